This is an optimization exercise on Yosys and OpenROAD, whose aim is small area, a short achievable clock period and few clock cycles, not a production implementation. RTL that was checked went through simulation tests only; none was proved equivalent to the original. Runs are listed by start time; runs that overlapped did not see each other's results, and the first one shown may already differ from the original design. Not every run is shown, and edits may drop behaviour that the tests do not exercise. Function not checked in runs 5 to 8, 13, 14, 17, 18, 21, 23 and 24: the RTL went through the layout flow alone. No activity file was given, so power comes from the tool's default toggle rates.

File: design/flow/constraint.sdc
create_clock -name core_clock -period 12.5 [get_ports {clock}]
set_input_delay 2.5000 -clock core_clock [delete_from_list [all_inputs] [get_ports {clock}]]
set_output_delay 2.5000 -clock core_clock [all_outputs]
set_load 0.01 [all_outputs]
File: design/flow/run.sh
#!/bin/bash
# synth_recipe.tcl (not shown) runs the flow's synth.tcl, then flattens the netlist and writes it again
# the make line also repeats each setting of config.mk as NAME=value (left out here)
make -C /OpenROAD-flow-scripts/flow DESIGN_CONFIG=/design/flow/config.mk WORK_HOME=/design/flow/orfs CLKGATE_MAP_FILE= SYNTH_SCRIPT=/design/flow/synth_recipe.tcl finish
File: design/flow/design.v
`timescale 1ns/1ns
module equity_regs
(
	input  logic                        clock,
	input  logic                        rst_n,
	input  logic                        awvalid,
	output logic                        awready,
	input  logic [5-1:0]          awaddr,
	input  logic                        wvalid,
	output logic                        wready,
	input  logic [32-1:0]          wdata,
	output logic                        bvalid,
	input  logic                        bready,
	output logic [1:0]                  bresp,
	input  logic                        arvalid,
	output logic                        arready,
	input  logic [5-1:0]          araddr,
	output logic                        rvalid,
	input  logic                        rready,
	output logic [32-1:0]          rdata,
	output logic [1:0]                  rresp,
	input  logic                        done,
	input  logic                        cfg_error,
	input  logic [16-1:0]           win_count,
	input  logic [16-1:0]           tie_count,
	input  logic [16-1:0]           loss_count,
	input  logic [16-1:0]           board_count,
	output logic                        start,
	output logic [12*2-1:0]    hole,  
	output logic [17:0]                 flop
);
	localparam logic [1:0] RESP_OKAY   = 2'b00;
	localparam logic [1:0] RESP_SLVERR = 2'b10;
	localparam logic [2:0] IDX_CTRL   = 3'(5'h00 >> 2);
	localparam logic [2:0] IDX_STATUS = 3'(5'h04 >> 2);
	localparam logic [2:0] IDX_HOLE   = 3'(5'h08 >> 2);
	localparam logic [2:0] IDX_FLOP   = 3'(5'h0C >> 2);
	localparam logic [2:0] IDX_WIN    = 3'(5'h10 >> 2);
	localparam logic [2:0] IDX_TIE    = 3'(5'h14 >> 2);
	localparam logic [2:0] IDX_LOSS   = 3'(5'h18 >> 2);
	localparam logic [2:0] IDX_BOARDS = 3'(5'h1C >> 2);
	logic [32-1:0] hole_q;
	logic [32-1:0] flop_q;
	logic               busy;
	logic               done_flag;
	logic               err_flag;
	logic               wr_hs;  
	logic               wr_ok;
	logic               rd_hs;
	logic               rd_ok;
	logic [2:0]         wr_idx;
	logic [2:0]         rd_idx;
	logic [32-1:0] rd_word;
	assign wr_hs   = awvalid && wvalid && !bvalid;
	assign awready = wr_hs;
	assign wready  = wr_hs;
	assign arready = !rvalid;  
	assign rd_hs   = arvalid && arready;
	assign wr_idx = awaddr[5-1:2];
	assign rd_idx = araddr[5-1:2];
	assign rd_ok  = araddr[1:0] == 2'b00;  
	assign wr_ok = awaddr[1:0] == 2'b00 && !busy
		&& (wr_idx == IDX_CTRL || wr_idx == IDX_HOLE || wr_idx == IDX_FLOP);
	for (genvar i = 0; i < 2*2; i++)
	begin : g_hole
		assign hole[6*i +: 6] = hole_q[8*i +: 6];
	end
	for (genvar i = 0; i < 3; i++)
	begin : g_flop
		assign flop[6*i +: 6] = flop_q[8*i +: 6];  
	end
	always_ff @(posedge clock)
	begin
		if (!rst_n)
		begin
			bvalid    <= 1'b0;
			rvalid    <= 1'b0;
			start     <= 1'b0;
			busy      <= 1'b0;
			done_flag <= 1'b0;
			err_flag  <= 1'b0;
		end
		else
		begin
			start <= 1'b0;
			if (wr_hs)
				bvalid <= 1'b1;
			else if (bready)
				bvalid <= 1'b0;
			if (rd_hs)
				rvalid <= 1'b1;
			else if (rready)
				rvalid <= 1'b0;
			if (wr_hs && wr_ok && wr_idx == IDX_CTRL && wdata[0])
			begin
				start     <= 1'b1;  
				busy      <= 1'b1;
				done_flag <= 1'b0;
				err_flag  <= 1'b0;
			end
			else
			begin
				if (done)
					busy <= 1'b0;
				done_flag <= done_flag || done;
				if (!start)
					err_flag <= err_flag || cfg_error;  
			end
		end
	end
	always_ff @(posedge clock)
	begin
		if (wr_hs)
			bresp <= wr_ok ? RESP_OKAY : RESP_SLVERR;
		if (wr_hs && wr_ok && wr_idx == IDX_HOLE)
			hole_q <= wdata;
		if (wr_hs && wr_ok && wr_idx == IDX_FLOP)
			flop_q <= wdata;
		if (rd_hs)
		begin
			rdata <= rd_word;
			rresp <= rd_ok ? RESP_OKAY : RESP_SLVERR;
		end
	end
	always_comb
	begin
		rd_word = '0;
		if (rd_ok)
			case (rd_idx)
				IDX_STATUS: rd_word = 32'({err_flag, done_flag, busy});
				IDX_HOLE:   rd_word = hole_q;
				IDX_FLOP:   rd_word = flop_q;
				IDX_WIN:    rd_word = 32'(win_count);
				IDX_TIE:    rd_word = 32'(tie_count);
				IDX_LOSS:   rd_word = 32'(loss_count);
				IDX_BOARDS: rd_word = 32'(board_count);
				default:    rd_word = '0;
			endcase
	end
endmodule
`timescale 1ns/1ns
module board_enumerator
(
	input  logic                         clock,
	input  logic                         rst_n,
	input  logic                         start,
	input  logic [12*2-1:0]     hole,
	input  logic [17:0]                  flop,
	output logic                         board_valid,
	output logic [5:0]                   turn,
	output logic [5:0]                   river,
	output logic                         enum_last,  
	output logic                         cfg_error
);
	localparam int N_KNOWN  = 2*2 + 3;
	localparam int LAST_IDX = 52 - 1;
	logic [6*N_KNOWN-1:0]  known;
	logic [52-1:0] known_mask;
	logic [52-1:0] used;  
	logic                  bad_cfg;
	logic                  running;
	logic [5:0]            t_idx;
	logic [5:0]            r_idx;
	logic                  row_end;
	logic                  final_step;
	function automatic logic [5:0] idx_to_card(input logic [5:0] idx);
		idx_to_card = {2'(idx / 13), 4'(idx % 13)};
	endfunction
	assign known = {flop, hole};
	always_comb
	begin
		known_mask = '0;
		bad_cfg    = 1'b0;
		for (int i = 0; i < N_KNOWN; i++)
		begin
			if (known[6*i +: 4] > 4'(13 - 1))
				bad_cfg = 1'b1;
			else
				known_mask[6'(known[6*i+4 +: 2] * 13 + known[6*i +: 4])] = 1'b1;
			for (int j = i + 1; j < N_KNOWN; j++)
				if (known[6*i +: 6] == known[6*j +: 6])
					bad_cfg = 1'b1;
		end
	end
	assign row_end    = used[t_idx] || r_idx == 6'(LAST_IDX);  
	assign final_step = t_idx == 6'(LAST_IDX - 1);  
	always_ff @(posedge clock)
	begin
		if (!rst_n)
		begin
			running     <= 1'b0;
			cfg_error   <= 1'b0;
			board_valid <= 1'b0;
			enum_last   <= 1'b0;
			t_idx       <= '0;
			r_idx       <= '0;
		end
		else if (start)
		begin
			cfg_error   <= bad_cfg;
			running     <= !bad_cfg;  
			board_valid <= 1'b0;
			enum_last   <= 1'b0;
			t_idx       <= 6'd0;
			r_idx       <= 6'd1;
		end
		else
		begin
			board_valid <= running && !used[t_idx] && !used[r_idx];
			enum_last   <= running && final_step;
			if (running)
			begin
				if (final_step)
					running <= 1'b0;
				else if (row_end)
				begin
					t_idx <= t_idx + 6'd1;
					r_idx <= t_idx + 6'd2;
				end
				else
					r_idx <= r_idx + 6'd1;
			end
		end
	end
	always_ff @(posedge clock)
	begin
		if (start)
			used <= known_mask;
		turn  <= idx_to_card(t_idx);
		river <= idx_to_card(r_idx);
	end
endmodule
`timescale 1ns/1ns
module hand_ranker
(
	input  logic        clock,
	input  logic        rst_n,
	input  logic [11:0] hole_pair,
	input  logic [17:0] flop,
	input  logic [5:0]  turn,
	input  logic [5:0]  river,
	input  logic        board_valid,
	output logic [6:0]  strength
);
	localparam logic [2:0] CAT_HIGH       = 3'd0;
	localparam logic [2:0] CAT_PAIR       = 3'd1;
	localparam logic [2:0] CAT_TWO_PAIR   = 3'd2;
	localparam logic [2:0] CAT_TRIPS      = 3'd3;
	localparam logic [2:0] CAT_STRAIGHT   = 3'd4;
	localparam logic [2:0] CAT_FLUSH      = 3'd5;
	localparam logic [2:0] CAT_FULL_HOUSE = 3'd6;
	localparam logic [2:0] CAT_QUADS      = 3'd7;
	localparam logic [3:0] RANK_FIVE      = 4'd3;  
	logic [41:0]         cards;
	logic [2:0]          hist [13];  
	logic [2:0]          suit_cnt [4];
	logic [13-1:0] present;
	logic [13-1:0] flush_mask;  
	logic [1:0]          flush_suit;
	logic                flush;
	logic                has_quad;
	logic                has_trip;
	logic                has_trip2;
	logic                has_pair;
	logic                has_pair2;
	logic                straight;
	logic [3:0]          quad_r;
	logic [3:0]          trip_r;
	logic [3:0]          pair_r;
	logic [3:0]          straight_r;
	logic [3:0]          high_r;
	logic [3:0]          flush_r;
	logic [6:0]          next_strength;
	assign cards = {river, turn, flop, hole_pair};
	always_comb
	begin
		for (int r = 0; r < 13; r++)
			hist[r] = 3'd0;
		for (int s = 0; s < 4; s++)
			suit_cnt[s] = 3'd0;
		present = '0;
		for (int i = 0; i < 7; i++)
		begin
			hist[cards[6*i +: 4]]       = hist[cards[6*i +: 4]] + 3'd1;
			suit_cnt[cards[6*i+4 +: 2]] = suit_cnt[cards[6*i+4 +: 2]] + 3'd1;
			present[cards[6*i +: 4]]    = 1'b1;
		end
	end
	always_comb
	begin
		flush      = 1'b0;
		flush_suit = '0;
		flush_mask = '0;
		for (int s = 0; s < 4; s++)
			if (suit_cnt[s] >= 3'd5)
			begin
				flush      = 1'b1;
				flush_suit = 2'(s);
			end
		for (int i = 0; i < 7; i++)
			if (cards[6*i+4 +: 2] == flush_suit)
				flush_mask[cards[6*i +: 4]] = 1'b1;
	end
	always_comb
	begin
		has_quad   = 1'b0;
		has_trip   = 1'b0;
		has_trip2  = 1'b0;
		has_pair   = 1'b0;
		has_pair2  = 1'b0;
		straight   = 1'b0;
		quad_r     = '0;
		trip_r     = '0;
		pair_r     = '0;
		straight_r = '0;
		high_r     = '0;
		flush_r    = '0;
		for (int r = 0; r < 13; r++)
		begin
			if (present[r])
				high_r = 4'(r);
			if (flush_mask[r])
				flush_r = 4'(r);
			case (hist[r])
				3'd4:
				begin
					has_quad = 1'b1;
					quad_r   = 4'(r);
				end
				3'd3:
				begin
					has_trip2 = has_trip;  
					has_trip  = 1'b1;
					trip_r    = 4'(r);
				end
				3'd2:
				begin
					has_pair2 = has_pair;
					has_pair  = 1'b1;
					pair_r    = 4'(r);
				end
				default: ;
			endcase
		end
		if (present[13-1] && &present[3:0])
		begin
			straight   = 1'b1;  
			straight_r = RANK_FIVE;
		end
		for (int t = 4; t < 13; t++)
			if (&present[t -: 5])
			begin
				straight   = 1'b1;
				straight_r = 4'(t);
			end
	end
	always_comb
	begin
		if (has_quad)
			next_strength = {CAT_QUADS, quad_r};
		else if (has_trip && (has_pair || has_trip2))
			next_strength = {CAT_FULL_HOUSE, trip_r};
		else if (flush)
			next_strength = {CAT_FLUSH, flush_r};
		else if (straight)
			next_strength = {CAT_STRAIGHT, straight_r};
		else if (has_trip)
			next_strength = {CAT_TRIPS, trip_r};
		else if (has_pair2)
			next_strength = {CAT_TWO_PAIR, pair_r};  
		else if (has_pair)
			next_strength = {CAT_PAIR, pair_r};
		else
			next_strength = {CAT_HIGH, high_r};
	end
	always_ff @(posedge clock)
	begin
		if (!rst_n)
			strength <= '0;
		else if (board_valid)
			strength <= next_strength;  
	end
endmodule
`timescale 1ns/1ns
module outcome_tally
(
	input  logic                          clock,
	input  logic                          rst_n,
	input  logic                          start,
	input  logic [7*2-1:0]      strength,  
	input  logic                          score_valid,  
	input  logic                          enum_last,
	input  logic                          cfg_error,
	output logic [16-1:0]             win_count,
	output logic [16-1:0]             tie_count,
	output logic [16-1:0]             loss_count,
	output logic [16-1:0]             board_count,
	output logic                          done
);
	logic       last_d;  
	logic       done_q;
	logic       err_seen;
	logic [6:0] p1;
	logic [6:0] p2;
	assign p1 = strength[6:0];
	assign p2 = strength[13:7];
	always_ff @(posedge clock)
	begin
		if (!rst_n)
		begin
			last_d      <= 1'b0;
			done_q      <= 1'b0;
			err_seen    <= 1'b0;
			win_count   <= '0;
			tie_count   <= '0;
			loss_count  <= '0;
			board_count <= '0;
		end
		else
		begin
			last_d   <= enum_last && !start;
			done_q   <= last_d;  
			err_seen <= start ? 1'b0 : cfg_error;
			if (start)
			begin
				win_count   <= '0;
				tie_count   <= '0;
				loss_count  <= '0;
				board_count <= '0;
			end
			else if (score_valid)
			begin
				board_count <= board_count + 1'b1;
				if (p1 > p2)
					win_count <= win_count + 1'b1;
				else if (p1 == p2)
					tie_count <= tie_count + 1'b1;  
				else
					loss_count <= loss_count + 1'b1;
			end
		end
	end
	assign done = done_q || (cfg_error && !err_seen);
endmodule
`timescale 1ns/1ns
module equity_top
(
	input  logic               clock,
	input  logic               rst_n,
	input  logic               awvalid,
	output logic               awready,
	input  logic [5-1:0] awaddr,
	input  logic               wvalid,
	output logic               wready,
	input  logic [32-1:0] wdata,
	output logic               bvalid,
	input  logic               bready,
	output logic [1:0]         bresp,
	input  logic               arvalid,
	output logic               arready,
	input  logic [5-1:0] araddr,
	output logic               rvalid,
	input  logic               rready,
	output logic [32-1:0] rdata,
	output logic [1:0]         rresp
);
	logic                       start;
	logic                       done;
	logic                       cfg_error;
	logic                       board_valid;
	logic                       score_valid;
	logic                       enum_last;
	logic [12*2-1:0]   hole;
	logic [17:0]                flop;
	logic [5:0]                 turn;
	logic [5:0]                 river;
	logic [7*2-1:0]    strength;
	logic [16-1:0]          win_count;
	logic [16-1:0]          tie_count;
	logic [16-1:0]          loss_count;
	logic [16-1:0]          board_count;
	equity_regs i_regs (.*);  
	board_enumerator i_enum
	(
		.clock       (clock),
		.rst_n       (rst_n),
		.start       (start),
		.hole        (hole),
		.flop        (flop),
		.board_valid (board_valid),
		.turn        (turn),
		.river       (river),
		.enum_last   (enum_last),
		.cfg_error   (cfg_error)
	);
	for (genvar p = 0; p < 2; p++)
	begin : g_rank
		hand_ranker i_ranker
		(
			.clock       (clock),
			.rst_n       (rst_n),
			.hole_pair   (hole[12*p +: 12]),
			.flop        (flop),
			.turn        (turn),
			.river       (river),
			.board_valid (board_valid),
			.strength    (strength[7*p +: 7])
		);
	end
	always_ff @(posedge clock)
	begin
		if (!rst_n)
			score_valid <= 1'b0;
		else
			score_valid <= board_valid;
	end
	outcome_tally i_tally (.*);
endmodule
File: design/flow/config.mk
export PLATFORM = sky130hd
export DESIGN_NAME = equity_top
export DESIGN_NICKNAME = equity_top
export VERILOG_FILES = /design/flow/design.v
export SDC_FILE = /design/flow/constraint.sdc
export NUM_CORES = 4
export LEC_CHECK = 0
export CAP_MARGIN = 20
export CORE_MARGIN = 2
export CORE_UTILIZATION = 30
export SLEW_MARGIN = 20
==> out/results.tsv, run 1 <==
stage	metric	value	unit
placed_design	dpl.hpwl	196.2	mm
clocking	ctsHoldBuffers	0	
grt	grt_pass1_wl	355.2	mm
setup_path	worst_path_most_repeated_cell	a21oi_1	
grt	grt_pass1_vias	48750	
logic_synthesis	syn-cell-area	42080	sq um
grt	overflow	0	
outcome	outcome	no timing/DRC/antenna violations	
final_layout	nNetsFinal	6276	
detailed_routing	drt-initial-drc-count	7543	
logic_synthesis	synth_comb_area_leader	compound AO/OA/AOI/OAI gates	
detailed_routing	post_drt_wl_per_cell	31.77	um
detailed_routing	wl	251.8	mm
setup_path	crit_path_end_kind	flop	
logic_synthesis	async_flop_share	0	
setup_path	cp.required	12.91	ns
logic_synthesis	ys_seq_area_frac	0.1622	
clocking	cts_buffer_depth	3	
logic_synthesis	synthSimpleGateAreaFrac	0.2959	
setup_path	arrival	12.46	ns
setup_path	critical_path_class	reg2reg	
sta	relSlewSlack	0.1887	
final_layout	fin_area	48220	sq um
clocking	clock_latency	0.59	ns
clocking	clkSlewWorstSetupHoldPaths	0.06	ns
final_layout	final_common_cell	nand2_1	
floorplanning	core	139400	sq um
detailed_routing	vias_per_cell	6.589	
sta	period_needed	12.06	ns
logic_synthesis	synth-edff-count	150	
logic_synthesis	muxShareOfSynthArea	0.05313	
placed_design	gp_congestion	1.095	
setup_path	reg2regPathDepth	55	
setup_path	r2r_slack	0.44	ns
setup_path	worstSetupStartpointType	flop	
sta	fmax	82.95	MHz
placed_design	dpl-instance-area	46840	sq um
setup_path	r2r-end	g_rank[1].i_ranker.strength[1]	
final_layout	syn2layout_area_growth	14.58	%
logic_synthesis	synth_compound_area_frac	0.3022	
hold_path	min_to	i_tally.done_q	
logic_synthesis	yosysWarnings	7	
setup_path	cp_slowest_cell	or4b_4	
sta	tns	0	ns
final_layout	stdcell_count	7927	
setup_path	worst_path_largest_cell_delay	0.50	ns
clocking	root_buffer	clkbuf_16	
floorplanning	start_util	0.3020	
setup_path	r2r_start	i_regs.hole_q[25]	
hold_path	hp-start	i_tally.last_d	
placed_design	numPortBuffers	87	
final_layout	layout-drive-gt1-share	0.1189	
clocking	cts_sinks	266	
sta	rsz0062_at_grt	yes	
logic_synthesis	synthXorXnorAreaFrac	0.06312	
logic_synthesis	synth-main-ff-cell	edfxtp_1	
final_layout	most-common-layout-cells	639 x nand2_1, 636 x nor2_1, 423 x buf_4	
placed_design	place_inst	7846	
floorplanning	die_h	378.5	um
sta	setup_viol	0	
sta	period_share	0.9644	
floorplanning	rows	137	
logic_synthesis	yosysUniqueCellTypes	130	
clocking	h-tree-depth	2	
detailed_routing	drc_errors	0	
detailed_routing	drt_first_pass_iters	9	
floorplanning	dieWidth	378.5	um
logic_synthesis	ys_ff_latch	266	
logic_synthesis	postSynthCellCount	5870	
hold_path	min_path_type	reg2reg	
grt	antenna_found_initial	12	
grt	grt_max_degree	74	
logic_synthesis	synth_adder_area_share	0.06499	
run	max_cap_viol_count	0	
detailed_routing	final_antenna_net_count	0	
detailed_routing	num_vias	52230	
setup_path	cp_max_fo	12	
logic_synthesis	synth.avg_cell_area	7.169	sq um
sta	hold_viol	0	
hold_path	min_path_cells	1	
floorplanning	boundaryPins	90	
grt	grtUsageTotal	0.3369	
clocking	cts_tree	done	
clocking	cts-buffers-inserted	34	
sta	clock_skew	0.03249	ns
sta	tightest_slew	1.208	ns
floorplanning	dieArea	143300	sq um
sta	slew_viol_final	0	
==> cells in the mapped netlist, drive strengths merged, types with 132 or more instances <==
cell type,n,area (sq um)
xor2,132,1156
clkbuf,299,1122
nor2,641,2419
edfxtp,150,4504
nor3,188,972.2
ha,192,2402
inv,204,765.7
a21oi,351,1772
nand2,643,2426
xnor2,164,1455
nand3,248,1251
o21ai,289,1446
==> repair_timing <==
item,4_1_cts,5_1_grt
setup endpoints to repair,0,14
setup buffers,0,13
resized for setup,0,30
==> per-stage QoR <==
stage	hold slack (ns)	utilization	setup WS [ns]
2_1_floorplan	0.4119	-	0.3848
3_3_place_gp	0.4266	0.3361	0.5139
3_5_place_dp	0.4220	0.3361	0.4013
4_1_cts	0.4351	0.3440	0.3361
5_1_grt	0.4507	0.3459	-0.04889
6_report	0.4311	0.3460	0.4447
==> kinds of logic (layout without fill, tap and decap cells) <==
| kind of cell | Yosys count | count (layout) |
|---|---|---|
| simple gates | 2500 | 2500 |
| compound gates | 1809 | 1809 |
| buf+inv | 612 | 786 |
| xor+xnor | 298 | 298 |
| flops | 266 | 266 |
| fa+ha+maj | 211 | 211 |
| mux | 173 | 173 |
| other cells | 1 | 8 |
==> state kept, by name (all words and copies together), names as in the netlist, 16 cells and up <==
name and cells:
i_enum.used 52, i_regs.flop_q 32, i_regs.hole_q 32, i_regs.rdata 32
i_tally.board_count 16, i_tally.loss_count 16, i_tally.tie_count 16, i_tally.win_count 16
==> metal layers <==
metal	up-vias	routed length [um]	GRT usage
met5	-	93	0
met4	12	19520	0.2082
met3	1000	26960	0.08207
met2	3578	108300	0.5217
met1	25140	96970	0.4189
li1	22500	-	-
==> worst max-delay path by stage <==
stage                      start                              to  slack [ns]  depth (start not counted)
6_report       i_regs.hole_q[25]  g_rank[1].i_ranker.strength[1]        0.44                         55
5_1_grt        i_regs.hole_q[25]  g_rank[1].i_ranker.strength[1]       -0.05                         55
4_1_cts        i_regs.hole_q[24]  g_rank[1].i_ranker.strength[1]        0.34                         55
3_5_place_dp   i_regs.hole_q[24]  g_rank[1].i_ranker.strength[1]        0.40                         55
3_3_place_gp   i_regs.hole_q[24]  g_rank[1].i_ranker.strength[1]        0.51                         55
2_1_floorplan  i_regs.hole_q[24]  g_rank[1].i_ranker.strength[1]        0.38                         63
==> area by class of cell <==
class	count	area (sq um)
fill	14910	91140
antenna	6	15.01
sequential	266	6828
tap	1876	2347
inverter	211	792.0
timing repair buffer	515	4113
clock inverter	21	192.7
clock buffer	39	900.9
multi-input combinational	4993	33030
==> worst max-delay path: cells and delay by family, from the launching register on <==
kind | cells | cell delay [ns]
muxes | 1 | 0.21
and+or+nand+nor | 12 | 2.95
AOI/OAI and AO/OA | 30 | 5.17
adders and majority gates | 7 | 2.21
DFF | 1 | 0.45
buffers and inverters | 5 | 0.86
Testbench counts, summed over its fixed seeds: cycles 112,606.
Power of run 1 is not shown: the default activity estimate is doubtful for this run.
==> run 2: changes to the inputs <==
==> design/flow/design.v (replaced) <==
`timescale 1ns/1ns
module equity_regs
(
	input  logic                        clock,
	input  logic                        rst_n,
	input  logic                        awvalid,
	output logic                        awready,
	input  logic [5-1:0]          awaddr,
	input  logic                        wvalid,
	output logic                        wready,
	input  logic [32-1:0]          wdata,
	output logic                        bvalid,
	input  logic                        bready,
	output logic [1:0]                  bresp,
	input  logic                        arvalid,
	output logic                        arready,
	input  logic [5-1:0]          araddr,
	output logic                        rvalid,
	input  logic                        rready,
	output logic [32-1:0]          rdata,
	output logic [1:0]                  rresp,
	input  logic                        done,       
	input  logic                        cfg_bad,    
	input  logic                        dup_seen,   
	input  logic [10-1:0]           win_count,
	input  logic [10-1:0]           nl_count,   
	output logic                        go,         
	output logic                        start,      
	output logic [32-1:0]          hole_word,
	output logic [32-1:0]          flop_word
);
	localparam logic [1:0] RESP_OKAY   = 2'b00;
	localparam logic [1:0] RESP_SLVERR = 2'b10;
	localparam logic [2:0] IDX_CTRL   = 3'(5'h00 >> 2);
	localparam logic [2:0] IDX_STATUS = 3'(5'h04 >> 2);
	localparam logic [2:0] IDX_HOLE   = 3'(5'h08 >> 2);
	localparam logic [2:0] IDX_FLOP   = 3'(5'h0C >> 2);
	localparam logic [2:0] IDX_WIN    = 3'(5'h10 >> 2);
	localparam logic [2:0] IDX_TIE    = 3'(5'h14 >> 2);
	localparam logic [2:0] IDX_LOSS   = 3'(5'h18 >> 2);
	localparam logic [2:0] IDX_BOARDS = 3'(5'h1C >> 2);
	logic [32-1:0] hole_q;
	logic [32-1:0] flop_q;
	logic               busy;
	logic               done_flag;
	logic               err_flag;
	logic               wr_hs;  
	logic               wr_ok;
	logic               rd_hs;
	logic               rd_ok;
	logic [2:0]         wr_idx;
	logic [2:0]         rd_idx;
	logic [32-1:0] rd_word;
	logic [10-1:0]  tie_count;
	logic [10-1:0]  loss_count;
	logic [10-1:0]  board_count;
	assign awready = !bvalid;  
	assign wready  = !bvalid;
	assign arready = !rvalid;  
	assign wr_hs   = awvalid && wvalid && !bvalid;
	assign rd_hs   = arvalid && !rvalid;
	assign wr_idx = awaddr[5-1:2];
	assign rd_idx = araddr[5-1:2];
	assign rd_ok  = araddr[1:0] == 2'b00;  
	assign wr_ok = awaddr[1:0] == 2'b00 && !busy
		&& (wr_idx == IDX_CTRL || wr_idx == IDX_HOLE || wr_idx == IDX_FLOP);
	assign go    = wr_hs && wr_ok && wr_idx == IDX_CTRL && wdata[0];
	assign start = go && !cfg_bad;
	assign hole_word = hole_q;
	assign flop_word = flop_q;
	always_ff @(posedge clock)
	begin
		if (!rst_n)
		begin
			bvalid    <= 1'b0;
			rvalid    <= 1'b0;
			busy      <= 1'b0;
			done_flag <= 1'b0;
			err_flag  <= 1'b0;
		end
		else
		begin
			if (wr_hs)
				bvalid <= 1'b1;
			else if (bready)
				bvalid <= 1'b0;
			if (rd_hs)
				rvalid <= 1'b1;
			else if (rready)
				rvalid <= 1'b0;
			if (go)
			begin
				busy      <= !cfg_bad;
				done_flag <= cfg_bad;
				err_flag  <= cfg_bad;
			end
			else if (done)
			begin
				busy      <= 1'b0;
				done_flag <= 1'b1;
				err_flag  <= dup_seen;
			end
		end
	end
	always_ff @(posedge clock)
	begin
		if (wr_hs)
			bresp <= wr_ok ? RESP_OKAY : RESP_SLVERR;
		if (wr_hs && wr_ok && wr_idx == IDX_HOLE)
			hole_q <= wdata;
		if (wr_hs && wr_ok && wr_idx == IDX_FLOP)
			flop_q <= wdata;
		if (rd_hs)
		begin
			rdata <= rd_word;
			rresp <= rd_ok ? RESP_OKAY : RESP_SLVERR;
		end
	end
	assign tie_count   = nl_count - win_count;
	assign loss_count  = err_flag ? '0 : 10'(990) - nl_count;
	assign board_count = err_flag ? '0 : 10'(990);
	always_comb
	begin
		rd_word = '0;
		if (rd_ok)
			case (rd_idx)
				IDX_STATUS: rd_word = 32'({err_flag, done_flag, busy});
				IDX_HOLE:   rd_word = hole_q;
				IDX_FLOP:   rd_word = flop_q;
				IDX_WIN:    rd_word = 32'(win_count);
				IDX_TIE:    rd_word = 32'(tie_count);
				IDX_LOSS:   rd_word = 32'(loss_count);
				IDX_BOARDS: rd_word = 32'(board_count);
				default:    rd_word = '0;
			endcase
	end
endmodule
`timescale 1ns/1ns
module board_enumerator
(
	input  logic                  clock,
	input  logic                  rst_n,
	input  logic                  start,
	input  logic [32-1:0]    hole_word,
	input  logic [32-1:0]    flop_word,
	output logic                  cfg_bad,   
	output logic                  dup_seen,  
	output logic [3*13-1:0] flop_th,   
	output logic [2*13-1:0] hole_th0,  
	output logic [2*13-1:0] hole_th1,
	output logic [1:0]            cand,      
	output logic [1:0]            k4,        
	output logic [1:0]            k5,        
	output logic [7:0]            fmax,      
	output logic                  same,      
	output logic                  run,       
	output logic                  last,
	output logic [3:0]            a,
	output logic [3:0]            b,
	output logic [13-1:0]   a_hot,
	output logic [13-1:0]   b_hot,
	output logic [4:0]            live_a,    
	output logic [4:0]            live_b
);
	localparam logic [3:0] TOP = 4'(13 - 1);
	logic [5:0]          card [7];  
	logic [13-1:0] oh [7];    
	logic [3:0]          sh [7];    
	logic [1:0]          suit_a;
	logic [1:0]          suit_b;
	logic [3:0]          spec;      
	logic                valid_b;
	logic [1:0]          cand_n;
	logic [1:0]          k4_n;
	logic [1:0]          k5_n;
	logic [3:0]          fmax_n [2];
	logic [1:0]          suit_n [2];
	logic [3:0]          occ_a;     
	logic [3:0]          occ_b;
	logic                dup_a;
	for (genvar i = 0; i < 4; i++)
	begin : g_hole
		assign card[i] = hole_word[8*i +: 6];
	end
	for (genvar i = 0; i < 3; i++)
	begin : g_flop
		assign card[4+i] = flop_word[8*i +: 6];
	end
	always_comb
	begin
		cfg_bad = 1'b0;
		for (int i = 0; i < 7; i++)
		begin
			if (card[i][3:0] > TOP)
				cfg_bad = 1'b1;
			for (int r = 0; r < 13; r++)
				oh[i][r] = card[i][3:0] == 4'(r);
			for (int s = 0; s < 4; s++)
				sh[i][s] = card[i][5:4] == 2'(s);
		end
		for (int r = 0; r < 13; r++)
		begin
			flop_th[3*r]   = oh[4][r] || oh[5][r] || oh[6][r];
			flop_th[3*r+1] = (oh[4][r] && oh[5][r]) || (oh[4][r] && oh[6][r]) || (oh[5][r] && oh[6][r]);
			flop_th[3*r+2] = oh[4][r] && oh[5][r] && oh[6][r];
			hole_th0[2*r]   = oh[0][r] || oh[1][r];
			hole_th0[2*r+1] = oh[0][r] && oh[1][r];
			hole_th1[2*r]   = oh[2][r] || oh[3][r];
			hole_th1[2*r+1] = oh[2][r] && oh[3][r];
		end
	end
	function automatic logic [2:0] ones5(input logic [4:0] v);
		ones5 = 3'(v[0]) + 3'(v[1]) + 3'(v[2]) + 3'(v[3]) + 3'(v[4]);
	endfunction
	function automatic logic [2:0] ones4(input logic [3:0] v);
		ones4 = 3'(v[0]) + 3'(v[1]) + 3'(v[2]) + 3'(v[3]);
	endfunction
	for (genvar p = 0; p < 2; p++)
	begin : g_player
		logic [4:0] in_s [4];
		always_comb
		begin
			for (int s = 0; s < 4; s++)
				in_s[s] = {sh[6][s], sh[5][s], sh[4][s], sh[2*p+1][s], sh[2*p][s]};
			cand_n[p] = 1'b0;
			k4_n[p]   = 1'b0;
			k5_n[p]   = 1'b0;
			suit_n[p] = '0;
			for (int s = 0; s < 4; s++)
				if (ones5(in_s[s]) >= 3'd3)
				begin
					cand_n[p] = 1'b1;
					k4_n[p]   = ones5(in_s[s]) >= 3'd4;
					k5_n[p]   = &in_s[s];
					suit_n[p] = 2'(s);
				end
			fmax_n[p] = '0;
			for (int r = 0; r < 13; r++)
				if ((oh[2*p][r] && in_s[suit_n[p]][0]) || (oh[2*p+1][r] && in_s[suit_n[p]][1])
					|| (oh[4][r] && in_s[suit_n[p]][2]) || (oh[5][r] && in_s[suit_n[p]][3])
					|| (oh[6][r] && in_s[suit_n[p]][4]))
					fmax_n[p] = 4'(r);
		end
	end
	always_ff @(posedge clock)
	begin
		cand   <= cand_n;
		k4     <= k4_n;
		k5     <= k5_n;
		fmax   <= {fmax_n[1], fmax_n[0]};
		suit_a <= suit_n[0];
		suit_b <= suit_n[1];
	end
	assign same    = cand[0] && cand[1] && suit_a == suit_b;
	assign valid_b = cand[1] && !same;
	always_comb
	begin
		for (int s = 0; s < 4; s++)
			spec[s] = (cand[0] && suit_a == 2'(s)) || (valid_b && suit_b == 2'(s));
		for (int r = 0; r < 13; r++)
		begin
			a_hot[r] = a == 4'(r);
			b_hot[r] = b == 4'(r);
		end
	end
	always_comb
	begin
		logic [3:0] seen;
		occ_a = '0;
		occ_b = '0;
		seen  = '0;
		dup_a = 1'b0;
		for (int i = 0; i < 7; i++)
		begin
			for (int s = 0; s < 4; s++)
			begin
				dup_a    = dup_a || (seen[s] && card[i][3:0] == a && sh[i][s]);
				seen[s]  = seen[s] || (card[i][3:0] == a && sh[i][s]);
			end
			occ_a = occ_a | ({4{card[i][3:0] == a}} & sh[i]);
			occ_b = occ_b | ({4{card[i][3:0] == b}} & sh[i]);
		end
	end
	assign live_a = {ones4(~occ_a & ~spec), valid_b && !occ_a[suit_b], cand[0] && !occ_a[suit_a]};
	assign live_b = {ones4(~occ_b & ~spec), valid_b && !occ_b[suit_b], cand[0] && !occ_b[suit_a]};
	assign last = run && a == TOP && b == TOP;
	always_ff @(posedge clock)
	begin
		if (!rst_n)
		begin
			run      <= 1'b0;
			dup_seen <= 1'b0;
		end
		else if (start)
		begin
			run      <= 1'b1;
			dup_seen <= 1'b0;
			a        <= 4'd0;
			b        <= 4'd0;
		end
		else if (run)
		begin
			dup_seen <= dup_seen || dup_a;
			if (b == TOP)
			begin
				if (a == TOP)
					run <= 1'b0;
				a <= a + 4'd1;
				b <= a + 4'd1;
			end
			else
				b <= b + 4'd1;
		end
	end
endmodule
`timescale 1ns/1ns
module hand_ranker
(
	input  logic [3*13-1:0] flop_th,   
	input  logic [2*13-1:0] hole_th,
	input  logic [13-1:0]   a_hot,     
	input  logic [13-1:0]   b_hot,     
	output logic [6:0]            strength
);
	localparam logic [2:0] CAT_HIGH       = 3'd0;
	localparam logic [2:0] CAT_PAIR       = 3'd1;
	localparam logic [2:0] CAT_TWO_PAIR   = 3'd2;
	localparam logic [2:0] CAT_TRIPS      = 3'd3;
	localparam logic [2:0] CAT_STRAIGHT   = 3'd4;
	localparam logic [2:0] CAT_FULL_HOUSE = 3'd6;
	localparam logic [2:0] CAT_QUADS      = 3'd7;
	logic [13-1:0] present;
	logic [13-1:0] pair;    
	logic [13-1:0] trip;    
	logic [13-1:0] quad;
	logic [13-1:0] str_top;  
	logic [13-1:0] mask;
	logic                has_trip;
	logic                has_trip2;
	logic                has_pair;
	logic                has_pair2;
	logic [2:0]          cat;
	logic [3:0]          top;
	always_comb
	begin
		for (int r = 0; r < 13; r++)
		begin
			logic b1, b2, b3, b4, one, two;
			logic t2, t3, t4;
			b1  = flop_th[3*r] || hole_th[2*r];
			b2  = flop_th[3*r+1] || (flop_th[3*r] && hole_th[2*r]) || hole_th[2*r+1];
			b3  = flop_th[3*r+2] || (flop_th[3*r+1] && hole_th[2*r]) || (flop_th[3*r] && hole_th[2*r+1]);
			b4  = (flop_th[3*r+2] && hole_th[2*r]) || (flop_th[3*r+1] && hole_th[2*r+1]);
			one = a_hot[r] || b_hot[r];
			two = a_hot[r] && b_hot[r];
			present[r] = b1 || one;
			t2 = b2 || (b1 && one) || two;
			t3 = b3 || (b2 && one) || (b1 && two);
			t4 = b4 || (b3 && one) || (b2 && two);
			pair[r] = t2 && !t3;
			trip[r] = t3 && !t4;
			quad[r] = t4;
		end
	end
	always_comb
	begin
		str_top = '0;
		str_top[3] = present[13-1] && &present[3:0];
		for (int t = 4; t < 13; t++)
			str_top[t] = &present[t -: 5];
	end
	function automatic logic two_plus(input logic [13-1:0] m);
		logic seen;
		two_plus = 1'b0;
		seen     = 1'b0;
		for (int r = 0; r < 13; r++)
		begin
			two_plus = two_plus || (seen && m[r]);
			seen     = seen || m[r];
		end
	endfunction
	assign has_trip  = |trip;
	assign has_pair  = |pair;
	assign has_trip2 = two_plus(trip);
	assign has_pair2 = two_plus(pair);
	always_comb
	begin
		if (|quad)
		begin
			cat  = CAT_QUADS;
			mask = quad;
		end
		else if (has_trip && (has_pair || has_trip2))
		begin
			cat  = CAT_FULL_HOUSE;
			mask = trip;
		end
		else if (|str_top)
		begin
			cat  = CAT_STRAIGHT;
			mask = str_top;
		end
		else if (has_trip)
		begin
			cat  = CAT_TRIPS;
			mask = trip;
		end
		else if (has_pair2)
		begin
			cat  = CAT_TWO_PAIR;
			mask = pair;
		end
		else if (has_pair)
		begin
			cat  = CAT_PAIR;
			mask = pair;
		end
		else
		begin
			cat  = CAT_HIGH;
			mask = present;
		end
	end
	always_comb
	begin
		top = '0;
		for (int r = 0; r < 13; r++)
			if (mask[r])
				top = 4'(r);
	end
	assign strength = {cat, top};
endmodule
`timescale 1ns/1ns
module outcome_tally
(
	input  logic              clock,
	input  logic              rst_n,
	input  logic              go,         
	input  logic              run,
	input  logic              last,
	input  logic [3:0]        a,
	input  logic [3:0]        b,
	input  logic [4:0]        live_a,     
	input  logic [4:0]        live_b,
	input  logic [13:0]       strength,   
	input  logic              dup_seen,   
	input  logic [1:0]        cand,
	input  logic [1:0]        k4,
	input  logic [1:0]        k5,
	input  logic [7:0]        fmax,
	input  logic              same,
	output logic [10-1:0] win_count,
	output logic [10-1:0] nl_count,   
	output logic              done
);
	localparam int T_N = 0;
	localparam int T_A = 1;
	localparam int T_B = 2;
	localparam int C_NN = 0;
	localparam int C_NA = 1;
	localparam int C_NB = 2;
	localparam int C_AN = 3;
	localparam int C_AA = 4;
	localparam int C_AB = 5;
	localparam int C_BN = 6;
	localparam int C_BA = 7;
	localparam int C_BB = 8;
	logic        v1;
	logic        last1;
	logic [13:0] nf1;
	logic [4:0]  w_nn1;
	logic [1:0]  w_na1, w_nb1, w_an1, w_bn1;
	logic [3:0]  w_x1;    
	logic [5:0]  fcmp1;   
	logic        v2;
	logic        last2;
	logic [4:0]  win_inc;
	logic [4:0]  nl_inc;
	logic [4:0]  w_nn;
	logic [1:0]  w_na, w_nb, w_an, w_bn;
	logic [3:0]  w_x;
	logic [5:0]  fcmp;
	logic [4:0]  w_n;
	logic [4:0]  nl_n;
	always_ff @(posedge clock)
	begin
		if (!rst_n)
		begin
			v1    <= 1'b0;
			last1 <= 1'b0;
			v2    <= 1'b0;
			last2 <= 1'b0;
			done  <= 1'b0;
		end
		else
		begin
			v1    <= run && !go;
			last1 <= last && !go;
			v2    <= v1 && !go;
			last2 <= last1 && !go;
			done  <= last2 && !go;
		end
	end
	always_comb
	begin
		logic [2:0] na, nb;
		logic       aa, ab, ba, bb;  
		logic [3:0] m0, m1;
		na = live_a[4:2];
		nb = live_b[4:2];
		aa = live_a[0];
		ba = live_a[1];
		ab = live_b[0];
		bb = live_b[1];
		if (a != b)
		begin
			w_nn = 5'(na * nb);
			w_na = 2'(na & {3{ab}});
			w_nb = 2'(na & {3{bb}});
			w_an = 2'(nb & {3{aa}});
			w_bn = 2'(nb & {3{ba}});
			w_x  = {ba && bb, ba && ab, aa && bb, aa && ab};
		end
		else
		begin
			w_nn = 5'((na * (na - 3'd1)) >> 1);
			w_na = '0;
			w_nb = '0;
			w_an = 2'(na & {3{aa}});
			w_bn = 2'(na & {3{ba}});
			w_x  = {1'b0, 1'b0, aa && ba, 1'b0};
		end
		m0 = fmax[3:0];
		m1 = fmax[7:4];
		fcmp[1:0] = {m0 > m1, m0 == m1};
		fcmp[3:2] = {m0 > m1 && m0 > a, m0 == m1 || (a >= m0 && a >= m1)};
		fcmp[5:4] = {m0 > m1 && m0 > b, m0 == m1 || (b >= m0 && b >= m1)};
	end
	always_ff @(posedge clock)
	begin
		nf1     <= strength;
		w_nn1   <= w_nn;
		w_na1   <= w_na;
		w_nb1   <= w_nb;
		w_an1   <= w_an;
		w_bn1   <= w_bn;
		w_x1    <= w_x;
		fcmp1   <= fcmp;
		win_inc <= w_n;
		nl_inc  <= nl_n;
	end
	logic [8:0] win_c;
	logic [8:0] nl_c;
	always_comb
	begin
		logic [6:0] s0, s1;
		logic       lo0, lo1, gt, eq;
		logic       in0a, in0b, in1a, in1b;
		logic [1:0] c0, c1;
		logic       f0, f1, fl0, fl1;
		logic       win, tie;
		s0  = nf1[6:0];
		s1  = nf1[13:7];
		lo0 = !(s0[6] && s0[5]);  
		lo1 = !(s1[6] && s1[5]);
		gt  = s0 > s1;
		eq  = s0 == s1;
		for (int ta = 0; ta < 3; ta++)
			for (int tb = 0; tb < 3; tb++)
			begin
				in0a = ta == T_A;
				in0b = tb == T_A;
				in1a = (ta == T_A && same) || ta == T_B;
				in1b = (tb == T_A && same) || tb == T_B;
				c0 = 2'(in0a) + 2'(in0b);
				c1 = 2'(in1a) + 2'(in1b);
				f0 = cand[0] && (k5[0] || (k4[0] && c0 != 2'd0) || c0 == 2'd2);
				f1 = cand[1] && (k5[1] || (k4[1] && c1 != 2'd0) || c1 == 2'd2);
				fl0 = f0 && lo0;
				fl1 = f1 && lo1;
				if (fl0 && fl1)
				begin
					if (in0b)
						{win, tie} = fcmp1[5:4];
					else if (in0a)
						{win, tie} = fcmp1[3:2];
					else
						{win, tie} = fcmp1[1:0];
				end
				else if (fl0)
				begin
					win = lo1;
					tie = 1'b0;
				end
				else if (fl1)
				begin
					win = !lo0;
					tie = 1'b0;
				end
				else
				begin
					win = gt;
					tie = eq;
				end
				win_c[ta*3+tb] = win;
				nl_c[ta*3+tb]  = win || tie;
			end
	end
	function automatic logic [4:0] boards(input logic [8:0] hit,
		input logic [4:0] nn, input logic [1:0] na, input logic [1:0] nb,
		input logic [1:0] an, input logic [1:0] bn, input logic [3:0] x);
		logic [3:0] s2;
		logic [2:0] s1;
		s2 = (hit[C_NA] ? 4'(na) : 4'd0) + (hit[C_NB] ? 4'(nb) : 4'd0)
			+ (hit[C_AN] ? 4'(an) : 4'd0) + (hit[C_BN] ? 4'(bn) : 4'd0);
		s1 = 3'(hit[C_AA] && x[0]) + 3'(hit[C_AB] && x[1]) + 3'(hit[C_BA] && x[2]) + 3'(hit[C_BB] && x[3]);
		boards = (hit[C_NN] ? nn : 5'd0) + 5'(s2) + 5'(s1);
	endfunction
	assign w_n  = boards(win_c, w_nn1, w_na1, w_nb1, w_an1, w_bn1, w_x1);
	assign nl_n = boards(nl_c, w_nn1, w_na1, w_nb1, w_an1, w_bn1, w_x1);
	always_ff @(posedge clock)
	begin
		if (!rst_n || go)
		begin
			win_count <= '0;
			nl_count  <= '0;
		end
		else if (done && dup_seen)
		begin
			win_count <= '0;
			nl_count  <= '0;
		end
		else if (v2)
		begin
			win_count <= win_count + 10'(win_inc);
			nl_count  <= nl_count + 10'(nl_inc);
		end
	end
endmodule
`timescale 1ns/1ns
module equity_top
(
	input  logic               clock,
	input  logic               rst_n,
	input  logic               awvalid,
	output logic               awready,
	input  logic [5-1:0] awaddr,
	input  logic               wvalid,
	output logic               wready,
	input  logic [32-1:0] wdata,
	output logic               bvalid,
	input  logic               bready,
	output logic [1:0]         bresp,
	input  logic               arvalid,
	output logic               arready,
	input  logic [5-1:0] araddr,
	output logic               rvalid,
	input  logic               rready,
	output logic [32-1:0] rdata,
	output logic [1:0]         rresp
);
	logic                  go;
	logic                  start;
	logic                  done;
	logic                  cfg_bad;
	logic                  dup_seen;
	logic [32-1:0]    hole_word;
	logic [32-1:0]    flop_word;
	logic [3*13-1:0] flop_th;
	logic [2*13-1:0] hole_th0;
	logic [2*13-1:0] hole_th1;
	logic [1:0]            cand;
	logic [1:0]            k4;
	logic [1:0]            k5;
	logic [7:0]            fmax;
	logic                  same;
	logic                  run;
	logic                  last;
	logic [3:0]            a;
	logic [3:0]            b;
	logic [13-1:0]   a_hot;
	logic [13-1:0]   b_hot;
	logic [4:0]            live_a;
	logic [4:0]            live_b;
	logic [13:0]           strength;
	logic [10-1:0]     win_count;
	logic [10-1:0]     nl_count;
	equity_regs i_regs (.*);  
	board_enumerator i_enum (.*);
	hand_ranker i_rank0
	(
		.flop_th  (flop_th),
		.hole_th  (hole_th0),
		.a_hot    (a_hot),
		.b_hot    (b_hot),
		.strength (strength[6:0])
	);
	hand_ranker i_rank1
	(
		.flop_th  (flop_th),
		.hole_th  (hole_th1),
		.a_hot    (a_hot),
		.b_hot    (b_hot),
		.strength (strength[13:7])
	);
	outcome_tally i_tally (.*);
endmodule
==> run 2 against run 1 <==
- sequential share of layout area grew 4.9 points
- core utilization shrank 1.2 points
- first-iteration DRC count shrank 53%
- setup slack gained 5.5 ns
- clock skew shrank 0.020 ns
- count of clock-buffer cells in the layout shrank 6
- global-route usage shrank 12 points
- final cell count shrank 49%
- critical path depth shrank 29
- register-to-register slack gained 5.5 ns
- critical path type unchanged
- critical endpoint is now i_tally.w_nn1[3]
- highest routed layer is now met4
==> out/results.tsv, run 2 <==
stage	metric	value	unit	change
outcome	outcome	no timing/DRC/antenna violations		
clocking	post_cts_resized	0		unchanged
power_and_ir_drop	p_comb_frac	0.069		
logic_synthesis	ys_ff_latch	203		-24%
detailed_routing	wl	95.67	mm	-62%
logic_synthesis	async_flop_share	0		unchanged
setup_path	cp.required	12.99	ns	+0.08 ns
final_layout	most-common-layout-cells	292 x nor2_1, 255 x nand2_1, 182 x a21oi_1		
grt	antenna_found_initial	1		-11
logic_synthesis	yosysMostFrequentCell	nor2_1		
detailed_routing	num_vias	25340		-51%
clocking	clock_latency	0.57	ns	-0.02 ns
detailed_routing	post_drt_wl_per_cell	23.49	um	-26%
logic_synthesis	synth-edff-count	106		-29%
detailed_routing	final_antenna_net_count	0		unchanged
setup_path	r2r_slack	5.93	ns	+5.49 ns
sta	setup_viol	0		unchanged
final_layout	layout-drive-gt1-share	0.08333		-0.03561
sta	period_share	0.5256		-0.4388
clocking	cts_sinks	203		-24%
clocking	cts-buffers-inserted	26		-24%
setup_path	worstSetupStartpointType	flop		
floorplanning	die_h	288.8	um	-24%
power_and_ir_drop	switchingPower	394.6	uW	
power_and_ir_drop	cellLeakagePower	9.994	nW	
sta	hold_viol	0		unchanged
clocking	cts_setup_buffers	0		unchanged
sta	fmax	152.2	MHz	+83%
setup_path	crit_start	i_enum.a[3]		
setup_path	reg2regPathDepth	26		-53%
setup_path	critical_path.top_delay_family	adder cells		
grt	grt_pass1_vias	23690		-51%
clocking	clkSlewWorstSetupHoldPaths	0.06	ns	about the same
power_and_ir_drop	intPower	1.247	mW	
placed_design	numPortBuffers	87		unchanged
power_and_ir_drop	sw_frac_of_total	0.2404		
setup_path	cp.depth	26		-53%
logic_synthesis	synth_top_area_cell	edfxtp_1		
power_and_ir_drop	seq_power_share	0.440		
detailed_routing	drc_errors	0		unchanged
setup_path	r2r-end	i_tally.w_nn1[3]		
logic_synthesis	yosysUniqueCellTypes	125		-3.8%
floorplanning	start_util	0.3026		+0.0006632
detailed_routing	vias_per_cell	6.223		-5.6%
placed_design	dpl.hpwl	69.12	mm	-65%
grt	grt_max_degree	45		-39%
placed_design	gp_congestion	1.018		-7.0%
sta	rsz0062_at_grt	no		
setup_path	r2r_start	i_enum.a[3]		
setup_path	cp_max_fo	24		+12
setup_path	critical_path_class	reg2reg		
grt	grt_pass1_wl	143.1	mm	-60%
setup_path	worst_path_largest_cell_delay	1.06	ns	+0.56 ns
floorplanning	rows	104		-24%
final_layout	final_common_cell	nor2_1		
grt	grtUsageTotal	0.2202		-0.1167
logic_synthesis	synth_common_cells	294 x nor2_1, 255 x nand2_1, 184 x a21oi_1		
setup_path	arrival	7.06	ns	-5.40 ns
power_and_ir_drop	fin_total_pwr	1.642	mW	
logic_synthesis	postSynthCellCount	3044		-48%
sta	tightest_slew	1.166	ns	-0.04213 ns
power_and_ir_drop	vdd_drop_max	0.09038	mV	
final_layout	top_regs	i_regs.flop_q (32), i_regs.hole_q (32), i_regs.rdata (32)		
logic_synthesis	synth-main-ff-cell	edfxtp_1		
setup_path	cp_slowest_cell	edfxtp_1		
power_and_ir_drop	power_density	61.09	nW/um^2	
final_layout	fin_area	26870	sq um	-44%
hold_path	hp-start	i_tally.last2		
sta	relSlewSlack	0.2183		+0.02959
hold_path	min_path_type	reg2reg		
placed_design	dpl-instance-area	25890	sq um	-45%
clocking	ctsHoldBuffers	0		unchanged
run	max_cap_viol_count	0		unchanged
logic_synthesis	ys_seq_area_frac	0.2106		+0.04836
logic_synthesis	yosysWarnings	11		+4
sta	period_needed	6.570	ns	-5.485 ns
final_layout	diodes	0		-6
logic_synthesis	synth.avg_cell_area	7.995	sq um	+12%
logic_synthesis	synth.area.top_cells	edfxtp_1 13%, dfxtp_1 8.0%, ha_1 5.3%, nor2_1 4.5%, nand2_1 3.9%		
clocking	cts_tree	done		
setup_path	endpoint	i_tally.w_nn1[3]		
floorplanning	dieArea	83420	sq um	-42%
logic_synthesis	synth_top_area_frac	0.1308		+0.02376
final_layout	nNetsFinal	3188		-49%
sta	tns	0	ns	unchanged
power_and_ir_drop	clkPwrFrac	0.491		
detailed_routing	drt_first_pass_iters	7		-2
hold_path	min_path_cells	1		unchanged
clocking	cts_buffer_depth	3		unchanged
logic_synthesis	syn-cell-area	24340	sq um	-42%
final_layout	syn2layout_area_growth	10.43	%	
setup_path	crit_buf_inv	4		-1
clocking	root_buffer	clkbuf_16		
clocking	h-tree-depth	1		-1
grt	overflow	0		unchanged
floorplanning	boundaryPins	90		unchanged
floorplanning	dieWidth	288.8	um	-24%
setup_path	crit_path_end_kind	flop		
sta	slew_viol_final	0		unchanged
floorplanning	core	80420	sq um	-42%
sta	clock_skew	0.01202	ns	-0.02047 ns
detailed_routing	drt-initial-drc-count	3514		-53%
run 2: final cells by class:
type / instances / area (sq um)
Clock buffer: 33 / 728.2
Clock inverter: 15 / 188.9
Fill cell: 8466 / 53540
Inverter: 150 / 563.0
Multi-Input combinational cell: 2457 / 17550
Sequential cell: 203 / 5125
Tap cell: 1060 / 1326
Timing Repair Buffer: 154 / 1389
run 2: logic make-up (layout without fill, tap and decap cells):
group,Yosys count,count (layout),synth area share
AND/OR/NAND/NOR,1159,1159,0.2709
other,1,3,0.0001541
XOR/XNOR,111,111,0.03995
flip-flops,203,203,0.2106
AO/OA/AOI/OAI,918,918,0.2619
multiplexers,55,55,0.02653
adder cells (fa/ha/maj),211,211,0.1159
buffers and inverters,386,352,0.07408
run 2: how the worst min path moves through the flow:
stage                        end
finish              i_tally.done
global route        i_tally.done
detailed placement  i_tally.done
global placement    i_tally.done
CTS                 i_tally.done
floorplan           i_tally.done
run 2: worst reg2reg max path: stages, from the launching register on:
cell and delay (ns):
edfxtp_1 1.06, xor2_1 0.14, nor4_1 0.72, a22o_1 0.30
a21o_1 0.12, a21o_1 0.11, a31oi_1 0.05, o21ai_0 0.15
a31oi_1 0.12, nor2b_1 0.20, ha_1 0.30, fa_1 0.47
inv_1 0.09, ha_1 0.34, inv_1 0.15, ha_1 0.15
inv_1 0.04, ha_1 0.28, nor2_1 0.06, fa_1 0.51
inv_1 0.06, fa_1 0.43, xnor2_1 0.19, xnor2_1 0.16
xnor2_1 0.16, nand2_1 0.07, o21ai_0 0.06
run 2: per-layer routing:
metal  up-vias  routed length [um]  share of wire  track usage
met4         0                7095          0.074       0.1371
li1      11410                   -              -            -
met3       379               10170           0.11      0.05512
met5         -                   0              0            0
met1     11980               38880           0.41       0.2845
met2      1578               39520           0.41       0.3281
run 2: power by group through the flow:
stage	Combinational, mW	Sequential (mW)	Clock, mW
floorplan	0.0583	0.737	0
global placement	0.111	0.736	0
detailed placement	0.113	0.736	0
CTS	0.113	0.722	0.824
global route	0.124	0.723	0.848
finish	0.113	0.722	0.807
run 2: stage by stage:
step / setup WS, ns / util / hold slack, ns / cells
final: 5.930 / 0.3342 / 0.4297 / 4072
after global routing: 5.470 / 0.3342 / 0.4573 / 4072
after CTS: 6.005 / 0.3333 / 0.4327 / 4070
after detailed placement: 5.995 / 0.3219 / 0.4190 / 4022
after global placement: 6.022 / 0.3217 / 0.4090 / 4020
after floorplan: 6.656 / - / 0.4057 / 3046
Testbench counts for the RTL of run 2, summed over its fixed seeds: cycles 10,560.
==> run 3: changes to the inputs <==
==> design/flow/config.mk (replaced) <==
export PLATFORM = sky130hd
export DESIGN_NAME = equity_top
export DESIGN_NICKNAME = equity_top
export VERILOG_FILES = /design/flow/design.v
export SDC_FILE = /design/flow/constraint.sdc
export NUM_CORES = 4
export LEC_CHECK = 0
export CAP_MARGIN = 50
export CORE_MARGIN = 2
export CORE_UTILIZATION = 50
export SLEW_MARGIN = 50
==> run 3 against run 2 <==
- flip-flop and latch count is the same
- via count grew 2.0%
- non-clock buffer count grew 23
- critical path type unchanged
- still clean on timing, DRC and antenna
- clock power shrank 6.1%
==> out/results.tsv, run 3 <==
stage	metric	value	unit	change
outcome	outcome	no timing/DRC/antenna violations		
logic_synthesis	synth_top_area_cell	edfxtp_1		
placed_design	numPortBuffers	87		unchanged
setup_path	critical_path_class	reg2reg		
floorplanning	boundaryPins	90		unchanged
grt	grt_max_degree	45		unchanged
final_layout	syn2layout_area_growth	10.23	%	
hold_path	min_path_cells	1		unchanged
placed_design	dpl.hpwl	73.85	mm	+6.9%
grt	grt_use_met1	0.4753		+0.1908
detailed_routing	drc_errors	0		unchanged
logic_synthesis	ys_ff_latch	203		unchanged
floorplanning	start_util	0.5087		+0.2060
hold_path	min_path_type	reg2reg		
clocking	root_buffer	clkbuf_16		
sta	period_needed	6.369	ns	-0.2008 ns
detailed_routing	wl	101.2	mm	+5.8%
floorplanning	rows	80		-23%
sta	worst_slack	6.131	ns	+0.2008 ns
clocking	h-tree-depth	1		unchanged
setup_path	cp_slowest_cell	edfxtp_1		
clocking	clkSlewWorstSetupHoldPaths	0.06	ns	about the same
setup_path	arrival	6.85	ns	-0.21 ns
grt	grt_use_met3	0.08021		+0.02509
setup_path	r2r_start	i_enum.a[2]		
setup_path	worst_path_largest_cell_delay	0.61	ns	-0.45 ns
final_layout	most-common-layout-cells	289 x nor2_1, 253 x nand2_1, 181 x a21oi_1		
final_layout	nNetsFinal	3210		+0.69%
placed_design	dpl-instance-area	25800	sq um	-0.34%
logic_synthesis	ys_seq_area_frac	0.2106		unchanged
detailed_routing	num_vias	25860		+2.0%
detailed_routing	final_antenna_net_count	0		unchanged
logic_synthesis	synth.avg_cell_area	7.995	sq um	unchanged
setup_path	r2r_slack	6.13	ns	+0.20 ns
sta	clock_skew	0.03172	ns	+0.01970 ns
power_and_ir_drop	clkPwrFrac	0.473		-0.018
power_and_ir_drop	intPower	1.210	mW	-3.0%
setup_path	crit_buf_inv	6		+2
logic_synthesis	postSynthCellCount	3044		unchanged
power_and_ir_drop	switchingPower	391.0	uW	-0.91%
grt	grt_pass1_wl	151.0	mm	+5.5%
placed_design	gp_congestion	1.050		+3.1%
final_layout	layout-drive-gt1-share	0.1042		+0.02089
final_layout	final_common_cell	nor2_1		
grt	met2_usage	0.6173		+0.2892
hold_path	min_to	i_tally.v2		
floorplanning	core	47850	sq um	-41%
logic_synthesis	syn-cell-area	24340	sq um	unchanged
floorplanning	die_h	224.6	um	-22%
logic_synthesis	synth_top_area_frac	0.1308		unchanged
sta	tightest_slew	0.8395	ns	-0.3260 ns
grt	top_usage_layer	met2		
setup_path	r2r-end	i_tally.w_nn1[3]		
logic_synthesis	synth-edff-count	106		unchanged
power_and_ir_drop	p_comb_frac	0.073		+0.004
final_layout	fin_area	26830	sq um	-0.18%
sta	hold_viol	0		unchanged
floorplanning	dieWidth	224.6	um	-22%
sta	slew_viol_final	0		unchanged
detailed_routing	post_drt_wl_per_cell	27.74	um	+18%
hold_path	hp-start	i_tally.v1		
logic_synthesis	yosysWarnings	11		unchanged
floorplanning	dieArea	50450	sq um	-40%
sta	period_share	0.5095		-0.01607
logic_synthesis	yosysMostFrequentCell	nor2_1		
setup_path	reg2regPathDepth	28		+7.7%
clocking	clock_latency	0.58	ns	about the same
power_and_ir_drop	power_density	59.68	nW/um^2	-2.3%
setup_path	critical_path.top_delay_family	adder cells		
placed_design	pre_cts_ws	6.056	ns	+0.06169 ns
clocking	cts_buffer_depth	3		unchanged
clocking	cts_sinks	203		unchanged
logic_synthesis	async_flop_share	0		unchanged
power_and_ir_drop	seq_power_share	0.454		+0.014
clocking	ctsHoldBuffers	0		unchanged
grt	overflow	0		unchanged
logic_synthesis	yosysUniqueCellTypes	125		unchanged
sta	tns	0	ns	unchanged
grt	grt_pass1_vias	24590		+3.8%
clocking	cts-buffers-inserted	25		-3.8%
setup_path	worstSetupStartpointType	flop		
sta	fmax	157.0	MHz	+3.2%
run	max_cap_viol_count	0		unchanged
sta	rsz0062_at_grt	no		
setup_path	cp_max_fo	11		-54%
clocking	cts_setup_buffers	0		unchanged
setup_path	crit_path_end_kind	flop		
sta	setup_viol	0		unchanged
final_layout	top_regs	i_regs.flop_q (32), i_regs.hole_q (32), i_regs.rdata (32)		
power_and_ir_drop	vdd_drop_max	0.07757	mV	-14%
grt	antenna_found_initial	2		+1
power_and_ir_drop	cellLeakagePower	10.18	nW	+1.9%
sta	relSlewSlack	0.4403		+0.2220
clocking	cts_tree	done		
logic_synthesis	synth-main-ff-cell	edfxtp_1		
clocking	post_cts_resized	0		unchanged
detailed_routing	drt-initial-drc-count	3031		-14%
final_layout	fillers	4404		-48%
detailed_routing	vias_per_cell	7.088		+14%
logic_synthesis	synth_common_cells	294 x nor2_1, 255 x nand2_1, 184 x a21oi_1		
power_and_ir_drop	sw_frac_of_total	0.2442		+0.003835
setup_path	cp.required	12.98	ns	about the same
logic_synthesis	synth.area.top_cells	edfxtp_1 13%, dfxtp_1 8.0%, ha_1 5.3%, nor2_1 4.5%, nand2_1 3.9%		
detailed_routing	drt_first_pass_iters	9		+2
grt	grtUsageTotal	0.3910		+0.1708
-- run 3: power groups by stage --
stage               registers (mW)  logic [mW]  clock network [mW]
detailed placement           0.741       0.115                   0
floorplan                    0.737      0.0583                   0
CTS                          0.727       0.116               0.770
finish                       0.727       0.116               0.758
global placement             0.742       0.110                   0
global route                 0.727       0.127               0.792
-- run 3: logic make-up after synthesis --
kind of cell,count (synthesis),synth area share
XOR/XNOR,111,0.03995
AND/OR/NAND/NOR,1159,0.2709
flip-flops,203,0.2106
AO/OA/AOI/OAI,918,0.2619
buffers and inverters,386,0.07408
other,1,0.0001541
multiplexers,55,0.02653
adder cells (fa/ha/maj),211,0.1159
-- run 3: how the worst max path moves through the flow --
stage / to / cells after the start / from / slack (ns)
3_3_place_gp: i_tally.w_nn1[3] / 26 / i_enum.a[2] / 5.87
4_1_cts: i_tally.nl_inc[4] / 25 / i_tally.nf1[8] / 6.03
6_report: i_tally.w_nn1[3] / 28 / i_enum.a[2] / 6.13
3_5_place_dp: i_tally.nl_inc[4] / 25 / i_tally.nf1[8] / 6.06
5_1_grt: i_tally.w_nn1[3] / 28 / i_enum.a[2] / 5.67
2_1_floorplan: i_tally.w_nn1[3] / 28 / i_enum.a[2] / 6.66
-- run 3: per-stage QoR --
step                      hold slack [ns]  total power [mW]  utilization  instances
after floorplan                    0.4057            0.7955            -       3046
after global placement             0.4123            0.8515       0.5300       3583
after detailed placement           0.4112            0.8564       0.5392       3597
after CTS                          0.4252             1.612       0.5568       3642
after global routing               0.4451             1.646       0.5606       3647
final                              0.4244             1.601       0.5607       3648
-- run 3: layout make-up --
type | instances | area (sq um) | share of cell area
clock buffer | 27 | 653.1 | 0.02435
inverter | 150 | 563.0 | 0.02099
antenna | 1 | 2.502 | 0.00009328
sequential | 203 | 5125 | 0.1910
timing repair buffer | 177 | 1585 | 0.05909
tap | 615 | 769.5 | 0.02868
multi-input combinational | 2457 | 17940 | 0.6687
clock inverter | 18 | 188.9 | 0.007043
-- run 3: per-layer routing --
layer | vias up | routed length, um
met5 | - | 18
met4 | 2 | 8544
met3 | 472 | 10400
met2 | 1707 | 44280
met1 | 12220 | 37950
li1 | 11450 | -
==> run 4: changes to the inputs <==
--- a/design/flow/config.mk
+++ b/design/flow/config.mk
@@ -5,7 +5,7 @@
 export SDC_FILE = /design/flow/constraint.sdc
 export NUM_CORES = 4
 export LEC_CHECK = 0
-export CAP_MARGIN = 50
+export CAP_MARGIN = 20
 export CORE_MARGIN = 2
 export CORE_UTILIZATION = 50
-export SLEW_MARGIN = 50
+export SLEW_MARGIN = 70
==> run 4 against run 3 <==
- critical path depth grew 2
- clock power is essentially flat
- synthesized cell count is the same
- via count grew 2.9%
- final area grew 5.9%
- setup slack lost 0.088 ns
- critical path type unchanged
- critical endpoint unchanged
- largest power group unchanged
==> out/results.tsv, run 4 <==
stage	metric	value	unit	change
power_and_ir_drop	fin_total_pwr	1.603	mW	+0.13%
sta	hold_viol	0		unchanged
setup_path	critical_path_class	reg2reg		
clocking	cts_tree	done		
logic_synthesis	ys_seq_area_frac	0.2106		unchanged
detailed_routing	final_antenna_net_count	0		unchanged
clocking	post_cts_resized	0		unchanged
setup_path	cp_slowest_cell	fa_1		
logic_synthesis	ys_ff_latch	203		unchanged
power_and_ir_drop	vdd_drop_max	0.08536	mV	+10%
logic_synthesis	synth.area.top_cells	edfxtp_1 13%, dfxtp_1 8.0%, ha_1 5.3%, nor2_1 4.5%, nand2_1 3.9%		
power_and_ir_drop	cellLeakagePower	10.88	nW	+6.9%
detailed_routing	post_drt_wl_per_cell	27.46	um	-0.99%
logic_synthesis	synth_common_cells	294 x nor2_1, 255 x nand2_1, 184 x a21oi_1		
floorplanning	dieWidth	224.6	um	unchanged
floorplanning	rows	80		unchanged
detailed_routing	wl	103.4	mm	+2.2%
sta	clock_skew	0.02900	ns	-0.002713 ns
setup_path	crit_path_end_kind	flop		
final_layout	nNetsFinal	3324		+3.6%
detailed_routing	drt-initial-drc-count	3441		+14%
floorplanning	dieArea	50450	sq um	unchanged
final_layout	most-common-layout-cells	274 x nor2_1, 250 x nand2_1, 170 x a21oi_1		
setup_path	arrival	6.93	ns	+0.08 ns
sta	tns	0	ns	unchanged
clocking	root_buffer	clkbuf_16		
floorplanning	start_util	0.5087		unchanged
logic_synthesis	synth-edff-count	106		unchanged
setup_path	r2r_slack	6.04	ns	-0.09 ns
sta	period_needed	6.457	ns	+0.08755 ns
clocking	ctsHoldBuffers	0		unchanged
detailed_routing	drt_first_pass_iters	6		-3
final_layout	fillers	4329		-1.7%
run	max_cap_viol_count	0		unchanged
sta	rsz0062_at_grt	no		
setup_path	cp.required	12.98	ns	about the same
floorplanning	core	47850	sq um	unchanged
logic_synthesis	async_flop_share	0		unchanged
sta	slew_viol_final	0		unchanged
grt	grtUsageTotal	0.3982		+0.007207
setup_path	worst_path_largest_cell_delay	0.50	ns	-0.11 ns
grt	grt_pass1_wl	153.5	mm	+1.6%
setup_path	worstSetupStartpointType	flop		
final_layout	top_regs	i_regs.flop_q (32), i_regs.hole_q (32), i_regs.rdata (32)		
outcome	outcome	no timing/DRC/antenna violations		
placed_design	gp_congestion	1.050		unchanged
final_layout	final_core_util	0.5938		+0.03308
grt	grt_max_degree	45		unchanged
power_and_ir_drop	power_density	56.43	nW/um^2	-5.4%
logic_synthesis	postSynthCellCount	3044		unchanged
logic_synthesis	synth_top_area_cell	edfxtp_1		
detailed_routing	num_vias	26620		+2.9%
detailed_routing	vias_per_cell	7.072		-0.23%
clocking	clock_latency	0.58	ns	about the same
logic_synthesis	synth-main-ff-cell	edfxtp_1		
hold_path	min_path_type	reg2reg		
clocking	clkSlewWorstSetupHoldPaths	0.06	ns	about the same
placed_design	numPortBuffers	87		unchanged
placed_design	dpl.hpwl	75.60	mm	+2.4%
sta	setup_viol	0		unchanged
clocking	h-tree-depth	1		unchanged
clocking	cts_sinks	203		unchanged
clocking	cts_setup_buffers	0		unchanged
clocking	cts-buffers-inserted	24		-4.0%
detailed_routing	drc_errors	0		unchanged
sta	fmax	154.9	MHz	-1.4%
logic_synthesis	synth.avg_cell_area	7.995	sq um	unchanged
sta	period_share	0.5166		+0.007004
logic_synthesis	yosysUniqueCellTypes	125		unchanged
floorplanning	boundaryPins	90		unchanged
grt	overflow	0		unchanged
clocking	cts_buffer_depth	3		unchanged
logic_synthesis	yosysMostFrequentCell	nor2_1		
final_layout	syn2layout_area_growth	16.73	%	
logic_synthesis	synth_top_area_frac	0.1308		unchanged
setup_path	cp_max_fo	11		unchanged
logic_synthesis	syn-cell-area	24340	sq um	unchanged
grt	grt_pass1_vias	25120		+2.2%
final_layout	layout-drive-gt1-share	0.1662		+0.06202
final_layout	final_common_cell	nor2_1		
grt	antenna_found_initial	2		unchanged
floorplanning	die_h	224.6	um	unchanged
logic_synthesis	yosysWarnings	11		unchanged
[run 4: cell counts after synthesis]
Identical to the previous run, type by type.
[run 4: layout make-up]
class,count,area [sq um],area share
clock inverter,10,140.1,0.004933
multi-input combinational,2457,18820,0.6623
sequential,203,5126,0.1804
timing repair buffer,292,2277,0.08016
inverter,150,563.0,0.01982
tap,615,769.5,0.02709
clock buffer,34,709.4,0.02497
antenna,3,7.507,0.0002642
[run 4: logic make-up (layout without fill, tap and decap cells)]
kind of cell / after synthesis / in the layout / share of synthesized area
mux: 55 / 55 / 0.02653
compound gates: 918 / 918 / 0.2619
fa+ha+maj: 211 / 211 / 0.1159
buf+inv: 386 / 486 / 0.07408
xor+xnor: 111 / 111 / 0.03995
flops: 203 / 203 / 0.2106
simple gates: 1159 / 1159 / 0.2709
other cells: 1 / 6 / 0.0001541
[run 4: routing by layer]
layer | global-route usage | up-vias | part of all wire
met4 | 0.3021 | 0 | 0.089
met1 | 0.4881 | 12640 | 0.37
met2 | 0.6188 | 1818 | 0.44
met5 | 0 | - | 0
li1 | - | 11680 | -
met3 | 0.07864 | 488 | 0.10
[run 4: through the flow]
step                      setup slack, ns  hold WS (ns)  instances  cell area (sq um)
after floorplan                     6.656        0.4057       3046              24340
after global placement              5.867        0.4123       3583              25360
after detailed placement            6.053        0.4112       3697              27120
after CTS                           6.000        0.4259       3741              27970
after global routing                5.628        0.4490       3761              28400
final                               6.043        0.4266       3764              28410
[run 4: power by group]
group	internal, mW	switching, mW	total (mW)
Sequential	0.715	0.0121	0.727
Clock	0.442	0.315	0.757
Combinational	0.0554	0.0639	0.119
Total	1.21	0.391	1.60
[run 4: final timing paths]
path,cells after the start,end,from
setup / recovery,30,i_tally.w_nn1[3],i_enum.a[2]
hold / removal,1,i_tally.v2,i_tally.v1
setup reg to reg,30,i_tally.w_nn1[3],i_enum.a[2]
hold reg to reg,1,i_tally.v2,i_tally.v1
[run 4: worst max-delay path, delay by kind of cell (launching register included)]
family | cells | cell delay, ns
AO/OA/AOI/OAI | 7 | 1.41
XOR/XNOR | 4 | 0.71
adder cells (fa/ha/maj) | 7 | 2.39
buffers and inverters | 8 | 1.14
flip-flops | 1 | 0.33
AND/OR/NAND/NOR | 4 | 0.41
==> run 5: changes to the inputs <==
--- a/design/flow/design.v
+++ b/design/flow/design.v
@@ -19,13 +19,12 @@
 	input  logic                        rready,
 	output logic [32-1:0]          rdata,
 	output logic [1:0]                  rresp,
-	input  logic                        done,       
-	input  logic                        cfg_bad,    
-	input  logic                        dup_seen,   
+	input  logic                        fin,        
+	input  logic                        fin_bad,    
 	input  logic [10-1:0]           win_count,
 	input  logic [10-1:0]           nl_count,   
 	output logic                        go,         
-	output logic                        start,      
+	output logic                        err,        
 	output logic [32-1:0]          hole_word,
 	output logic [32-1:0]          flop_word
 );
@@ -65,9 +64,9 @@
 	assign wr_ok = awaddr[1:0] == 2'b00 && !busy
 		&& (wr_idx == IDX_CTRL || wr_idx == IDX_HOLE || wr_idx == IDX_FLOP);
 	assign go    = wr_hs && wr_ok && wr_idx == IDX_CTRL && wdata[0];
-	assign start = go && !cfg_bad;
 	assign hole_word = hole_q;
 	assign flop_word = flop_q;
+	assign err       = err_flag;
 	always_ff @(posedge clock)
 	begin
 		if (!rst_n)
@@ -90,15 +89,15 @@
 				rvalid <= 1'b0;
 			if (go)
 			begin
-				busy      <= !cfg_bad;
-				done_flag <= cfg_bad;
-				err_flag  <= cfg_bad;
+				busy      <= 1'b1;
+				done_flag <= 1'b0;
+				err_flag  <= 1'b0;
 			end
-			else if (done)
+			else if (fin)
 			begin
 				busy      <= 1'b0;
 				done_flag <= 1'b1;
-				err_flag  <= dup_seen;
+				err_flag  <= fin_bad;
 			end
 		end
 	end
@@ -140,21 +139,20 @@
 (
 	input  logic                  clock,
 	input  logic                  rst_n,
-	input  logic                  start,
+	input  logic                  go,
 	input  logic [32-1:0]    hole_word,
 	input  logic [32-1:0]    flop_word,
-	output logic                  cfg_bad,   
-	output logic                  dup_seen,  
-	output logic [3*13-1:0] flop_th,   
-	output logic [2*13-1:0] hole_th0,  
-	output logic [2*13-1:0] hole_th1,
+	output logic [4*13-1:0] base0,     
+	output logic [4*13-1:0] base1,
 	output logic [1:0]            cand,      
 	output logic [1:0]            k4,        
 	output logic [1:0]            k5,        
 	output logic [7:0]            fmax,      
 	output logic                  same,      
 	output logic                  run,       
-	output logic                  last,
+	output logic                  first,     
+	output logic                  fin,       
+	output logic                  fin_bad,   
 	output logic [3:0]            a,
 	output logic [3:0]            b,
 	output logic [13-1:0]   a_hot,
@@ -166,15 +164,17 @@
 	logic [5:0]          card [7];  
 	logic [13-1:0] oh [7];    
 	logic [3:0]          sh [7];    
-	logic [1:0]          suit_a;
-	logic [1:0]          suit_b;
+	logic                cfg_bad_n;
+	logic                cfg_bad;   
+	logic                dup_seen;  
 	logic [3:0]          spec;      
 	logic                valid_b;
-	logic [1:0]          cand_n;
-	logic [1:0]          k4_n;
-	logic [1:0]          k5_n;
-	logic [3:0]          fmax_n [2];
-	logic [1:0]          suit_n [2];
+	logic [3:0]          ge3_n [2];
+	logic [3:0]          ge4_n [2];
+	logic [3:0]          eq5_n [2];
+	logic [3:0]          ge3 [2];   
+	logic [3:0]          fm_n [3];  
+	logic [4*13-1:0] base_n [2];
 	logic [3:0]          occ_a;     
 	logic [3:0]          occ_b;
 	logic                dup_a;
@@ -188,81 +188,77 @@
 	end
 	always_comb
 	begin
-		cfg_bad = 1'b0;
+		cfg_bad_n = 1'b0;
 		for (int i = 0; i < 7; i++)
 		begin
 			if (card[i][3:0] > TOP)
-				cfg_bad = 1'b1;
+				cfg_bad_n = 1'b1;
 			for (int r = 0; r < 13; r++)
 				oh[i][r] = card[i][3:0] == 4'(r);
 			for (int s = 0; s < 4; s++)
 				sh[i][s] = card[i][5:4] == 2'(s);
 		end
-		for (int r = 0; r < 13; r++)
-		begin
-			flop_th[3*r]   = oh[4][r] || oh[5][r] || oh[6][r];
-			flop_th[3*r+1] = (oh[4][r] && oh[5][r]) || (oh[4][r] && oh[6][r]) || (oh[5][r] && oh[6][r]);
-			flop_th[3*r+2] = oh[4][r] && oh[5][r] && oh[6][r];
-			hole_th0[2*r]   = oh[0][r] || oh[1][r];
-			hole_th0[2*r+1] = oh[0][r] && oh[1][r];
-			hole_th1[2*r]   = oh[2][r] || oh[3][r];
-			hole_th1[2*r+1] = oh[2][r] && oh[3][r];
-		end
 	end
-	function automatic logic [2:0] ones5(input logic [4:0] v);
-		ones5 = 3'(v[0]) + 3'(v[1]) + 3'(v[2]) + 3'(v[3]) + 3'(v[4]);
-	endfunction
 	function automatic logic [2:0] ones4(input logic [3:0] v);
 		ones4 = 3'(v[0]) + 3'(v[1]) + 3'(v[2]) + 3'(v[3]);
 	endfunction
 	for (genvar p = 0; p < 2; p++)
 	begin : g_player
-		logic [4:0] in_s [4];
+		logic       f1, f2, f3, h1, h2;
 		always_comb
 		begin
-			for (int s = 0; s < 4; s++)
-				in_s[s] = {sh[6][s], sh[5][s], sh[4][s], sh[2*p+1][s], sh[2*p][s]};
-			cand_n[p] = 1'b0;
-			k4_n[p]   = 1'b0;
-			k5_n[p]   = 1'b0;
-			suit_n[p] = '0;
-			for (int s = 0; s < 4; s++)
-				if (ones5(in_s[s]) >= 3'd3)
-				begin
-					cand_n[p] = 1'b1;
-					k4_n[p]   = ones5(in_s[s]) >= 3'd4;
-					k5_n[p]   = &in_s[s];
-					suit_n[p] = 2'(s);
-				end
-			fmax_n[p] = '0;
 			for (int r = 0; r < 13; r++)
-				if ((oh[2*p][r] && in_s[suit_n[p]][0]) || (oh[2*p+1][r] && in_s[suit_n[p]][1])
-					|| (oh[4][r] && in_s[suit_n[p]][2]) || (oh[5][r] && in_s[suit_n[p]][3])
-					|| (oh[6][r] && in_s[suit_n[p]][4]))
-					fmax_n[p] = 4'(r);
+			begin
+				f1 = oh[4][r] || oh[5][r] || oh[6][r];
+				f2 = (oh[4][r] && oh[5][r]) || (oh[4][r] && oh[6][r]) || (oh[5][r] && oh[6][r]);
+				f3 = oh[4][r] && oh[5][r] && oh[6][r];
+				h1 = oh[2*p][r] || oh[2*p+1][r];
+				h2 = oh[2*p][r] && oh[2*p+1][r];
+				base_n[p][4*r]   = f1 || h1;
+				base_n[p][4*r+1] = f2 || (f1 && h1) || h2;
+				base_n[p][4*r+2] = f3 || (f2 && h1) || (f1 && h2);
+				base_n[p][4*r+3] = (f3 && h1) || (f2 && h2);
+			end
+			for (int s = 0; s < 4; s++)
+			begin
+				f1 = sh[4][s] || sh[5][s] || sh[6][s];
+				f2 = (sh[4][s] && sh[5][s]) || (sh[4][s] && sh[6][s]) || (sh[5][s] && sh[6][s]);
+				f3 = sh[4][s] && sh[5][s] && sh[6][s];
+				h1 = sh[2*p][s] || sh[2*p+1][s];
+				h2 = sh[2*p][s] && sh[2*p+1][s];
+				ge3_n[p][s] = f3 || (f2 && h1) || (f1 && h2);
+				ge4_n[p][s] = (f3 && h1) || (f2 && h2);
+				eq5_n[p][s] = f3 && h2;
+			end
 		end
 	end
-	always_ff @(posedge clock)
+	function automatic logic [3:0] max4(input logic [3:0] x, input logic [3:0] y);
+		max4 = x > y ? x : y;
+	endfunction
+	always_comb
 	begin
-		cand   <= cand_n;
-		k4     <= k4_n;
-		k5     <= k5_n;
-		fmax   <= {fmax_n[1], fmax_n[0]};
-		suit_a <= suit_n[0];
-		suit_b <= suit_n[1];
+		logic [3:0] r [7];
+		for (int i = 0; i < 7; i++)
+			r[i] = |(sh[i] & ge3_n[0]) ? card[i][3:0] : 4'd0;
+		fm_n[0] = max4(max4(r[4], r[5]), r[6]);
+		fm_n[1] = max4(r[0], r[1]);
+		fm_n[2] = max4(r[2], r[3]);
 	end
-	assign same    = cand[0] && cand[1] && suit_a == suit_b;
-	assign valid_b = cand[1] && !same;
-	always_comb
+	always_ff @(posedge clock)
 	begin
-		for (int s = 0; s < 4; s++)
-			spec[s] = (cand[0] && suit_a == 2'(s)) || (valid_b && suit_b == 2'(s));
-		for (int r = 0; r < 13; r++)
-		begin
-			a_hot[r] = a == 4'(r);
-			b_hot[r] = b == 4'(r);
-		end
+		cfg_bad <= cfg_bad_n;
+		base0   <= base_n[0];
+		base1   <= base_n[1];
+		ge3[0]  <= ge3_n[0];
+		ge3[1]  <= ge3_n[1];
+		k4      <= {|ge4_n[1], |ge4_n[0]};
+		k5      <= {|eq5_n[1], |eq5_n[0]};
+		fmax    <= {max4(fm_n[0], fm_n[2]), max4(fm_n[0], fm_n[1])};
 	end
+	assign cand    = {|ge3[1], |ge3[0]};
+	assign same    = |(ge3[0] & ge3[1]);
+	assign valid_b = cand[1] && !same;
+	assign spec    = ge3[0] | ge3[1];
 	always_comb
 	begin
 		logic [3:0] seen;
@@ -281,9 +277,11 @@
 			occ_b = occ_b | ({4{card[i][3:0] == b}} & sh[i]);
 		end
 	end
-	assign live_a = {ones4(~occ_a & ~spec), valid_b && !occ_a[suit_b], cand[0] && !occ_a[suit_a]};
-	assign live_b = {ones4(~occ_b & ~spec), valid_b && !occ_b[suit_b], cand[0] && !occ_b[suit_a]};
-	assign last = run && a == TOP && b == TOP;
+	assign live_a = {ones4(~occ_a & ~spec), valid_b && |(ge3[1] & ~occ_a), |(ge3[0] & ~occ_a)};
+	assign live_b = {ones4(~occ_b & ~spec), valid_b && |(ge3[1] & ~occ_b), |(ge3[0] & ~occ_b)};
+	assign first   = run && a_hot[0] && b_hot[0];
+	assign fin     = run && a_hot[13-1];
+	assign fin_bad = cfg_bad || dup_seen || dup_a;
 	always_ff @(posedge clock)
 	begin
 		if (!rst_n)
@@ -291,35 +289,47 @@
 			run      <= 1'b0;
 			dup_seen <= 1'b0;
 		end
-		else if (start)
+		else if (go)
 		begin
 			run      <= 1'b1;
 			dup_seen <= 1'b0;
-			a        <= 4'd0;
-			b        <= 4'd0;
 		end
 		else if (run)
 		begin
 			dup_seen <= dup_seen || dup_a;
-			if (b == TOP)
-			begin
-				if (a == TOP)
-					run <= 1'b0;
-				a <= a + 4'd1;
-				b <= a + 4'd1;
-			end
-			else
-				b <= b + 4'd1;
+			if (fin)
+				run <= 1'b0;
+		end
+	end
+	always_ff @(posedge clock)
+	begin
+		if (!run || fin)
+		begin
+			a     <= 4'd0;
+			b     <= 4'd0;
+			a_hot <= 13'(1);
+			b_hot <= 13'(1);
+		end
+		else if (b_hot[13-1])
+		begin
+			a     <= a + 4'd1;
+			b     <= a + 4'd1;
+			a_hot <= a_hot << 1;
+			b_hot <= a_hot << 1;
+		end
+		else
+		begin
+			b     <= b + 4'd1;
+			b_hot <= b_hot << 1;
 		end
 	end
 endmodule
 `timescale 1ns/1ns
 module hand_ranker
 (
-	input  logic [3*13-1:0] flop_th,   
-	input  logic [2*13-1:0] hole_th,
-	input  logic [13-1:0]   a_hot,     
-	input  logic [13-1:0]   b_hot,     
+	input  logic [4*13-1:0] base,      
+	input  logic [13-1:0]   one,       
+	input  logic [13-1:0]   two,       
 	output logic [6:0]            strength
 );
 	localparam logic [2:0] CAT_HIGH       = 3'd0;
@@ -330,33 +340,33 @@
 	localparam logic [2:0] CAT_FULL_HOUSE = 3'd6;
 	localparam logic [2:0] CAT_QUADS      = 3'd7;
 	logic [13-1:0] present;
-	logic [13-1:0] pair;    
-	logic [13-1:0] trip;    
+	logic [13-1:0] pair;     
+	logic [13-1:0] trip;     
 	logic [13-1:0] quad;
 	logic [13-1:0] str_top;  
-	logic [13-1:0] mask;
 	logic                has_trip;
 	logic                has_trip2;
 	logic                has_pair;
 	logic                has_pair2;
-	logic [2:0]          cat;
-	logic [3:0]          top;
+	logic [3:0]          top_quad;
+	logic [3:0]          top_trip;
+	logic [3:0]          top_pair;
+	logic [3:0]          top_str;
+	logic [3:0]          top_high;
 	always_comb
 	begin
 		for (int r = 0; r < 13; r++)
 		begin
-			logic b1, b2, b3, b4, one, two;
+			logic b1, b2, b3, b4;
 			logic t2, t3, t4;
-			b1  = flop_th[3*r] || hole_th[2*r];
-			b2  = flop_th[3*r+1] || (flop_th[3*r] && hole_th[2*r]) || hole_th[2*r+1];
-			b3  = flop_th[3*r+2] || (flop_th[3*r+1] && hole_th[2*r]) || (flop_th[3*r] && hole_th[2*r+1]);
-			b4  = (flop_th[3*r+2] && hole_th[2*r]) || (flop_th[3*r+1] && hole_th[2*r+1]);
-			one = a_hot[r] || b_hot[r];
-			two = a_hot[r] && b_hot[r];
-			present[r] = b1 || one;
-			t2 = b2 || (b1 && one) || two;
-			t3 = b3 || (b2 && one) || (b1 && two);
-			t4 = b4 || (b3 && one) || (b2 && two);
+			b1 = base[4*r];
+			b2 = base[4*r+1];
+			b3 = base[4*r+2];
+			b4 = base[4*r+3];
+			present[r] = b1 || one[r];
+			t2 = b2 || (b1 && one[r]) || two[r];
+			t3 = b3 || (b2 && one[r]) || (b1 && two[r]);
+			t4 = b4 || (b3 && one[r]) || (b2 && two[r]);
 			pair[r] = t2 && !t3;
 			trip[r] = t3 && !t4;
 			quad[r] = t4;
@@ -369,89 +379,83 @@
 		for (int t = 4; t < 13; t++)
 			str_top[t] = &present[t -: 5];
 	end
-	function automatic logic two_plus(input logic [13-1:0] m);
-		logic seen;
-		two_plus = 1'b0;
-		seen     = 1'b0;
-		for (int r = 0; r < 13; r++)
+	function automatic logic [1:0] any_two(input logic [15:0] m);
+		logic [7:0] any1, two1;
+		logic [3:0] any2, two2;
+		logic [1:0] any3, two3;
+		for (int i = 0; i < 8; i++)
 		begin
-			two_plus = two_plus || (seen && m[r]);
-			seen     = seen || m[r];
+			any1[i] = m[2*i] || m[2*i+1];
+			two1[i] = m[2*i] && m[2*i+1];
 		end
-	endfunction
-	assign has_trip  = |trip;
-	assign has_pair  = |pair;
-	assign has_trip2 = two_plus(trip);
-	assign has_pair2 = two_plus(pair);
-	always_comb
-	begin
-		if (|quad)
+		for (int i = 0; i < 4; i++)
 		begin
-			cat  = CAT_QUADS;
-			mask = quad;
+			any2[i] = any1[2*i] || any1[2*i+1];
+			two2[i] = two1[2*i] || two1[2*i+1] || (any1[2*i] && any1[2*i+1]);
 		end
-		else if (has_trip && (has_pair || has_trip2))
+		for (int i = 0; i < 2; i++)
 		begin
-			cat  = CAT_FULL_HOUSE;
-			mask = trip;
+			any3[i] = any2[2*i] || any2[2*i+1];
+			two3[i] = two2[2*i] || two2[2*i+1] || (any2[2*i] && any2[2*i+1]);
 		end
-		else if (|str_top)
+		any_two = {two3[0] || two3[1] || (any3[0] && any3[1]), any3[0] || any3[1]};
+	endfunction
+	function automatic logic [3:0] top16(input logic [15:0] m);
+		logic [1:0] t4 [4];
+		logic [3:0] any4;
+		for (int i = 0; i < 4; i++)
 		begin
-			cat  = CAT_STRAIGHT;
-			mask = str_top;
+			any4[i] = |m[4*i +: 4];
+			t4[i]   = m[4*i+3] ? 2'd3 : m[4*i+2] ? 2'd2 : m[4*i+1] ? 2'd1 : 2'd0;
 		end
+		top16 = any4[3] ? {2'd3, t4[3]} : any4[2] ? {2'd2, t4[2]} : any4[1] ? {2'd1, t4[1]} : {2'd0, t4[0]};
+	endfunction
+	assign {has_trip2, has_trip} = any_two(16'(trip));
+	assign {has_pair2, has_pair} = any_two(16'(pair));
+	assign top_quad = top16(16'(quad));
+	assign top_trip = top16(16'(trip));
+	assign top_pair = top16(16'(pair));
+	assign top_str  = top16(16'(str_top));
+	assign top_high = top16(16'(present));
+	always_comb
+	begin
+		if (|quad)
+			strength = {CAT_QUADS, top_quad};
+		else if (has_trip && (has_pair || has_trip2))
+			strength = {CAT_FULL_HOUSE, top_trip};
+		else if (|str_top)
+			strength = {CAT_STRAIGHT, top_str};
 		else if (has_trip)
-		begin
-			cat  = CAT_TRIPS;
-			mask = trip;
-		end
+			strength = {CAT_TRIPS, top_trip};
 		else if (has_pair2)
-		begin
-			cat  = CAT_TWO_PAIR;
-			mask = pair;
-		end
+			strength = {CAT_TWO_PAIR, top_pair};
 		else if (has_pair)
-		begin
-			cat  = CAT_PAIR;
-			mask = pair;
-		end
+			strength = {CAT_PAIR, top_pair};
 		else
-		begin
-			cat  = CAT_HIGH;
-			mask = present;
-		end
+			strength = {CAT_HIGH, top_high};
 	end
-	always_comb
-	begin
-		top = '0;
-		for (int r = 0; r < 13; r++)
-			if (mask[r])
-				top = 4'(r);
-	end
-	assign strength = {cat, top};
 endmodule
 `timescale 1ns/1ns
 module outcome_tally
 (
 	input  logic              clock,
 	input  logic              rst_n,
-	input  logic              go,         
 	input  logic              run,
-	input  logic              last,
+	input  logic              first,      
+	input  logic              fin,
+	input  logic              err,        
 	input  logic [3:0]        a,
 	input  logic [3:0]        b,
 	input  logic [4:0]        live_a,     
 	input  logic [4:0]        live_b,
 	input  logic [13:0]       strength,   
-	input  logic              dup_seen,   
 	input  logic [1:0]        cand,
 	input  logic [1:0]        k4,
 	input  logic [1:0]        k5,
 	input  logic [7:0]        fmax,
 	input  logic              same,
 	output logic [10-1:0] win_count,
-	output logic [10-1:0] nl_count,   
-	output logic              done
+	output logic [10-1:0] nl_count    
 );
 	localparam int T_N = 0;
 	localparam int T_A = 1;
@@ -482,6 +486,7 @@
 	logic [5:0]  fcmp;
 	logic [4:0]  w_n;
 	logic [4:0]  nl_n;
+	logic        first1, first2;
 	always_ff @(posedge clock)
 	begin
 		if (!rst_n)
@@ -490,16 +495,16 @@
 			last1 <= 1'b0;
 			v2    <= 1'b0;
 			last2 <= 1'b0;
-			done  <= 1'b0;
 		end
 		else
 		begin
-			v1    <= run && !go;
-			last1 <= last && !go;
-			v2    <= v1 && !go;
-			last2 <= last1 && !go;
-			done  <= last2 && !go;
+			v1    <= run;
+			last1 <= fin;
+			v2    <= v1;
+			last2 <= last1;
 		end
+		first1 <= first;
+		first2 <= first1;
 	end
 	always_comb
 	begin
@@ -620,20 +625,23 @@
 	assign nl_n = boards(nl_c, w_nn1, w_na1, w_nb1, w_an1, w_bn1, w_x1);
 	always_ff @(posedge clock)
 	begin
-		if (!rst_n || go)
-		begin
-			win_count <= '0;
-			nl_count  <= '0;
-		end
-		else if (done && dup_seen)
+		if (v2)
 		begin
-			win_count <= '0;
-			nl_count  <= '0;
-		end
-		else if (v2)
-		begin
-			win_count <= win_count + 10'(win_inc);
-			nl_count  <= nl_count + 10'(nl_inc);
+			if (last2 && err)
+			begin
+				win_count <= '0;
+				nl_count  <= '0;
+			end
+			else if (first2)
+			begin
+				win_count <= 10'(win_inc);
+				nl_count  <= 10'(nl_inc);
+			end
+			else
+			begin
+				win_count <= win_count + 10'(win_inc);
+				nl_count  <= nl_count + 10'(nl_inc);
+			end
 		end
 	end
 endmodule
@@ -660,26 +668,26 @@
 	output logic [1:0]         rresp
 );
 	logic                  go;
-	logic                  start;
-	logic                  done;
-	logic                  cfg_bad;
-	logic                  dup_seen;
+	logic                  err;
+	logic                  fin;
+	logic                  fin_bad;
+	logic                  first;
 	logic [32-1:0]    hole_word;
 	logic [32-1:0]    flop_word;
-	logic [3*13-1:0] flop_th;
-	logic [2*13-1:0] hole_th0;
-	logic [2*13-1:0] hole_th1;
+	logic [4*13-1:0] base0;
+	logic [4*13-1:0] base1;
 	logic [1:0]            cand;
 	logic [1:0]            k4;
 	logic [1:0]            k5;
 	logic [7:0]            fmax;
 	logic                  same;
 	logic                  run;
-	logic                  last;
 	logic [3:0]            a;
 	logic [3:0]            b;
 	logic [13-1:0]   a_hot;
 	logic [13-1:0]   b_hot;
+	logic [13-1:0]   one;
+	logic [13-1:0]   two;
 	logic [4:0]            live_a;
 	logic [4:0]            live_b;
 	logic [13:0]           strength;
@@ -687,20 +695,20 @@
 	logic [10-1:0]     nl_count;
 	equity_regs i_regs (.*);  
 	board_enumerator i_enum (.*);
+	assign one = a_hot | b_hot;
+	assign two = a_hot & b_hot;
 	hand_ranker i_rank0
 	(
-		.flop_th  (flop_th),
-		.hole_th  (hole_th0),
-		.a_hot    (a_hot),
-		.b_hot    (b_hot),
+		.base     (base0),
+		.one      (one),
+		.two      (two),
 		.strength (strength[6:0])
 	);
 	hand_ranker i_rank1
 	(
-		.flop_th  (flop_th),
-		.hole_th  (hole_th1),
-		.a_hot    (a_hot),
-		.b_hot    (b_hot),
+		.base     (base1),
+		.one      (one),
+		.two      (two),
 		.strength (strength[13:7])
 	);
 	outcome_tally i_tally (.*);
--- a/design/flow/config.mk
+++ b/design/flow/config.mk
@@ -7,5 +7,5 @@
 export LEC_CHECK = 0
 export CAP_MARGIN = 20
 export CORE_MARGIN = 2
-export CORE_UTILIZATION = 50
-export SLEW_MARGIN = 70
+export CORE_UTILIZATION = 30
+export SLEW_MARGIN = 20
==> run 5 against run 4 <==
- clock skew up 0.0014 ns
- setup slack worse by 0.26 ns
- maximum frequency is 3.9% lower
- count of clock-buffer cells in the layout increased by 12
- first-iteration DRC count down 33%
- wire length is 23% lower
- register-to-register slack worse by 0.26 ns
- die area is 62% higher
- critical path depth is 3 lower
- total power up 53%
- final area down 5.4%
- largest cell class unchanged
==> out/results.tsv, run 5 <==
stage	metric	value	unit	change
outcome	outcome	no timing/DRC/antenna violations		
floorplanning	boundaryPins	90		unchanged
power_and_ir_drop	cellLeakagePower	10.28	nW	-5.5%
final_layout	final_core_util	0.3412		-0.2526
setup_path	cp_max_fo	24		+13
final_layout	most-common-layout-cells	266 x nand2_1, 225 x nor2_1, 218 x dfxtp_1		
clocking	post_cts_resized	0		unchanged
floorplanning	start_util	0.3020		-0.2067
logic_synthesis	synth_compound_area_frac	0.2407		-0.02118
floorplanning	die_h	285.5	um	+27%
logic_synthesis	synth.area.top_cells	dfxtp_1 18%, edfxtp_1 15%, ha_1 5.5%, nand2_1 4.2%, a21oi_1 4.0%		
final_layout	register_area	7929	sq um	+55%
detailed_routing	num_vias	21720		-18%
logic_synthesis	postSynthCellCount	2808		-7.8%
grt	overflow	0		unchanged
logic_synthesis	ys_ff_latch	337		+66%
floorplanning	rows	103		+29%
placed_design	place_inst	3816		+3.2%
placed_design	dpl.hpwl	60.86	mm	-19%
setup_path	cp_slowest_cell	edfxtp_1		
sta	hold_viol	0		unchanged
sta	clock_skew	0.03036	ns	+0.001358 ns
logic_synthesis	syn-cell-area	23780	sq um	-2.3%
logic_synthesis	synthXorXnorAreaFrac	0.04714		+0.007196
floorplanning	dieArea	81540	sq um	+62%
sta	relSlewSlack	0.2372		
power_and_ir_drop	power_density	91.34	nW/um^2	+62%
clocking	root_buffer	clkbuf_16		
run	max_cap_viol_count	0		unchanged
logic_synthesis	synth_top_area_cell	dfxtp_1		
sta	period_share	0.5374		+0.02082
grt	grt_pass1_vias	20360		-19%
final_layout	final_common_cell	nand2_1		
detailed_routing	drt-initial-drc-count	2308		-33%
floorplanning	core	78740	sq um	+65%
final_layout	syn2layout_area_growth	12.96	%	
logic_synthesis	synth_adder_area_share	0.08545		-0.03049
final_layout	stdcell_count	3887		+3.3%
detailed_routing	post_drt_wl_per_cell	20.49	um	-25%
final_layout	diodes	0		-3
sta	tightest_slew	1.134	ns	
clocking	cts_sinks	337		+66%
detailed_routing	wl	79.64	mm	-23%
final_layout	nNetsFinal	2988		-10%
sta	worst_slack	5.783	ns	-0.2603 ns
final_layout	layout-drive-gt1-share	0.05464		-0.1116
logic_synthesis	ys_seq_area_frac	0.3334		+0.1228
clocking	h-tree-depth	2		+1
setup_path	cp.required	12.99	ns	about the same
detailed_routing	vias_per_cell	5.587		-21%
logic_synthesis	synth_comb_area_leader	compound AO/OA/AOI/OAI gates		
power_and_ir_drop	vdd_drop_max	0.1033	mV	+21%
clocking	cts_setup_buffers	0		unchanged
sta	fmax	148.9	MHz	-3.9%
placed_design	pre_cts_ws	5.935	ns	-0.1182 ns
grt	grtUsageTotal	0.1903		-0.2080
sta	rsz0062_at_grt	no		
final_layout	top_regs	i_enum.base0 (52), i_enum.base1 (52)		
clocking	clock_latency	0.57	ns	about the same
logic_synthesis	yosysMostFrequentCell	nand2_1		
setup_path	worstSetupStartpointType	flop		
hold_path	min_path_type	reg2reg		
placed_design	gp_congestion	0.9988		-4.8%
logic_synthesis	synth-main-ff-cell	dfxtp_1		
logic_synthesis	synth_top_area_frac	0.1844		+0.05357
clocking	clkSlewWorstSetupHoldPaths	0.06	ns	about the same
detailed_routing	final_antenna_net_count	0		unchanged
grt	grt_max_degree	64		+42%
placed_design	dpl-instance-area	25490	sq um	-6.0%
setup_path	crit_path_end_kind	flop		
final_layout	fillers	8135		+88%
sta	tns	0	ns	unchanged
logic_synthesis	yosysUniqueCellTypes	90		-28%
clocking	cts_tree	done		
clocking	cts_buffer_depth	3		unchanged
grt	grt_pass1_wl	121.2	mm	-21%
clocking	ctsHoldBuffers	0		unchanged
logic_synthesis	synth.avg_cell_area	8.469	sq um	+5.9%
final_layout	multi_input_area	14730	sq um	-22%
logic_synthesis	synth-edff-count	118		+11%
detailed_routing	drc_errors	0		unchanged
logic_synthesis	synthSimpleGateAreaFrac	0.2191		-0.05180
logic_synthesis	synth_common_cells	266 x nand2_1, 227 x nor2_1, 219 x dfxtp_1		
grt	antenna_found_initial	3		+1
floorplanning	dieWidth	285.5	um	+27%
logic_synthesis	yosysWarnings	19		+8
sta	slew_viol_final	0		unchanged
placed_design	numPortBuffers	87		unchanged
setup_path	arrival	7.20	ns	+0.27 ns
logic_synthesis	muxShareOfSynthArea	0.02515		-0.001378
clocking	cts-buffers-inserted	38		+58%
final_layout	fin_area	26860	sq um	-5.4%
logic_synthesis	async_flop_share	0		unchanged
sta	period_needed	6.717	ns	+0.2603 ns
setup_path	critical_path_class	reg2reg		
power_and_ir_drop	fin_total_pwr	2.454	mW	+53%
sta	setup_viol	0		unchanged
setup_path	worst_path_largest_cell_delay	0.92	ns	+0.42 ns
sta	holdWs	0.3480	ns	-0.07861 ns
detailed_routing	drt_first_pass_iters	6		unchanged
==> run 5: kinds of logic after synthesis <==
kind of cell               Yosys count
AOI/OAI and AO/OA                  833
xor gates and xnor gates           128
adders and majority gates          149
buffers and inverters              288
DFF                                337
muxes                               52
other                                1
and+or+nand+nor                   1020
==> run 5: path summary, 6_finish.rpt <==
path / startpoint / to / slack, ns / cells past startpoint
worst max-delay path: i_regs.hole_q[12] / i_enum.fmax[2] / 5.78 / 27
worst min-delay path: i_tally.first1 / i_tally.first2 / 0.35 / 0
worst max register to register: i_regs.hole_q[12] / i_enum.fmax[2] / 5.78 / 27
worst min register to register: i_tally.first1 / i_tally.first2 / 0.35 / 0
==> run 5: final cells by class <==
cell class                 instances  share of cell area
clock buffer                      46             0.03843
clock inverter                    24             0.01150
inverter                         139             0.01942
multi-input combinational       2185              0.5484
sequential                       337              0.2952
tap                             1050             0.04891
timing repair buffer             106             0.03819
==> run 5: power breakdown <==
group          leakage (nW)  switching (mW)  internal (mW)
clock network         0.658           0.488          0.721
logic                  6.75          0.0484         0.0459
registers              2.88         0.00717           1.14
total                  10.3           0.543           1.91
==> run 5: critical path: cells and delay by family, from the launching register on <==
kind | cells | cell delay (ns)
DFF | 1 | 0.92
AOI/OAI and AO/OA | 11 | 2.22
buffers and inverters | 1 | 0.12
and+or+nand+nor | 9 | 1.53
adders and majority gates | 4 | 1.34
muxes | 2 | 0.49
==> run 5: routing by layer <==
layer,part of all wire,track usage,wire length (um)
met1,0.44,0.2507,35380
met2,0.45,0.3094,36210
met3,0.060,0.02998,4744
met4,0.041,0.07971,3290
met5,0.00015,0,12
==> run 6: changes to the inputs <==
==> design/flow/flow/run.sh (new file) <==
#!/bin/bash
# Standard layout, with timing repair aimed well below the clock period
cp standard.sh standard_sh_copy.log
export SETUP_SLACK_MARGIN=8.5
bash standard.sh > standard.log 2>&1
==> design/flow/standard.sh (new file) <==
#!/bin/bash
# synth_recipe.tcl (not shown) runs the flow's synth.tcl, then flattens the netlist and writes it again
# the make line also repeats each setting of config.mk as NAME=value (left out here)
make -C /OpenROAD-flow-scripts/flow DESIGN_CONFIG=/design/flow/config.mk WORK_HOME=/design/flow/orfs CLKGATE_MAP_FILE= SYNTH_SCRIPT=/design/flow/synth_recipe.tcl "${@:-finish}"
removed: design/flow/run.sh
==> run 6 against run 5 <==
- still clean
- non-clock buffer count rose by 119
- register-to-register slack improved by 1.3 ns
- synthesized area did not move
- maximum frequency rose by 24%
- worst hold slack improved by 0.072 ns
==> out/results.tsv, run 6 <==
stage	metric	value	unit	change
setup_path	critical_path_class	reg2reg		
detailed_routing	num_vias	22230		+2.4%
detailed_routing	drc_errors	0		unchanged
grt	overflow	0		unchanged
setup_path	crit_path_end_kind	flop		
logic_synthesis	yosysUniqueCellTypes	90		unchanged
sta	clock_skew	0.02405	ns	-0.006315 ns
sta	fmax	183.9	MHz	+24%
logic_synthesis	yosysMostFrequentCell	nand2_1		
detailed_routing	drt_first_pass_iters	6		unchanged
floorplanning	rows	103		unchanged
clocking	h-tree-depth	2		unchanged
final_layout	layout-drive-gt1-share	0.1389		+0.08422
setup_path	reg2regPathDepth	21		-22%
floorplanning	core	78740	sq um	unchanged
logic_synthesis	synth.avg_cell_area	8.469	sq um	unchanged
final_layout	most-common-layout-cells	257 x nand2_1, 220 x nor2_1, 206 x dfxtp_1		
final_layout	fillers	8055		-0.98%
clocking	cts-buffers-inserted	39		+2.6%
power_and_ir_drop	p_comb_frac	0.042		+0.004
final_layout	nNetsFinal	3110		+4.1%
setup_path	cp.required	12.99	ns	about the same
clocking	root_buffer	clkbuf_16		
clocking	clkSlewWorstSetupHoldPaths	0.06	ns	about the same
logic_synthesis	synth.area.top_cells	dfxtp_1 18%, edfxtp_1 15%, ha_1 5.5%, nand2_1 4.2%, a21oi_1 4.0%		
power_and_ir_drop	power_density	85.90	nW/um^2	-6.0%
placed_design	dpl-instance-area	25830	sq um	+1.3%
grt	grt_max_degree	64		unchanged
power_and_ir_drop	clkPwrFrac	0.492		about the same
floorplanning	start_util	0.3020		unchanged
logic_synthesis	synth-main-ff-cell	dfxtp_1		
clocking	cts_buffer_depth	3		unchanged
power_and_ir_drop	seq_power_share	0.467		-0.002
hold_path	min_path_type	reg2reg		
grt	grtUsageTotal	0.1987		+0.008470
logic_synthesis	ys_seq_area_frac	0.3334		unchanged
sta	tightest_slew	1.090	ns	-0.04342 ns
detailed_routing	wl	83.62	mm	+5.0%
grt	antenna_found_initial	3		unchanged
setup_path	r2r_slack	7.06	ns	+1.28 ns
sta	hold_viol	0		unchanged
logic_synthesis	syn-cell-area	23780	sq um	unchanged
setup_path	endpoint	i_tally.nl_inc[4]		
final_layout	top_regs	i_enum.base0 (52), i_enum.base1 (52)		
logic_synthesis	synth_common_cells	266 x nand2_1, 227 x nor2_1, 219 x dfxtp_1		
setup_path	cp_max_fo	5		-79%
floorplanning	die_h	285.5	um	unchanged
sta	tns	0	ns	unchanged
sta	holdWs	0.4195	ns	+0.07158 ns
setup_path	r2r_start	i_tally.nf1[8]		
power_and_ir_drop	vdd_drop_max	0.08715	mV	-16%
detailed_routing	post_drt_wl_per_cell	20.84	um	+1.7%
power_and_ir_drop	intPower	1.906	mW	-0.21%
detailed_routing	final_antenna_net_count	0		unchanged
final_layout	syn2layout_area_growth	20.55	%	
grt	grt_pass1_wl	126.0	mm	+3.9%
logic_synthesis	synth_top_area_frac	0.1844		unchanged
logic_synthesis	ys_ff_latch	337		unchanged
sta	rsz0062_at_grt	yes		
floorplanning	dieWidth	285.5	um	unchanged
placed_design	gp_congestion	0.9900		-0.88%
setup_path	arrival	5.92	ns	-1.28 ns
logic_synthesis	synth_top_area_cell	dfxtp_1		
clocking	ctsHoldBuffers	0		unchanged
run	max_cap_viol_count	0		unchanged
outcome	outcome	no timing/DRC/antenna violations		
floorplanning	boundaryPins	90		unchanged
power_and_ir_drop	switchingPower	556.2	uW	+2.4%
power_and_ir_drop	cellLeakagePower	11.07	nW	+7.7%
sta	slew_viol_final	0		unchanged
logic_synthesis	yosysWarnings	19		unchanged
final_layout	final_common_cell	nand2_1		
detailed_routing	drt-initial-drc-count	2222		-3.7%
sta	period_needed	5.438	ns	-1.279 ns
grt	grt_pass1_vias	20960		+2.9%
floorplanning	dieArea	81540	sq um	unchanged
clocking	cts_tree	done		
setup_path	crit_start	i_tally.nf1[8]		
setup_path	worstSetupStartpointType	flop		
detailed_routing	vias_per_cell	5.541		-0.81%
placed_design	numPortBuffers	87		unchanged
logic_synthesis	async_flop_share	0		unchanged
logic_synthesis	postSynthCellCount	2808		unchanged
clocking	clock_latency	0.58	ns	about the same
power_and_ir_drop	sw_frac_of_total	0.2259		+0.004400
sta	period_share	0.4350		-0.1024
setup_path	r2r-end	i_tally.nl_inc[4]		
sta	relSlewSlack	0.2639		+0.02669
sta	setup_viol	0		unchanged
logic_synthesis	synth-edff-count	118		unchanged
clocking	cts_sinks	337		unchanged
placed_design	dpl.hpwl	61.27	mm	+0.67%
final_layout	fin_area	28670	sq um	+6.7%
-- run 6: cell counts after synthesis --
No cell type changed its count.
-- run 6: how the worst min path moves through the flow --
stage	from	end	slack, ns	cells after the start
floorplan	i_tally.first1	i_tally.first2	0.31	0
global placement	i_tally.first1	i_tally.first2	0.40	0
detailed placement	i_tally.first1	i_tally.first2	0.39	0
CTS	i_tally.first1	i_tally.first2	0.40	0
global route	i_tally.first1	i_tally.first2	0.42	0
finish	i_tally.first1	i_tally.first2	0.42	0
-- run 6: cell families after synthesis --
| family | after synthesis | synth area share |
|---|---|---|
| AND/OR/NAND/NOR | 1020 | 0.2191 |
| AO/OA/AOI/OAI | 833 | 0.2407 |
| flip-flops | 337 | 0.3334 |
| buffers and inverters | 288 | 0.04893 |
| adder cells (fa/ha/maj) | 149 | 0.08545 |
| XOR/XNOR | 128 | 0.04714 |
| multiplexers | 52 | 0.02515 |
| other | 1 | 0.0001577 |
-- run 6: worst max-delay path: stages (launching register included) --
cell and delay, ns:
dfxtp_1 0.30, inv_1 0.03, ha_1 0.27, nor2b_1 0.13, o21a_1 0.16, o21a_1 0.16, o21a_1 0.16, o21a_1 0.20
o21ai_4 0.20, a21boi_4 0.11, o311a_4 0.37, o31a_1 0.31, fa_1 0.51, fa_1 0.46, ha_4 0.18, fa_1 0.51
fa_1 0.45, ha_1 0.29, a21o_1 0.16, a21oi_2 0.13, xnor2_1 0.14, xnor2_1 0.13
-- run 6: layer usage --
layer	track usage	vias up	wire (um)
li1	-	10590	-
met1	0.2611	10640	36420
met2	0.3235	807	38150
met3	0.02919	195	5298
met4	0.08822	0	3749
met5	0	-	0
-- run 6: area by class of cell --
| class | instances | area [sq um] | area share |
|---|---|---|---|
| clock inverters | 21 | 230.2 | 0.008031 |
| clock buffers | 51 | 1112 | 0.03880 |
| flip-flops and latches | 337 | 7954 | 0.2775 |
| repair buffers | 225 | 2023 | 0.07058 |
| diodes | 2 | 5.005 | 0.0001746 |
| multi-input cells | 2187 | 15490 | 0.5404 |
| well taps | 1050 | 1314 | 0.04583 |
| inverters | 139 | 535.5 | 0.01868 |
-- run 6: metrics by stage --
step	util	instances	power, mW	setup slack [ns]
2_1_floorplan	-	2810	1.220	7.196
3_3_place_gp	0.3280	3814	1.268	6.531
3_5_place_dp	0.3280	3814	1.268	6.451
4_1_cts	0.3590	3987	2.477	7.056
5_1_grt	0.3640	4010	2.532	6.869
6_report	0.3641	4012	2.462	7.062
-- run 6: timing repair --
action / CTS / global route
gates resized for setup: 89 / 48
cloned: 2 / 0
pin swaps: 55 / 37
endpoints found under the hold margin: 0 / 0
endpoints found under the setup margin: 123 / 115
setup buffers: 99 / 22
-- run 6: power groups by stage --
| stage | registers, mW | logic [mW] | clock network [mW] |
|---|---|---|---|
| 2_1_floorplan | 1.18 | 0.0448 | 0 |
| 3_3_place_gp | 1.17 | 0.0936 | 0 |
| 3_5_place_dp | 1.17 | 0.0935 | 0 |
| 4_1_cts | 1.15 | 0.0987 | 1.23 |
| 5_1_grt | 1.15 | 0.111 | 1.27 |
| 6_report | 1.15 | 0.102 | 1.21 |
==> run 7: changes to the inputs <==
--- a/design/flow/design.v
+++ b/design/flow/design.v
@@ -149,16 +149,16 @@
 	output logic [1:0]            k5,        
 	output logic [7:0]            fmax,      
 	output logic                  same,      
-	output logic                  run,       
+	output logic [1:0]            run,       
 	output logic                  first,     
 	output logic                  fin,       
 	output logic                  fin_bad,   
-	output logic [3:0]            a,
-	output logic [3:0]            b,
-	output logic [13-1:0]   a_hot,
-	output logic [13-1:0]   b_hot,
-	output logic [4:0]            live_a,    
-	output logic [4:0]            live_b
+	output logic [7:0]            a,         
+	output logic [7:0]            b,
+	output logic [2*13-1:0] a_hot,
+	output logic [2*13-1:0] b_hot,
+	output logic [9:0]            live_a,    
+	output logic [9:0]            live_b
 );
 	localparam logic [3:0] TOP = 4'(13 - 1);
 	logic [5:0]          card [7];  
@@ -173,11 +173,8 @@
 	logic [3:0]          ge4_n [2];
 	logic [3:0]          eq5_n [2];
 	logic [3:0]          ge3 [2];   
-	logic [3:0]          fm_n [3];  
+	logic [3:0]          fm_n [2];  
 	logic [4*13-1:0] base_n [2];
-	logic [3:0]          occ_a;     
-	logic [3:0]          occ_b;
-	logic                dup_a;
 	for (genvar i = 0; i < 4; i++)
 	begin : g_hole
 		assign card[i] = hole_word[8*i +: 6];
@@ -200,7 +197,13 @@
 		end
 	end
 	function automatic logic [2:0] ones4(input logic [3:0] v);
-		ones4 = 3'(v[0]) + 3'(v[1]) + 3'(v[2]) + 3'(v[3]);
+		case (v)
+			4'b0000:                                     ones4 = 3'd0;
+			4'b0001, 4'b0010, 4'b0100, 4'b1000:          ones4 = 3'd1;
+			4'b0111, 4'b1011, 4'b1101, 4'b1110:          ones4 = 3'd3;
+			4'b1111:                                     ones4 = 3'd4;
+			default:                                     ones4 = 3'd2;
+		endcase
 	endfunction
 	for (genvar p = 0; p < 2; p++)
 	begin : g_player
@@ -232,17 +235,32 @@
 			end
 		end
 	end
-	function automatic logic [3:0] max4(input logic [3:0] x, input logic [3:0] y);
-		max4 = x > y ? x : y;
+	function automatic logic [3:0] top16(input logic [15:0] m);
+		logic [1:0] t4 [4];
+		logic [3:0] any4;
+		for (int i = 0; i < 4; i++)
+		begin
+			any4[i] = |m[4*i +: 4];
+			t4[i]   = m[4*i+3] ? 2'd3 : m[4*i+2] ? 2'd2 : m[4*i+1] ? 2'd1 : 2'd0;
+		end
+		top16 = any4[3] ? {2'd3, t4[3]} : any4[2] ? {2'd2, t4[2]} : any4[1] ? {2'd1, t4[1]} : {2'd0, t4[0]};
 	endfunction
 	always_comb
 	begin
-		logic [3:0] r [7];
+		logic [6:0]          in_a;
+		logic [13-1:0] fl;
+		logic [13-1:0] m0;
+		logic [13-1:0] m1;
 		for (int i = 0; i < 7; i++)
-			r[i] = |(sh[i] & ge3_n[0]) ? card[i][3:0] : 4'd0;
-		fm_n[0] = max4(max4(r[4], r[5]), r[6]);
-		fm_n[1] = max4(r[0], r[1]);
-		fm_n[2] = max4(r[2], r[3]);
+			in_a[i] = |(sh[i] & ge3[0]);
+		for (int r = 0; r < 13; r++)
+		begin
+			fl[r] = (oh[4][r] && in_a[4]) || (oh[5][r] && in_a[5]) || (oh[6][r] && in_a[6]);
+			m0[r] = fl[r] || (oh[0][r] && in_a[0]) || (oh[1][r] && in_a[1]);
+			m1[r] = fl[r] || (oh[2][r] && in_a[2]) || (oh[3][r] && in_a[3]);
+		end
+		fm_n[0] = top16(16'(m0));
+		fm_n[1] = top16(16'(m1));
 	end
 	always_ff @(posedge clock)
 	begin
@@ -253,75 +271,91 @@
 		ge3[1]  <= ge3_n[1];
 		k4      <= {|ge4_n[1], |ge4_n[0]};
 		k5      <= {|eq5_n[1], |eq5_n[0]};
-		fmax    <= {max4(fm_n[0], fm_n[2]), max4(fm_n[0], fm_n[1])};
+		fmax    <= {fm_n[1], fm_n[0]};
 	end
 	assign cand    = {|ge3[1], |ge3[0]};
 	assign same    = |(ge3[0] & ge3[1]);
 	assign valid_b = cand[1] && !same;
 	assign spec    = ge3[0] | ge3[1];
-	always_comb
-	begin
+	function automatic logic [4:0] occ_of(input logic [3:0] x, input logic [41:0] cs, input logic [27:0] ss);
 		logic [3:0] seen;
-		occ_a = '0;
-		occ_b = '0;
-		seen  = '0;
-		dup_a = 1'b0;
+		logic       dup;
+		seen = '0;
+		dup  = 1'b0;
 		for (int i = 0; i < 7; i++)
 		begin
-			for (int s = 0; s < 4; s++)
-			begin
-				dup_a    = dup_a || (seen[s] && card[i][3:0] == a && sh[i][s]);
-				seen[s]  = seen[s] || (card[i][3:0] == a && sh[i][s]);
-			end
-			occ_a = occ_a | ({4{card[i][3:0] == a}} & sh[i]);
-			occ_b = occ_b | ({4{card[i][3:0] == b}} & sh[i]);
+			dup  = dup || (|(seen & ss[4*i +: 4]) && cs[6*i +: 4] == x);
+			seen = seen | ({4{cs[6*i +: 4] == x}} & ss[4*i +: 4]);
 		end
-	end
-	assign live_a = {ones4(~occ_a & ~spec), valid_b && |(ge3[1] & ~occ_a), |(ge3[0] & ~occ_a)};
-	assign live_b = {ones4(~occ_b & ~spec), valid_b && |(ge3[1] & ~occ_b), |(ge3[0] & ~occ_b)};
-	assign first   = run && a_hot[0] && b_hot[0];
-	assign fin     = run && a_hot[13-1];
-	assign fin_bad = cfg_bad || dup_seen || dup_a;
-	always_ff @(posedge clock)
-	begin
-		if (!rst_n)
+		occ_of = {dup, seen};
+	endfunction
+	logic [41:0] cs;
+	logic [27:0] ss;
+	logic [1:0]  dup_a;
+	always_comb
+		for (int i = 0; i < 7; i++)
 		begin
-			run      <= 1'b0;
-			dup_seen <= 1'b0;
+			cs[6*i +: 6] = card[i];
+			ss[4*i +: 4] = sh[i];
 		end
-		else if (go)
-		begin
-			run      <= 1'b1;
-			dup_seen <= 1'b0;
+	function automatic logic [4:0] live_of(input logic [3:0] occ, input logic [3:0] sp,
+		input logic [3:0] sa, input logic [3:0] sb, input logic vb);
+		live_of = {ones4(~occ & ~sp), vb && |(sb & ~occ), |(sa & ~occ)};
+	endfunction
+	for (genvar l = 0; l < 2; l++)
+	begin : g_lane
+		localparam logic [3:0] A0   = l == 0 ? 4'd0 : 4'd4;   
+		localparam logic [3:0] AEND = l == 0 ? 4'd3 : TOP;    
+		logic [4:0] oa;
+		logic [4:0] ob;
+		logic       lane_fin;
+		assign oa = occ_of(a[4*l +: 4], cs, ss);
+		assign ob = occ_of(b[4*l +: 4], cs, ss);
+		assign dup_a[l] = oa[4];
+		assign live_a[5*l +: 5] = live_of(oa[3:0], spec, ge3[0], ge3[1], valid_b);
+		assign live_b[5*l +: 5] = live_of(ob[3:0], spec, ge3[0], ge3[1], valid_b);
+		assign lane_fin = run[l] && a_hot[13*l + AEND] && b_hot[13*l + 13 - 1];
+		always_ff @(posedge clock)
+		begin
+			if (!rst_n)
+				run[l] <= 1'b0;
+			else if (go)
+				run[l] <= 1'b1;
+			else if (lane_fin)
+				run[l] <= 1'b0;
 		end
-		else if (run)
+		always_ff @(posedge clock)
 		begin
-			dup_seen <= dup_seen || dup_a;
-			if (fin)
-				run <= 1'b0;
+			if (!run[l] || lane_fin)
+			begin
+				a[4*l +: 4]                   <= A0;
+				b[4*l +: 4]                   <= A0;
+				a_hot[13*l +: 13] <= 13'(1) << A0;
+				b_hot[13*l +: 13] <= 13'(1) << A0;
+			end
+			else if (b_hot[13*l + 13 - 1])
+			begin
+				a[4*l +: 4]                   <= a[4*l +: 4] + 4'd1;
+				b[4*l +: 4]                   <= a[4*l +: 4] + 4'd1;
+				a_hot[13*l +: 13] <= a_hot[13*l +: 13] << 1;
+				b_hot[13*l +: 13] <= a_hot[13*l +: 13] << 1;
+			end
+			else
+			begin
+				b[4*l +: 4]                   <= b[4*l +: 4] + 4'd1;
+				b_hot[13*l +: 13] <= b_hot[13*l +: 13] << 1;
+			end
 		end
 	end
+	assign first   = run[0] && a_hot[0] && b_hot[0];
+	assign fin     = run[0] && a_hot[3] && b_hot[13-1];
+	assign fin_bad = cfg_bad || dup_seen || dup_a[0];
 	always_ff @(posedge clock)
 	begin
-		if (!run || fin)
-		begin
-			a     <= 4'd0;
-			b     <= 4'd0;
-			a_hot <= 13'(1);
-			b_hot <= 13'(1);
-		end
-		else if (b_hot[13-1])
-		begin
-			a     <= a + 4'd1;
-			b     <= a + 4'd1;
-			a_hot <= a_hot << 1;
-			b_hot <= a_hot << 1;
-		end
+		if (!rst_n || go)
+			dup_seen <= 1'b0;
 		else
-		begin
-			b     <= b + 4'd1;
-			b_hot <= b_hot << 1;
-		end
+			dup_seen <= dup_seen || (run[0] && dup_a[0]) || (run[1] && dup_a[1]);
 	end
 endmodule
 `timescale 1ns/1ns
@@ -436,14 +470,11 @@
 	end
 endmodule
 `timescale 1ns/1ns
-module outcome_tally
+module pair_tally
 (
 	input  logic              clock,
 	input  logic              rst_n,
 	input  logic              run,
-	input  logic              first,      
-	input  logic              fin,
-	input  logic              err,        
 	input  logic [3:0]        a,
 	input  logic [3:0]        b,
 	input  logic [4:0]        live_a,     
@@ -454,8 +485,9 @@
 	input  logic [1:0]        k5,
 	input  logic [7:0]        fmax,
 	input  logic              same,
-	output logic [10-1:0] win_count,
-	output logic [10-1:0] nl_count    
+	output logic              v2,
+	output logic [13:0]       win_part,   
+	output logic [13:0]       nl_part     
 );
 	localparam int T_N = 0;
 	localparam int T_A = 1;
@@ -470,42 +502,41 @@
 	localparam int C_BA = 7;
 	localparam int C_BB = 8;
 	logic        v1;
-	logic        last1;
 	logic [13:0] nf1;
 	logic [4:0]  w_nn1;
 	logic [1:0]  w_na1, w_nb1, w_an1, w_bn1;
 	logic [3:0]  w_x1;    
 	logic [5:0]  fcmp1;   
-	logic        v2;
-	logic        last2;
-	logic [4:0]  win_inc;
-	logic [4:0]  nl_inc;
 	logic [4:0]  w_nn;
 	logic [1:0]  w_na, w_nb, w_an, w_bn;
 	logic [3:0]  w_x;
 	logic [5:0]  fcmp;
-	logic [4:0]  w_n;
-	logic [4:0]  nl_n;
-	logic        first1, first2;
+	logic [13:0] win_n;
+	logic [13:0] nl_n;
 	always_ff @(posedge clock)
 	begin
 		if (!rst_n)
 		begin
-			v1    <= 1'b0;
-			last1 <= 1'b0;
-			v2    <= 1'b0;
-			last2 <= 1'b0;
+			v1 <= 1'b0;
+			v2 <= 1'b0;
 		end
 		else
 		begin
-			v1    <= run;
-			last1 <= fin;
-			v2    <= v1;
-			last2 <= last1;
+			v1 <= run;
+			v2 <= v1;
 		end
-		first1 <= first;
-		first2 <= first1;
 	end
+	function automatic logic [4:0] pairs(input logic [2:0] x, input logic [2:0] y, input logic one_rank);
+		if (one_rank)
+			case (x)
+				3'd2:    pairs = 5'd1;
+				3'd3:    pairs = 5'd3;
+				3'd4:    pairs = 5'd6;
+				default: pairs = 5'd0;
+			endcase
+		else
+			pairs = 5'(x * y);
+	endfunction
 	always_comb
 	begin
 		logic [2:0] na, nb;
@@ -517,9 +548,9 @@
 		ba = live_a[1];
 		ab = live_b[0];
 		bb = live_b[1];
+		w_nn = pairs(na, nb, a == b);
 		if (a != b)
 		begin
-			w_nn = 5'(na * nb);
 			w_na = 2'(na & {3{ab}});
 			w_nb = 2'(na & {3{bb}});
 			w_an = 2'(nb & {3{aa}});
@@ -528,7 +559,6 @@
 		end
 		else
 		begin
-			w_nn = 5'((na * (na - 3'd1)) >> 1);
 			w_na = '0;
 			w_nb = '0;
 			w_an = 2'(na & {3{aa}});
@@ -551,9 +581,25 @@
 		w_bn1   <= w_bn;
 		w_x1    <= w_x;
 		fcmp1   <= fcmp;
-		win_inc <= w_n;
-		nl_inc  <= nl_n;
+		win_part <= win_n;
+		nl_part  <= nl_n;
 	end
+	function automatic logic [1:0] cmp7(input logic [6:0] x, input logic [6:0] y);
+		logic [6:0] g, e;
+		logic       gt;
+		g  = x & ~y;
+		e  = ~(x ^ y);
+		gt = 1'b0;
+		for (int i = 0; i < 7; i++)
+		begin
+			logic t;
+			t = g[i];
+			for (int j = i + 1; j < 7; j++)
+				t = t && e[j];
+			gt = gt || t;
+		end
+		cmp7 = {gt, &e};
+	endfunction
 	logic [8:0] win_c;
 	logic [8:0] nl_c;
 	always_comb
@@ -568,8 +614,7 @@
 		s1  = nf1[13:7];
 		lo0 = !(s0[6] && s0[5]);  
 		lo1 = !(s1[6] && s1[5]);
-		gt  = s0 > s1;
-		eq  = s0 == s1;
+		{gt, eq} = cmp7(s0, s1);
 		for (int ta = 0; ta < 3; ta++)
 			for (int tb = 0; tb < 3; tb++)
 			begin
@@ -611,28 +656,107 @@
 				nl_c[ta*3+tb]  = win || tie;
 			end
 	end
-	function automatic logic [4:0] boards(input logic [8:0] hit,
+	function automatic logic [13:0] parts(input logic [8:0] hit,
 		input logic [4:0] nn, input logic [1:0] na, input logic [1:0] nb,
 		input logic [1:0] an, input logic [1:0] bn, input logic [3:0] x);
-		logic [3:0] s2;
-		logic [2:0] s1;
-		s2 = (hit[C_NA] ? 4'(na) : 4'd0) + (hit[C_NB] ? 4'(nb) : 4'd0)
-			+ (hit[C_AN] ? 4'(an) : 4'd0) + (hit[C_BN] ? 4'(bn) : 4'd0);
+		logic [2:0] sa, sb, s1;
+		sa = (hit[C_NA] ? 3'(na) : 3'd0) + (hit[C_NB] ? 3'(nb) : 3'd0);
+		sb = (hit[C_AN] ? 3'(an) : 3'd0) + (hit[C_BN] ? 3'(bn) : 3'd0);
 		s1 = 3'(hit[C_AA] && x[0]) + 3'(hit[C_AB] && x[1]) + 3'(hit[C_BA] && x[2]) + 3'(hit[C_BB] && x[3]);
-		boards = (hit[C_NN] ? nn : 5'd0) + 5'(s2) + 5'(s1);
+		parts = {sa, sb, s1, hit[C_NN] ? nn : 5'd0};
 	endfunction
-	assign w_n  = boards(win_c, w_nn1, w_na1, w_nb1, w_an1, w_bn1, w_x1);
-	assign nl_n = boards(nl_c, w_nn1, w_na1, w_nb1, w_an1, w_bn1, w_x1);
+	assign win_n = parts(win_c, w_nn1, w_na1, w_nb1, w_an1, w_bn1, w_x1);
+	assign nl_n  = parts(nl_c, w_nn1, w_na1, w_nb1, w_an1, w_bn1, w_x1);
+endmodule
+module outcome_tally
+(
+	input  logic                          clock,
+	input  logic                          rst_n,
+	input  logic [2-1:0]           run,
+	input  logic                          first,      
+	input  logic                          fin,
+	input  logic                          err,        
+	input  logic [4*2-1:0]         a,
+	input  logic [4*2-1:0]         b,
+	input  logic [5*2-1:0]         live_a,     
+	input  logic [5*2-1:0]         live_b,
+	input  logic [14*2-1:0]        strength,   
+	input  logic [1:0]                    cand,
+	input  logic [1:0]                    k4,
+	input  logic [1:0]                    k5,
+	input  logic [7:0]                    fmax,
+	input  logic                          same,
+	output logic [10-1:0]             win_count,
+	output logic [10-1:0]             nl_count    
+);
+	logic [2-1:0] v2;
+	logic [13:0]         win_part [2];
+	logic [13:0]         nl_part [2];
+	logic                v3;
+	logic [5:0]          win_inc;
+	logic [5:0]          nl_inc;
+	logic                first1, first2, first3;
+	logic                last1, last2, last3;
+	for (genvar l = 0; l < 2; l++)
+	begin : g_lane
+		pair_tally i_lane
+		(
+			.clock    (clock),
+			.rst_n    (rst_n),
+			.run      (run[l]),
+			.a        (a[4*l +: 4]),
+			.b        (b[4*l +: 4]),
+			.live_a   (live_a[5*l +: 5]),
+			.live_b   (live_b[5*l +: 5]),
+			.strength (strength[14*l +: 14]),
+			.cand     (cand),
+			.k4       (k4),
+			.k5       (k5),
+			.fmax     (fmax),
+			.same     (same),
+			.v2       (v2[l]),
+			.win_part (win_part[l]),
+			.nl_part  (nl_part[l])
+		);
+	end
 	always_ff @(posedge clock)
 	begin
-		if (v2)
+		if (!rst_n)
 		begin
-			if (last2 && err)
+			last1 <= 1'b0;
+			last2 <= 1'b0;
+			last3 <= 1'b0;
+			v3    <= 1'b0;
+		end
+		else
+		begin
+			last1 <= fin;
+			last2 <= last1;
+			last3 <= last2;
+			v3    <= v2[0];
+		end
+		first1 <= first;
+		first2 <= first1;
+		first3 <= first2;
+	end
+	function automatic logic [5:0] lane_sum(input logic [13:0] p);
+		lane_sum = 6'(p[4:0]) + 6'(p[7:5]) + 6'(p[10:8]) + 6'(p[13:11]);
+	endfunction
+	always_ff @(posedge clock)
+	begin
+		win_inc <= (v2[0] ? lane_sum(win_part[0]) : 6'd0) + (v2[1] ? lane_sum(win_part[1]) : 6'd0);
+		nl_inc  <= (v2[0] ? lane_sum(nl_part[0]) : 6'd0) + (v2[1] ? lane_sum(nl_part[1]) : 6'd0);
+	end
+	always_ff @(posedge clock)
+	begin
+		if (v3)
+		begin
+			if (last3 && err)
 			begin
 				win_count <= '0;
 				nl_count  <= '0;
 			end
-			else if (first2)
+			else if (first3)
 			begin
 				win_count <= 10'(win_inc);
 				nl_count  <= 10'(nl_inc);
@@ -667,49 +791,90 @@
 	output logic [32-1:0] rdata,
 	output logic [1:0]         rresp
 );
-	logic                  go;
-	logic                  err;
-	logic                  fin;
-	logic                  fin_bad;
-	logic                  first;
-	logic [32-1:0]    hole_word;
-	logic [32-1:0]    flop_word;
-	logic [4*13-1:0] base0;
-	logic [4*13-1:0] base1;
-	logic [1:0]            cand;
-	logic [1:0]            k4;
-	logic [1:0]            k5;
-	logic [7:0]            fmax;
-	logic                  same;
-	logic                  run;
-	logic [3:0]            a;
-	logic [3:0]            b;
-	logic [13-1:0]   a_hot;
-	logic [13-1:0]   b_hot;
-	logic [13-1:0]   one;
-	logic [13-1:0]   two;
-	logic [4:0]            live_a;
-	logic [4:0]            live_b;
-	logic [13:0]           strength;
-	logic [10-1:0]     win_count;
-	logic [10-1:0]     nl_count;
-	equity_regs i_regs (.*);  
-	board_enumerator i_enum (.*);
-	assign one = a_hot | b_hot;
-	assign two = a_hot & b_hot;
-	hand_ranker i_rank0
-	(
-		.base     (base0),
-		.one      (one),
-		.two      (two),
-		.strength (strength[6:0])
-	);
-	hand_ranker i_rank1
+	logic                          go;
+	logic                          err;
+	logic                          fin;
+	logic                          fin_bad;
+	logic                          first;
+	logic [32-1:0]            hole_word;
+	logic [32-1:0]            flop_word;
+	logic [4*13-1:0]         base0;
+	logic [4*13-1:0]         base1;
+	logic [1:0]                    cand;
+	logic [1:0]                    k4;
+	logic [1:0]                    k5;
+	logic [7:0]                    fmax;
+	logic                          same;
+	logic [2-1:0]           run;
+	logic [4*2-1:0]         a;
+	logic [4*2-1:0]         b;
+	logic [13*2-1:0]  a_hot;
+	logic [13*2-1:0]  b_hot;
+	logic [5*2-1:0]         live_a;
+	logic [5*2-1:0]         live_b;
+	logic [14*2-1:0]        strength;
+	logic [10-1:0]             win_count;
+	logic [10-1:0]             nl_count;
+	logic                          fin1;      
+	logic                          fin_bad1;
+	always_ff @(posedge clock)
+	begin
+		if (!rst_n)
+			fin1 <= 1'b0;
+		else
+			fin1 <= fin;
+		fin_bad1 <= fin_bad;
+	end
+	equity_regs i_regs
 	(
-		.base     (base1),
-		.one      (one),
-		.two      (two),
-		.strength (strength[13:7])
+		.clock     (clock),
+		.rst_n     (rst_n),
+		.awvalid   (awvalid),
+		.awready   (awready),
+		.awaddr    (awaddr),
+		.wvalid    (wvalid),
+		.wready    (wready),
+		.wdata     (wdata),
+		.bvalid    (bvalid),
+		.bready    (bready),
+		.bresp     (bresp),
+		.arvalid   (arvalid),
+		.arready   (arready),
+		.araddr    (araddr),
+		.rvalid    (rvalid),
+		.rready    (rready),
+		.rdata     (rdata),
+		.rresp     (rresp),
+		.fin       (fin1),
+		.fin_bad   (fin_bad1),
+		.win_count (win_count),
+		.nl_count  (nl_count),
+		.go        (go),
+		.err       (err),
+		.hole_word (hole_word),
+		.flop_word (flop_word)
 	);
+	board_enumerator i_enum (.*);
+	for (genvar l = 0; l < 2; l++)
+	begin : g_lane
+		logic [13-1:0] one;
+		logic [13-1:0] two;
+		assign one = a_hot[13*l +: 13] | b_hot[13*l +: 13];
+		assign two = a_hot[13*l +: 13] & b_hot[13*l +: 13];
+		hand_ranker i_rank0
+		(
+			.base     (base0),
+			.one      (one),
+			.two      (two),
+			.strength (strength[14*l +: 7])
+		);
+		hand_ranker i_rank1
+		(
+			.base     (base1),
+			.one      (one),
+			.two      (two),
+			.strength (strength[14*l+7 +: 7])
+		);
+	end
 	outcome_tally i_tally (.*);
 endmodule
==> run 7 against run 6 <==
- still clean
- core utilization is 0.96 points lower
- non-clock buffer count is 80 higher
- die area is 45% higher
- register-to-register slack better by 1.1 ns
- wire length is 61% higher
- synthesized cell count is 55% higher
- global-route usage is 2.3 points higher
- critical path type unchanged
- highest routed layer is now met5
==> out/results.tsv, run 7 <==
stage	metric	value	unit	change
final_layout	nNetsFinal	4677		+50%
grt	grtUsageTotal	0.2216		+0.02290
setup_path	worstSetupStartpointType	flop		
final_layout	final_common_cell	nand2_1		
clocking	cts_sinks	463		+37%
sta	tns	0	ns	unchanged
hold_path	min_path_type	reg2reg		
hold_path	min_path_cells	0		unchanged
placed_design	dpl.hpwl	100.7	mm	+64%
outcome	outcome	no timing/DRC/antenna violations		
floorplanning	die_h	343.7	um	+20%
placed_design	pre_cts_ws	7.308	ns	+0.8572 ns
clocking	cts_buffer_depth	3		unchanged
logic_synthesis	postSynthCellCount	4362		+55%
final_layout	syn2layout_area_growth	17.07	%	
logic_synthesis	ys_seq_area_frac	0.3019		-0.03150
sta	clock_skew	0.03204	ns	+0.007998 ns
hold_path	hp-start	i_tally.first1		
logic_synthesis	async_flop_share	0		unchanged
final_layout	top_regs	i_enum.base0 (52), i_enum.base1 (52)		
floorplanning	core	114300	sq um	+45%
setup_path	cp.required	13.08	ns	+0.09 ns
hold_path	min_to	i_tally.first2		
final_layout	most-common-layout-cells	435 x nand2_1, 434 x nor2_1, 399 x a21oi_1		
clocking	ctsHoldBuffers	0		unchanged
logic_synthesis	synth-main-ff-cell	dfxtp_1		
logic_synthesis	yosysWarnings	24		+5
sta	relSlewSlack	0.2400		-0.02387
clocking	root_buffer	clkbuf_16		
grt	grt_pass1_vias	32290		+54%
setup_path	arrival	4.95	ns	-0.97 ns
setup_path	r2r_slack	8.13	ns	+1.06 ns
sta	tightest_slew	1.140	ns	+0.04965 ns
detailed_routing	num_vias	34150		+54%
sta	worst_slack	8.126	ns	+1.064 ns
placed_design	gp_congestion	0.9925		+0.25%
setup_path	r2r_start	i_regs.hole_q[8]		
clocking	clkSlewWorstSetupHoldPaths	0.06	ns	about the same
setup_path	critical_path_class	reg2reg		
logic_synthesis	ys_ff_latch	463		+37%
placed_design	place_inst	5710		+50%
placed_design	numPortBuffers	87		unchanged
sta	setup_viol	0		unchanged
logic_synthesis	synth-edff-count	118		unchanged
setup_path	cp_max_fo	7		+2
final_layout	layout-drive-gt1-share	0.1132		-0.02568
detailed_routing	vias_per_cell	5.700		+2.9%
sta	holdWs	0.3317	ns	-0.08781 ns
grt	antenna_found_initial	3		unchanged
detailed_routing	final_antenna_net_count	0		unchanged
sta	fmax	228.6	MHz	+24%
logic_synthesis	synth_common_cells	448 x nor2_1, 444 x nand2_1, 402 x a21oi_1		
logic_synthesis	syn-cell-area	34620	sq um	+46%
sta	slew_viol_final	0		unchanged
detailed_routing	drt_first_pass_iters	9		+3
final_layout	stdcell_count	5992		+49%
run	max_cap_viol_count	0		unchanged
logic_synthesis	yosysUniqueCellTypes	96		+6.7%
setup_path	crit_path_end_kind	flop		
detailed_routing	drc_errors	0		unchanged
logic_synthesis	synth.avg_cell_area	7.936	sq um	-6.3%
grt	grt_max_degree	53		-17%
floorplanning	rows	124		+20%
logic_synthesis	synth.area.top_cells	dfxtp_1 20%, edfxtp_1 10%, a21oi_1 5.8%, ha_1 5.2%, nor2_1 4.9%		
logic_synthesis	synth_top_area_frac	0.1995		+0.01515
sta	hold_viol	0		unchanged
detailed_routing	wl	134.7	mm	+61%
clocking	clock_latency	0.65	ns	+0.07 ns
grt	grt_pass1_wl	199.5	mm	+58%
floorplanning	dieWidth	343.7	um	+20%
clocking	cts-buffers-inserted	51		+31%
sta	rsz0062_at_grt	yes		
detailed_routing	post_drt_wl_per_cell	22.48	um	+7.8%
final_layout	diodes	0		-2
clocking	h-tree-depth	2		unchanged
setup_path	reg2regPathDepth	17		-19%
setup_path	r2r-end	i_tally.g_lane[0].i_lane.w_nn1[4]		
sta	period_share	0.3499		-0.08509
detailed_routing	drt-initial-drc-count	3540		+59%
floorplanning	dieArea	118100	sq um	+45%
floorplanning	boundaryPins	90		unchanged
grt	overflow	0		unchanged
floorplanning	start_util	0.3028		+0.0007494
logic_synthesis	yosysMostFrequentCell	nor2_1		
sta	period_needed	4.374	ns	-1.064 ns
logic_synthesis	synth_top_area_cell	dfxtp_1		
clocking	cts_tree	done		
final_layout	fillers	11760		+46%
==> run 7: cell count changes after synthesis, sizes merged, moves of 44 or more <==
cell / previous run / this run
a21o: 71 / 130
nor2: 227 / 448
xor2: 73 / 127
a21oi: 190 / 403
o21ai: 131 / 231
nand2b: 86 / 130
xnor2: 55 / 106
and2: 49 / 100
clkbuf: 104 / 181
dfxtp: 219 / 345
buf: 45 / 102
nor3: 60 / 127
nand2: 266 / 444
==> run 7: how the worst max path moves through the flow <==
| stage | from | slack, ns | end |
|---|---|---|---|
| 5_1_grt | i_regs.hole_q[8] | 8.07 | i_tally.g_lane[0].i_lane.w_nn1[4] |
| 3_5_place_dp | araddr[3] | 7.31 | i_regs.rdata[29] |
| 6_report | i_regs.hole_q[8] | 8.13 | i_tally.g_lane[0].i_lane.w_nn1[4] |
| 3_3_place_gp | araddr[3] | 7.44 | i_regs.rdata[20] |
| 2_1_floorplan | awaddr[4] | 8.46 | i_regs.flop_q[0] |
| 4_1_cts | awaddr[4] | 8.24 | i_regs.flop_q[29] |
==> run 7: metrics by stage <==
stage | utilization | area [sq um]
after global placement | 0.3209 | 36690
after detailed placement | 0.3209 | 36690
after floorplan | - | 34890
final | 0.3544 | 40530
after global routing | 0.3544 | 40530
after CTS | 0.3495 | 39960
==> run 7: layout make-up <==
class / instances / area [sq um] / area share
Sequential cell: 463 / 10510 / 0.2593
Tap cell: 1512 / 1892 / 0.04668
Clock buffer: 67 / 1406 / 0.03470
Multi-Input combinational cell: 3480 / 23320 / 0.5754
Inverter: 138 / 520.5 / 0.01284
Timing Repair Buffer: 305 / 2535 / 0.06255
Clock inverter: 27 / 345.3 / 0.008521
==> run 7: kinds of logic after synthesis <==
kind of cell / Yosys count / synth area share
other: 1 / 0.0001083
buffers and inverters: 421 / 0.04915
AOI/OAI and AO/OA: 1312 / 0.2515
and+or+nand+nor: 1671 / 0.2353
adders and majority gates: 205 / 0.08273
muxes: 56 / 0.02013
DFF: 463 / 0.3019
xor gates and xnor gates: 233 / 0.05917
==> run 7: layer usage <==
metal | vias to the layer above | wire length (um) | track usage
met5 | - | 43 | 0
met4 | 6 | 8569 | 0.1264
met3 | 392 | 9798 | 0.03111
met2 | 1528 | 60140 | 0.3529
met1 | 16310 | 56140 | 0.2873
li1 | 15920 | - | -
==> run 7: repair_timing <==
action	CTS	global route
setup buffers	146	38
pin swaps	43	26
endpoints found under the setup margin	142	71
gates cloned	0	1
gates resized for setup	146	53
==> run 7: critical path, stage by stage (launching register included) <==
cell and delay (ns):
edfxtp_1 0.52, buf_6 0.19, xor2_4 0.14, nor4_4 0.53, a222oi_1 0.18, buf_4 0.20, and3_4 0.18, nand2_2 0.14
xor2_4 0.25, nor2_2 0.06, a21o_1 0.17, nor2_2 0.11, fa_1 0.41, ha_2 0.21, fa_2 0.35, xor2_2 0.15
or3_4 0.37, a21oi_2 0.14
Power of run 7 is not shown: the default activity estimate is doubtful for this run.
==> run 8: changes to the inputs <==
--- a/design/flow/design.v
+++ b/design/flow/design.v
@@ -173,7 +173,7 @@
 	logic [3:0]          ge4_n [2];
 	logic [3:0]          eq5_n [2];
 	logic [3:0]          ge3 [2];   
-	logic [3:0]          fm_n [2];  
+	logic [3:0]          fm_n [3];  
 	logic [4*13-1:0] base_n [2];
 	for (genvar i = 0; i < 4; i++)
 	begin : g_hole
@@ -197,13 +197,7 @@
 		end
 	end
 	function automatic logic [2:0] ones4(input logic [3:0] v);
-		case (v)
-			4'b0000:                                     ones4 = 3'd0;
-			4'b0001, 4'b0010, 4'b0100, 4'b1000:          ones4 = 3'd1;
-			4'b0111, 4'b1011, 4'b1101, 4'b1110:          ones4 = 3'd3;
-			4'b1111:                                     ones4 = 3'd4;
-			default:                                     ones4 = 3'd2;
-		endcase
+		ones4 = 3'(v[0]) + 3'(v[1]) + 3'(v[2]) + 3'(v[3]);
 	endfunction
 	for (genvar p = 0; p < 2; p++)
 	begin : g_player
@@ -235,32 +229,17 @@
 			end
 		end
 	end
-	function automatic logic [3:0] top16(input logic [15:0] m);
-		logic [1:0] t4 [4];
-		logic [3:0] any4;
-		for (int i = 0; i < 4; i++)
-		begin
-			any4[i] = |m[4*i +: 4];
-			t4[i]   = m[4*i+3] ? 2'd3 : m[4*i+2] ? 2'd2 : m[4*i+1] ? 2'd1 : 2'd0;
-		end
-		top16 = any4[3] ? {2'd3, t4[3]} : any4[2] ? {2'd2, t4[2]} : any4[1] ? {2'd1, t4[1]} : {2'd0, t4[0]};
+	function automatic logic [3:0] max4(input logic [3:0] x, input logic [3:0] y);
+		max4 = x > y ? x : y;
 	endfunction
 	always_comb
 	begin
-		logic [6:0]          in_a;
-		logic [13-1:0] fl;
-		logic [13-1:0] m0;
-		logic [13-1:0] m1;
+		logic [3:0] r [7];
 		for (int i = 0; i < 7; i++)
-			in_a[i] = |(sh[i] & ge3[0]);
-		for (int r = 0; r < 13; r++)
-		begin
-			fl[r] = (oh[4][r] && in_a[4]) || (oh[5][r] && in_a[5]) || (oh[6][r] && in_a[6]);
-			m0[r] = fl[r] || (oh[0][r] && in_a[0]) || (oh[1][r] && in_a[1]);
-			m1[r] = fl[r] || (oh[2][r] && in_a[2]) || (oh[3][r] && in_a[3]);
-		end
-		fm_n[0] = top16(16'(m0));
-		fm_n[1] = top16(16'(m1));
+			r[i] = |(sh[i] & ge3_n[0]) ? card[i][3:0] : 4'd0;
+		fm_n[0] = max4(max4(r[4], r[5]), r[6]);
+		fm_n[1] = max4(r[0], r[1]);
+		fm_n[2] = max4(r[2], r[3]);
 	end
 	always_ff @(posedge clock)
 	begin
@@ -271,7 +250,7 @@
 		ge3[1]  <= ge3_n[1];
 		k4      <= {|ge4_n[1], |ge4_n[0]};
 		k5      <= {|eq5_n[1], |eq5_n[0]};
-		fmax    <= {fm_n[1], fm_n[0]};
+		fmax    <= {max4(fm_n[0], fm_n[2]), max4(fm_n[0], fm_n[1])};
 	end
 	assign cand    = {|ge3[1], |ge3[0]};
 	assign same    = |(ge3[0] & ge3[1]);
@@ -486,8 +465,8 @@
 	input  logic [7:0]        fmax,
 	input  logic              same,
 	output logic              v2,
-	output logic [13:0]       win_part,   
-	output logic [13:0]       nl_part     
+	output logic [4:0]        win_inc,
+	output logic [4:0]        nl_inc      
 );
 	localparam int T_N = 0;
 	localparam int T_A = 1;
@@ -511,8 +490,8 @@
 	logic [1:0]  w_na, w_nb, w_an, w_bn;
 	logic [3:0]  w_x;
 	logic [5:0]  fcmp;
-	logic [13:0] win_n;
-	logic [13:0] nl_n;
+	logic [4:0]  w_n;
+	logic [4:0]  nl_n;
 	always_ff @(posedge clock)
 	begin
 		if (!rst_n)
@@ -526,17 +505,6 @@
 			v2 <= v1;
 		end
 	end
-	function automatic logic [4:0] pairs(input logic [2:0] x, input logic [2:0] y, input logic one_rank);
-		if (one_rank)
-			case (x)
-				3'd2:    pairs = 5'd1;
-				3'd3:    pairs = 5'd3;
-				3'd4:    pairs = 5'd6;
-				default: pairs = 5'd0;
-			endcase
-		else
-			pairs = 5'(x * y);
-	endfunction
 	always_comb
 	begin
 		logic [2:0] na, nb;
@@ -548,9 +516,9 @@
 		ba = live_a[1];
 		ab = live_b[0];
 		bb = live_b[1];
-		w_nn = pairs(na, nb, a == b);
 		if (a != b)
 		begin
+			w_nn = 5'(na * nb);
 			w_na = 2'(na & {3{ab}});
 			w_nb = 2'(na & {3{bb}});
 			w_an = 2'(nb & {3{aa}});
@@ -559,6 +527,7 @@
 		end
 		else
 		begin
+			w_nn = 5'((na * (na - 3'd1)) >> 1);
 			w_na = '0;
 			w_nb = '0;
 			w_an = 2'(na & {3{aa}});
@@ -581,25 +550,9 @@
 		w_bn1   <= w_bn;
 		w_x1    <= w_x;
 		fcmp1   <= fcmp;
-		win_part <= win_n;
-		nl_part  <= nl_n;
+		win_inc <= w_n;
+		nl_inc  <= nl_n;
 	end
-	function automatic logic [1:0] cmp7(input logic [6:0] x, input logic [6:0] y);
-		logic [6:0] g, e;
-		logic       gt;
-		g  = x & ~y;
-		e  = ~(x ^ y);
-		gt = 1'b0;
-		for (int i = 0; i < 7; i++)
-		begin
-			logic t;
-			t = g[i];
-			for (int j = i + 1; j < 7; j++)
-				t = t && e[j];
-			gt = gt || t;
-		end
-		cmp7 = {gt, &e};
-	endfunction
 	logic [8:0] win_c;
 	logic [8:0] nl_c;
 	always_comb
@@ -614,7 +567,8 @@
 		s1  = nf1[13:7];
 		lo0 = !(s0[6] && s0[5]);  
 		lo1 = !(s1[6] && s1[5]);
-		{gt, eq} = cmp7(s0, s1);
+		gt  = s0 > s1;
+		eq  = s0 == s1;
 		for (int ta = 0; ta < 3; ta++)
 			for (int tb = 0; tb < 3; tb++)
 			begin
@@ -656,17 +610,18 @@
 				nl_c[ta*3+tb]  = win || tie;
 			end
 	end
-	function automatic logic [13:0] parts(input logic [8:0] hit,
+	function automatic logic [4:0] boards(input logic [8:0] hit,
 		input logic [4:0] nn, input logic [1:0] na, input logic [1:0] nb,
 		input logic [1:0] an, input logic [1:0] bn, input logic [3:0] x);
-		logic [2:0] sa, sb, s1;
-		sa = (hit[C_NA] ? 3'(na) : 3'd0) + (hit[C_NB] ? 3'(nb) : 3'd0);
-		sb = (hit[C_AN] ? 3'(an) : 3'd0) + (hit[C_BN] ? 3'(bn) : 3'd0);
+		logic [3:0] s2;
+		logic [2:0] s1;
+		s2 = (hit[C_NA] ? 4'(na) : 4'd0) + (hit[C_NB] ? 4'(nb) : 4'd0)
+			+ (hit[C_AN] ? 4'(an) : 4'd0) + (hit[C_BN] ? 4'(bn) : 4'd0);
 		s1 = 3'(hit[C_AA] && x[0]) + 3'(hit[C_AB] && x[1]) + 3'(hit[C_BA] && x[2]) + 3'(hit[C_BB] && x[3]);
-		parts = {sa, sb, s1, hit[C_NN] ? nn : 5'd0};
+		boards = (hit[C_NN] ? nn : 5'd0) + 5'(s2) + 5'(s1);
 	endfunction
-	assign win_n = parts(win_c, w_nn1, w_na1, w_nb1, w_an1, w_bn1, w_x1);
-	assign nl_n  = parts(nl_c, w_nn1, w_na1, w_nb1, w_an1, w_bn1, w_x1);
+	assign w_n  = boards(win_c, w_nn1, w_na1, w_nb1, w_an1, w_bn1, w_x1);
+	assign nl_n = boards(nl_c, w_nn1, w_na1, w_nb1, w_an1, w_bn1, w_x1);
 endmodule
 module outcome_tally
 (
@@ -690,13 +645,12 @@
 	output logic [10-1:0]             nl_count    
 );
 	logic [2-1:0] v2;
-	logic [13:0]         win_part [2];
-	logic [13:0]         nl_part [2];
-	logic                v3;
-	logic [5:0]          win_inc;
-	logic [5:0]          nl_inc;
-	logic                first1, first2, first3;
-	logic                last1, last2, last3;
+	logic [4:0]          win_inc [2];
+	logic [4:0]          nl_inc [2];
+	logic [5:0]          win_sum;
+	logic [5:0]          nl_sum;
+	logic                first1, first2;
+	logic                last1, last2;
 	for (genvar l = 0; l < 2; l++)
 	begin : g_lane
 		pair_tally i_lane
@@ -715,8 +669,8 @@
 			.fmax     (fmax),
 			.same     (same),
 			.v2       (v2[l]),
-			.win_part (win_part[l]),
-			.nl_part  (nl_part[l])
+			.win_inc  (win_inc[l]),
+			.nl_inc   (nl_inc[l])
 		);
 	end
 	always_ff @(posedge clock)
@@ -725,46 +679,35 @@
 		begin
 			last1 <= 1'b0;
 			last2 <= 1'b0;
-			last3 <= 1'b0;
-			v3    <= 1'b0;
 		end
 		else
 		begin
 			last1 <= fin;
 			last2 <= last1;
-			last3 <= last2;
-			v3    <= v2[0];
 		end
 		first1 <= first;
 		first2 <= first1;
-		first3 <= first2;
 	end
-	function automatic logic [5:0] lane_sum(input logic [13:0] p);
-		lane_sum = 6'(p[4:0]) + 6'(p[7:5]) + 6'(p[10:8]) + 6'(p[13:11]);
-	endfunction
+	assign win_sum = (v2[0] ? 6'(win_inc[0]) : 6'd0) + (v2[1] ? 6'(win_inc[1]) : 6'd0);
+	assign nl_sum  = (v2[0] ? 6'(nl_inc[0]) : 6'd0) + (v2[1] ? 6'(nl_inc[1]) : 6'd0);
 	always_ff @(posedge clock)
 	begin
-		win_inc <= (v2[0] ? lane_sum(win_part[0]) : 6'd0) + (v2[1] ? lane_sum(win_part[1]) : 6'd0);
-		nl_inc  <= (v2[0] ? lane_sum(nl_part[0]) : 6'd0) + (v2[1] ? lane_sum(nl_part[1]) : 6'd0);
-	end
-	always_ff @(posedge clock)
-	begin
-		if (v3)
+		if (v2[0])
 		begin
-			if (last3 && err)
+			if (last2 && err)
 			begin
 				win_count <= '0;
 				nl_count  <= '0;
 			end
-			else if (first3)
+			else if (first2)
 			begin
-				win_count <= 10'(win_inc);
-				nl_count  <= 10'(nl_inc);
+				win_count <= 10'(win_sum);
+				nl_count  <= 10'(nl_sum);
 			end
 			else
 			begin
-				win_count <= win_count + 10'(win_inc);
-				nl_count  <= nl_count + 10'(nl_inc);
+				win_count <= win_count + 10'(win_sum);
+				nl_count  <= nl_count + 10'(nl_sum);
 			end
 		end
 	end
@@ -815,45 +758,7 @@
 	logic [14*2-1:0]        strength;
 	logic [10-1:0]             win_count;
 	logic [10-1:0]             nl_count;
-	logic                          fin1;      
-	logic                          fin_bad1;
-	always_ff @(posedge clock)
-	begin
-		if (!rst_n)
-			fin1 <= 1'b0;
-		else
-			fin1 <= fin;
-		fin_bad1 <= fin_bad;
-	end
-	equity_regs i_regs
-	(
-		.clock     (clock),
-		.rst_n     (rst_n),
-		.awvalid   (awvalid),
-		.awready   (awready),
-		.awaddr    (awaddr),
-		.wvalid    (wvalid),
-		.wready    (wready),
-		.wdata     (wdata),
-		.bvalid    (bvalid),
-		.bready    (bready),
-		.bresp     (bresp),
-		.arvalid   (arvalid),
-		.arready   (arready),
-		.araddr    (araddr),
-		.rvalid    (rvalid),
-		.rready    (rready),
-		.rdata     (rdata),
-		.rresp     (rresp),
-		.fin       (fin1),
-		.fin_bad   (fin_bad1),
-		.win_count (win_count),
-		.nl_count  (nl_count),
-		.go        (go),
-		.err       (err),
-		.hole_word (hole_word),
-		.flop_word (flop_word)
-	);
+	equity_regs i_regs (.*);  
 	board_enumerator i_enum (.*);
 	for (genvar l = 0; l < 2; l++)
 	begin : g_lane
==> run 8 against run 7 <==
- synthesized cell count decreased by 3.0%
- final area increased by 0.65%
- critical path type unchanged
- maximum frequency decreased by 20%
- still clean on timing, DRC and antenna
- non-clock buffer count increased by 52
- sequential share of layout area decreased by 2.8 points
- critical path depth increased by 12
==> out/results.tsv, run 8 <==
stage	metric	value	unit	change
sta	holdWs	0.3289	ns	-0.002884 ns
final_layout	fillers	11280		-4.1%
placed_design	numPortBuffers	87		unchanged
floorplanning	die_h	339.2	um	-1.3%
setup_path	worst_path_largest_cell_delay	0.42	ns	-0.11 ns
sta	period_share	0.4370		+0.08705
sta	fmax	183.1	MHz	-20%
grt	grt_pass1_vias	31040		-3.9%
sta	relSlewSlack	0.1445		-0.09556
clocking	clkSlewWorstSetupHoldPaths	0.06	ns	about the same
placed_design	gp_congestion	0.9826		-1.0%
final_layout	top_regs	i_enum.base0 (52), i_enum.base1 (52)		
power_and_ir_drop	fin_total_pwr	3.063	mW	
grt	overflow	0		unchanged
grt	grt_max_degree	54		+1.9%
floorplanning	dieArea	115000	sq um	-2.6%
detailed_routing	wl	131.9	mm	-2.0%
detailed_routing	vias_per_cell	5.702		about the same
logic_synthesis	postSynthCellCount	4232		-3.0%
setup_path	worstSetupStartpointType	flop		
grt	antenna_found_initial	1		-2
sta	tns	0	ns	unchanged
floorplanning	boundaryPins	90		unchanged
power_and_ir_drop	vdd_drop_max	0.1067	mV	
placed_design	dpl-instance-area	35910	sq um	-2.1%
clocking	root_buffer	clkbuf_16		
setup_path	cp_max_fo	7		unchanged
logic_synthesis	synth_top_area_frac	0.1735		-0.02605
power_and_ir_drop	switchingPower	745.2	uW	
final_layout	nNetsFinal	4626		-1.1%
final_layout	final_common_cell	nand2_1		
logic_synthesis	yosysMostFrequentCell	nand2_1		
run	max_cap_viol_count	0		unchanged
clocking	cts-buffers-inserted	51		unchanged
placed_design	dpl.hpwl	97.00	mm	-3.6%
logic_synthesis	yosysUniqueCellTypes	105		+9.4%
detailed_routing	drc_errors	0		unchanged
logic_synthesis	synth_common_cells	496 x nand2_1, 322 x a21oi_1, 303 x nor2_1		
power_and_ir_drop	cellLeakagePower	15.99	nW	
power_and_ir_drop	sw_frac_of_total	0.2433		
final_layout	register_area	9455	sq um	-10%
final_layout	multi_input_area	23940	sq um	+2.7%
detailed_routing	num_vias	33610		-1.6%
power_and_ir_drop	seq_power_share	0.453		
power_and_ir_drop	power_density	75.10	nW/um^2	
logic_synthesis	synth-edff-count	118		unchanged
floorplanning	core	111000	sq um	-2.9%
setup_path	arrival	5.98	ns	+1.03 ns
hold_path	min_path_type	reg2reg		
clocking	cts_tree	done		
floorplanning	dieWidth	339.2	um	-1.3%
sta	clock_skew	0.02894	ns	-0.003102 ns
logic_synthesis	synth_top_area_cell	dfxtp_1		
setup_path	critical_path_class	reg2reg		
sta	setup_viol	0		unchanged
final_layout	fin_area	40790	sq um	+0.65%
logic_synthesis	synth.area.top_cells	dfxtp_1 17%, edfxtp_1 11%, ha_1 6.1%, nand2_1 5.5%, a21oi_1 4.8%		
logic_synthesis	ys_ff_latch	410		-11%
sta	hold_viol	0		unchanged
logic_synthesis	synth-main-ff-cell	dfxtp_1		
floorplanning	start_util	0.3037		+0.0009315
detailed_routing	drt_first_pass_iters	6		-3
sta	rsz0062_at_grt	yes		
clocking	h-tree-depth	2		unchanged
floorplanning	rows	122		-1.6%
power_and_ir_drop	p_comb_frac	0.040		
detailed_routing	post_drt_wl_per_cell	22.39	um	-0.40%
logic_synthesis	synth.avg_cell_area	7.963	sq um	+0.34%
final_layout	most-common-layout-cells	477 x nand2_1, 302 x a21oi_1, 289 x nor2_1		
sta	period_needed	5.462	ns	+1.088 ns
logic_synthesis	async_flop_share	0		unchanged
grt	grt_pass1_wl	196.2	mm	-1.6%
final_layout	layout-drive-gt1-share	0.1655		+0.05236
grt	grtUsageTotal	0.2198		-0.001785
power_and_ir_drop	clkPwrFrac	0.508		
detailed_routing	drt-initial-drc-count	4030		+14%
clocking	cts_buffer_depth	3		unchanged
detailed_routing	final_antenna_net_count	0		unchanged
sta	slew_viol_final	0		unchanged
logic_synthesis	syn-cell-area	33700	sq um	-2.6%
clocking	ctsHoldBuffers	0		unchanged
setup_path	cp_slowest_cell	edfxtp_1		
final_layout	final_core_util	0.3676		+0.01314
logic_synthesis	yosysWarnings	22		-8.3%
setup_path	cp.required	13.01	ns	-0.07 ns
sta	tightest_slew	1.251	ns	+0.1110 ns
outcome	outcome	no timing/DRC/antenna violations		
clocking	clock_latency	0.64	ns	about the same
clocking	cts_sinks	410		-11%
power_and_ir_drop	intPower	2.318	mW	
final_layout	syn2layout_area_growth	21.04	%	
logic_synthesis	ys_seq_area_frac	0.2786		-0.02327
setup_path	crit_path_end_kind	flop		
## run 8: changes by cell type after synthesis, sizes merged, moves of 24 or more
cell / before / now
nor2: 448 / 303
o21ai: 231 / 199
nand2: 444 / 496
a31oi: 24 / 49
o221ai: 9 / 33
a21oi: 403 / 325
inv: 138 / 168
dfxtp: 345 / 292
a221o: 44 / 17
## run 8: power by group through the flow
| stage | Combinational [mW] | Clock, mW | Sequential (mW) |
|---|---|---|---|
| 2_1_floorplan | 0.0540 | 0 | 1.42 |
| 3_3_place_gp | 0.111 | 0 | 1.42 |
| 3_5_place_dp | 0.112 | 0 | 1.42 |
| 4_1_cts | 0.117 | 1.58 | 1.39 |
| 5_1_grt | 0.131 | 1.63 | 1.39 |
| 6_report | 0.121 | 1.55 | 1.39 |
## run 8: critical path: cells and delay by family (launching register included)
kind / cells / cell delay (ns)
AOI/OAI and AO/OA: 12 / 1.82
buffers and inverters: 4 / 0.50
adders and majority gates: 4 / 1.06
muxes: 2 / 0.60
and+or+nand+nor: 7 / 0.90
DFF: 1 / 0.42
## run 8: final timing paths
kind | start | to | slack, ns | depth (start not counted)
setup / recovery | i_regs.hole_q[5] | i_enum.fmax[4] | 7.04 | 29
hold / removal | i_tally.first1 | i_tally.first2 | 0.33 | 0
setup reg to reg | i_regs.hole_q[5] | i_enum.fmax[4] | 7.04 | 29
hold reg to reg | i_tally.first1 | i_tally.first2 | 0.33 | 0
## run 8: cells by family after synthesis
kind of cell / Yosys count / share of synthesized area
compound gates: 1266 / 0.2542
xor+xnor: 239 / 0.06211
fa+ha+maj: 245 / 0.1001
buf+inv: 451 / 0.05417
flops: 410 / 0.2786
mux: 52 / 0.01897
other cells: 1 / 0.0001113
simple gates: 1568 / 0.2318
## run 8: what timing repair did
action / 4_1_cts / 5_1_grt
resized for setup: 246 / 122
setup buffers: 198 / 39
endpoints found under the setup margin: 183 / 134
hold endpoints to repair: 0 / 0
cloned: 1 / 0
pin swaps: 109 / 86
## run 8: stage by stage
stage,instances,worst slack (ns)
after floorplan,4235,7.448
after global placement,5560,6.142
after detailed placement,5560,6.130
after CTS,5853,7.026
after global routing,5892,6.810
final,5894,7.038
## run 8: metal layers
metal  GRT usage  share of wire  vias to the layer above
met5           0              0                        -
met4     0.08083          0.042                        0
met3     0.03763          0.085                      292
met2      0.3442           0.44                     1604
met1      0.3023           0.44                    16120
li1            -              -                    15590
## run 8: layout make-up
class / instances / area share
clock buffer: 65 / 0.03604
multi-input combinational: 3374 / 0.5870
tap: 1488 / 0.04564
clock inverter: 29 / 0.006932
antenna: 2 / 0.0001227
timing repair buffer: 357 / 0.07665
sequential: 410 / 0.2318
inverter: 169 / 0.01583
==> run 9: changes to the inputs <==
--- a/design/flow/design.v
+++ b/design/flow/design.v
@@ -149,16 +149,16 @@
 	output logic [1:0]            k5,        
 	output logic [7:0]            fmax,      
 	output logic                  same,      
-	output logic [1:0]            run,       
+	output logic [1:0]            pv,        
 	output logic                  first,     
 	output logic                  fin,       
 	output logic                  fin_bad,   
-	output logic [7:0]            a,         
-	output logic [7:0]            b,
-	output logic [2*13-1:0] a_hot,
-	output logic [2*13-1:0] b_hot,
+	output logic [2*13-1:0] one,       
+	output logic [2*13-1:0] two,       
+	output logic [1:0]            eqab,      
 	output logic [9:0]            live_a,    
-	output logic [9:0]            live_b
+	output logic [9:0]            live_b,
+	output logic [11:0]           fcmp       
 );
 	localparam logic [3:0] TOP = 4'(13 - 1);
 	logic [5:0]          card [7];  
@@ -173,7 +173,7 @@
 	logic [3:0]          ge4_n [2];
 	logic [3:0]          eq5_n [2];
 	logic [3:0]          ge3 [2];   
-	logic [3:0]          fm_n [3];  
+	logic [3:0]          fm_n [2];  
 	logic [4*13-1:0] base_n [2];
 	for (genvar i = 0; i < 4; i++)
 	begin : g_hole
@@ -197,7 +197,13 @@
 		end
 	end
 	function automatic logic [2:0] ones4(input logic [3:0] v);
-		ones4 = 3'(v[0]) + 3'(v[1]) + 3'(v[2]) + 3'(v[3]);
+		case (v)
+			4'b0000:                                     ones4 = 3'd0;
+			4'b0001, 4'b0010, 4'b0100, 4'b1000:          ones4 = 3'd1;
+			4'b0111, 4'b1011, 4'b1101, 4'b1110:          ones4 = 3'd3;
+			4'b1111:                                     ones4 = 3'd4;
+			default:                                     ones4 = 3'd2;
+		endcase
 	endfunction
 	for (genvar p = 0; p < 2; p++)
 	begin : g_player
@@ -229,17 +235,32 @@
 			end
 		end
 	end
-	function automatic logic [3:0] max4(input logic [3:0] x, input logic [3:0] y);
-		max4 = x > y ? x : y;
+	function automatic logic [3:0] top16(input logic [15:0] m);
+		logic [1:0] t4 [4];
+		logic [3:0] any4;
+		for (int i = 0; i < 4; i++)
+		begin
+			any4[i] = |m[4*i +: 4];
+			t4[i]   = m[4*i+3] ? 2'd3 : m[4*i+2] ? 2'd2 : m[4*i+1] ? 2'd1 : 2'd0;
+		end
+		top16 = any4[3] ? {2'd3, t4[3]} : any4[2] ? {2'd2, t4[2]} : any4[1] ? {2'd1, t4[1]} : {2'd0, t4[0]};
 	endfunction
 	always_comb
 	begin
-		logic [3:0] r [7];
+		logic [6:0]          in_a;
+		logic [13-1:0] fl;
+		logic [13-1:0] m0;
+		logic [13-1:0] m1;
 		for (int i = 0; i < 7; i++)
-			r[i] = |(sh[i] & ge3_n[0]) ? card[i][3:0] : 4'd0;
-		fm_n[0] = max4(max4(r[4], r[5]), r[6]);
-		fm_n[1] = max4(r[0], r[1]);
-		fm_n[2] = max4(r[2], r[3]);
+			in_a[i] = |(sh[i] & ge3[0]);
+		for (int r = 0; r < 13; r++)
+		begin
+			fl[r] = (oh[4][r] && in_a[4]) || (oh[5][r] && in_a[5]) || (oh[6][r] && in_a[6]);
+			m0[r] = fl[r] || (oh[0][r] && in_a[0]) || (oh[1][r] && in_a[1]);
+			m1[r] = fl[r] || (oh[2][r] && in_a[2]) || (oh[3][r] && in_a[3]);
+		end
+		fm_n[0] = top16(16'(m0));
+		fm_n[1] = top16(16'(m1));
 	end
 	always_ff @(posedge clock)
 	begin
@@ -250,7 +271,7 @@
 		ge3[1]  <= ge3_n[1];
 		k4      <= {|ge4_n[1], |ge4_n[0]};
 		k5      <= {|eq5_n[1], |eq5_n[0]};
-		fmax    <= {max4(fm_n[0], fm_n[2]), max4(fm_n[0], fm_n[1])};
+		fmax    <= {fm_n[1], fm_n[0]};
 	end
 	assign cand    = {|ge3[1], |ge3[0]};
 	assign same    = |(ge3[0] & ge3[1]);
@@ -281,54 +302,83 @@
 		input logic [3:0] sa, input logic [3:0] sb, input logic vb);
 		live_of = {ones4(~occ & ~sp), vb && |(sb & ~occ), |(sa & ~occ)};
 	endfunction
+	logic [1:0] run;    
+	logic [7:0] a;      
+	logic [7:0] b;
+	logic [1:0] lane_fin;
 	for (genvar l = 0; l < 2; l++)
 	begin : g_lane
 		localparam logic [3:0] A0   = l == 0 ? 4'd0 : 4'd4;   
 		localparam logic [3:0] AEND = l == 0 ? 4'd3 : TOP;    
+		logic [3:0] la;
+		logic [3:0] lb;
 		logic [4:0] oa;
 		logic [4:0] ob;
-		logic       lane_fin;
-		assign oa = occ_of(a[4*l +: 4], cs, ss);
-		assign ob = occ_of(b[4*l +: 4], cs, ss);
+		logic [3:0] m0;
+		logic [3:0] m1;
+		assign la = a[4*l +: 4];
+		assign lb = b[4*l +: 4];
+		assign oa = occ_of(la, cs, ss);
+		assign ob = occ_of(lb, cs, ss);
 		assign dup_a[l] = oa[4];
-		assign live_a[5*l +: 5] = live_of(oa[3:0], spec, ge3[0], ge3[1], valid_b);
-		assign live_b[5*l +: 5] = live_of(ob[3:0], spec, ge3[0], ge3[1], valid_b);
-		assign lane_fin = run[l] && a_hot[13*l + AEND] && b_hot[13*l + 13 - 1];
+		assign lane_fin[l] = run[l] && la == AEND && lb == TOP;
+		assign m0 = fmax[3:0];
+		assign m1 = fmax[7:4];
 		always_ff @(posedge clock)
 		begin
 			if (!rst_n)
+			begin
 				run[l] <= 1'b0;
-			else if (go)
-				run[l] <= 1'b1;
-			else if (lane_fin)
-				run[l] <= 1'b0;
+				pv[l]  <= 1'b0;
+			end
+			else
+			begin
+				if (go)
+					run[l] <= 1'b1;
+				else if (lane_fin[l])
+					run[l] <= 1'b0;
+				pv[l] <= run[l];
+			end
 		end
 		always_ff @(posedge clock)
 		begin
-			if (!run[l] || lane_fin)
+			if (!run[l] || lane_fin[l])
+			begin
+				a[4*l +: 4] <= A0;
+				b[4*l +: 4] <= A0;
+			end
+			else if (lb == TOP)
 			begin
-				a[4*l +: 4]                   <= A0;
-				b[4*l +: 4]                   <= A0;
-				a_hot[13*l +: 13] <= 13'(1) << A0;
-				b_hot[13*l +: 13] <= 13'(1) << A0;
-			end
-			else if (b_hot[13*l + 13 - 1])
-			begin
-				a[4*l +: 4]                   <= a[4*l +: 4] + 4'd1;
-				b[4*l +: 4]                   <= a[4*l +: 4] + 4'd1;
-				a_hot[13*l +: 13] <= a_hot[13*l +: 13] << 1;
-				b_hot[13*l +: 13] <= a_hot[13*l +: 13] << 1;
+				a[4*l +: 4] <= la + 4'd1;
+				b[4*l +: 4] <= la + 4'd1;
 			end
 			else
+				b[4*l +: 4] <= lb + 4'd1;
+		end
+		always_ff @(posedge clock)
+		begin
+			for (int r = 0; r < 13; r++)
 			begin
-				b[4*l +: 4]                   <= b[4*l +: 4] + 4'd1;
-				b_hot[13*l +: 13] <= b_hot[13*l +: 13] << 1;
+				one[13*l + r] <= la == 4'(r) || lb == 4'(r);
+				two[13*l + r] <= la == 4'(r) && lb == 4'(r);
 			end
+			eqab[l]            <= la == lb;
+			live_a[5*l +: 5]   <= live_of(oa[3:0], spec, ge3[0], ge3[1], valid_b);
+			live_b[5*l +: 5]   <= live_of(ob[3:0], spec, ge3[0], ge3[1], valid_b);
+			fcmp[6*l +: 6] <= {m0 > m1 && m0 > lb, m0 == m1 || (lb >= m0 && lb >= m1),
+				m0 > m1 && m0 > la, m0 == m1 || (la >= m0 && la >= m1),
+				m0 > m1, m0 == m1};
 		end
 	end
-	assign first   = run[0] && a_hot[0] && b_hot[0];
-	assign fin     = run[0] && a_hot[3] && b_hot[13-1];
-	assign fin_bad = cfg_bad || dup_seen || dup_a[0];
+	always_ff @(posedge clock)
+	begin
+		if (!rst_n)
+			fin <= 1'b0;
+		else
+			fin <= lane_fin[0];
+		first   <= run[0] && a[3:0] == 4'd0 && b[3:0] == 4'd0;
+		fin_bad <= cfg_bad || dup_seen || dup_a[0];
+	end
 	always_ff @(posedge clock)
 	begin
 		if (!rst_n || go)
@@ -453,20 +503,19 @@
 (
 	input  logic              clock,
 	input  logic              rst_n,
-	input  logic              run,
-	input  logic [3:0]        a,
-	input  logic [3:0]        b,
+	input  logic              pv,
+	input  logic              eqab,
+	input  logic [5:0]        fcmp,       
 	input  logic [4:0]        live_a,     
 	input  logic [4:0]        live_b,
 	input  logic [13:0]       strength,   
 	input  logic [1:0]        cand,
 	input  logic [1:0]        k4,
 	input  logic [1:0]        k5,
-	input  logic [7:0]        fmax,
 	input  logic              same,
 	output logic              v2,
-	output logic [4:0]        win_inc,
-	output logic [4:0]        nl_inc      
+	output logic [13:0]       win_part,   
+	output logic [13:0]       nl_part     
 );
 	localparam int T_N = 0;
 	localparam int T_A = 1;
@@ -489,9 +538,8 @@
 	logic [4:0]  w_nn;
 	logic [1:0]  w_na, w_nb, w_an, w_bn;
 	logic [3:0]  w_x;
-	logic [5:0]  fcmp;
-	logic [4:0]  w_n;
-	logic [4:0]  nl_n;
+	logic [13:0] win_n;
+	logic [13:0] nl_n;
 	always_ff @(posedge clock)
 	begin
 		if (!rst_n)
@@ -501,24 +549,34 @@
 		end
 		else
 		begin
-			v1 <= run;
+			v1 <= pv;
 			v2 <= v1;
 		end
 	end
+	function automatic logic [4:0] pairs(input logic [2:0] x, input logic [2:0] y, input logic one_rank);
+		if (one_rank)
+			case (x)
+				3'd2:    pairs = 5'd1;
+				3'd3:    pairs = 5'd3;
+				3'd4:    pairs = 5'd6;
+				default: pairs = 5'd0;
+			endcase
+		else
+			pairs = 5'(x * y);
+	endfunction
 	always_comb
 	begin
 		logic [2:0] na, nb;
 		logic       aa, ab, ba, bb;  
-		logic [3:0] m0, m1;
 		na = live_a[4:2];
 		nb = live_b[4:2];
 		aa = live_a[0];
 		ba = live_a[1];
 		ab = live_b[0];
 		bb = live_b[1];
-		if (a != b)
+		w_nn = pairs(na, nb, eqab);
+		if (!eqab)
 		begin
-			w_nn = 5'(na * nb);
 			w_na = 2'(na & {3{ab}});
 			w_nb = 2'(na & {3{bb}});
 			w_an = 2'(nb & {3{aa}});
@@ -527,18 +585,12 @@
 		end
 		else
 		begin
-			w_nn = 5'((na * (na - 3'd1)) >> 1);
 			w_na = '0;
 			w_nb = '0;
 			w_an = 2'(na & {3{aa}});
 			w_bn = 2'(na & {3{ba}});
 			w_x  = {1'b0, 1'b0, aa && ba, 1'b0};
 		end
-		m0 = fmax[3:0];
-		m1 = fmax[7:4];
-		fcmp[1:0] = {m0 > m1, m0 == m1};
-		fcmp[3:2] = {m0 > m1 && m0 > a, m0 == m1 || (a >= m0 && a >= m1)};
-		fcmp[5:4] = {m0 > m1 && m0 > b, m0 == m1 || (b >= m0 && b >= m1)};
 	end
 	always_ff @(posedge clock)
 	begin
@@ -550,9 +602,25 @@
 		w_bn1   <= w_bn;
 		w_x1    <= w_x;
 		fcmp1   <= fcmp;
-		win_inc <= w_n;
-		nl_inc  <= nl_n;
+		win_part <= win_n;
+		nl_part  <= nl_n;
 	end
+	function automatic logic [1:0] cmp7(input logic [6:0] x, input logic [6:0] y);
+		logic [6:0] g, e;
+		logic       gt;
+		g  = x & ~y;
+		e  = ~(x ^ y);
+		gt = 1'b0;
+		for (int i = 0; i < 7; i++)
+		begin
+			logic t;
+			t = g[i];
+			for (int j = i + 1; j < 7; j++)
+				t = t && e[j];
+			gt = gt || t;
+		end
+		cmp7 = {gt, &e};
+	endfunction
 	logic [8:0] win_c;
 	logic [8:0] nl_c;
 	always_comb
@@ -567,8 +635,7 @@
 		s1  = nf1[13:7];
 		lo0 = !(s0[6] && s0[5]);  
 		lo1 = !(s1[6] && s1[5]);
-		gt  = s0 > s1;
-		eq  = s0 == s1;
+		{gt, eq} = cmp7(s0, s1);
 		for (int ta = 0; ta < 3; ta++)
 			for (int tb = 0; tb < 3; tb++)
 			begin
@@ -610,67 +677,65 @@
 				nl_c[ta*3+tb]  = win || tie;
 			end
 	end
-	function automatic logic [4:0] boards(input logic [8:0] hit,
+	function automatic logic [13:0] parts(input logic [8:0] hit,
 		input logic [4:0] nn, input logic [1:0] na, input logic [1:0] nb,
 		input logic [1:0] an, input logic [1:0] bn, input logic [3:0] x);
-		logic [3:0] s2;
-		logic [2:0] s1;
-		s2 = (hit[C_NA] ? 4'(na) : 4'd0) + (hit[C_NB] ? 4'(nb) : 4'd0)
-			+ (hit[C_AN] ? 4'(an) : 4'd0) + (hit[C_BN] ? 4'(bn) : 4'd0);
+		logic [2:0] sa, sb, s1;
+		sa = (hit[C_NA] ? 3'(na) : 3'd0) + (hit[C_NB] ? 3'(nb) : 3'd0);
+		sb = (hit[C_AN] ? 3'(an) : 3'd0) + (hit[C_BN] ? 3'(bn) : 3'd0);
 		s1 = 3'(hit[C_AA] && x[0]) + 3'(hit[C_AB] && x[1]) + 3'(hit[C_BA] && x[2]) + 3'(hit[C_BB] && x[3]);
-		boards = (hit[C_NN] ? nn : 5'd0) + 5'(s2) + 5'(s1);
+		parts = {sa, sb, s1, hit[C_NN] ? nn : 5'd0};
 	endfunction
-	assign w_n  = boards(win_c, w_nn1, w_na1, w_nb1, w_an1, w_bn1, w_x1);
-	assign nl_n = boards(nl_c, w_nn1, w_na1, w_nb1, w_an1, w_bn1, w_x1);
+	assign win_n = parts(win_c, w_nn1, w_na1, w_nb1, w_an1, w_bn1, w_x1);
+	assign nl_n  = parts(nl_c, w_nn1, w_na1, w_nb1, w_an1, w_bn1, w_x1);
 endmodule
 module outcome_tally
 (
 	input  logic                          clock,
 	input  logic                          rst_n,
-	input  logic [2-1:0]           run,
+	input  logic [2-1:0]           pv,
 	input  logic                          first,      
 	input  logic                          fin,
 	input  logic                          err,        
-	input  logic [4*2-1:0]         a,
-	input  logic [4*2-1:0]         b,
+	input  logic [2-1:0]           eqab,
+	input  logic [6*2-1:0]         fcmp,
 	input  logic [5*2-1:0]         live_a,     
 	input  logic [5*2-1:0]         live_b,
 	input  logic [14*2-1:0]        strength,   
 	input  logic [1:0]                    cand,
 	input  logic [1:0]                    k4,
 	input  logic [1:0]                    k5,
-	input  logic [7:0]                    fmax,
 	input  logic                          same,
 	output logic [10-1:0]             win_count,
 	output logic [10-1:0]             nl_count    
 );
 	logic [2-1:0] v2;
-	logic [4:0]          win_inc [2];
-	logic [4:0]          nl_inc [2];
-	logic [5:0]          win_sum;
-	logic [5:0]          nl_sum;
-	logic                first1, first2;
-	logic                last1, last2;
+	logic [13:0]         win_part [2];
+	logic [13:0]         nl_part [2];
+	logic                v3;
+	logic [5:0]          win_inc;
+	logic [5:0]          nl_inc;
+	logic                first1, first2, first3;
+	logic                last1, last2, last3;
 	for (genvar l = 0; l < 2; l++)
 	begin : g_lane
 		pair_tally i_lane
 		(
 			.clock    (clock),
 			.rst_n    (rst_n),
-			.run      (run[l]),
-			.a        (a[4*l +: 4]),
-			.b        (b[4*l +: 4]),
+			.pv       (pv[l]),
+			.eqab     (eqab[l]),
+			.fcmp     (fcmp[6*l +: 6]),
 			.live_a   (live_a[5*l +: 5]),
 			.live_b   (live_b[5*l +: 5]),
 			.strength (strength[14*l +: 14]),
 			.cand     (cand),
 			.k4       (k4),
 			.k5       (k5),
-			.fmax     (fmax),
 			.same     (same),
 			.v2       (v2[l]),
-			.win_inc  (win_inc[l]),
-			.nl_inc   (nl_inc[l])
+			.win_part (win_part[l]),
+			.nl_part  (nl_part[l])
 		);
 	end
 	always_ff @(posedge clock)
@@ -679,35 +744,46 @@
 		begin
 			last1 <= 1'b0;
 			last2 <= 1'b0;
+			last3 <= 1'b0;
+			v3    <= 1'b0;
 		end
 		else
 		begin
 			last1 <= fin;
 			last2 <= last1;
+			last3 <= last2;
+			v3    <= v2[0];
 		end
 		first1 <= first;
 		first2 <= first1;
+		first3 <= first2;
+	end
+	function automatic logic [5:0] lane_sum(input logic [13:0] p);
+		lane_sum = 6'(p[4:0]) + 6'(p[7:5]) + 6'(p[10:8]) + 6'(p[13:11]);
+	endfunction
+	always_ff @(posedge clock)
+	begin
+		win_inc <= (v2[0] ? lane_sum(win_part[0]) : 6'd0) + (v2[1] ? lane_sum(win_part[1]) : 6'd0);
+		nl_inc  <= (v2[0] ? lane_sum(nl_part[0]) : 6'd0) + (v2[1] ? lane_sum(nl_part[1]) : 6'd0);
 	end
-	assign win_sum = (v2[0] ? 6'(win_inc[0]) : 6'd0) + (v2[1] ? 6'(win_inc[1]) : 6'd0);
-	assign nl_sum  = (v2[0] ? 6'(nl_inc[0]) : 6'd0) + (v2[1] ? 6'(nl_inc[1]) : 6'd0);
 	always_ff @(posedge clock)
 	begin
-		if (v2[0])
+		if (v3)
 		begin
-			if (last2 && err)
+			if (last3 && err)
 			begin
 				win_count <= '0;
 				nl_count  <= '0;
 			end
-			else if (first2)
+			else if (first3)
 			begin
-				win_count <= 10'(win_sum);
-				nl_count  <= 10'(nl_sum);
+				win_count <= 10'(win_inc);
+				nl_count  <= 10'(nl_inc);
 			end
 			else
 			begin
-				win_count <= win_count + 10'(win_sum);
-				nl_count  <= nl_count + 10'(nl_sum);
+				win_count <= win_count + 10'(win_inc);
+				nl_count  <= nl_count + 10'(nl_inc);
 			end
 		end
 	end
@@ -748,36 +824,70 @@
 	logic [1:0]                    k5;
 	logic [7:0]                    fmax;
 	logic                          same;
-	logic [2-1:0]           run;
-	logic [4*2-1:0]         a;
-	logic [4*2-1:0]         b;
-	logic [13*2-1:0]  a_hot;
-	logic [13*2-1:0]  b_hot;
+	logic [2-1:0]           pv;
+	logic [2-1:0]           eqab;
+	logic [6*2-1:0]         fcmp;
+	logic [13*2-1:0]  one;
+	logic [13*2-1:0]  two;
 	logic [5*2-1:0]         live_a;
 	logic [5*2-1:0]         live_b;
 	logic [14*2-1:0]        strength;
 	logic [10-1:0]             win_count;
 	logic [10-1:0]             nl_count;
-	equity_regs i_regs (.*);  
+	logic                          fin1;      
+	logic                          fin_bad1;
+	always_ff @(posedge clock)
+	begin
+		if (!rst_n)
+			fin1 <= 1'b0;
+		else
+			fin1 <= fin;
+		fin_bad1 <= fin_bad;
+	end
+	equity_regs i_regs
+	(
+		.clock     (clock),
+		.rst_n     (rst_n),
+		.awvalid   (awvalid),
+		.awready   (awready),
+		.awaddr    (awaddr),
+		.wvalid    (wvalid),
+		.wready    (wready),
+		.wdata     (wdata),
+		.bvalid    (bvalid),
+		.bready    (bready),
+		.bresp     (bresp),
+		.arvalid   (arvalid),
+		.arready   (arready),
+		.araddr    (araddr),
+		.rvalid    (rvalid),
+		.rready    (rready),
+		.rdata     (rdata),
+		.rresp     (rresp),
+		.fin       (fin1),
+		.fin_bad   (fin_bad1),
+		.win_count (win_count),
+		.nl_count  (nl_count),
+		.go        (go),
+		.err       (err),
+		.hole_word (hole_word),
+		.flop_word (flop_word)
+	);
 	board_enumerator i_enum (.*);
 	for (genvar l = 0; l < 2; l++)
 	begin : g_lane
-		logic [13-1:0] one;
-		logic [13-1:0] two;
-		assign one = a_hot[13*l +: 13] | b_hot[13*l +: 13];
-		assign two = a_hot[13*l +: 13] & b_hot[13*l +: 13];
 		hand_ranker i_rank0
 		(
 			.base     (base0),
-			.one      (one),
-			.two      (two),
+			.one      (one[13*l +: 13]),
+			.two      (two[13*l +: 13]),
 			.strength (strength[14*l +: 7])
 		);
 		hand_ranker i_rank1
 		(
 			.base     (base1),
-			.one      (one),
-			.two      (two),
+			.one      (one[13*l +: 13]),
+			.two      (two[13*l +: 13]),
 			.strength (strength[14*l+7 +: 7])
 		);
 	end
==> run 9 against run 8 <==
- still clean
- wire length about the same
- setup slack better by 1.5 ns
- final area down 3.8%
- synthesized cell count increased by 1.9%
- count of clock-buffer cells in the layout increased by 7
- via count down 0.47%
- first-iteration DRC count down 1.3%
- non-clock buffer count decreased by 229
- core utilization shrank 3.1 points
- maximum frequency grew 38%
- critical endpoint is now rdata[29]
- largest cell class unchanged
==> out/results.tsv, run 9 <==
stage	metric	value	unit	change
grt	antenna_found_initial	6		+5
final_layout	diodes	0		-2
detailed_routing	wl	131.9	mm	about the same
setup_path	cp_max_fo	1		-6
hold_path	hp-start	i_enum.fcmp[2]		
clocking	ctsHoldBuffers	0		unchanged
setup_path	cp_slowest_cell	edfxtp_1		
logic_synthesis	yosysMostFrequentCell	nor2_1		
sta	rsz0062_at_grt	no		
sta	clock_skew	0.07744	ns	+0.04850 ns
final_layout	final_common_cell	nor2_1		
clocking	cts-buffers-inserted	54		+5.9%
sta	period_share	0.3161		-0.1209
clocking	root_buffer	clkbuf_16		
detailed_routing	post_drt_wl_per_cell	22.77	um	+1.7%
sta	tns	0	ns	unchanged
floorplanning	dieWidth	346.6	um	+2.2%
logic_synthesis	yosysUniqueCellTypes	98		-6.7%
grt	grt_pass1_wl	194.2	mm	-1.0%
clocking	clock_latency	0.67	ns	+0.03 ns
logic_synthesis	synth_top_area_cell	dfxtp_1		
floorplanning	rows	125		+2.5%
clocking	h-tree-depth	2		unchanged
clocking	cts_sinks	508		+24%
sta	relSlewSlack	0.2340		+0.08954
setup_path	crit_chain	dlygate4sd2_1		
floorplanning	boundaryPins	90		unchanged
detailed_routing	final_antenna_net_count	0		unchanged
setup_path	crit_start	i_regs.rdata[29]		
final_layout	fillers	12160		+7.9%
detailed_routing	drt_first_pass_iters	7		+1
logic_synthesis	yosysWarnings	24		+9.1%
setup_path	critical_path.top_delay_family	flip-flops		
detailed_routing	drt-initial-drc-count	3976		-1.3%
logic_synthesis	async_flop_share	0		unchanged
setup_path	r2r_start	i_regs.hole_q[1]		
setup_path	arrival	1.45	ns	-4.53 ns
floorplanning	core	116400	sq um	+4.9%
floorplanning	start_util	0.3025		-0.001147
logic_synthesis	syn-cell-area	35200	sq um	+4.5%
placed_design	gp_congestion	1.054		+7.2%
logic_synthesis	postSynthCellCount	4311		+1.9%
placed_design	dpl.hpwl	100.8	mm	+4.0%
grt	grt_pass1_vias	30900		-0.44%
detailed_routing	num_vias	33450		-0.47%
sta	hold_viol	0		unchanged
clocking	clkSlewWorstSetupHoldPaths	0.07	ns	about the same
grt	grt_max_degree	34		-37%
setup_path	crit_path_end_kind	output pin		
floorplanning	dieArea	120100	sq um	+4.4%
sta	tightest_slew	1.142	ns	-0.1089 ns
sta	setup_viol	0		unchanged
sta	period_needed	3.951	ns	-1.511 ns
setup_path	worstSetupStartpointType	flop		
clocking	cts_buffer_depth	3		unchanged
detailed_routing	vias_per_cell	5.773		+1.2%
outcome	outcome	no timing/DRC/antenna violations		
placed_design	numPortBuffers	87		unchanged
final_layout	syn2layout_area_growth	11.41	%	
setup_path	critical_path_class	reg2out		
logic_synthesis	ys_seq_area_frac	0.3224		+0.04384
sta	slew_viol_final	0		unchanged
final_layout	top_regs	i_enum.base0 (52), i_enum.base1 (52)		
hold_path	min_path_type	reg2reg		
sta	fmax	253.1	MHz	+38%
final_layout	layout-drive-gt1-share	0.05363		-0.1119
logic_synthesis	ys_ff_latch	508		+24%
clocking	cts_tree	done		
logic_synthesis	synth-main-ff-cell	dfxtp_1		
logic_synthesis	synth.area.top_cells	dfxtp_1 22%, edfxtp_1 10%, ha_1 5.5%, nor2_1 5.0%, a21oi_1 4.4%		
detailed_routing	drc_errors	0		unchanged
setup_path	cp.required	10.00	ns	-3.01 ns
grt	grtUsageTotal	0.2104		-0.009398
setup_path	worst_path_largest_cell_delay	0.45	ns	+0.03 ns
setup_path	crit_buf_inv	1		-3
logic_synthesis	synth-edff-count	118		unchanged
logic_synthesis	synth_top_area_frac	0.2218		+0.04833
logic_synthesis	synth_common_cells	467 x nor2_1, 396 x nand2_1, 390 x dfxtp_1		
grt	overflow	0		unchanged
floorplanning	die_h	346.6	um	+2.2%
logic_synthesis	synth.avg_cell_area	8.166	sq um	+2.5%
run	max_cap_viol_count	0		unchanged
final_layout	nNetsFinal	4475		-3.3%
final_layout	most-common-layout-cells	464 x nor2_1, 395 x nand2_1, 389 x dfxtp_1		
run 9: final timing paths:
kind / cells after the start / slack [ns] / end
setup reg to reg: 12 / 8.71 / i_enum.live_a[8]
setup / recovery: 1 / 8.55 / rdata[29]
hold reg to reg: 0 / 0.33 / i_tally.g_lane[0].i_lane.fcmp1[2]
hold / removal: 0 / 0.33 / i_tally.g_lane[0].i_lane.fcmp1[2]
run 9: kinds of logic (layout without fill, tap and decap cells):
family | after synthesis | in the layout | share of synthesized area
DFF | 508 | 508 | 0.3224
xor gates and xnor gates | 194 | 194 | 0.04827
and+or+nand+nor | 1639 | 1642 | 0.2312
muxes | 34 | 34 | 0.01343
buffers and inverters | 399 | 354 | 0.04436
AOI/OAI and AO/OA | 1319 | 1319 | 0.2547
adders and majority gates | 217 | 217 | 0.08558
other | 1 | 2 | 0.0001065
run 9: repair_timing:
action / 4_1_cts / 5_1_grt
pin swaps: 4 / 0
setup endpoints to repair: 134 / 93
resized for setup: 51 / 8
setup buffers: 6 / 0
gates cloned: 3 / 0
run 9: layout make-up:
type                    instances  area [sq um]  area share
clock buffers                  72          1479     0.03771
clock inverters                29         447.9     0.01142
inverters                     125         469.2     0.01196
multi-input cells            3408         22390      0.5710
flip-flops and latches        508         11350      0.2894
well taps                    1524          1907     0.04862
repair buffers                128          1172     0.02989
run 9: per-layer routing:
| metal | track usage | wire (um) |
|---|---|---|
| met1 | 0.2781 | 56360 |
| met2 | 0.3279 | 57760 |
| met3 | 0.03679 | 10550 |
| met4 | 0.1090 | 7235 |
| met5 | 0 | 28 |
run 9: per-stage QoR:
step | worst slack [ns] | cell area [sq um] | hold WS, ns | util | std cells
2_1_floorplan | 8.099 | 35220 | 0.3096 | - | 4312
3_5_place_dp | 7.108 | 37180 | 0.3121 | 0.3195 | 5684
3_3_place_gp | 7.082 | 37180 | 0.3144 | 0.3195 | 5684
6_report | 8.549 | 39220 | 0.3254 | 0.3371 | 5794
5_1_grt | 8.522 | 39220 | 0.3352 | 0.3371 | 5794
4_1_cts | 8.479 | 39190 | 0.3290 | 0.3368 | 5794
Testbench counts for the RTL of run 9, summed over its fixed seeds: cycles 6,144.
Power of run 9 is not shown: the default activity estimate is doubtful for this run.
==> run 10: changes to the inputs <==
==> design/flow/flow/run.sh (replaced) <==
#!/bin/bash
# Standard layout, with timing repair aimed well below the clock period
cp standard.sh standard_sh_copy.log
export SETUP_SLACK_MARGIN=9.0
bash standard.sh > standard.log 2>&1
==> run 10 against run 9 <==
- flip-flop and latch count unchanged
- synthesized area unchanged
- die area unchanged
- critical path depth unchanged
- synthesized cell count unchanged
- core utilization increased by 0.53 points
- sequential share of layout area decreased by 0.34 points
- wire length increased by 3.8%
- clock skew decreased by 0.026 ns
- global-route usage increased by 0.89 points
- highest routed layer is now met4
==> out/results.tsv, run 10 <==
stage	metric	value	unit	change
grt	grtUsageTotal	0.2194		+0.008945
detailed_routing	wl_met3	11.33	mm	+7.4%
grt	antenna_found_initial	1		-5
sta	tns	0	ns	unchanged
floorplanning	die_h	346.6	um	unchanged
setup_path	cp_max_fo	1		unchanged
logic_synthesis	synth.avg_cell_area	8.166	sq um	unchanged
sta	hold_viol	0		unchanged
sta	relSlewSlack	0.2180		-0.01596
placed_design	dpl.hpwl	103.6	mm	+2.8%
detailed_routing	wl	137.0	mm	+3.8%
hold_path	min_path_cells	0		unchanged
floorplanning	start_util	0.3025		unchanged
detailed_routing	drc_errors	0		unchanged
logic_synthesis	synth_adder_area_share	0.08558		unchanged
detailed_routing	vias_per_cell	5.808		+0.59%
detailed_routing	dr_wl_met2	60.02	mm	+3.9%
logic_synthesis	syn-cell-area	35200	sq um	unchanged
clocking	cts_tree	done		
logic_synthesis	postSynthCellCount	4311		unchanged
logic_synthesis	ys_seq_area_frac	0.3224		unchanged
sta	clock_skew	0.05117	ns	-0.02627 ns
detailed_routing	drt-initial-drc-count	3399		-15%
logic_synthesis	yosysUniqueCellTypes	98		unchanged
logic_synthesis	yosysWarnings	24		unchanged
logic_synthesis	synth.area.top_cells	dfxtp_1 22%, edfxtp_1 10%, ha_1 5.5%, nor2_1 5.0%, a21oi_1 4.4%		
detailed_routing	wl_met1	57.96	mm	+2.8%
logic_synthesis	synth-main-ff-cell	dfxtp_1		
clocking	cts_buffer_depth	3		unchanged
sta	period_share	0.3036		-0.01253
detailed_routing	top_layer	met4		
floorplanning	dieArea	120100	sq um	unchanged
setup_path	reg2regPathDepth	9		-3
grt	grt_pass1_wl	201.3	mm	+3.6%
setup_path	worstSetupStartpointType	flop		
run	max_cap_viol_count	0		unchanged
detailed_routing	num_vias	33880		+1.3%
clocking	cts_sinks	508		unchanged
grt	overflow	0		unchanged
hold_path	hp-start	i_enum.fcmp[5]		
detailed_routing	drt_first_pass_iters	7		unchanged
sta	period_needed	3.795	ns	-0.1567 ns
grt	grt_max_degree	33		-2.9%
sta	setup_viol	0		unchanged
final_layout	most-common-layout-cells	461 x nor2_1, 395 x nand2_1, 359 x dfxtp_1		
final_layout	top_regs	i_enum.base0 (52), i_enum.base1 (52)		
clocking	clkSlewWorstSetupHoldPaths	0.07	ns	about the same
final_layout	syn2layout_area_growth	13.17	%	
setup_path	r2r_start	i_enum.base0[20]		
logic_synthesis	ys_ff_latch	508		unchanged
logic_synthesis	synth_common_cells	467 x nor2_1, 396 x nand2_1, 390 x dfxtp_1		
setup_path	crit_buf_inv	1		unchanged
floorplanning	boundaryPins	90		unchanged
logic_synthesis	synthXorXnorAreaFrac	0.04827		unchanged
sta	tightest_slew	1.162	ns	+0.02011 ns
floorplanning	rows	125		unchanged
detailed_routing	post_drt_wl_per_cell	23.49	um	+3.1%
logic_synthesis	yosysMostFrequentCell	nor2_1		
final_layout	final_core_util	0.3424		+0.005322
logic_synthesis	synth_comb_area_leader	compound AO/OA/AOI/OAI gates		
final_layout	layout-drive-gt1-share	0.09680		+0.04317
clocking	clock_latency	0.67	ns	about the same
placed_design	gp_congestion	1.023		-2.9%
setup_path	cp.required	10.00	ns	about the same
setup_path	r2r_slack	9.02	ns	+0.31 ns
setup_path	critical_path.top_delay_family	flip-flops		
floorplanning	core	116400	sq um	unchanged
logic_synthesis	synthSimpleGateAreaFrac	0.2312		unchanged
outcome	outcome	no timing/DRC/antenna violations		
setup_path	r2r-end	i_tally.g_lane[0].i_lane.nf1[0]		
logic_synthesis	synth_top_area_cell	dfxtp_1		
clocking	root_buffer	clkbuf_16		
sta	holdWs	0.3203	ns	-0.005182 ns
sta	rsz0062_at_grt	yes		
final_layout	final_common_cell	nor2_1		
logic_synthesis	async_flop_share	0		unchanged
logic_synthesis	synth_compound_area_frac	0.2547		unchanged
setup_path	worst_path_largest_cell_delay	0.46	ns	about the same
hold_path	min_path_type	reg2reg		
sta	fmax	263.5	MHz	+4.1%
setup_path	cp_slowest_cell	edfxtp_1		
final_layout	nNetsFinal	4512		+0.83%
logic_synthesis	synth-edff-count	118		unchanged
logic_synthesis	muxShareOfSynthArea	0.01343		unchanged
hold_path	min_to	i_tally.g_lane[0].i_lane.fcmp1[5]		
grt	grt_pass1_vias	31490		+1.9%
placed_design	numPortBuffers	87		unchanged
logic_synthesis	synth_top_area_frac	0.2218		unchanged
sta	slew_viol_final	0		unchanged
setup_path	critical_path_class	reg2out		
clocking	cts-buffers-inserted	54		unchanged
setup_path	crit_path_end_kind	output pin		
setup_path	arrival	1.29	ns	-0.16 ns
detailed_routing	final_antenna_net_count	0		unchanged
floorplanning	dieWidth	346.6	um	unchanged
clocking	h-tree-depth	2		unchanged
setup_path	crit_chain	buf_6		
[run 10: cell families (layout without fill, tap and decap cells)]
logic type               Yosys count  count (layout)
AO/OA/AOI/OAI                   1319            1319
AND/OR/NAND/NOR                 1639            1643
multiplexers                      34              34
buffers and inverters            399             391
other                              1               4
flip-flops                       508             508
adder cells (fa/ha/maj)          217             217
XOR/XNOR                         194             194
[run 10: worst max path at each step]
stage | startpoint | end | slack (ns) | cells past startpoint
floorplan | awaddr[4] | i_regs.flop_q[0] | 8.44 | 5
global placement | awaddr[4] | i_regs.hole_q[8] | 7.30 | 6
detailed placement | awaddr[4] | i_regs.hole_q[16] | 7.29 | 6
CTS | i_regs.rdata[4] | rdata[4] | 8.66 | 1
global route | i_regs.rdata[4] | rdata[4] | 8.68 | 1
finish | i_regs.rdata[4] | rdata[4] | 8.71 | 1
[run 10: layout make-up]
cell class              count  area [sq um]
clock buffers              67          1491
repair buffers            164          1359
well taps                1524          1907
flip-flops and latches    508         11390
diodes                      2         5.005
inverters                 125         471.7
clock inverters            35         374.1
multi-input cells        3409         22840
fillers                 12100         76520
[run 10: layer usage]
layer / GRT usage / vias to the layer above
li1: - / 15700
met1: 0.2852 / 16230
met2: 0.3450 / 1609
met3: 0.04168 / 334
met4: 0.1141 / 0
met5: 0 / -
[run 10: worst register-to-register path: stages (launching register included)]
cell	delay [ns]
dfxtp_1	0.73
a21o_1	0.21
a211oi_1	0.09
or4_1	0.66
nor4_4	0.50
o2111ai_1	0.21
a211oi_2	0.23
buf_4	0.18
a21oi_1	0.07
o31ai_1	0.47
[run 10: per-stage QoR]
stage | cell area, sq um | std cells | setup WS [ns]
2_1_floorplan | 35550 | 4312 | 8.435
4_1_cts | 39550 | 5820 | 8.663
3_5_place_dp | 37360 | 5682 | 7.288
6_report | 39840 | 5834 | 8.705
5_1_grt | 39840 | 5832 | 8.679
3_3_place_gp | 37360 | 5682 | 7.298
[run 10: what timing repair did]
| item | CTS | global route |
|---|---|---|
| setup buffers | 31 | 12 |
| resized for setup | 235 | 60 |
| hold buffers | 0 | 0 |
| pin swaps | 9 | 11 |
| endpoints found under the hold margin | 0 | 0 |
| endpoints found under the setup margin | 208 | 153 |
| cloned | 5 | 0 |
Power of run 10 is not shown: the default activity estimate is doubtful for this run.
==> run 11: changes to the inputs <==
--- a/design/flow/config.mk
+++ b/design/flow/config.mk
@@ -5,6 +5,7 @@
 export SDC_FILE = /design/flow/constraint.sdc
 export NUM_CORES = 4
 export LEC_CHECK = 0
+export ABC_AREA = 1
 export CAP_MARGIN = 20
 export CORE_MARGIN = 2
 export CORE_UTILIZATION = 30
==> run 11 against run 10 <==
- still clean
- core utilization about the same
- first-iteration DRC count grew 12%
- via count is 0.74% higher
- largest cell class unchanged
==> out/results.tsv, run 11 <==
stage	metric	value	unit	change
setup_path	crit_path_end_kind	output pin		
logic_synthesis	synth_top_area_frac	0.2279		+0.006132
clocking	root_buffer	clkbuf_16		
grt	antenna_found_initial	2		+1
setup_path	cp.required	10.00	ns	about the same
final_layout	most-common-layout-cells	1198 x nand2_1, 741 x inv_1, 681 x nor2_1		
sta	hold_viol	0		unchanged
clocking	cts_buffer_depth	3		unchanged
final_layout	syn2layout_area_growth	12.62	%	
final_layout	layout-drive-gt1-share	0.06432		-0.03247
placed_design	gp_congestion	1.021		-0.20%
setup_path	critical_path_class	reg2out		
grt	overflow	0		unchanged
power_and_ir_drop	power_density	89.63	nW/um^2	
sta	period_needed	3.779	ns	-0.01518 ns
sta	holdWs	0.3269	ns	+0.006650 ns
sta	slew_viol_final	0		unchanged
power_and_ir_drop	vdd_drop_max	0.1021	mV	
clocking	cts-buffers-inserted	54		unchanged
detailed_routing	wl	131.5	mm	-4.0%
setup_path	cp_max_fo	1		unchanged
detailed_routing	vias_per_cell	5.136		-12%
sta	fmax	264.6	MHz	+0.40%
outcome	outcome	no timing/DRC/antenna violations		
run	max_cap_viol_count	0		unchanged
logic_synthesis	synth.avg_cell_area	6.813	sq um	-17%
setup_path	critical_path.top_delay_family	flip-flops		
placed_design	place_inst	6524		+15%
detailed_routing	post_drt_wl_per_cell	19.78	um	-16%
setup_path	cp_slowest_cell	edfxtp_1		
final_layout	diodes	0		-2
clocking	clock_latency	0.68	ns	about the same
setup_path	worstSetupStartpointType	flop		
setup_path	crit_chain	buf_2		
grt	grtUsageTotal	0.2181		-0.001337
final_layout	final_common_cell	nand2_1		
detailed_routing	drc_errors	0		unchanged
floorplanning	boundaryPins	90		unchanged
hold_path	min_path_type	reg2reg		
logic_synthesis	yosysWarnings	24		unchanged
sta	tns	0	ns	unchanged
sta	period_share	0.3024		-0.001214
detailed_routing	drt_first_pass_iters	6		-1
sta	tightest_slew	1.024	ns	-0.1381 ns
logic_synthesis	synth.area.top_cells	dfxtp_1 23%, nand2_1 13%, edfxtp_1 10%, inv_1 8.3%, nor2_1 7.5%		
placed_design	numPortBuffers	87		unchanged
grt	grt_pass1_vias	30930		-1.8%
logic_synthesis	synth-main-ff-cell	dfxtp_1		
logic_synthesis	synth-edff-count	118		unchanged
floorplanning	dieWidth	341.9	um	-1.3%
logic_synthesis	postSynthCellCount	5028		+17%
grt	grt_pass1_wl	193.9	mm	-3.6%
sta	rsz0062_at_grt	yes		
setup_path	crit_buf_inv	1		unchanged
floorplanning	die_h	341.9	um	-1.3%
clocking	clkSlewWorstSetupHoldPaths	0.06	ns	about the same
final_layout	stdcell_count	6646		+14%
sta	clock_skew	0.06955	ns	+0.01838 ns
floorplanning	start_util	0.3037		+0.001137
clocking	h-tree-depth	2		unchanged
detailed_routing	drt-initial-drc-count	3820		+12%
setup_path	arrival	1.28	ns	about the same
final_layout	top_regs	i_enum.base0 (52), i_enum.base1 (52)		
power_and_ir_drop	cellLeakagePower	18.03	nW	
sta	relSlewSlack	0.3120		+0.09398
floorplanning	rows	123		-1.6%
logic_synthesis	ys_ff_latch	508		unchanged
logic_synthesis	yosysUniqueCellTypes	70		-29%
detailed_routing	num_vias	34130		+0.74%
logic_synthesis	synth_top_area_cell	dfxtp_1		
final_layout	nNetsFinal	5352		+19%
logic_synthesis	async_flop_share	0		unchanged
floorplanning	core	112800	sq um	-3.1%
logic_synthesis	ys_seq_area_frac	0.3313		+0.008915
clocking	cts_tree	done		
clocking	cts_sinks	508		unchanged
sta	setup_viol	0		unchanged
clocking	ctsHoldBuffers	0		unchanged
placed_design	dpl.hpwl	106.1	mm	+2.4%
grt	grt_max_degree	34		+3.0%
logic_synthesis	syn-cell-area	34260	sq um	-2.7%
floorplanning	dieArea	116900	sq um	-2.7%
detailed_routing	final_antenna_net_count	0		unchanged
logic_synthesis	yosysMostFrequentCell	nand2_1		
logic_synthesis	synth_common_cells	1201 x nand2_1, 753 x inv_1, 684 x nor2_1		
setup_path	worst_path_largest_cell_delay	0.44	ns	-0.02 ns
final_layout	fillers	11960		-1.1%
## run 11: cell type report
class                           instances  area (sq um)  share of cell area
Multi-Input combinational cell       3638         19470              0.5046
Sequential cell                       508         11350              0.2943
Inverter                              782          2959             0.07670
Tap cell                             1500          1877             0.04865
Clock buffer                           72          1544             0.04002
Timing Repair Buffer                  117          1087             0.02818
Clock inverter                         28         281.5            0.007297
Timing Repair inverter                  1         7.507           0.0001946
## run 11: routing by layer
| metal | vias up | routed length [um] | global-route usage |
|---|---|---|---|
| li1 | 16550 | - | - |
| met1 | 15910 | 59540 | 0.3087 |
| met2 | 1424 | 55560 | 0.3322 |
| met3 | 249 | 10430 | 0.03118 |
| met4 | 0 | 5945 | 0.08664 |
| met5 | - | 0 | 0 |
## run 11: logic make-up after synthesis
group / Yosys count / synth area share
AOI/OAI and AO/OA: 831 / 0.1461
xor gates and xnor gates: 101 / 0.02582
adders and majority gates: 201 / 0.08328
buffers and inverters: 884 / 0.1040
DFF: 508 / 0.3313
other: 1 / 0.0001095
and+or+nand+nor: 2502 / 0.3094
## run 11: path summary, 6_finish.rpt
check / slack (ns) / from / to / cells past startpoint
worst max-delay path: 8.72 / i_regs.rdata[4] / rdata[4] / 1
worst min-delay path: 0.33 / i_enum.fcmp[3] / i_tally.g_lane[0].i_lane.fcmp1[3] / 0
worst max register to register: 9.16 / i_enum.a[0] / i_enum.live_a[2] / 15
worst min register to register: 0.33 / i_enum.fcmp[3] / i_tally.g_lane[0].i_lane.fcmp1[3] / 0
## run 11: through the flow
| step | cell area (sq um) | setup slack, ns | util | power [mW] |
|---|---|---|---|---|
| after floorplan | 34320 | 8.074 | - | 1.798 |
| after global placement | 36520 | 7.700 | 0.3238 | 1.857 |
| after detailed placement | 36520 | 7.703 | 0.3238 | 1.857 |
| after CTS | 38430 | 8.689 | 0.3407 | 3.492 |
| after global routing | 38580 | 8.703 | 0.3420 | 3.563 |
| final | 38580 | 8.721 | 0.3420 | 3.458 |
## run 11: report_power, final
| group | switching [mW] | leakage (nW) | internal, mW | total (mW) |
|---|---|---|---|---|
| Clock | 0.746 | 0.882 | 0.889 | 1.63 |
| Sequential | 0.0116 | 4.27 | 1.69 | 1.71 |
| Combinational | 0.0708 | 12.9 | 0.0463 | 0.117 |
| Total | 0.828 | 18.0 | 2.63 | 3.46 |
## run 11: what timing repair did
action	in CTS	in global routing
pin swaps	9	8
resized for setup	196	23
cloned	5	0
setup buffers	10	7
endpoints found under the setup margin	147	121
==> run 12: changes to the inputs <==
--- a/design/flow/config.mk
+++ b/design/flow/config.mk
@@ -5,8 +5,7 @@
 export SDC_FILE = /design/flow/constraint.sdc
 export NUM_CORES = 4
 export LEC_CHECK = 0
-export ABC_AREA = 1
 export CAP_MARGIN = 20
 export CORE_MARGIN = 2
-export CORE_UTILIZATION = 30
+export CORE_UTILIZATION = 55
 export SLEW_MARGIN = 20
==> run 12 against run 11 <==
- still clean on timing, DRC and antenna
- die area is 44% lower
- flip-flop and latch count did not move
- count of clock-buffer cells in the layout unchanged
- global-route usage increased by 17 points
- final cell count shrank 22%
- critical path depth is the same
- wire length grew 0.74%
- non-clock buffer count increased by 48
- maximum frequency up 0.81%
- critical path type unchanged
- critical endpoint is now rdata[2]
==> out/results.tsv, run 12 <==
stage	metric	value	unit	change
clocking	cts-buffers-inserted	53		-1.9%
hold_path	min_path_type	reg2reg		
final_layout	most-common-layout-cells	461 x nor2_1, 395 x nand2_1, 366 x dfxtp_1		
clocking	cts_sinks	508		unchanged
final_layout	layout-drive-gt1-share	0.09545		+0.03113
sta	hold_viol	0		unchanged
sta	slew_viol_final	0		unchanged
setup_path	r2r_start	i_regs.flop_q[0]		
logic_synthesis	yosysWarnings	24		unchanged
grt	antenna_found_initial	3		+1
grt	grt_pass1_vias	31560		+2.0%
sta	rsz0062_at_grt	yes		
setup_path	cp_max_fo	1		unchanged
setup_path	reg2regPathDepth	9		-6
logic_synthesis	muxShareOfSynthArea	0.01343		+0.01343
detailed_routing	wl	132.5	mm	+0.74%
clocking	clkSlewWorstSetupHoldPaths	0.06	ns	about the same
setup_path	cp.required	10.00	ns	about the same
sta	period_needed	3.749	ns	-0.03045 ns
setup_path	crit_buf_inv	1		unchanged
sta	tns	0	ns	unchanged
detailed_routing	drt_first_pass_iters	6		unchanged
floorplanning	dieArea	66050	sq um	-44%
detailed_routing	drt-initial-drc-count	3583		-6.2%
logic_synthesis	syn-cell-area	35200	sq um	+2.8%
logic_synthesis	synth-main-ff-cell	dfxtp_1		
setup_path	arrival	1.25	ns	-0.03 ns
final_layout	nNetsFinal	4512		-16%
logic_synthesis	postSynthCellCount	4311		-14%
placed_design	dpl.hpwl	99.50	mm	-6.2%
clocking	clock_latency	0.65	ns	-0.03 ns
setup_path	cp_slowest_cell	edfxtp_1		
logic_synthesis	synthSimpleGateAreaFrac	0.2312		-0.07823
sta	clock_skew	0.04342	ns	-0.02613 ns
final_layout	multi_input_area	22830	sq um	+17%
logic_synthesis	synth.area.top_cells	dfxtp_1 22%, edfxtp_1 10%, ha_1 5.5%, nor2_1 5.0%, a21oi_1 4.4%		
logic_synthesis	synth_compound_area_frac	0.2547		+0.1086
logic_synthesis	synth_top_area_frac	0.2218		-0.006132
clocking	h-tree-depth	2		unchanged
floorplanning	start_util	0.5571		+0.2534
detailed_routing	drc_errors	0		unchanged
sta	setup_viol	0		unchanged
sta	period_share	0.2999		-0.002436
grt	grt_pass1_wl	195.9	mm	+0.99%
final_layout	top_regs	i_enum.base0 (52), i_enum.base1 (52)		
detailed_routing	post_drt_wl_per_cell	25.70	um	+30%
detailed_routing	vias_per_cell	6.580		+28%
sta	relSlewSlack	0.1461		-0.1659
final_layout	fillers	5588		-53%
logic_synthesis	ys_seq_area_frac	0.3224		-0.008915
floorplanning	boundaryPins	90		unchanged
clocking	root_buffer	clkbuf_16		
floorplanning	core	63200	sq um	-44%
hold_path	min_path_cells	0		unchanged
detailed_routing	final_antenna_net_count	0		unchanged
grt	grtUsageTotal	0.3892		+0.1712
logic_synthesis	synth_adder_area_share	0.08558		+0.002309
grt	overflow	0		unchanged
setup_path	crit_chain	buf_2		
sta	fmax	266.7	MHz	+0.81%
logic_synthesis	synth_top_area_cell	dfxtp_1		
final_layout	syn2layout_area_growth	11.08	%	
logic_synthesis	synth.avg_cell_area	8.166	sq um	+20%
detailed_routing	num_vias	33910		-0.64%
logic_synthesis	ys_ff_latch	508		unchanged
clocking	cts_buffer_depth	3		unchanged
hold_path	hp-start	i_enum.fcmp[4]		
setup_path	worstSetupStartpointType	flop		
logic_synthesis	synth-edff-count	118		unchanged
setup_path	crit_path_end_kind	output pin		
logic_synthesis	synth_common_cells	467 x nor2_1, 396 x nand2_1, 390 x dfxtp_1		
run	max_cap_viol_count	0		unchanged
setup_path	worst_path_largest_cell_delay	0.43	ns	about the same
clocking	cts_tree	done		
floorplanning	rows	92		-25%
final_layout	register_area	11380	sq um	+0.25%
final_layout	final_common_cell	nor2_1		
setup_path	crit_start	i_regs.rdata[2]		
setup_path	critical_path.top_delay_family	flip-flops		
floorplanning	die_h	257.0	um	-25%
logic_synthesis	yosysMostFrequentCell	nor2_1		
grt	grt_max_degree	33		-2.9%
outcome	outcome	no timing/DRC/antenna violations		
logic_synthesis	synth_comb_area_leader	compound AO/OA/AOI/OAI gates		
setup_path	critical_path_class	reg2out		
logic_synthesis	synthXorXnorAreaFrac	0.04827		+0.02244
logic_synthesis	yosysUniqueCellTypes	98		+40%
placed_design	gp_congestion	1.088		+6.5%
floorplanning	dieWidth	257.0	um	-25%
setup_path	cp.depth	1		unchanged
placed_design	numPortBuffers	87		unchanged
sta	tightest_slew	1.269	ns	+0.2450 ns
logic_synthesis	async_flop_share	0		unchanged
==> run 12: kinds of logic (layout without fill, tap and decap cells) <==
| logic type | after synthesis | after routing |
|---|---|---|
| other cells | 1 | 4 |
| mux | 34 | 34 |
| compound gates | 1319 | 1319 |
| xor+xnor | 194 | 194 |
| flops | 508 | 508 |
| simple gates | 1639 | 1643 |
| fa+ha+maj | 217 | 217 |
| buf+inv | 399 | 389 |
==> run 12: final timing paths <==
kind | to | slack (ns)
setup reg to reg | i_enum.live_b[8] | 9.03
hold reg to reg | i_tally.g_lane[0].i_lane.fcmp1[4] | 0.32
hold / removal | i_tally.g_lane[0].i_lane.fcmp1[4] | 0.32
setup / recovery | rdata[2] | 8.75
==> run 12: repair_timing <==
action                                  CTS  global route
pin swaps                                10             9
gates cloned                              6             1
hold buffers                              0             0
setup buffers                            23            14
gates resized for setup                 227            61
endpoints found under the setup margin  202           155
==> run 12: layer usage <==
layer  GRT usage  part of all wire
met2      0.6312              0.45
met3     0.07348             0.086
met5           0           0.00023
met4      0.2776             0.085
met1      0.4642              0.38
==> run 12: per-stage QoR <==
stage                     instances  worst slack (ns)  hold slack (ns)  instance area [sq um]  utilization
after floorplan                4312             8.435           0.3096                  35550            -
after global placement         5008             7.465           0.3118                  36540       0.5782
after detailed placement       5009             7.460           0.3121                  36550       0.5783
after CTS                      5137             8.739           0.3204                  38740       0.6130
after global routing           5152             8.751           0.3244                  39100       0.6187
final                          5154             8.751           0.3220                  39110       0.6188
==> run 12: cell type report <==
class                   instances  share of cell area
flip-flops and latches        508              0.2911
clock inverters                27            0.009247
well taps                     846             0.02707
multi-input cells            3409              0.5837
diodes                          2           0.0001280
repair buffers                165             0.03705
inverters                     125             0.01200
clock buffers                  72             0.03967
Power of run 12 is not shown: the default activity estimate is doubtful for this run.
==> run 13: changes to the inputs <==
--- a/design/flow/design.v
+++ b/design/flow/design.v
@@ -514,8 +514,8 @@
 	input  logic [1:0]        k5,
 	input  logic              same,
 	output logic              v2,
-	output logic [13:0]       win_part,   
-	output logic [13:0]       nl_part     
+	output logic [4:0]        win_sum,    
+	output logic [4:0]        nl_sum      
 );
 	localparam int T_N = 0;
 	localparam int T_A = 1;
@@ -538,8 +538,8 @@
 	logic [4:0]  w_nn;
 	logic [1:0]  w_na, w_nb, w_an, w_bn;
 	logic [3:0]  w_x;
-	logic [13:0] win_n;
-	logic [13:0] nl_n;
+	logic [4:0]  win_n;
+	logic [4:0]  nl_n;
 	always_ff @(posedge clock)
 	begin
 		if (!rst_n)
@@ -602,8 +602,8 @@
 		w_bn1   <= w_bn;
 		w_x1    <= w_x;
 		fcmp1   <= fcmp;
-		win_part <= win_n;
-		nl_part  <= nl_n;
+		win_sum <= win_n;
+		nl_sum  <= nl_n;
 	end
 	function automatic logic [1:0] cmp7(input logic [6:0] x, input logic [6:0] y);
 		logic [6:0] g, e;
@@ -677,17 +677,17 @@
 				nl_c[ta*3+tb]  = win || tie;
 			end
 	end
-	function automatic logic [13:0] parts(input logic [8:0] hit,
+	function automatic logic [4:0] boards(input logic [8:0] hit,
 		input logic [4:0] nn, input logic [1:0] na, input logic [1:0] nb,
 		input logic [1:0] an, input logic [1:0] bn, input logic [3:0] x);
 		logic [2:0] sa, sb, s1;
 		sa = (hit[C_NA] ? 3'(na) : 3'd0) + (hit[C_NB] ? 3'(nb) : 3'd0);
 		sb = (hit[C_AN] ? 3'(an) : 3'd0) + (hit[C_BN] ? 3'(bn) : 3'd0);
 		s1 = 3'(hit[C_AA] && x[0]) + 3'(hit[C_AB] && x[1]) + 3'(hit[C_BA] && x[2]) + 3'(hit[C_BB] && x[3]);
-		parts = {sa, sb, s1, hit[C_NN] ? nn : 5'd0};
+		boards = (hit[C_NN] ? nn : 5'd0) + 5'(sa) + 5'(sb) + 5'(s1);
 	endfunction
-	assign win_n = parts(win_c, w_nn1, w_na1, w_nb1, w_an1, w_bn1, w_x1);
-	assign nl_n  = parts(nl_c, w_nn1, w_na1, w_nb1, w_an1, w_bn1, w_x1);
+	assign win_n = boards(win_c, w_nn1, w_na1, w_nb1, w_an1, w_bn1, w_x1);
+	assign nl_n  = boards(nl_c, w_nn1, w_na1, w_nb1, w_an1, w_bn1, w_x1);
 endmodule
 module outcome_tally
 (
@@ -710,13 +710,12 @@
 	output logic [10-1:0]             nl_count    
 );
 	logic [2-1:0] v2;
-	logic [13:0]         win_part [2];
-	logic [13:0]         nl_part [2];
-	logic                v3;
-	logic [5:0]          win_inc;
-	logic [5:0]          nl_inc;
-	logic                first1, first2, first3;
-	logic                last1, last2, last3;
+	logic [4:0]          win_sum [2];
+	logic [4:0]          nl_sum [2];
+	logic [10-1:0]   win_inc;
+	logic [10-1:0]   nl_inc;
+	logic                first1, first2;
+	logic                last1, last2;
 	for (genvar l = 0; l < 2; l++)
 	begin : g_lane
 		pair_tally i_lane
@@ -734,8 +733,8 @@
 			.k5       (k5),
 			.same     (same),
 			.v2       (v2[l]),
-			.win_part (win_part[l]),
-			.nl_part  (nl_part[l])
+			.win_sum  (win_sum[l]),
+			.nl_sum   (nl_sum[l])
 		);
 	end
 	always_ff @(posedge clock)
@@ -744,46 +743,35 @@
 		begin
 			last1 <= 1'b0;
 			last2 <= 1'b0;
-			last3 <= 1'b0;
-			v3    <= 1'b0;
 		end
 		else
 		begin
 			last1 <= fin;
 			last2 <= last1;
-			last3 <= last2;
-			v3    <= v2[0];
 		end
 		first1 <= first;
 		first2 <= first1;
-		first3 <= first2;
 	end
-	function automatic logic [5:0] lane_sum(input logic [13:0] p);
-		lane_sum = 6'(p[4:0]) + 6'(p[7:5]) + 6'(p[10:8]) + 6'(p[13:11]);
-	endfunction
+	assign win_inc = (v2[0] ? 10'(win_sum[0]) : '0) + (v2[1] ? 10'(win_sum[1]) : '0);
+	assign nl_inc  = (v2[0] ? 10'(nl_sum[0]) : '0) + (v2[1] ? 10'(nl_sum[1]) : '0);
 	always_ff @(posedge clock)
 	begin
-		win_inc <= (v2[0] ? lane_sum(win_part[0]) : 6'd0) + (v2[1] ? lane_sum(win_part[1]) : 6'd0);
-		nl_inc  <= (v2[0] ? lane_sum(nl_part[0]) : 6'd0) + (v2[1] ? lane_sum(nl_part[1]) : 6'd0);
-	end
-	always_ff @(posedge clock)
-	begin
-		if (v3)
+		if (v2[0])
 		begin
-			if (last3 && err)
+			if (last2 && err)
 			begin
 				win_count <= '0;
 				nl_count  <= '0;
 			end
-			else if (first3)
+			else if (first2)
 			begin
-				win_count <= 10'(win_inc);
-				nl_count  <= 10'(nl_inc);
+				win_count <= win_inc;
+				nl_count  <= nl_inc;
 			end
 			else
 			begin
-				win_count <= win_count + 10'(win_inc);
-				nl_count  <= nl_count + 10'(nl_inc);
+				win_count <= win_count + win_inc;
+				nl_count  <= nl_count + nl_inc;
 			end
 		end
 	end
@@ -834,16 +822,6 @@
 	logic [14*2-1:0]        strength;
 	logic [10-1:0]             win_count;
 	logic [10-1:0]             nl_count;
-	logic                          fin1;      
-	logic                          fin_bad1;
-	always_ff @(posedge clock)
-	begin
-		if (!rst_n)
-			fin1 <= 1'b0;
-		else
-			fin1 <= fin;
-		fin_bad1 <= fin_bad;
-	end
 	equity_regs i_regs
 	(
 		.clock     (clock),
@@ -864,8 +842,8 @@
 		.rready    (rready),
 		.rdata     (rdata),
 		.rresp     (rresp),
-		.fin       (fin1),
-		.fin_bad   (fin_bad1),
+		.fin       (fin),
+		.fin_bad   (fin_bad),
 		.win_count (win_count),
 		.nl_count  (nl_count),
 		.go        (go),
--- a/design/flow/config.mk
+++ b/design/flow/config.mk
@@ -5,7 +5,8 @@
 export SDC_FILE = /design/flow/constraint.sdc
 export NUM_CORES = 4
 export LEC_CHECK = 0
+export ABC_AREA = 1
 export CAP_MARGIN = 20
 export CORE_MARGIN = 2
-export CORE_UTILIZATION = 55
+export CORE_UTILIZATION = 30
 export SLEW_MARGIN = 20
==> run 13 against run 12 <==
- non-clock buffer count decreased by 1
- global-route usage decreased by 16 points
- register-to-register slack got worse by 1.1 ns
- clock skew decreased by 0.011 ns
- synthesized area decreased by 5.0%
- critical endpoint is now i_tally.g_lane[0].i_lane.win_sum[4]
- flip-flop and latch count decreased by 52
- via count increased by 1.0%
==> out/results.tsv, run 13 <==
stage	metric	value	unit	change
placed_design	numPortBuffers	87		unchanged
logic_synthesis	synth_common_cells	1179 x nand2_1, 759 x inv_1, 666 x nor2_1		
power_and_ir_drop	sw_frac_of_total	0.2322		
logic_synthesis	yosysUniqueCellTypes	78		-20%
placed_design	place_inst	6458		+29%
power_and_ir_drop	seq_power_share	0.482		
logic_synthesis	synth_top_area_frac	0.2024		-0.01936
floorplanning	rows	122		+33%
setup_path	crit_path_end_kind	flop		
power_and_ir_drop	clkPwrFrac	0.476		
setup_path	r2r_start	i_enum.ge3[0][3]		
logic_synthesis	synth-main-ff-cell	dfxtp_1		
setup_path	reg2regPathDepth	22		+13
placed_design	gp_congestion	1.086		-0.19%
power_and_ir_drop	switchingPower	742.0	uW	
logic_synthesis	postSynthCellCount	4975		+15%
clocking	ctsHoldBuffers	0		unchanged
clocking	root_buffer	clkbuf_16		
floorplanning	dieArea	114100	sq um	+73%
detailed_routing	drc_errors	0		unchanged
final_layout	most-common-layout-cells	1160 x nand2_1, 725 x inv_1, 645 x nor2_1		
setup_path	cp_max_fo	13		+12
outcome	outcome	no timing/DRC/antenna violations		
final_layout	syn2layout_area_growth	15.44	%	
clocking	h-tree-depth	2		unchanged
hold_path	min_path_type	reg2reg		
final_layout	nNetsFinal	5324		+18%
sta	relSlewSlack	0.3066		+0.1605
setup_path	cp.required	13.03	ns	+3.03 ns
detailed_routing	drt_first_pass_iters	6		unchanged
logic_synthesis	syn-cell-area	33430	sq um	-5.0%
sta	tns	0	ns	unchanged
detailed_routing	post_drt_wl_per_cell	20.19	um	-21%
sta	fmax	217.2	MHz	-19%
clocking	cts_sinks	456		-10%
power_and_ir_drop	p_comb_frac	0.042		
detailed_routing	drt-initial-drc-count	3646		+1.8%
logic_synthesis	ys_ff_latch	456		-10%
final_layout	top_regs	i_enum.base0 (52), i_enum.base1 (52)		
detailed_routing	wl	133.7	mm	+0.97%
clocking	cts_buffer_depth	3		unchanged
power_and_ir_drop	vdd_drop_max	0.09387	mV	
clocking	clock_latency	0.63	ns	-0.02 ns
logic_synthesis	synth-edff-count	118		unchanged
logic_synthesis	yosysMostFrequentCell	nand2_1		
detailed_routing	vias_per_cell	5.172		-21%
setup_path	critical_path_class	reg2reg		
final_layout	stdcell_count	6624		+29%
hold_path	min_to	i_tally.g_lane[1].i_lane.fcmp1[5]		
grt	grtUsageTotal	0.2295		-0.1597
sta	hold_viol	0		unchanged
sta	clock_skew	0.03208	ns	-0.01134 ns
grt	overflow	0		unchanged
floorplanning	start_util	0.3021		-0.2550
setup_path	r2r-end	i_tally.g_lane[0].i_lane.win_sum[4]		
floorplanning	boundaryPins	90		unchanged
grt	grt_pass1_vias	32330		+2.4%
floorplanning	die_h	337.8	um	+31%
logic_synthesis	synth.area.top_cells	dfxtp_1 20%, nand2_1 13%, edfxtp_1 11%, inv_1 8.5%, nor2_1 7.5%		
clocking	cts-buffers-inserted	48		-9.4%
sta	setup_viol	0		unchanged
sta	rsz0062_at_grt	yes		
floorplanning	core	110700	sq um	+75%
setup_path	crit_start	i_enum.ge3[0][3]		
setup_path	worstSetupStartpointType	flop		
logic_synthesis	synth_top_area_cell	dfxtp_1		
final_layout	layout-drive-gt1-share	0.1188		+0.02339
grt	grt_max_degree	34		+3.0%
grt	antenna_found_initial	12		+9
sta	period_needed	4.603	ns	+0.8541 ns
sta	slew_viol_final	0		unchanged
run	max_cap_viol_count	0		unchanged
hold_path	hp-start	i_enum.fcmp[11]		
grt	grt_pass1_wl	198.1	mm	+1.1%
power_and_ir_drop	intPower	2.453	mW	
sta	tightest_slew	1.032	ns	-0.2369 ns
hold_path	min_path_cells	0		unchanged
power_and_ir_drop	power_density	82.80	nW/um^2	
setup_path	r2r_slack	7.90	ns	-1.13 ns
floorplanning	dieWidth	337.8	um	+31%
detailed_routing	final_antenna_net_count	0		unchanged
detailed_routing	num_vias	34260		+1.0%
logic_synthesis	async_flop_share	0		unchanged
placed_design	dpl.hpwl	108.0	mm	+8.5%
final_layout	final_common_cell	nand2_1		
power_and_ir_drop	cellLeakagePower	17.69	nW	
clocking	cts_tree	done		
logic_synthesis	yosysWarnings	23		-4.2%
clocking	clkSlewWorstSetupHoldPaths	0.06	ns	about the same
setup_path	arrival	5.13	ns	+3.88 ns
sta	period_share	0.3682		+0.06832
logic_synthesis	synth.avg_cell_area	6.719	sq um	-18%
logic_synthesis	ys_seq_area_frac	0.3084		-0.01402
-- run 13: cell types whose count changed in the layout (fill, tap and decap cells not counted), sizes merged, moves of 85 or more --
cell   change
nor2b    -104
inv      +682
nand2    +821
nor2     +264
nand3    +234
a21o      -85
and2     -118
-- run 13: metal layers --
| metal | vias up | track usage | routed length [um] |
|---|---|---|---|
| li1 | 16420 | - | - |
| met5 | - | 0 | 69 |
| met1 | 16020 | 0.3016 | 56660 |
| met4 | 12 | 0.1088 | 7178 |
| met2 | 1502 | 0.3675 | 58970 |
| met3 | 302 | 0.03638 | 10880 |
-- run 13: power by group through the flow --
stage	logic [mW]	clock network [mW]	registers, mW
floorplan	0.0620	0	1.57
global placement	0.120	0	1.57
detailed placement	0.121	0	1.57
CTS	0.126	1.55	1.54
global route	0.147	1.61	1.54
finish	0.134	1.52	1.54
-- run 13: stage by stage --
stage | hold WS (ns) | worst slack (ns) | instance area, sq um | power [mW] | utilization
global placement | 0.3137 | 7.059 | 35780 | 1.693 | 0.3233
finish | 0.3255 | 7.897 | 38590 | 3.195 | 0.3487
detailed placement | 0.3121 | 7.143 | 35780 | 1.693 | 0.3233
global route | 0.3322 | 7.630 | 38580 | 3.294 | 0.3486
CTS | 0.3266 | 7.913 | 38140 | 3.212 | 0.3446
floorplan | 0.3096 | 8.105 | 33670 | 1.633 | -
-- run 13: layout make-up --
type / instances / area, sq um
Antenna cell: 3 / 7.507
Fill cell: 11910 / 72080
Clock buffer: 63 / 1413
Inverter: 811 / 3077
Clock inverter: 26 / 289.0
Sequential cell: 456 / 10350
Timing Repair inverter: 1 / 7.507
Tap cell: 1488 / 1862
Multi-Input combinational cell: 3612 / 20130
Timing Repair Buffer: 164 / 1460
-- run 13: timing repair --
item | 4_1_cts | 5_1_grt
gates resized for setup | 302 | 67
setup buffers | 46 | 20
pin swaps | 46 | 31
gates cloned | 6 | 2
setup endpoints to repair | 190 | 127
-- run 13: kinds of logic (layout without fill, tap and decap cells) --
logic type / count (synthesis) / in the layout / share of synthesized area
and+or+nand+nor: 2494 / 2496 / 0.3238
buffers and inverters: 910 / 1065 / 0.1109
AOI/OAI and AO/OA: 830 / 830 / 0.1526
DFF: 456 / 456 / 0.3084
adders and majority gates: 181 / 181 / 0.07695
xor gates and xnor gates: 103 / 103 / 0.02721
other: 1 / 5 / 0.0001122
-- run 13: critical path, cell delays in order, from the launching register on --
cell and delay [ns]:
dfxtp_1 0.43, inv_4 0.13, o21ai_4 0.21, nor2_4 0.07, buf_4 0.16, nor2_2 0.15
nand2_1 0.10, o22ai_1 0.11, nand2_1 0.09, o211ai_1 0.16, inv_1 0.11, nand2_2 0.10
fa_1 0.41, fa_1 0.54, inv_1 0.05, fa_1 0.46, fa_2 0.38, fa_2 0.37
nand3_2 0.09, nand2_2 0.07, xnor2_2 0.14, xnor2_1 0.14, inv_1 0.05
-- run 13: worst max path at each step --
| stage | to | cells after the start | slack (ns) |
|---|---|---|---|
| 2_1_floorplan | i_tally.g_lane[1].i_lane.nl_sum[4] | 27 | 8.10 |
| 3_3_place_gp | i_tally.g_lane[1].i_lane.nl_sum[4] | 26 | 7.06 |
| 3_5_place_dp | i_tally.g_lane[1].i_lane.nl_sum[4] | 26 | 7.14 |
| 4_1_cts | i_tally.g_lane[1].i_lane.nl_sum[4] | 27 | 7.91 |
| 5_1_grt | i_tally.g_lane[0].i_lane.win_sum[4] | 24 | 7.63 |
| 6_report | i_tally.g_lane[0].i_lane.win_sum[4] | 22 | 7.90 |
==> run 14: changes to the inputs <==
--- a/design/flow/design.v
+++ b/design/flow/design.v
@@ -154,7 +154,6 @@
 	output logic                  fin,       
 	output logic                  fin_bad,   
 	output logic [2*13-1:0] one,       
-	output logic [2*13-1:0] two,       
 	output logic [1:0]            eqab,      
 	output logic [9:0]            live_a,    
 	output logic [9:0]            live_b,
@@ -306,6 +305,10 @@
 	logic [7:0] a;      
 	logic [7:0] b;
 	logic [1:0] lane_fin;
+	logic       m0_gt;
+	logic       m0_eq;
+	assign m0_gt = fmax[3:0] > fmax[7:4];
+	assign m0_eq = fmax[3:0] == fmax[7:4];
 	for (genvar l = 0; l < 2; l++)
 	begin : g_lane
 		localparam logic [3:0] A0   = l == 0 ? 4'd0 : 4'd4;   
@@ -316,6 +319,7 @@
 		logic [4:0] ob;
 		logic [3:0] m0;
 		logic [3:0] m1;
+		logic       g0a, g1a, g0b, g1b;
 		assign la = a[4*l +: 4];
 		assign lb = b[4*l +: 4];
 		assign oa = occ_of(la, cs, ss);
@@ -324,6 +328,10 @@
 		assign lane_fin[l] = run[l] && la == AEND && lb == TOP;
 		assign m0 = fmax[3:0];
 		assign m1 = fmax[7:4];
+		assign g0a = m0 > la;
+		assign g1a = m1 > la;
+		assign g0b = m0 > lb;
+		assign g1b = m1 > lb;
 		always_ff @(posedge clock)
 		begin
 			if (!rst_n)
@@ -358,16 +366,12 @@
 		always_ff @(posedge clock)
 		begin
 			for (int r = 0; r < 13; r++)
-			begin
 				one[13*l + r] <= la == 4'(r) || lb == 4'(r);
-				two[13*l + r] <= la == 4'(r) && lb == 4'(r);
-			end
 			eqab[l]            <= la == lb;
 			live_a[5*l +: 5]   <= live_of(oa[3:0], spec, ge3[0], ge3[1], valid_b);
 			live_b[5*l +: 5]   <= live_of(ob[3:0], spec, ge3[0], ge3[1], valid_b);
-			fcmp[6*l +: 6] <= {m0 > m1 && m0 > lb, m0 == m1 || (lb >= m0 && lb >= m1),
-				m0 > m1 && m0 > la, m0 == m1 || (la >= m0 && la >= m1),
-				m0 > m1, m0 == m1};
+			fcmp[6*l +: 6] <= {m0_gt && g0b, m0_eq || (!g0b && !g1b),
+				m0_gt && g0a, m0_eq || (!g0a && !g1a), m0_gt, m0_eq};
 		end
 	end
 	always_ff @(posedge clock)
@@ -514,8 +518,8 @@
 	input  logic [1:0]        k5,
 	input  logic              same,
 	output logic              v2,
-	output logic [4:0]        win_sum,    
-	output logic [4:0]        nl_sum      
+	output logic [13:0]       win_part,   
+	output logic [13:0]       nl_part     
 );
 	localparam int T_N = 0;
 	localparam int T_A = 1;
@@ -538,8 +542,8 @@
 	logic [4:0]  w_nn;
 	logic [1:0]  w_na, w_nb, w_an, w_bn;
 	logic [3:0]  w_x;
-	logic [4:0]  win_n;
-	logic [4:0]  nl_n;
+	logic [13:0] win_n;
+	logic [13:0] nl_n;
 	always_ff @(posedge clock)
 	begin
 		if (!rst_n)
@@ -602,8 +606,8 @@
 		w_bn1   <= w_bn;
 		w_x1    <= w_x;
 		fcmp1   <= fcmp;
-		win_sum <= win_n;
-		nl_sum  <= nl_n;
+		win_part <= win_n;
+		nl_part  <= nl_n;
 	end
 	function automatic logic [1:0] cmp7(input logic [6:0] x, input logic [6:0] y);
 		logic [6:0] g, e;
@@ -677,17 +681,17 @@
 				nl_c[ta*3+tb]  = win || tie;
 			end
 	end
-	function automatic logic [4:0] boards(input logic [8:0] hit,
+	function automatic logic [13:0] parts(input logic [8:0] hit,
 		input logic [4:0] nn, input logic [1:0] na, input logic [1:0] nb,
 		input logic [1:0] an, input logic [1:0] bn, input logic [3:0] x);
 		logic [2:0] sa, sb, s1;
 		sa = (hit[C_NA] ? 3'(na) : 3'd0) + (hit[C_NB] ? 3'(nb) : 3'd0);
 		sb = (hit[C_AN] ? 3'(an) : 3'd0) + (hit[C_BN] ? 3'(bn) : 3'd0);
 		s1 = 3'(hit[C_AA] && x[0]) + 3'(hit[C_AB] && x[1]) + 3'(hit[C_BA] && x[2]) + 3'(hit[C_BB] && x[3]);
-		boards = (hit[C_NN] ? nn : 5'd0) + 5'(sa) + 5'(sb) + 5'(s1);
+		parts = {sa, sb, s1, hit[C_NN] ? nn : 5'd0};
 	endfunction
-	assign win_n = boards(win_c, w_nn1, w_na1, w_nb1, w_an1, w_bn1, w_x1);
-	assign nl_n  = boards(nl_c, w_nn1, w_na1, w_nb1, w_an1, w_bn1, w_x1);
+	assign win_n = parts(win_c, w_nn1, w_na1, w_nb1, w_an1, w_bn1, w_x1);
+	assign nl_n  = parts(nl_c, w_nn1, w_na1, w_nb1, w_an1, w_bn1, w_x1);
 endmodule
 module outcome_tally
 (
@@ -710,10 +714,10 @@
 	output logic [10-1:0]             nl_count    
 );
 	logic [2-1:0] v2;
-	logic [4:0]          win_sum [2];
-	logic [4:0]          nl_sum [2];
-	logic [10-1:0]   win_inc;
-	logic [10-1:0]   nl_inc;
+	logic [13:0]         win_part [2];
+	logic [13:0]         nl_part [2];
+	logic [10-1:0]   win1;        
+	logic [10-1:0]   nl1;
 	logic                first1, first2;
 	logic                last1, last2;
 	for (genvar l = 0; l < 2; l++)
@@ -733,8 +737,8 @@
 			.k5       (k5),
 			.same     (same),
 			.v2       (v2[l]),
-			.win_sum  (win_sum[l]),
-			.nl_sum   (nl_sum[l])
+			.win_part (win_part[l]),
+			.nl_part  (nl_part[l])
 		);
 	end
 	always_ff @(posedge clock)
@@ -752,8 +756,25 @@
 		first1 <= first;
 		first2 <= first1;
 	end
-	assign win_inc = (v2[0] ? 10'(win_sum[0]) : '0) + (v2[1] ? 10'(win_sum[1]) : '0);
-	assign nl_inc  = (v2[0] ? 10'(nl_sum[0]) : '0) + (v2[1] ? 10'(nl_sum[1]) : '0);
+	function automatic logic [10-1:0] part_sum(input logic [13:0] p);
+		part_sum = 10'(p[4:0]) + 10'(p[7:5]) + 10'(p[10:8]) + 10'(p[13:11]);
+	endfunction
+	always_ff @(posedge clock)
+	begin
+		if (v2[1])
+		begin
+			if (first2)
+			begin
+				win1 <= part_sum(win_part[1]);
+				nl1  <= part_sum(nl_part[1]);
+			end
+			else
+			begin
+				win1 <= win1 + part_sum(win_part[1]);
+				nl1  <= nl1 + part_sum(nl_part[1]);
+			end
+		end
+	end
 	always_ff @(posedge clock)
 	begin
 		if (v2[0])
@@ -765,13 +786,18 @@
 			end
 			else if (first2)
 			begin
-				win_count <= win_inc;
-				nl_count  <= nl_inc;
+				win_count <= part_sum(win_part[0]);
+				nl_count  <= part_sum(nl_part[0]);
+			end
+			else if (last2)
+			begin
+				win_count <= win_count + part_sum(win_part[0]) + win1;
+				nl_count  <= nl_count + part_sum(nl_part[0]) + nl1;
 			end
 			else
 			begin
-				win_count <= win_count + win_inc;
-				nl_count  <= nl_count + nl_inc;
+				win_count <= win_count + part_sum(win_part[0]);
+				nl_count  <= nl_count + part_sum(nl_part[0]);
 			end
 		end
 	end
@@ -816,7 +842,6 @@
 	logic [2-1:0]           eqab;
 	logic [6*2-1:0]         fcmp;
 	logic [13*2-1:0]  one;
-	logic [13*2-1:0]  two;
 	logic [5*2-1:0]         live_a;
 	logic [5*2-1:0]         live_b;
 	logic [14*2-1:0]        strength;
@@ -854,18 +879,20 @@
 	board_enumerator i_enum (.*);
 	for (genvar l = 0; l < 2; l++)
 	begin : g_lane
+		logic [13-1:0] two;  
+		assign two = one[13*l +: 13] & {13{eqab[l]}};
 		hand_ranker i_rank0
 		(
 			.base     (base0),
 			.one      (one[13*l +: 13]),
-			.two      (two[13*l +: 13]),
+			.two      (two),
 			.strength (strength[14*l +: 7])
 		);
 		hand_ranker i_rank1
 		(
 			.base     (base1),
 			.one      (one[13*l +: 13]),
-			.two      (two[13*l +: 13]),
+			.two      (two),
 			.strength (strength[14*l+7 +: 7])
 		);
 	end
==> run 14 against run 13 <==
- sequential power up 7%
- synthesized cell count up 4.8%
- still clean on timing, DRC and antenna
- largest power group is now the clock network
- sequential share of layout area shrank 0.35 points
- largest cell class unchanged
- flip-flop and latch count increased by 30
- clock skew rose by 0.021 ns
==> out/results.tsv, run 14 <==
stage	metric	value	unit	change
floorplanning	dieArea	120700	sq um	+5.8%
final_layout	layout-drive-gt1-share	0.1232		+0.004353
final_layout	top_regs	i_enum.base0 (52), i_enum.base1 (52)		
sta	worst_slack	7.808	ns	-0.08944 ns
setup_path	arrival	5.10	ns	-0.03 ns
logic_synthesis	synth_common_cells	1099 x nand2_1, 847 x inv_1, 739 x nor2_1		
grt	grt_pass1_vias	33050		+2.2%
setup_path	cp_max_fo	3		-10
clocking	root_buffer	clkbuf_16		
grt	grt_pass1_wl	195.8	mm	-1.1%
placed_design	dpl.hpwl	105.5	mm	-2.3%
logic_synthesis	yosysMostFrequentCell	nand2_1		
logic_synthesis	synth-main-ff-cell	dfxtp_1		
detailed_routing	final_antenna_net_count	0		unchanged
hold_path	min_path_type	reg2reg		
grt	antenna_found_initial	3		-9
power_and_ir_drop	cellLeakagePower	19.38	nW	+9.6%
detailed_routing	drt-initial-drc-count	3345		-8.3%
detailed_routing	wl	131.8	mm	-1.4%
clocking	cts_sinks	486		+6.6%
setup_path	crit_path_end_kind	flop		
logic_synthesis	synth_top_area_frac	0.1968		-0.005592
sta	clock_skew	0.05271	ns	+0.02063 ns
outcome	outcome	no timing/DRC/antenna violations		
logic_synthesis	async_flop_share	0		unchanged
final_layout	nNetsFinal	5693		+6.9%
sta	tns	0	ns	unchanged
logic_synthesis	postSynthCellCount	5216		+4.8%
logic_synthesis	ys_seq_area_frac	0.3139		+0.005485
clocking	clock_latency	0.65	ns	+0.02 ns
placed_design	gp_congestion	1.025		-5.6%
detailed_routing	num_vias	35730		+4.3%
logic_synthesis	yosysWarnings	23		unchanged
logic_synthesis	synth.area.top_cells	dfxtp_1 20%, edfxtp_1 12%, nand2_1 12%, inv_1 9.0%, nor2_1 7.8%		
clocking	cts_buffer_depth	3		unchanged
floorplanning	dieWidth	347.5	um	+2.9%
grt	grt_max_degree	33		-2.9%
clocking	cts_tree	done		
logic_synthesis	synth.avg_cell_area	6.786	sq um	+0.99%
floorplanning	rows	126		+3.3%
power_and_ir_drop	power_density	84.43	nW/um^2	+2.0%
final_layout	syn2layout_area_growth	18.82	%	
floorplanning	boundaryPins	90		unchanged
run	max_cap_viol_count	0		unchanged
final_layout	fillers	12420		+4.3%
sta	slew_viol_final	0		unchanged
sta	rsz0062_at_grt	yes		
sta	hold_viol	0		unchanged
logic_synthesis	ys_ff_latch	486		+6.6%
grt	grtUsageTotal	0.2085		-0.02100
setup_path	cp_slowest_cell	fa_2		
sta	period_share	0.3754		+0.007155
logic_synthesis	synth_top_area_cell	dfxtp_1		
placed_design	numPortBuffers	87		unchanged
power_and_ir_drop	vdd_drop_max	0.09123	mV	-2.8%
sta	setup_viol	0		unchanged
floorplanning	start_util	0.3010		-0.001098
logic_synthesis	yosysUniqueCellTypes	72		-7.7%
grt	overflow	0		unchanged
sta	period_needed	4.693	ns	+0.08944 ns
sta	tightest_slew	1.103	ns	+0.07079 ns
final_layout	final_common_cell	nand2_1		
sta	relSlewSlack	0.2637		-0.04290
setup_path	critical_path_class	reg2reg		
detailed_routing	vias_per_cell	5.105		-1.3%
floorplanning	die_h	347.5	um	+2.9%
setup_path	worst_path_largest_cell_delay	0.52	ns	-0.02 ns
placed_design	pre_cts_ws	7.683	ns	+0.5393 ns
detailed_routing	drt_first_pass_iters	6		unchanged
power_and_ir_drop	fin_total_pwr	3.551	mW	+11%
logic_synthesis	syn-cell-area	35400	sq um	+5.9%
sta	fmax	213.1	MHz	-1.9%
detailed_routing	post_drt_wl_per_cell	18.83	um	-6.7%
clocking	h-tree-depth	2		unchanged
setup_path	worstSetupStartpointType	flop		
clocking	cts-buffers-inserted	54		+13%
final_layout	most-common-layout-cells	1085 x nand2_1, 810 x inv_1, 713 x nor2_1		
floorplanning	core	117600	sq um	+6.3%
detailed_routing	drc_errors	0		unchanged
clocking	clkSlewWorstSetupHoldPaths	0.06	ns	about the same
setup_path	cp.required	12.91	ns	-0.12 ns
logic_synthesis	synth-edff-count	138		+17%
==> run 14: changes by cell type after synthesis, moves of 73 or more <==
cell,change
nand3_1,-99
a21oi_1,+93
o21ai_0,+93
inv_1,+88
nand2_1,-80
nor2_1,+73
==> run 14: worst paths after layout <==
kind / startpoint / end / slack, ns / depth (start not counted)
hold / removal: i_tally.first1 / i_tally.first2 / 0.31 / 0
setup / recovery: i_tally.g_lane[0].i_lane.win_part[5] / i_tally.win_count[9] / 7.81 / 27
setup reg to reg: i_tally.g_lane[0].i_lane.win_part[5] / i_tally.win_count[9] / 7.81 / 27
hold reg to reg: i_tally.first1 / i_tally.first2 / 0.31 / 0
==> run 14: layout make-up <==
| class | count | area, sq um | share of cell area |
|---|---|---|---|
| multi-input combinational | 3750 | 21670 | 0.5152 |
| sequential | 486 | 11130 | 0.2647 |
| inverter | 901 | 3423 | 0.08140 |
| timing repair buffer | 223 | 1924 | 0.04576 |
| tap | 1536 | 1922 | 0.04570 |
| clock buffer | 69 | 1510 | 0.03591 |
| clock inverter | 33 | 469.2 | 0.01116 |
| timing repair inverter | 1 | 7.507 | 0.0001785 |
| antenna | 1 | 2.502 | 0.00005950 |
==> run 14: what timing repair did <==
item | 4_1_cts | 5_1_grt
hold buffers | 0 | 0
setup buffers | 73 | 47
endpoints found under the hold margin | 0 | 0
resized for setup | 284 | 133
gates cloned | 5 | 2
setup endpoints to repair | 209 | 135
pin swaps | 107 | 99
==> run 14: metrics by stage <==
step / hold WS, ns / instance area (sq um) / std cells / utilization
4_1_cts: 0.3065 / 41150 / 6950 / 0.3499
3_3_place_gp: 0.3106 / 38260 / 6770 / 0.3253
5_1_grt: 0.3135 / 42050 / 6999 / 0.3576
6_report: 0.3141 / 42060 / 7000 / 0.3576
3_5_place_dp: 0.3121 / 38260 / 6770 / 0.3253
2_1_floorplan: 0.3096 / 35810 / 5217 / -
==> run 14: routing by layer <==
layer  up-vias  track usage  wire [um]
met5         -            0          9
met4         2      0.09064       6045
met3       257      0.02805       8695
met2      1307       0.3363      59300
met1     16700       0.2782      57770
li1      17470            -          -
==> run 14: report_power, final <==
| part | internal [mW] | switching, mW |
|---|---|---|
| sequential | 1.63 | 0.0114 |
| clock | 1.04 | 0.710 |
| combinational | 0.0663 | 0.0914 |
==> run 14: kinds of logic (layout without fill, tap and decap cells) <==
logic type | after synthesis | in the layout | share of synthesized area
flops | 486 | 486 | 0.3139
fa+ha+maj | 227 | 227 | 0.08936
other cells | 1 | 3 | 0.0001059
xor+xnor | 141 | 141 | 0.03489
buf+inv | 982 | 1227 | 0.1075
compound gates | 1056 | 1056 | 0.1794
mux | 1 | 1 | 0.0002828
simple gates | 2322 | 2323 | 0.2745
==> run 14: worst max-delay path, delay by kind of cell (launching register included) <==
family | cells | cell delay [ns]
buffers and inverters | 4 | 0.22
and+or+nand+nor | 10 | 0.83
DFF | 1 | 0.33
xor gates and xnor gates | 2 | 0.42
AOI/OAI and AO/OA | 4 | 0.43
adders and majority gates | 7 | 2.24
==> run 15: changes to the inputs <==
--- a/design/flow/design.v
+++ b/design/flow/design.v
@@ -716,10 +716,11 @@
 	logic [2-1:0] v2;
 	logic [13:0]         win_part [2];
 	logic [13:0]         nl_part [2];
-	logic [10-1:0]   win1;        
-	logic [10-1:0]   nl1;
-	logic                first1, first2;
-	logic                last1, last2;
+	logic                v3;
+	logic [5:0]          win_inc;
+	logic [5:0]          nl_inc;
+	logic                first1, first2, first3;
+	logic                last1, last2, last3;
 	for (genvar l = 0; l < 2; l++)
 	begin : g_lane
 		pair_tally i_lane
@@ -747,57 +748,46 @@
 		begin
 			last1 <= 1'b0;
 			last2 <= 1'b0;
+			last3 <= 1'b0;
+			v3    <= 1'b0;
 		end
 		else
 		begin
 			last1 <= fin;
 			last2 <= last1;
+			last3 <= last2;
+			v3    <= v2[0];
 		end
 		first1 <= first;
 		first2 <= first1;
+		first3 <= first2;
 	end
-	function automatic logic [10-1:0] part_sum(input logic [13:0] p);
-		part_sum = 10'(p[4:0]) + 10'(p[7:5]) + 10'(p[10:8]) + 10'(p[13:11]);
+	function automatic logic [5:0] lane_sum(input logic [13:0] p);
+		lane_sum = 6'(p[4:0]) + 6'(p[7:5]) + 6'(p[10:8]) + 6'(p[13:11]);
 	endfunction
 	always_ff @(posedge clock)
 	begin
-		if (v2[1])
-		begin
-			if (first2)
-			begin
-				win1 <= part_sum(win_part[1]);
-				nl1  <= part_sum(nl_part[1]);
-			end
-			else
-			begin
-				win1 <= win1 + part_sum(win_part[1]);
-				nl1  <= nl1 + part_sum(nl_part[1]);
-			end
-		end
+		win_inc <= (v2[0] ? lane_sum(win_part[0]) : 6'd0) + (v2[1] ? lane_sum(win_part[1]) : 6'd0);
+		nl_inc  <= (v2[0] ? lane_sum(nl_part[0]) : 6'd0) + (v2[1] ? lane_sum(nl_part[1]) : 6'd0);
 	end
 	always_ff @(posedge clock)
 	begin
-		if (v2[0])
+		if (v3)
 		begin
-			if (last2 && err)
+			if (last3 && err)
 			begin
 				win_count <= '0;
 				nl_count  <= '0;
 			end
-			else if (first2)
+			else if (first3)
 			begin
-				win_count <= part_sum(win_part[0]);
-				nl_count  <= part_sum(nl_part[0]);
-			end
-			else if (last2)
-			begin
-				win_count <= win_count + part_sum(win_part[0]) + win1;
-				nl_count  <= nl_count + part_sum(nl_part[0]) + nl1;
+				win_count <= 10'(win_inc);
+				nl_count  <= 10'(nl_inc);
 			end
 			else
 			begin
-				win_count <= win_count + part_sum(win_part[0]);
-				nl_count  <= nl_count + part_sum(nl_part[0]);
+				win_count <= win_count + 10'(win_inc);
+				nl_count  <= nl_count + 10'(nl_inc);
 			end
 		end
 	end
@@ -847,6 +837,16 @@
 	logic [14*2-1:0]        strength;
 	logic [10-1:0]             win_count;
 	logic [10-1:0]             nl_count;
+	logic                          fin1;      
+	logic                          fin_bad1;
+	always_ff @(posedge clock)
+	begin
+		if (!rst_n)
+			fin1 <= 1'b0;
+		else
+			fin1 <= fin;
+		fin_bad1 <= fin_bad;
+	end
 	equity_regs i_regs
 	(
 		.clock     (clock),
@@ -867,8 +867,8 @@
 		.rready    (rready),
 		.rdata     (rdata),
 		.rresp     (rresp),
-		.fin       (fin),
-		.fin_bad   (fin_bad),
+		.fin       (fin1),
+		.fin_bad   (fin_bad1),
 		.win_count (win_count),
 		.nl_count  (nl_count),
 		.go        (go),
==> design/flow/flow/run.sh (replaced) <==
#!/bin/bash
# Standard layout, with timing repair aimed well below the clock period
cp standard.sh standard_sh_copy.log
export SETUP_SLACK_MARGIN=8.8
bash standard.sh > standard.log 2>&1
==> run 15 against run 14 <==
- synthesized area shrank 5.6%
- sequential share of layout area grew 2.2 points
- first-iteration DRC count grew 1.3%
- setup slack gained 0.95 ns
- register-to-register slack gained 1.2 ns
- non-clock buffer count shrank 104
- maximum frequency grew 25%
==> out/results.tsv, run 15 <==
stage	metric	value	unit	change
grt	grt_pass1_wl	189.9	mm	-3.0%
final_layout	final_common_cell	nand2_1		
sta	rsz0062_at_grt	yes		
logic_synthesis	ys_seq_area_frac	0.3241		+0.01019
detailed_routing	vias_per_cell	5.103		about the same
logic_synthesis	yosysMostFrequentCell	nand2_1		
final_layout	fin_area	37870	sq um	-10%
final_layout	fillers	12030		-3.1%
sta	hold_viol	0		unchanged
clocking	cts_sinks	482		-0.82%
sta	setup_viol	0		unchanged
grt	grt_max_degree	34		+3.0%
logic_synthesis	synth.avg_cell_area	6.776	sq um	-0.15%
logic_synthesis	yosysWarnings	24		+4.3%
logic_synthesis	postSynthCellCount	4932		-5.4%
detailed_routing	drt_first_pass_iters	6		unchanged
final_layout	multi_input_area	19190	sq um	-11%
clocking	ctsHoldBuffers	0		unchanged
logic_synthesis	synth.area.top_cells	dfxtp_1 22%, nand2_1 12%, edfxtp_1 11%, inv_1 8.9%, nor2_1 8.1%		
setup_path	crit_chain	buf_2		
logic_synthesis	synth_top_area_cell	dfxtp_1		
floorplanning	dieArea	114100	sq um	-5.5%
setup_path	arrival	1.24	ns	-3.86 ns
detailed_routing	final_antenna_net_count	0		unchanged
grt	overflow	0		unchanged
clocking	cts_tree	done		
floorplanning	rows	122		-3.2%
sta	tns	0	ns	unchanged
run	max_cap_viol_count	0		unchanged
setup_path	critical_path_class	reg2out		
logic_synthesis	syn-cell-area	33420	sq um	-5.6%
placed_design	gp_congestion	1.038		+1.3%
sta	fmax	267.2	MHz	+25%
outcome	outcome	no timing/DRC/antenna violations		
detailed_routing	drc_errors	0		unchanged
logic_synthesis	synth-main-ff-cell	dfxtp_1		
logic_synthesis	synth-edff-count	118		-14%
floorplanning	core	110500	sq um	-6.0%
logic_synthesis	synth_common_cells	1062 x nand2_1, 795 x inv_1, 723 x nor2_1		
grt	grtUsageTotal	0.2190		+0.01043
sta	period_needed	3.743	ns	-0.9498 ns
final_layout	register_area	10840	sq um	-2.6%
clocking	h-tree-depth	2		unchanged
logic_synthesis	synth_top_area_frac	0.2181		+0.02124
detailed_routing	post_drt_wl_per_cell	19.40	um	+3.0%
setup_path	critical_path.top_delay_family	flip-flops		
sta	tightest_slew	1.140	ns	+0.03672 ns
sta	slew_viol_final	0		unchanged
placed_design	dpl-instance-area	35880	sq um	-6.2%
final_layout	top_regs	i_enum.base0 (52), i_enum.base1 (52)		
setup_path	cp.required	10.00	ns	-2.91 ns
clocking	cts_buffer_depth	3		unchanged
hold_path	min_path_type	reg2reg		
clocking	cts-buffers-inserted	52		-3.7%
logic_synthesis	ys_ff_latch	482		-0.82%
setup_path	crit_buf_inv	1		-3
floorplanning	boundaryPins	90		unchanged
logic_synthesis	async_flop_share	0		unchanged
detailed_routing	num_vias	33440		-6.4%
detailed_routing	wl	127.1	mm	-3.5%
setup_path	cp_max_fo	1		-2
final_layout	diodes	0		-1
detailed_routing	drt-initial-drc-count	3389		+1.3%
final_layout	most-common-layout-cells	1060 x nand2_1, 785 x inv_1, 721 x nor2_1		
placed_design	dpl.hpwl	103.9	mm	-1.5%
sta	clock_skew	0.05355	ns	+0.0008419 ns
sta	relSlewSlack	0.2356		-0.02806
setup_path	worst_path_largest_cell_delay	0.42	ns	-0.10 ns
logic_synthesis	yosysUniqueCellTypes	69		-4.2%
floorplanning	dieWidth	337.8	um	-2.8%
floorplanning	start_util	0.3024		+0.001413
final_layout	layout-drive-gt1-share	0.06594		-0.05725
clocking	clock_latency	0.66	ns	about the same
grt	grt_pass1_vias	31070		-6.0%
setup_path	cp_slowest_cell	edfxtp_1		
clocking	root_buffer	clkbuf_16		
setup_path	worstSetupStartpointType	flop		
setup_path	crit_path_end_kind	output pin		
grt	antenna_found_initial	1		-2
floorplanning	die_h	337.8	um	-2.8%
clocking	clkSlewWorstSetupHoldPaths	0.06	ns	about the same
sta	period_share	0.2994		-0.07599
placed_design	numPortBuffers	87		unchanged
final_layout	syn2layout_area_growth	13.33	%	
final_layout	nNetsFinal	5279		-7.3%
==> run 15: through the flow <==
step / std cells / worst slack [ns] / hold slack (ns) / util
final: 6553 / 8.757 / 0.3195 / 0.3427
after global routing: 6553 / 8.716 / 0.3232 / 0.3427
after CTS: 6552 / 8.713 / 0.3249 / 0.3420
after detailed placement: 6442 / 7.370 / 0.3128 / 0.3246
after global placement: 6442 / 7.453 / 0.3098 / 0.3246
after floorplan: 4933 / 8.063 / 0.3096 / -
==> run 15: routing by layer <==
layer | track usage | vias to the layer above | share of wire
li1 | - | 16370 | -
met1 | 0.3088 | 15410 | 0.46
met2 | 0.3296 | 1405 | 0.42
met3 | 0.03126 | 249 | 0.077
met4 | 0.09835 | 2 | 0.049
met5 | 0 | - | 0.000087
==> run 15: cell type report <==
cell class | instances | share of cell area
Clock buffer | 63 | 0.03634
Clock inverter | 27 | 0.01077
Timing Repair Buffer | 119 | 0.02749
Sequential cell | 482 | 0.2862
Tap cell | 1488 | 0.04916
Inverter | 836 | 0.08342
Multi-Input combinational cell | 3538 | 0.5066
==> run 15: path summary, 6_finish.rpt <==
check                           slack [ns]               from  cells past startpoint             end
worst max-delay path                  8.76    i_regs.rdata[9]                      1        rdata[9]
worst min-delay path                  0.32     i_tally.first2                      0  i_tally.first3
worst max register to register        9.04  i_regs.hole_q[29]                     13  i_enum.fmax[4]
worst min register to register        0.32     i_tally.first2                      0  i_tally.first3
==> run 15: logic make-up (layout without fill, tap and decap cells) <==
| group | after synthesis | count (layout) | share of synthesized area |
|---|---|---|---|
| adder cells (fa/ha/maj) | 201 | 201 | 0.08537 |
| XOR/XNOR | 100 | 100 | 0.02621 |
| flip-flops | 482 | 482 | 0.3241 |
| buffers and inverters | 914 | 1045 | 0.1061 |
| other | 1 | 2 | 0.0001122 |
| AND/OR/NAND/NOR | 2252 | 2253 | 0.2808 |
| AO/OA/AOI/OAI | 982 | 982 | 0.1773 |
==> run 15: repair_timing <==
action | 4_1_cts | 5_1_grt
pin swaps | 7 | 4
cloned | 3 | 0
resized for setup | 194 | 26
endpoints found under the hold margin | 0 | 0
setup endpoints to repair | 128 | 91
setup buffers | 17 | 1
Testbench counts for the RTL of run 15, summed over its fixed seeds: cycles 6,144.
Power of run 15 is not shown: the default activity estimate is doubtful for this run.
==> run 16: changes to the inputs <==
==> design/flow/flow/run.sh (replaced) <==
#!/bin/bash
# Standard layout, with timing repair aimed well below the clock period
cp standard.sh standard_sh_copy.log
export SETUP_SLACK_MARGIN=9.0
bash standard.sh > standard.log 2>&1
==> run 16 against run 15 <==
- flip-flop and latch count did not move
- synthesized cell count did not move
- setup slack got worse by 0.0059 ns
- core utilization rose by 0.20 points
- count of clock-buffer cells in the layout rose by 4
- non-clock buffer count rose by 17
- synthesized area did not move
==> out/results.tsv, run 16 <==
stage	metric	value	unit	change
outcome	outcome	no timing/DRC/antenna violations		
setup_path	critical_path.top_delay_family	flip-flops		
setup_path	reg2regPathDepth	15		+2
setup_path	cp_slowest_cell	edfxtp_1		
floorplanning	rows	122		unchanged
run	max_cap_viol_count	0		unchanged
sta	fmax	266.8	MHz	-0.16%
final_layout	top_regs	i_enum.base0 (52), i_enum.base1 (52)		
grt	grtUsageTotal	0.2184		-0.0005888
placed_design	place_inst	6440		-0.031%
clocking	h-tree-depth	2		unchanged
logic_synthesis	ys_ff_latch	482		unchanged
grt	grt_pass1_wl	189.7	mm	about the same
placed_design	gp_congestion	1.050		+1.1%
logic_synthesis	yosysMostFrequentCell	nand2_1		
sta	rsz0062_at_grt	yes		
setup_path	worstSetupStartpointType	flop		
setup_path	crit_buf_inv	1		unchanged
logic_synthesis	yosysWarnings	24		unchanged
setup_path	arrival	1.25	ns	about the same
grt	grt_max_degree	34		unchanged
floorplanning	boundaryPins	90		unchanged
floorplanning	dieWidth	337.8	um	unchanged
detailed_routing	vias_per_cell	5.135		+0.62%
sta	period_share	0.2999		+0.0004704
setup_path	worst_path_largest_cell_delay	0.43	ns	about the same
sta	tns	0	ns	unchanged
setup_path	cp_max_fo	1		unchanged
detailed_routing	drc_errors	0		unchanged
final_layout	fillers	11960		-0.57%
final_layout	final_common_cell	nand2_1		
placed_design	pre_cts_ws	7.336	ns	-0.03443 ns
setup_path	endpoint	rdata[9]		
final_layout	nNetsFinal	5298		+0.36%
logic_synthesis	syn-cell-area	33420	sq um	unchanged
logic_synthesis	async_flop_share	0		unchanged
sta	period_needed	3.749	ns	+0.005880 ns
setup_path	cp.depth	1		unchanged
clocking	cts_sinks	482		unchanged
clocking	clkSlewWorstSetupHoldPaths	0.06	ns	about the same
setup_path	r2r_start	i_enum.a[0]		
clocking	cts-buffers-inserted	52		unchanged
setup_path	r2r-end	i_enum.live_a[2]		
setup_path	critical_path_class	reg2out		
logic_synthesis	synth-edff-count	118		unchanged
floorplanning	start_util	0.3024		unchanged
placed_design	numPortBuffers	87		unchanged
sta	relSlewSlack	0.2572		+0.02160
setup_path	r2r_slack	9.02	ns	-0.02 ns
placed_design	dpl.hpwl	102.4	mm	-1.5%
final_layout	layout-drive-gt1-share	0.07250		+0.006552
clocking	clock_latency	0.66	ns	about the same
floorplanning	die_h	337.8	um	unchanged
final_layout	syn2layout_area_growth	13.99	%	
sta	worst_slack	8.751	ns	-0.005880 ns
setup_path	crit_path_end_kind	output pin		
logic_synthesis	synth.area.top_cells	dfxtp_1 22%, nand2_1 12%, edfxtp_1 11%, inv_1 8.9%, nor2_1 8.1%		
floorplanning	core	110500	sq um	unchanged
setup_path	crit_chain	buf_2		
logic_synthesis	ys_seq_area_frac	0.3241		unchanged
sta	tightest_slew	1.111	ns	-0.02832 ns
sta	clock_skew	0.04096	ns	-0.01259 ns
setup_path	cp.required	10.00	ns	about the same
hold_path	min_path_type	reg2reg		
setup_path	crit_start	i_regs.rdata[9]		
logic_synthesis	synth_common_cells	1062 x nand2_1, 795 x inv_1, 723 x nor2_1		
detailed_routing	final_antenna_net_count	0		unchanged
logic_synthesis	synth_top_area_frac	0.2181		unchanged
sta	slew_viol_final	0		unchanged
detailed_routing	drt_first_pass_iters	7		+1
logic_synthesis	yosysUniqueCellTypes	69		unchanged
detailed_routing	num_vias	33780		+1.0%
grt	grt_pass1_vias	31310		+0.80%
final_layout	most-common-layout-cells	1060 x nand2_1, 779 x inv_1, 721 x nor2_1		
detailed_routing	wl	126.9	mm	-0.17%
floorplanning	dieArea	114100	sq um	unchanged
sta	setup_viol	0		unchanged
final_layout	stdcell_count	6579		+0.40%
clocking	cts_buffer_depth	3		unchanged
logic_synthesis	postSynthCellCount	4932		unchanged
clocking	cts_tree	done		
final_layout	final_core_util	0.3447		+0.002004
logic_synthesis	synth-main-ff-cell	dfxtp_1		
logic_synthesis	synth.avg_cell_area	6.776	sq um	unchanged
grt	antenna_found_initial	0		-1
sta	hold_viol	0		unchanged
detailed_routing	post_drt_wl_per_cell	19.29	um	-0.56%
detailed_routing	drt-initial-drc-count	3539		+4.4%
clocking	root_buffer	clkbuf_16		
logic_synthesis	synth_top_area_cell	dfxtp_1		
grt	overflow	0		unchanged
==> run 16: cell counts after synthesis <==
Identical to the previous run, type by type.
==> run 16: worst min-delay path by stage <==
stage	endpoint	slack (ns)	start	depth (start not counted)
after floorplan	fin_bad1	0.31	i_enum.fin_bad	0
after global placement	i_tally.g_lane[1].i_lane.fcmp1[5]	0.31	i_enum.fcmp[11]	0
after detailed placement	i_tally.first3	0.31	i_tally.first2	0
after CTS	i_tally.first2	0.32	i_tally.first1	0
after global routing	i_tally.g_lane[0].i_lane.fcmp1[3]	0.32	i_enum.fcmp[3]	0
final	i_tally.g_lane[0].i_lane.fcmp1[3]	0.32	i_enum.fcmp[3]	0
==> run 16: stage by stage <==
step | area, sq um | hold slack, ns
6_report | 38090 | 0.3206
4_1_cts | 37880 | 0.3244
3_3_place_gp | 35920 | 0.3117
5_1_grt | 38090 | 0.3247
3_5_place_dp | 35920 | 0.3128
2_1_floorplan | 33530 | 0.3096
==> run 16: logic make-up (layout without fill, tap and decap cells) <==
| kind of cell | after synthesis | after routing | synth area share |
|---|---|---|---|
| flip-flops | 482 | 482 | 0.3241 |
| buffers and inverters | 914 | 1069 | 0.1061 |
| AND/OR/NAND/NOR | 2252 | 2254 | 0.2808 |
| other | 1 | 3 | 0.0001122 |
| AO/OA/AOI/OAI | 982 | 982 | 0.1773 |
| adder cells (fa/ha/maj) | 201 | 201 | 0.08537 |
| XOR/XNOR | 100 | 100 | 0.02621 |
==> run 16: final cells by class <==
cell class              instances  area [sq um]  area share
multi-input cells            3539         19190      0.5038
flip-flops and latches        482         10840      0.2846
inverters                     836          3176     0.08337
well taps                    1488          1862     0.04888
clock buffers                  67          1516     0.03981
repair buffers                136          1172     0.03078
clock inverters                29         325.3    0.008540
repair inverters                1         7.507   0.0001971
diodes                          1         2.502  0.00006569
==> run 16: metal layers <==
metal	vias up	global-route usage	part of all wire
li1	16420	-	-
met1	15690	0.3065	0.46
met2	1407	0.3323	0.42
met3	263	0.03258	0.075
met4	0	0.09173	0.048
met5	-	0	0
==> run 16: timing repair <==
action / 4_1_cts / 5_1_grt
gates resized for setup: 199 / 29
setup buffers: 17 / 20
pin swaps: 11 / 4
endpoints found under the setup margin: 169 / 145
hold endpoints to repair: 0 / 0
hold buffers: 0 / 0
gates cloned: 5 / 0
Power of run 16 is not shown: the default activity estimate is doubtful for this run.
==> run 17: changes to the inputs <==
--- a/design/flow/design.v
+++ b/design/flow/design.v
@@ -149,15 +149,15 @@
 	output logic [1:0]            k5,        
 	output logic [7:0]            fmax,      
 	output logic                  same,      
-	output logic [1:0]            pv,        
-	output logic                  first,     
-	output logic                  fin,       
-	output logic                  fin_bad,   
-	output logic [2*13-1:0] one,       
-	output logic [1:0]            eqab,      
-	output logic [9:0]            live_a,    
-	output logic [9:0]            live_b,
-	output logic [11:0]           fcmp       
+	output logic [3-1:0]          pv,        
+	output logic                         first,     
+	output logic                         fin,       
+	output logic                         fin_bad,   
+	output logic [3*13-1:0] one,       
+	output logic [3-1:0]          eqab,      
+	output logic [5*3-1:0]        live_a,    
+	output logic [5*3-1:0]        live_b,
+	output logic [6*3-1:0]        fcmp       
 );
 	localparam logic [3:0] TOP = 4'(13 - 1);
 	logic [5:0]          card [7];  
@@ -290,7 +290,7 @@
 	endfunction
 	logic [41:0] cs;
 	logic [27:0] ss;
-	logic [1:0]  dup_a;
+	logic [3-1:0] dup_a;
 	always_comb
 		for (int i = 0; i < 7; i++)
 		begin
@@ -301,18 +301,20 @@
 		input logic [3:0] sa, input logic [3:0] sb, input logic vb);
 		live_of = {ones4(~occ & ~sp), vb && |(sb & ~occ), |(sa & ~occ)};
 	endfunction
-	logic [1:0] run;    
-	logic [7:0] a;      
-	logic [7:0] b;
-	logic [1:0] lane_fin;
+	logic [3-1:0]   run;    
+	logic [4*3-1:0] a;      
+	logic [4*3-1:0] b;
+	logic [3-1:0]   lane_fin;
 	logic       m0_gt;
 	logic       m0_eq;
 	assign m0_gt = fmax[3:0] > fmax[7:4];
 	assign m0_eq = fmax[3:0] == fmax[7:4];
-	for (genvar l = 0; l < 2; l++)
+	for (genvar l = 0; l < 3; l++)
 	begin : g_lane
-		localparam logic [3:0] A0   = l == 0 ? 4'd0 : 4'd4;   
-		localparam logic [3:0] AEND = l == 0 ? 4'd3 : TOP;    
+		localparam logic [3:0] A0 = l == 0 ? 4'd0 : l == 1 ? 4'd2 : 4'd5;
+		localparam logic [3:0] B0 = l == 0 ? 4'd0 : l == 1 ? 4'd8 : 4'd12;
+		localparam logic [3:0] AE = l == 0 ? 4'd2 : l == 1 ? 4'd5 : TOP;
+		localparam logic [3:0] BE = l == 0 ? 4'd7 : l == 1 ? 4'd11 : TOP;
 		logic [3:0] la;
 		logic [3:0] lb;
 		logic [4:0] oa;
@@ -325,7 +327,7 @@
 		assign oa = occ_of(la, cs, ss);
 		assign ob = occ_of(lb, cs, ss);
 		assign dup_a[l] = oa[4];
-		assign lane_fin[l] = run[l] && la == AEND && lb == TOP;
+		assign lane_fin[l] = run[l] && la == AE && lb == BE;
 		assign m0 = fmax[3:0];
 		assign m1 = fmax[7:4];
 		assign g0a = m0 > la;
@@ -353,7 +355,7 @@
 			if (!run[l] || lane_fin[l])
 			begin
 				a[4*l +: 4] <= A0;
-				b[4*l +: 4] <= A0;
+				b[4*l +: 4] <= B0;
 			end
 			else if (lb == TOP)
 			begin
@@ -381,14 +383,14 @@
 		else
 			fin <= lane_fin[0];
 		first   <= run[0] && a[3:0] == 4'd0 && b[3:0] == 4'd0;
-		fin_bad <= cfg_bad || dup_seen || dup_a[0];
+		fin_bad <= cfg_bad || dup_seen || |(run & dup_a);
 	end
 	always_ff @(posedge clock)
 	begin
 		if (!rst_n || go)
 			dup_seen <= 1'b0;
 		else
-			dup_seen <= dup_seen || (run[0] && dup_a[0]) || (run[1] && dup_a[1]);
+			dup_seen <= dup_seen || |(run & dup_a);
 	end
 endmodule
 `timescale 1ns/1ns
@@ -697,15 +699,15 @@
 (
 	input  logic                          clock,
 	input  logic                          rst_n,
-	input  logic [2-1:0]           pv,
+	input  logic [3-1:0]           pv,
 	input  logic                          first,      
 	input  logic                          fin,
 	input  logic                          err,        
-	input  logic [2-1:0]           eqab,
-	input  logic [6*2-1:0]         fcmp,
-	input  logic [5*2-1:0]         live_a,     
-	input  logic [5*2-1:0]         live_b,
-	input  logic [14*2-1:0]        strength,   
+	input  logic [3-1:0]           eqab,
+	input  logic [6*3-1:0]         fcmp,
+	input  logic [5*3-1:0]         live_a,     
+	input  logic [5*3-1:0]         live_b,
+	input  logic [14*3-1:0]        strength,   
 	input  logic [1:0]                    cand,
 	input  logic [1:0]                    k4,
 	input  logic [1:0]                    k5,
@@ -713,15 +715,15 @@
 	output logic [10-1:0]             win_count,
 	output logic [10-1:0]             nl_count    
 );
-	logic [2-1:0] v2;
-	logic [13:0]         win_part [2];
-	logic [13:0]         nl_part [2];
+	logic [3-1:0] v2;
+	logic [13:0]         win_part [3];
+	logic [13:0]         nl_part [3];
 	logic                v3;
 	logic [5:0]          win_inc;
 	logic [5:0]          nl_inc;
 	logic                first1, first2, first3;
 	logic                last1, last2, last3;
-	for (genvar l = 0; l < 2; l++)
+	for (genvar l = 0; l < 3; l++)
 	begin : g_lane
 		pair_tally i_lane
 		(
@@ -765,10 +767,22 @@
 	function automatic logic [5:0] lane_sum(input logic [13:0] p);
 		lane_sum = 6'(p[4:0]) + 6'(p[7:5]) + 6'(p[10:8]) + 6'(p[13:11]);
 	endfunction
+	logic [5:0] win_all;
+	logic [5:0] nl_all;
+	always_comb
+	begin
+		win_all = '0;
+		nl_all  = '0;
+		for (int l = 0; l < 3; l++)
+		begin
+			win_all = win_all + (v2[l] ? lane_sum(win_part[l]) : 6'd0);
+			nl_all  = nl_all + (v2[l] ? lane_sum(nl_part[l]) : 6'd0);
+		end
+	end
 	always_ff @(posedge clock)
 	begin
-		win_inc <= (v2[0] ? lane_sum(win_part[0]) : 6'd0) + (v2[1] ? lane_sum(win_part[1]) : 6'd0);
-		nl_inc  <= (v2[0] ? lane_sum(nl_part[0]) : 6'd0) + (v2[1] ? lane_sum(nl_part[1]) : 6'd0);
+		win_inc <= win_all;
+		nl_inc  <= nl_all;
 	end
 	always_ff @(posedge clock)
 	begin
@@ -828,13 +842,13 @@
 	logic [1:0]                    k5;
 	logic [7:0]                    fmax;
 	logic                          same;
-	logic [2-1:0]           pv;
-	logic [2-1:0]           eqab;
-	logic [6*2-1:0]         fcmp;
-	logic [13*2-1:0]  one;
-	logic [5*2-1:0]         live_a;
-	logic [5*2-1:0]         live_b;
-	logic [14*2-1:0]        strength;
+	logic [3-1:0]           pv;
+	logic [3-1:0]           eqab;
+	logic [6*3-1:0]         fcmp;
+	logic [13*3-1:0]  one;
+	logic [5*3-1:0]         live_a;
+	logic [5*3-1:0]         live_b;
+	logic [14*3-1:0]        strength;
 	logic [10-1:0]             win_count;
 	logic [10-1:0]             nl_count;
 	logic                          fin1;      
@@ -877,7 +891,7 @@
 		.flop_word (flop_word)
 	);
 	board_enumerator i_enum (.*);
-	for (genvar l = 0; l < 2; l++)
+	for (genvar l = 0; l < 3; l++)
 	begin : g_lane
 		logic [13-1:0] two;  
 		assign two = one[13*l +: 13] & {13{eqab[l]}};
==> run 17 against run 16 <==
- synthesized cell count increased by 35%
- count of clock-buffer cells in the layout is 21 higher
- critical endpoint is now rdata[10]
- final area is 32% higher
==> out/results.tsv, run 17 <==
stage	metric	value	unit	change
final_layout	syn2layout_area_growth	14.42	%	
final_layout	top_regs	i_enum.base0 (52), i_enum.base1 (52)		
setup_path	cp_slowest_cell	edfxtp_1		
sta	slew_viol_final	0		unchanged
setup_path	crit_chain	buf_6		
detailed_routing	wl	192.6	mm	+52%
logic_synthesis	synth_common_cells	1477 x nand2_1, 1092 x inv_1, 947 x nor2_1		
final_layout	register_area	12920	sq um	+19%
logic_synthesis	syn-cell-area	43930	sq um	+31%
floorplanning	core	145600	sq um	+32%
logic_synthesis	synth_top_area_cell	dfxtp_1		
setup_path	worst_path_largest_cell_delay	0.53	ns	+0.10 ns
detailed_routing	drt_first_pass_iters	8		+1
grt	overflow	0		unchanged
grt	grtUsageTotal	0.2484		+0.02998
logic_synthesis	postSynthCellCount	6673		+35%
logic_synthesis	synthSimpleGateAreaFrac	0.2938		+0.01294
clocking	ctsHoldBuffers	0		unchanged
floorplanning	rows	140		+15%
final_layout	most-common-layout-cells	1465 x nand2_1, 1059 x inv_1, 940 x nor2_1		
sta	holdWs	0.3262	ns	+0.005612 ns
hold_path	min_path_type	reg2reg		
logic_synthesis	synth.area.top_cells	dfxtp_1 21%, nand2_1 13%, inv_1 9.3%, nor2_1 8.1%, edfxtp_1 8.1%		
sta	fmax	257.1	MHz	-3.6%
detailed_routing	vias_per_cell	5.298		+3.2%
grt	grt_pass1_vias	42870		+37%
final_layout	final_common_cell	nand2_1		
placed_design	gp_congestion	1.069		+1.8%
clocking	cts-buffers-inserted	68		+31%
placed_design	numPortBuffers	87		unchanged
sta	tightest_slew	1.108	ns	-0.003139 ns
logic_synthesis	synth_compound_area_frac	0.1805		+0.003212
clocking	clkSlewWorstSetupHoldPaths	0.06	ns	about the same
floorplanning	boundaryPins	90		unchanged
final_layout	fillers	15720		+31%
logic_synthesis	ys_ff_latch	585		+21%
logic_synthesis	muxShareOfSynthArea	0		unchanged
sta	period_share	0.3111		+0.01123
sta	clock_skew	0.06069	ns	+0.01973 ns
grt	grt_max_degree	34		unchanged
floorplanning	dieArea	149500	sq um	+31%
setup_path	cp_max_fo	1		unchanged
sta	period_needed	3.889	ns	+0.1404 ns
logic_synthesis	synth-main-ff-cell	dfxtp_1		
logic_synthesis	ys_seq_area_frac	0.2935		-0.03060
logic_synthesis	yosysUniqueCellTypes	71		+2.9%
setup_path	crit_path_end_kind	output pin		
run	max_cap_viol_count	0		unchanged
logic_synthesis	synth_top_area_frac	0.2128		-0.005233
clocking	cts_buffer_depth	3		unchanged
detailed_routing	num_vias	46530		+38%
logic_synthesis	synth.avg_cell_area	6.583	sq um	-2.8%
setup_path	crit_buf_inv	1		unchanged
sta	hold_viol	0		unchanged
sta	relSlewSlack	0.2562		-0.0009960
final_layout	layout-drive-gt1-share	0.08379		+0.01130
grt	antenna_found_initial	2		+2
final_layout	nNetsFinal	7145		+35%
floorplanning	start_util	0.3018		-0.0006023
clocking	h-tree-depth	3		+1
logic_synthesis	yosysMostFrequentCell	nand2_1		
detailed_routing	drt-initial-drc-count	5286		+49%
floorplanning	dieWidth	386.7	um	+14%
logic_synthesis	yosysWarnings	24		unchanged
sta	setup_viol	0		unchanged
grt	grt_pass1_wl	278.8	mm	+47%
outcome	outcome	no timing/DRC/antenna violations		
clocking	clock_latency	0.72	ns	+0.06 ns
setup_path	worstSetupStartpointType	flop		
detailed_routing	final_antenna_net_count	0		unchanged
logic_synthesis	async_flop_share	0		unchanged
final_layout	multi_input_area	26720	sq um	+39%
logic_synthesis	synth_comb_area_leader	simple AND/OR/NAND/NOR gates		
logic_synthesis	synthXorXnorAreaFrac	0.02732		+0.001106
logic_synthesis	synth-edff-count	118		unchanged
placed_design	dpl.hpwl	155.8	mm	+52%
final_layout	final_core_util	0.3453		+0.0006280
clocking	cts_sinks	585		+21%
setup_path	arrival	1.39	ns	+0.14 ns
logic_synthesis	synth_adder_area_share	0.09514		+0.009767
detailed_routing	post_drt_wl_per_cell	21.93	um	+14%
setup_path	critical_path.top_delay_family	flip-flops		
clocking	root_buffer	clkbuf_16		
setup_path	critical_path_class	reg2out		
sta	rsz0062_at_grt	yes		
clocking	cts_tree	done		
detailed_routing	drc_errors	0		unchanged
setup_path	cp.required	10.00	ns	about the same
sta	tns	0	ns	unchanged
floorplanning	die_h	386.7	um	+14%
## run 17: cell type report
cell class / instances / share of cell area
timing repair buffer: 167 / 0.02830
inverter: 1140 / 0.08648
antenna: 3 / 0.0001494
clock inverter: 37 / 0.01095
timing repair inverter: 1 / 0.0001494
clock buffer: 88 / 0.03759
multi-input combinational: 4844 / 0.5317
tap: 1917 / 0.04772
sequential: 585 / 0.2570
## run 17: worst paths after layout
kind,start,end,slack (ns),depth (start not counted)
max,i_regs.rdata[10],rdata[10],8.61,1
min,i_enum.fcmp[16],i_tally.g_lane[2].i_lane.fcmp1[4],0.33,0
max reg2reg,i_tally.g_lane[1].i_lane.win_part[9],i_tally.win_inc[5],8.87,14
min reg2reg,i_enum.fcmp[16],i_tally.g_lane[2].i_lane.fcmp1[4],0.33,0
## run 17: through the flow
stage,cell area (sq um),setup WS [ns],instances
5_1_grt,50260,8.614,8780
2_1_floorplan,44000,8.063,6674
6_report,50260,8.611,8782
4_1_cts,49690,8.579,8744
3_5_place_dp,46920,7.634,8596
3_3_place_gp,46920,7.636,8596
## run 17: cells by family (layout without fill, tap and decap cells)
logic type               Yosys count  count (layout)
XOR/XNOR                         137             137
AND/OR/NAND/NOR                 3088            3088
flip-flops                       585             585
AO/OA/AOI/OAI                   1328            1328
adder cells (fa/ha/maj)          289             289
other                              1               5
buffers and inverters           1245            1433
## run 17: routing by layer
layer | global-route usage | share of wire | vias up
met5 | 0 | 0.00013 | -
met1 | 0.3518 | 0.45 | 21750
met3 | 0.03170 | 0.088 | 416
met2 | 0.3718 | 0.42 | 2329
met4 | 0.1169 | 0.051 | 4
li1 | - | - | 22030
## run 17: what timing repair did
action	4_1_cts	5_1_grt
resized for setup	282	99
pin swaps	40	34
cloned	3	0
endpoints found under the setup margin	170	118
setup buffers	20	35
Power of run 17 is not shown: the default activity estimate is doubtful for this run.
==> run 18: changes to the inputs <==
--- a/design/flow/design.v
+++ b/design/flow/design.v
@@ -142,22 +142,22 @@
 	input  logic                  go,
 	input  logic [32-1:0]    hole_word,
 	input  logic [32-1:0]    flop_word,
-	output logic [4*13-1:0] base0,     
-	output logic [4*13-1:0] base1,
+	output logic [(2*13+8)-1:0]    base0,     
+	output logic [(2*13+8)-1:0]    base1,
 	output logic [1:0]            cand,      
 	output logic [1:0]            k4,        
 	output logic [1:0]            k5,        
 	output logic [7:0]            fmax,      
 	output logic                  same,      
-	output logic [3-1:0]          pv,        
-	output logic                         first,     
-	output logic                         fin,       
-	output logic                         fin_bad,   
-	output logic [3*13-1:0] one,       
-	output logic [3-1:0]          eqab,      
-	output logic [5*3-1:0]        live_a,    
-	output logic [5*3-1:0]        live_b,
-	output logic [6*3-1:0]        fcmp       
+	output logic [1:0]            pv,        
+	output logic                  first,     
+	output logic                  fin,       
+	output logic                  fin_bad,   
+	output logic [2*13-1:0] one,       
+	output logic [1:0]            eqab,      
+	output logic [9:0]            live_a,    
+	output logic [9:0]            live_b,
+	output logic [11:0]           fcmp       
 );
 	localparam logic [3:0] TOP = 4'(13 - 1);
 	logic [5:0]          card [7];  
@@ -173,7 +173,7 @@
 	logic [3:0]          eq5_n [2];
 	logic [3:0]          ge3 [2];   
 	logic [3:0]          fm_n [2];  
-	logic [4*13-1:0] base_n [2];
+	logic [(2*13+8)-1:0]    base_n [2];
 	for (genvar i = 0; i < 4; i++)
 	begin : g_hole
 		assign card[i] = hole_word[8*i +: 6];
@@ -207,6 +207,8 @@
 	for (genvar p = 0; p < 2; p++)
 	begin : g_player
 		logic       f1, f2, f3, h1, h2;
+		logic [13-1:0] c1, c2, c3, c4;
+		logic [3:0]          i3, i4;
 		always_comb
 		begin
 			for (int r = 0; r < 13; r++)
@@ -216,11 +218,19 @@
 				f3 = oh[4][r] && oh[5][r] && oh[6][r];
 				h1 = oh[2*p][r] || oh[2*p+1][r];
 				h2 = oh[2*p][r] && oh[2*p+1][r];
-				base_n[p][4*r]   = f1 || h1;
-				base_n[p][4*r+1] = f2 || (f1 && h1) || h2;
-				base_n[p][4*r+2] = f3 || (f2 && h1) || (f1 && h2);
-				base_n[p][4*r+3] = (f3 && h1) || (f2 && h2);
+				c1[r] = f1 || h1;
+				c2[r] = f2 || (f1 && h1) || h2;
+				c3[r] = f3 || (f2 && h1) || (f1 && h2);
+				c4[r] = (f3 && h1) || (f2 && h2);
 			end
+			i3 = '0;
+			i4 = '0;
+			for (int r = 0; r < 13; r++)
+			begin
+				i3 = i3 | ({4{c3[r]}} & 4'(r + 1));
+				i4 = i4 | ({4{c4[r]}} & 4'(r + 1));
+			end
+			base_n[p] = {i4, i3, c2, c1};
 			for (int s = 0; s < 4; s++)
 			begin
 				f1 = sh[4][s] || sh[5][s] || sh[6][s];
@@ -290,7 +300,7 @@
 	endfunction
 	logic [41:0] cs;
 	logic [27:0] ss;
-	logic [3-1:0] dup_a;
+	logic [1:0]  dup_a;
 	always_comb
 		for (int i = 0; i < 7; i++)
 		begin
@@ -301,20 +311,18 @@
 		input logic [3:0] sa, input logic [3:0] sb, input logic vb);
 		live_of = {ones4(~occ & ~sp), vb && |(sb & ~occ), |(sa & ~occ)};
 	endfunction
-	logic [3-1:0]   run;    
-	logic [4*3-1:0] a;      
-	logic [4*3-1:0] b;
-	logic [3-1:0]   lane_fin;
+	logic [1:0] run;    
+	logic [7:0] a;      
+	logic [7:0] b;
+	logic [1:0] lane_fin;
 	logic       m0_gt;
 	logic       m0_eq;
 	assign m0_gt = fmax[3:0] > fmax[7:4];
 	assign m0_eq = fmax[3:0] == fmax[7:4];
-	for (genvar l = 0; l < 3; l++)
+	for (genvar l = 0; l < 2; l++)
 	begin : g_lane
-		localparam logic [3:0] A0 = l == 0 ? 4'd0 : l == 1 ? 4'd2 : 4'd5;
-		localparam logic [3:0] B0 = l == 0 ? 4'd0 : l == 1 ? 4'd8 : 4'd12;
-		localparam logic [3:0] AE = l == 0 ? 4'd2 : l == 1 ? 4'd5 : TOP;
-		localparam logic [3:0] BE = l == 0 ? 4'd7 : l == 1 ? 4'd11 : TOP;
+		localparam logic [3:0] A0   = l == 0 ? 4'd0 : 4'd4;   
+		localparam logic [3:0] AEND = l == 0 ? 4'd3 : TOP;    
 		logic [3:0] la;
 		logic [3:0] lb;
 		logic [4:0] oa;
@@ -327,7 +335,7 @@
 		assign oa = occ_of(la, cs, ss);
 		assign ob = occ_of(lb, cs, ss);
 		assign dup_a[l] = oa[4];
-		assign lane_fin[l] = run[l] && la == AE && lb == BE;
+		assign lane_fin[l] = run[l] && la == AEND && lb == TOP;
 		assign m0 = fmax[3:0];
 		assign m1 = fmax[7:4];
 		assign g0a = m0 > la;
@@ -355,7 +363,7 @@
 			if (!run[l] || lane_fin[l])
 			begin
 				a[4*l +: 4] <= A0;
-				b[4*l +: 4] <= B0;
+				b[4*l +: 4] <= A0;
 			end
 			else if (lb == TOP)
 			begin
@@ -383,20 +391,20 @@
 		else
 			fin <= lane_fin[0];
 		first   <= run[0] && a[3:0] == 4'd0 && b[3:0] == 4'd0;
-		fin_bad <= cfg_bad || dup_seen || |(run & dup_a);
+		fin_bad <= cfg_bad || dup_seen || dup_a[0];
 	end
 	always_ff @(posedge clock)
 	begin
 		if (!rst_n || go)
 			dup_seen <= 1'b0;
 		else
-			dup_seen <= dup_seen || |(run & dup_a);
+			dup_seen <= dup_seen || (run[0] && dup_a[0]) || (run[1] && dup_a[1]);
 	end
 endmodule
 `timescale 1ns/1ns
 module hand_ranker
 (
-	input  logic [4*13-1:0] base,      
+	input  logic [(2*13+8)-1:0]    base,      
 	input  logic [13-1:0]   one,       
 	input  logic [13-1:0]   two,       
 	output logic [6:0]            strength
@@ -428,10 +436,10 @@
 		begin
 			logic b1, b2, b3, b4;
 			logic t2, t3, t4;
-			b1 = base[4*r];
-			b2 = base[4*r+1];
-			b3 = base[4*r+2];
-			b4 = base[4*r+3];
+			b1 = base[r];
+			b2 = base[13 + r];
+			b3 = base[2*13 +: 4] == 4'(r + 1);
+			b4 = base[2*13+4 +: 4] == 4'(r + 1);
 			present[r] = b1 || one[r];
 			t2 = b2 || (b1 && one[r]) || two[r];
 			t3 = b3 || (b2 && one[r]) || (b1 && two[r]);
@@ -699,15 +707,15 @@
 (
 	input  logic                          clock,
 	input  logic                          rst_n,
-	input  logic [3-1:0]           pv,
+	input  logic [2-1:0]           pv,
 	input  logic                          first,      
 	input  logic                          fin,
 	input  logic                          err,        
-	input  logic [3-1:0]           eqab,
-	input  logic [6*3-1:0]         fcmp,
-	input  logic [5*3-1:0]         live_a,     
-	input  logic [5*3-1:0]         live_b,
-	input  logic [14*3-1:0]        strength,   
+	input  logic [2-1:0]           eqab,
+	input  logic [6*2-1:0]         fcmp,
+	input  logic [5*2-1:0]         live_a,     
+	input  logic [5*2-1:0]         live_b,
+	input  logic [14*2-1:0]        strength,   
 	input  logic [1:0]                    cand,
 	input  logic [1:0]                    k4,
 	input  logic [1:0]                    k5,
@@ -715,15 +723,15 @@
 	output logic [10-1:0]             win_count,
 	output logic [10-1:0]             nl_count    
 );
-	logic [3-1:0] v2;
-	logic [13:0]         win_part [3];
-	logic [13:0]         nl_part [3];
+	logic [2-1:0] v2;
+	logic [13:0]         win_part [2];
+	logic [13:0]         nl_part [2];
 	logic                v3;
 	logic [5:0]          win_inc;
 	logic [5:0]          nl_inc;
 	logic                first1, first2, first3;
 	logic                last1, last2, last3;
-	for (genvar l = 0; l < 3; l++)
+	for (genvar l = 0; l < 2; l++)
 	begin : g_lane
 		pair_tally i_lane
 		(
@@ -767,22 +775,10 @@
 	function automatic logic [5:0] lane_sum(input logic [13:0] p);
 		lane_sum = 6'(p[4:0]) + 6'(p[7:5]) + 6'(p[10:8]) + 6'(p[13:11]);
 	endfunction
-	logic [5:0] win_all;
-	logic [5:0] nl_all;
-	always_comb
-	begin
-		win_all = '0;
-		nl_all  = '0;
-		for (int l = 0; l < 3; l++)
-		begin
-			win_all = win_all + (v2[l] ? lane_sum(win_part[l]) : 6'd0);
-			nl_all  = nl_all + (v2[l] ? lane_sum(nl_part[l]) : 6'd0);
-		end
-	end
 	always_ff @(posedge clock)
 	begin
-		win_inc <= win_all;
-		nl_inc  <= nl_all;
+		win_inc <= (v2[0] ? lane_sum(win_part[0]) : 6'd0) + (v2[1] ? lane_sum(win_part[1]) : 6'd0);
+		nl_inc  <= (v2[0] ? lane_sum(nl_part[0]) : 6'd0) + (v2[1] ? lane_sum(nl_part[1]) : 6'd0);
 	end
 	always_ff @(posedge clock)
 	begin
@@ -835,20 +831,20 @@
 	logic                          first;
 	logic [32-1:0]            hole_word;
 	logic [32-1:0]            flop_word;
-	logic [4*13-1:0]         base0;
-	logic [4*13-1:0]         base1;
+	logic [(2*13+8)-1:0]            base0;
+	logic [(2*13+8)-1:0]            base1;
 	logic [1:0]                    cand;
 	logic [1:0]                    k4;
 	logic [1:0]                    k5;
 	logic [7:0]                    fmax;
 	logic                          same;
-	logic [3-1:0]           pv;
-	logic [3-1:0]           eqab;
-	logic [6*3-1:0]         fcmp;
-	logic [13*3-1:0]  one;
-	logic [5*3-1:0]         live_a;
-	logic [5*3-1:0]         live_b;
-	logic [14*3-1:0]        strength;
+	logic [2-1:0]           pv;
+	logic [2-1:0]           eqab;
+	logic [6*2-1:0]         fcmp;
+	logic [13*2-1:0]  one;
+	logic [5*2-1:0]         live_a;
+	logic [5*2-1:0]         live_b;
+	logic [14*2-1:0]        strength;
 	logic [10-1:0]             win_count;
 	logic [10-1:0]             nl_count;
 	logic                          fin1;      
@@ -891,7 +887,7 @@
 		.flop_word (flop_word)
 	);
 	board_enumerator i_enum (.*);
-	for (genvar l = 0; l < 3; l++)
+	for (genvar l = 0; l < 2; l++)
 	begin : g_lane
 		logic [13-1:0] two;  
 		assign two = one[13*l +: 13] & {13{eqab[l]}};
==> design/flow/flow/run.sh (replaced) <==
#!/bin/bash
# Standard layout, with timing repair aimed well below the clock period
cp standard.sh standard_sh_copy.log
export SETUP_SLACK_MARGIN=8.8
bash standard.sh > standard.log 2>&1
==> run 18 against run 17 <==
- count of clock-buffer cells in the layout decreased by 26
- final cell count is 23% lower
- core utilization shrank 0.21 points
- wire length fell by 30%
- first-iteration DRC count down 33%
- critical path depth stayed put
- synthesized area decreased by 23%
- global-route usage down 2.5 points
- still clean on timing, DRC and antenna
- largest cell class unchanged
- setup slack improved by 0.16 ns
- synthesized cell count fell by 22%
- sequential share of layout area grew 0.82 points
- clock skew down 0.027 ns
==> out/results.tsv, run 18 <==
stage	metric	value	unit	change
final_layout	top_regs	i_enum.base0 (34), i_enum.base1 (34)		
final_layout	nNetsFinal	5518		-23%
logic_synthesis	ys_seq_area_frac	0.3000		+0.006465
logic_synthesis	yosysWarnings	24		unchanged
logic_synthesis	synth-main-ff-cell	dfxtp_1		
logic_synthesis	syn-cell-area	33700	sq um	-23%
placed_design	numPortBuffers	87		unchanged
sta	relSlewSlack	0.2269		-0.02932
floorplanning	dieWidth	339.2	um	-12%
logic_synthesis	synth_top_area_cell	dfxtp_1		
sta	hold_viol	0		unchanged
clocking	clock_latency	0.64	ns	-0.08 ns
final_layout	final_common_cell	nand2_1		
setup_path	crit_path_end_kind	output pin		
floorplanning	dieArea	115000	sq um	-23%
clocking	ctsHoldBuffers	0		unchanged
final_layout	fillers	12160		-23%
sta	fmax	267.9	MHz	+4.2%
hold_path	min_path_cells	0		unchanged
setup_path	cp.required	10.00	ns	about the same
setup_path	cp_slowest_cell	edfxtp_1		
floorplanning	boundaryPins	90		unchanged
setup_path	critical_path.top_delay_family	flip-flops		
outcome	outcome	no timing/DRC/antenna violations		
power_and_ir_drop	vdd_drop_max	0.1119	mV	
placed_design	gp_congestion	1.047		-2.0%
clocking	cts-buffers-inserted	51		-25%
setup_path	r2r-end	i_tally.g_lane[0].i_lane.win_part[6]		
setup_path	arrival	1.23	ns	-0.16 ns
detailed_routing	drt-initial-drc-count	3538		-33%
detailed_routing	drt_first_pass_iters	6		-2
final_layout	register_area	10110	sq um	-22%
setup_path	critical_path_class	reg2out		
logic_synthesis	synth_common_cells	1189 x nand2_1, 914 x nor2_1, 788 x inv_1		
clocking	cts_sinks	446		-24%
logic_synthesis	yosysUniqueCellTypes	68		-4.2%
sta	slew_viol_final	0		unchanged
setup_path	crit_chain	buf_2		
final_layout	fin_area	38140	sq um	-24%
final_layout	most-common-layout-cells	1185 x nand2_1, 910 x nor2_1, 779 x inv_1		
logic_synthesis	synth_top_area_frac	0.1948		-0.01800
sta	period_needed	3.733	ns	-0.1560 ns
detailed_routing	drc_errors	0		unchanged
grt	grt_pass1_wl	197.5	mm	-29%
logic_synthesis	synth.area.top_cells	dfxtp_1 19%, nand2_1 13%, edfxtp_1 11%, nor2_1 10%, inv_1 8.8%		
clocking	cts_tree	done		
floorplanning	start_util	0.3033		+0.001519
sta	tns	0	ns	unchanged
clocking	h-tree-depth	2		-1
power_and_ir_drop	cellLeakagePower	18.06	nW	
grt	antenna_found_initial	2		unchanged
sta	clock_skew	0.03370	ns	-0.02699 ns
setup_path	reg2regPathDepth	14		unchanged
logic_synthesis	synth-edff-count	118		unchanged
sta	worst_slack	8.767	ns	+0.1560 ns
logic_synthesis	async_flop_share	0		unchanged
sta	tightest_slew	1.149	ns	+0.04081 ns
hold_path	min_to	i_tally.g_lane[0].i_lane.fcmp1[0]		
floorplanning	die_h	339.2	um	-12%
logic_synthesis	synth.avg_cell_area	6.493	sq um	-1.4%
detailed_routing	final_antenna_net_count	0		unchanged
power_and_ir_drop	power_density	85.05	nW/um^2	
detailed_routing	post_drt_wl_per_cell	19.80	um	-9.7%
setup_path	r2r_start	i_enum.ge3[0][3]		
sta	rsz0062_at_grt	yes		
power_and_ir_drop	fin_total_pwr	3.244	mW	
final_layout	layout-drive-gt1-share	0.06198		-0.02181
setup_path	cp_max_fo	1		unchanged
detailed_routing	wl	134.6	mm	-30%
final_layout	syn2layout_area_growth	13.16	%	
placed_design	dpl-instance-area	36130	sq um	-23%
detailed_routing	num_vias	35000		-25%
setup_path	r2r_slack	8.98	ns	+0.11 ns
sta	period_share	0.2986		-0.01248
sta	setup_viol	0		unchanged
floorplanning	rows	122		-13%
hold_path	min_path_type	reg2reg		
detailed_routing	vias_per_cell	5.150		-2.8%
grt	grt_max_degree	35		+2.9%
grt	grtUsageTotal	0.2230		-0.02534
placed_design	dpl.hpwl	109.6	mm	-30%
clocking	clkSlewWorstSetupHoldPaths	0.06	ns	about the same
logic_synthesis	ys_ff_latch	446		-24%
floorplanning	core	111100	sq um	-24%
grt	overflow	0		unchanged
final_layout	multi_input_area	20110	sq um	-25%
hold_path	hp-start	i_enum.fcmp[0]		
clocking	cts_buffer_depth	3		unchanged
clocking	root_buffer	clkbuf_16		
grt	grt_pass1_vias	32390		-24%
logic_synthesis	postSynthCellCount	5191		-22%
setup_path	crit_buf_inv	1		unchanged
setup_path	worstSetupStartpointType	flop		
setup_path	worst_path_largest_cell_delay	0.43	ns	-0.10 ns
logic_synthesis	yosysMostFrequentCell	nand2_1		
placed_design	pre_cts_ws	7.685	ns	+0.05023 ns
run	max_cap_viol_count	0		unchanged
-- run 18: through the flow --
stage	hold slack, ns	cells	util
floorplan	0.3096	5192	-
finish	0.3101	6797	0.3432
global route	0.3127	6796	0.3432
CTS	0.2996	6784	0.3408
global placement	0.3118	6687	0.3251
detailed placement	0.3121	6687	0.3251
-- run 18: logic make-up after synthesis --
family	Yosys count	synth area share
simple gates	2694	0.3345
buf+inv	931	0.1073
compound gates	820	0.1480
flops	446	0.3000
fa+ha+maj	201	0.08464
xor+xnor	98	0.02547
other cells	1	0.0001113
-- run 18: where the power goes --
group | internal, mW | total, mW | switching (mW)
registers | 1.50 | 1.51 | 0.0118
logic | 0.0470 | 0.119 | 0.0725
clock network | 0.942 | 1.62 | 0.673
total | 2.49 | 3.24 | 0.758
-- run 18: worst max-delay path by stage --
stage / start / to / slack, ns / cells past startpoint
global placement: araddr[4] / i_regs.rdata[9] / 7.79 / 7
global route: i_regs.rdata[3] / rdata[3] / 8.72 / 1
detailed placement: araddr[4] / i_regs.rdata[9] / 7.68 / 7
CTS: i_regs.rdata[3] / rdata[3] / 8.72 / 1
floorplan: awaddr[1] / i_regs.hole_q[0] / 8.15 / 5
finish: i_regs.rdata[3] / rdata[3] / 8.77 / 1
-- run 18: area by class of cell --
| cell class | count | area share |
|---|---|---|
| Clock inverter | 31 | 0.01076 |
| Multi-Input combinational cell | 3816 | 0.5272 |
| Antenna cell | 1 | 0.00006561 |
| Inverter | 837 | 0.08319 |
| Tap cell | 1488 | 0.04881 |
| Timing Repair Buffer | 116 | 0.02779 |
| Clock buffer | 62 | 0.03700 |
| Sequential cell | 446 | 0.2652 |
-- run 18: layer usage --
| metal | track usage | share of wire | vias to the layer above |
|---|---|---|---|
| met1 | 0.3127 | 0.45 | 16240 |
| li1 | - | - | 17020 |
| met5 | 0 | 0.000097 | - |
| met3 | 0.02683 | 0.072 | 282 |
| met4 | 0.08923 | 0.043 | 2 |
| met2 | 0.3471 | 0.43 | 1454 |
-- run 18: worst reg2reg max path, cell delays in order, from the launching register on --
cell	delay [ns]
dfxtp_1	0.48
clkinv_1	0.39
o22ai_1	0.32
nor2_2	0.13
nand2_1	0.17
nand2_1	0.13
o21ai_0	0.17
a21oi_1	0.06
a21oi_1	0.10
o21ai_0	0.12
or2_2	0.31
fa_1	0.53
inv_1	0.04
ha_1	0.19
ha_1	0.27
-- run 18: what timing repair did --
item / in CTS / in global routing
pin swaps: 3 / 7
resized for setup: 173 / 38
setup endpoints to repair: 113 / 79
gates cloned: 1 / 4
setup buffers: 3 / 8
==> run 19: changes to the inputs <==
==> design/flow/design.v: back to that of run 15 <==
--- a/design/flow/config.mk
+++ b/design/flow/config.mk
@@ -8,5 +8,5 @@
 export ABC_AREA = 1
 export CAP_MARGIN = 20
 export CORE_MARGIN = 2
-export CORE_UTILIZATION = 30
+export CORE_UTILIZATION = 45
 export SLEW_MARGIN = 20
==> run 19 against run 18 <==
- final cell count shrank 11%
- wire length shrank 5.9%
- clock skew grew 0.015 ns
- register-to-register slack gained 0.08 ns
- count of clock-buffer cells in the layout grew 4
- synthesized area shrank 0.85%
- critical path type unchanged
- still clean
==> out/results.tsv, run 19 <==
stage	metric	value	unit	change
detailed_routing	drt-initial-drc-count	4212		+19%
sta	hold_viol	0		unchanged
grt	grt_pass1_wl	185.6	mm	-6.0%
floorplanning	boundaryPins	90		unchanged
clocking	clock_latency	0.64	ns	about the same
sta	period_share	0.2978		-0.0007944
floorplanning	start_util	0.4565		+0.1532
grt	antenna_found_initial	1		-1
outcome	outcome	no timing/DRC/antenna violations		
logic_synthesis	yosysUniqueCellTypes	69		+1.5%
floorplanning	core	73210	sq um	-34%
setup_path	crit_path_end_kind	output pin		
floorplanning	die_h	276.5	um	-18%
detailed_routing	num_vias	33720		-3.7%
grt	grtUsageTotal	0.3175		+0.09445
logic_synthesis	synth-main-ff-cell	dfxtp_1		
logic_synthesis	synth_top_area_cell	dfxtp_1		
final_layout	diodes	0		-1
detailed_routing	drt_first_pass_iters	7		+1
final_layout	final_common_cell	nand2_1		
detailed_routing	wl	126.7	mm	-5.9%
logic_synthesis	ys_seq_area_frac	0.3241		+0.02414
final_layout	most-common-layout-cells	1062 x nand2_1, 783 x inv_1, 721 x nor2_1		
placed_design	dpl.hpwl	103.5	mm	-5.5%
setup_path	critical_path_class	reg2out		
sta	fmax	268.6	MHz	+0.27%
final_layout	fillers	7389		-39%
clocking	cts_tree	done		
clocking	root_buffer	clkbuf_16		
placed_design	dpl-instance-area	35190	sq um	-2.6%
detailed_routing	drc_errors	0		unchanged
sta	relSlewSlack	0.2218		-0.005055
logic_synthesis	synth_top_area_frac	0.2181		+0.02324
logic_synthesis	ys_ff_latch	482		+8.1%
final_layout	syn2layout_area_growth	11.58	%	
setup_path	cp_slowest_cell	edfxtp_1		
clocking	ctsHoldBuffers	0		unchanged
sta	tightest_slew	1.163	ns	+0.01388 ns
sta	clock_skew	0.04880	ns	+0.01510 ns
final_layout	nNetsFinal	5276		-4.4%
detailed_routing	final_antenna_net_count	0		unchanged
logic_synthesis	synth-edff-count	118		unchanged
sta	slew_viol_final	0		unchanged
grt	overflow	0		unchanged
logic_synthesis	yosysMostFrequentCell	nand2_1		
placed_design	numPortBuffers	87		unchanged
logic_synthesis	async_flop_share	0		unchanged
logic_synthesis	synth.area.top_cells	dfxtp_1 22%, nand2_1 12%, edfxtp_1 11%, inv_1 8.9%, nor2_1 8.1%		
placed_design	gp_congestion	1.073		+2.5%
hold_path	min_path_type	reg2reg		
run	max_cap_viol_count	0		unchanged
setup_path	crit_buf_inv	1		unchanged
logic_synthesis	synth_common_cells	1062 x nand2_1, 795 x inv_1, 723 x nor2_1		
floorplanning	dieArea	76460	sq um	-34%
setup_path	crit_chain	buf_6		
clocking	cts-buffers-inserted	54		+5.9%
final_layout	layout-drive-gt1-share	0.06684		+0.004856
clocking	cts_sinks	482		+8.1%
clocking	h-tree-depth	2		unchanged
grt	grt_max_degree	34		-2.9%
logic_synthesis	yosysWarnings	24		unchanged
setup_path	critical_path.top_delay_family	flip-flops		
detailed_routing	vias_per_cell	5.591		+8.6%
sta	period_needed	3.723	ns	-0.009930 ns
logic_synthesis	synth.avg_cell_area	6.776	sq um	+4.4%
detailed_routing	post_drt_wl_per_cell	21.00	um	+6.1%
sta	rsz0062_at_grt	yes		
grt	grt_pass1_vias	30390		-6.2%
clocking	cts_buffer_depth	3		unchanged
setup_path	cp.required	10.00	ns	about the same
final_layout	top_regs	i_enum.base0 (52), i_enum.base1 (52)		
sta	setup_viol	0		unchanged
setup_path	cp_max_fo	1		unchanged
setup_path	worstSetupStartpointType	flop		
setup_path	arrival	1.22	ns	about the same
sta	tns	0	ns	unchanged
setup_path	worst_path_largest_cell_delay	0.44	ns	about the same
floorplanning	rows	99		-19%
logic_synthesis	postSynthCellCount	4932		-5.0%
final_layout	fin_area	37290	sq um	-2.2%
floorplanning	dieWidth	276.5	um	-18%
logic_synthesis	syn-cell-area	33420	sq um	-0.85%
clocking	clkSlewWorstSetupHoldPaths	0.06	ns	about the same
run 19: per-stage QoR:
step	hold WS (ns)	cells	utilization	setup slack, ns
2_1_floorplan	0.3096	4933	-	8.063
3_3_place_gp	0.3106	5909	0.4807	7.468
3_5_place_dp	0.3121	5909	0.4807	7.427
4_1_cts	0.3254	6015	0.5061	8.745
5_1_grt	0.3288	6031	0.5093	8.758
6_report	0.3264	6031	0.5093	8.777
run 19: metal layers:
metal	routed length (um)	track usage	share of wire	vias up
li1	-	-	-	16350
met1	58660	0.4779	0.46	15460
met2	50330	0.4490	0.40	1673
met3	13080	0.05746	0.10	231
met4	4592	0.1106	0.036	0
met5	0	0	0	-
run 19: final cells by class:
type                            instances  area (sq um)  area share
Clock inverter                         36         473.0     0.01268
Multi-Input combinational cell       3538         19180      0.5144
Inverter                              836          3167     0.08493
Clock buffer                           66          1448     0.03883
Sequential cell                       482         10840      0.2906
Timing Repair Buffer                  114         982.2     0.02634
Tap cell                              959          1200     0.03218
run 19: timing repair:
action / CTS / global route
gates resized for setup: 186 / 25
gates cloned: 1 / 3
pin swaps: 2 / 6
setup buffers: 3 / 13
setup endpoints to repair: 135 / 86
run 19: cell families (layout without fill, tap and decap cells):
logic type	Yosys count	count (layout)	synth area share
and+or+nand+nor	2252	2253	0.2808
AOI/OAI and AO/OA	982	982	0.1773
buffers and inverters	914	1052	0.1061
DFF	482	482	0.3241
adders and majority gates	201	201	0.08537
xor gates and xnor gates	100	100	0.02621
other	1	2	0.0001122
run 19: worst paths after layout:
kind,from,to,slack [ns],cells after the start
hold / removal,i_enum.fcmp[1],i_tally.g_lane[0].i_lane.fcmp1[1],0.33,0
setup reg to reg,i_enum.a[0],i_enum.live_a[2],9.06,15
hold reg to reg,i_enum.fcmp[1],i_tally.g_lane[0].i_lane.fcmp1[1],0.33,0
setup / recovery,i_regs.rdata[10],rdata[10],8.78,1
run 19: worst reg2reg max path: cells and delay by family, from the launching register on:
family / cells / cell delay [ns]
AOI/OAI and AO/OA: 1 / 0.28
xor gates and xnor gates: 2 / 0.32
adders and majority gates: 1 / 0.24
buffers and inverters: 3 / 0.45
DFF: 1 / 0.84
and+or+nand+nor: 8 / 1.20
Testbench counts for the RTL of run 19, summed over its fixed seeds: cycles 6,144.
Power of run 19 is not shown: the default activity estimate is doubtful for this run.
==> run 20: changes to the inputs <==
--- a/design/flow/config.mk
+++ b/design/flow/config.mk
@@ -8,5 +8,5 @@
 export ABC_AREA = 1
 export CAP_MARGIN = 20
 export CORE_MARGIN = 2
-export CORE_UTILIZATION = 45
+export CORE_UTILIZATION = 60
 export SLEW_MARGIN = 20
==> run 20 against run 19 <==
- first-iteration DRC count increased by 22%
- final area decreased by 1.2%
- non-clock buffer count decreased by 3
- critical path depth unchanged
- setup slack got worse by 0.0012 ns
- register-to-register slack got worse by 0.24 ns
- clock skew decreased by 0.024 ns
- final cell count decreased by 3.7%
- critical endpoint unchanged
==> out/results.tsv, run 20 <==
stage	metric	value	unit	change
outcome	outcome	no timing/DRC/antenna violations		
clocking	clock_latency	0.64	ns	about the same
logic_synthesis	async_flop_share	0		unchanged
logic_synthesis	ys_seq_area_frac	0.3241		unchanged
sta	tns	0	ns	unchanged
logic_synthesis	yosysMostFrequentCell	nand2_1		
placed_design	gp_congestion	1.098		+2.3%
final_layout	final_common_cell	nand2_1		
final_layout	nNetsFinal	5267		-0.17%
logic_synthesis	synth_top_area_frac	0.2181		unchanged
detailed_routing	vias_per_cell	6.066		+8.5%
sta	tightest_slew	1.121	ns	-0.04202 ns
setup_path	crit_chain	buf_6		
final_layout	multi_input_area	19170	sq um	about the same
clocking	clkSlewWorstSetupHoldPaths	0.07	ns	about the same
logic_synthesis	synth_comb_area_leader	simple AND/OR/NAND/NOR gates		
logic_synthesis	synth-main-ff-cell	dfxtp_1		
sta	worst_slack	8.776	ns	-0.001210 ns
grt	grt_pass1_vias	31450		+3.5%
detailed_routing	drt_first_pass_iters	7		unchanged
grt	grt_pass1_wl	184.5	mm	-0.60%
sta	period_needed	3.724	ns	+0.001210 ns
logic_synthesis	synth.area.top_cells	dfxtp_1 22%, nand2_1 12%, edfxtp_1 11%, inv_1 8.9%, nor2_1 8.1%		
sta	rsz0062_at_grt	yes		
floorplanning	start_util	0.6066		+0.1501
final_layout	diodes	0		unchanged
logic_synthesis	postSynthCellCount	4932		unchanged
setup_path	worst_path_largest_cell_delay	0.44	ns	about the same
logic_synthesis	synth-edff-count	118		unchanged
detailed_routing	post_drt_wl_per_cell	21.72	um	+3.4%
placed_design	numPortBuffers	87		unchanged
grt	overflow	0		unchanged
final_layout	fin_area	36840	sq um	-1.2%
hold_path	min_path_type	reg2reg		
sta	fmax	268.5	MHz	about the same
clocking	cts-buffers-inserted	49		-9.3%
hold_path	hp-start	i_enum.fcmp[5]		
detailed_routing	num_vias	35220		+4.5%
sta	relSlewSlack	0.2500		+0.02812
logic_synthesis	synth_common_cells	1062 x nand2_1, 795 x inv_1, 723 x nor2_1		
final_layout	top_regs	i_enum.base0 (52), i_enum.base1 (52)		
floorplanning	dieWidth	240	um	-13%
sta	period_share	0.2979		about the same
logic_synthesis	synth_compound_area_frac	0.1773		unchanged
logic_synthesis	yosysUniqueCellTypes	69		unchanged
detailed_routing	drt-initial-drc-count	5152		+22%
sta	setup_viol	0		unchanged
logic_synthesis	ys_ff_latch	482		unchanged
floorplanning	die_h	240	um	-13%
logic_synthesis	muxShareOfSynthArea	0		unchanged
final_layout	syn2layout_area_growth	10.23	%	
setup_path	cp_slowest_cell	edfxtp_1		
sta	hold_viol	0		unchanged
clocking	cts_tree	done		
placed_design	pre_cts_ws	7.787	ns	+0.3600 ns
sta	clock_skew	0.02522	ns	-0.02358 ns
floorplanning	core	55090	sq um	-25%
detailed_routing	drc_errors	0		unchanged
logic_synthesis	synth.avg_cell_area	6.776	sq um	unchanged
floorplanning	dieArea	57600	sq um	-25%
logic_synthesis	synth_top_area_cell	dfxtp_1		
floorplanning	boundaryPins	90		unchanged
placed_design	dpl.hpwl	99.65	mm	-3.7%
clocking	cts_buffer_depth	3		unchanged
clocking	cts_sinks	482		unchanged
floorplanning	rows	86		-13%
logic_synthesis	syn-cell-area	33420	sq um	unchanged
clocking	h-tree-depth	2		unchanged
final_layout	layout-drive-gt1-share	0.06287		-0.003967
setup_path	critical_path_class	reg2out		
setup_path	cp_max_fo	1		unchanged
setup_path	critical_path.top_delay_family	flip-flops		
final_layout	most-common-layout-cells	1061 x nand2_1, 787 x inv_1, 721 x nor2_1		
placed_design	dpl-instance-area	34940	sq um	-0.70%
grt	grtUsageTotal	0.4252		+0.1077
grt	grt_max_degree	35		+2.9%
detailed_routing	wl	126.1	mm	-0.43%
setup_path	crit_path_end_kind	output pin		
setup_path	crit_buf_inv	1		unchanged
clocking	ctsHoldBuffers	0		unchanged
setup_path	cp.required	10.00	ns	about the same
setup_path	crit_start	i_regs.rdata[10]		
setup_path	r2r_start	i_enum.a[3]		
logic_synthesis	synth_adder_area_share	0.08537		unchanged
clocking	root_buffer	clkbuf_16		
final_layout	register_area	10830	sq um	about the same
logic_synthesis	synthSimpleGateAreaFrac	0.2808		unchanged
grt	antenna_found_initial	0		-1
logic_synthesis	yosysWarnings	24		unchanged
detailed_routing	final_antenna_net_count	0		unchanged
setup_path	arrival	1.22	ns	about the same
sta	slew_viol_final	0		unchanged
setup_path	worstSetupStartpointType	flop		
final_layout	final_core_util	0.6686		+0.1593
run	max_cap_viol_count	0		unchanged
logic_synthesis	synthXorXnorAreaFrac	0.02621		unchanged
final_layout	fillers	4829		-35%
[run 20: cell counts after synthesis]
Identical to the previous run, type by type.
[run 20: cell families after synthesis]
| family | count (synthesis) |
|---|---|
| other | 1 |
| adder cells (fa/ha/maj) | 201 |
| XOR/XNOR | 100 |
| AND/OR/NAND/NOR | 2252 |
| buffers and inverters | 914 |
| flip-flops | 482 |
| AO/OA/AOI/OAI | 982 |
[run 20: area by class of cell]
type | instances | area share
clock inverters | 24 | 0.008865
flip-flops and latches | 482 | 0.2941
multi-input cells | 3537 | 0.5204
repair buffers | 111 | 0.02670
well taps | 748 | 0.02541
inverters | 836 | 0.08539
clock buffers | 68 | 0.03913
[run 20: final timing paths]
path	cells past startpoint	end	slack, ns
min reg2reg	0	i_tally.g_lane[0].i_lane.fcmp1[5]	0.33
max	1	rdata[10]	8.78
max reg2reg	15	i_enum.live_a[2]	8.82
min	0	i_tally.g_lane[0].i_lane.fcmp1[5]	0.33
[run 20: repair_timing]
item,in CTS,in global routing
gates resized for setup,185,19
setup endpoints to repair,113,110
setup buffers,10,2
gates cloned,2,0
pin swaps,8,4
[run 20: routing by layer]
layer,vias to the layer above,routed length (um),global-route usage
li1,16340,-,-
met1,16040,51270,0.5934
met2,2395,51010,0.6081
met3,442,17140,0.1124
met4,0,6691,0.2044
met5,-,0,0.0008658
[run 20: through the flow]
step           cells  hold slack (ns)
2_1_floorplan   4933           0.3096
3_3_place_gp    5699           0.3111
3_5_place_dp    5700           0.3121
4_1_cts         5804           0.3265
5_1_grt         5806           0.3302
6_report        5806           0.3255
Power of run 20 is not shown: the default activity estimate is doubtful for this run.
==> run 21: changes to the inputs <==
--- a/design/flow/design.v
+++ b/design/flow/design.v
@@ -518,8 +518,8 @@
 	input  logic [1:0]        k5,
 	input  logic              same,
 	output logic              v2,
-	output logic [13:0]       win_part,   
-	output logic [13:0]       nl_part     
+	output logic [8:0]        win_part,   
+	output logic [8:0]        nl_part     
 );
 	localparam int T_N = 0;
 	localparam int T_A = 1;
@@ -542,8 +542,8 @@
 	logic [4:0]  w_nn;
 	logic [1:0]  w_na, w_nb, w_an, w_bn;
 	logic [3:0]  w_x;
-	logic [13:0] win_n;
-	logic [13:0] nl_n;
+	logic [8:0]  win_n;
+	logic [8:0]  nl_n;
 	always_ff @(posedge clock)
 	begin
 		if (!rst_n)
@@ -681,14 +681,14 @@
 				nl_c[ta*3+tb]  = win || tie;
 			end
 	end
-	function automatic logic [13:0] parts(input logic [8:0] hit,
+	function automatic logic [8:0] parts(input logic [8:0] hit,
 		input logic [4:0] nn, input logic [1:0] na, input logic [1:0] nb,
 		input logic [1:0] an, input logic [1:0] bn, input logic [3:0] x);
-		logic [2:0] sa, sb, s1;
-		sa = (hit[C_NA] ? 3'(na) : 3'd0) + (hit[C_NB] ? 3'(nb) : 3'd0);
-		sb = (hit[C_AN] ? 3'(an) : 3'd0) + (hit[C_BN] ? 3'(bn) : 3'd0);
-		s1 = 3'(hit[C_AA] && x[0]) + 3'(hit[C_AB] && x[1]) + 3'(hit[C_BA] && x[2]) + 3'(hit[C_BB] && x[3]);
-		parts = {sa, sb, s1, hit[C_NN] ? nn : 5'd0};
+		logic [3:0] s;
+		s = (hit[C_NA] ? 4'(na) : 4'd0) + (hit[C_NB] ? 4'(nb) : 4'd0)
+			+ (hit[C_AN] ? 4'(an) : 4'd0) + (hit[C_BN] ? 4'(bn) : 4'd0)
+			+ 4'(hit[C_AA] && x[0]) + 4'(hit[C_AB] && x[1]) + 4'(hit[C_BA] && x[2]) + 4'(hit[C_BB] && x[3]);
+		parts = {s, hit[C_NN] ? nn : 5'd0};
 	endfunction
 	assign win_n = parts(win_c, w_nn1, w_na1, w_nb1, w_an1, w_bn1, w_x1);
 	assign nl_n  = parts(nl_c, w_nn1, w_na1, w_nb1, w_an1, w_bn1, w_x1);
@@ -714,8 +714,8 @@
 	output logic [10-1:0]             nl_count    
 );
 	logic [2-1:0] v2;
-	logic [13:0]         win_part [2];
-	logic [13:0]         nl_part [2];
+	logic [8:0]          win_part [2];
+	logic [8:0]          nl_part [2];
 	logic                v3;
 	logic [5:0]          win_inc;
 	logic [5:0]          nl_inc;
@@ -762,8 +762,8 @@
 		first2 <= first1;
 		first3 <= first2;
 	end
-	function automatic logic [5:0] lane_sum(input logic [13:0] p);
-		lane_sum = 6'(p[4:0]) + 6'(p[7:5]) + 6'(p[10:8]) + 6'(p[13:11]);
+	function automatic logic [5:0] lane_sum(input logic [8:0] p);
+		lane_sum = 6'(p[4:0]) + 6'(p[8:5]);
 	endfunction
 	always_ff @(posedge clock)
 	begin
--- a/design/flow/config.mk
+++ b/design/flow/config.mk
@@ -8,5 +8,5 @@
 export ABC_AREA = 1
 export CAP_MARGIN = 20
 export CORE_MARGIN = 2
-export CORE_UTILIZATION = 60
+export CORE_UTILIZATION = 30
 export SLEW_MARGIN = 20
==> run 21 against run 20 <==
- maximum frequency fell by 9.8%
- critical endpoint is now i_tally.g_lane[1].i_lane.nl_part[6]
- worst hold slack got worse by 0.0063 ns
- global-route usage fell by 21 points
- count of clock-buffer cells in the layout rose by 5
- synthesized cell count rose by 0.81%
- final area rose by 5.5%
- first-iteration DRC count fell by 35%
- still clean on timing, DRC and antenna
- synthesized area fell by 0.21%
- via count fell by 3.7%
- core utilization fell by 32 points
- setup slack got worse by 0.40 ns
==> out/results.tsv, run 21 <==
stage	metric	value	unit	change
outcome	outcome	no timing/DRC/antenna violations		
sta	rsz0062_at_grt	yes		
setup_path	crit_buf_inv	9		+8
final_layout	most-common-layout-cells	1068 x nand2_1, 776 x inv_1, 688 x nor2_1		
power_and_ir_drop	cellLeakagePower	18.27	nW	
setup_path	reg2regPathDepth	22		+7
floorplanning	rows	122		+42%
setup_path	crit_chain	nor4_4 > buf_6 > nor2_4 > clkinv_2 > nor2_4 > inv_2 > nor2_4 > inv_2 > nor2_4 > buf_4 > buf_4 > nand2_1 > nand3_1 > nand2_1 > fa_1 > fa_1 > inv_2 > fa_2 > ha_4 > inv_2 > fa_2 > inv_1		
grt	grt_pass1_wl	188.9	mm	+2.4%
setup_path	critical_path_class	reg2reg		
floorplanning	boundaryPins	90		unchanged
sta	fmax	242.2	MHz	-9.8%
setup_path	r2r_start	i_enum.ge3[1][1]		
setup_path	crit_path_end_kind	flop		
placed_design	gp_congestion	1.082		-1.4%
final_layout	syn2layout_area_growth	16.54	%	
clocking	cts-buffers-inserted	52		+6.1%
setup_path	cp.depth	22		+21
floorplanning	start_util	0.3017		-0.3048
grt	antenna_found_initial	2		+2
placed_design	place_inst	6478		+14%
final_layout	nNetsFinal	5350		+1.6%
setup_path	arrival	4.68	ns	+3.46 ns
sta	period_share	0.3303		+0.03232
detailed_routing	vias_per_cell	5.103		-16%
setup_path	endpoint	i_tally.g_lane[1].i_lane.nl_part[6]		
detailed_routing	drc_errors	0		unchanged
logic_synthesis	synth-main-ff-cell	dfxtp_1		
logic_synthesis	async_flop_share	0		unchanged
power_and_ir_drop	power_density	84.32	nW/um^2	
sta	slew_viol_final	0		unchanged
final_layout	top_regs	i_enum.base0 (52), i_enum.base1 (52)		
final_layout	fin_area	38860	sq um	+5.5%
final_layout	final_common_cell	nand2_1		
logic_synthesis	yosysMostFrequentCell	nand2_1		
setup_path	cp_max_fo	3		+2
sta	tightest_slew	1.211	ns	+0.09051 ns
detailed_routing	final_antenna_net_count	0		unchanged
power_and_ir_drop	vdd_drop_max	0.1100	mV	
setup_path	worstSetupStartpointType	flop		
logic_synthesis	synth.area.top_cells	dfxtp_1 21%, nand2_1 12%, edfxtp_1 11%, inv_1 9.1%, nor2_1 7.9%		
sta	setup_viol	0		unchanged
sta	clock_skew	0.05108	ns	+0.02587 ns
floorplanning	die_h	337.4	um	+41%
placed_design	numPortBuffers	87		unchanged
logic_synthesis	synth.avg_cell_area	6.707	sq um	-1.0%
setup_path	cp_slowest_cell	fa_1		
logic_synthesis	synth_top_area_cell	dfxtp_1		
logic_synthesis	yosysWarnings	24		unchanged
grt	grtUsageTotal	0.2169		-0.2083
floorplanning	core	110500	sq um	+100%
final_layout	register_area	10470	sq um	-3.3%
detailed_routing	num_vias	33920		-3.7%
setup_path	crit_start	i_enum.ge3[1][1]		
setup_path	worst_path_largest_cell_delay	0.57	ns	+0.13 ns
clocking	cts_tree	done		
detailed_routing	drt-initial-drc-count	3342		-35%
clocking	clock_latency	0.66	ns	+0.02 ns
logic_synthesis	yosysUniqueCellTypes	70		+1.4%
grt	grt_pass1_vias	31380		-0.23%
placed_design	dpl-instance-area	35900	sq um	+2.7%
clocking	h-tree-depth	2		unchanged
clocking	clkSlewWorstSetupHoldPaths	0.06	ns	about the same
logic_synthesis	postSynthCellCount	4972		+0.81%
setup_path	critical_path.top_delay_family	adder cells		
final_layout	stdcell_count	6646		+14%
sta	hold_viol	0		unchanged
detailed_routing	post_drt_wl_per_cell	19.12	um	-12%
run	max_cap_viol_count	0		unchanged
clocking	ctsHoldBuffers	0		unchanged
clocking	cts_sinks	462		-4.1%
power_and_ir_drop	fin_total_pwr	3.277	mW	
hold_path	min_path_cells	0		unchanged
clocking	root_buffer	clkbuf_16		
floorplanning	dieArea	113800	sq um	+98%
setup_path	r2r-end	i_tally.g_lane[1].i_lane.nl_part[6]		
placed_design	dpl.hpwl	102.2	mm	+2.5%
logic_synthesis	ys_ff_latch	462		-4.1%
clocking	cts_buffer_depth	3		unchanged
detailed_routing	wl	127.0	mm	+0.73%
sta	relSlewSlack	0.1894		-0.06056
hold_path	min_path_type	reg2reg		
final_layout	fillers	11840		+150%
final_layout	layout-drive-gt1-share	0.1053		+0.04244
setup_path	cp.required	13.05	ns	+3.05 ns
logic_synthesis	synth_common_cells	1084 x nand2_1, 812 x inv_1, 703 x nor2_1		
sta	tns	0	ns	unchanged
final_layout	multi_input_area	20050	sq um	+4.6%
logic_synthesis	syn-cell-area	33350	sq um	-0.21%
grt	overflow	0		unchanged
sta	period_needed	4.128	ns	+0.4040 ns
floorplanning	dieWidth	337.4	um	+41%
logic_synthesis	synth_top_area_frac	0.2065		-0.01155
grt	grt_max_degree	34		-2.9%
setup_path	r2r_slack	8.37	ns	-0.45 ns
logic_synthesis	synth-edff-count	118		unchanged
logic_synthesis	ys_seq_area_frac	0.3128		-0.01133
detailed_routing	drt_first_pass_iters	6		-1
==> run 21: timing repair <==
| item | 4_1_cts | 5_1_grt |
|---|---|---|
| gates cloned | 3 | 0 |
| hold endpoints to repair | 0 | 0 |
| setup buffers | 55 | 10 |
| endpoints found under the setup margin | 130 | 92 |
| gates resized for setup | 302 | 49 |
| pin swaps | 60 | 24 |
==> run 21: kinds of logic after synthesis <==
family,after synthesis,synth area share
AND/OR/NAND/NOR,2276,0.2877
AO/OA/AOI/OAI,1001,0.1830
buffers and inverters,933,0.1083
flip-flops,462,0.3128
adder cells (fa/ha/maj),189,0.07924
XOR/XNOR,110,0.02889
other,1,0.0001125
==> run 21: worst min path at each step <==
stage                     slack (ns)            from             end
after global routing            0.32  i_tally.first1  i_tally.first2
final                           0.32  i_tally.first1  i_tally.first2
after detailed placement        0.31  i_tally.first2  i_tally.first3
after floorplan                 0.31  i_enum.fin_bad        fin_bad1
after CTS                       0.31  i_tally.first1  i_tally.first2
after global placement          0.31  i_enum.fin_bad        fin_bad1
==> run 21: stage by stage <==
stage	hold slack, ns	worst slack, ns	utilization
after floorplan	0.3096	8.074	-
final	0.3193	8.372	0.3516
after global placement	0.3108	7.721	0.3249
after CTS	0.3099	8.403	0.3495
after detailed placement	0.3121	7.711	0.3249
after global routing	0.3174	8.221	0.3516
==> run 21: final cells by class <==
cell class,count,share of cell area
antenna,2,0.0001288
clock inverter,25,0.007888
clock buffer,73,0.03870
timing repair buffer,163,0.03599
inverter,854,0.08397
sequential,462,0.2694
tap,1488,0.04791
multi-input combinational,3579,0.5160
==> run 21: metal layers <==
layer  share of wire  vias up  wire length [um]  GRT usage
li1                -    16570                 -          -
met1            0.44    15620             55980     0.2978
met2            0.44     1456             55290     0.3406
met3           0.077      271              9821    0.02891
met4           0.047        4              5934    0.09182
met5         0.00019        -                24          0
==> run 21: worst reg2reg max path, cell delays in order, from the launching register on <==
cell	delay, ns
dfxtp_4	0.36
nor4_4	0.27
buf_6	0.17
nor2_4	0.04
clkinv_2	0.08
nor2_4	0.05
inv_2	0.08
nor2_4	0.04
inv_2	0.10
nor2_4	0.04
buf_4	0.12
buf_4	0.11
nand2_1	0.06
nand3_1	0.10
nand2_1	0.10
fa_1	0.45
fa_1	0.57
inv_2	0.04
fa_2	0.54
ha_4	0.14
inv_2	0.04
fa_2	0.50
inv_1	0.03
==> run 21: power by group <==
group          internal, mW  leakage, nW  switching (mW)  total [mW]
combinational        0.0527         13.5          0.0749       0.128
clock                 0.916        0.877           0.674        1.59
sequential             1.55         3.90          0.0120        1.56
==> run 22: changes to the inputs <==
--- a/design/flow/design.v
+++ b/design/flow/design.v
@@ -251,7 +251,7 @@
 		logic [13-1:0] m0;
 		logic [13-1:0] m1;
 		for (int i = 0; i < 7; i++)
-			in_a[i] = |(sh[i] & ge3[0]);
+			in_a[i] = |(sh[i] & ge3_n[0]);
 		for (int r = 0; r < 13; r++)
 		begin
 			fl[r] = (oh[4][r] && in_a[4]) || (oh[5][r] && in_a[5]) || (oh[6][r] && in_a[6]);
@@ -345,12 +345,12 @@
 					run[l] <= 1'b1;
 				else if (lane_fin[l])
 					run[l] <= 1'b0;
-				pv[l] <= run[l];
+				pv[l] <= go || run[l];
 			end
 		end
 		always_ff @(posedge clock)
 		begin
-			if (!run[l] || lane_fin[l])
+			if ((!run[l] && !go) || lane_fin[l])
 			begin
 				a[4*l +: 4] <= A0;
 				b[4*l +: 4] <= A0;
@@ -380,7 +380,7 @@
 			fin <= 1'b0;
 		else
 			fin <= lane_fin[0];
-		first   <= run[0] && a[3:0] == 4'd0 && b[3:0] == 4'd0;
+		first   <= go;
 		fin_bad <= cfg_bad || dup_seen || dup_a[0];
 	end
 	always_ff @(posedge clock)
@@ -518,8 +518,8 @@
 	input  logic [1:0]        k5,
 	input  logic              same,
 	output logic              v2,
-	output logic [8:0]        win_part,   
-	output logic [8:0]        nl_part     
+	output logic [13:0]       win_part,   
+	output logic [13:0]       nl_part     
 );
 	localparam int T_N = 0;
 	localparam int T_A = 1;
@@ -542,8 +542,8 @@
 	logic [4:0]  w_nn;
 	logic [1:0]  w_na, w_nb, w_an, w_bn;
 	logic [3:0]  w_x;
-	logic [8:0]  win_n;
-	logic [8:0]  nl_n;
+	logic [13:0] win_n;
+	logic [13:0] nl_n;
 	always_ff @(posedge clock)
 	begin
 		if (!rst_n)
@@ -681,14 +681,14 @@
 				nl_c[ta*3+tb]  = win || tie;
 			end
 	end
-	function automatic logic [8:0] parts(input logic [8:0] hit,
+	function automatic logic [13:0] parts(input logic [8:0] hit,
 		input logic [4:0] nn, input logic [1:0] na, input logic [1:0] nb,
 		input logic [1:0] an, input logic [1:0] bn, input logic [3:0] x);
-		logic [3:0] s;
-		s = (hit[C_NA] ? 4'(na) : 4'd0) + (hit[C_NB] ? 4'(nb) : 4'd0)
-			+ (hit[C_AN] ? 4'(an) : 4'd0) + (hit[C_BN] ? 4'(bn) : 4'd0)
-			+ 4'(hit[C_AA] && x[0]) + 4'(hit[C_AB] && x[1]) + 4'(hit[C_BA] && x[2]) + 4'(hit[C_BB] && x[3]);
-		parts = {s, hit[C_NN] ? nn : 5'd0};
+		logic [2:0] sa, sb, s1;
+		sa = (hit[C_NA] ? 3'(na) : 3'd0) + (hit[C_NB] ? 3'(nb) : 3'd0);
+		sb = (hit[C_AN] ? 3'(an) : 3'd0) + (hit[C_BN] ? 3'(bn) : 3'd0);
+		s1 = 3'(hit[C_AA] && x[0]) + 3'(hit[C_AB] && x[1]) + 3'(hit[C_BA] && x[2]) + 3'(hit[C_BB] && x[3]);
+		parts = {sa, sb, s1, hit[C_NN] ? nn : 5'd0};
 	endfunction
 	assign win_n = parts(win_c, w_nn1, w_na1, w_nb1, w_an1, w_bn1, w_x1);
 	assign nl_n  = parts(nl_c, w_nn1, w_na1, w_nb1, w_an1, w_bn1, w_x1);
@@ -714,8 +714,8 @@
 	output logic [10-1:0]             nl_count    
 );
 	logic [2-1:0] v2;
-	logic [8:0]          win_part [2];
-	logic [8:0]          nl_part [2];
+	logic [13:0]         win_part [2];
+	logic [13:0]         nl_part [2];
 	logic                v3;
 	logic [5:0]          win_inc;
 	logic [5:0]          nl_inc;
@@ -762,8 +762,8 @@
 		first2 <= first1;
 		first3 <= first2;
 	end
-	function automatic logic [5:0] lane_sum(input logic [8:0] p);
-		lane_sum = 6'(p[4:0]) + 6'(p[8:5]);
+	function automatic logic [5:0] lane_sum(input logic [13:0] p);
+		lane_sum = 6'(p[4:0]) + 6'(p[7:5]) + 6'(p[10:8]) + 6'(p[13:11]);
 	endfunction
 	always_ff @(posedge clock)
 	begin
--- a/design/flow/config.mk
+++ b/design/flow/config.mk
@@ -8,5 +8,5 @@
 export ABC_AREA = 1
 export CAP_MARGIN = 20
 export CORE_MARGIN = 2
-export CORE_UTILIZATION = 30
+export CORE_UTILIZATION = 45
 export SLEW_MARGIN = 20
==> run 22 against run 21 <==
- critical path depth shrank 21
- highest routed layer unchanged
- register-to-register slack gained 0.56 ns
- clock power grew 3%
- still clean
- clock skew shrank 0.0051 ns
- maximum frequency grew 11%
- synthesized cell count grew 0.48%
- synthesized area grew 0.24%
- sequential share of layout area grew 2.2 points
- setup slack gained 0.40 ns
- largest power group unchanged
- critical path type is now reg2out
- first-iteration DRC count grew 28%
==> out/results.tsv, run 22 <==
stage	metric	value	unit	change
clocking	cts_buffer_depth	3		unchanged
floorplanning	rows	99		-19%
logic_synthesis	yosysMostFrequentCell	nand2_1		
setup_path	cp_max_fo	1		-2
final_layout	layout-drive-gt1-share	0.05748		-0.04783
sta	hold_viol	0		unchanged
grt	overflow	0		unchanged
setup_path	critical_path_class	reg2out		
logic_synthesis	synth-edff-count	118		unchanged
sta	period_needed	3.731	ns	-0.3970 ns
sta	clock_skew	0.04594	ns	-0.005141 ns
sta	slew_viol_final	0		unchanged
detailed_routing	post_drt_wl_per_cell	20.34	um	+6.4%
setup_path	cp_slowest_cell	edfxtp_1		
logic_synthesis	syn-cell-area	33430	sq um	+0.24%
logic_synthesis	synth.area.top_cells	dfxtp_1 22%, nand2_1 13%, edfxtp_1 11%, inv_1 8.7%, nor2_1 8.2%		
setup_path	endpoint	rdata[9]		
outcome	outcome	no timing/DRC/antenna violations		
final_layout	most-common-layout-cells	1200 x nand2_1, 763 x inv_1, 725 x nor2_1		
floorplanning	core	73210	sq um	-34%
grt	grt_max_degree	35		+2.9%
detailed_routing	drc_errors	0		unchanged
setup_path	cp.required	10.00	ns	-3.05 ns
floorplanning	start_util	0.4566		+0.1549
setup_path	crit_path_end_kind	output pin		
clocking	cts_tree	done		
logic_synthesis	ys_seq_area_frac	0.3240		+0.01123
floorplanning	boundaryPins	90		unchanged
logic_synthesis	postSynthCellCount	4996		+0.48%
final_layout	nNetsFinal	5337		-0.24%
grt	grtUsageTotal	0.3104		+0.09349
final_layout	stdcell_count	6091		-8.4%
logic_synthesis	synth-main-ff-cell	dfxtp_1		
clocking	clock_latency	0.65	ns	about the same
sta	rsz0062_at_grt	yes		
logic_synthesis	yosysWarnings	24		unchanged
placed_design	dpl.hpwl	100.0	mm	-2.1%
placed_design	numPortBuffers	87		unchanged
clocking	clkSlewWorstSetupHoldPaths	0.06	ns	about the same
final_layout	top_regs	i_enum.base0 (52), i_enum.base1 (52)		
final_layout	syn2layout_area_growth	11.35	%	
logic_synthesis	async_flop_share	0		unchanged
clocking	h-tree-depth	2		unchanged
run	max_cap_viol_count	0		unchanged
setup_path	worst_path_largest_cell_delay	0.42	ns	-0.15 ns
placed_design	place_inst	5979		-7.7%
setup_path	r2r_start	i_enum.a[2]		
logic_synthesis	synth_common_cells	1201 x nand2_1, 776 x inv_1, 729 x nor2_1		
clocking	cts-buffers-inserted	53		+1.9%
power_and_ir_drop	cellLeakagePower	18.30	nW	+0.18%
floorplanning	dieWidth	276.5	um	-18%
setup_path	worstSetupStartpointType	flop		
setup_path	r2r_slack	8.93	ns	+0.56 ns
power_and_ir_drop	power_density	90.75	nW/um^2	+7.6%
power_and_ir_drop	fin_total_pwr	3.378	mW	+3.1%
floorplanning	die_h	276.5	um	-18%
placed_design	gp_congestion	1.082		about the same
final_layout	final_common_cell	nand2_1		
sta	tightest_slew	0.9660	ns	-0.2454 ns
setup_path	arrival	1.23	ns	-3.45 ns
setup_path	crit_buf_inv	1		-8
power_and_ir_drop	vdd_drop_max	0.1085	mV	-1.3%
sta	period_share	0.2985		-0.03176
logic_synthesis	synth_top_area_cell	dfxtp_1		
hold_path	min_path_type	reg2reg		
final_layout	fin_area	37220	sq um	-4.2%
sta	fmax	268.0	MHz	+11%
grt	grt_pass1_wl	182.6	mm	-3.3%
logic_synthesis	synth_top_area_frac	0.2180		+0.01148
detailed_routing	wl	123.9	mm	-2.5%
hold_path	min_path_cells	0		unchanged
logic_synthesis	synth.avg_cell_area	6.691	sq um	-0.24%
clocking	cts_sinks	482		+4.3%
placed_design	dpl-instance-area	35270	sq um	-1.8%
setup_path	reg2regPathDepth	15		-32%
final_layout	diodes	0		-2
detailed_routing	drt_first_pass_iters	8		+2
detailed_routing	drt-initial-drc-count	4270		+28%
final_layout	fillers	7408		-37%
logic_synthesis	yosysUniqueCellTypes	64		-8.6%
grt	antenna_found_initial	2		unchanged
setup_path	crit_start	i_regs.rdata[9]		
setup_path	r2r-end	i_enum.live_a[2]		
clocking	root_buffer	clkbuf_16		
setup_path	critical_path.top_delay_family	flip-flops		
detailed_routing	vias_per_cell	5.574		+9.2%
grt	grt_pass1_vias	30340		-3.3%
sta	relSlewSlack	0.3551		+0.1657
detailed_routing	num_vias	33950		+0.11%
detailed_routing	final_antenna_net_count	0		unchanged
setup_path	cp.depth	1		-95%
sta	tns	0	ns	unchanged
logic_synthesis	ys_ff_latch	482		+4.3%
floorplanning	dieArea	76480	sq um	-33%
sta	setup_viol	0		unchanged
setup_path	crit_chain	buf_2		
-- run 22: cell count changes in the layout (fill, tap and decap cells not counted), sizes merged, moves of 19 or more --
cell and change:
dfxtp +20, nand3 -26, buf -58, o22ai -19, nand2 +95, inv -51
-- run 22: area by class of cell --
class                      count  area (sq um)  share of cell area
sequential                   482         10830              0.2911
clock buffer                  74          1555             0.04178
clock inverter                26         284.0            0.007631
timing repair buffer         107         915.9             0.02461
multi-input combinational   3637         19390              0.5208
tap                          959          1200             0.03224
inverter                     806          3047             0.08185
-- run 22: worst reg2reg max path, stage by stage, from the launching register on --
cell and delay [ns]:
dfxtp_1 0.71, clkinv_1 0.55, nand2_1 0.16, nand2_1 0.07, nor2_1 0.33, nand3_1 0.23
nand3_1 0.14, nor2_1 0.06, nand3_1 0.09, inv_1 0.04, o21ai_0 0.28, nor2_1 0.17
inv_1 0.12, ha_1 0.24, xor2_1 0.17, xnor2_1 0.13
-- run 22: cells by family (layout without fill, tap and decap cells) --
| logic type | Yosys count | in the layout | synth area share |
|---|---|---|---|
| adder cells (fa/ha/maj) | 202 | 202 | 0.08564 |
| other | 1 | 2 | 0.0001122 |
| AO/OA/AOI/OAI | 940 | 940 | 0.1670 |
| flip-flops | 482 | 482 | 0.3240 |
| buffers and inverters | 879 | 1013 | 0.1010 |
| AND/OR/NAND/NOR | 2387 | 2388 | 0.2948 |
| XOR/XNOR | 105 | 105 | 0.02751 |
-- run 22: worst min path at each step --
stage / start / end / slack (ns)
floorplan: i_enum.fin_bad / fin_bad1 / 0.31
global placement: i_enum.fin_bad / fin_bad1 / 0.31
detailed placement: i_enum.fcmp[1] / i_tally.g_lane[0].i_lane.fcmp1[1] / 0.31
CTS: i_tally.first2 / i_tally.first3 / 0.33
global route: i_tally.first2 / i_tally.first3 / 0.33
finish: i_tally.first2 / i_tally.first3 / 0.32
-- run 22: power by group --
group / internal, mW / switching, mW / leakage, nW
combinational: 0.0451 / 0.0711 / 13.3
sequential: 1.61 / 0.0118 / 4.06
clock: 0.942 / 0.695 / 0.909
-- run 22: per-stage QoR --
stage          hold slack (ns)  worst slack (ns)    util
4_1_cts                 0.3281             8.678  0.5055
5_1_grt                 0.3338             8.721  0.5085
2_1_floorplan           0.3096             8.151       -
3_5_place_dp            0.3143             7.781  0.4818
6_report                0.3217             8.769  0.5085
3_3_place_gp            0.3107             7.762  0.4818
-- run 22: what timing repair did --
action | 4_1_cts | 5_1_grt
endpoints found under the setup margin | 123 | 94
pin swaps | 1 | 7
cloned | 1 | 2
setup buffers | 3 | 6
gates resized for setup | 175 | 42
hold buffers | 0 | 0
-- run 22: layer usage --
layer	up-vias	routed length (um)	track usage
met5	-	27	0
met4	4	4723	0.1100
met3	276	14200	0.06802
met2	1804	49580	0.4428
met1	15410	55390	0.4562
li1	16460	-	-
Testbench counts for the RTL of run 22, summed over its fixed seeds: cycles 5,952.
==> run 23: changes to the inputs <==
--- a/design/flow/design.v
+++ b/design/flow/design.v
@@ -534,7 +534,7 @@
 	localparam int C_BA = 7;
 	localparam int C_BB = 8;
 	logic        v1;
-	logic [13:0] nf1;
+	logic [3:0]  nf1;     
 	logic [4:0]  w_nn1;
 	logic [1:0]  w_na1, w_nb1, w_an1, w_bn1;
 	logic [3:0]  w_x1;    
@@ -596,19 +596,6 @@
 			w_x  = {1'b0, 1'b0, aa && ba, 1'b0};
 		end
 	end
-	always_ff @(posedge clock)
-	begin
-		nf1     <= strength;
-		w_nn1   <= w_nn;
-		w_na1   <= w_na;
-		w_nb1   <= w_nb;
-		w_an1   <= w_an;
-		w_bn1   <= w_bn;
-		w_x1    <= w_x;
-		fcmp1   <= fcmp;
-		win_part <= win_n;
-		nl_part  <= nl_n;
-	end
 	function automatic logic [1:0] cmp7(input logic [6:0] x, input logic [6:0] y);
 		logic [6:0] g, e;
 		logic       gt;
@@ -625,21 +612,38 @@
 		end
 		cmp7 = {gt, &e};
 	endfunction
+	logic [3:0] nf;
+	always_comb
+	begin
+		logic [6:0] s0, s1;
+		s0 = strength[6:0];
+		s1 = strength[13:7];
+		nf[1:0] = {!(s1[6] && s1[5]), !(s0[6] && s0[5])};
+		nf[3:2] = cmp7(s0, s1);
+	end
+	always_ff @(posedge clock)
+	begin
+		nf1     <= nf;
+		w_nn1   <= w_nn;
+		w_na1   <= w_na;
+		w_nb1   <= w_nb;
+		w_an1   <= w_an;
+		w_bn1   <= w_bn;
+		w_x1    <= w_x;
+		fcmp1   <= fcmp;
+		win_part <= win_n;
+		nl_part  <= nl_n;
+	end
 	logic [8:0] win_c;
 	logic [8:0] nl_c;
 	always_comb
 	begin
-		logic [6:0] s0, s1;
 		logic       lo0, lo1, gt, eq;
 		logic       in0a, in0b, in1a, in1b;
 		logic [1:0] c0, c1;
 		logic       f0, f1, fl0, fl1;
 		logic       win, tie;
-		s0  = nf1[6:0];
-		s1  = nf1[13:7];
-		lo0 = !(s0[6] && s0[5]);  
-		lo1 = !(s1[6] && s1[5]);
-		{gt, eq} = cmp7(s0, s1);
+		{gt, eq, lo1, lo0} = nf1;
 		for (int ta = 0; ta < 3; ta++)
 			for (int tb = 0; tb < 3; tb++)
 			begin
==> run 23 against run 22 <==
- highest routed layer unchanged
- critical endpoint is now rdata[11]
- critical path depth unchanged
- non-clock buffer count grew 4
- maximum frequency shrank 2.4%
- core utilization fell by 0.059 points
- count of clock-buffer cells in the layout is 4 lower
- wire length grew 1.6%
- register-to-register slack is essentially flat
- global-route usage increased by 1.5 points
- worst hold slack got worse by 0.036 ns
- flip-flop and latch count fell by 20
- synthesized cell count down 1.2%
==> out/results.tsv, run 23 <==
stage	metric	value	unit	change
grt	grt_pass1_vias	30480		+0.44%
clocking	h-tree-depth	2		unchanged
detailed_routing	wl	125.9	mm	+1.6%
detailed_routing	drt-initial-drc-count	3782		-11%
logic_synthesis	yosysMostFrequentCell	nand2_1		
detailed_routing	drc_errors	0		unchanged
logic_synthesis	yosysUniqueCellTypes	63		-1.6%
floorplanning	rows	99		unchanged
logic_synthesis	async_flop_share	0		unchanged
clocking	clkSlewWorstSetupHoldPaths	0.07	ns	about the same
grt	grtUsageTotal	0.3258		+0.01542
setup_path	cp_max_fo	1		unchanged
hold_path	hp-start	i_enum.fcmp[8]		
logic_synthesis	ys_ff_latch	462		-4.1%
sta	slew_viol_final	0		unchanged
logic_synthesis	synth_top_area_cell	dfxtp_1		
detailed_routing	num_vias	33640		-0.92%
sta	setup_viol	0		unchanged
detailed_routing	vias_per_cell	5.575		about the same
detailed_routing	post_drt_wl_per_cell	20.87	um	+2.6%
floorplanning	dieWidth	274.0	um	-0.92%
sta	rsz0062_at_grt	yes		
hold_path	min_path_type	reg2reg		
final_layout	fillers	7436		+0.38%
sta	holdWs	0.2855	ns	-0.03627 ns
placed_design	numPortBuffers	87		unchanged
sta	fmax	261.5	MHz	-2.4%
final_layout	nNetsFinal	5281		-1.0%
setup_path	cp_slowest_cell	edfxtp_1		
logic_synthesis	synth.avg_cell_area	6.645	sq um	-0.68%
setup_path	crit_chain	buf_2		
sta	hold_viol	0		unchanged
logic_synthesis	yosysWarnings	24		unchanged
setup_path	crit_buf_inv	1		unchanged
setup_path	r2r_start	i_enum.a[3]		
placed_design	gp_congestion	1.112		+2.8%
setup_path	cp.required	10.00	ns	about the same
floorplanning	start_util	0.4520		-0.004654
logic_synthesis	postSynthCellCount	4937		-1.2%
logic_synthesis	synth.area.top_cells	dfxtp_1 21%, nand2_1 13%, edfxtp_1 11%, inv_1 8.9%, nor2_1 8.7%		
floorplanning	dieArea	75080	sq um	-1.8%
setup_path	critical_path.top_delay_family	flip-flops		
logic_synthesis	synth-main-ff-cell	dfxtp_1		
final_layout	most-common-layout-cells	1129 x nand2_1, 764 x inv_1, 746 x nor2_1		
detailed_routing	final_antenna_net_count	0		unchanged
floorplanning	core	72590	sq um	-0.85%
sta	period_needed	3.825	ns	+0.09339 ns
floorplanning	boundaryPins	90		unchanged
sta	period_share	0.3060		+0.007471
logic_synthesis	syn-cell-area	32810	sq um	-1.9%
setup_path	worst_path_largest_cell_delay	0.49	ns	+0.07 ns
setup_path	crit_path_end_kind	output pin		
final_layout	layout-drive-gt1-share	0.06780		+0.01031
sta	tns	0	ns	unchanged
outcome	outcome	no timing/DRC/antenna violations		
final_layout	final_common_cell	nand2_1		
clocking	cts_tree	done		
placed_design	dpl.hpwl	102.9	mm	+2.9%
logic_synthesis	ys_seq_area_frac	0.3179		-0.006075
grt	grt_max_degree	35		unchanged
setup_path	arrival	1.32	ns	+0.09 ns
logic_synthesis	synth-edff-count	118		unchanged
setup_path	critical_path_class	reg2out		
detailed_routing	drt_first_pass_iters	6		-2
grt	antenna_found_initial	4		+2
logic_synthesis	synth_top_area_frac	0.2099		-0.008081
clocking	cts_buffer_depth	3		unchanged
grt	overflow	0		unchanged
final_layout	top_regs	i_enum.base0 (52), i_enum.base1 (52)		
setup_path	crit_start	i_regs.rdata[11]		
logic_synthesis	synth_common_cells	1139 x nand2_1, 775 x inv_1, 762 x nor2_1		
floorplanning	die_h	274.0	um	-0.92%
final_layout	syn2layout_area_growth	12.37	%	
sta	relSlewSlack	0.3271		-0.02797
run	max_cap_viol_count	0		unchanged
clocking	cts-buffers-inserted	51		-3.8%
clocking	ctsHoldBuffers	0		unchanged
final_layout	final_core_util	0.5079		-0.0005920
clocking	root_buffer	clkbuf_16		
sta	clock_skew	0.06867	ns	+0.02273 ns
clocking	cts_sinks	462		-4.1%
sta	tightest_slew	1.006	ns	+0.03956 ns
grt	grt_pass1_wl	185.2	mm	+1.4%
setup_path	worstSetupStartpointType	flop		
clocking	clock_latency	0.64	ns	about the same
==> run 23: cells by family after synthesis <==
kind of cell / share of synthesized area
flip-flops: 0.3179
adder cells (fa/ha/maj): 0.08696
XOR/XNOR: 0.02777
AO/OA/AOI/OAI: 0.1714
AND/OR/NAND/NOR: 0.2945
other: 0.0001143
buffers and inverters: 0.1014
==> run 23: timing repair <==
action,in CTS,in global routing
resized for setup,190,116
gates cloned,0,1
pin swaps,6,7
setup buffers,5,7
setup endpoints to repair,136,139
==> run 23: area by class of cell <==
class / count / area [sq um] / share of cell area
timing repair buffer: 111 / 963.4 / 0.02613
tap: 959 / 1200 / 0.03255
antenna: 1 / 2.502 / 0.00006788
sequential: 462 / 10460 / 0.2837
multi-input combinational: 3607 / 19450 / 0.5277
clock inverter: 26 / 302.8 / 0.008214
clock buffer: 70 / 1469 / 0.03985
inverter: 798 / 3013 / 0.08173
==> run 23: layer usage <==
layer  track usage  vias to the layer above  routed length, um
met5             0                        -                 12
li1              -                    16350                  -
met3       0.07374                      269              13060
met4        0.1158                        2               5042
met2        0.4759                     1560              51310
met1        0.4682                    15460              56520
==> run 23: worst paths after layout <==
check / end / slack (ns) / cells after the start
min reg2reg: i_tally.g_lane[1].i_lane.fcmp1[2] / 0.29 / 0
max: rdata[11] / 8.68 / 1
max reg2reg: i_enum.live_a[2] / 8.94 / 15
min: i_tally.g_lane[1].i_lane.fcmp1[2] / 0.29 / 0
==> run 23: through the flow <==
stage / setup WS (ns) / instances / area [sq um]
5_1_grt: 8.675 / 6033 / 36860
3_3_place_gp: 7.397 / 5924 / 34690
2_1_floorplan: 8.423 / 4938 / 32860
3_5_place_dp: 7.419 / 5924 / 34690
6_report: 8.675 / 6034 / 36860
4_1_cts: 8.654 / 6025 / 36410
Power of run 23 is not shown: the default activity estimate is doubtful for this run.
==> run 24: changes to the inputs <==
--- a/design/flow/config.mk
+++ b/design/flow/config.mk
@@ -9,4 +9,5 @@
 export CAP_MARGIN = 20
 export CORE_MARGIN = 2
 export CORE_UTILIZATION = 45
+export PLACE_DENSITY = 0.75
 export SLEW_MARGIN = 20
==> run 24 against run 23 <==
- sequential share of layout area is essentially flat
- via count grew 1.6%
- count of clock-buffer cells in the layout shrank 2
- non-clock buffer count rose by 2
- critical path type unchanged
- critical endpoint is now rdata[10]
==> out/results.tsv, run 24 <==
stage	metric	value	unit	change
outcome	outcome	no timing/DRC/antenna violations		
floorplanning	boundaryPins	90		unchanged
detailed_routing	drc_errors	0		unchanged
setup_path	critical_path.top_delay_family	flip-flops		
logic_synthesis	syn-cell-area	32810	sq um	unchanged
placed_design	gp_congestion	1.098		-1.2%
clocking	cts_buffer_depth	3		unchanged
logic_synthesis	synth-edff-count	118		unchanged
floorplanning	dieWidth	274.0	um	unchanged
logic_synthesis	synth_top_area_cell	dfxtp_1		
clocking	cts_tree	done		
detailed_routing	num_vias	34170		+1.6%
final_layout	final_core_util	0.5068		-0.001086
final_layout	fillers	7334		-1.4%
placed_design	dpl.hpwl	101.5	mm	-1.3%
logic_synthesis	synth.avg_cell_area	6.645	sq um	unchanged
sta	slew_viol_final	0		unchanged
clocking	root_buffer	clkbuf_16		
sta	fmax	262.9	MHz	+0.56%
final_layout	top_regs	i_enum.base0 (52), i_enum.base1 (52)		
setup_path	r2r_start	i_enum.eqab[1]		
detailed_routing	drt_first_pass_iters	9		+3
clocking	cts-buffers-inserted	50		-2.0%
setup_path	crit_buf_inv	1		unchanged
logic_synthesis	synth_top_area_frac	0.2099		unchanged
grt	top_usage_layer	met2		
sta	rsz0062_at_grt	yes		
setup_path	crit_path_end_kind	output pin		
sta	tns	0	ns	unchanged
detailed_routing	post_drt_wl_per_cell	20.58	um	-1.4%
detailed_routing	drt-initial-drc-count	4361		+15%
grt	antenna_found_initial	2		-2
grt	grt_use_met3	0.07409		+0.0003503
detailed_routing	wl	124.1	mm	-1.4%
final_layout	most-common-layout-cells	1135 x nand2_1, 764 x inv_1, 747 x nor2_1		
setup_path	critical_path_class	reg2out		
logic_synthesis	ys_seq_area_frac	0.3179		unchanged
hold_path	min_path_cells	0		unchanged
floorplanning	rows	99		unchanged
floorplanning	core	72590	sq um	unchanged
sta	clock_skew	0.07436	ns	+0.005682 ns
sta	hold_viol	0		unchanged
setup_path	crit_chain	buf_2		
logic_synthesis	yosysMostFrequentCell	nand2_1		
setup_path	cp.required	10.00	ns	about the same
logic_synthesis	synth.area.top_cells	dfxtp_1 21%, nand2_1 13%, edfxtp_1 11%, inv_1 8.9%, nor2_1 8.7%		
logic_synthesis	synth_common_cells	1139 x nand2_1, 775 x inv_1, 762 x nor2_1		
sta	period_share	0.3043		-0.001701
final_layout	fin_area	36790	sq um	-0.21%
clocking	ctsHoldBuffers	0		unchanged
clocking	h-tree-depth	2		unchanged
logic_synthesis	postSynthCellCount	4937		unchanged
final_layout	nNetsFinal	5282		+0.019%
setup_path	crit_start	i_regs.rdata[10]		
setup_path	r2r_slack	8.86	ns	-0.08 ns
final_layout	syn2layout_area_growth	12.13	%	
setup_path	cp_max_fo	1		unchanged
hold_path	hp-start	i_enum.fcmp[5]		
run	max_cap_viol_count	0		unchanged
placed_design	dpl-instance-area	34670	sq um	about the same
grt	grt_pass1_wl	182.9	mm	-1.3%
floorplanning	dieArea	75080	sq um	unchanged
final_layout	final_common_cell	nand2_1		
hold_path	min_to	i_tally.g_lane[0].i_lane.fcmp1[5]		
logic_synthesis	yosysUniqueCellTypes	63		unchanged
sta	relSlewSlack	0.3133		-0.01383
hold_path	min_path_type	reg2reg		
final_layout	layout-drive-gt1-share	0.06446		-0.003338
grt	grt_pass1_vias	30720		+0.81%
placed_design	numPortBuffers	87		unchanged
logic_synthesis	ys_ff_latch	462		unchanged
logic_synthesis	yosysWarnings	24		unchanged
grt	overflow	0		unchanged
sta	setup_viol	0		unchanged
setup_path	cp.depth	1		unchanged
floorplanning	die_h	274.0	um	unchanged
detailed_routing	final_antenna_net_count	0		unchanged
grt	grt_max_degree	35		unchanged
setup_path	reg2regPathDepth	15		unchanged
clocking	clkSlewWorstSetupHoldPaths	0.06	ns	about the same
setup_path	worst_path_largest_cell_delay	0.47	ns	-0.02 ns
clocking	clock_latency	0.65	ns	about the same
sta	period_needed	3.803	ns	-0.02126 ns
placed_design	place_inst	5922		-0.034%
final_layout	diodes	0		-1
setup_path	worstSetupStartpointType	flop		
grt	grt_use_met1	0.4613		-0.006877
setup_path	cp_slowest_cell	edfxtp_1		
setup_path	arrival	1.30	ns	-0.02 ns
detailed_routing	vias_per_cell	5.664		+1.6%
logic_synthesis	synth-main-ff-cell	dfxtp_1		
floorplanning	start_util	0.4520		unchanged
sta	tightest_slew	1.021	ns	+0.01505 ns
grt	grtUsageTotal	0.3208		-0.005017
final_layout	stdcell_count	6032		-0.033%
clocking	cts_sinks	462		unchanged
logic_synthesis	async_flop_share	0		unchanged
setup_path	r2r-end	i_tally.g_lane[1].i_lane.nf1[3]		
grt	met2_usage	0.4625		-0.01342
run 24: cell count changes in the layout (fill, tap and decap cells not counted), sizes merged:
| cell | change |
|---|---|
| clkinv | -7 |
| inv | +7 |
| buf | +5 |
| clkbuf | -3 |
| dlygate4sd2 | -2 |
| bufinv | -1 |
| clkdlybuf4s50 | -1 |
| diode | -1 |
| dlymetal6s2s | +1 |
run 24: cell type report:
| class | count | area (sq um) | area share |
|---|---|---|---|
| tap | 959 | 1200 | 0.03262 |
| clock buffer | 68 | 1434 | 0.03898 |
| sequential | 462 | 10450 | 0.2840 |
| multi-input combinational | 3607 | 19470 | 0.5294 |
| timing repair buffer | 113 | 918.4 | 0.02497 |
| clock inverter | 25 | 292.8 | 0.007959 |
| inverter | 798 | 3017 | 0.08201 |
run 24: repair_timing:
item                       4_1_cts  5_1_grt
cloned                           0        0
pin swaps                        6        5
setup endpoints to repair      140       60
setup buffers                   11        6
gates resized for setup        199       95
run 24: logic make-up (layout without fill, tap and decap cells):
group | Yosys count | count (layout) | share of synthesized area
fa+ha+maj | 201 | 201 | 0.08696
buf+inv | 869 | 1004 | 0.1014
xor+xnor | 104 | 104 | 0.02777
simple gates | 2358 | 2358 | 0.2945
flops | 462 | 462 | 0.3179
compound gates | 942 | 942 | 0.1714
other cells | 1 | 2 | 0.0001143
run 24: metrics by stage:
step | hold WS (ns) | worst slack (ns)
2_1_floorplan | 0.3096 | 8.423
6_report | 0.3218 | 8.697
3_3_place_gp | 0.3097 | 7.556
5_1_grt | 0.3294 | 8.693
3_5_place_dp | 0.3121 | 7.499
4_1_cts | 0.3204 | 8.681
run 24: layer usage:
metal / up-vias / part of all wire / routed length, um
li1: 16370 / - / -
met1: 15650 / 0.44 / 54050
met2: 1849 / 0.40 / 50130
met3: 300 / 0.12 / 14350
met4: 4 / 0.045 / 5589
met5: - / 0.00022 / 27
run 24: worst max path at each step:
stage	end	slack, ns
2_1_floorplan	i_regs.hole_q[0]	8.42
3_3_place_gp	i_enum.b[2]	7.56
3_5_place_dp	i_enum.a[3]	7.50
4_1_cts	rdata[10]	8.68
5_1_grt	i_tally.g_lane[1].i_lane.nf1[3]	8.69
6_report	rdata[10]	8.70
Power of run 24 is not shown: the default activity estimate is doubtful for this run.
==> run 25: changes to the inputs <==
--- a/design/flow/design.v
+++ b/design/flow/design.v
@@ -535,9 +535,9 @@
 	localparam int C_BB = 8;
 	logic        v1;
 	logic [3:0]  nf1;     
-	logic [4:0]  w_nn1;
-	logic [1:0]  w_na1, w_nb1, w_an1, w_bn1;
-	logic [3:0]  w_x1;    
+	logic [4:0]  la1;
+	logic [4:0]  lb1;
+	logic        eqab1;
 	logic [5:0]  fcmp1;   
 	logic [4:0]  w_nn;
 	logic [1:0]  w_na, w_nb, w_an, w_bn;
@@ -572,14 +572,14 @@
 	begin
 		logic [2:0] na, nb;
 		logic       aa, ab, ba, bb;  
-		na = live_a[4:2];
-		nb = live_b[4:2];
-		aa = live_a[0];
-		ba = live_a[1];
-		ab = live_b[0];
-		bb = live_b[1];
-		w_nn = pairs(na, nb, eqab);
-		if (!eqab)
+		na = la1[4:2];
+		nb = lb1[4:2];
+		aa = la1[0];
+		ba = la1[1];
+		ab = lb1[0];
+		bb = lb1[1];
+		w_nn = pairs(na, nb, eqab1);
+		if (!eqab1)
 		begin
 			w_na = 2'(na & {3{ab}});
 			w_nb = 2'(na & {3{bb}});
@@ -624,12 +624,9 @@
 	always_ff @(posedge clock)
 	begin
 		nf1     <= nf;
-		w_nn1   <= w_nn;
-		w_na1   <= w_na;
-		w_nb1   <= w_nb;
-		w_an1   <= w_an;
-		w_bn1   <= w_bn;
-		w_x1    <= w_x;
+		la1     <= live_a;
+		lb1     <= live_b;
+		eqab1   <= eqab;
 		fcmp1   <= fcmp;
 		win_part <= win_n;
 		nl_part  <= nl_n;
@@ -694,8 +691,8 @@
 		s1 = 3'(hit[C_AA] && x[0]) + 3'(hit[C_AB] && x[1]) + 3'(hit[C_BA] && x[2]) + 3'(hit[C_BB] && x[3]);
 		parts = {sa, sb, s1, hit[C_NN] ? nn : 5'd0};
 	endfunction
-	assign win_n = parts(win_c, w_nn1, w_na1, w_nb1, w_an1, w_bn1, w_x1);
-	assign nl_n  = parts(nl_c, w_nn1, w_na1, w_nb1, w_an1, w_bn1, w_x1);
+	assign win_n = parts(win_c, w_nn, w_na, w_nb, w_an, w_bn, w_x);
+	assign nl_n  = parts(nl_c, w_nn, w_na, w_nb, w_an, w_bn, w_x);
 endmodule
 module outcome_tally
 (
--- a/design/flow/config.mk
+++ b/design/flow/config.mk
@@ -9,5 +9,4 @@
 export CAP_MARGIN = 20
 export CORE_MARGIN = 2
 export CORE_UTILIZATION = 45
-export PLACE_DENSITY = 0.75
 export SLEW_MARGIN = 20
==> run 25 against run 24 <==
- count of clock-buffer cells in the layout is 7 lower
- global-route usage is 2.1 points higher
- setup slack worse by 0.013 ns
- maximum frequency is 0.35% lower
- register-to-register slack worse by 0.02 ns
- flip-flop and latch count is 12 lower
- via count is 1.7% lower
- critical endpoint is now rdata[11]
==> out/results.tsv, run 25 <==
stage	metric	value	unit	change
grt	grt_pass1_wl	191.1	mm	+4.5%
power_and_ir_drop	power_density	88.72	nW/um^2	
grt	antenna_found_initial	2		unchanged
setup_path	r2r_slack	8.84	ns	-0.02 ns
grt	grtUsageTotal	0.3417		+0.02091
logic_synthesis	yosysWarnings	24		unchanged
sta	setup_viol	0		unchanged
clocking	cts_tree	done		
detailed_routing	drt_first_pass_iters	8		-1
detailed_routing	num_vias	33590		-1.7%
grt	grt_pass1_vias	30680		-0.15%
run	max_cap_viol_count	0		unchanged
clocking	root_buffer	clkbuf_16		
hold_path	min_to	i_tally.g_lane[1].i_lane.la1[0]		
detailed_routing	final_antenna_net_count	0		unchanged
logic_synthesis	synth.area.top_cells	dfxtp_1 21%, nand2_1 13%, edfxtp_1 11%, inv_1 8.6%, nor2_1 8.4%		
sta	tns	0	ns	unchanged
setup_path	crit_chain	buf_2		
power_and_ir_drop	cellLeakagePower	17.87	nW	
clocking	clock_latency	0.63	ns	-0.02 ns
placed_design	dpl-instance-area	34220	sq um	-1.3%
final_layout	final_core_util	0.5114		+0.004605
clocking	cts_buffer_depth	3		unchanged
floorplanning	core	71360	sq um	-1.7%
detailed_routing	wl	130.4	mm	+5.1%
sta	period_needed	3.817	ns	+0.01323 ns
logic_synthesis	ys_ff_latch	450		-2.6%
logic_synthesis	synth-edff-count	118		unchanged
setup_path	cp.required	10.00	ns	about the same
sta	slew_viol_final	0		unchanged
placed_design	gp_congestion	1.055		-3.9%
detailed_routing	vias_per_cell	5.615		-0.86%
final_layout	fin_area	36490	sq um	-0.79%
sta	fmax	262.0	MHz	-0.35%
logic_synthesis	ys_seq_area_frac	0.3148		-0.003096
hold_path	min_path_type	reg2reg		
final_layout	top_regs	i_enum.base0 (52), i_enum.base1 (52)		
setup_path	critical_path.top_delay_family	flip-flops		
grt	overflow	0		unchanged
final_layout	syn2layout_area_growth	12.75	%	
sta	clock_skew	0.03964	ns	-0.03471 ns
hold_path	hp-start	i_enum.live_a[5]		
floorplanning	rows	98		-1.0%
logic_synthesis	postSynthCellCount	4892		-0.91%
sta	rsz0062_at_grt	yes		
floorplanning	die_h	272.2	um	-0.66%
final_layout	nNetsFinal	5239		-0.81%
sta	tightest_slew	1.064	ns	+0.04292 ns
final_layout	final_common_cell	nand2_1		
outcome	outcome	no timing/DRC/antenna violations		
placed_design	pre_cts_ws	7.756	ns	+0.2561 ns
placed_design	numPortBuffers	87		unchanged
placed_design	place_inst	5868		-0.91%
grt	grt_max_degree	35		unchanged
logic_synthesis	synth-main-ff-cell	dfxtp_1		
final_layout	most-common-layout-cells	1152 x nand2_1, 728 x inv_1, 703 x nor2_1		
floorplanning	boundaryPins	90		unchanged
clocking	h-tree-depth	2		unchanged
floorplanning	dieWidth	272.2	um	-0.66%
logic_synthesis	synth_top_area_frac	0.2054		-0.004566
setup_path	cp_max_fo	1		unchanged
floorplanning	start_util	0.4535		+0.001578
setup_path	crit_buf_inv	1		unchanged
clocking	clkSlewWorstSetupHoldPaths	0.06	ns	about the same
setup_path	r2r_start	i_enum.base0[8]		
sta	relSlewSlack	0.2884		-0.02496
sta	hold_viol	0		unchanged
sta	holdWs	0.3194	ns	-0.002374 ns
placed_design	dpl.hpwl	106.3	mm	+4.7%
setup_path	worst_path_largest_cell_delay	0.50	ns	+0.03 ns
power_and_ir_drop	vdd_drop_max	0.09941	mV	
logic_synthesis	yosysUniqueCellTypes	63		unchanged
setup_path	reg2regPathDepth	17		+2
clocking	ctsHoldBuffers	0		unchanged
hold_path	min_path_cells	0		unchanged
detailed_routing	drt-initial-drc-count	4032		-7.5%
sta	period_share	0.3053		+0.001058
setup_path	cp_slowest_cell	edfxtp_1		
final_layout	stdcell_count	5981		-0.85%
logic_synthesis	synth_common_cells	1163 x nand2_1, 738 x inv_1, 722 x nor2_1		
clocking	cts_sinks	450		-2.6%
setup_path	arrival	1.32	ns	+0.02 ns
detailed_routing	drc_errors	0		unchanged
logic_synthesis	async_flop_share	0		unchanged
setup_path	critical_path_class	reg2out		
logic_synthesis	synth_top_area_cell	dfxtp_1		
clocking	cts-buffers-inserted	51		+2.0%
logic_synthesis	syn-cell-area	32370	sq um	-1.3%
logic_synthesis	synth.avg_cell_area	6.616	sq um	-0.43%
final_layout	diodes	0		unchanged
sta	worst_slack	8.683	ns	-0.01323 ns
floorplanning	dieArea	74080	sq um	-1.3%
logic_synthesis	yosysMostFrequentCell	nand2_1		
detailed_routing	post_drt_wl_per_cell	21.81	um	+6.0%
final_layout	layout-drive-gt1-share	0.06897		+0.004513
setup_path	r2r-end	i_tally.g_lane[1].i_lane.nf1[3]		
power_and_ir_drop	fin_total_pwr	3.238	mW	
setup_path	crit_path_end_kind	output pin		
setup_path	worstSetupStartpointType	flop		
## run 25: where the power goes
group | leakage (nW) | internal (mW) | switching (mW)
Sequential | 3.80 | 1.51 | 0.0137
Combinational | 13.2 | 0.0455 | 0.0694
Clock | 0.886 | 0.926 | 0.674
## run 25: worst max-delay path by stage
stage | startpoint | end | slack [ns] | cells past startpoint
after CTS | i_regs.rdata[11] | rdata[11] | 8.67 | 1
after floorplan | awaddr[1] | i_regs.hole_q[0] | 8.15 | 5
after detailed placement | araddr[2] | i_regs.rdata[6] | 7.76 | 10
final | i_regs.rdata[11] | rdata[11] | 8.68 | 1
after global placement | awaddr[2] | i_enum.a[6] | 7.79 | 9
after global routing | i_enum.eqab[1] | i_tally.g_lane[1].i_lane.nf1[3] | 8.64 | 21
## run 25: cells by family (layout without fill, tap and decap cells)
logic type / count (synthesis) / count (layout) / share of synthesized area
AO/OA/AOI/OAI: 943 / 943 / 0.1717
XOR/XNOR: 107 / 107 / 0.02895
adder cells (fa/ha/maj): 201 / 201 / 0.08814
buffers and inverters: 835 / 972 / 0.09846
flip-flops: 450 / 450 / 0.3148
other: 1 / 2 / 0.0001159
AND/OR/NAND/NOR: 2355 / 2356 / 0.2978
## run 25: layout make-up
cell class | count | area, sq um
fill | 7429 | 34870
multi-input combinational | 3609 | 19390
sequential | 450 | 10220
inverter | 765 | 2885
clock buffer | 61 | 1375
tap | 950 | 1189
timing repair buffer | 112 | 1015
clock inverter | 34 | 417.9
## run 25: layer usage
layer,track usage,vias to the layer above,share of wire
li1,-,16260,-
met1,0.5093,15540,0.46
met2,0.4942,1570,0.41
met3,0.06030,220,0.094
met4,0.1129,0,0.034
met5,0,-,0
## run 25: timing repair
action,CTS,global route
gates cloned,1,3
pin swaps,5,7
gates resized for setup,198,112
setup buffers,6,8
endpoints found under the setup margin,134,67
Testbench counts for the RTL of run 25, summed over its fixed seeds: cycles 5,952.
==> run 26: changes to the inputs <==
--- a/design/flow/design.v
+++ b/design/flow/design.v
@@ -147,7 +147,7 @@
 	output logic [1:0]            cand,      
 	output logic [1:0]            k4,        
 	output logic [1:0]            k5,        
-	output logic [7:0]            fmax,      
+	output logic [2*13+1:0] fmask,     
 	output logic                  same,      
 	output logic [1:0]            pv,        
 	output logic                  first,     
@@ -156,8 +156,7 @@
 	output logic [2*13-1:0] one,       
 	output logic [1:0]            eqab,      
 	output logic [9:0]            live_a,    
-	output logic [9:0]            live_b,
-	output logic [11:0]           fcmp       
+	output logic [9:0]            live_b
 );
 	localparam logic [3:0] TOP = 4'(13 - 1);
 	logic [5:0]          card [7];  
@@ -173,6 +172,7 @@
 	logic [3:0]          eq5_n [2];
 	logic [3:0]          ge3 [2];   
 	logic [3:0]          fm_n [2];  
+	logic [7:0]          fmax;
 	logic [4*13-1:0] base_n [2];
 	for (genvar i = 0; i < 4; i++)
 	begin : g_hole
@@ -305,10 +305,16 @@
 	logic [7:0] a;      
 	logic [7:0] b;
 	logic [1:0] lane_fin;
-	logic       m0_gt;
-	logic       m0_eq;
-	assign m0_gt = fmax[3:0] > fmax[7:4];
-	assign m0_eq = fmax[3:0] == fmax[7:4];
+	always_comb
+	begin
+		for (int r = 0; r < 13; r++)
+		begin
+			fmask[r]           = fmax[3:0] > 4'(r);
+			fmask[13+r]  = fmax[7:4] > 4'(r);
+		end
+		fmask[2*13]   = fmax[3:0] == fmax[7:4];
+		fmask[2*13+1] = fmax[3:0] > fmax[7:4];
+	end
 	for (genvar l = 0; l < 2; l++)
 	begin : g_lane
 		localparam logic [3:0] A0   = l == 0 ? 4'd0 : 4'd4;   
@@ -317,21 +323,12 @@
 		logic [3:0] lb;
 		logic [4:0] oa;
 		logic [4:0] ob;
-		logic [3:0] m0;
-		logic [3:0] m1;
-		logic       g0a, g1a, g0b, g1b;
 		assign la = a[4*l +: 4];
 		assign lb = b[4*l +: 4];
 		assign oa = occ_of(la, cs, ss);
 		assign ob = occ_of(lb, cs, ss);
 		assign dup_a[l] = oa[4];
 		assign lane_fin[l] = run[l] && la == AEND && lb == TOP;
-		assign m0 = fmax[3:0];
-		assign m1 = fmax[7:4];
-		assign g0a = m0 > la;
-		assign g1a = m1 > la;
-		assign g0b = m0 > lb;
-		assign g1b = m1 > lb;
 		always_ff @(posedge clock)
 		begin
 			if (!rst_n)
@@ -370,8 +367,6 @@
 			eqab[l]            <= la == lb;
 			live_a[5*l +: 5]   <= live_of(oa[3:0], spec, ge3[0], ge3[1], valid_b);
 			live_b[5*l +: 5]   <= live_of(ob[3:0], spec, ge3[0], ge3[1], valid_b);
-			fcmp[6*l +: 6] <= {m0_gt && g0b, m0_eq || (!g0b && !g1b),
-				m0_gt && g0a, m0_eq || (!g0a && !g1a), m0_gt, m0_eq};
 		end
 	end
 	always_ff @(posedge clock)
@@ -509,7 +504,8 @@
 	input  logic              rst_n,
 	input  logic              pv,
 	input  logic              eqab,
-	input  logic [5:0]        fcmp,       
+	input  logic [13-1:0] one,      
+	input  logic [2*13+1:0] fmask,  
 	input  logic [4:0]        live_a,     
 	input  logic [4:0]        live_b,
 	input  logic [13:0]       strength,   
@@ -612,6 +608,18 @@
 		end
 		cmp7 = {gt, &e};
 	endfunction
+	logic [5:0] fcmp;
+	always_comb
+	begin
+		logic g0a, g1a, g0b, g1b, gt, eq;
+		g0a = |(one & fmask[13-1:0]);
+		g1a = |(one & fmask[2*13-1:13]);
+		g0b = !(|(one & ~fmask[13-1:0]));
+		g1b = !(|(one & ~fmask[2*13-1:13]));
+		eq  = fmask[2*13];
+		gt  = fmask[2*13+1];
+		fcmp = {gt && g0b, eq || (!g0b && !g1b), gt && g0a, eq || (!g0a && !g1a), gt, eq};
+	end
 	logic [3:0] nf;
 	always_comb
 	begin
@@ -703,7 +711,8 @@
 	input  logic                          fin,
 	input  logic                          err,        
 	input  logic [2-1:0]           eqab,
-	input  logic [6*2-1:0]         fcmp,
+	input  logic [13*2-1:0]  one,
+	input  logic [2*13+1:0]         fmask,
 	input  logic [5*2-1:0]         live_a,     
 	input  logic [5*2-1:0]         live_b,
 	input  logic [14*2-1:0]        strength,   
@@ -730,7 +739,8 @@
 			.rst_n    (rst_n),
 			.pv       (pv[l]),
 			.eqab     (eqab[l]),
-			.fcmp     (fcmp[6*l +: 6]),
+			.one      (one[13*l +: 13]),
+			.fmask    (fmask),
 			.live_a   (live_a[5*l +: 5]),
 			.live_b   (live_b[5*l +: 5]),
 			.strength (strength[14*l +: 14]),
@@ -827,11 +837,10 @@
 	logic [1:0]                    cand;
 	logic [1:0]                    k4;
 	logic [1:0]                    k5;
-	logic [7:0]                    fmax;
+	logic [2*13+1:0]         fmask;
 	logic                          same;
 	logic [2-1:0]           pv;
 	logic [2-1:0]           eqab;
-	logic [6*2-1:0]         fcmp;
 	logic [13*2-1:0]  one;
 	logic [5*2-1:0]         live_a;
 	logic [5*2-1:0]         live_b;
==> run 26 against run 25 <==
- still clean on timing, DRC and antenna
- non-clock buffer count is 10 higher
- first-iteration DRC count is 4.9% lower
- worst hold slack better by 0.0029 ns
- synthesized cell count up 0.14%
- largest cell class unchanged
==> out/results.tsv, run 26 <==
stage	metric	value	unit	change
logic_synthesis	synthXorXnorAreaFrac	0.02984		+0.0008810
final_layout	fin_area	36190	sq um	-0.82%
logic_synthesis	yosysWarnings	24		unchanged
clocking	h-tree-depth	2		unchanged
outcome	outcome	no timing/DRC/antenna violations		
floorplanning	start_util	0.4533		about the same
logic_synthesis	synth-edff-count	118		unchanged
clocking	clock_latency	0.63	ns	about the same
logic_synthesis	ys_seq_area_frac	0.3094		-0.005468
logic_synthesis	synth.area.top_cells	dfxtp_1 20%, nand2_1 13%, edfxtp_1 11%, inv_1 8.5%, nor2_1 8.5%		
final_layout	fillers	7357		-0.97%
logic_synthesis	yosysMostFrequentCell	nand2_1		
logic_synthesis	synth_compound_area_frac	0.1878		+0.01617
logic_synthesis	synth_top_area_frac	0.1996		-0.005722
sta	tightest_slew	1.032	ns	-0.03111 ns
detailed_routing	final_antenna_net_count	0		unchanged
final_layout	top_regs	i_enum.base0 (52), i_enum.base1 (52)		
placed_design	dpl.hpwl	108.7	mm	+2.3%
logic_synthesis	synth_top_area_cell	dfxtp_1		
clocking	root_buffer	clkbuf_16		
logic_synthesis	synth_common_cells	1119 x nand2_1, 728 x inv_1, 728 x nor2_1		
logic_synthesis	synth_comb_area_leader	simple AND/OR/NAND/NOR gates		
final_layout	most-common-layout-cells	1116 x nand2_1, 721 x nor2_1, 718 x inv_1		
placed_design	dpl-instance-area	34160	sq um	-0.17%
logic_synthesis	async_flop_share	0		unchanged
setup_path	critical_path.top_delay_family	flip-flops		
final_layout	final_common_cell	nand2_1		
detailed_routing	post_drt_wl_per_cell	22.43	um	+2.8%
floorplanning	boundaryPins	90		unchanged
logic_synthesis	syn-cell-area	32290	sq um	-0.23%
sta	rsz0062_at_grt	yes		
logic_synthesis	synth-main-ff-cell	dfxtp_1		
grt	grt_max_degree	35		unchanged
placed_design	numPortBuffers	87		unchanged
setup_path	reg2regPathDepth	20		+3
logic_synthesis	synth.avg_cell_area	6.591	sq um	-0.37%
final_layout	diodes	0		unchanged
logic_synthesis	muxShareOfSynthArea	0		unchanged
clocking	cts-buffers-inserted	49		-3.9%
hold_path	min_path_cells	0		unchanged
run	max_cap_viol_count	0		unchanged
setup_path	worst_path_largest_cell_delay	0.44	ns	-0.06 ns
floorplanning	core	71240	sq um	-0.17%
floorplanning	die_h	271.9	um	-0.11%
setup_path	arrival	1.23	ns	-0.09 ns
grt	grt_pass1_wl	196.2	mm	+2.7%
detailed_routing	drc_errors	0		unchanged
sta	fmax	267.9	MHz	+2.3%
grt	antenna_found_initial	5		+3
setup_path	cp_max_fo	1		unchanged
sta	tns	0	ns	unchanged
setup_path	worstSetupStartpointType	flop		
grt	grtUsageTotal	0.3528		+0.01109
setup_path	critical_path_class	reg2out		
sta	clock_skew	0.02797	ns	-0.01167 ns
sta	relSlewSlack	0.3108		+0.02242
setup_path	cp.required	10.00	ns	about the same
placed_design	gp_congestion	1.051		-0.44%
floorplanning	dieArea	73920	sq um	-0.23%
sta	period_share	0.2986		-0.006719
logic_synthesis	postSynthCellCount	4899		+0.14%
setup_path	crit_buf_inv	1		unchanged
setup_path	cp_slowest_cell	edfxtp_1		
detailed_routing	drt-initial-drc-count	3833		-4.9%
hold_path	min_path_type	reg2reg		
clocking	cts_buffer_depth	3		unchanged
sta	hold_viol	0		unchanged
detailed_routing	num_vias	34120		+1.6%
logic_synthesis	yosysUniqueCellTypes	63		unchanged
detailed_routing	drt_first_pass_iters	8		unchanged
grt	overflow	0		unchanged
logic_synthesis	synth_adder_area_share	0.07595		-0.01219
sta	period_needed	3.733	ns	-0.08399 ns
setup_path	cp.depth	1		unchanged
sta	slew_viol_final	0		unchanged
sta	holdWs	0.3223	ns	+0.002907 ns
clocking	cts_tree	done		
logic_synthesis	synthSimpleGateAreaFrac	0.2970		-0.0008575
sta	setup_viol	0		unchanged
logic_synthesis	ys_ff_latch	440		-2.2%
clocking	cts_sinks	440		-2.2%
grt	grt_pass1_vias	30900		+0.72%
floorplanning	dieWidth	271.9	um	-0.11%
setup_path	crit_path_end_kind	output pin		
final_layout	nNetsFinal	5209		-0.57%
detailed_routing	wl	134.1	mm	+2.8%
final_layout	final_core_util	0.5081		-0.003318
floorplanning	rows	98		unchanged
final_layout	syn2layout_area_growth	12.09	%	
detailed_routing	vias_per_cell	5.704		+1.6%
setup_path	crit_chain	buf_2		
clocking	clkSlewWorstSetupHoldPaths	0.07	ns	about the same
final_layout	layout-drive-gt1-share	0.06877		-0.0001988
==> run 26: cell families (layout without fill, tap and decap cells) <==
family,Yosys count,in the layout
AND/OR/NAND/NOR,2325,2325
other,1,2
AO/OA/AOI/OAI,1014,1014
adder cells (fa/ha/maj),169,169
flip-flops,440,440
XOR/XNOR,110,110
buffers and inverters,840,971
==> run 26: path summary, 6_finish.rpt <==
path,slack (ns),start,endpoint
max,8.77,i_regs.rdata[18],rdata[18]
min,0.32,i_enum.live_b[4],i_tally.g_lane[0].i_lane.lb1[4]
max reg2reg,8.90,i_enum.eqab[1],i_tally.g_lane[1].i_lane.nf1[3]
min reg2reg,0.32,i_enum.live_b[4],i_tally.g_lane[0].i_lane.lb1[4]
==> run 26: area by class of cell <==
class                   instances  area (sq um)  share of cell area
clock buffers                  63          1403             0.03875
clock inverters                28         382.9             0.01058
inverters                     758          2860             0.07902
multi-input cells            3620         19330              0.5342
flip-flops and latches        440         10030              0.2772
well taps                     950          1189             0.03284
repair buffers                122         991.0             0.02738
==> run 26: metrics by stage <==
stage | cells | setup slack [ns]
finish | 5981 | 8.767
global placement | 5871 | 7.524
floorplan | 4900 | 8.423
detailed placement | 5873 | 7.649
global route | 5981 | 8.698
CTS | 5966 | 8.740
==> run 26: timing repair <==
action	CTS	global route
setup buffers	2	15
hold buffers	0	0
gates resized for setup	186	81
setup endpoints to repair	135	113
pin swaps	1	9
==> run 26: routing by layer <==
metal / vias to the layer above / global-route usage / share of wire
li1: 16360 / - / -
met1: 15880 / 0.5225 / 0.46
met2: 1659 / 0.5050 / 0.40
met3: 208 / 0.08199 / 0.11
met4: 4 / 0.1054 / 0.032
met5: - / 0 / 0.00019
Testbench counts for the RTL of run 26, summed over its fixed seeds: cycles 5,952.
Power of run 26 is not shown: the default activity estimate is doubtful for this run.
==> run 27: changes to the inputs <==
==> design/flow/flow/run.sh (replaced) <==
#!/bin/bash
# Standard layout, with timing repair aimed well below the clock period
cp standard.sh standard_sh_copy.log
export SETUP_SLACK_MARGIN=8.7
bash standard.sh > standard.log 2>&1
==> run 27 against run 26 <==
- worst hold slack improved by 0.00059 ns
- critical path depth did not move
- global-route usage fell by 0.24 points
- flip-flop and latch count did not move
- non-clock buffer count fell by 17
- final cell count fell by 0.12%
- register-to-register slack got worse by 0.07 ns
- core utilization barely moved
- final area barely moved
- setup slack got worse by 0.037 ns
- sequential share of layout area fell by 0.060 points
- synthesized area did not move
==> out/results.tsv, run 27 <==
stage	metric	value	unit	change
setup_path	r2r_slack	8.83	ns	-0.07 ns
logic_synthesis	yosysUniqueCellTypes	63		unchanged
detailed_routing	drt-initial-drc-count	4322		+13%
detailed_routing	num_vias	34440		+0.95%
sta	rsz0062_at_grt	yes		
setup_path	crit_start	i_regs.rdata[27]		
logic_synthesis	async_flop_share	0		unchanged
sta	tightest_slew	1.078	ns	+0.04568 ns
sta	slew_viol_final	0		unchanged
sta	worst_slack	8.730	ns	-0.03725 ns
detailed_routing	post_drt_wl_per_cell	22.44	um	about the same
final_layout	stdcell_count	5974		-0.12%
final_layout	syn2layout_area_growth	12.19	%	about the same
detailed_routing	wl	134.0	mm	about the same
logic_synthesis	synthSimpleGateAreaFrac	0.2970		unchanged
clocking	cts_sinks	440		unchanged
logic_synthesis	synthXorXnorAreaFrac	0.02984		unchanged
clocking	h-tree-depth	2		unchanged
logic_synthesis	synth-main-ff-cell	dfxtp_1		
setup_path	cp_slowest_cell	edfxtp_1		
hold_path	hp-start	i_tally.first2		
placed_design	numPortBuffers	87		unchanged
floorplanning	die_h	271.9	um	unchanged
logic_synthesis	synth.avg_cell_area	6.591	sq um	unchanged
setup_path	cp.required	10.00	ns	about the same
final_layout	fillers	7285		-0.98%
grt	grt_pass1_vias	31080		+0.59%
sta	period_share	0.3016		+0.002980
placed_design	dpl.hpwl	108.7	mm	about the same
logic_synthesis	synth.area.top_cells	dfxtp_1 20%, nand2_1 13%, edfxtp_1 11%, inv_1 8.5%, nor2_1 8.5%		
logic_synthesis	postSynthCellCount	4899		unchanged
setup_path	crit_buf_inv	1		unchanged
run	max_cap_viol_count	0		unchanged
setup_path	crit_path_end_kind	output pin		
floorplanning	rows	98		unchanged
floorplanning	dieWidth	271.9	um	unchanged
setup_path	r2r_start	i_enum.one[15]		
detailed_routing	vias_per_cell	5.765		+1.1%
sta	clock_skew	0.05121	ns	+0.02323 ns
setup_path	crit_chain	clkdlybuf4s15_1		
sta	tns	0	ns	unchanged
placed_design	place_inst	5866		-0.12%
logic_synthesis	ys_seq_area_frac	0.3094		unchanged
detailed_routing	drt_first_pass_iters	6		-2
logic_synthesis	yosysMostFrequentCell	nand2_1		
final_layout	top_regs	i_enum.base0 (52), i_enum.base1 (52)		
setup_path	critical_path.top_delay_family	flip-flops		
logic_synthesis	ys_ff_latch	440		unchanged
logic_synthesis	synth_top_area_frac	0.1996		unchanged
logic_synthesis	synth_adder_area_share	0.07595		unchanged
floorplanning	dieArea	73920	sq um	unchanged
detailed_routing	final_antenna_net_count	0		unchanged
grt	grt_pass1_wl	195.7	mm	-0.25%
logic_synthesis	syn-cell-area	32290	sq um	unchanged
setup_path	worstSetupStartpointType	flop		
clocking	root_buffer	clkbuf_16		
final_layout	layout-drive-gt1-share	0.05898		-0.009798
hold_path	min_path_type	reg2reg		
logic_synthesis	synth_compound_area_frac	0.1878		unchanged
placed_design	gp_congestion	1.081		+2.9%
logic_synthesis	synth-edff-count	118		unchanged
outcome	outcome	no timing/DRC/antenna violations		
final_layout	fin_area	36230	sq um	about the same
clocking	cts-buffers-inserted	51		+4.1%
setup_path	cp_max_fo	1		unchanged
placed_design	pre_cts_ws	7.628	ns	-0.02120 ns
floorplanning	core	71240	sq um	unchanged
grt	grt_max_degree	35		unchanged
setup_path	arrival	1.27	ns	+0.04 ns
floorplanning	start_util	0.4533		unchanged
logic_synthesis	yosysWarnings	24		unchanged
grt	grtUsageTotal	0.3504		-0.002412
clocking	cts_buffer_depth	3		unchanged
setup_path	worst_path_largest_cell_delay	0.40	ns	-0.04 ns
grt	antenna_found_initial	2		-3
sta	fmax	265.3	MHz	-0.99%
placed_design	dpl-instance-area	34100	sq um	-0.17%
final_layout	nNetsFinal	5194		-0.29%
logic_synthesis	synth_common_cells	1119 x nand2_1, 728 x inv_1, 728 x nor2_1		
sta	hold_viol	0		unchanged
logic_synthesis	synth_top_area_cell	dfxtp_1		
final_layout	final_common_cell	nand2_1		
grt	overflow	0		unchanged
sta	relSlewSlack	0.2803		-0.03050
clocking	cts_tree	done		
clocking	clkSlewWorstSetupHoldPaths	0.06	ns	about the same
setup_path	reg2regPathDepth	20		unchanged
sta	period_needed	3.770	ns	+0.03725 ns
sta	setup_viol	0		unchanged
setup_path	cp.depth	1		unchanged
logic_synthesis	muxShareOfSynthArea	0		unchanged
logic_synthesis	synth_comb_area_leader	simple AND/OR/NAND/NOR gates		
clocking	clock_latency	0.64	ns	about the same
final_layout	most-common-layout-cells	1116 x nand2_1, 723 x nor2_1, 720 x inv_1		
setup_path	critical_path_class	reg2out		
hold_path	min_path_cells	0		unchanged
detailed_routing	drc_errors	0		unchanged
floorplanning	boundaryPins	90		unchanged
==> run 27: path summary, 6_finish.rpt <==
check | endpoint
worst max-delay path | rdata[27]
worst min-delay path | i_tally.first3
worst max register to register | i_tally.g_lane[1].i_lane.nf1[3]
worst min register to register | i_tally.first3
==> run 27: cells by family after synthesis <==
| kind of cell | after synthesis |
|---|---|
| AOI/OAI and AO/OA | 1014 |
| buffers and inverters | 840 |
| and+or+nand+nor | 2325 |
| other | 1 |
| adders and majority gates | 169 |
| DFF | 440 |
| xor gates and xnor gates | 110 |
==> run 27: layer usage <==
metal / track usage / vias up / part of all wire
met1: 0.5246 / 15990 / 0.45
met5: 0 / - / 0
met3: 0.06753 / 272 / 0.11
li1: - / 16340 / -
met4: 0.1112 / 0 / 0.034
met2: 0.5020 / 1839 / 0.40
==> run 27: area by class of cell <==
class,instances,area [sq um],share of cell area
multi-input cells,3620,19300,0.5328
well taps,950,1189,0.03281
inverters,758,2856,0.07885
diodes,5,12.51,0.0003454
clock buffers,61,1398,0.03858
clock inverters,35,479.2,0.01323
flip-flops and latches,440,10020,0.2766
repair buffers,105,970.9,0.02680
==> run 27: repair_timing <==
| item | in CTS | in global routing |
|---|---|---|
| setup buffers | 0 | 7 |
| pin swaps | 0 | 7 |
| setup endpoints to repair | 61 | 98 |
| hold buffers | 0 | 0 |
| gates resized for setup | 102 | 87 |
==> run 27: worst reg2reg max path: stages, from the launching register on <==
cell and delay [ns]:
dfxtp_2 0.57, inv_1 0.33, o21ai_0 0.24, a21oi_1 0.09, nand2_1 0.20, o21ai_1 0.17, nor2_1 0.20, nand2_1 0.15
nor2_4 0.18, nand2_1 0.10, nor2_1 0.13, nand2_2 0.10, nand2_2 0.12, inv_1 0.05, o21ai_1 0.11, nand3_1 0.10
ha_1 0.31, nand2_1 0.07, o21ai_0 0.19, nand4_1 0.11, nand3_1 0.08
==> run 27: metrics by stage <==
step                hold slack, ns    util
CTS                         0.3244  0.5051
floorplan                   0.3096       -
global route                0.3318  0.5084
finish                      0.3229  0.5085
global placement            0.3106  0.4787
detailed placement          0.3121  0.4787
Power of run 27 is not shown: the default activity estimate is doubtful for this run.
==> run 28: changes to the inputs <==
==> design/flow/flow/run.sh (replaced) <==
#!/bin/bash
# Standard layout, with timing repair aimed well below the clock period
cp standard.sh standard_sh_copy.log
export SETUP_SLACK_MARGIN=8.8
bash standard.sh > standard.log 2>&1
--- a/design/flow/config.mk
+++ b/design/flow/config.mk
@@ -9,4 +9,6 @@
 export CAP_MARGIN = 20
 export CORE_MARGIN = 2
 export CORE_UTILIZATION = 45
+export CTS_CLUSTER_DIAMETER = 80
+export CTS_CLUSTER_SIZE = 30
 export SLEW_MARGIN = 20
==> run 28 against run 27 <==
- setup slack got worse by 0.0048 ns
- maximum frequency shrank 0.13%
- critical path type unchanged
- die area unchanged
- critical path depth unchanged
- clock skew down 0.023 ns
==> out/results.tsv, run 28 <==
stage	metric	value	unit	change
clocking	cts-buffers-inserted	29		-43%
grt	grt_max_degree	35		unchanged
clocking	cts_buffer_depth	3		unchanged
floorplanning	rows	98		unchanged
logic_synthesis	synth-main-ff-cell	dfxtp_1		
grt	grt_pass1_wl	195.5	mm	-0.12%
logic_synthesis	syn-cell-area	32290	sq um	unchanged
final_layout	syn2layout_area_growth	10.52	%	
sta	clock_skew	0.02850	ns	-0.02271 ns
detailed_routing	vias_per_cell	5.735		-0.52%
logic_synthesis	postSynthCellCount	4899		unchanged
final_layout	final_core_util	0.5010		-0.007570
detailed_routing	drc_errors	0		unchanged
placed_design	numPortBuffers	87		unchanged
final_layout	final_common_cell	nand2_1		
clocking	h-tree-depth	1		-1
sta	rsz0062_at_grt	yes		
hold_path	min_to	i_tally.g_lane[0].i_lane.lb1[4]		
sta	hold_viol	0		unchanged
detailed_routing	num_vias	34100		-0.99%
hold_path	min_path_cells	0		unchanged
clocking	clkSlewWorstSetupHoldPaths	0.11	ns	+0.05 ns
grt	overflow	0		unchanged
setup_path	crit_chain	clkbuf_2		
setup_path	cp_slowest_cell	edfxtp_1		
logic_synthesis	synth-edff-count	118		unchanged
logic_synthesis	synth.area.top_cells	dfxtp_1 20%, nand2_1 13%, edfxtp_1 11%, inv_1 8.5%, nor2_1 8.5%		
sta	tightest_slew	1.011	ns	-0.06726 ns
floorplanning	core	71240	sq um	unchanged
grt	grt_pass1_vias	30690		-1.2%
hold_path	min_path_type	reg2reg		
setup_path	worstSetupStartpointType	flop		
placed_design	gp_congestion	1.051		-2.8%
clocking	cts_sinks	440		unchanged
setup_path	crit_path_end_kind	output pin		
clocking	root_buffer	clkbuf_16		
setup_path	r2r-end	i_tally.g_lane[1].i_lane.nf1[3]		
floorplanning	die_h	271.9	um	unchanged
setup_path	cp_max_fo	1		unchanged
detailed_routing	post_drt_wl_per_cell	22.44	um	about the same
sta	setup_viol	0		unchanged
setup_path	r2r_start	i_enum.one[22]		
setup_path	worst_path_largest_cell_delay	0.46	ns	+0.06 ns
detailed_routing	wl	133.4	mm	-0.44%
final_layout	most-common-layout-cells	1113 x nand2_1, 719 x nor2_1, 718 x inv_1		
sta	tns	0	ns	unchanged
placed_design	dpl-instance-area	34160	sq um	+0.17%
detailed_routing	final_antenna_net_count	0		unchanged
logic_synthesis	yosysWarnings	24		unchanged
floorplanning	boundaryPins	90		unchanged
setup_path	critical_path.top_delay_family	flip-flops		
sta	slew_viol_final	0		unchanged
setup_path	cp.required	10.00	ns	about the same
final_layout	layout-drive-gt1-share	0.06565		+0.006677
logic_synthesis	ys_seq_area_frac	0.3094		unchanged
setup_path	r2r_slack	8.88	ns	+0.05 ns
placed_design	dpl.hpwl	108.7	mm	about the same
logic_synthesis	synth_common_cells	1119 x nand2_1, 728 x inv_1, 728 x nor2_1		
logic_synthesis	yosysUniqueCellTypes	63		unchanged
sta	period_share	0.3020		+0.0003848
final_layout	fillers	7394		+1.5%
sta	period_needed	3.775	ns	+0.004810 ns
final_layout	fin_area	35690	sq um	-1.5%
final_layout	nNetsFinal	5191		-0.058%
setup_path	crit_buf_inv	1		unchanged
setup_path	arrival	1.27	ns	about the same
clocking	clock_latency	0.66	ns	+0.02 ns
hold_path	hp-start	i_enum.live_b[4]		
logic_synthesis	ys_ff_latch	440		unchanged
detailed_routing	drt-initial-drc-count	4078		-5.6%
grt	antenna_found_initial	4		+2
logic_synthesis	synth_top_area_frac	0.1996		unchanged
floorplanning	start_util	0.4533		unchanged
sta	relSlewSlack	0.3252		+0.04490
final_layout	diodes	0		-5
logic_synthesis	yosysMostFrequentCell	nand2_1		
outcome	outcome	no timing/DRC/antenna violations		
floorplanning	dieArea	73920	sq um	unchanged
logic_synthesis	async_flop_share	0		unchanged
clocking	cts_tree	done		
detailed_routing	drt_first_pass_iters	8		+2
run	max_cap_viol_count	0		unchanged
logic_synthesis	synth_top_area_cell	dfxtp_1		
setup_path	reg2regPathDepth	17		-15%
floorplanning	dieWidth	271.9	um	unchanged
final_layout	top_regs	i_enum.base0 (52), i_enum.base1 (52)		
sta	fmax	264.9	MHz	-0.13%
logic_synthesis	synth.avg_cell_area	6.591	sq um	unchanged
setup_path	critical_path_class	reg2out		
grt	grtUsageTotal	0.3506		about the same
run 28: changes by cell type in the layout (fill, tap and decap cells not counted), moves of 5 or more:
cell,before,now
buf_2,10,36
clkbuf_16,54,29
clkdlybuf4s15_1,17,0
buf_4,14,30
clkinv_2,9,1
bufinv_16,8,1
dfxtp_1,302,295
clkbuf_1,5,0
diode_2,5,0
run 28: repair_timing:
item                       in CTS  in global routing
gates resized for setup       183                101
hold buffers                    0                  0
pin swaps                       1                  9
setup buffers                   3                 16
setup endpoints to repair     127                130
run 28: per-stage QoR:
stage                     instances  hold WS (ns)  setup WS [ns]
after CTS                      5930        0.3308          8.576
after floorplan                4900        0.3096          8.423
after detailed placement       5873        0.3121          7.649
after global routing           5946        0.3383          8.684
final                          5946        0.3248          8.725
after global placement         5871        0.3109          7.524
run 28: how the worst max path moves through the flow:
| stage | to | slack [ns] | cells past startpoint | startpoint |
|---|---|---|---|---|
| after floorplan | i_regs.hole_q[0] | 8.42 | 5 | awaddr[1] |
| after global placement | i_regs.rdata[3] | 7.52 | 7 | araddr[2] |
| after detailed placement | i_enum.a[6] | 7.65 | 12 | awaddr[3] |
| after CTS | rdata[18] | 8.58 | 1 | i_regs.rdata[18] |
| after global routing | i_tally.g_lane[1].i_lane.nf1[3] | 8.68 | 24 | i_enum.one[20] |
| final | rdata[18] | 8.73 | 1 | i_regs.rdata[18] |
run 28: cell families (layout without fill, tap and decap cells):
family | after synthesis | count (layout) | share of synthesized area
buffers and inverters | 840 | 936 | 0.09993
other | 1 | 2 | 0.0001161
AND/OR/NAND/NOR | 2325 | 2325 | 0.2970
flip-flops | 440 | 440 | 0.3094
adder cells (fa/ha/maj) | 169 | 169 | 0.07595
XOR/XNOR | 110 | 110 | 0.02984
AO/OA/AOI/OAI | 1014 | 1014 | 0.1878
run 28: area by class of cell:
class | count | area (sq um) | area share
clock buffer | 29 | 725.7 | 0.02033
timing repair buffer | 124 | 1028 | 0.02882
tap | 950 | 1189 | 0.03331
multi-input combinational | 3620 | 19390 | 0.5433
clock inverter | 25 | 455.4 | 0.01276
sequential | 440 | 10040 | 0.2813
inverter | 758 | 2860 | 0.08014
run 28: layer usage:
layer  GRT usage  share of wire  wire length, um  up-vias
met1      0.5301           0.46            61870    15840
met3     0.06392           0.10            13640      231
met4     0.09803          0.032             4324        2
met5           0       0.000097               13        -
met2      0.5050           0.40            53590     1712
li1            -              -                -    16310
Power of run 28 is not shown: the default activity estimate is doubtful for this run.

-- re-timing with driven ports --
How much do the figures lean on ideal ports? The routed layouts below were timed once more, with nothing changed but the port constraints.
Step 1 sets driving cells, clkbuf_16 on the clock port and buf_2 on the other inputs (assumed; they add their load-dependent delay and slew).
Step 2 adds t to the input delays and takes it off the output delays; t is the mean of the earliest and latest rising clock arrival at the registers after step 1. Input paths then give back, and output paths get back, about the clock's delay inside the block.
Three values: ideal ports, drivers, drivers and shift; two values: the first two.
run	shift t [ns]	slack for setup (ns)	worst register clock-pin slew, ns	worst data-port slew with drivers (ns)
run 1	0.643	0.445 / 0.445 / 0.445	0.07 / 0.07	0.12
run 2	0.628	5.930 / 5.930 / 5.930	0.07 / 0.07	0.06
run 3	0.615	6.131 / 6.131 / 6.131	0.08 / 0.08	0.05
run 4	0.619	6.043 / 6.043 / 6.043	0.08 / 0.08	0.06
run 5	0.619	5.783 / 5.783 / 5.783	0.07 / 0.07	0.06
run 6	0.627	7.062 / 7.062 / 7.062	0.07 / 0.07	0.07
run 7	0.698	8.126 / 8.126 / 8.009	0.08 / 0.08	0.06
run 8	0.699	7.038 / 7.038 / 7.038	0.07 / 0.07	0.06
run 9	0.702	8.549 / 8.479 / 7.959	0.08 / 0.08	0.07
run 10	0.716	8.705 / 8.636 / 8.262	0.08 / 0.08	0.06
run 11	0.709	8.721 / 8.656 / 8.370	0.08 / 0.08	0.07
run 12	0.700	8.751 / 8.679 / 8.290	0.07 / 0.07	0.05
run 13	0.682	7.897 / 7.897 / 7.897	0.07 / 0.07	0.06
run 14	0.689	7.808 / 7.808 / 7.808	0.07 / 0.07	0.06
run 15	0.703	8.757 / 8.691 / 8.182	0.07 / 0.07	0.08
run 16	0.702	8.751 / 8.686 / 8.346	0.07 / 0.07	0.06
run 17	0.757	8.611 / 8.539 / 8.358	0.07 / 0.07	0.08
run 18	0.689	8.767 / 8.704 / 8.182	0.07 / 0.07	0.06
run 19	0.684	8.777 / 8.708 / 8.232	0.07 / 0.07	0.05
run 20	0.693	8.776 / 8.711 / 8.191	0.08 / 0.08	0.06
run 21	0.703	8.372 / 8.372 / 8.188	0.07 / 0.07	0.06
run 22	0.694	8.769 / 8.700 / 8.164	0.08 / 0.08	0.04
run 23	0.675	8.675 / 8.607 / 8.201	0.07 / 0.07	0.06
run 24	0.677	8.697 / 8.631 / 8.184	0.07 / 0.07	0.04
run 25	0.681	8.683 / 8.613 / 8.247	0.09 / 0.09	0.06
run 26	0.680	8.767 / 8.697 / 8.234	0.07 / 0.07	0.06
run 27	0.684	8.730 / 8.661 / 8.238	0.07 / 0.07	0.06
run 28	0.715	8.725 / 8.654 / 8.252	0.11 / 0.11	0.06
After both steps every run listed still meets setup and hold. The setup slack of run 22, which loses most, moves by -0.069 ns with the drivers and by -0.605 ns with both steps.
